From an optimization exercise on the open Yosys and OpenROAD flow, aimed at small area, a short achievable clock period and few clock cycles per item; shortcuts taken in it are not production practice. At most, simulation tests tie the RTL to the original design; equivalence was not proved. The runs stand in the order in which they began. Some may have run side by side, so a run need not build on the results above it, and the first need not be the original design. The series may have gaps, and a smaller design here may also do less where the tests do not look. Only the layout flow was run in runs 20, 23, 29, 30 and 36; the RTL was not checked for function there.

==> flow/design.v <==
    localparam logic [2047:0] SBOX_TBL = {
        128'h637c777bf26b6fc53001672bfed7ab76, 128'hca82c97dfa5947f0add4a2af9ca472c0,
        128'hb7fd9326363ff7cc34a5e5f171d83115, 128'h04c723c31896059a071280e2eb27b275,
        128'h09832c1a1b6e5aa0523bd6b329e32f84, 128'h53d100ed20fcb15b6acbbe394a4c58cf,
        128'hd0efaafb434d338545f9027f503c9fa8, 128'h51a3408f929d38f5bcb6da2110fff3d2,
        128'hcd0c13ec5f974417c4a77e3d645d1973, 128'h60814fdc222a908846eeb814de5e0bdb,
        128'he0323a0a4906245cc2d3ac629195e479, 128'he7c8376d8dd54ea96c56f4ea657aae08,
        128'hba78252e1ca6b4c6e8dd741f4bbd8b8a, 128'h703eb5664803f60e613557b986c11d9e,
        128'he1f8981169d98e949b1e87e9ce5528df, 128'h8ca1890dbfe6426841992d0fb054bb16
    };
    localparam logic [2047:0] INV_SBOX_TBL = {
        128'h52096ad53036a538bf40a39e81f3d7fb, 128'h7ce339829b2fff87348e4344c4dee9cb,
        128'h547b9432a6c2233dee4c950b42fac34e, 128'h082ea16628d924b2765ba2496d8bd125,
        128'h72f8f66486689816d4a45ccc5d65b692, 128'h6c704850fdedb9da5e154657a78d9d84,
        128'h90d8ab008cbcd30af7e45805b8b34506, 128'hd02c1e8fca3f0f02c1afbd0301138a6b,
        128'h3a9111414f67dcea97f2cfcef0b4e673, 128'h96ac7422e7ad3585e2f937e81c75df6e,
        128'h47f11a711d29c5896fb7620eaa18be1b, 128'hfc563e4bc6d279209adbc0fe78cd5af4,
        128'h1fdda8338807c731b11210592780ec5f, 128'h60517fa919b54a0d2de57a9f93c99cef,
        128'ha0e03b4dae2af5b0c8ebbb3c83539961, 128'h172b047eba77d626e169146355210c7d
    };
    function automatic logic [7:0] sbox(input logic [7:0] b);
        sbox = SBOX_TBL[8*(255-b) +: 8];
    endfunction
    function automatic logic [7:0] inv_sbox(input logic [7:0] b);
        inv_sbox = INV_SBOX_TBL[8*(255-b) +: 8];
    endfunction
    function automatic logic [7:0] xtime(input logic [7:0] b);
        xtime = {b[6:0], 1'b0} ^ (b[7] ? 8'h1b : 8'h00);
    endfunction
    function automatic logic [7:0] get_byte(input logic [127:0] b, input integer n);
        get_byte = b[8*(15-n) +: 8];
    endfunction
    function automatic logic [127:0] set_byte(input logic [127:0] b, input integer n,
                                              input logic [7:0] v);
        logic [127:0] res;
        res = b;
        res[8*(15-n) +: 8] = v;
        set_byte = res;
    endfunction
    function automatic logic [31:0] get_word(input logic [127:0] b, input integer k);
        get_word = {get_byte(b, k + 12), get_byte(b, k + 8), get_byte(b, k + 4), get_byte(b, k)};
    endfunction
    function automatic logic [127:0] put_word(input logic [127:0] b, input integer k,
                                              input logic [31:0] w);
        logic [127:0] res;
        res = b;
        for (int i = 0; i < 4; i++) begin
            res = set_byte(res, k + 4 * i, w[8*i +: 8]);
        end
        put_word = res;
    endfunction
`timescale 1ns/1ps
module aes_dec_regs (
    input  logic         clk,
    input  logic         rst_n,
    input  logic         avs_read_i,
    input  logic         avs_write_i,
    input  logic [3:0]   avs_address_i,
    input  logic [31:0]  avs_writedata_i,
    input  logic         expand_busy_i,
    input  logic         decrypt_busy_i,
    input  logic [127:0] plaintext_i,
    input  logic         plaintext_valid_i,
    output logic [31:0]  avs_readdata_o,
    output logic         avs_waitrequest_o,
    output logic         expand_start_o,
    output logic         decrypt_start_o,
    output logic [127:0] cipher_key_o,
    output logic [127:0] ciphertext_o
);
    localparam logic [2047:0] SBOX_TBL = {
        128'h637c777bf26b6fc53001672bfed7ab76, 128'hca82c97dfa5947f0add4a2af9ca472c0,
        128'hb7fd9326363ff7cc34a5e5f171d83115, 128'h04c723c31896059a071280e2eb27b275,
        128'h09832c1a1b6e5aa0523bd6b329e32f84, 128'h53d100ed20fcb15b6acbbe394a4c58cf,
        128'hd0efaafb434d338545f9027f503c9fa8, 128'h51a3408f929d38f5bcb6da2110fff3d2,
        128'hcd0c13ec5f974417c4a77e3d645d1973, 128'h60814fdc222a908846eeb814de5e0bdb,
        128'he0323a0a4906245cc2d3ac629195e479, 128'he7c8376d8dd54ea96c56f4ea657aae08,
        128'hba78252e1ca6b4c6e8dd741f4bbd8b8a, 128'h703eb5664803f60e613557b986c11d9e,
        128'he1f8981169d98e949b1e87e9ce5528df, 128'h8ca1890dbfe6426841992d0fb054bb16
    };
    localparam logic [2047:0] INV_SBOX_TBL = {
        128'h52096ad53036a538bf40a39e81f3d7fb, 128'h7ce339829b2fff87348e4344c4dee9cb,
        128'h547b9432a6c2233dee4c950b42fac34e, 128'h082ea16628d924b2765ba2496d8bd125,
        128'h72f8f66486689816d4a45ccc5d65b692, 128'h6c704850fdedb9da5e154657a78d9d84,
        128'h90d8ab008cbcd30af7e45805b8b34506, 128'hd02c1e8fca3f0f02c1afbd0301138a6b,
        128'h3a9111414f67dcea97f2cfcef0b4e673, 128'h96ac7422e7ad3585e2f937e81c75df6e,
        128'h47f11a711d29c5896fb7620eaa18be1b, 128'hfc563e4bc6d279209adbc0fe78cd5af4,
        128'h1fdda8338807c731b11210592780ec5f, 128'h60517fa919b54a0d2de57a9f93c99cef,
        128'ha0e03b4dae2af5b0c8ebbb3c83539961, 128'h172b047eba77d626e169146355210c7d
    };
    function automatic logic [7:0] sbox(input logic [7:0] b);
        sbox = SBOX_TBL[8*(255-b) +: 8];
    endfunction
    function automatic logic [7:0] inv_sbox(input logic [7:0] b);
        inv_sbox = INV_SBOX_TBL[8*(255-b) +: 8];
    endfunction
    function automatic logic [7:0] xtime(input logic [7:0] b);
        xtime = {b[6:0], 1'b0} ^ (b[7] ? 8'h1b : 8'h00);
    endfunction
    function automatic logic [7:0] get_byte(input logic [127:0] b, input integer n);
        get_byte = b[8*(15-n) +: 8];
    endfunction
    function automatic logic [127:0] set_byte(input logic [127:0] b, input integer n,
                                              input logic [7:0] v);
        logic [127:0] res;
        res = b;
        res[8*(15-n) +: 8] = v;
        set_byte = res;
    endfunction
    function automatic logic [31:0] get_word(input logic [127:0] b, input integer k);
        get_word = {get_byte(b, k + 12), get_byte(b, k + 8), get_byte(b, k + 4), get_byte(b, k)};
    endfunction
    function automatic logic [127:0] put_word(input logic [127:0] b, input integer k,
                                              input logic [31:0] w);
        logic [127:0] res;
        res = b;
        for (int i = 0; i < 4; i++) begin
            res = set_byte(res, k + 4 * i, w[8*i +: 8]);
        end
        put_word = res;
    endfunction
    logic [3:0]   addr;
    logic         wr_acc;
    logic         wait_q;
    logic [127:0] key_q;
    logic [127:0] ct_q;
    logic [127:0] result_q;
    assign addr   = avs_address_i;
    assign wr_acc = avs_write_i && !avs_waitrequest_o;
    assign expand_start_o  = wr_acc && (addr == 4'(8));
    assign decrypt_start_o = wr_acc && (addr == 4'(9));
    always_ff @(posedge clk) begin
        if (!rst_n) begin
            wait_q <= 1'b1;
        end else begin
            wait_q <= expand_start_o || decrypt_start_o;
        end
    end
    assign avs_waitrequest_o = wait_q || expand_busy_i || decrypt_busy_i;
    always_ff @(posedge clk) begin
        if (wr_acc) begin
            if (addr[3:2] == 2'd0) begin
                key_q <= put_word(key_q, avs_address_i[1:0], avs_writedata_i);
            end else if (addr[3:2] == 2'd1) begin
                ct_q <= put_word(ct_q, avs_address_i[1:0], avs_writedata_i);
            end
        end
        if (plaintext_valid_i) begin
            result_q <= plaintext_i;
        end
    end
    assign cipher_key_o = key_q;
    assign ciphertext_o = ct_q;
    always_comb begin
        avs_readdata_o = '0;
        if (avs_read_i) begin
            if (addr[3:2] == 2'd0) begin
                avs_readdata_o = get_word(result_q, avs_address_i[1:0]);
            end
        end
    end
endmodule
`timescale 1ns/1ps
module aes_key_expand (
    input  logic         clk,
    input  logic         rst_n,
    input  logic         expand_start_i,
    input  logic [127:0] cipher_key_i,
    input  logic [3:0]   rk_idx_i,
    output logic         expand_busy_o,
    output logic [127:0] round_key_o
);
    localparam logic [2047:0] SBOX_TBL = {
        128'h637c777bf26b6fc53001672bfed7ab76, 128'hca82c97dfa5947f0add4a2af9ca472c0,
        128'hb7fd9326363ff7cc34a5e5f171d83115, 128'h04c723c31896059a071280e2eb27b275,
        128'h09832c1a1b6e5aa0523bd6b329e32f84, 128'h53d100ed20fcb15b6acbbe394a4c58cf,
        128'hd0efaafb434d338545f9027f503c9fa8, 128'h51a3408f929d38f5bcb6da2110fff3d2,
        128'hcd0c13ec5f974417c4a77e3d645d1973, 128'h60814fdc222a908846eeb814de5e0bdb,
        128'he0323a0a4906245cc2d3ac629195e479, 128'he7c8376d8dd54ea96c56f4ea657aae08,
        128'hba78252e1ca6b4c6e8dd741f4bbd8b8a, 128'h703eb5664803f60e613557b986c11d9e,
        128'he1f8981169d98e949b1e87e9ce5528df, 128'h8ca1890dbfe6426841992d0fb054bb16
    };
    localparam logic [2047:0] INV_SBOX_TBL = {
        128'h52096ad53036a538bf40a39e81f3d7fb, 128'h7ce339829b2fff87348e4344c4dee9cb,
        128'h547b9432a6c2233dee4c950b42fac34e, 128'h082ea16628d924b2765ba2496d8bd125,
        128'h72f8f66486689816d4a45ccc5d65b692, 128'h6c704850fdedb9da5e154657a78d9d84,
        128'h90d8ab008cbcd30af7e45805b8b34506, 128'hd02c1e8fca3f0f02c1afbd0301138a6b,
        128'h3a9111414f67dcea97f2cfcef0b4e673, 128'h96ac7422e7ad3585e2f937e81c75df6e,
        128'h47f11a711d29c5896fb7620eaa18be1b, 128'hfc563e4bc6d279209adbc0fe78cd5af4,
        128'h1fdda8338807c731b11210592780ec5f, 128'h60517fa919b54a0d2de57a9f93c99cef,
        128'ha0e03b4dae2af5b0c8ebbb3c83539961, 128'h172b047eba77d626e169146355210c7d
    };
    function automatic logic [7:0] sbox(input logic [7:0] b);
        sbox = SBOX_TBL[8*(255-b) +: 8];
    endfunction
    function automatic logic [7:0] inv_sbox(input logic [7:0] b);
        inv_sbox = INV_SBOX_TBL[8*(255-b) +: 8];
    endfunction
    function automatic logic [7:0] xtime(input logic [7:0] b);
        xtime = {b[6:0], 1'b0} ^ (b[7] ? 8'h1b : 8'h00);
    endfunction
    function automatic logic [7:0] get_byte(input logic [127:0] b, input integer n);
        get_byte = b[8*(15-n) +: 8];
    endfunction
    function automatic logic [127:0] set_byte(input logic [127:0] b, input integer n,
                                              input logic [7:0] v);
        logic [127:0] res;
        res = b;
        res[8*(15-n) +: 8] = v;
        set_byte = res;
    endfunction
    function automatic logic [31:0] get_word(input logic [127:0] b, input integer k);
        get_word = {get_byte(b, k + 12), get_byte(b, k + 8), get_byte(b, k + 4), get_byte(b, k)};
    endfunction
    function automatic logic [127:0] put_word(input logic [127:0] b, input integer k,
                                              input logic [31:0] w);
        logic [127:0] res;
        res = b;
        for (int i = 0; i < 4; i++) begin
            res = set_byte(res, k + 4 * i, w[8*i +: 8]);
        end
        put_word = res;
    endfunction
    localparam logic [3:0] LAST_IDX = 4'(10);
    localparam logic KEXP_IDLE = 1'b0;
    localparam logic KEXP_RUN  = 1'b1;
    logic [127:0] rk_mem [0:10];
    logic         state_q;
    logic [3:0]   idx_q;
    logic [7:0]   rcon_q;
    logic [127:0] prev_key;
    logic [31:0]  rot_w;
    logic [31:0]  rot_sub;
    logic [31:0]  w0;
    logic [31:0]  w1;
    logic [31:0]  w2;
    logic [31:0]  w3;
    assign prev_key = rk_mem[idx_q - 1'b1];
    assign rot_w = {prev_key[23:0], prev_key[31:24]};
    always_comb begin
        for (int i = 0; i < 4; i++) begin
            rot_sub[8*i +: 8] = sbox(rot_w[8*i +: 8]);
        end
    end
    assign w0 = prev_key[127:96] ^ rot_sub ^ {rcon_q, 24'h000000};
    assign w1 = prev_key[95:64] ^ w0;
    assign w2 = prev_key[63:32] ^ w1;
    assign w3 = prev_key[31:0] ^ w2;
    always_ff @(posedge clk) begin
        if (!rst_n) begin
            state_q <= KEXP_IDLE;
            idx_q   <= 4'd1;
            rcon_q  <= 8'h01;
        end else begin
            case (state_q)
                KEXP_IDLE: begin
                    if (expand_start_i) begin
                        state_q <= KEXP_RUN;
                        idx_q   <= 4'd1;
                        rcon_q  <= 8'h01;
                    end
                end
                KEXP_RUN: begin
                    idx_q  <= idx_q + 1'b1;
                    rcon_q <= xtime(rcon_q);
                    if (idx_q == LAST_IDX) begin
                        state_q <= KEXP_IDLE;
                    end
                end
            endcase
        end
    end
    always_ff @(posedge clk) begin
        if (state_q == KEXP_IDLE && expand_start_i) begin
            rk_mem[0] <= cipher_key_i;
        end else if (state_q == KEXP_RUN) begin
            rk_mem[idx_q] <= {w0, w1, w2, w3};
        end
    end
    assign expand_busy_o = (state_q == KEXP_RUN);
    assign round_key_o   = rk_mem[rk_idx_i];
endmodule
`timescale 1ns/1ps
module aes_dec_core (
    input  logic         clk,
    input  logic         rst_n,
    input  logic         decrypt_start_i,
    input  logic [127:0] ciphertext_i,
    input  logic [127:0] round_key_i,
    output logic         decrypt_busy_o,
    output logic [3:0]   rk_idx_o,
    output logic [127:0] plaintext_o,
    output logic         plaintext_valid_o
);
    localparam logic [2047:0] SBOX_TBL = {
        128'h637c777bf26b6fc53001672bfed7ab76, 128'hca82c97dfa5947f0add4a2af9ca472c0,
        128'hb7fd9326363ff7cc34a5e5f171d83115, 128'h04c723c31896059a071280e2eb27b275,
        128'h09832c1a1b6e5aa0523bd6b329e32f84, 128'h53d100ed20fcb15b6acbbe394a4c58cf,
        128'hd0efaafb434d338545f9027f503c9fa8, 128'h51a3408f929d38f5bcb6da2110fff3d2,
        128'hcd0c13ec5f974417c4a77e3d645d1973, 128'h60814fdc222a908846eeb814de5e0bdb,
        128'he0323a0a4906245cc2d3ac629195e479, 128'he7c8376d8dd54ea96c56f4ea657aae08,
        128'hba78252e1ca6b4c6e8dd741f4bbd8b8a, 128'h703eb5664803f60e613557b986c11d9e,
        128'he1f8981169d98e949b1e87e9ce5528df, 128'h8ca1890dbfe6426841992d0fb054bb16
    };
    localparam logic [2047:0] INV_SBOX_TBL = {
        128'h52096ad53036a538bf40a39e81f3d7fb, 128'h7ce339829b2fff87348e4344c4dee9cb,
        128'h547b9432a6c2233dee4c950b42fac34e, 128'h082ea16628d924b2765ba2496d8bd125,
        128'h72f8f66486689816d4a45ccc5d65b692, 128'h6c704850fdedb9da5e154657a78d9d84,
        128'h90d8ab008cbcd30af7e45805b8b34506, 128'hd02c1e8fca3f0f02c1afbd0301138a6b,
        128'h3a9111414f67dcea97f2cfcef0b4e673, 128'h96ac7422e7ad3585e2f937e81c75df6e,
        128'h47f11a711d29c5896fb7620eaa18be1b, 128'hfc563e4bc6d279209adbc0fe78cd5af4,
        128'h1fdda8338807c731b11210592780ec5f, 128'h60517fa919b54a0d2de57a9f93c99cef,
        128'ha0e03b4dae2af5b0c8ebbb3c83539961, 128'h172b047eba77d626e169146355210c7d
    };
    function automatic logic [7:0] sbox(input logic [7:0] b);
        sbox = SBOX_TBL[8*(255-b) +: 8];
    endfunction
    function automatic logic [7:0] inv_sbox(input logic [7:0] b);
        inv_sbox = INV_SBOX_TBL[8*(255-b) +: 8];
    endfunction
    function automatic logic [7:0] xtime(input logic [7:0] b);
        xtime = {b[6:0], 1'b0} ^ (b[7] ? 8'h1b : 8'h00);
    endfunction
    function automatic logic [7:0] get_byte(input logic [127:0] b, input integer n);
        get_byte = b[8*(15-n) +: 8];
    endfunction
    function automatic logic [127:0] set_byte(input logic [127:0] b, input integer n,
                                              input logic [7:0] v);
        logic [127:0] res;
        res = b;
        res[8*(15-n) +: 8] = v;
        set_byte = res;
    endfunction
    function automatic logic [31:0] get_word(input logic [127:0] b, input integer k);
        get_word = {get_byte(b, k + 12), get_byte(b, k + 8), get_byte(b, k + 4), get_byte(b, k)};
    endfunction
    function automatic logic [127:0] put_word(input logic [127:0] b, input integer k,
                                              input logic [31:0] w);
        logic [127:0] res;
        res = b;
        for (int i = 0; i < 4; i++) begin
            res = set_byte(res, k + 4 * i, w[8*i +: 8]);
        end
        put_word = res;
    endfunction
    localparam logic [1:0] CORE_IDLE  = 2'd0;
    localparam logic [1:0] CORE_FIRST = 2'd1;
    localparam logic [1:0] CORE_ROUND = 2'd2;
    localparam logic [1:0] CORE_LAST  = 2'd3;
    logic [1:0]   state_q;
    logic [3:0]   cnt_q;
    logic [127:0] data_q;
    logic [127:0] ark;
    logic [127:0] imc;
    function automatic logic [127:0] inv_shift_sub(input logic [127:0] b);
        logic [127:0] res;
        int         src;
        res = '0;
        for (int r = 0; r < 4; r++) begin
            for (int c = 0; c < 4; c++) begin
                src = r + 4 * ((c + 4 - r) % 4);
                res = set_byte(res, r + 4 * c, inv_sbox(get_byte(b, src)));
            end
        end
        inv_shift_sub = res;
    endfunction
    function automatic logic [127:0] inv_mix_columns(input logic [127:0] b);
        logic [7:0] a  [4];
        logic [7:0] x2 [4];
        logic [7:0] x4 [4];
        logic [7:0] x8 [4];
        logic [127:0] res;
        int         n1;
        int         n2;
        int         n3;
        res = '0;
        for (int c = 0; c < 4; c++) begin
            for (int i = 0; i < 4; i++) begin
                a[i]  = get_byte(b, 4 * c + i);
                x2[i] = xtime(a[i]);
                x4[i] = xtime(x2[i]);
                x8[i] = xtime(x4[i]);
            end
            for (int r = 0; r < 4; r++) begin
                n1 = (r + 1) % 4;
                n2 = (r + 2) % 4;
                n3 = (r + 3) % 4;
                res = set_byte(res, 4 * c + r,
                    (x8[r] ^ x4[r] ^ x2[r]) ^ (x8[n1] ^ x2[n1] ^ a[n1]) ^
                    (x8[n2] ^ x4[n2] ^ a[n2]) ^ (x8[n3] ^ a[n3]));
            end
        end
        inv_mix_columns = res;
    endfunction
    assign ark = inv_shift_sub(data_q) ^ round_key_i;
    assign imc = inv_mix_columns(ark);
    always_ff @(posedge clk) begin
        if (!rst_n) begin
            state_q <= CORE_IDLE;
            cnt_q   <= '0;
        end else begin
            case (state_q)
                CORE_IDLE: begin
                    if (decrypt_start_i) begin
                        state_q <= CORE_FIRST;
                        cnt_q   <= 4'(10);
                    end
                end
                CORE_FIRST: begin
                    state_q <= CORE_ROUND;
                    cnt_q   <= cnt_q - 1'b1;
                end
                CORE_ROUND: begin
                    cnt_q <= cnt_q - 1'b1;
                    if (cnt_q == 4'd1) begin
                        state_q <= CORE_LAST;
                    end
                end
                CORE_LAST: begin
                    state_q <= CORE_IDLE;
                end
            endcase
        end
    end
    always_ff @(posedge clk) begin
        if (state_q == CORE_IDLE && decrypt_start_i) begin
            data_q <= ciphertext_i;
        end else if (state_q == CORE_FIRST) begin
            data_q <= data_q ^ round_key_i;
        end else if (state_q == CORE_ROUND) begin
            data_q <= imc;
        end
    end
    assign decrypt_busy_o    = (state_q != CORE_IDLE);
    assign rk_idx_o          = cnt_q;
    assign plaintext_o       = ark;
    assign plaintext_valid_o = (state_q == CORE_LAST);
endmodule
`timescale 1ns/1ps
module aes_dec_top (
    input  logic        clk,
    input  logic        rst_n,
    input  logic        avs_read_i,
    input  logic        avs_write_i,
    input  logic [3:0]  avs_address_i,
    input  logic [31:0] avs_writedata_i,
    output logic [31:0] avs_readdata_o,
    output logic        avs_waitrequest_o
);
    logic         expand_start;
    logic         expand_busy;
    logic         decrypt_start;
    logic         decrypt_busy;
    logic [127:0] cipher_key;
    logic [127:0] ciphertext;
    logic [127:0] plaintext;
    logic         plaintext_valid;
    logic [3:0]   rk_idx;
    logic [127:0] round_key;
    aes_dec_regs i_aes_dec_regs (
        .clk               (clk),
        .rst_n             (rst_n),
        .avs_read_i        (avs_read_i),
        .avs_write_i       (avs_write_i),
        .avs_address_i     (avs_address_i),
        .avs_writedata_i   (avs_writedata_i),
        .expand_busy_i     (expand_busy),
        .decrypt_busy_i    (decrypt_busy),
        .plaintext_i       (plaintext),
        .plaintext_valid_i (plaintext_valid),
        .avs_readdata_o    (avs_readdata_o),
        .avs_waitrequest_o (avs_waitrequest_o),
        .expand_start_o    (expand_start),
        .decrypt_start_o   (decrypt_start),
        .cipher_key_o      (cipher_key),
        .ciphertext_o      (ciphertext)
    );
    aes_key_expand i_aes_key_expand (
        .clk            (clk),
        .rst_n          (rst_n),
        .expand_start_i (expand_start),
        .cipher_key_i   (cipher_key),
        .rk_idx_i       (rk_idx),
        .expand_busy_o  (expand_busy),
        .round_key_o    (round_key)
    );
    aes_dec_core i_aes_dec_core (
        .clk               (clk),
        .rst_n             (rst_n),
        .decrypt_start_i   (decrypt_start),
        .ciphertext_i      (ciphertext),
        .round_key_i       (round_key),
        .decrypt_busy_o    (decrypt_busy),
        .rk_idx_o          (rk_idx),
        .plaintext_o       (plaintext),
        .plaintext_valid_o (plaintext_valid)
    );
endmodule
==> flow/run.sh <==
#!/bin/bash
# synth_recipe.tcl (not shown) runs the flow's synth.tcl, then flattens the netlist and writes it again
# the make line also repeats each setting of config.mk as NAME=value (left out here)
make -C /OpenROAD-flow-scripts/flow DESIGN_CONFIG=/design/flow/config.mk WORK_HOME=/design/flow/orfs CLKGATE_MAP_FILE= SYNTH_SCRIPT=/design/flow/synth_recipe.tcl finish
==> flow/config.mk <==
export PLATFORM = sky130hd
export DESIGN_NAME = aes_dec_top
export DESIGN_NICKNAME = aes_dec_top
export VERILOG_FILES = /design/flow/design.v
export SDC_FILE = /design/flow/constraint.sdc
export NUM_CORES = 8
export LEC_CHECK = 0
export CAP_MARGIN = 20
export CORE_MARGIN = 2
export CORE_UTILIZATION = 30
export SLEW_MARGIN = 20
==> flow/constraint.sdc <==
create_clock -name core_clock -period 9.0 [get_ports {clk}]
set_input_delay 1.8000 -clock core_clock [delete_from_list [all_inputs] [get_ports {clk}]]
set_output_delay 1.8000 -clock core_clock [all_outputs]
set_load 0.01 [all_outputs]
==> flow_summary.yaml, run 1 <==
placement:
  dp.final_hpwl_um: 570000
  portBuffers: 72
  gp_congestion: 1.03
  place_area_um2: 178000
clock_tree:
  cts.sinks: 1944
  insertion_delay_ps: 930
  post-cts-setup-buffers: 0
  cts.htree.levels: 4
  clockRootBuffer: "clkbuf_16"
  tritoncts: "done"
  path_clk_slew_ps: 60
  ctsResizeCount: 0
  clockBufferDepth: 3
  postCtsHoldBufs: 0
  cts_made_buffers: 208
logic_synthesis:
  synthXorXnorAreaFrac_pct: 7.12
  syn_avg_cell_area_um2: 9.49
  ys_ff_latch: 1944
  netlist_top_cells_count: "1920 x edfxtp_1, 1436 x nand2_1, 1273 x a21oi_1"
  synth.area.top_cells: "edfxtp_1 34%, mux4_2 8.8%, xnor2_1 4.8%, a21oi_1 3.7%, mux2i_1 3.6%"
  synth_comb_area_leader: "compound AO/OA/AOI/OAI gates"
  synth_top_area_cell: "edfxtp_1"
  async_flop_share_pct: 0
  synth.area.mux_share_pct: 13.7
  yosys_warnings: 7
  synth-compound-area-share_pct: 22.6
  synth_edf_count: 1920
  synth_flop_cell: "edfxtp_1"
  synthesis.nets: 18300
  syn-cell-area_um2: 171000
  yosysTopAreaCellShare_pct: 33.8
  synth_most_common_cell: "edfxtp_1"
  synthCells: 18000
  synth.distinct_cells: 126
  synth_simple_gate_area_share_pct: 14.4
  synth_fa_ha_area_share_pct: 2.37
  synth_seq_area_share_pct: 34.1
sta:
  slew_violations: 0
  post-route-period-util_pct: 94.3
  fmax_mhz: 118
  setup_tns_ps: 0
  rsz0062_at_grt: "false"
  relSlewSlack_pct: 13.1
  hold_viol: 0
  finalCriticalPeriod_ps: 8490
  worstMarginPinSlew_ps: 1300
  setup_viol: 0
  skew_ps: 113
critical_path:
  worstPathArrival_ps: 9070
  cpMaxStageDelayCell: "ha_4"
  cp_max_fo: 49
  worst-path-stages: 21
  path_class: "reg -> reg"
  cpPeakStageDelay_ps: 810
  crit_start: "i_aes_key_expand.idx_q[0]$_SDFFE_PN1P_"
  worstSetupStartpointType: "flop"
  cp-end-kind: "flop"
  reg2reg_to: "i_aes_key_expand.rk_mem[6][23]$_DFFE_PP_"
  path_buf_inv: 6
  reg2regPathDepth: 21
  worstPathRequired_ps: 9580
  crit_end: "i_aes_key_expand.rk_mem[6][23]$_DFFE_PP_"
  path_cells: "inv_1, ha_4, inv_6, nor2_1, a22oi_1, a31oi_4, inv_2, buf_4, ha_1, inv_1, nor2_1, o21ai_1, o221ai_1, o22a_1, o211a_1, o31ai_1, buf_4, xnor3_1, xor2_1, xnor2_1, a21oi_1"
  reg2reg_from: "i_aes_key_expand.idx_q[0]$_SDFFE_PN1P_"
  cp_top_family: "compound AO/OA/AOI/OAI gates"
  rrSetupSlack_ps: 510
route:
  firstDrtPassIters: 13
  drc: 0
  via_count: 165000
  viasPerCell: 6.66
  wl_um: 818000
  ant_nets: 0
  avgRoutedWirePerCell_um: 33.0
  drt_iter0_markers: 33300
grt:
  first_global_vias: 150000
  grt_pass1_wl_um: 1150000
  grt_usage_pct: 26.9
  grt_antenna_before_repair: 70
  grt_max_degree: 143
  grt_overflow: 0
die:
  die-area_um2: 575000
  coreArea_um2: 568000
  ios: 73
  fp.dieH_um: 758
  floorplan.initialDensity_pct: 30.1
  fp.dieW_um: 758
  std_cell_rows: 277
layout:
  area_delta_synth_final_pct: 8.60
  nets: 17400
  drive_gt1_share_pct: 13.0
  post-route-cell-area_um2: 185000
outcome:
  status: "finished clean"
worst_hold_path:
  worstHoldPathType: "reg -> reg"
job:
  drv_cap: 0
registers in the layout, indices dropped and copies added (netlist names), named ones only:
name	flops
i_aes_dec_core.cnt_q	4
i_aes_dec_core.data_q	128
i_aes_dec_core.state_q	2
i_aes_dec_regs.ct_q	128
i_aes_dec_regs.key_q	128
i_aes_dec_regs.result_q	128
i_aes_dec_regs.wait_q	1
i_aes_key_expand.idx_q	4
i_aes_key_expand.rcon_q	8
i_aes_key_expand.rk_mem	1408
i_aes_key_expand.state_q	1
layout by cell type, fill, tap and decap left out, types with 150 or more instances in the layout:
| cell | synthesis | layout |
|---|---|---|
| xor2_1 | 254 | 253 |
| nor2b_1 | 346 | 345 |
| o21ai_0 | 1090 | 1071 |
| xnor2_1 | 929 | 927 |
| a221oi_1 | 150 | 150 |
| o211ai_1 | 244 | 244 |
| nand2_1 | 1436 | 1431 |
| o22ai_1 | 224 | 224 |
| inv_1 | 331 | 327 |
| nor3_1 | 445 | 432 |
| ha_1 | 323 | 316 |
| o31ai_1 | 167 | 162 |
| edfxtp_1 | 1920 | 1920 |
| a21oi_1 | 1273 | 1259 |
| nor2_1 | 1182 | 1168 |
| nand3_1 | 402 | 401 |
| a211oi_1 | 337 | 334 |
| clkbuf_16 | 0 | 208 |
| mux2i_1 | 612 | 606 |
| a311oi_1 | 204 | 203 |
| o311ai_0 | 196 | 196 |
| mux2_2 | 197 | 197 |
| buf_4 | 87 | 583 |
| mux4_2 | 667 | 667 |
| nand2b_1 | 376 | 374 |
| a31oi_1 | 353 | 344 |
cell type report:
class,count,area (µm²)
clock inverters,142,1590
flip-flops and latches,1944,58200
fillers,58000,382000
diodes,38,95.1
well taps,7533,9430
clock buffers,247,5350
repair buffers,691,5760
inverters,374,1410
multi-input cells,13800,104000
routing by layer:
layer / routed length, µm / vias to the layer above / global-route usage (%)
met4: 56400 / 32 / 14.9
met3: 120000 / 2597 / 8.47
li1: - / 67400 / -
met2: 338000 / 14000 / 38.8
met5: 239 / - / 0
met1: 303000 / 81000 / 35.6
how the worst min path moves through the flow:
stage / start / endpoint / depth (start not counted)
after global routing: i_aes_key_expand.rcon_q[1]$_SDFFE_PN0P_ / i_aes_key_expand.rcon_q[2]$_SDFFE_PN0P_ / 2
after detailed placement: i_aes_key_expand.rcon_q[6]$_SDFFE_PN0P_ / i_aes_key_expand.rcon_q[7]$_SDFFE_PN0P_ / 2
after floorplan: i_aes_key_expand.rcon_q[6]$_SDFFE_PN0P_ / i_aes_key_expand.rcon_q[7]$_SDFFE_PN0P_ / 2
after CTS: i_aes_key_expand.rcon_q[6]$_SDFFE_PN0P_ / i_aes_key_expand.rcon_q[7]$_SDFFE_PN0P_ / 2
after global placement: i_aes_key_expand.rcon_q[4]$_SDFFE_PN0P_ / i_aes_key_expand.rcon_q[5]$_SDFFE_PN0P_ / 2
final: i_aes_key_expand.rcon_q[1]$_SDFFE_PN0P_ / i_aes_key_expand.rcon_q[2]$_SDFFE_PN0P_ / 2
per-stage QoR:
step,instances,utilization (%),worst slack [ps],hold slack (ps)
after detailed placement,24400,31.4,808,532
after global routing,24800,32.6,374,569
after floorplan,18000,-,-50.6,508
after CTS,24800,32.6,804,543
final,24800,32.6,511,550
after global placement,24400,31.4,524,534
tightest hold or removal path: stages (launching register included):
cell	delay, ps
dfxtp_1	330
a21oi_1	120
nor2b_1	50
cell families after synthesis:
logic type / after synthesis
simple gates: 5069
compound gates: 5675
xor+xnor: 1275
mux: 1479
flops: 1944
fa+ha+maj: 323
buf+inv: 2221
Testbench counts, summed over its fixed seeds: cycles 20,780, blocks 895.
Power of run 1 is not shown: default switching activity piles up to over one toggle a cycle in this logic, so the estimate is an artifact.
==> run 2: changes to the inputs <==
==> flow/design.v (replaced) <==
    function automatic logic [7:0] xtime(input logic [7:0] b);
        xtime = {b[6:0], 1'b0} ^ (b[7] ? 8'h1b : 8'h00);
    endfunction
    function automatic logic [7:0] get_byte(input logic [127:0] b, input integer n);
        get_byte = b[8*(15-n) +: 8];
    endfunction
    function automatic logic [31:0] get_word(input logic [127:0] b, input integer k);
        get_word = {get_byte(b, k + 12), get_byte(b, k + 8), get_byte(b, k + 4), get_byte(b, k)};
    endfunction
    function automatic logic [1:0] g4m(input logic [1:0] a, input logic [1:0] b);
        logic m;
        m = (a[1] ^ a[0]) & (b[1] ^ b[0]);
        g4m = {m ^ (a[0] & b[0]), (a[0] & b[0]) ^ (a[1] & b[1])};
    endfunction
    function automatic logic [1:0] g4n(input logic [1:0] a);
        g4n = {a[0] ^ a[1], a[1]};
    endfunction
    function automatic logic [3:0] g16m(input logic [3:0] a, input logic [3:0] b);
        logic [1:0] hh, ll, mm;
        hh = g4m(a[3:2], b[3:2]);
        ll = g4m(a[1:0], b[1:0]);
        mm = g4m(a[3:2] ^ a[1:0], b[3:2] ^ b[1:0]);
        g16m = {mm ^ ll, ll ^ g4n(hh)};
    endfunction
    function automatic logic [3:0] g16sql(input logic [3:0] a);
        g16sql = {a[0], a[1], a[1] ^ a[3], a[0] ^ a[1] ^ a[2] ^ a[3]};
    endfunction
    function automatic logic [3:0] g16inv(input logic [3:0] a);
        case (a)
            4'd0: g16inv = 4'd0;
            4'd1: g16inv = 4'd1;
            4'd2: g16inv = 4'd3;
            4'd3: g16inv = 4'd2;
            4'd4: g16inv = 4'd15;
            4'd5: g16inv = 4'd12;
            4'd6: g16inv = 4'd9;
            4'd7: g16inv = 4'd11;
            4'd8: g16inv = 4'd10;
            4'd9: g16inv = 4'd6;
            4'd10: g16inv = 4'd8;
            4'd11: g16inv = 4'd7;
            4'd12: g16inv = 4'd5;
            4'd13: g16inv = 4'd14;
            4'd14: g16inv = 4'd13;
            4'd15: g16inv = 4'd4;
            default: g16inv = 4'd0;
        endcase
    endfunction
    function automatic logic [7:0] g256inv(input logic [7:0] t);
        logic [3:0] d, e;
        d = g16m(t[3:0], t[7:4] ^ t[3:0]) ^ g16sql(t[7:4]);
        e = g16inv(d);
        g256inv = {g16m(t[7:4], e), g16m(t[7:4] ^ t[3:0], e)};
    endfunction
    function automatic logic [7:0] inv_sbox(input logic [7:0] x);
        logic [7:0] t, u;
        t = {x[1] ^ x[2] ^ x[6] ^ x[7], ~(x[0] ^ x[3]), x[3] ^ x[4] ^ x[5] ^ x[6], ~(x[1] ^ x[2] ^ x[7]), ~(x[5] ^ x[7]), x[1] ^ x[2] ^ x[6], x[2] ^ x[3] ^ x[5] ^ x[6], x[3]};
        u = g256inv(t);
        inv_sbox = {u[1] ^ u[2] ^ u[5], u[2] ^ u[3] ^ u[6] ^ u[7], u[1] ^ u[2] ^ u[5] ^ u[7], u[1] ^ u[3] ^ u[4], u[1] ^ u[4] ^ u[6] ^ u[7], u[1] ^ u[4] ^ u[5], u[4] ^ u[6] ^ u[7], u[0] ^ u[1] ^ u[2] ^ u[4]};
    endfunction
    function automatic logic [7:0] sbox(input logic [7:0] x);
        logic [7:0] t, u;
        t = {x[5] ^ x[7], x[1] ^ x[2] ^ x[3] ^ x[4] ^ x[5] ^ x[6], x[1] ^ x[4] ^ x[6] ^ x[7], x[2] ^ x[3] ^ x[4] ^ x[6] ^ x[7], x[1] ^ x[2] ^ x[6] ^ x[7], x[3] ^ x[4] ^ x[6], x[1] ^ x[3], x[0] ^ x[1] ^ x[2] ^ x[3] ^ x[7]};
        u = g256inv(t);
        sbox = {u[2] ^ u[7], ~(u[4] ^ u[7]), ~(u[2] ^ u[3] ^ u[7]), u[0] ^ u[2] ^ u[3] ^ u[4] ^ u[5], u[0], u[0] ^ u[1] ^ u[2] ^ u[3] ^ u[4], ~(u[0] ^ u[1] ^ u[3] ^ u[7]), ~(u[0] ^ u[6])};
    endfunction
`timescale 1ns/1ps
module aes_dec_regs (
    input  logic         clk,
    input  logic         avs_read_i,
    input  logic         avs_write_i,
    input  logic [3:0]   avs_address_i,
    input  logic [31:0]  avs_writedata_i,
    input  logic         decrypt_busy_i,
    input  logic         key_ready_i,
    input  logic [127:0] plaintext_i,
    output logic [31:0]  avs_readdata_o,
    output logic         avs_waitrequest_o,
    output logic         expand_start_o,
    output logic         decrypt_start_o,
    output logic [127:0] cipher_key_o,
    output logic [127:0] ciphertext_o
);
    function automatic logic [7:0] xtime(input logic [7:0] b);
        xtime = {b[6:0], 1'b0} ^ (b[7] ? 8'h1b : 8'h00);
    endfunction
    function automatic logic [7:0] get_byte(input logic [127:0] b, input integer n);
        get_byte = b[8*(15-n) +: 8];
    endfunction
    function automatic logic [31:0] get_word(input logic [127:0] b, input integer k);
        get_word = {get_byte(b, k + 12), get_byte(b, k + 8), get_byte(b, k + 4), get_byte(b, k)};
    endfunction
    function automatic logic [1:0] g4m(input logic [1:0] a, input logic [1:0] b);
        logic m;
        m = (a[1] ^ a[0]) & (b[1] ^ b[0]);
        g4m = {m ^ (a[0] & b[0]), (a[0] & b[0]) ^ (a[1] & b[1])};
    endfunction
    function automatic logic [1:0] g4n(input logic [1:0] a);
        g4n = {a[0] ^ a[1], a[1]};
    endfunction
    function automatic logic [3:0] g16m(input logic [3:0] a, input logic [3:0] b);
        logic [1:0] hh, ll, mm;
        hh = g4m(a[3:2], b[3:2]);
        ll = g4m(a[1:0], b[1:0]);
        mm = g4m(a[3:2] ^ a[1:0], b[3:2] ^ b[1:0]);
        g16m = {mm ^ ll, ll ^ g4n(hh)};
    endfunction
    function automatic logic [3:0] g16sql(input logic [3:0] a);
        g16sql = {a[0], a[1], a[1] ^ a[3], a[0] ^ a[1] ^ a[2] ^ a[3]};
    endfunction
    function automatic logic [3:0] g16inv(input logic [3:0] a);
        case (a)
            4'd0: g16inv = 4'd0;
            4'd1: g16inv = 4'd1;
            4'd2: g16inv = 4'd3;
            4'd3: g16inv = 4'd2;
            4'd4: g16inv = 4'd15;
            4'd5: g16inv = 4'd12;
            4'd6: g16inv = 4'd9;
            4'd7: g16inv = 4'd11;
            4'd8: g16inv = 4'd10;
            4'd9: g16inv = 4'd6;
            4'd10: g16inv = 4'd8;
            4'd11: g16inv = 4'd7;
            4'd12: g16inv = 4'd5;
            4'd13: g16inv = 4'd14;
            4'd14: g16inv = 4'd13;
            4'd15: g16inv = 4'd4;
            default: g16inv = 4'd0;
        endcase
    endfunction
    function automatic logic [7:0] g256inv(input logic [7:0] t);
        logic [3:0] d, e;
        d = g16m(t[3:0], t[7:4] ^ t[3:0]) ^ g16sql(t[7:4]);
        e = g16inv(d);
        g256inv = {g16m(t[7:4], e), g16m(t[7:4] ^ t[3:0], e)};
    endfunction
    function automatic logic [7:0] inv_sbox(input logic [7:0] x);
        logic [7:0] t, u;
        t = {x[1] ^ x[2] ^ x[6] ^ x[7], ~(x[0] ^ x[3]), x[3] ^ x[4] ^ x[5] ^ x[6], ~(x[1] ^ x[2] ^ x[7]), ~(x[5] ^ x[7]), x[1] ^ x[2] ^ x[6], x[2] ^ x[3] ^ x[5] ^ x[6], x[3]};
        u = g256inv(t);
        inv_sbox = {u[1] ^ u[2] ^ u[5], u[2] ^ u[3] ^ u[6] ^ u[7], u[1] ^ u[2] ^ u[5] ^ u[7], u[1] ^ u[3] ^ u[4], u[1] ^ u[4] ^ u[6] ^ u[7], u[1] ^ u[4] ^ u[5], u[4] ^ u[6] ^ u[7], u[0] ^ u[1] ^ u[2] ^ u[4]};
    endfunction
    function automatic logic [7:0] sbox(input logic [7:0] x);
        logic [7:0] t, u;
        t = {x[5] ^ x[7], x[1] ^ x[2] ^ x[3] ^ x[4] ^ x[5] ^ x[6], x[1] ^ x[4] ^ x[6] ^ x[7], x[2] ^ x[3] ^ x[4] ^ x[6] ^ x[7], x[1] ^ x[2] ^ x[6] ^ x[7], x[3] ^ x[4] ^ x[6], x[1] ^ x[3], x[0] ^ x[1] ^ x[2] ^ x[3] ^ x[7]};
        u = g256inv(t);
        sbox = {u[2] ^ u[7], ~(u[4] ^ u[7]), ~(u[2] ^ u[3] ^ u[7]), u[0] ^ u[2] ^ u[3] ^ u[4] ^ u[5], u[0], u[0] ^ u[1] ^ u[2] ^ u[3] ^ u[4], ~(u[0] ^ u[1] ^ u[3] ^ u[7]), ~(u[0] ^ u[6])};
    endfunction
    logic [3:0]   addr;
    logic         sel_key;
    logic         sel_ct;
    logic         sel_exp;
    logic         sel_dec;
    logic         wr_acc;
    logic [127:0] key_q;
    logic [127:0] ct_q;
    assign addr    = avs_address_i;
    assign sel_key = (addr[3:2] == 2'd0);
    assign sel_ct  = (addr[3:2] == 2'd1);
    assign sel_exp = (addr == 4'(8));
    assign sel_dec = (addr == 4'(9));
    assign avs_waitrequest_o = (avs_read_i  && sel_key && decrypt_busy_i) ||
                               (avs_write_i && sel_exp && decrypt_busy_i) ||
                               (avs_write_i && sel_dec && !key_ready_i);
    assign wr_acc          = avs_write_i && !avs_waitrequest_o;
    assign expand_start_o  = wr_acc && sel_exp;
    assign decrypt_start_o = wr_acc && sel_dec;
    always_ff @(posedge clk) begin
        for (int k = 0; k < 4; k++) begin
            for (int i = 0; i < 4; i++) begin
                if (wr_acc && sel_key && addr[1:0] == 2'(k)) begin
                    key_q[8*(15-(k+4*i)) +: 8] <= avs_writedata_i[8*i +: 8];
                end
                if (wr_acc && sel_ct && addr[1:0] == 2'(k)) begin
                    ct_q[8*(15-(k+4*i)) +: 8] <= avs_writedata_i[8*i +: 8];
                end
            end
        end
    end
    assign cipher_key_o = key_q;
    assign ciphertext_o = ct_q;
    always_comb begin
        avs_readdata_o = '0;
        if (sel_key) begin
            avs_readdata_o = get_word(plaintext_i, addr[1:0]);
        end
    end
endmodule
`timescale 1ns/1ps
module aes_key_expand (
    input  logic         clk,
    input  logic         rst_n,
    input  logic         expand_start_i,
    input  logic         decrypt_start_i,
    input  logic         decrypt_busy_i,
    input  logic [127:0] cipher_key_i,
    output logic         key_ready_o,
    output logic         last_round_o,
    output logic [127:0] whiten_key_o,
    output logic [127:0] round_key_o
);
    function automatic logic [7:0] xtime(input logic [7:0] b);
        xtime = {b[6:0], 1'b0} ^ (b[7] ? 8'h1b : 8'h00);
    endfunction
    function automatic logic [7:0] get_byte(input logic [127:0] b, input integer n);
        get_byte = b[8*(15-n) +: 8];
    endfunction
    function automatic logic [31:0] get_word(input logic [127:0] b, input integer k);
        get_word = {get_byte(b, k + 12), get_byte(b, k + 8), get_byte(b, k + 4), get_byte(b, k)};
    endfunction
    function automatic logic [1:0] g4m(input logic [1:0] a, input logic [1:0] b);
        logic m;
        m = (a[1] ^ a[0]) & (b[1] ^ b[0]);
        g4m = {m ^ (a[0] & b[0]), (a[0] & b[0]) ^ (a[1] & b[1])};
    endfunction
    function automatic logic [1:0] g4n(input logic [1:0] a);
        g4n = {a[0] ^ a[1], a[1]};
    endfunction
    function automatic logic [3:0] g16m(input logic [3:0] a, input logic [3:0] b);
        logic [1:0] hh, ll, mm;
        hh = g4m(a[3:2], b[3:2]);
        ll = g4m(a[1:0], b[1:0]);
        mm = g4m(a[3:2] ^ a[1:0], b[3:2] ^ b[1:0]);
        g16m = {mm ^ ll, ll ^ g4n(hh)};
    endfunction
    function automatic logic [3:0] g16sql(input logic [3:0] a);
        g16sql = {a[0], a[1], a[1] ^ a[3], a[0] ^ a[1] ^ a[2] ^ a[3]};
    endfunction
    function automatic logic [3:0] g16inv(input logic [3:0] a);
        case (a)
            4'd0: g16inv = 4'd0;
            4'd1: g16inv = 4'd1;
            4'd2: g16inv = 4'd3;
            4'd3: g16inv = 4'd2;
            4'd4: g16inv = 4'd15;
            4'd5: g16inv = 4'd12;
            4'd6: g16inv = 4'd9;
            4'd7: g16inv = 4'd11;
            4'd8: g16inv = 4'd10;
            4'd9: g16inv = 4'd6;
            4'd10: g16inv = 4'd8;
            4'd11: g16inv = 4'd7;
            4'd12: g16inv = 4'd5;
            4'd13: g16inv = 4'd14;
            4'd14: g16inv = 4'd13;
            4'd15: g16inv = 4'd4;
            default: g16inv = 4'd0;
        endcase
    endfunction
    function automatic logic [7:0] g256inv(input logic [7:0] t);
        logic [3:0] d, e;
        d = g16m(t[3:0], t[7:4] ^ t[3:0]) ^ g16sql(t[7:4]);
        e = g16inv(d);
        g256inv = {g16m(t[7:4], e), g16m(t[7:4] ^ t[3:0], e)};
    endfunction
    function automatic logic [7:0] inv_sbox(input logic [7:0] x);
        logic [7:0] t, u;
        t = {x[1] ^ x[2] ^ x[6] ^ x[7], ~(x[0] ^ x[3]), x[3] ^ x[4] ^ x[5] ^ x[6], ~(x[1] ^ x[2] ^ x[7]), ~(x[5] ^ x[7]), x[1] ^ x[2] ^ x[6], x[2] ^ x[3] ^ x[5] ^ x[6], x[3]};
        u = g256inv(t);
        inv_sbox = {u[1] ^ u[2] ^ u[5], u[2] ^ u[3] ^ u[6] ^ u[7], u[1] ^ u[2] ^ u[5] ^ u[7], u[1] ^ u[3] ^ u[4], u[1] ^ u[4] ^ u[6] ^ u[7], u[1] ^ u[4] ^ u[5], u[4] ^ u[6] ^ u[7], u[0] ^ u[1] ^ u[2] ^ u[4]};
    endfunction
    function automatic logic [7:0] sbox(input logic [7:0] x);
        logic [7:0] t, u;
        t = {x[5] ^ x[7], x[1] ^ x[2] ^ x[3] ^ x[4] ^ x[5] ^ x[6], x[1] ^ x[4] ^ x[6] ^ x[7], x[2] ^ x[3] ^ x[4] ^ x[6] ^ x[7], x[1] ^ x[2] ^ x[6] ^ x[7], x[3] ^ x[4] ^ x[6], x[1] ^ x[3], x[0] ^ x[1] ^ x[2] ^ x[3] ^ x[7]};
        u = g256inv(t);
        sbox = {u[2] ^ u[7], ~(u[4] ^ u[7]), ~(u[2] ^ u[3] ^ u[7]), u[0] ^ u[2] ^ u[3] ^ u[4] ^ u[5], u[0], u[0] ^ u[1] ^ u[2] ^ u[3] ^ u[4], ~(u[0] ^ u[1] ^ u[3] ^ u[7]), ~(u[0] ^ u[6])};
    endfunction
    localparam logic [3:0] LAST_IDX = 4'(10);
    logic [127:0] rk_q;      
    logic [3:0]   idx_q;
    logic         back;      
    logic [3:0]   rc_idx;
    logic [7:0]   rcon;
    logic [127:0] src;
    logic [31:0]  sub_in;
    logic [31:0]  rot_sub;
    logic [31:0]  w0;
    logic [31:0]  w1;
    logic [31:0]  w2;
    logic [31:0]  w3;
    logic [127:0] fwd_key;
    logic [127:0] bwd_key;
    assign back   = decrypt_start_i || decrypt_busy_i;
    assign rc_idx = expand_start_i ? 4'd1 : (back ? idx_q : idx_q + 4'd1);
    always_comb begin
        case (rc_idx)
            4'd1:    rcon = 8'h01;
            4'd2:    rcon = 8'h02;
            4'd3:    rcon = 8'h04;
            4'd4:    rcon = 8'h08;
            4'd5:    rcon = 8'h10;
            4'd6:    rcon = 8'h20;
            4'd7:    rcon = 8'h40;
            4'd8:    rcon = 8'h80;
            4'd9:    rcon = 8'h1b;
            4'd10:   rcon = 8'h36;
            default: rcon = 8'h00;
        endcase
    end
    assign src    = expand_start_i ? cipher_key_i : rk_q;
    assign sub_in = back ? (rk_q[31:0] ^ rk_q[63:32]) : src[31:0];
    always_comb begin
        for (int i = 0; i < 4; i++) begin
            rot_sub[8*i +: 8] = sbox(sub_in[8*((i+3)%4) +: 8]);
        end
    end
    assign w0 = src[127:96] ^ rot_sub ^ {rcon, 24'h000000};
    assign w1 = src[95:64] ^ w0;
    assign w2 = src[63:32] ^ w1;
    assign w3 = src[31:0] ^ w2;
    assign fwd_key = {w0, w1, w2, w3};
    assign bwd_key = {rk_q[127:96] ^ rot_sub ^ {rcon, 24'h000000},
                      rk_q[127:96] ^ rk_q[95:64],
                      rk_q[95:64] ^ rk_q[63:32],
                      rk_q[63:32] ^ rk_q[31:0]};
    always_ff @(posedge clk) begin
        if (!rst_n) begin
            idx_q <= LAST_IDX;
        end else if (expand_start_i) begin
            idx_q <= 4'd1;
        end else if (back) begin
            if (idx_q != 4'd1) begin
                idx_q <= idx_q - 4'd1;
            end
        end else if (idx_q != LAST_IDX) begin
            idx_q <= idx_q + 4'd1;
        end
    end
    always_ff @(posedge clk) begin
        if (expand_start_i) begin
            rk_q <= fwd_key;
        end else if (back) begin
            if (idx_q != 4'd1) begin
                rk_q <= bwd_key;
            end
        end else if (idx_q != LAST_IDX) begin
            rk_q <= fwd_key;
        end
    end
    assign key_ready_o  = (idx_q == LAST_IDX) && !decrypt_busy_i;
    assign last_round_o = (idx_q == 4'd1);
    assign whiten_key_o = rk_q;
    assign round_key_o  = bwd_key;
endmodule
`timescale 1ns/1ps
module aes_dec_core (
    input  logic         clk,
    input  logic         rst_n,
    input  logic         decrypt_start_i,
    input  logic         last_round_i,
    input  logic [127:0] ciphertext_i,
    input  logic [127:0] whiten_key_i,
    input  logic [127:0] round_key_i,
    output logic         decrypt_busy_o,
    output logic [127:0] plaintext_o
);
    function automatic logic [7:0] xtime(input logic [7:0] b);
        xtime = {b[6:0], 1'b0} ^ (b[7] ? 8'h1b : 8'h00);
    endfunction
    function automatic logic [7:0] get_byte(input logic [127:0] b, input integer n);
        get_byte = b[8*(15-n) +: 8];
    endfunction
    function automatic logic [31:0] get_word(input logic [127:0] b, input integer k);
        get_word = {get_byte(b, k + 12), get_byte(b, k + 8), get_byte(b, k + 4), get_byte(b, k)};
    endfunction
    function automatic logic [1:0] g4m(input logic [1:0] a, input logic [1:0] b);
        logic m;
        m = (a[1] ^ a[0]) & (b[1] ^ b[0]);
        g4m = {m ^ (a[0] & b[0]), (a[0] & b[0]) ^ (a[1] & b[1])};
    endfunction
    function automatic logic [1:0] g4n(input logic [1:0] a);
        g4n = {a[0] ^ a[1], a[1]};
    endfunction
    function automatic logic [3:0] g16m(input logic [3:0] a, input logic [3:0] b);
        logic [1:0] hh, ll, mm;
        hh = g4m(a[3:2], b[3:2]);
        ll = g4m(a[1:0], b[1:0]);
        mm = g4m(a[3:2] ^ a[1:0], b[3:2] ^ b[1:0]);
        g16m = {mm ^ ll, ll ^ g4n(hh)};
    endfunction
    function automatic logic [3:0] g16sql(input logic [3:0] a);
        g16sql = {a[0], a[1], a[1] ^ a[3], a[0] ^ a[1] ^ a[2] ^ a[3]};
    endfunction
    function automatic logic [3:0] g16inv(input logic [3:0] a);
        case (a)
            4'd0: g16inv = 4'd0;
            4'd1: g16inv = 4'd1;
            4'd2: g16inv = 4'd3;
            4'd3: g16inv = 4'd2;
            4'd4: g16inv = 4'd15;
            4'd5: g16inv = 4'd12;
            4'd6: g16inv = 4'd9;
            4'd7: g16inv = 4'd11;
            4'd8: g16inv = 4'd10;
            4'd9: g16inv = 4'd6;
            4'd10: g16inv = 4'd8;
            4'd11: g16inv = 4'd7;
            4'd12: g16inv = 4'd5;
            4'd13: g16inv = 4'd14;
            4'd14: g16inv = 4'd13;
            4'd15: g16inv = 4'd4;
            default: g16inv = 4'd0;
        endcase
    endfunction
    function automatic logic [7:0] g256inv(input logic [7:0] t);
        logic [3:0] d, e;
        d = g16m(t[3:0], t[7:4] ^ t[3:0]) ^ g16sql(t[7:4]);
        e = g16inv(d);
        g256inv = {g16m(t[7:4], e), g16m(t[7:4] ^ t[3:0], e)};
    endfunction
    function automatic logic [7:0] inv_sbox(input logic [7:0] x);
        logic [7:0] t, u;
        t = {x[1] ^ x[2] ^ x[6] ^ x[7], ~(x[0] ^ x[3]), x[3] ^ x[4] ^ x[5] ^ x[6], ~(x[1] ^ x[2] ^ x[7]), ~(x[5] ^ x[7]), x[1] ^ x[2] ^ x[6], x[2] ^ x[3] ^ x[5] ^ x[6], x[3]};
        u = g256inv(t);
        inv_sbox = {u[1] ^ u[2] ^ u[5], u[2] ^ u[3] ^ u[6] ^ u[7], u[1] ^ u[2] ^ u[5] ^ u[7], u[1] ^ u[3] ^ u[4], u[1] ^ u[4] ^ u[6] ^ u[7], u[1] ^ u[4] ^ u[5], u[4] ^ u[6] ^ u[7], u[0] ^ u[1] ^ u[2] ^ u[4]};
    endfunction
    function automatic logic [7:0] sbox(input logic [7:0] x);
        logic [7:0] t, u;
        t = {x[5] ^ x[7], x[1] ^ x[2] ^ x[3] ^ x[4] ^ x[5] ^ x[6], x[1] ^ x[4] ^ x[6] ^ x[7], x[2] ^ x[3] ^ x[4] ^ x[6] ^ x[7], x[1] ^ x[2] ^ x[6] ^ x[7], x[3] ^ x[4] ^ x[6], x[1] ^ x[3], x[0] ^ x[1] ^ x[2] ^ x[3] ^ x[7]};
        u = g256inv(t);
        sbox = {u[2] ^ u[7], ~(u[4] ^ u[7]), ~(u[2] ^ u[3] ^ u[7]), u[0] ^ u[2] ^ u[3] ^ u[4] ^ u[5], u[0], u[0] ^ u[1] ^ u[2] ^ u[3] ^ u[4], ~(u[0] ^ u[1] ^ u[3] ^ u[7]), ~(u[0] ^ u[6])};
    endfunction
    logic         busy_q;
    logic [127:0] state_q;
    logic [127:0] sub_in;
    logic [127:0] nxt;
    function automatic logic [127:0] inv_shift_sub(input logic [127:0] b);
        logic [127:0] res;
        int         src;
        for (int r = 0; r < 4; r++) begin
            for (int c = 0; c < 4; c++) begin
                src = r + 4 * ((c + 4 - r) % 4);
                res[8*(15-(r+4*c)) +: 8] = inv_sbox(get_byte(b, src));
            end
        end
        inv_shift_sub = res;
    endfunction
    function automatic logic [127:0] inv_mix_columns(input logic [127:0] b);
        logic [7:0] a  [4];
        logic [7:0] x2 [4];
        logic [7:0] x4 [4];
        logic [7:0] x8 [4];
        logic [127:0] res;
        int         n1;
        int         n2;
        int         n3;
        for (int c = 0; c < 4; c++) begin
            for (int i = 0; i < 4; i++) begin
                a[i]  = get_byte(b, 4 * c + i);
                x2[i] = xtime(a[i]);
                x4[i] = xtime(x2[i]);
                x8[i] = xtime(x4[i]);
            end
            for (int r = 0; r < 4; r++) begin
                n1 = (r + 1) % 4;
                n2 = (r + 2) % 4;
                n3 = (r + 3) % 4;
                res[8*(15-(4*c+r)) +: 8] =
                    (x8[r] ^ x4[r] ^ x2[r]) ^ (x8[n1] ^ x2[n1] ^ a[n1]) ^
                    (x8[n2] ^ x4[n2] ^ a[n2]) ^ (x8[n3] ^ a[n3]);
            end
        end
        inv_mix_columns = res;
    endfunction
    assign sub_in = decrypt_start_i ? (ciphertext_i ^ whiten_key_i) : inv_mix_columns(state_q);
    assign nxt    = inv_shift_sub(sub_in) ^ round_key_i;
    always_ff @(posedge clk) begin
        if (!rst_n) begin
            busy_q <= 1'b0;
        end else if (decrypt_start_i) begin
            busy_q <= 1'b1;
        end else if (last_round_i) begin
            busy_q <= 1'b0;
        end
    end
    always_ff @(posedge clk) begin
        if (decrypt_start_i || busy_q) begin
            state_q <= nxt;
        end
    end
    assign decrypt_busy_o = busy_q;
    assign plaintext_o    = state_q;
endmodule
`timescale 1ns/1ps
module aes_dec_top (
    input  logic        clk,
    input  logic        rst_n,
    input  logic        avs_read_i,
    input  logic        avs_write_i,
    input  logic [3:0]  avs_address_i,
    input  logic [31:0] avs_writedata_i,
    output logic [31:0] avs_readdata_o,
    output logic        avs_waitrequest_o
);
    logic         expand_start;
    logic         decrypt_start;
    logic         decrypt_busy;
    logic         key_ready;
    logic         last_round;
    logic [127:0] cipher_key;
    logic [127:0] ciphertext;
    logic [127:0] plaintext;
    logic [127:0] whiten_key;
    logic [127:0] round_key;
    aes_dec_regs i_aes_dec_regs (
        .clk               (clk),
        .avs_read_i        (avs_read_i),
        .avs_write_i       (avs_write_i),
        .avs_address_i     (avs_address_i),
        .avs_writedata_i   (avs_writedata_i),
        .decrypt_busy_i    (decrypt_busy),
        .key_ready_i       (key_ready),
        .plaintext_i       (plaintext),
        .avs_readdata_o    (avs_readdata_o),
        .avs_waitrequest_o (avs_waitrequest_o),
        .expand_start_o    (expand_start),
        .decrypt_start_o   (decrypt_start),
        .cipher_key_o      (cipher_key),
        .ciphertext_o      (ciphertext)
    );
    aes_key_expand i_aes_key_expand (
        .clk             (clk),
        .rst_n           (rst_n),
        .expand_start_i  (expand_start),
        .decrypt_start_i (decrypt_start),
        .decrypt_busy_i  (decrypt_busy),
        .cipher_key_i    (cipher_key),
        .key_ready_o     (key_ready),
        .last_round_o    (last_round),
        .whiten_key_o    (whiten_key),
        .round_key_o     (round_key)
    );
    aes_dec_core i_aes_dec_core (
        .clk             (clk),
        .rst_n           (rst_n),
        .decrypt_start_i (decrypt_start),
        .last_round_i    (last_round),
        .ciphertext_i    (ciphertext),
        .whiten_key_i    (whiten_key),
        .round_key_i     (round_key),
        .decrypt_busy_o  (decrypt_busy),
        .plaintext_o     (plaintext)
    );
endmodule
==> run 2 against run 1 <==
  * Largest cell class unchanged
  * Critical path depth up 9
  * Synthesized cell count down 63%
  * Wire length down 71%
  * Setup slack worse by 300 ps
  * Utilization up 3.1 points
  * Fmax down 3.5%
  * Register-to-register slack better by 300 ps
  * First-iteration DRC count down 81%
==> flow_summary.yaml, run 2 <==
outcome:
  status: "finished clean"
grt:
  grt_antenna_before_repair: 23
  grt_pass1_wl_um: 344000
  grt_usage_pct: 21.4
  grt_max_degree: 80
  grt_overflow: 0
  first_global_vias: 50500
die:
  coreArea_um2: 211000
  die-area_um2: 216000
  floorplan.initialDensity_pct: 30.1
  std_cell_rows: 169
  fp.dieW_um: 464
  ios: 73
  fp.dieH_um: 464
sta:
  finalCriticalPeriod_ps: 8790
  hold_viol: 0
  post-route-period-util_pct: 97.7
  setup_viol: 0
  fmax_mhz: 114
  relSlewSlack_pct: 15.1
  worstMarginPinSlew_ps: 1260
  skew_ps: 25.6
  slew_violations: 0
logic_synthesis:
  synth_most_common_cell: "xnor2_1"
  synth_top_area_cell: "edfxtp_1"
  synth_flop_cell: "edfxtp_1"
  synthesis.nets: 6821
  synthCells: 6605
  synth.distinct_cells: 124
  syn_avg_cell_area_um2: 9.63
  yosys_warnings: 7
  synth.area.top_cells: "edfxtp_1 24%, xnor2_1 22%, xor2_1 9.5%, xnor3_1 6.2%, ha_1 3.5%"
  synth_seq_area_share_pct: 24.3
  async_flop_share_pct: 0
  ys_ff_latch: 517
  netlist_top_cells_count: "1600 x xnor2_1, 693 x xor2_1, 536 x nor2_1"
  synth_edf_count: 512
  yosysTopAreaCellShare_pct: 24.2
  syn-cell-area_um2: 63600
placement:
  dp.final_hpwl_um: 191000
  portBuffers: 72
  gp_congestion: 1.01
critical_path:
  cp_max_fo: 16
  cpMaxStageDelayCell: "mux4_2"
  rrSetupSlack_ps: 810
  reg2regPathDepth: 25
  worstPathArrival_ps: 9130
  reg2reg_from: "i_aes_dec_core.state_q[101]$_DFFE_PN_"
  worstPathRequired_ps: 9340
  crit_end: "i_aes_key_expand.rk_q[87]$_DFFE_PP_"
  crit_start: "avs_address_i[2]"
  worstSetupStartpointType: "input port"
  path_class: "in -> reg"
  reg2reg_to: "i_aes_dec_core.state_q[46]$_DFFE_PN_"
  cp-end-kind: "flop"
  cpPeakStageDelay_ps: 550
clock_tree:
  postCtsHoldBufs: 0
  cts.sinks: 517
  clockBufferDepth: 3
  cts.htree.levels: 3
  insertion_delay_ps: 640
  cts_made_buffers: 67
  clockRootBuffer: "clkbuf_16"
  path_clk_slew_ps: 60
  tritoncts: "done"
route:
  firstDrtPassIters: 6
  via_count: 52700
  drc: 0
  wl_um: 239000
  viasPerCell: 5.20
  ant_nets: 0
  avgRoutedWirePerCell_um: 23.6
  drt_iter0_markers: 6162
job:
  drv_cap: 0
layout:
  drive_gt1_share_pct: 17.9
  area_delta_synth_final_pct: 19.0
  nets: 7470
  final_cell_mix: "1580 x xnor2_1, 835 x buf_4, 686 x xor2_1, 529 x nor2_1, 512 x edfxtp_1"
  utilization_pct: 35.8
  layout_commonest_cell: "xnor2_1"
worst_hold_path:
  worstHoldPathType: "reg -> reg"
-- run 2: cell count changes after synthesis, moves of 646 or more --
cell      before   now
clkbuf_1     960   194
nor2_1      1182   536
a21oi_1     1273   390
edfxtp_1    1920   512
o21ai_0     1090   215
xnor2_1      929  1600
nand2_1     1436   355
-- run 2: cell type report --
| cell class | instances | area [µm²] |
|---|---|---|
| multi-input cells | 5565 | 46500 |
| well taps | 2821 | 3530 |
| diodes | 9 | 22.5 |
| fillers | 21200 | 136000 |
| clock inverters | 38 | 337 |
| repair buffers | 926 | 7350 |
| inverters | 177 | 672 |
| clock buffers | 81 | 1790 |
| flip-flops and latches | 517 | 15500 |
-- run 2: layer usage --
| layer | wire, µm | share of wire (%) | up-vias | GRT usage, % |
|---|---|---|---|---|
| met1 | 99200 | 41 | 25600 | 28.8 |
| met5 | 27 | 0.011 | - | 0 |
| met2 | 104000 | 44 | 2444 | 33.3 |
| li1 | - | - | 24100 | - |
| met4 | 13400 | 5.6 | 4 | 10.1 |
| met3 | 22200 | 9.3 | 453 | 3.68 |
-- run 2: timing repair --
item | in CTS | in global routing
gates resized for setup | 0 | 50
setup endpoints to repair | 0 | 94
setup buffers | 0 | 7
-- run 2: metrics by stage --
step	std cells	setup WS, ps	hold WS (ps)	instance area (µm²)	TNS [ps]
after floorplan	6605	21.4	554	63600	0
after global routing	10100	-47.0	675	75700	-126
after global placement	9998	-356	585	73100	-15810
after CTS	10100	161	617	75200	0
final	10100	207	606	75700	0
after detailed placement	9998	-485	604	73100	-32710
-- run 2: logic make-up after synthesis --
family          synth area share [%]
flops                           24.3
fa+ha+maj                       3.46
xor+xnor                        41.9
buf+inv                         3.37
simple gates                    9.74
compound gates                  12.4
mux                             4.85
-- run 2: worst min path at each step --
stage | start | end | slack (ps) | depth (start not counted)
global route | i_aes_key_expand.idx_q[3]$_SDFFE_PN1P_ | i_aes_dec_core.busy_q$_SDFFE_PN0P_ | 670 | 1
detailed placement | i_aes_key_expand.idx_q[3]$_SDFFE_PN1P_ | i_aes_dec_core.busy_q$_SDFFE_PN0P_ | 600 | 1
CTS | i_aes_key_expand.idx_q[3]$_SDFFE_PN1P_ | i_aes_dec_core.busy_q$_SDFFE_PN0P_ | 620 | 1
floorplan | i_aes_key_expand.idx_q[3]$_SDFFE_PN1P_ | i_aes_dec_core.busy_q$_SDFFE_PN0P_ | 550 | 1
global placement | i_aes_key_expand.idx_q[3]$_SDFFE_PN1P_ | i_aes_dec_core.busy_q$_SDFFE_PN0P_ | 590 | 1
finish | i_aes_key_expand.idx_q[3]$_SDFFE_PN1P_ | i_aes_dec_core.busy_q$_SDFFE_PN0P_ | 610 | 1
-- run 2: worst max-delay path: cells and delay by family --
| kind | cells | cell delay (ps) |
|---|---|---|
| XOR/XNOR | 10 | 2300 |
| AND/OR/NAND/NOR | 4 | 950 |
| AO/OA/AOI/OAI | 5 | 1400 |
| buffers and inverters | 8 | 1480 |
| multiplexers | 1 | 550 |
| adder cells (fa/ha/maj) | 2 | 630 |
Testbench counts for the RTL of run 2, summed over its fixed seeds: cycles 18,733, blocks 895.
Power of run 2 is left out for the same reason.
==> run 3: changes to the inputs <==
--- a/flow/design.v
+++ b/flow/design.v
@@ -270,20 +270,16 @@
     logic [127:0] rk_q;      
     logic [3:0]   idx_q;
+    logic         walk;      
     logic         back;      
-    logic [3:0]   rc_idx;
     logic [7:0]   rcon;
-    logic [127:0] src;
     logic [31:0]  sub_in;
     logic [31:0]  rot_sub;
     logic [31:0]  w0;
-    logic [31:0]  w1;
-    logic [31:0]  w2;
-    logic [31:0]  w3;
     logic [127:0] fwd_key;
     logic [127:0] bwd_key;
-    assign back   = decrypt_start_i || decrypt_busy_i;
-    assign rc_idx = expand_start_i ? 4'd1 : (back ? idx_q : idx_q + 4'd1);
+    assign walk = !decrypt_busy_i && (idx_q != LAST_IDX);
+    assign back = !walk;
     always_comb begin
-        case (rc_idx)
+        case (back ? idx_q : idx_q + 4'd1)
             4'd1:    rcon = 8'h01;
             4'd2:    rcon = 8'h02;
@@ -299,6 +295,5 @@
         endcase
     end
-    assign src    = expand_start_i ? cipher_key_i : rk_q;
-    assign sub_in = back ? (rk_q[31:0] ^ rk_q[63:32]) : src[31:0];
+    assign sub_in = back ? (rk_q[31:0] ^ rk_q[63:32]) : rk_q[31:0];
     always_comb begin
         for (int i = 0; i < 4; i++) begin
@@ -306,10 +301,10 @@
         end
     end
-    assign w0 = src[127:96] ^ rot_sub ^ {rcon, 24'h000000};
-    assign w1 = src[95:64] ^ w0;
-    assign w2 = src[63:32] ^ w1;
-    assign w3 = src[31:0] ^ w2;
-    assign fwd_key = {w0, w1, w2, w3};
-    assign bwd_key = {rk_q[127:96] ^ rot_sub ^ {rcon, 24'h000000},
+    assign w0      = rk_q[127:96] ^ rot_sub ^ {rcon, 24'h000000};
+    assign fwd_key = {w0,
+                      rk_q[95:64] ^ w0,
+                      rk_q[95:64] ^ rk_q[63:32] ^ w0,
+                      rk_q[95:64] ^ rk_q[31:0] ^ w0 ^ rk_q[63:32]};
+    assign bwd_key = {w0,
                       rk_q[127:96] ^ rk_q[95:64],
                       rk_q[95:64] ^ rk_q[63:32],
@@ -319,10 +314,8 @@
             idx_q <= LAST_IDX;
         end else if (expand_start_i) begin
-            idx_q <= 4'd1;
-        end else if (back) begin
-            if (idx_q != 4'd1) begin
-                idx_q <= idx_q - 4'd1;
-            end
-        end else if (idx_q != LAST_IDX) begin
+            idx_q <= 4'd0;
+        end else if (decrypt_start_i || (decrypt_busy_i && idx_q != 4'd1)) begin
+            idx_q <= idx_q - 4'd1;
+        end else if (walk) begin
             idx_q <= idx_q + 4'd1;
         end
@@ -330,10 +323,8 @@
     always_ff @(posedge clk) begin
         if (expand_start_i) begin
-            rk_q <= fwd_key;
-        end else if (back) begin
-            if (idx_q != 4'd1) begin
-                rk_q <= bwd_key;
-            end
-        end else if (idx_q != LAST_IDX) begin
+            rk_q <= cipher_key_i;
+        end else if (decrypt_start_i || (decrypt_busy_i && idx_q != 4'd1)) begin
+            rk_q <= bwd_key;
+        end else if (walk) begin
             rk_q <= fwd_key;
         end
@@ -464,5 +455,5 @@
         inv_mix_columns = res;
     endfunction
-    assign sub_in = decrypt_start_i ? (ciphertext_i ^ whiten_key_i) : inv_mix_columns(state_q);
+    assign sub_in = busy_q ? inv_mix_columns(state_q) : (ciphertext_i ^ whiten_key_i);
     assign nxt    = inv_shift_sub(sub_in) ^ round_key_i;
     always_ff @(posedge clk) begin
==> run 3 against run 2 <==
  * Still clean on timing, DRC and antenna
  * Sequential share of layout area up 1.4 points
  * Count of clock-buffer cells in the layout fell by 15
  * First-iteration DRC count fell by 15%
  * Fmax is 0.92% higher
  * Cell count shrank 9.7%
  * Critical path type is now reg -> reg
  * Critical endpoint is now i_aes_dec_core.state_q[5]$_DFFE_PP_
==> flow_summary.yaml, run 3 <==
route:
  drc: 0
  viasPerCell: 5.22
  wl_um: 219000
  via_count: 47800
  drt_iter0_markers: 5265
  firstDrtPassIters: 6
  avgRoutedWirePerCell_um: 24.0
  ant_nets: 0
sta:
  setup_viol: 0
  rsz0062_at_grt: "false"
  relSlewSlack_pct: 20.1
  skew_ps: 23.7
  setup_tns_ps: 0
  slew_violations: 0
  fmax_mhz: 115
  finalCriticalPeriod_ps: 8710
  post-route-period-util_pct: 96.8
  worstMarginPinSlew_ps: 1200
  hold_viol: 0
layout:
  final_cell_mix: "1392 x xnor2_1, 624 x xor2_1, 552 x nor2_1, 512 x edfxtp_1, 328 x nand2_1"
  area_delta_synth_final_pct: 9.91
  layout_commonest_cell: "xnor2_1"
  utilization_pct: 33.3
  drive_gt1_share_pct: 9.53
  nets: 6485
critical_path:
  worstPathArrival_ps: 9020
  worstSetupStartpointType: "flop"
  cp_max_fo: 12
  cp-end-kind: "flop"
  reg2regPathDepth: 20
  worstPathRequired_ps: 9300
  path_class: "reg -> reg"
clock_tree:
  clockBufferDepth: 3
  insertion_delay_ps: 660
  path_clk_slew_ps: 60
  postCtsHoldBufs: 0
  ctsResizeCount: 0
  cts.htree.levels: 2
  cts.sinks: 517
  cts_made_buffers: 58
  tritoncts: "done"
  clockRootBuffer: "clkbuf_16"
  post-cts-setup-buffers: 0
grt:
  first_global_vias: 45800
  grt_max_degree: 119
  grt_usage_pct: 19.5
  grt_antenna_before_repair: 24
  grt_pass1_wl_um: 316000
  grt_overflow: 0
die:
  die-area_um2: 218000
  fp.dieH_um: 467
  floorplan.initialDensity_pct: 30.3
  fp.dieW_um: 467
  std_cell_rows: 169
  ios: 73
  coreArea_um2: 213000
logic_synthesis:
  synthXorXnorAreaFrac_pct: 44.2
  async_flop_share_pct: 0
  syn_avg_cell_area_um2: 10.2
  synth_top_area_cell: "edfxtp_1"
  synthesis.nets: 6494
  synth_fa_ha_area_share_pct: 3.44
  synth_edf_count: 512
  synth.area.top_cells: "edfxtp_1 24%, xnor2_1 19%, xnor3_1 11%, xor2_1 8.5%, ha_1 3.4%"
  synth-compound-area-share_pct: 10.4
  synth.area.mux_share_pct: 5.20
  yosysTopAreaCellShare_pct: 23.9
  synth_simple_gate_area_share_pct: 9.67
  yosys_warnings: 7
  synth_most_common_cell: "xnor2_1"
  ys_ff_latch: 517
  syn-cell-area_um2: 64300
  synthCells: 6277
  synth_seq_area_share_pct: 24.1
  netlist_top_cells_count: "1403 x xnor2_1, 627 x xor2_1, 559 x nor2_1"
  synth_comb_area_leader: "XOR/XNOR gates"
  synth.distinct_cells: 116
  synth_flop_cell: "edfxtp_1"
worst_hold_path:
  whs_path_depth: 2
  worstHoldPathType: "reg -> reg"
job:
  drv_cap: 0
placement:
  gp_congestion: 0.979
  portBuffers: 72
  dp.final_hpwl_um: 175000
outcome:
  status: "finished clean"
==> run 3: cell count changes after synthesis, sizes merged, moves of 22 or more <==
cell,delta
a21oi,-79
a22oi,-22
clkbuf,-41
nand2,-26
o21ai,-33
o22ai,-28
xnor2,-217
xnor3,+162
xor2,-62
xor3,+33
==> run 3: layout make-up <==
cell class | instances | area [µm²]
Multi-Input combinational cell | 5302 | 47100
Antenna cell | 10 | 25.0
Clock inverter | 41 | 567
Inverter | 163 | 618
Clock buffer | 66 | 1480
Timing Repair Buffer | 226 | 1940
Fill cell | 21400 | 142000
Tap cell | 2821 | 3530
Sequential cell | 517 | 15500
==> run 3: final timing paths <==
kind,slack (ps),start,to
setup / recovery,290,i_aes_dec_core.state_q[118]$_DFFE_PP_,i_aes_dec_core.state_q[5]$_DFFE_PP_
hold / removal,510,i_aes_dec_regs.key_q[106]$_DFFE_PP_,i_aes_key_expand.rk_q[106]$_DFFE_PP_
setup reg to reg,290,i_aes_dec_core.state_q[118]$_DFFE_PP_,i_aes_dec_core.state_q[5]$_DFFE_PP_
hold reg to reg,510,i_aes_dec_regs.key_q[106]$_DFFE_PP_,i_aes_key_expand.rk_q[106]$_DFFE_PP_
==> run 3: routing by layer <==
layer,vias to the layer above,GRT usage (%),routed length (µm)
li1,21800,-,-
met1,23600,26.0,90700
met2,2030,31.9,102000
met3,341,2.51,17400
met4,6,7.42,9370
met5,-,0,41
==> run 3: per-stage QoR <==
step           cells  setup WS (ps)  area (µm²)  hold WS (ps)
2_1_floorplan   6277           1490       64300           484
3_3_place_gp    9027            195       68500           485
3_5_place_dp    9027           70.1       68500           495
4_1_cts         9134           5.00       70500           510
5_1_grt         9144           8.13       70700           541
6_report        9146            286       70700           511
==> run 3: cells by family (layout without fill, tap and decap cells) <==
kind of cell / after synthesis / in the layout
AO/OA/AOI/OAI: 1007 / 1007
multiplexers: 260 / 260
other: 0 / 10
buffers and inverters: 458 / 496
adder cells (fa/ha/maj): 177 / 177
XOR/XNOR: 2513 / 2513
flip-flops: 517 / 517
AND/OR/NAND/NOR: 1345 / 1345
==> run 3: worst max-delay path, cell delays in order, from the launching register on <==
cell      delay, ps
edfxtp_1        820
xor3_1          580
xor2_1          180
xnor2_1         140
a21oi_1         610
xor3_2          700
xnor2_1         550
ha_1            490
xor2_1          320
o22ai_1         150
o21a_1          160
or4_1           510
nand2_2         260
mux4_2          670
mux2_2          310
o22ai_1         180
xor2_1          190
buf_4           190
xnor3_1         440
xnor2_1         510
xnor2_1         380
Testbench counts for the RTL of run 3, summed over its fixed seeds: cycles 18,925, blocks 895.
Power of run 3 is left out for the same reason.
==> run 4: changes to the inputs <==
==> flow/design.v (replaced) <==
    function automatic logic [7:0] get_byte(input logic [127:0] b, input integer n);
        get_byte = b[8*(15-n) +: 8];
    endfunction
    function automatic logic [31:0] get_word(input logic [127:0] b, input integer k);
        get_word = {get_byte(b, k + 12), get_byte(b, k + 8), get_byte(b, k + 4), get_byte(b, k)};
    endfunction
    function automatic logic [7:0] rcon(input logic [3:0] i);
        case (i)
            4'd1:    rcon = 8'h01;
            4'd2:    rcon = 8'h02;
            4'd3:    rcon = 8'h04;
            4'd4:    rcon = 8'h08;
            4'd5:    rcon = 8'h10;
            4'd6:    rcon = 8'h20;
            4'd7:    rcon = 8'h40;
            4'd8:    rcon = 8'h80;
            4'd9:    rcon = 8'h1b;
            4'd10:   rcon = 8'h36;
            default: rcon = 8'h00;
        endcase
    endfunction
`timescale 1ns/1ps
module aes_dec_regs (
    input  logic         clk,
    input  logic         avs_read_i,
    input  logic         avs_write_i,
    input  logic [3:0]   avs_address_i,
    input  logic [31:0]  avs_writedata_i,
    input  logic         decrypt_busy_i,
    input  logic         key_ready_i,
    input  logic [127:0] plaintext_i,
    output logic [31:0]  avs_readdata_o,
    output logic         avs_waitrequest_o,
    output logic         expand_start_o,
    output logic         decrypt_start_o,
    output logic [127:0] cipher_key_o,
    output logic [127:0] ciphertext_o
);
    function automatic logic [7:0] get_byte(input logic [127:0] b, input integer n);
        get_byte = b[8*(15-n) +: 8];
    endfunction
    function automatic logic [31:0] get_word(input logic [127:0] b, input integer k);
        get_word = {get_byte(b, k + 12), get_byte(b, k + 8), get_byte(b, k + 4), get_byte(b, k)};
    endfunction
    function automatic logic [7:0] rcon(input logic [3:0] i);
        case (i)
            4'd1:    rcon = 8'h01;
            4'd2:    rcon = 8'h02;
            4'd3:    rcon = 8'h04;
            4'd4:    rcon = 8'h08;
            4'd5:    rcon = 8'h10;
            4'd6:    rcon = 8'h20;
            4'd7:    rcon = 8'h40;
            4'd8:    rcon = 8'h80;
            4'd9:    rcon = 8'h1b;
            4'd10:   rcon = 8'h36;
            default: rcon = 8'h00;
        endcase
    endfunction
    logic [3:0]   addr;
    logic         sel_key;
    logic         sel_ct;
    logic         sel_exp;
    logic         sel_dec;
    logic         wr_acc;
    logic [127:0] key_q;
    logic [127:0] ct_q;
    assign addr    = avs_address_i;
    assign sel_key = (addr[3:2] == 2'd0);
    assign sel_ct  = (addr[3:2] == 2'd1);
    assign sel_exp = (addr == 4'(8));
    assign sel_dec = (addr == 4'(9));
    assign avs_waitrequest_o = (avs_read_i  && sel_key && decrypt_busy_i) ||
                               (avs_write_i && sel_exp && decrypt_busy_i) ||
                               (avs_write_i && sel_dec && !key_ready_i);
    assign wr_acc          = avs_write_i && !avs_waitrequest_o;
    assign expand_start_o  = wr_acc && sel_exp;
    assign decrypt_start_o = wr_acc && sel_dec;
    always_ff @(posedge clk) begin
        for (int k = 0; k < 4; k++) begin
            for (int i = 0; i < 4; i++) begin
                if (wr_acc && sel_key && addr[1:0] == 2'(k)) begin
                    key_q[8*(15-(k+4*i)) +: 8] <= avs_writedata_i[8*i +: 8];
                end
                if (wr_acc && sel_ct && addr[1:0] == 2'(k)) begin
                    ct_q[8*(15-(k+4*i)) +: 8] <= avs_writedata_i[8*i +: 8];
                end
            end
        end
    end
    assign cipher_key_o = key_q;
    assign ciphertext_o = ct_q;
    always_comb begin
        avs_readdata_o = '0;
        if (sel_key) begin
            avs_readdata_o = get_word(plaintext_i, addr[1:0]);
        end
    end
endmodule
`timescale 1ns/1ps
module aes_key_expand (
    input  logic         clk,
    input  logic         rst_n,
    input  logic         expand_start_i,
    input  logic         decrypt_start_i,
    input  logic         decrypt_busy_i,
    input  logic [127:0] cipher_key_i,
    output logic         key_ready_o,
    output logic         last_round_o,
    output logic [127:0] whiten_key_o,
    output logic [127:0] round_key_o
);
    function automatic logic [7:0] get_byte(input logic [127:0] b, input integer n);
        get_byte = b[8*(15-n) +: 8];
    endfunction
    function automatic logic [31:0] get_word(input logic [127:0] b, input integer k);
        get_word = {get_byte(b, k + 12), get_byte(b, k + 8), get_byte(b, k + 4), get_byte(b, k)};
    endfunction
    function automatic logic [7:0] rcon(input logic [3:0] i);
        case (i)
            4'd1:    rcon = 8'h01;
            4'd2:    rcon = 8'h02;
            4'd3:    rcon = 8'h04;
            4'd4:    rcon = 8'h08;
            4'd5:    rcon = 8'h10;
            4'd6:    rcon = 8'h20;
            4'd7:    rcon = 8'h40;
            4'd8:    rcon = 8'h80;
            4'd9:    rcon = 8'h1b;
            4'd10:   rcon = 8'h36;
            default: rcon = 8'h00;
        endcase
    endfunction
    localparam logic [3:0] LAST_IDX = 4'(10);
    logic [127:0] rk_q;      
    logic [3:0]   idx_q;
    logic [31:0]  sub_q;     
    logic         walk;      
    logic         step_back;
    logic [31:0]  k0, k1, k2, k3;
    logic [31:0]  sub;
    logic [31:0]  w0;
    logic [127:0] fwd_key;
    logic [127:0] bwd_key;
    assign {k0, k1, k2, k3} = rk_q;
    assign walk      = !decrypt_busy_i && (idx_q != LAST_IDX);
    assign step_back = decrypt_start_i || (decrypt_busy_i && idx_q != 4'd1);
    for (genvar i = 0; i < 4; i++) begin : g_sbox
        aes_sbox u_sbox (.x(sub_q[8*((i+3)%4) +: 8]), .y(sub[8*i +: 8]));
    end
    assign w0      = k0 ^ sub ^ {rcon(walk ? idx_q + 4'd1 : idx_q), 24'h000000};
    assign fwd_key = {w0, k1 ^ w0, k2 ^ k1 ^ w0, k3 ^ k2 ^ k1 ^ w0};
    assign bwd_key = {w0, k0 ^ k1, k1 ^ k2, k2 ^ k3};
    always_ff @(posedge clk) begin
        if (!rst_n) begin
            idx_q <= LAST_IDX;
        end else if (expand_start_i) begin
            idx_q <= 4'd0;
        end else if (step_back) begin
            idx_q <= idx_q - 4'd1;
        end else if (walk) begin
            idx_q <= idx_q + 4'd1;
        end
    end
    always_ff @(posedge clk) begin
        if (expand_start_i) begin
            rk_q  <= cipher_key_i;
            sub_q <= cipher_key_i[31:0];
        end else if (step_back) begin
            rk_q  <= bwd_key;
            sub_q <= k3 ^ k1;                  
        end else if (decrypt_busy_i) begin
            sub_q <= k3;                       
        end else if (walk) begin
            rk_q  <= fwd_key;
            if (idx_q == LAST_IDX - 4'd1) begin
                sub_q <= k3;                   
            end else begin
                sub_q <= fwd_key[31:0];
            end
        end
    end
    assign key_ready_o  = (idx_q == LAST_IDX) && !decrypt_busy_i;
    assign last_round_o = (idx_q == 4'd1);
    assign whiten_key_o = rk_q;
    assign round_key_o  = bwd_key;
endmodule
`timescale 1ns/1ps
module aes_dec_core (
    input  logic         clk,
    input  logic         rst_n,
    input  logic         decrypt_start_i,
    input  logic         last_round_i,
    input  logic [127:0] ciphertext_i,
    input  logic [127:0] whiten_key_i,
    input  logic [127:0] round_key_i,
    output logic         decrypt_busy_o,
    output logic [127:0] plaintext_o
);
    function automatic logic [7:0] get_byte(input logic [127:0] b, input integer n);
        get_byte = b[8*(15-n) +: 8];
    endfunction
    function automatic logic [31:0] get_word(input logic [127:0] b, input integer k);
        get_word = {get_byte(b, k + 12), get_byte(b, k + 8), get_byte(b, k + 4), get_byte(b, k)};
    endfunction
    function automatic logic [7:0] rcon(input logic [3:0] i);
        case (i)
            4'd1:    rcon = 8'h01;
            4'd2:    rcon = 8'h02;
            4'd3:    rcon = 8'h04;
            4'd4:    rcon = 8'h08;
            4'd5:    rcon = 8'h10;
            4'd6:    rcon = 8'h20;
            4'd7:    rcon = 8'h40;
            4'd8:    rcon = 8'h80;
            4'd9:    rcon = 8'h1b;
            4'd10:   rcon = 8'h36;
            default: rcon = 8'h00;
        endcase
    endfunction
    logic         busy_q;
    logic [127:0] state_q;
    logic [127:0] imc;
    logic [127:0] sub_in;
    logic [127:0] sub_out;
    logic [127:0] nxt;
    for (genvar c = 0; c < 4; c++) begin : g_imc
        aes_imc_col u_imc (
            .a({state_q[127-32*c-24 -: 8], state_q[127-32*c-16 -: 8],
                state_q[127-32*c-8 -: 8], state_q[127-32*c -: 8]}),
            .y({imc[127-32*c-24 -: 8], imc[127-32*c-16 -: 8],
                imc[127-32*c-8 -: 8], imc[127-32*c -: 8]})
        );
    end
    assign sub_in = busy_q ? imc : (ciphertext_i ^ whiten_key_i);
    for (genvar r = 0; r < 4; r++) begin : g_row
        for (genvar c = 0; c < 4; c++) begin : g_col
            aes_inv_sbox u_isbox (
                .x(sub_in[8*(15-(r+4*((c+4-r)%4))) +: 8]),
                .y(sub_out[8*(15-(r+4*c)) +: 8])
            );
        end
    end
    assign nxt = sub_out ^ round_key_i;
    always_ff @(posedge clk) begin
        if (!rst_n) begin
            busy_q <= 1'b0;
        end else if (decrypt_start_i) begin
            busy_q <= 1'b1;
        end else if (last_round_i) begin
            busy_q <= 1'b0;
        end
    end
    always_ff @(posedge clk) begin
        if (decrypt_start_i || busy_q) begin
            state_q <= nxt;
        end
    end
    assign decrypt_busy_o = busy_q;
    assign plaintext_o    = state_q;
endmodule
module aes_g_xor(input logic a, input logic b, output logic y);
    assign y = a ^ b;
endmodule
module aes_g_xnor(input logic a, input logic b, output logic y);
    assign y = ~(a ^ b);
endmodule
module aes_g_and(input logic a, input logic b, output logic y);
    assign y = a & b;
endmodule
module aes_g_nand(input logic a, input logic b, output logic y);
    assign y = ~(a & b);
endmodule
module aes_g_or(input logic a, input logic b, output logic y);
    assign y = a | b;
endmodule
module aes_g_nor(input logic a, input logic b, output logic y);
    assign y = ~(a | b);
endmodule
module aes_g_andn(input logic a, input logic b, output logic y);
    assign y = ~a & b;
endmodule
module aes_g_nandn(input logic a, input logic b, output logic y);
    assign y = a | ~b;
endmodule
module aes_inv_sbox (
    input  logic [7:0] x,
    output logic [7:0] y
);
    logic P0, P1, P2, P3, P4, P5, P6, P7, P8, P9, P10, P11;
    logic P12, P13, P14, P15, P16, P17, P18, P19, P20, P21, P22, P23;
    logic P24, P25, P26, P27, P28, M1, M2, M3, M4, M5, M6, M7;
    logic M8, M9, M10, M11, M12, M13, M14, M15, M16, M17, M18, M19;
    logic M20, M21, M22, M23, M24, M25, M26, M27, M28, M29, M30, M31;
    logic M32, M33, M34, M35, M36, M37, M38, M39, M40, M41, M42, M43;
    logic M44, M45, M46, M47, M48, M49, M50, M51, M52, M53, M54, M55;
    logic M56, M57, M58, M59, M60, M61, M62, M63, Q0, Q1, Q2, Q3;
    logic Q4, Q5, Q6, Q7, Q8, Q9, Q10, Q11, Q12, Q13, Q14, Q15;
    logic Q16, Q17, Q18, Q19, Q20, Q21, Q22, Q23, Q24, Q25, Q26, Q27;
    logic Q28, Q29, Q30, Q31, Q32, Q33, Q34;
    aes_g_xor u0 (.a(x[4]), .b(x[6]), .y(P0));
    aes_g_xor u1 (.a(x[0]), .b(x[1]), .y(P1));
    aes_g_xnor u2 (.a(x[3]), .b(x[4]), .y(P2));
    aes_g_xor u3 (.a(x[3]), .b(x[6]), .y(P3));
    aes_g_xor u4 (.a(P0), .b(P1), .y(P4));
    aes_g_xor u5 (.a(x[2]), .b(x[7]), .y(P5));
    aes_g_xor u6 (.a(P1), .b(P3), .y(P6));
    aes_g_xor u7 (.a(x[5]), .b(P0), .y(P7));
    aes_g_xor u8 (.a(x[7]), .b(P0), .y(P8));
    aes_g_xor u9 (.a(x[6]), .b(x[7]), .y(P9));
    aes_g_xor u10 (.a(x[0]), .b(P3), .y(P10));
    aes_g_xor u11 (.a(x[1]), .b(x[5]), .y(P11));
    aes_g_xor u12 (.a(x[0]), .b(x[3]), .y(P12));
    aes_g_xor u13 (.a(x[5]), .b(P5), .y(P13));
    aes_g_xor u14 (.a(P4), .b(P5), .y(P14));
    aes_g_xnor u15 (.a(x[4]), .b(x[7]), .y(P15));
    aes_g_xnor u16 (.a(x[7]), .b(P10), .y(P16));
    aes_g_xnor u17 (.a(x[2]), .b(P7), .y(P17));
    aes_g_xnor u18 (.a(x[1]), .b(P2), .y(P18));
    aes_g_xnor u19 (.a(x[0]), .b(P2), .y(P19));
    aes_g_xnor u20 (.a(x[5]), .b(P2), .y(P20));
    aes_g_xor u21 (.a(P1), .b(P2), .y(P21));
    aes_g_xor u22 (.a(P3), .b(P11), .y(P22));
    aes_g_xor u23 (.a(P1), .b(P9), .y(P23));
    aes_g_xor u24 (.a(P5), .b(P6), .y(P24));
    aes_g_xor u25 (.a(x[3]), .b(P8), .y(P25));
    aes_g_xnor u26 (.a(x[5]), .b(P4), .y(P26));
    aes_g_xor u27 (.a(x[0]), .b(P7), .y(P27));
    aes_g_xor u28 (.a(x[2]), .b(P18), .y(P28));
    aes_g_nor u29 (.a(P23), .b(P17), .y(M1));
    aes_g_nor u30 (.a(P15), .b(P8), .y(M2));
    aes_g_xnor u31 (.a(P24), .b(M1), .y(M3));
    aes_g_nor u32 (.a(P4), .b(P13), .y(M4));
    aes_g_xor u33 (.a(M4), .b(M1), .y(M5));
    aes_g_nor u34 (.a(P21), .b(P22), .y(M6));
    aes_g_nor u35 (.a(P0), .b(P19), .y(M7));
    aes_g_xnor u36 (.a(P27), .b(M6), .y(M8));
    aes_g_nor u37 (.a(P6), .b(P26), .y(M9));
    aes_g_xor u38 (.a(M9), .b(M6), .y(M10));
    aes_g_nor u39 (.a(P2), .b(P14), .y(M11));
    aes_g_nor u40 (.a(P25), .b(P28), .y(M12));
    aes_g_xor u41 (.a(M12), .b(M11), .y(M13));
    aes_g_nor u42 (.a(P9), .b(P16), .y(M14));
    aes_g_xor u43 (.a(M14), .b(M11), .y(M15));
    aes_g_xor u44 (.a(M3), .b(M2), .y(M16));
    aes_g_xnor u45 (.a(M5), .b(P12), .y(M17));
    aes_g_xor u46 (.a(M8), .b(M7), .y(M18));
    aes_g_xor u47 (.a(M10), .b(M15), .y(M19));
    aes_g_xor u48 (.a(M16), .b(M13), .y(M20));
    aes_g_xor u49 (.a(M17), .b(M15), .y(M21));
    aes_g_xor u50 (.a(M18), .b(M13), .y(M22));
    aes_g_xnor u51 (.a(M19), .b(P20), .y(M23));
    aes_g_xnor u52 (.a(M22), .b(M23), .y(M24));
    aes_g_nand u53 (.a(M22), .b(M20), .y(M25));
    aes_g_xor u54 (.a(M21), .b(M25), .y(M26));
    aes_g_xnor u55 (.a(M20), .b(M21), .y(M27));
    aes_g_xor u56 (.a(M23), .b(M25), .y(M28));
    aes_g_nor u57 (.a(M28), .b(M27), .y(M29));
    aes_g_nor u58 (.a(M26), .b(M24), .y(M30));
    aes_g_nand u59 (.a(M20), .b(M23), .y(M31));
    aes_g_nor u60 (.a(M27), .b(M31), .y(M32));
    aes_g_xor u61 (.a(M27), .b(M25), .y(M33));
    aes_g_nand u62 (.a(M21), .b(M22), .y(M34));
    aes_g_nor u63 (.a(M24), .b(M34), .y(M35));
    aes_g_xor u64 (.a(M24), .b(M25), .y(M36));
    aes_g_xnor u65 (.a(M21), .b(M29), .y(M37));
    aes_g_xnor u66 (.a(M32), .b(M33), .y(M38));
    aes_g_xnor u67 (.a(M23), .b(M30), .y(M39));
    aes_g_xnor u68 (.a(M35), .b(M36), .y(M40));
    aes_g_xnor u69 (.a(M38), .b(M40), .y(M41));
    aes_g_xnor u70 (.a(M37), .b(M39), .y(M42));
    aes_g_xnor u71 (.a(M37), .b(M38), .y(M43));
    aes_g_xnor u72 (.a(M39), .b(M40), .y(M44));
    aes_g_xnor u73 (.a(M42), .b(M41), .y(M45));
    aes_g_nor u74 (.a(M44), .b(P17), .y(M46));
    aes_g_nor u75 (.a(M40), .b(P8), .y(M47));
    aes_g_nor u76 (.a(M39), .b(P13), .y(M48));
    aes_g_nor u77 (.a(M43), .b(P22), .y(M49));
    aes_g_nor u78 (.a(M38), .b(P19), .y(M50));
    aes_g_nor u79 (.a(M37), .b(P26), .y(M51));
    aes_g_nor u80 (.a(M42), .b(P14), .y(M52));
    aes_g_nor u81 (.a(M45), .b(P28), .y(M53));
    aes_g_nor u82 (.a(M41), .b(P16), .y(M54));
    aes_g_nor u83 (.a(M44), .b(P23), .y(M55));
    aes_g_nor u84 (.a(M40), .b(P15), .y(M56));
    aes_g_nor u85 (.a(M39), .b(P4), .y(M57));
    aes_g_nor u86 (.a(M43), .b(P21), .y(M58));
    aes_g_nor u87 (.a(M38), .b(P0), .y(M59));
    aes_g_nor u88 (.a(M37), .b(P6), .y(M60));
    aes_g_nor u89 (.a(M42), .b(P2), .y(M61));
    aes_g_nor u90 (.a(M45), .b(P25), .y(M62));
    aes_g_nor u91 (.a(M41), .b(P9), .y(M63));
    aes_g_xor u92 (.a(M52), .b(M61), .y(Q0));
    aes_g_xor u93 (.a(M59), .b(Q0), .y(Q1));
    aes_g_xor u94 (.a(M58), .b(M62), .y(Q2));
    aes_g_xor u95 (.a(Q1), .b(Q2), .y(Q3));
    aes_g_xor u96 (.a(M47), .b(M54), .y(Q4));
    aes_g_xor u97 (.a(M50), .b(Q4), .y(Q5));
    aes_g_xor u98 (.a(M48), .b(M56), .y(Q6));
    aes_g_xor u99 (.a(M46), .b(M51), .y(Q7));
    aes_g_xor u100 (.a(M57), .b(M63), .y(Q8));
    aes_g_xor u101 (.a(M60), .b(Q6), .y(Q9));
    aes_g_xor u102 (.a(M50), .b(M53), .y(Q10));
    aes_g_xor u103 (.a(M49), .b(Q5), .y(Q11));
    aes_g_xor u104 (.a(M49), .b(Q3), .y(Q12));
    aes_g_xor u105 (.a(Q9), .b(Q11), .y(Q13));
    aes_g_xor u106 (.a(M58), .b(Q6), .y(Q14));
    aes_g_xor u107 (.a(M55), .b(M61), .y(Q15));
    aes_g_xor u108 (.a(M46), .b(Q3), .y(Q16));
    aes_g_xor u109 (.a(Q7), .b(Q8), .y(Q17));
    aes_g_xor u110 (.a(Q3), .b(Q5), .y(Q18));
    aes_g_xor u111 (.a(M51), .b(Q12), .y(Q19));
    aes_g_xor u112 (.a(Q14), .b(Q17), .y(Q20));
    aes_g_xor u113 (.a(Q2), .b(Q13), .y(Q21));
    aes_g_xor u114 (.a(M55), .b(Q1), .y(Q22));
    aes_g_xor u115 (.a(Q1), .b(Q20), .y(Q23));
    aes_g_xor u116 (.a(Q13), .b(Q22), .y(Q24));
    aes_g_xor u117 (.a(M48), .b(M54), .y(Q25));
    aes_g_xor u118 (.a(M57), .b(Q0), .y(Q26));
    aes_g_xor u119 (.a(Q10), .b(Q23), .y(Q27));
    aes_g_xor u120 (.a(Q16), .b(Q25), .y(Q28));
    aes_g_xor u121 (.a(M63), .b(Q24), .y(Q29));
    aes_g_xor u122 (.a(M54), .b(Q19), .y(Q30));
    aes_g_xor u123 (.a(Q21), .b(Q26), .y(Q31));
    aes_g_xor u124 (.a(Q7), .b(Q18), .y(Q32));
    aes_g_xor u125 (.a(Q10), .b(Q12), .y(Q33));
    aes_g_xor u126 (.a(Q8), .b(Q15), .y(Q34));
    assign y[0] = Q34;
    assign y[1] = Q33;
    assign y[2] = Q32;
    assign y[3] = Q27;
    assign y[4] = Q28;
    assign y[5] = Q31;
    assign y[6] = Q29;
    assign y[7] = Q30;
endmodule
module aes_sbox (
    input  logic [7:0] x,
    output logic [7:0] y
);
    logic T1, T2, T3, T4, T5, T6, T7, T8, T9, T10, T11, T12;
    logic T13, T14, T15, T16, T17, T18, T19, T20, T21, T22, T23, T24;
    logic T25, T26, T27, M1, M2, M3, M4, M5, M6, M7, M8, M9;
    logic M10, M11, M12, M13, M14, M15, M16, M17, M18, M19, M20, M21;
    logic M22, M23, M24, M25, M26, M27, M28, M29, M30, M31, M32, M33;
    logic M34, M35, M36, M37, M38, M39, M40, M41, M42, M43, M44, M45;
    logic M46, M47, M48, M49, M50, M51, M52, M53, M54, M55, M56, M57;
    logic M58, M59, M60, M61, M62, M63, L0, L1, L2, L3, L4, L5;
    logic L6, L7, L8, L9, L10, L11, L12, L13, L14, L15, L16, L17;
    logic L18, L19, L20, L21, L22, L23, L24, L25, L26, L27, L28, L29;
    logic S0, S1, S2, S3, S4, S5, S6, S7;
    aes_g_xnor u0 (.a(x[7]), .b(x[4]), .y(T1));
    aes_g_xnor u1 (.a(x[7]), .b(x[2]), .y(T2));
    aes_g_xnor u2 (.a(x[7]), .b(x[1]), .y(T3));
    aes_g_xnor u3 (.a(x[4]), .b(x[2]), .y(T4));
    aes_g_xor u4 (.a(x[3]), .b(x[1]), .y(T5));
    aes_g_xor u5 (.a(T1), .b(T5), .y(T6));
    aes_g_xor u6 (.a(x[6]), .b(x[5]), .y(T7));
    aes_g_xor u7 (.a(x[0]), .b(T6), .y(T8));
    aes_g_xnor u8 (.a(x[0]), .b(T7), .y(T9));
    aes_g_xor u9 (.a(T6), .b(T7), .y(T10));
    aes_g_xor u10 (.a(x[6]), .b(x[2]), .y(T11));
    aes_g_xor u11 (.a(x[5]), .b(x[2]), .y(T12));
    aes_g_xnor u12 (.a(T3), .b(T4), .y(T13));
    aes_g_xnor u13 (.a(T6), .b(T11), .y(T14));
    aes_g_xnor u14 (.a(T5), .b(T11), .y(T15));
    aes_g_xnor u15 (.a(T5), .b(T12), .y(T16));
    aes_g_xnor u16 (.a(T9), .b(T16), .y(T17));
    aes_g_xor u17 (.a(x[4]), .b(x[0]), .y(T18));
    aes_g_xor u18 (.a(T7), .b(T18), .y(T19));
    aes_g_xor u19 (.a(T1), .b(T19), .y(T20));
    aes_g_xor u20 (.a(x[1]), .b(x[0]), .y(T21));
    aes_g_xnor u21 (.a(T7), .b(T21), .y(T22));
    aes_g_xnor u22 (.a(T2), .b(T22), .y(T23));
    aes_g_xor u23 (.a(T2), .b(T10), .y(T24));
    aes_g_xor u24 (.a(T20), .b(T17), .y(T25));
    aes_g_xor u25 (.a(T3), .b(T16), .y(T26));
    aes_g_xor u26 (.a(T1), .b(T12), .y(T27));
    aes_g_nor u27 (.a(T13), .b(T6), .y(M1));
    aes_g_nor u28 (.a(T23), .b(T8), .y(M2));
    aes_g_xor u29 (.a(T14), .b(M1), .y(M3));
    aes_g_nand u30 (.a(T19), .b(x[0]), .y(M4));
    aes_g_xnor u31 (.a(M4), .b(M1), .y(M5));
    aes_g_nor u32 (.a(T3), .b(T16), .y(M6));
    aes_g_nor u33 (.a(T22), .b(T9), .y(M7));
    aes_g_xor u34 (.a(T26), .b(M6), .y(M8));
    aes_g_nor u35 (.a(T20), .b(T17), .y(M9));
    aes_g_xor u36 (.a(M9), .b(M6), .y(M10));
    aes_g_nor u37 (.a(T1), .b(T15), .y(M11));
    aes_g_nor u38 (.a(T4), .b(T27), .y(M12));
    aes_g_xor u39 (.a(M12), .b(M11), .y(M13));
    aes_g_nor u40 (.a(T2), .b(T10), .y(M14));
    aes_g_xor u41 (.a(M14), .b(M11), .y(M15));
    aes_g_xor u42 (.a(M3), .b(M2), .y(M16));
    aes_g_xor u43 (.a(M5), .b(T24), .y(M17));
    aes_g_xor u44 (.a(M8), .b(M7), .y(M18));
    aes_g_xor u45 (.a(M10), .b(M15), .y(M19));
    aes_g_xor u46 (.a(M16), .b(M13), .y(M20));
    aes_g_xor u47 (.a(M17), .b(M15), .y(M21));
    aes_g_xor u48 (.a(M18), .b(M13), .y(M22));
    aes_g_xor u49 (.a(M19), .b(T25), .y(M23));
    aes_g_xnor u50 (.a(M22), .b(M23), .y(M24));
    aes_g_nand u51 (.a(M22), .b(M20), .y(M25));
    aes_g_xor u52 (.a(M21), .b(M25), .y(M26));
    aes_g_xnor u53 (.a(M20), .b(M21), .y(M27));
    aes_g_xor u54 (.a(M23), .b(M25), .y(M28));
    aes_g_nor u55 (.a(M28), .b(M27), .y(M29));
    aes_g_nor u56 (.a(M26), .b(M24), .y(M30));
    aes_g_nand u57 (.a(M20), .b(M23), .y(M31));
    aes_g_nor u58 (.a(M27), .b(M31), .y(M32));
    aes_g_xor u59 (.a(M27), .b(M25), .y(M33));
    aes_g_nand u60 (.a(M21), .b(M22), .y(M34));
    aes_g_nor u61 (.a(M24), .b(M34), .y(M35));
    aes_g_xor u62 (.a(M24), .b(M25), .y(M36));
    aes_g_xnor u63 (.a(M21), .b(M29), .y(M37));
    aes_g_xnor u64 (.a(M32), .b(M33), .y(M38));
    aes_g_xor u65 (.a(M23), .b(M30), .y(M39));
    aes_g_xnor u66 (.a(M35), .b(M36), .y(M40));
    aes_g_xnor u67 (.a(M38), .b(M40), .y(M41));
    aes_g_xor u68 (.a(M37), .b(M39), .y(M42));
    aes_g_xnor u69 (.a(M37), .b(M38), .y(M43));
    aes_g_xor u70 (.a(M39), .b(M40), .y(M44));
    aes_g_xnor u71 (.a(M42), .b(M41), .y(M45));
    aes_g_nor u72 (.a(M44), .b(T6), .y(M46));
    aes_g_nor u73 (.a(M40), .b(T8), .y(M47));
    aes_g_nand u74 (.a(M39), .b(x[0]), .y(M48));
    aes_g_nor u75 (.a(M43), .b(T16), .y(M49));
    aes_g_nor u76 (.a(M38), .b(T9), .y(M50));
    aes_g_nor u77 (.a(M37), .b(T17), .y(M51));
    aes_g_nor u78 (.a(M42), .b(T15), .y(M52));
    aes_g_nor u79 (.a(M45), .b(T27), .y(M53));
    aes_g_nor u80 (.a(M41), .b(T10), .y(M54));
    aes_g_nor u81 (.a(M44), .b(T13), .y(M55));
    aes_g_nor u82 (.a(M40), .b(T23), .y(M56));
    aes_g_nand u83 (.a(M39), .b(T19), .y(M57));
    aes_g_nor u84 (.a(M43), .b(T3), .y(M58));
    aes_g_nor u85 (.a(M38), .b(T22), .y(M59));
    aes_g_nor u86 (.a(M37), .b(T20), .y(M60));
    aes_g_nor u87 (.a(M42), .b(T1), .y(M61));
    aes_g_nor u88 (.a(M45), .b(T4), .y(M62));
    aes_g_nor u89 (.a(M41), .b(T2), .y(M63));
    aes_g_xor u90 (.a(M61), .b(M62), .y(L0));
    aes_g_xor u91 (.a(M50), .b(M56), .y(L1));
    aes_g_xnor u92 (.a(M46), .b(M48), .y(L2));
    aes_g_xor u93 (.a(M47), .b(M55), .y(L3));
    aes_g_xor u94 (.a(M54), .b(M58), .y(L4));
    aes_g_xor u95 (.a(M49), .b(M61), .y(L5));
    aes_g_xor u96 (.a(M62), .b(L5), .y(L6));
    aes_g_xor u97 (.a(M46), .b(L3), .y(L7));
    aes_g_xor u98 (.a(M51), .b(M59), .y(L8));
    aes_g_xor u99 (.a(M52), .b(M53), .y(L9));
    aes_g_xor u100 (.a(M53), .b(L4), .y(L10));
    aes_g_xor u101 (.a(M60), .b(L2), .y(L11));
    aes_g_xnor u102 (.a(M48), .b(M51), .y(L12));
    aes_g_xor u103 (.a(M50), .b(L0), .y(L13));
    aes_g_xor u104 (.a(M52), .b(M61), .y(L14));
    aes_g_xor u105 (.a(M55), .b(L1), .y(L15));
    aes_g_xor u106 (.a(M56), .b(L0), .y(L16));
    aes_g_xnor u107 (.a(M57), .b(L1), .y(L17));
    aes_g_xor u108 (.a(M58), .b(L8), .y(L18));
    aes_g_xor u109 (.a(M63), .b(L4), .y(L19));
    aes_g_xor u110 (.a(L0), .b(L1), .y(L20));
    aes_g_xor u111 (.a(L1), .b(L7), .y(L21));
    aes_g_xor u112 (.a(L3), .b(L12), .y(L22));
    aes_g_xor u113 (.a(L18), .b(L2), .y(L23));
    aes_g_xor u114 (.a(L15), .b(L9), .y(L24));
    aes_g_xor u115 (.a(L6), .b(L10), .y(L25));
    aes_g_xor u116 (.a(L7), .b(L9), .y(L26));
    aes_g_xor u117 (.a(L8), .b(L10), .y(L27));
    aes_g_xor u118 (.a(L11), .b(L14), .y(L28));
    aes_g_xor u119 (.a(L11), .b(L17), .y(L29));
    aes_g_xor u120 (.a(L6), .b(L24), .y(S0));
    aes_g_xnor u121 (.a(L16), .b(L26), .y(S1));
    aes_g_xnor u122 (.a(L19), .b(L28), .y(S2));
    aes_g_xor u123 (.a(L6), .b(L21), .y(S3));
    aes_g_xor u124 (.a(L20), .b(L22), .y(S4));
    aes_g_xor u125 (.a(L25), .b(L29), .y(S5));
    aes_g_xnor u126 (.a(L13), .b(L27), .y(S6));
    aes_g_xnor u127 (.a(L6), .b(L23), .y(S7));
    assign y[0] = S7;
    assign y[1] = S6;
    assign y[2] = S5;
    assign y[3] = S4;
    assign y[4] = S3;
    assign y[5] = S2;
    assign y[6] = S1;
    assign y[7] = S0;
endmodule
module aes_imc_col (
    input  logic [31:0] a,
    output logic [31:0] y
);
    logic T0, T1, T2, T3, T4, T5, T6, T7, T8, T9, T10, T11;
    logic T12, T13, T14, T15, T16, T17, T18, T19, T20, T21, T22, T23;
    logic T24, T25, T26, T27, T28, T29, T30, T31, T32, T33, T34, T35;
    logic T36, T37, T38, T39, T40, T41, T42, T43, T44, T45, T46, T47;
    logic T48, T49, T50, T51, T52, T53, T54, T55, T56, T57, T58, T59;
    logic T60, T61, T62, T63, T64, T65, T66, T67, T68, T69, T70, T71;
    logic T72, T73, T74, T75, T76, T77, T78, T79, T80, T81, T82, T83;
    logic T84, T85, T86, T87, T88, T89, T90, T91, T92, T93, T94, T95;
    logic T96, T97, T98, T99, T100, T101, T102, T103, T104, T105, T106, T107;
    logic T108, T109, T110, T111, T112, T113, T114, T115, T116, T117, T118, T119;
    logic T120, T121, T122, T123, T124, T125, T126, T127, T128, T129, T130, T131;
    logic T132, T133, T134, T135, T136, T137, T138, T139, T140, T141, T142, T143;
    logic T144, T145, T146, T147, T148, T149, T150, T151, T152, T153, T154, T155;
    logic T156, T157, T158, T159, T160, T161, T162, T163, T164, T165;
    aes_g_xor u0 (.a(a[5]), .b(a[21]), .y(T0));
    aes_g_xor u1 (.a(a[13]), .b(a[29]), .y(T1));
    aes_g_xor u2 (.a(a[14]), .b(a[30]), .y(T2));
    aes_g_xor u3 (.a(a[6]), .b(a[22]), .y(T3));
    aes_g_xor u4 (.a(T0), .b(T1), .y(T4));
    aes_g_xor u5 (.a(a[7]), .b(a[23]), .y(T5));
    aes_g_xor u6 (.a(a[15]), .b(a[31]), .y(T6));
    aes_g_xor u7 (.a(a[18]), .b(T2), .y(T7));
    aes_g_xor u8 (.a(a[26]), .b(T3), .y(T8));
    aes_g_xor u9 (.a(a[0]), .b(T4), .y(T9));
    aes_g_xor u10 (.a(a[3]), .b(a[19]), .y(T10));
    aes_g_xor u11 (.a(a[11]), .b(a[27]), .y(T11));
    aes_g_xor u12 (.a(a[9]), .b(a[25]), .y(T12));
    aes_g_xor u13 (.a(a[8]), .b(a[24]), .y(T13));
    aes_g_xor u14 (.a(a[4]), .b(a[20]), .y(T14));
    aes_g_xor u15 (.a(a[1]), .b(a[17]), .y(T15));
    aes_g_xor u16 (.a(a[12]), .b(a[28]), .y(T16));
    aes_g_xor u17 (.a(a[10]), .b(T8), .y(T17));
    aes_g_xor u18 (.a(a[2]), .b(T7), .y(T18));
    aes_g_xor u19 (.a(T5), .b(T11), .y(T19));
    aes_g_xor u20 (.a(T6), .b(T10), .y(T20));
    aes_g_xor u21 (.a(a[16]), .b(T9), .y(T21));
    aes_g_xor u22 (.a(T4), .b(T12), .y(T22));
    aes_g_xor u23 (.a(a[7]), .b(a[15]), .y(T23));
    aes_g_xor u24 (.a(a[15]), .b(a[23]), .y(T24));
    aes_g_xor u25 (.a(a[7]), .b(a[31]), .y(T25));
    aes_g_xor u26 (.a(a[23]), .b(a[31]), .y(T26));
    aes_g_xor u27 (.a(T3), .b(T13), .y(T27));
    aes_g_xor u28 (.a(T14), .b(T16), .y(T28));
    aes_g_xor u29 (.a(T19), .b(T20), .y(T29));
    aes_g_xor u30 (.a(T17), .b(T18), .y(T30));
    aes_g_xor u31 (.a(T15), .b(T22), .y(T31));
    aes_g_xor u32 (.a(T2), .b(T24), .y(T32));
    aes_g_xor u33 (.a(T13), .b(T21), .y(T33));
    aes_g_xor u34 (.a(a[16]), .b(a[25]), .y(T34));
    aes_g_xor u35 (.a(a[1]), .b(a[16]), .y(T35));
    aes_g_xor u36 (.a(a[0]), .b(T6), .y(T36));
    aes_g_xor u37 (.a(T0), .b(T6), .y(T37));
    aes_g_xor u38 (.a(T2), .b(T14), .y(T38));
    aes_g_xor u39 (.a(a[3]), .b(T23), .y(T39));
    aes_g_xor u40 (.a(T3), .b(T16), .y(T40));
    aes_g_xor u41 (.a(T1), .b(T5), .y(T41));
    aes_g_xor u42 (.a(a[27]), .b(T25), .y(T42));
    aes_g_xor u43 (.a(T10), .b(T12), .y(T43));
    aes_g_xor u44 (.a(T11), .b(T15), .y(T44));
    aes_g_xor u45 (.a(a[19]), .b(T26), .y(T45));
    aes_g_xor u46 (.a(T3), .b(T15), .y(T46));
    aes_g_xor u47 (.a(T2), .b(T25), .y(T47));
    aes_g_xor u48 (.a(a[6]), .b(T28), .y(T48));
    aes_g_xor u49 (.a(a[10]), .b(T27), .y(T49));
    aes_g_xor u50 (.a(T1), .b(T20), .y(T50));
    aes_g_xor u51 (.a(a[22]), .b(T28), .y(T51));
    aes_g_xor u52 (.a(T0), .b(T19), .y(T52));
    aes_g_xor u53 (.a(T5), .b(T18), .y(T53));
    aes_g_xor u54 (.a(T16), .b(T18), .y(T54));
    aes_g_xor u55 (.a(a[21]), .b(T29), .y(T55));
    aes_g_xor u56 (.a(T17), .b(T36), .y(T56));
    aes_g_xor u57 (.a(T14), .b(T17), .y(T57));
    aes_g_xor u58 (.a(a[5]), .b(T29), .y(T58));
    aes_g_xor u59 (.a(a[20]), .b(T30), .y(T59));
    aes_g_xor u60 (.a(T31), .b(T57), .y(T60));
    aes_g_xor u61 (.a(T31), .b(T54), .y(T61));
    aes_g_xor u62 (.a(a[4]), .b(T30), .y(T62));
    aes_g_xor u63 (.a(T33), .b(T43), .y(T63));
    aes_g_xor u64 (.a(a[11]), .b(a[20]), .y(T64));
    aes_g_xor u65 (.a(a[14]), .b(a[29]), .y(T65));
    aes_g_xor u66 (.a(a[13]), .b(a[30]), .y(T66));
    aes_g_xor u67 (.a(a[13]), .b(a[22]), .y(T67));
    aes_g_xor u68 (.a(a[11]), .b(a[28]), .y(T68));
    aes_g_xor u69 (.a(a[5]), .b(a[28]), .y(T69));
    aes_g_xor u70 (.a(a[1]), .b(a[25]), .y(T70));
    aes_g_xor u71 (.a(a[11]), .b(a[26]), .y(T71));
    aes_g_xor u72 (.a(a[14]), .b(a[31]), .y(T72));
    aes_g_xor u73 (.a(a[7]), .b(a[30]), .y(T73));
    aes_g_xor u74 (.a(a[6]), .b(a[29]), .y(T74));
    aes_g_xor u75 (.a(a[13]), .b(a[28]), .y(T75));
    aes_g_xor u76 (.a(a[4]), .b(a[19]), .y(T76));
    aes_g_xor u77 (.a(a[8]), .b(a[17]), .y(T77));
    aes_g_xor u78 (.a(a[12]), .b(a[21]), .y(T78));
    aes_g_xor u79 (.a(a[9]), .b(a[17]), .y(T79));
    aes_g_xor u80 (.a(a[12]), .b(a[27]), .y(T80));
    aes_g_xor u81 (.a(a[14]), .b(a[23]), .y(T81));
    aes_g_xor u82 (.a(a[12]), .b(a[29]), .y(T82));
    aes_g_xor u83 (.a(a[15]), .b(a[30]), .y(T83));
    aes_g_xor u84 (.a(a[9]), .b(a[24]), .y(T84));
    aes_g_xor u85 (.a(a[2]), .b(a[17]), .y(T85));
    aes_g_xor u86 (.a(T24), .b(T64), .y(T86));
    aes_g_xor u87 (.a(T2), .b(T85), .y(T87));
    aes_g_xor u88 (.a(a[16]), .b(T23), .y(T88));
    aes_g_xor u89 (.a(T12), .b(T77), .y(T89));
    aes_g_xor u90 (.a(T23), .b(T84), .y(T90));
    aes_g_xor u91 (.a(a[9]), .b(T35), .y(T91));
    aes_g_xor u92 (.a(T26), .b(T34), .y(T92));
    aes_g_xor u93 (.a(a[24]), .b(T35), .y(T93));
    aes_g_xor u94 (.a(T13), .b(T79), .y(T94));
    aes_g_xor u95 (.a(a[2]), .b(T71), .y(T95));
    aes_g_xor u96 (.a(T8), .b(T94), .y(T96));
    aes_g_xor u97 (.a(T37), .b(T81), .y(T97));
    aes_g_xor u98 (.a(a[2]), .b(T45), .y(T98));
    aes_g_xor u99 (.a(T7), .b(T91), .y(T99));
    aes_g_xor u100 (.a(T27), .b(T88), .y(T100));
    aes_g_xor u101 (.a(a[3]), .b(T86), .y(T101));
    aes_g_xor u102 (.a(a[8]), .b(T47), .y(T102));
    aes_g_xor u103 (.a(T38), .b(T67), .y(T103));
    aes_g_xor u104 (.a(T37), .b(T73), .y(T104));
    aes_g_xor u105 (.a(a[10]), .b(T7), .y(T105));
    aes_g_xor u106 (.a(a[18]), .b(T39), .y(T106));
    aes_g_xor u107 (.a(T41), .b(T72), .y(T107));
    aes_g_xor u108 (.a(T41), .b(T83), .y(T108));
    aes_g_xor u109 (.a(T32), .b(T95), .y(T109));
    aes_g_xor u110 (.a(T34), .b(T87), .y(T110));
    aes_g_xor u111 (.a(T32), .b(T89), .y(T111));
    aes_g_xor u112 (.a(a[8]), .b(T92), .y(T112));
    aes_g_xor u113 (.a(T4), .b(T46), .y(T113));
    aes_g_xor u114 (.a(T26), .b(T27), .y(T114));
    aes_g_xor u115 (.a(T46), .b(T90), .y(T115));
    aes_g_xor u116 (.a(T47), .b(T93), .y(T116));
    aes_g_xor u117 (.a(T42), .b(T76), .y(T117));
    aes_g_xor u118 (.a(T45), .b(T68), .y(T118));
    aes_g_xor u119 (.a(T40), .b(T66), .y(T119));
    aes_g_xor u120 (.a(T40), .b(T65), .y(T120));
    aes_g_xor u121 (.a(T39), .b(T80), .y(T121));
    aes_g_xor u122 (.a(T8), .b(T44), .y(T122));
    aes_g_xor u123 (.a(T38), .b(T74), .y(T123));
    aes_g_xor u124 (.a(a[24]), .b(T32), .y(T124));
    aes_g_xor u125 (.a(T9), .b(T115), .y(T125));
    aes_g_xor u126 (.a(T44), .b(T49), .y(T126));
    aes_g_xor u127 (.a(T112), .b(T113), .y(T127));
    aes_g_xor u128 (.a(T48), .b(T108), .y(T128));
    aes_g_xor u129 (.a(T51), .b(T104), .y(T129));
    aes_g_xor u130 (.a(T4), .b(T100), .y(T130));
    aes_g_xor u131 (.a(T9), .b(T111), .y(T131));
    aes_g_xor u132 (.a(T42), .b(T105), .y(T132));
    aes_g_xor u133 (.a(T106), .b(T122), .y(T133));
    aes_g_xor u134 (.a(T51), .b(T107), .y(T134));
    aes_g_xor u135 (.a(T50), .b(T69), .y(T135));
    aes_g_xor u136 (.a(T50), .b(T78), .y(T136));
    aes_g_xor u137 (.a(T52), .b(T82), .y(T137));
    aes_g_xor u138 (.a(T22), .b(T116), .y(T138));
    aes_g_xor u139 (.a(T49), .b(T70), .y(T139));
    aes_g_xor u140 (.a(T9), .b(T114), .y(T140));
    aes_g_xor u141 (.a(T52), .b(T75), .y(T141));
    aes_g_xor u142 (.a(T48), .b(T97), .y(T142));
    aes_g_xor u143 (.a(T21), .b(T102), .y(T143));
    aes_g_xor u144 (.a(T55), .b(T119), .y(T144));
    aes_g_xor u145 (.a(T98), .b(T126), .y(T145));
    aes_g_xor u146 (.a(T56), .b(T99), .y(T146));
    aes_g_xor u147 (.a(T55), .b(T123), .y(T147));
    aes_g_xor u148 (.a(T58), .b(T120), .y(T148));
    aes_g_xor u149 (.a(T58), .b(T103), .y(T149));
    aes_g_xor u150 (.a(T21), .b(T124), .y(T150));
    aes_g_xor u151 (.a(T53), .b(T96), .y(T151));
    aes_g_xor u152 (.a(T56), .b(T110), .y(T152));
    aes_g_xor u153 (.a(T53), .b(T139), .y(T153));
    aes_g_xor u154 (.a(T61), .b(T101), .y(T154));
    aes_g_xor u155 (.a(T60), .b(T118), .y(T155));
    aes_g_xor u156 (.a(T59), .b(T137), .y(T156));
    aes_g_xor u157 (.a(T21), .b(T145), .y(T157));
    aes_g_xor u158 (.a(T60), .b(T121), .y(T158));
    aes_g_xor u159 (.a(T62), .b(T141), .y(T159));
    aes_g_xor u160 (.a(T33), .b(T133), .y(T160));
    aes_g_xor u161 (.a(T62), .b(T136), .y(T161));
    aes_g_xor u162 (.a(T61), .b(T117), .y(T162));
    aes_g_xor u163 (.a(T59), .b(T135), .y(T163));
    aes_g_xor u164 (.a(T63), .b(T109), .y(T164));
    aes_g_xor u165 (.a(T63), .b(T132), .y(T165));
    assign y[0] = T130;
    assign y[1] = T131;
    assign y[2] = T146;
    assign y[3] = T157;
    assign y[4] = T154;
    assign y[5] = T161;
    assign y[6] = T149;
    assign y[7] = T142;
    assign y[8] = T150;
    assign y[9] = T127;
    assign y[10] = T151;
    assign y[11] = T165;
    assign y[12] = T155;
    assign y[13] = T156;
    assign y[14] = T144;
    assign y[15] = T134;
    assign y[16] = T140;
    assign y[17] = T138;
    assign y[18] = T152;
    assign y[19] = T160;
    assign y[20] = T162;
    assign y[21] = T163;
    assign y[22] = T147;
    assign y[23] = T129;
    assign y[24] = T143;
    assign y[25] = T125;
    assign y[26] = T153;
    assign y[27] = T164;
    assign y[28] = T158;
    assign y[29] = T159;
    assign y[30] = T148;
    assign y[31] = T128;
endmodule
`timescale 1ns/1ps
module aes_dec_top (
    input  logic        clk,
    input  logic        rst_n,
    input  logic        avs_read_i,
    input  logic        avs_write_i,
    input  logic [3:0]  avs_address_i,
    input  logic [31:0] avs_writedata_i,
    output logic [31:0] avs_readdata_o,
    output logic        avs_waitrequest_o
);
    logic         expand_start;
    logic         decrypt_start;
    logic         decrypt_busy;
    logic         key_ready;
    logic         last_round;
    logic [127:0] cipher_key;
    logic [127:0] ciphertext;
    logic [127:0] plaintext;
    logic [127:0] whiten_key;
    logic [127:0] round_key;
    aes_dec_regs i_aes_dec_regs (
        .clk               (clk),
        .avs_read_i        (avs_read_i),
        .avs_write_i       (avs_write_i),
        .avs_address_i     (avs_address_i),
        .avs_writedata_i   (avs_writedata_i),
        .decrypt_busy_i    (decrypt_busy),
        .key_ready_i       (key_ready),
        .plaintext_i       (plaintext),
        .avs_readdata_o    (avs_readdata_o),
        .avs_waitrequest_o (avs_waitrequest_o),
        .expand_start_o    (expand_start),
        .decrypt_start_o   (decrypt_start),
        .cipher_key_o      (cipher_key),
        .ciphertext_o      (ciphertext)
    );
    aes_key_expand i_aes_key_expand (
        .clk             (clk),
        .rst_n           (rst_n),
        .expand_start_i  (expand_start),
        .decrypt_start_i (decrypt_start),
        .decrypt_busy_i  (decrypt_busy),
        .cipher_key_i    (cipher_key),
        .key_ready_o     (key_ready),
        .last_round_o    (last_round),
        .whiten_key_o    (whiten_key),
        .round_key_o     (round_key)
    );
    aes_dec_core i_aes_dec_core (
        .clk             (clk),
        .rst_n           (rst_n),
        .decrypt_start_i (decrypt_start),
        .last_round_i    (last_round),
        .ciphertext_i    (ciphertext),
        .whiten_key_i    (whiten_key),
        .round_key_i     (round_key),
        .decrypt_busy_o  (decrypt_busy),
        .plaintext_o     (plaintext)
    );
endmodule
--- a/flow/config.mk
+++ b/flow/config.mk
@@ -10,2 +10,3 @@
 export CORE_UTILIZATION = 30
 export SLEW_MARGIN = 20
+export SYNTH_HIERARCHICAL = 1
==> run 4 against run 3 <==
  * Critical path depth grew 8
  * Count of clock-buffer cells in the layout grew 13
  * Global-route usage shrank 0.48 points
  * Sequential share of layout area grew 6.0 points
==> flow_summary.yaml, run 4 <==
logic_synthesis:
  synth_simple_gate_area_share_pct: 8.85
  async_flop_share_pct: 0
  synthXorXnorAreaFrac_pct: 49.9
  synth_seq_area_share_pct: 30.1
  syn-cell-area_um2: 54600
  synthCells: 5651
  synth_most_common_cell: "xor2_1"
  synth_comb_area_leader: "XOR/XNOR gates"
  ys_ff_latch: 549
  synth.area.mux_share_pct: 2.12
  synth_edf_count: 544
  synth_fa_ha_area_share_pct: 0.0916
  syn_avg_cell_area_um2: 9.67
  synth_flop_cell: "edfxtp_1"
  yosys_warnings: 9
  synth_top_area_cell: "xor2_1"
  synth.area.top_cells: "xor2_1 38%, edfxtp_1 30%, xnor2_1 11%, nor2_1 4.7%, buf_4 4.1%"
  netlist_top_cells_count: "2390 x xor2_1, 701 x xnor2_1, 689 x nor2_1"
  synth-compound-area-share_pct: 3.87
  synth.distinct_cells: 61
  yosysTopAreaCellShare_pct: 38.3
  synthesis.nets: 5695
critical_path:
  cpPeakStageDelay_ps: 520
  path_class: "reg -> reg"
  worstPathArrival_ps: 8930
  worstPathRequired_ps: 9430
  cpMaxStageDelayCell: "xor2_1"
  worstSetupStartpointType: "flop"
  cp-end-kind: "flop"
  cp_max_fo: 5
  cp_common_cell: "xor2_1"
grt:
  grt_usage_pct: 19.0
  grt_pass1_wl_um: 259000
  grt_antenna_before_repair: 9
  grt_overflow: 0
  first_global_vias: 37100
  grt_max_degree: 175
die:
  std_cell_rows: 156
  ios: 73
  floorplan.initialDensity_pct: 30.2
  coreArea_um2: 181000
  fp.dieW_um: 431
  die-area_um2: 186000
  fp.dieH_um: 431
clock_tree:
  cts.sinks: 549
  postCtsHoldBufs: 0
  cts.htree.levels: 3
  insertion_delay_ps: 640
  tritoncts: "done"
  clockRootBuffer: "clkbuf_16"
  cts_made_buffers: 70
  path_clk_slew_ps: 70
  clockBufferDepth: 3
sta:
  fin_hold_ws_ps: 521
  rsz0062_at_grt: "false"
  fmax_mhz: 118
  setup_viol: 0
  setup_tns_ps: 0
  post-route-period-util_pct: 94.4
  slew_violations: 0
  finalCriticalPeriod_ps: 8500
  skew_ps: 32.6
  worstMarginPinSlew_ps: 1240
  relSlewSlack_pct: 17.0
  hold_viol: 0
route:
  ant_nets: 0
  top_layer: "met5"
  firstDrtPassIters: 5
  via_count: 37800
  met2_length_um: 82100
  drc: 0
  wl_um: 182000
  viasPerCell: 4.78
  wl_met3_um: 13300
  wl_met1_um: 78800
  avgRoutedWirePerCell_um: 23.0
  drt_iter0_markers: 3695
placement:
  portBuffers: 72
  gp_congestion: 0.981
  dp.final_hpwl_um: 143000
  place_inst: 7793
layout:
  drive_gt1_share_pct: 7.16
  final_cell_mix: "2372 x xor2_1, 695 x xnor2_1, 682 x nor2_1, 544 x edfxtp_1, 392 x nand2_1"
  final_cells: 7921
  nets: 5539
  area_delta_synth_final_pct: 7.85
  layout_commonest_cell: "xor2_1"
outcome:
  status: "finished clean"
job:
  drv_cap: 0
worst_hold_path:
  worstHoldPathType: "reg -> reg"
[run 4: path summary, 6_finish.rpt]
path                                         startpoint  cells past startpoint                             endpoint  slack (ps)
setup / recovery  i_aes_dec_core.state_q[117]$_DFFE_PP_                     28  i_aes_dec_core.state_q[7]$_DFFE_PP_         500
hold / removal       i_aes_dec_regs.key_q[69]$_DFFE_PP_                      2  i_aes_key_expand.rk_q[69]$_DFFE_PP_         520
setup reg to reg  i_aes_dec_core.state_q[117]$_DFFE_PP_                     28  i_aes_dec_core.state_q[7]$_DFFE_PP_         500
hold reg to reg      i_aes_dec_regs.key_q[69]$_DFFE_PP_                      2  i_aes_key_expand.rk_q[69]$_DFFE_PP_         520
[run 4: metal layers]
metal | track usage [%] | up-vias
met3 | 2.67 | 267
met1 | 25.8 | 18600
met2 | 30.4 | 1453
li1 | - | 17500
met4 | 7.36 | 8
met5 | 0 | -
[run 4: final cells by class]
class	count	area (µm²)
fill	18500	122000
multi-input combinational	4700	35700
sequential	549	16400
tap	2370	2970
clock buffer	79	1850
timing repair buffer	164	1480
clock inverter	46	473
inverter	10	37.5
antenna	3	7.51
[run 4: what timing repair did]
item | CTS | global route
gates resized for setup | 0 | 19
setup buffers | 0 | 0
endpoints found under the hold margin | 0 | 0
setup endpoints to repair | 0 | 32
[run 4: worst max-delay path: cells and delay by family, from the launching register on]
family,cells,cell delay [ps]
DFF,1,500
xor gates and xnor gates,23,6980
and+or+nand+nor,4,620
AOI/OAI and AO/OA,1,180
[run 4: logic make-up after synthesis]
kind of cell | Yosys count
AND/OR/NAND/NOR | 1205
multiplexers | 72
adder cells (fa/ha/maj) | 4
buffers and inverters | 402
AO/OA/AOI/OAI | 320
flip-flops | 549
XOR/XNOR | 3099
[run 4: stage by stage]
step / setup slack, ps / util (%) / cell area, µm²
final: 502 / 32.6 / 58900
after global routing: 13.6 / 32.6 / 58900
after CTS: 98.4 / 32.5 / 58800
after detailed placement: 140 / 31.2 / 56500
after global placement: 266 / 31.2 / 56400
after floorplan: 1550 / - / 54600
[run 4: Yosys stat by module (local to each module, per instance), a selection]
module	flops+latches	cell area (µm²)	copies in the design
aes_dec_regs	256	8810	1
aes_dec_core	129	7850	1
aes_imc_col	0	240	4
aes_sbox	0	60.1	4
aes_inv_sbox	0	60.1	16
aes_g_xnor	0	8.76	480
aes_g_nand	0	3.75	72
aes_g_nor	0	3.75	608
Testbench counts for the RTL of run 4, summed over its fixed seeds: cycles 18,925, blocks 895.
Power of run 4 is left out for the same reason.
==> run 5: changes to the inputs <==
--- a/flow/config.mk
+++ b/flow/config.mk
@@ -9,4 +9,5 @@
 export CORE_MARGIN = 2
 export CORE_UTILIZATION = 30
+export SETUP_SLACK_MARGIN = 2
 export SLEW_MARGIN = 20
 export SYNTH_HIERARCHICAL = 1
==> run 5 against run 4 <==
  * Count of clock-buffer cells in the layout grew 4
  * Global-route usage grew 0.70 points
  * Synthesized area stayed put
  * Wire length is 8.6% higher
  * Sequential share of layout area is 5.3 points lower
  * Die area did not move
  * Flip-flop and latch count unchanged
  * Critical path depth up 3
  * First-iteration DRC count up 10%
  * Register-to-register slack better by 1400 ps
  * Worst hold slack gained 1.5 ps
==> flow_summary.yaml, run 5 <==
logic_synthesis:
  synth.area.top_cells: "xor2_1 38%, edfxtp_1 30%, xnor2_1 11%, nor2_1 4.7%, buf_4 4.1%"
  synth_seq_area_share_pct: 30.1
  syn-cell-area_um2: 54600
  yosysTopAreaCellShare_pct: 38.3
  syn_avg_cell_area_um2: 9.67
  async_flop_share_pct: 0
  synth_edf_count: 544
  synth_most_common_cell: "xor2_1"
  yosys_warnings: 9
  synthesis.nets: 5695
  ys_ff_latch: 549
  synth_top_area_cell: "xor2_1"
  synthCells: 5651
  netlist_top_cells_count: "2390 x xor2_1, 701 x xnor2_1, 689 x nor2_1"
  synth.distinct_cells: 61
  synth_flop_cell: "edfxtp_1"
layout:
  area_delta_synth_final_pct: 33.2
  nets: 6146
  final_cell_mix: "1765 x xor2_1, 641 x buf_4, 546 x nor2_1, 544 x edfxtp_1, 501 x xnor2_1"
  layout_commonest_cell: "xor2_1"
  post-route-cell-area_um2: 72800
  multi_input_area_um2: 44600
  ff_latch_area_um2: 16400
  drive_gt1_share_pct: 32.4
  fillerInstances: 16900
grt:
  first_global_vias: 39400
  grt_overflow: 0
  grt_max_degree: 167
  grt_antenna_before_repair: 11
  grt_usage_pct: 19.7
  grt_pass1_wl_um: 269000
sta:
  hold_viol: 0
  finalCriticalPeriod_ps: 7130
  relSlewSlack_pct: 25.1
  fin_hold_ws_ps: 523
  fmax_mhz: 140
  setup_tns_ps: 0
  skew_ps: 30.0
  fin_ws_ps: 1870
  worstMarginPinSlew_ps: 1110
  setup_viol: 0
  rsz0062_at_grt: "true"
  post-route-period-util_pct: 79.2
  slew_violations: 0
clock_tree:
  cts.htree.levels: 3
  path_clk_slew_ps: 60
  clockBufferDepth: 3
  clockRootBuffer: "clkbuf_16"
  cts.sinks: 549
  postCtsHoldBufs: 0
  insertion_delay_ps: 640
  tritoncts: "done"
  cts_made_buffers: 71
route:
  wl_met1_um: 78700
  avgRoutedWirePerCell_um: 23.2
  drc: 0
  ant_nets: 0
  via_count: 40900
  drt_iter0_markers: 4079
  viasPerCell: 4.80
  met2_length_um: 93600
  wl_met3_um: 14900
  wl_um: 198000
  firstDrtPassIters: 7
  top_layer: "met5"
critical_path:
  cpPeakStageDelay_ps: 460
  reg2regPathDepth: 31
  cp_max_fo: 5
  worstPathArrival_ps: 7530
  cp-end-kind: "flop"
  rrSetupSlack_ps: 1870
  reg2reg_to: "i_aes_dec_core.state_q[38]$_DFFE_PP_"
  worstSetupStartpointType: "flop"
  path_class: "reg -> reg"
  cp_common_cell: "xor2_2"
  cpMaxStageDelayCell: "edfxtp_1"
  worstPathRequired_ps: 9410
  reg2reg_from: "i_aes_dec_core.state_q[6]$_DFFE_PP_"
placement:
  dp_slack_ps: 73.6
  place_area_um2: 56700
  dp.final_hpwl_um: 143000
  portBuffers: 72
  gp_congestion: 0.954
worst_hold_path:
  whs_path_depth: 2
  worst_hold_path.endpoint: "i_aes_key_expand.rk_q[86]$_DFFE_PP_"
  hp-start: "i_aes_dec_regs.key_q[86]$_DFFE_PP_"
  worstHoldPathType: "reg -> reg"
job:
  drv_cap: 0
die:
  ios: 73
  fp.dieW_um: 431
  floorplan.initialDensity_pct: 30.2
  die-area_um2: 186000
  coreArea_um2: 181000
  fp.dieH_um: 431
  std_cell_rows: 156
outcome:
  status: "finished clean"
run 5: cell counts after synthesis:
No cell type changed its count.
run 5: metal layers:
layer	vias to the layer above	track usage, %
met2	1663	31.9
met1	20700	26.1
li1	18200	-
met4	10	8.39
met3	379	2.87
met5	-	0
run 5: final cells by class:
cell class                      count  share of cell area, %
Multi-Input combinational cell   4700                   61.3
Sequential cell                   549                   22.6
Timing Repair Buffer              770                   8.78
Tap cell                         2370                   4.07
Clock buffer                       83                   2.59
Clock inverter                     42                  0.622
Inverter                           10                 0.0516
Antenna cell                        7                 0.0241
run 5: cells by family (layout without fill, tap and decap cells):
| family | after synthesis | after routing | synth area share, % |
|---|---|---|---|
| AO/OA/AOI/OAI | 320 | 320 | 3.87 |
| XOR/XNOR | 3099 | 3099 | 49.9 |
| adder cells (fa/ha/maj) | 4 | 4 | 0.0916 |
| buffers and inverters | 402 | 905 | 5.13 |
| flip-flops | 549 | 549 | 30.1 |
| multiplexers | 72 | 72 | 2.12 |
| other | 0 | 7 | 0 |
| AND/OR/NAND/NOR | 1205 | 1205 | 8.85 |
run 5: how the worst max path moves through the flow:
stage	from	to	slack [ps]	depth (start not counted)
3_5_place_dp	i_aes_dec_core.state_q[14]$_DFFE_PP_	i_aes_dec_core.state_q[38]$_DFFE_PP_	70	26
4_1_cts	i_aes_key_expand.sub_q[12]$_DFFE_PP_	i_aes_key_expand.sub_q[20]$_DFFE_PP_	1960	23
6_report	i_aes_dec_core.state_q[6]$_DFFE_PP_	i_aes_dec_core.state_q[38]$_DFFE_PP_	1870	31
5_1_grt	i_aes_dec_core.state_q[13]$_DFFE_PP_	i_aes_dec_core.state_q[79]$_DFFE_PP_	1570	29
2_1_floorplan	i_aes_dec_core.state_q[5]$_DFFE_PP_	i_aes_dec_core.state_q[119]$_DFFE_PP_	1880	30
3_3_place_gp	i_aes_dec_core.state_q[14]$_DFFE_PP_	i_aes_dec_core.state_q[118]$_DFFE_PP_	-140	27
run 5: critical path: cells and delay by family, from the launching register on:
family	cells	cell delay (ps)
AOI/OAI and AO/OA	1	150
xor gates and xnor gates	22	4980
buffers and inverters	5	900
DFF	1	460
and+or+nand+nor	3	430
run 5: timing repair:
| item | CTS | global route |
|---|---|---|
| cloned | 0 | 0 |
| resized for setup | 527 | 741 |
| setup buffers | 211 | 402 |
| hold endpoints to repair | 0 | 0 |
| pin swaps | 220 | 491 |
| endpoints found under the setup margin | 140 | 178 |
run 5: stage by stage:
| step | instances | util (%) |
|---|---|---|
| after global placement | 7783 | 31.3 |
| after CTS | 8120 | 35.6 |
| after detailed placement | 7784 | 31.3 |
| after global routing | 8526 | 40.2 |
| after floorplan | 5651 | - |
| final | 8531 | 40.2 |
run 5: modules after synthesis, one instance, submodules excluded, a selection:
| module | times used | flops+latches | cell area [µm²] |
|---|---|---|---|
| aes_key_expand | 1 | 164 | 11100 |
| aes_dec_regs | 1 | 256 | 8810 |
| aes_dec_core | 1 | 129 | 7850 |
| aes_imc_col | 4 | 0 | 240 |
| aes_inv_sbox | 16 | 0 | 60.1 |
| aes_g_xnor | 480 | 0 | 8.76 |
| aes_g_xor | 2048 | 0 | 8.76 |
| aes_g_nor | 608 | 0 | 3.75 |
| aes_g_nand | 72 | 0 | 3.75 |
Power of run 5 is left out for the same reason.
## Run 6: large edit since run 5, in outline
flow/design.v: 866 -> 883 lines; modules unchanged: 12
  aes_dec_core: edited, 73 -> 72 lines
  aes_inv_sbox_ark: new, 161 lines, not shown
  aes_imc_col: edited, 217 -> 225 lines, shown in part
  removed: aes_inv_sbox
==> module aes_dec_core, changes in run 6 <==
@@ -35,5 +35,4 @@
     logic [127:0] imc;
     logic [127:0] sub_in;
-    logic [127:0] sub_out;
     logic [127:0] nxt;
     for (genvar c = 0; c < 4; c++) begin : g_imc
@@ -48,11 +47,11 @@
     for (genvar r = 0; r < 4; r++) begin : g_row
         for (genvar c = 0; c < 4; c++) begin : g_col
-            aes_inv_sbox u_isbox (
-                .x(sub_in[8*(15-(r+4*((c+4-r)%4))) +: 8]),
-                .y(sub_out[8*(15-(r+4*c)) +: 8])
+            aes_inv_sbox_ark u_isbox (
+                .x({round_key_i[8*(15-(r+4*c)) +: 8],
+                    sub_in[8*(15-(r+4*((c+4-r)%4))) +: 8]}),
+                .y(nxt[8*(15-(r+4*c)) +: 8])
             );
         end
     end
-    assign nxt = sub_out ^ round_key_i;
     always_ff @(posedge clk) begin
         if (!rst_n) begin
==> module aes_imc_col, changes in run 6, first 34 of 407 lines <==
@@ -16,202 +16,210 @@
     logic T132, T133, T134, T135, T136, T137, T138, T139, T140, T141, T142, T143;
     logic T144, T145, T146, T147, T148, T149, T150, T151, T152, T153, T154, T155;
-    logic T156, T157, T158, T159, T160, T161, T162, T163, T164, T165;
-    aes_g_xor u0 (.a(a[5]), .b(a[21]), .y(T0));
-    aes_g_xor u1 (.a(a[13]), .b(a[29]), .y(T1));
-    aes_g_xor u2 (.a(a[14]), .b(a[30]), .y(T2));
-    aes_g_xor u3 (.a(a[6]), .b(a[22]), .y(T3));
+    logic T156, T157, T158, T159, T160, T161, T162, T163, T164, T165, T166, T167;
+    logic T168, T169, T170, T171, T172;
+    aes_g_xor u0 (.a(a[13]), .b(a[29]), .y(T0));
+    aes_g_xor u1 (.a(a[5]), .b(a[21]), .y(T1));
+    aes_g_xor u2 (.a(a[6]), .b(a[22]), .y(T2));
+    aes_g_xor u3 (.a(a[14]), .b(a[30]), .y(T3));
     aes_g_xor u4 (.a(T0), .b(T1), .y(T4));
-    aes_g_xor u5 (.a(a[7]), .b(a[23]), .y(T5));
-    aes_g_xor u6 (.a(a[15]), .b(a[31]), .y(T6));
-    aes_g_xor u7 (.a(a[18]), .b(T2), .y(T7));
-    aes_g_xor u8 (.a(a[26]), .b(T3), .y(T8));
-    aes_g_xor u9 (.a(a[0]), .b(T4), .y(T9));
-    aes_g_xor u10 (.a(a[3]), .b(a[19]), .y(T10));
-    aes_g_xor u11 (.a(a[11]), .b(a[27]), .y(T11));
+    aes_g_xor u5 (.a(a[11]), .b(a[23]), .y(T5));
+    aes_g_xor u6 (.a(a[7]), .b(a[27]), .y(T6));
+    aes_g_xor u7 (.a(a[19]), .b(a[31]), .y(T7));
+    aes_g_xor u8 (.a(a[3]), .b(a[15]), .y(T8));
+    aes_g_xor u9 (.a(a[18]), .b(T3), .y(T9));
+    aes_g_xor u10 (.a(a[10]), .b(T2), .y(T10));
+    aes_g_xor u11 (.a(a[1]), .b(T4), .y(T11));
     aes_g_xor u12 (.a(a[9]), .b(a[25]), .y(T12));
-    aes_g_xor u13 (.a(a[8]), .b(a[24]), .y(T13));
-    aes_g_xor u14 (.a(a[4]), .b(a[20]), .y(T14));
-    aes_g_xor u15 (.a(a[1]), .b(a[17]), .y(T15));
-    aes_g_xor u16 (.a(a[12]), .b(a[28]), .y(T16));
--- a/flow/config.mk
+++ b/flow/config.mk
@@ -9,5 +9,4 @@
 export CORE_MARGIN = 2
 export CORE_UTILIZATION = 30
-export SETUP_SLACK_MARGIN = 2
 export SLEW_MARGIN = 20
 export SYNTH_HIERARCHICAL = 1
==> run 6 against run 5 <==
  * Die area rose by 0.70%
  * Worst hold slack worse by 19 ps
  * Clock skew up 13 ps
  * Sequential share of layout area up 5.3 points
  * Synthesized cell count is 0.78% higher
  * Critical path depth down 7
  * Utilization fell by 7.9 points
  * Wire length shrank 8.0%
  * Still clean
==> flow_summary.yaml, run 6 <==
job:
  drv_cap: 0
logic_synthesis:
  synthCells: 5695
  synth_edf_count: 544
  ys_ff_latch: 549
  netlist_top_cells_count: "2434 x xor2_1, 701 x xnor2_1, 689 x nor2_1"
  synthesis.nets: 5739
  synth.distinct_cells: 61
  yosys_warnings: 9
  syn_avg_cell_area_um2: 9.66
  async_flop_share_pct: 0
  yosysTopAreaCellShare_pct: 38.7
  synth_most_common_cell: "xor2_1"
  synth_top_area_cell: "xor2_1"
  synth.area.top_cells: "xor2_1 39%, edfxtp_1 30%, xnor2_1 11%, nor2_1 4.7%, buf_4 4.0%"
  synth_flop_cell: "edfxtp_1"
  syn-cell-area_um2: 55000
  synth_seq_area_share_pct: 29.9
route:
  drt_iter0_markers: 3657
  avgRoutedWirePerCell_um: 22.8
  drc: 0
  firstDrtPassIters: 6
  ant_nets: 0
  viasPerCell: 4.73
  via_count: 37700
  wl_um: 182000
worst_hold_path:
  whs_path_depth: 2
  worstHoldPathType: "reg -> reg"
  worst_hold_path.endpoint: "i_aes_key_expand.rk_q[122]$_DFFE_PP_"
  hp-start: "i_aes_dec_regs.key_q[122]$_DFFE_PP_"
critical_path:
  rrSetupSlack_ps: 710
  path_cells: "xor2_1, xor2_1, xor2_1, xor2_1, xor2_1, nand2_1, o21ai_1, xor2_2, xor2_1, xor2_1, nor2_1, xor2_1, xor2_1, xnor2_1, xnor2_1, nor2_1, xnor2_1, xnor2_1, nor2_1, xor2_1, xor2_1, xor2_1, xor2_1, xor2_1"
  cp-end-kind: "flop"
  reg2reg_to: "i_aes_dec_core.state_q[71]$_DFFE_PP_"
  cp_max_fo: 6
  reg2regPathDepth: 24
  worstPathArrival_ps: 8680
  reg2reg_from: "i_aes_dec_core.state_q[45]$_DFFE_PP_"
  worstPathRequired_ps: 9390
  path_class: "reg -> reg"
  cpMaxStageDelayCell: "edfxtp_1"
  worstSetupStartpointType: "flop"
  cpPeakStageDelay_ps: 530
  cp_common_cell: "xor2_1"
  cp_top_family: "XOR/XNOR gates"
  path_buf_inv: 0
layout:
  final_cell_mix: "2430 x xor2_1, 698 x xnor2_1, 682 x nor2_1, 544 x edfxtp_1, 392 x nand2_1"
  area_delta_synth_final_pct: 7.29
  layout_commonest_cell: "xor2_1"
  nets: 5571
  fillerInstances: 18700
  drive_gt1_share_pct: 6.68
sta:
  finalCriticalPeriod_ps: 8290
  relSlewSlack_pct: 12.1
  fin_ws_ps: 706
  setup_viol: 0
  fmax_mhz: 121
  worstMarginPinSlew_ps: 1320
  skew_ps: 42.9
  slew_violations: 0
  rsz0062_at_grt: "false"
  post-route-period-util_pct: 92.2
  hold_viol: 0
  setup_tns_ps: 0
grt:
  grt_max_degree: 176
  grt_antenna_before_repair: 10
  first_global_vias: 37100
  grt_pass1_wl_um: 259000
  grt_usage_pct: 19.0
  grt_overflow: 0
clock_tree:
  cts.sinks: 549
  cts.htree.levels: 3
  path_clk_slew_ps: 60
  insertion_delay_ps: 670
  cts_made_buffers: 66
  tritoncts: "done"
  clockRootBuffer: "clkbuf_16"
  clockBufferDepth: 3
  post-cts-setup-buffers: 0
placement:
  dp_slack_ps: 694
  portBuffers: 72
  dp.final_hpwl_um: 144000
  gp_congestion: 0.980
die:
  ios: 73
  std_cell_rows: 157
  coreArea_um2: 183000
  die-area_um2: 187000
  fp.dieH_um: 432
  fp.dieW_um: 432
  floorplan.initialDensity_pct: 30.1
outcome:
  status: "finished clean"
-- run 6: cell types whose count changed after synthesis --
cell	before	now
xor2_1	2390	2434
-- run 6: per-stage QoR --
step | hold WS [ps] | cells | util (%) | area (µm²)
2_1_floorplan | 498 | 5695 | - | 55000
3_3_place_gp | 505 | 7841 | 31.1 | 56700
3_5_place_dp | 509 | 7843 | 31.1 | 56800
4_1_cts | 492 | 7964 | 32.3 | 59000
5_1_grt | 522 | 7965 | 32.3 | 59000
6_report | 503 | 7967 | 32.3 | 59000
-- run 6: how the worst max path moves through the flow --
stage | cells past startpoint | endpoint | start
final | 24 | i_aes_dec_core.state_q[71]$_DFFE_PP_ | i_aes_dec_core.state_q[45]$_DFFE_PP_
after global routing | 24 | i_aes_dec_core.state_q[71]$_DFFE_PP_ | i_aes_dec_core.state_q[45]$_DFFE_PP_
after global placement | 24 | i_aes_dec_core.state_q[71]$_DFFE_PP_ | i_aes_dec_core.state_q[45]$_DFFE_PP_
after detailed placement | 24 | i_aes_dec_core.state_q[71]$_DFFE_PP_ | i_aes_dec_core.state_q[45]$_DFFE_PP_
after CTS | 24 | i_aes_dec_core.state_q[71]$_DFFE_PP_ | i_aes_dec_core.state_q[45]$_DFFE_PP_
after floorplan | 7 | i_aes_key_expand.sub_q[0]$_DFFE_PP_ | avs_address_i[1]
-- run 6: logic make-up (layout without fill, tap and decap cells) --
group                      count (synthesis)  after routing  share of synthesized area [%]
and+or+nand+nor                         1205           1205                           8.79
AOI/OAI and AO/OA                        320            320                           3.84
DFF                                      549            549                           29.9
buffers and inverters                    402            287                           5.10
adders and majority gates                  4              4                         0.0909
muxes                                     72             72                           2.10
xor gates and xnor gates                3143           3143                           50.2
other                                      0              2                              0
-- run 6: timing repair --
action	4_1_cts	5_1_grt
hold buffers	0	0
endpoints found under the setup margin	0	1
resized for setup	0	1
-- run 6: tightest hold or removal path: cells and delay by family, from the launching register on --
family          cells  cell delay [ps]
simple gates        1               50
compound gates      1               60
flops               1              320
-- run 6: modules after synthesis (local to each module, per instance), excerpt --
module / cells / area, µm²
aes_g_xor: 1 / 8.76
aes_imc_col: 32 / 240
aes_g_nor: 1 / 3.75
aes_key_expand: 1126 / 11100
aes_dec_core: 545 / 6730
aes_inv_sbox_ark: 8 / 60.1
aes_sbox: 8 / 60.1
aes_dec_regs: 356 / 8810
aes_g_xnor: 1 / 8.76
aes_g_nand: 1 / 3.75
-- run 6: area by class of cell --
type                            instances  area, µm²  area share, %
Tap cell                             2385       2980           5.05
Sequential cell                       549      16400           27.8
Timing Repair Buffer                  156       1380           2.34
Clock buffer                           75       1710           2.89
Inverter                               10       37.5         0.0636
Multi-Input combinational cell       4744      35900           60.9
Antenna cell                            2       5.00        0.00848
Clock inverter                         46        551          0.932
-- run 6: routing by layer --
layer,vias up,GRT usage (%),wire (µm)
met5,-,0,12
met4,2,6.98,7620
met3,247,3.80,14200
met2,1338,30.4,82400
met1,18400,25.3,77500
li1,17700,-,-
Testbench counts for the RTL of run 6, summed over its fixed seeds: cycles 18,925, blocks 895.
Power of run 6 is left out for the same reason.
==> run 7: changes to the inputs <==
--- a/flow/config.mk
+++ b/flow/config.mk
@@ -8,5 +8,5 @@
 export CAP_MARGIN = 20
 export CORE_MARGIN = 2
-export CORE_UTILIZATION = 30
+export CORE_UTILIZATION = 60
 export SLEW_MARGIN = 20
 export SYNTH_HIERARCHICAL = 1
==> run 7 against run 6 <==
  * Setup slack worse by 140 ps
  * Register-to-register slack worse by 140 ps
  * Clock skew down 20 ps
  * Flip-flop and latch count did not move
  * Synthesized cell count stayed put
  * Cell count fell by 15%
  * Fmax decreased by 1.7%
  * Final area fell by 2.9%
  * Largest cell class unchanged
==> flow_summary.yaml, run 7 <==
outcome:
  status: "finished clean"
clock_tree:
  path_clk_slew_ps: 60
  postCtsHoldBufs: 0
  clockBufferDepth: 3
  cts_made_buffers: 68
  tritoncts: "done"
  cts.sinks: 549
  insertion_delay_ps: 630
  clockRootBuffer: "clkbuf_16"
  ctsResizeCount: 0
  post-cts-setup-buffers: 0
  cts.htree.levels: 3
die:
  std_cell_rows: 111
  die-area_um2: 94200
  floorplan.initialDensity_pct: 60.3
  ios: 73
  fp.dieH_um: 307
  coreArea_um2: 91200
  fp.dieW_um: 307
logic_synthesis:
  synthesis.nets: 5739
  synth_fa_ha_area_share_pct: 0.0909
  synth.area.mux_share_pct: 2.10
  synth_simple_gate_area_share_pct: 8.79
  synthCells: 5695
  synth_comb_area_leader: "XOR/XNOR gates"
  synth_flop_cell: "edfxtp_1"
  synthXorXnorAreaFrac_pct: 50.2
  ys_ff_latch: 549
  synth-compound-area-share_pct: 3.84
  synth_top_area_cell: "xor2_1"
  syn_avg_cell_area_um2: 9.66
  netlist_top_cells_count: "2434 x xor2_1, 701 x xnor2_1, 689 x nor2_1"
  synth_most_common_cell: "xor2_1"
  synth_seq_area_share_pct: 29.9
  yosys_warnings: 9
  synth.area.top_cells: "xor2_1 39%, edfxtp_1 30%, xnor2_1 11%, nor2_1 4.7%, buf_4 4.0%"
  synth_edf_count: 544
  syn-cell-area_um2: 55000
  yosysTopAreaCellShare_pct: 38.7
  async_flop_share_pct: 0
  synth.distinct_cells: 61
grt:
  grt_usage_pct: 36.2
  grt_antenna_before_repair: 7
  grt_overflow: 0
  met3_usage_pct: 4.27
  gr-usage-met1_pct: 50.1
  grt_max_degree: 165
  first_global_vias: 36800
  busiest_layer: "met2"
  use_met2_pct: 57.2
  grt_pass1_wl_um: 249000
placement:
  portBuffers: 72
  gp_congestion: 0.988
  place_area_um2: 55200
  dp.final_hpwl_um: 136000
  dp_slack_ps: 937
layout:
  nets: 5567
  final_cell_mix: "2434 x xor2_1, 701 x xnor2_1, 682 x nor2_1, 544 x edfxtp_1, 391 x nand2_1"
  post-route-cell-area_um2: 57300
  area_delta_synth_final_pct: 4.21
  layout_commonest_cell: "xor2_1"
  antenna_cells: 0
  drive_gt1_share_pct: 6.22
  fillerInstances: 7912
sta:
  fin_ws_ps: 566
  fmax_mhz: 119
  rsz0062_at_grt: "false"
  setup_viol: 0
  setup_tns_ps: 0
  fin_hold_ws_ps: 521
  post-route-period-util_pct: 93.7
  relSlewSlack_pct: 15.6
  worstMarginPinSlew_ps: 1250
  finalCriticalPeriod_ps: 8430
  slew_violations: 0
  skew_ps: 22.8
  hold_viol: 0
critical_path:
  worstPathRequired_ps: 9320
  cpPeakStageDelay_ps: 660
  path_cells: "xor2_1, xor2_1, xor2_1, xor2_1, xor2_1, nand2_1, o21ai_2, xor2_1, xor2_1, xor2_1, nor2_1, xor2_1, xor2_1, xnor2_1, xnor2_1, nor2_1, xnor2_1, xnor2_1, nor2_1, xor2_1, xor2_1, xor2_1, xor2_1, xor2_1"
  cp_common_cell: "xor2_1"
  cp-end-kind: "flop"
  worstSetupStartpointType: "flop"
  cpMaxStageDelayCell: "xor2_1"
  cp_top_family: "XOR/XNOR gates"
  cp_max_fo: 6
  path_class: "reg -> reg"
  worstPathArrival_ps: 8750
  path_buf_inv: 0
route:
  ant_nets: 0
  firstDrtPassIters: 5
  wl_um: 172000
  drt_iter0_markers: 4083
  via_count: 37800
  drc: 0
  avgRoutedWirePerCell_um: 25.5
  viasPerCell: 5.58
worst_hold_path:
  worstHoldPathType: "reg -> reg"
job:
  drv_cap: 0
==> run 7: cell counts after synthesis <==
No cell type changed its count.
==> run 7: cell families (layout without fill, tap and decap cells) <==
family | count (synthesis) | after routing
AOI/OAI and AO/OA | 320 | 320
xor gates and xnor gates | 3143 | 3143
adders and majority gates | 4 | 4
buffers and inverters | 402 | 284
DFF | 549 | 549
muxes | 72 | 72
and+or+nand+nor | 1205 | 1205
==> run 7: layout make-up <==
class                      instances  area (µm²)  area share (%)
tap                             1186        1480            2.59
clock buffer                      84        1780            3.11
clock inverter                    40         365           0.637
multi-input combinational       4744       35900            62.6
sequential                       549       16400            28.7
inverter                          10        37.5          0.0655
timing repair buffer             150        1350            2.36
==> run 7: tightest hold or removal path: stages (launching register included) <==
cell and delay, ps:
edfxtp_1 310, nand2_1 40, o21ai_0 50
==> run 7: worst paths after layout <==
| path | endpoint | cells after the start | slack, ps | from |
|---|---|---|---|---|
| max | i_aes_dec_core.state_q[15]$_DFFE_PP_ | 24 | 570 | i_aes_dec_core.state_q[69]$_DFFE_PP_ |
| min | i_aes_key_expand.rk_q[69]$_DFFE_PP_ | 2 | 520 | i_aes_dec_regs.key_q[69]$_DFFE_PP_ |
| max reg2reg | i_aes_dec_core.state_q[15]$_DFFE_PP_ | 24 | 570 | i_aes_dec_core.state_q[69]$_DFFE_PP_ |
| min reg2reg | i_aes_key_expand.rk_q[69]$_DFFE_PP_ | 2 | 520 | i_aes_dec_regs.key_q[69]$_DFFE_PP_ |
==> run 7: metrics by stage <==
step                utilization [%]  instances
floorplan                         -       5695
finish                         62.9       6763
CTS                            62.8       6760
global placement               60.5       6636
global route                   62.9       6763
detailed placement             60.5       6636
==> run 7: layer usage <==
metal / up-vias / wire (µm)
met5: - / 8
met4: 2 / 8800
met3: 267 / 12200
met2: 1453 / 77100
met1: 18400 / 74100
li1: 17600 / -
==> run 7: per-module statistics from Yosys (local to each module, per instance), excerpt <==
module | cells inside | flops+latches | cell area, µm² | times used
aes_sbox | 8 | 0 | 60.1 | 4
aes_key_expand | 1126 | 164 | 11100 | 1
aes_g_nor | 1 | 0 | 3.75 | 608
aes_g_xor | 1 | 0 | 8.76 | 2220
aes_inv_sbox_ark | 8 | 0 | 60.1 | 16
aes_g_nand | 1 | 0 | 3.75 | 72
aes_dec_core | 545 | 129 | 6730 | 1
aes_g_xnor | 1 | 0 | 8.76 | 480
aes_imc_col | 32 | 0 | 240 | 4
Power of run 7 is left out for the same reason.
==> run 8: changes to the inputs <==
--- a/flow/config.mk
+++ b/flow/config.mk
@@ -8,5 +8,6 @@
 export CAP_MARGIN = 20
 export CORE_MARGIN = 2
-export CORE_UTILIZATION = 60
+export CORE_UTILIZATION = 30
+export SETUP_SLACK_MARGIN = 0.7
 export SLEW_MARGIN = 20
 export SYNTH_HIERARCHICAL = 1
==> run 8 against run 7 <==
  * Critical path depth increased by 1
  * Setup slack improved by 520 ps
  * Cell count increased by 18%
  * Largest cell class unchanged
  * Count of clock-buffer cells in the layout decreased by 9
  * Sequential share of layout area decreased by 0.92 points
  * Flip-flop and latch count unchanged
  * Via count decreased by 0.60%
  * Global-route usage decreased by 17 points
  * Critical path type unchanged
  * Clock skew increased by 19 ps
  * Critical endpoint unchanged
==> flow_summary.yaml, run 8 <==
outcome:
  status: "finished clean"
sta:
  worstMarginPinSlew_ps: 1260
  rsz0062_at_grt: "true"
  fin_hold_ws_ps: 502
  skew_ps: 41.9
  fmax_mhz: 126
  relSlewSlack_pct: 16.1
  post-route-period-util_pct: 87.9
  hold_viol: 0
  fin_ws_ps: 1090
  setup_viol: 0
  slew_violations: 0
  finalCriticalPeriod_ps: 7910
  setup_tns_ps: 0
logic_synthesis:
  synth_most_common_cell: "xor2_1"
  syn_avg_cell_area_um2: 9.66
  yosysTopAreaCellShare_pct: 38.7
  async_flop_share_pct: 0
  synth.distinct_cells: 61
  syn-cell-area_um2: 55000
  synth_top_area_cell: "xor2_1"
  synth_edf_count: 544
  netlist_top_cells_count: "2434 x xor2_1, 701 x xnor2_1, 689 x nor2_1"
  synth.area.top_cells: "xor2_1 39%, edfxtp_1 30%, xnor2_1 11%, nor2_1 4.7%, buf_4 4.0%"
  yosys_warnings: 9
  synth_seq_area_share_pct: 29.9
  synthCells: 5695
  synthesis.nets: 5739
  synth_flop_cell: "edfxtp_1"
  ys_ff_latch: 549
clock_tree:
  path_clk_slew_ps: 60
  cts.htree.levels: 3
  tritoncts: "done"
  cts.sinks: 549
  clockBufferDepth: 3
  post-cts-setup-buffers: 0
  insertion_delay_ps: 670
  clockRootBuffer: "clkbuf_16"
  cts_made_buffers: 66
critical_path:
  reg2regPathDepth: 25
  worstSetupStartpointType: "flop"
  crit_start: "i_aes_dec_core.state_q[77]$_DFFE_PP_"
  cp_max_fo: 6
  worstPathArrival_ps: 8320
  reg2reg_from: "i_aes_dec_core.state_q[77]$_DFFE_PP_"
  worstPathRequired_ps: 9410
  path_class: "reg -> reg"
  reg2reg_to: "i_aes_dec_core.state_q[15]$_DFFE_PP_"
  cp-end-kind: "flop"
  rrSetupSlack_ps: 1090
route:
  wl_um: 182000
  drc: 0
  drt_iter0_markers: 3561
  via_count: 37500
  ant_nets: 0
  avgRoutedWirePerCell_um: 22.8
  viasPerCell: 4.71
  firstDrtPassIters: 6
die:
  fp.dieW_um: 432
  coreArea_um2: 183000
  std_cell_rows: 157
  fp.dieH_um: 432
  die-area_um2: 187000
  ios: 73
  floorplan.initialDensity_pct: 30.1
layout:
  area_delta_synth_final_pct: 7.65
  fillerInstances: 18700
  nets: 5571
  layout_commonest_cell: "xor2_1"
  final_cell_mix: "2406 x xor2_1, 696 x xnor2_1, 682 x nor2_1, 544 x edfxtp_1, 392 x nand2_1"
  drive_gt1_share_pct: 7.17
worst_hold_path:
  hp-start: "i_aes_dec_regs.key_q[122]$_DFFE_PP_"
  whs_path_depth: 2
  worstHoldPathType: "reg -> reg"
  worst_hold_path.endpoint: "i_aes_key_expand.rk_q[122]$_DFFE_PP_"
placement:
  gp_congestion: 0.980
  portBuffers: 72
  dp.final_hpwl_um: 144000
  dp_slack_ps: 694
grt:
  grt_pass1_wl_um: 259000
  grt_max_degree: 176
  first_global_vias: 37100
  grt_usage_pct: 19.0
  grt_antenna_before_repair: 10
  grt_overflow: 0
job:
  drv_cap: 0
-- run 8: worst max-delay path, stage by stage, from the launching register on --
cell	delay (ps)
edfxtp_1	520
xor2_1	450
xor2_2	340
xor2_1	440
xor2_1	190
buf_4	170
xor2_1	280
nand2_1	120
o21ai_2	170
xor2_2	380
xor2_1	430
xor2_1	270
nor2_1	120
xor2_1	230
xor2_1	180
xnor2_1	460
xnor2_1	250
nor2_1	100
xnor2_1	410
xnor2_1	230
nor2_1	230
xor2_1	290
xor2_1	300
xor2_1	310
xor2_1	400
xor2_2	370
-- run 8: worst max-delay path by stage --
stage | end | slack, ps | cells past startpoint
global placement | i_aes_dec_core.state_q[71]$_DFFE_PP_ | 640 | 24
CTS | i_aes_dec_core.state_q[71]$_DFFE_PP_ | 790 | 24
detailed placement | i_aes_dec_core.state_q[71]$_DFFE_PP_ | 690 | 24
finish | i_aes_dec_core.state_q[15]$_DFFE_PP_ | 1090 | 25
global route | i_aes_dec_core.state_q[71]$_DFFE_PP_ | 570 | 24
floorplan | i_aes_key_expand.sub_q[0]$_DFFE_PP_ | 1680 | 7
-- run 8: stage by stage --
step	instance area [µm²]	instances	util [%]
detailed placement	56800	7843	31.1
global placement	56700	7841	31.1
global route	59200	7965	32.4
finish	59200	7967	32.4
floorplan	55000	5695	-
CTS	59000	7964	32.3
-- run 8: cell type report --
class / count / area (µm²) / share of cell area, %
Tap cell: 2385 / 2980 / 5.04
Timing Repair Buffer: 156 / 1380 / 2.33
Clock buffer: 75 / 1710 / 2.88
Sequential cell: 549 / 16400 / 27.8
Multi-Input combinational cell: 4744 / 36100 / 61.0
Antenna cell: 2 / 5.00 / 0.00845
Inverter: 10 / 37.5 / 0.0634
Clock inverter: 46 / 551 / 0.929
-- run 8: what timing repair did --
action	CTS	global route
hold buffers	0	0
setup endpoints to repair	1	56
gates resized for setup	1	27
pin swaps	0	1
-- run 8: logic make-up (layout without fill, tap and decap cells) --
logic type	after synthesis	count (layout)	synth area share, %
flops	549	549	29.9
fa+ha+maj	4	4	0.0909
mux	72	72	2.10
xor+xnor	3143	3143	50.2
simple gates	1205	1205	8.79
compound gates	320	320	3.84
other cells	0	2	0
buf+inv	402	287	5.10
-- run 8: layer usage --
metal | part of all wire (%) | routed length (µm) | vias to the layer above | global-route usage [%]
li1 | - | - | 17600 | -
met1 | 43 | 77800 | 18400 | 25.3
met2 | 45 | 82400 | 1257 | 30.4
met3 | 7.7 | 13900 | 247 | 3.81
met4 | 4.2 | 7700 | 2 | 7.01
met5 | 0.0066 | 12 | - | 0
-- run 8: modules after synthesis (local to each module, per instance), excerpt --
module	cells inside	copies in the design	area (µm²)	flops+latches
aes_sbox	8	4	60.1	0
aes_g_xnor	1	480	8.76	0
aes_g_nor	1	608	3.75	0
aes_dec_core	545	1	6730	129
aes_g_xor	1	2220	8.76	0
aes_g_nand	1	72	3.75	0
aes_inv_sbox_ark	8	16	60.1	0
aes_imc_col	32	4	240	0
aes_dec_regs	356	1	8810	256
aes_key_expand	1126	1	11100	164
Power of run 8 is left out for the same reason.
==> run 9: changes to the inputs <==
--- a/flow/config.mk
+++ b/flow/config.mk
@@ -9,5 +9,5 @@
 export CORE_MARGIN = 2
 export CORE_UTILIZATION = 30
-export SETUP_SLACK_MARGIN = 0.7
+export SETUP_SLACK_MARGIN = 2.1
 export SLEW_MARGIN = 20
 export SYNTH_HIERARCHICAL = 1
==> run 9 against run 8 <==
  * Register-to-register slack improved by 1000 ps
  * Synthesized cell count did not move
  * Worst hold slack better by 20 ps
  * Count of clock-buffer cells in the layout is 3 lower
  * Critical path depth rose by 1
  * Sequential share of layout area shrank 2.6 points
  * Global-route usage is 0.32 points higher
  * Setup slack improved by 1000 ps
  * Die area is the same
  * Wire length is 3.8% higher
  * Largest cell class unchanged
==> flow_summary.yaml, run 9 <==
sta:
  setup_tns_ps: 0
  finalCriticalPeriod_ps: 6880
  worstMarginPinSlew_ps: 1110
  setup_viol: 0
  fmax_mhz: 145
  rsz0062_at_grt: "true"
  post-route-period-util_pct: 76.4
  slew_violations: 0
  skew_ps: 30.9
  hold_viol: 0
  relSlewSlack_pct: 25.0
grt:
  gr-usage-met1_pct: 26.2
  busiest_layer: "met2"
  grt_max_degree: 183
  first_global_vias: 37800
  grt_pass1_wl_um: 265000
  grt_usage_pct: 19.3
  grt_overflow: 0
  met3_usage_pct: 2.71
  use_met2_pct: 31.5
  grt_antenna_before_repair: 12
logic_synthesis:
  synth_flop_cell: "edfxtp_1"
  yosysTopAreaCellShare_pct: 38.7
  synth_comb_area_leader: "XOR/XNOR gates"
  synth-compound-area-share_pct: 3.84
  synthesis.nets: 5739
  synth_top_area_cell: "xor2_1"
  synth_fa_ha_area_share_pct: 0.0909
  synth_edf_count: 544
  synth.area.mux_share_pct: 2.10
  synth_most_common_cell: "xor2_1"
  synthXorXnorAreaFrac_pct: 50.2
  synth_simple_gate_area_share_pct: 8.79
  netlist_top_cells_count: "2434 x xor2_1, 701 x xnor2_1, 689 x nor2_1"
  synth.distinct_cells: 61
  syn-cell-area_um2: 55000
  syn_avg_cell_area_um2: 9.66
  yosys_warnings: 9
  async_flop_share_pct: 0
  ys_ff_latch: 549
  synth.area.top_cells: "xor2_1 39%, edfxtp_1 30%, xnor2_1 11%, nor2_1 4.7%, buf_4 4.0%"
  synth_seq_area_share_pct: 29.9
  synthCells: 5695
route:
  via_count: 38900
  drc: 0
  avgRoutedWirePerCell_um: 23.1
  drt_iter0_markers: 3733
  wl_um: 189000
  viasPerCell: 4.77
  firstDrtPassIters: 6
  ant_nets: 0
layout:
  nets: 5764
  drive_gt1_share_pct: 19.0
  area_delta_synth_final_pct: 18.7
  final_cell_mix: "2069 x xor2_1, 653 x nor2_1, 579 x xnor2_1, 544 x edfxtp_1, 391 x nand2_1"
  layout_commonest_cell: "xor2_1"
clock_tree:
  clockBufferDepth: 3
  tritoncts: "done"
  cts_made_buffers: 61
  path_clk_slew_ps: 70
  insertion_delay_ps: 670
  cts.htree.levels: 2
  clockRootBuffer: "clkbuf_16"
  postCtsHoldBufs: 0
  cts.sinks: 549
critical_path:
  reg2regPathDepth: 26
  worstSetupStartpointType: "flop"
  cp-end-kind: "flop"
  rrSetupSlack_ps: 2120
  path_class: "reg -> reg"
  worstPathRequired_ps: 9440
  reg2reg_to: "i_aes_dec_core.state_q[11]$_DFFE_PP_"
  cp_max_fo: 4
  worstPathArrival_ps: 7320
  reg2reg_from: "i_aes_dec_core.state_q[71]$_DFFE_PP_"
worst_hold_path:
  worst_hold_path.endpoint: "i_aes_key_expand.rk_q[74]$_DFFE_PP_"
  whs_path_depth: 2
  hp-start: "i_aes_dec_regs.key_q[74]$_DFFE_PP_"
  worstHoldPathType: "reg -> reg"
die:
  coreArea_um2: 183000
  std_cell_rows: 157
  floorplan.initialDensity_pct: 30.1
  ios: 73
  fp.dieH_um: 432
  die-area_um2: 187000
  fp.dieW_um: 432
placement:
  portBuffers: 72
  gp_congestion: 0.980
  dp.final_hpwl_um: 144000
outcome:
  status: "finished clean"
job:
  drv_cap: 0
## run 9: cell types whose count changed in the layout (fill, tap and decap cells not counted), sizes merged
| cell | previous run | this run |
|---|---|---|
| bufinv | 10 | 6 |
| clkbuf | 76 | 72 |
| inv | 17 | 11 |
| clkinvlp | 3 | 7 |
| buf | 85 | 284 |
| diode | 2 | 5 |
| clkinv | 26 | 28 |
## run 9: logic make-up (layout without fill, tap and decap cells)
kind of cell	after synthesis	after routing
mux	72	72
flops	549	549
buf+inv	402	478
fa+ha+maj	4	4
other cells	0	5
xor+xnor	3143	3143
compound gates	320	320
simple gates	1205	1205
## run 9: final cells by class
cell class	instances	area, µm²
repair buffers	354	2970
well taps	2385	2980
diodes	5	12.5
clock inverters	42	397
multi-input cells	4744	40900
inverters	10	41.3
clock buffers	72	1610
fillers	18100	117000
flip-flops and latches	549	16400
## run 9: worst max-delay path by stage
stage	from	endpoint	cells after the start
2_1_floorplan	i_aes_dec_core.state_q[13]$_DFFE_PP_	i_aes_dec_core.state_q[34]$_DFFE_PP_	26
3_3_place_gp	i_aes_dec_core.state_q[53]$_DFFE_PP_	i_aes_dec_core.state_q[69]$_DFFE_PP_	23
3_5_place_dp	i_aes_dec_core.state_q[117]$_DFFE_PP_	i_aes_dec_core.state_q[7]$_DFFE_PP_	24
4_1_cts	i_aes_dec_core.state_q[118]$_DFFE_PP_	i_aes_dec_core.state_q[7]$_DFFE_PP_	24
5_1_grt	i_aes_dec_core.state_q[71]$_DFFE_PP_	i_aes_dec_core.state_q[11]$_DFFE_PP_	26
6_report	i_aes_dec_core.state_q[71]$_DFFE_PP_	i_aes_dec_core.state_q[11]$_DFFE_PP_	26
## run 9: Yosys stat by module, one instance, submodules excluded, a selection
module            cells  copies in the design  flops+latches
aes_dec_regs        356                     1            256
aes_g_nor             1                   608              0
aes_inv_sbox_ark      8                    16              0
aes_imc_col          32                     4              0
aes_g_xor             1                  2220              0
aes_g_nand            1                    72              0
aes_key_expand     1126                     1            164
aes_dec_core        545                     1            129
aes_sbox              8                     4              0
aes_g_xnor            1                   480              0
## run 9: per-stage QoR
| stage | util (%) | cell area [µm²] | setup slack (ps) | std cells | hold slack (ps) |
|---|---|---|---|---|---|
| after floorplan | - | 55000 | 2220 | 5695 | 498 |
| after global placement | 31.1 | 56700 | 872 | 7839 | 503 |
| after detailed placement | 31.1 | 56700 | 846 | 7839 | 512 |
| after CTS | 33.5 | 61200 | 2010 | 7989 | 526 |
| after global routing | 35.8 | 65300 | 1910 | 8156 | 553 |
| final | 35.8 | 65300 | 2120 | 8161 | 522 |
## run 9: critical path, stage by stage, from the launching register on
cell      delay (ps)
edfxtp_1         550
xor2_4           320
buf_4            190
xor2_1           270
xor2_1           320
xor2_2           290
xor2_1           220
nand2_1           90
o21ai_2          220
xor2_4           250
xor2_2           310
xor2_2           140
nor2_2           250
xor2_2           250
xor2_1           280
xnor2_2          100
buf_4            160
xnor2_2          210
nor2_1           110
xnor2_2          290
xnor2_2          160
nor2_1           200
xor2_2           260
xor2_2           290
xor2_4           270
xor2_2           260
xor2_2           380
## run 9: routing by layer
metal	vias to the layer above	share of wire [%]	wire length [µm]
li1	17700	-	-
met1	19500	42	79400
met2	1381	47	87900
met3	292	7.1	13300
met4	10	4.2	8020
met5	-	0.038	71
## run 9: repair_timing
item | CTS | global route
pin swaps | 34 | 134
gates resized for setup | 284 | 387
endpoints found under the setup margin | 161 | 173
setup buffers | 36 | 167
Power of run 9 is left out for the same reason.
==> run 10: changes to the inputs <==
==> flow/flow/run.sh (new file) <==
#!/bin/bash
# Own flow: the standard ORFS layout with extra ORFS make variables
# (flow/make_args.txt) that only steer timing repair: which moves
# repair_timing may use. Everything else is standard.sh unchanged.
set -uo pipefail
ARGS=$(tr '\n' ' ' < flow/make_args.txt)
sed "s|\"\${@:-finish}\"|$ARGS \"\${@:-finish}\"|" standard.sh > my_standard.sh
bash my_standard.sh > standard.log 2>&1
==> flow/flow/make_args.txt (new file) <==
SETUP_MOVE_SEQUENCE=unbuffer,sizeup,swap
==> flow/standard.sh (new file) <==
#!/bin/bash
# synth_recipe.tcl (not shown) runs the flow's synth.tcl, then flattens the netlist and writes it again
# the make line also repeats each setting of config.mk as NAME=value (left out here)
make -C /OpenROAD-flow-scripts/flow DESIGN_CONFIG=/design/flow/config.mk WORK_HOME=/design/flow/orfs CLKGATE_MAP_FILE= SYNTH_SCRIPT=/design/flow/synth_recipe.tcl "${@:-finish}"
--- a/flow/config.mk
+++ b/flow/config.mk
@@ -9,5 +9,5 @@
 export CORE_MARGIN = 2
 export CORE_UTILIZATION = 30
-export SETUP_SLACK_MARGIN = 2.1
+export SETUP_SLACK_MARGIN = 2.5
 export SLEW_MARGIN = 20
 export SYNTH_HIERARCHICAL = 1
removed: flow/run.sh
==> run 10 against run 9 <==
  * Still clean
  * Worst hold slack got worse by 8.2 ps
  * Sequential share of layout area decreased by 1.4 points
  * Synthesized area unchanged
==> flow_summary.yaml, run 10 <==
sta:
  worstMarginPinSlew_ps: 1080
  fmax_mhz: 143
  skew_ps: 30.7
  hold_viol: 0
  relSlewSlack_pct: 27.9
  setup_tns_ps: 0
  rsz0062_at_grt: "true"
  fin_ws_ps: 2010
  fin_hold_ws_ps: 514
  finalCriticalPeriod_ps: 6990
  post-route-period-util_pct: 77.7
  slew_violations: 0
  setup_viol: 0
route:
  drt_iter0_markers: 3682
  via_count: 38200
  avgRoutedWirePerCell_um: 23.7
  ant_nets: 0
  viasPerCell: 4.81
  firstDrtPassIters: 6
  wl_um: 189000
  drc: 0
clock_tree:
  clockBufferDepth: 3
  path_clk_slew_ps: 70
  cts_made_buffers: 67
  post-cts-setup-buffers: 0
  tritoncts: "done"
  clockRootBuffer: "clkbuf_16"
  cts.sinks: 549
  cts.htree.levels: 3
  insertion_delay_ps: 640
  postCtsHoldBufs: 0
logic_synthesis:
  syn-cell-area_um2: 55000
  synth_seq_area_share_pct: 29.9
  syn_avg_cell_area_um2: 9.66
  synthesis.nets: 5739
  synth.distinct_cells: 61
  synth_edf_count: 544
  synth.area.top_cells: "xor2_1 39%, edfxtp_1 30%, xnor2_1 11%, nor2_1 4.7%, buf_4 4.0%"
  synth_most_common_cell: "xor2_1"
  yosys_warnings: 9
  synthCells: 5695
  async_flop_share_pct: 0
  synth_top_area_cell: "xor2_1"
  ys_ff_latch: 549
  netlist_top_cells_count: "2434 x xor2_1, 701 x xnor2_1, 689 x nor2_1"
  yosysTopAreaCellShare_pct: 38.7
  synth_flop_cell: "edfxtp_1"
placement:
  gp_congestion: 0.971
  place_inst: 7828
  portBuffers: 72
  dp_slack_ps: 1020
  dp.final_hpwl_um: 144000
layout:
  final_cell_mix: "1837 x xor2_1, 544 x edfxtp_1, 499 x nor2_1, 497 x xnor2_1, 395 x xor2_2"
  layout_commonest_cell: "xor2_1"
  drive_gt1_share_pct: 25.0
  nets: 5556
  area_delta_synth_final_pct: 25.5
  final_cells: 7952
  fillerInstances: 17400
die:
  std_cell_rows: 157
  floorplan.initialDensity_pct: 30.1
  fp.dieW_um: 432
  die-area_um2: 187000
  fp.dieH_um: 432
  coreArea_um2: 183000
  ios: 73
grt:
  grt_pass1_wl_um: 269000
  grt_antenna_before_repair: 8
  grt_max_degree: 218
  first_global_vias: 38900
  grt_usage_pct: 19.6
  grt_overflow: 0
job:
  drv_cap: 0
critical_path:
  cpMaxStageDelayCell: "edfxtp_1"
  cpPeakStageDelay_ps: 550
  worstPathArrival_ps: 7380
  crit_start: "i_aes_dec_core.state_q[85]$_DFFE_PP_"
  cp_top_family: "XOR/XNOR gates"
  cp_common_cell: "xor2_4"
  reg2reg_from: "i_aes_dec_core.state_q[85]$_DFFE_PP_"
  path_cells: "xor2_4, xor2_4, xor2_4, xor2_4, xor2_1, nand2_2, o21ai_4, xor2_4, xor2_4, xor2_2, nor2_4, xor2_4, xor2_4, xnor2_4, xor2_2, nor2_2, xnor2_4, xnor2_4, nor2_2, xor2_2, xor2_2, xor2_4, xor2_4, xor2_2"
  worstPathRequired_ps: 9380
  cp-end-kind: "flop"
  path_buf_inv: 0
  cp_max_fo: 6
  worstSetupStartpointType: "flop"
  path_class: "reg -> reg"
worst_hold_path:
  worstHoldPathType: "reg -> reg"
  hp-start: "i_aes_dec_regs.key_q[73]$_DFFE_PP_"
outcome:
  status: "finished clean"
## run 10: cell counts after synthesis
Identical to the previous run, type by type.
## run 10: timing repair
action | CTS | global route
resized for setup | 726 | 687
pin swaps | 248 | 410
setup endpoints to repair | 198 | 208
## run 10: layout make-up
type / instances / area, µm² / area share (%)
inverter: 10 / 37.5 / 0.0543
multi-input combinational: 4744 / 46000 / 66.7
clock buffer: 81 / 1790 / 2.60
sequential: 549 / 16400 / 23.8
antenna: 3 / 7.51 / 0.0109
clock inverter: 40 / 449 / 0.650
tap: 2385 / 2980 / 4.32
timing repair buffer: 140 / 1320 / 1.91
## run 10: cells by family after synthesis
kind of cell | synth area share [%]
compound gates | 3.84
simple gates | 8.79
buf+inv | 5.10
flops | 29.9
fa+ha+maj | 0.0909
xor+xnor | 50.2
mux | 2.10
## run 10: tightest hold or removal path: stages (launching register included)
cell and delay (ps):
edfxtp_1 310, nand2_1 50, o21ai_0 50
## run 10: per-module statistics from Yosys, one instance, submodules excluded, a selection
module,times used,cells,flip-flops and latches
aes_sbox,4,8,0
aes_inv_sbox_ark,16,8,0
aes_key_expand,1,1126,164
aes_imc_col,4,32,0
aes_g_nand,72,1,0
aes_g_xor,2220,1,0
aes_dec_regs,1,356,256
aes_g_xnor,480,1,0
aes_dec_core,1,545,129
aes_g_nor,608,1,0
## run 10: through the flow
step / util [%] / cell area (µm²)
after detailed placement: 31.1 / 56800
after global placement: 31.1 / 56800
final: 37.8 / 69100
after global routing: 37.8 / 69100
after CTS: 35.1 / 64100
after floorplan: - / 55200
## run 10: layer usage
| layer | vias up | routed length, µm | GRT usage (%) |
|---|---|---|---|
| met5 | - | 11 | 0 |
| met4 | 2 | 9400 | 8.91 |
| met3 | 296 | 12500 | 2.62 |
| met2 | 1409 | 89900 | 32.1 |
| met1 | 19300 | 76800 | 25.6 |
| li1 | 17200 | - | - |
## run 10: path summary, 6_finish.rpt
path | to | slack [ps] | cells after the start
hold reg to reg | i_aes_key_expand.rk_q[73]$_DFFE_PP_ | 510 | 2
setup / recovery | i_aes_dec_core.state_q[11]$_DFFE_PP_ | 2010 | 24
hold / removal | i_aes_key_expand.rk_q[73]$_DFFE_PP_ | 510 | 2
setup reg to reg | i_aes_dec_core.state_q[11]$_DFFE_PP_ | 2010 | 24
Power of run 10 is left out for the same reason.
==> run 11: changes to the inputs <==
==> flow/run.sh (new file) <==
#!/bin/bash
# synth_recipe.tcl (not shown) runs the flow's synth.tcl, then flattens the netlist and writes it again
# the make line also repeats each setting of config.mk as NAME=value (left out here)
make -C /OpenROAD-flow-scripts/flow DESIGN_CONFIG=/design/flow/config.mk WORK_HOME=/design/flow/orfs CLKGATE_MAP_FILE= SYNTH_SCRIPT=/design/flow/synth_recipe.tcl finish
--- a/flow/config.mk
+++ b/flow/config.mk
@@ -6,8 +6,8 @@
 export NUM_CORES = 8
 export LEC_CHECK = 0
-export CAP_MARGIN = 20
+export CAP_MARGIN = 0
 export CORE_MARGIN = 2
 export CORE_UTILIZATION = 30
-export SETUP_SLACK_MARGIN = 2.5
-export SLEW_MARGIN = 20
+export SETUP_SLACK_MARGIN = 1.4
+export SLEW_MARGIN = 0
 export SYNTH_HIERARCHICAL = 1
removed: flow/flow/run.sh
removed: flow/flow/make_args.txt
removed: flow/standard.sh
==> run 11 against run 10 <==
  * Still clean
  * Worst hold slack worse by 2.8 ps
  * Cell count rose by 0.44%
  * Final area fell by 12%
  * Setup slack lost 280 ps
  * First-iteration DRC count increased by 0.27%
  * Utilization is 4.6 points lower
  * Via count fell by 0.58%
  * Flip-flop and latch count stayed put
  * Synthesized cell count did not move
  * Largest cell class unchanged
==> flow_summary.yaml, run 11 <==
sta:
  post-route-period-util_pct: 80.9
  rsz0062_at_grt: "true"
  skew_ps: 34.7
  worstMarginPinSlew_ps: 1300
  fmax_mhz: 137
  setup_viol: 0
  finalCriticalPeriod_ps: 7280
  slew_violations: 0
  setup_tns_ps: 0
  relSlewSlack_pct: 12.4
  hold_viol: 0
route:
  firstDrtPassIters: 5
  drc: 0
  drt_iter0_markers: 3692
  ant_nets: 0
  via_count: 38000
  viasPerCell: 4.76
  wl_um: 183000
  avgRoutedWirePerCell_um: 23.0
logic_synthesis:
  synth_edf_count: 544
  syn-cell-area_um2: 55000
  synth_top_area_cell: "xor2_1"
  synthesis.nets: 5739
  ys_ff_latch: 549
  synth_flop_cell: "edfxtp_1"
  synth.distinct_cells: 61
  synthCells: 5695
  synth-compound-area-share_pct: 3.84
  async_flop_share_pct: 0
  synthXorXnorAreaFrac_pct: 50.2
  synth.area.top_cells: "xor2_1 39%, edfxtp_1 30%, xnor2_1 11%, nor2_1 4.7%, buf_4 4.0%"
  netlist_top_cells_count: "2434 x xor2_1, 701 x xnor2_1, 689 x nor2_1"
  synth_seq_area_share_pct: 29.9
  syn_avg_cell_area_um2: 9.66
  synth_comb_area_leader: "XOR/XNOR gates"
  synth_simple_gate_area_share_pct: 8.79
  synth_fa_ha_area_share_pct: 0.0909
  synth.area.mux_share_pct: 2.10
  yosysTopAreaCellShare_pct: 38.7
  yosys_warnings: 9
  synth_most_common_cell: "xor2_1"
critical_path:
  rrSetupSlack_ps: 1720
  path_class: "reg -> reg"
  cp-end-kind: "flop"
  cp_max_fo: 6
  worstPathArrival_ps: 7730
  worstSetupStartpointType: "flop"
  cp_common_cell: "xor2_1"
  path_buf_inv: 0
  worstPathRequired_ps: 9450
  cpMaxStageDelayCell: "edfxtp_1"
  path_cells: "xor2_2, xor2_2, xor2_1, xor2_1, xor2_1, nand2_1, o21ai_2, xor2_4, xor2_2, xor2_1, nor2_1, xor2_1, xor2_1, xnor2_2, xnor2_1, nor2_1, xnor2_2, xnor2_1, nor2_1, xor2_1, xor2_1, xor2_2, xor2_2, xor2_1"
  cpPeakStageDelay_ps: 550
  cp_top_family: "XOR/XNOR gates"
clock_tree:
  clockRootBuffer: "clkbuf_16"
  cts.sinks: 549
  tritoncts: "done"
  path_clk_slew_ps: 60
  insertion_delay_ps: 660
  cts_made_buffers: 66
  cts.htree.levels: 3
  postCtsHoldBufs: 0
  clockBufferDepth: 3
die:
  ios: 73
  die-area_um2: 187000
  floorplan.initialDensity_pct: 30.1
  std_cell_rows: 157
  coreArea_um2: 183000
  fp.dieH_um: 432
  fp.dieW_um: 432
layout:
  area_delta_synth_final_pct: 10.4
  fillerInstances: 18500
  ff_latch_area_um2: 16400
  multi_input_area_um2: 37500
  drive_gt1_share_pct: 10.3
  nets: 5595
  final_cell_mix: "2303 x xor2_1, 682 x nor2_1, 647 x xnor2_1, 544 x edfxtp_1, 392 x nand2_1"
  layout_commonest_cell: "xor2_1"
grt:
  grt_usage_pct: 19.1
  grt_max_degree: 176
  grt_antenna_before_repair: 12
  first_global_vias: 37400
  grt_pass1_wl_um: 260000
  grt_overflow: 0
placement:
  portBuffers: 72
  gp_congestion: 0.980
  dp.final_hpwl_um: 145000
worst_hold_path:
  worstHoldPathType: "reg -> reg"
outcome:
  status: "finished clean"
job:
  drv_cap: 0
==> run 11: tightest hold or removal path, stage by stage, from the launching register on <==
cell      delay, ps
edfxtp_1        320
nand2_1          50
o21ai_0          60
==> run 11: final cells by class <==
cell class / instances / share of cell area, %
inverters: 10 / 0.0618
well taps: 2385 / 4.91
clock buffers: 78 / 2.86
clock inverters: 40 / 0.725
repair buffers: 180 / 2.57
diodes: 1 / 0.00412
flip-flops and latches: 549 / 27.1
multi-input cells: 4744 / 61.8
==> run 11: Yosys stat by module, one instance, submodules excluded, a selection <==
module	area [µm²]	times used
aes_key_expand	11100	1
aes_dec_core	6730	1
aes_sbox	60.1	4
aes_inv_sbox_ark	60.1	16
aes_g_xnor	8.76	480
aes_g_nand	3.75	72
==> run 11: routing by layer <==
layer  global-route usage, %  vias up  share of wire [%]
li1                        -    17600                  -
met2                    31.1     1309                 46
met4                    5.83        6                3.7
met5                       0        -              0.022
met1                    25.2    18800                 42
met3                    4.04      266                7.8
==> run 11: cells by family after synthesis <==
group,count (synthesis)
buf+inv,402
xor+xnor,3143
compound gates,320
flops,549
fa+ha+maj,4
mux,72
simple gates,1205
==> run 11: final timing paths <==
| path | start | end | cells after the start |
|---|---|---|---|
| worst max-delay path | i_aes_dec_core.state_q[71]$_DFFE_PP_ | i_aes_dec_core.state_q[12]$_DFFE_PP_ | 24 |
| worst min-delay path | i_aes_dec_regs.key_q[122]$_DFFE_PP_ | i_aes_key_expand.rk_q[122]$_DFFE_PP_ | 2 |
| worst max register to register | i_aes_dec_core.state_q[71]$_DFFE_PP_ | i_aes_dec_core.state_q[12]$_DFFE_PP_ | 24 |
| worst min register to register | i_aes_dec_regs.key_q[122]$_DFFE_PP_ | i_aes_key_expand.rk_q[122]$_DFFE_PP_ | 2 |
==> run 11: timing repair <==
action | 4_1_cts | 5_1_grt
pin swaps | 1 | 10
setup buffers | 0 | 27
endpoints found under the setup margin | 78 | 128
gates resized for setup | 36 | 191
==> run 11: metrics by stage <==
stage | utilization [%] | std cells | hold WS, ps | setup WS (ps) | area, µm²
finish | 33.2 | 7987 | 511 | 1720 | 60700
global route | 33.2 | 7986 | 534 | 1260 | 60700
CTS | 32.4 | 7959 | 512 | 1400 | 59200
detailed placement | 31.1 | 7841 | 511 | 698 | 56700
global placement | 31.1 | 7841 | 505 | 640 | 56700
floorplan | - | 5695 | 498 | 1680 | 55000
Power of run 11 is left out for the same reason.
==> run 12: changes to the inputs <==
--- a/flow/config.mk
+++ b/flow/config.mk
@@ -6,8 +6,8 @@
 export NUM_CORES = 8
 export LEC_CHECK = 0
-export CAP_MARGIN = 0
+export CAP_MARGIN = 20
 export CORE_MARGIN = 2
 export CORE_UTILIZATION = 30
 export SETUP_SLACK_MARGIN = 1.4
-export SLEW_MARGIN = 0
+export SLEW_MARGIN = 20
 export SYNTH_HIERARCHICAL = 1
==> run 12 against run 11 <==
  * Final area up 0.13%
  * Worst hold slack got worse by 14 ps
  * Register-to-register slack worse by 40 ps
  * Cell count increased by 0.30%
  * First-iteration DRC count up 1.0%
  * Count of clock-buffer cells in the layout fell by 3
  * Wire length barely moved
  * Utilization about the same
  * Clock skew increased by 13 ps
  * Non-clock buffer count rose by 18
  * Sequential share of layout area about the same
  * Setup slack got worse by 43 ps
==> flow_summary.yaml, run 12 <==
critical_path:
  cp_max_fo: 5
  worstPathRequired_ps: 9370
  cp_common_cell: "xor2_1"
  cp_top_family: "XOR/XNOR gates"
  cpPeakStageDelay_ps: 540
  worstPathArrival_ps: 7690
  path_class: "reg -> reg"
  worstSetupStartpointType: "flop"
  path_buf_inv: 1
  cp-end-kind: "flop"
  rrSetupSlack_ps: 1680
  cpMaxStageDelayCell: "edfxtp_1"
grt:
  grt_usage_pct: 19.1
  grt_max_degree: 176
  grt_pass1_wl_um: 260000
  first_global_vias: 37100
  grt_antenna_before_repair: 12
  grt_overflow: 0
sta:
  hold_viol: 0
  post-route-period-util_pct: 81.3
  worstMarginPinSlew_ps: 1220
  finalCriticalPeriod_ps: 7320
  setup_viol: 0
  rsz0062_at_grt: "true"
  fmax_mhz: 137
  skew_ps: 47.8
  setup_tns_ps: 0
  relSlewSlack_pct: 17.8
  slew_violations: 0
clock_tree:
  cts_made_buffers: 66
  tritoncts: "done"
  postCtsHoldBufs: 0
  cts.htree.levels: 3
  path_clk_slew_ps: 60
  insertion_delay_ps: 670
  cts.sinks: 549
  clockRootBuffer: "clkbuf_16"
  clockBufferDepth: 3
logic_synthesis:
  synth_seq_area_share_pct: 29.9
  synthCells: 5695
  async_flop_share_pct: 0
  synth.area.top_cells: "xor2_1 39%, edfxtp_1 30%, xnor2_1 11%, nor2_1 4.7%, buf_4 4.0%"
  synth_top_area_cell: "xor2_1"
  synth_most_common_cell: "xor2_1"
  netlist_top_cells_count: "2434 x xor2_1, 701 x xnor2_1, 689 x nor2_1"
  synthesis.nets: 5739
  synth_edf_count: 544
  syn-cell-area_um2: 55000
  ys_ff_latch: 549
  yosys_warnings: 9
  synth.distinct_cells: 61
  synth_flop_cell: "edfxtp_1"
  syn_avg_cell_area_um2: 9.66
  yosysTopAreaCellShare_pct: 38.7
die:
  fp.dieW_um: 432
  ios: 73
  coreArea_um2: 183000
  std_cell_rows: 157
  fp.dieH_um: 432
  floorplan.initialDensity_pct: 30.1
  die-area_um2: 187000
outcome:
  status: "finished clean"
job:
  drv_cap: 0
route:
  wl_um: 183000
  firstDrtPassIters: 5
  drt_iter0_markers: 3729
  ant_nets: 0
  avgRoutedWirePerCell_um: 22.9
  drc: 0
  viasPerCell: 4.73
  via_count: 37900
placement:
  portBuffers: 72
  gp_congestion: 0.980
  dp.final_hpwl_um: 144000
layout:
  layout_commonest_cell: "xor2_1"
  fillerInstances: 18600
  drive_gt1_share_pct: 10.3
  final_cell_mix: "2314 x xor2_1, 682 x nor2_1, 656 x xnor2_1, 544 x edfxtp_1, 392 x nand2_1"
  area_delta_synth_final_pct: 10.5
  ff_latch_area_um2: 16400
  multi_input_area_um2: 37400
  nets: 5613
worst_hold_path:
  worstHoldPathType: "reg -> reg"
==> run 12: final timing paths <==
path,start,depth (start not counted),to
max,i_aes_dec_core.state_q[22]$_DFFE_PP_,25,i_aes_dec_core.state_q[76]$_DFFE_PP_
min,i_aes_dec_regs.key_q[122]$_DFFE_PP_,2,i_aes_key_expand.rk_q[122]$_DFFE_PP_
max reg2reg,i_aes_dec_core.state_q[22]$_DFFE_PP_,25,i_aes_dec_core.state_q[76]$_DFFE_PP_
min reg2reg,i_aes_dec_regs.key_q[122]$_DFFE_PP_,2,i_aes_key_expand.rk_q[122]$_DFFE_PP_
==> run 12: kinds of logic (layout without fill, tap and decap cells) <==
| kind of cell | after synthesis | in the layout | synth area share [%] |
|---|---|---|---|
| adder cells (fa/ha/maj) | 4 | 4 | 0.0909 |
| buffers and inverters | 402 | 329 | 5.10 |
| AND/OR/NAND/NOR | 1205 | 1205 | 8.79 |
| flip-flops | 549 | 549 | 29.9 |
| XOR/XNOR | 3143 | 3143 | 50.2 |
| multiplexers | 72 | 72 | 2.10 |
| AO/OA/AOI/OAI | 320 | 320 | 3.84 |
| other | 0 | 4 | 0 |
==> run 12: routing by layer <==
metal | track usage, % | up-vias | part of all wire, %
li1 | - | 17600 | -
met1 | 25.5 | 18800 | 43
met2 | 30.7 | 1266 | 46
met3 | 3.52 | 237 | 7.2
met4 | 6.52 | 2 | 3.9
met5 | 0 | - | 0.0065
==> run 12: timing repair <==
item / in CTS / in global routing
endpoints found under the setup margin: 74 / 124
pin swaps: 1 / 14
setup buffers: 0 / 42
gates resized for setup: 33 / 166
==> run 12: modules after synthesis, one instance, submodules excluded, excerpt <==
module | flip-flops and latches | cell area, µm²
aes_imc_col | 0 | 240
aes_dec_regs | 256 | 8810
aes_key_expand | 164 | 11100
aes_inv_sbox_ark | 0 | 60.1
aes_g_xnor | 0 | 8.76
aes_sbox | 0 | 60.1
aes_g_xor | 0 | 8.76
aes_g_nor | 0 | 3.75
aes_g_nand | 0 | 3.75
aes_dec_core | 129 | 6730
==> run 12: tightest hold or removal path, stage by stage (launching register included) <==
cell      delay (ps)
edfxtp_1         320
nand2_1           50
o21ai_0           60
==> run 12: stage by stage <==
step	util, %	instance area (µm²)	instances	setup WS (ps)	hold WS (ps)
global placement	31.1	56700	7841	640	505
CTS	32.4	59300	7964	1240	492
detailed placement	31.1	56800	7843	694	509
floorplan	-	55000	5695	1680	498
finish	33.3	60800	8011	1680	497
global route	33.3	60800	8007	1180	523
==> run 12: area by class of cell <==
class | count | share of cell area [%]
multi-input cells | 4744 | 61.5
flip-flops and latches | 549 | 27.0
well taps | 2385 | 4.91
clock buffers | 75 | 2.81
repair buffers | 198 | 2.79
clock inverters | 46 | 0.905
inverters | 10 | 0.0617
diodes | 4 | 0.0165
Power of run 12 is left out for the same reason.
==> run 13: changes to the inputs <==
--- a/flow/design.v
+++ b/flow/design.v
@@ -33,4 +33,5 @@
     output logic         avs_waitrequest_o,
     output logic         expand_start_o,
+    output logic         key_write_o,
     output logic         decrypt_start_o,
     output logic [127:0] cipher_key_o,
@@ -72,9 +73,10 @@
     assign sel_dec = (addr == 4'(9));
     assign avs_waitrequest_o = (avs_read_i  && sel_key && decrypt_busy_i) ||
-                               (avs_write_i && sel_exp && decrypt_busy_i) ||
+                               (avs_write_i && (sel_key || sel_exp) && decrypt_busy_i) ||
                                (avs_write_i && sel_dec && !key_ready_i);
     assign wr_acc          = avs_write_i && !avs_waitrequest_o;
     assign expand_start_o  = wr_acc && sel_exp;
     assign decrypt_start_o = wr_acc && sel_dec;
+    assign key_write_o     = wr_acc && sel_key;
     always_ff @(posedge clk) begin
         for (int k = 0; k < 4; k++) begin
@@ -105,4 +107,5 @@
     input  logic         decrypt_start_i,
     input  logic         decrypt_busy_i,
+    input  logic         key_write_i,
     input  logic [127:0] cipher_key_i,
     output logic         key_ready_o,
@@ -136,5 +139,9 @@
     logic [3:0]   idx_q;
     logic [31:0]  sub_q;     
+    logic         clean_q;   
     logic         walk;      
+    logic         last;      
+    logic         fast;      
+    logic         fwd;       
     logic         step_back;
     logic [31:0]  k0, k1, k2, k3;
@@ -145,9 +152,12 @@
     assign {k0, k1, k2, k3} = rk_q;
     assign walk      = !decrypt_busy_i && (idx_q != LAST_IDX);
+    assign last      = decrypt_busy_i && (idx_q == 4'd1);
+    assign fast      = last && clean_q;
+    assign fwd       = walk || fast;
     assign step_back = decrypt_start_i || (decrypt_busy_i && idx_q != 4'd1);
     for (genvar i = 0; i < 4; i++) begin : g_sbox
         aes_sbox u_sbox (.x(sub_q[8*((i+3)%4) +: 8]), .y(sub[8*i +: 8]));
     end
-    assign w0      = k0 ^ sub ^ {rcon(walk ? idx_q + 4'd1 : idx_q), 24'h000000};
+    assign w0      = k0 ^ sub ^ {rcon(fwd ? idx_q + 4'd1 : idx_q), 24'h000000};
     assign fwd_key = {w0, k1 ^ w0, k2 ^ k1 ^ w0, k3 ^ k2 ^ k1 ^ w0};
     assign bwd_key = {w0, k0 ^ k1, k1 ^ k2, k2 ^ k3};
@@ -159,9 +169,18 @@
         end else if (step_back) begin
             idx_q <= idx_q - 4'd1;
-        end else if (walk) begin
+        end else if (fwd) begin
             idx_q <= idx_q + 4'd1;
         end
     end
     always_ff @(posedge clk) begin
+        if (!rst_n) begin
+            clean_q <= 1'b0;
+        end else if (expand_start_i) begin
+            clean_q <= 1'b1;
+        end else if (key_write_i) begin
+            clean_q <= 1'b0;
+        end
+    end
+    always_ff @(posedge clk) begin
         if (expand_start_i) begin
             rk_q  <= cipher_key_i;
@@ -169,8 +188,12 @@
         end else if (step_back) begin
             rk_q  <= bwd_key;
-            sub_q <= k3 ^ k1;                  
-        end else if (decrypt_busy_i) begin
+            if (idx_q == 4'd2 && clean_q) begin
+                sub_q <= k3 ^ k2;              
+            end else begin
+                sub_q <= k3 ^ k1;              
+            end
+        end else if (last && !clean_q) begin
             sub_q <= k3;                       
-        end else if (walk) begin
+        end else if (fwd) begin
             rk_q  <= fwd_key;
             if (idx_q == LAST_IDX - 4'd1) begin
@@ -184,5 +207,5 @@
     assign last_round_o = (idx_q == 4'd1);
     assign whiten_key_o = rk_q;
-    assign round_key_o  = bwd_key;
+    assign round_key_o  = {fast ? cipher_key_i[127:96] : w0, bwd_key[95:0]};
 endmodule
 `timescale 1ns/1ps
@@ -833,4 +856,5 @@
 );
     logic         expand_start;
+    logic         key_write;
     logic         decrypt_start;
     logic         decrypt_busy;
@@ -854,4 +878,5 @@
         .avs_waitrequest_o (avs_waitrequest_o),
         .expand_start_o    (expand_start),
+        .key_write_o       (key_write),
         .decrypt_start_o   (decrypt_start),
         .cipher_key_o      (cipher_key),
@@ -864,4 +889,5 @@
         .decrypt_start_i (decrypt_start),
         .decrypt_busy_i  (decrypt_busy),
+        .key_write_i     (key_write),
         .cipher_key_i    (cipher_key),
         .key_ready_o     (key_ready),
==> run 13 against run 12 <==
  * Sequential share of layout area fell by 0.49 points
  * Still clean on timing, DRC and antenna
  * Cell count rose by 3.1%
  * Fmax fell by 0.12%
  * Critical path type unchanged
  * Utilization fell by 0.20 points
==> flow_summary.yaml, run 13 <==
critical_path:
  path_cells: "xor2_2, xor2_2, xor2_2, xor2_1, xor2_1, nand2_1, o21ai_2, xor2_2, xor2_2, xor2_1, nor2_1, xor2_1, xor2_1, xnor2_2, xnor2_1, nor2_1, xnor2_2, xnor2_1, nor2_1, xor2_1, xor2_1, xor2_1, xor2_1, xor2_1"
  worst-path-stages: 24
  path_class: "reg -> reg"
  cpMaxStageDelayCell: "edfxtp_1"
  cp_common_cell: "xor2_1"
  worstPathRequired_ps: 9370
  cp_max_fo: 5
  cpPeakStageDelay_ps: 510
  reg2regPathDepth: 24
  cp_top_family: "XOR/XNOR gates"
  worstPathArrival_ps: 7700
  cp-end-kind: "flop"
  path_buf_inv: 0
  worstSetupStartpointType: "flop"
die:
  floorplan.initialDensity_pct: 30.1
  coreArea_um2: 187000
  die-area_um2: 192000
  fp.dieW_um: 438
  fp.dieH_um: 438
  ios: 73
  std_cell_rows: 159
layout:
  area_delta_synth_final_pct: 9.82
  drive_gt1_share_pct: 10.1
  final_cells: 8260
  nets: 5752
  fillerInstances: 19000
  final_cell_mix: "2258 x xor2_1, 696 x nor2_1, 668 x xnor2_1, 544 x edfxtp_1, 426 x nand2_1"
  layout_commonest_cell: "xor2_1"
placement:
  portBuffers: 72
  place_inst: 8111
  gp_congestion: 0.953
  dp_slack_ps: 747
  dp.final_hpwl_um: 149000
logic_synthesis:
  synth-compound-area-share_pct: 4.36
  synth_fa_ha_area_share_pct: 0.0886
  synth_comb_area_leader: "XOR/XNOR gates"
  synth_flop_cell: "edfxtp_1"
  synth_simple_gate_area_share_pct: 9.27
  ys_ff_latch: 550
  netlist_top_cells_count: "2399 x xor2_1, 718 x xnor2_1, 701 x nor2_1"
  async_flop_share_pct: 0
  yosysTopAreaCellShare_pct: 37.2
  synth_seq_area_share_pct: 29.1
  synthCells: 5936
  syn_avg_cell_area_um2: 9.51
  synth_edf_count: 544
  synth.area.mux_share_pct: 3.12
  synth.area.top_cells: "xor2_1 37%, edfxtp_1 29%, xnor2_1 11%, nor2_1 4.7%, buf_4 3.9%"
  synth_top_area_cell: "xor2_1"
  yosys_warnings: 9
  synth.distinct_cells: 77
  synthesis.nets: 5980
  synth_most_common_cell: "xor2_1"
  syn-cell-area_um2: 56500
  synthXorXnorAreaFrac_pct: 48.6
job:
  drv_cap: 0
sta:
  setup_tns_ps: 0
  slew_violations: 0
  skew_ps: 48.3
  fin_ws_ps: 1670
  worstMarginPinSlew_ps: 1240
  finalCriticalPeriod_ps: 7330
  hold_viol: 0
  fmax_mhz: 136
  post-route-period-util_pct: 81.4
  setup_viol: 0
  relSlewSlack_pct: 17.1
  rsz0062_at_grt: "true"
grt:
  grt_usage_pct: 19.1
  grt_max_degree: 137
  grt_antenna_before_repair: 14
  grt_pass1_wl_um: 271000
  first_global_vias: 38900
  grt_overflow: 0
route:
  via_count: 39800
  wl_um: 191000
  avgRoutedWirePerCell_um: 23.1
  firstDrtPassIters: 6
  drt_iter0_markers: 4103
  viasPerCell: 4.82
  drc: 0
  ant_nets: 0
clock_tree:
  cts.htree.levels: 3
  clockRootBuffer: "clkbuf_16"
  clockBufferDepth: 3
  tritoncts: "done"
  insertion_delay_ps: 670
  path_clk_slew_ps: 60
  cts_made_buffers: 69
  cts.sinks: 550
  postCtsHoldBufs: 0
worst_hold_path:
  worstHoldPathType: "reg -> reg"
  whs_path_depth: 2
outcome:
  status: "finished clean"
[run 13: cell count changes after synthesis, sizes merged, moves of 25 or more]
cell	before	now
mux2i	12	42
nand2	392	427
clkbuf	66	121
and2	38	5
o22ai	0	48
mux2	28	54
nor3b	2	27
xor2	2436	2399
[run 13: modules after synthesis (local to each module, per instance), a selection]
module / flip-flops and latches / cells / cell area (µm²) / copies in the design
aes_inv_sbox_ark: 0 / 8 / 60.1 / 16
aes_key_expand: 165 / 1368 / 12500 / 1
aes_g_xnor: 0 / 1 / 8.76 / 480
aes_dec_regs: 256 / 355 / 8840 / 1
aes_imc_col: 0 / 32 / 240 / 4
aes_sbox: 0 / 8 / 60.1 / 4
aes_g_nor: 0 / 1 / 3.75 / 608
aes_g_nand: 0 / 1 / 3.75 / 72
aes_dec_core: 129 / 545 / 6730 / 1
aes_g_xor: 0 / 1 / 8.76 / 2220
[run 13: per-layer routing]
metal	vias to the layer above	GRT usage (%)	share of wire (%)
met5	-	0	0.030
met2	1508	31.3	47
met3	326	3.02	7.0
li1	18300	-	-
met1	19600	25.0	42
met4	6	8.02	4.8
[run 13: worst paths after layout]
check	slack, ps	endpoint	startpoint
hold / removal	500	i_aes_key_expand.rk_q[91]$_DFFE_PP_	i_aes_dec_regs.key_q[91]$_DFFE_PP_
setup / recovery	1670	i_aes_dec_core.state_q[98]$_DFFE_PP_	i_aes_dec_core.state_q[77]$_DFFE_PP_
setup reg to reg	1670	i_aes_dec_core.state_q[98]$_DFFE_PP_	i_aes_dec_core.state_q[77]$_DFFE_PP_
hold reg to reg	500	i_aes_key_expand.rk_q[91]$_DFFE_PP_	i_aes_dec_regs.key_q[91]$_DFFE_PP_
[run 13: stage by stage]
| stage | hold slack [ps] | utilization (%) | instance area, µm² |
|---|---|---|---|
| 5_1_grt | 541 | 33.1 | 62000 |
| 3_3_place_gp | 502 | 30.9 | 57900 |
| 6_report | 503 | 33.1 | 62000 |
| 4_1_cts | 501 | 32.3 | 60400 |
| 2_1_floorplan | 498 | - | 56500 |
| 3_5_place_dp | 510 | 30.9 | 58000 |
[run 13: logic make-up (layout without fill, tap and decap cells)]
family | Yosys count | count (layout)
xor+xnor | 3124 | 3124
compound gates | 378 | 378
buf+inv | 471 | 293
mux | 128 | 128
simple gates | 1281 | 1281
fa+ha+maj | 4 | 4
flops | 550 | 550
other cells | 0 | 7
[run 13: worst min-delay path, stage by stage (launching register included)]
cell      delay, ps
edfxtp_1        320
nand2_1          50
o21ai_0          60
[run 13: what timing repair did]
action	4_1_cts	5_1_grt
pin swaps	1	9
setup buffers	0	18
endpoints found under the setup margin	86	126
gates resized for setup	40	182
[run 13: cell type report]
type / count / area, µm² / share of cell area (%)
inverters: 19 / 71.3 / 0.115
repair buffers: 153 / 1430 / 2.30
clock buffers: 83 / 1810 / 2.92
clock inverters: 38 / 388 / 0.625
flip-flops and latches: 550 / 16500 / 26.5
multi-input cells: 4915 / 38700 / 62.4
diodes: 7 / 17.5 / 0.0282
well taps: 2495 / 3120 / 5.03
Testbench counts for the RTL of run 13, summed over its fixed seeds: cycles 18,222, blocks 895.
Power of run 13 is left out for the same reason.
==> run 14: changes to the inputs <==
--- a/flow/config.mk
+++ b/flow/config.mk
@@ -9,4 +9,5 @@
 export CORE_MARGIN = 2
 export CORE_UTILIZATION = 30
+export PLACE_DENSITY = 0.9
 export SETUP_SLACK_MARGIN = 1.4
 export SLEW_MARGIN = 20
==> run 14 against run 13 <==
  * First-iteration DRC count is 40% higher
  * Synthesized area stayed put
  * Register-to-register slack improved by 40 ps
  * Wire length shrank 7.1%
  * Largest cell class unchanged
  * Highest routed layer unchanged
==> flow_summary.yaml, run 14 <==
clock_tree:
  insertion_delay_ps: 640
  cts.htree.levels: 3
  tritoncts: "done"
  clockBufferDepth: 3
  clockRootBuffer: "clkbuf_16"
  path_clk_slew_ps: 60
  cts_made_buffers: 66
  cts.sinks: 550
sta:
  worstMarginPinSlew_ps: 1290
  fmax_mhz: 137
  fin_ws_ps: 1710
  relSlewSlack_pct: 12.9
  post-route-period-util_pct: 81.0
  finalCriticalPeriod_ps: 7290
  skew_ps: 47.1
  setup_tns_ps: 0
  rsz0062_at_grt: "true"
  setup_viol: 0
  slew_violations: 0
  hold_viol: 0
grt:
  grt_usage_pct: 17.5
  grt_antenna_before_repair: 23
  grt_max_degree: 100
  first_global_vias: 39400
  grt_overflow: 0
  grt_pass1_wl_um: 255000
die:
  fp.dieH_um: 438
  fp.dieW_um: 438
  floorplan.initialDensity_pct: 30.1
  ios: 73
  std_cell_rows: 159
  coreArea_um2: 187000
  die-area_um2: 192000
logic_synthesis:
  synthesis.nets: 5980
  yosys_warnings: 9
  synth_seq_area_share_pct: 29.1
  synth_edf_count: 544
  netlist_top_cells_count: "2399 x xor2_1, 718 x xnor2_1, 701 x nor2_1"
  synthCells: 5936
  async_flop_share_pct: 0
  synth_flop_cell: "edfxtp_1"
  synth.distinct_cells: 77
  syn-cell-area_um2: 56500
  synth_most_common_cell: "xor2_1"
  synth.area.top_cells: "xor2_1 37%, edfxtp_1 29%, xnor2_1 11%, nor2_1 4.7%, buf_4 3.9%"
  syn_avg_cell_area_um2: 9.51
  synth_top_area_cell: "xor2_1"
  ys_ff_latch: 550
  yosysTopAreaCellShare_pct: 37.2
placement:
  dp_slack_ps: 1210
  portBuffers: 72
  gp_congestion: 1.02
  dp.final_hpwl_um: 136000
critical_path:
  crit_start: "i_aes_dec_core.state_q[110]$_DFFE_PP_"
  worstPathRequired_ps: 9450
  cp_max_fo: 6
  cp-end-kind: "flop"
  worstSetupStartpointType: "flop"
  path_class: "reg -> reg"
  worstPathArrival_ps: 7740
  reg2reg_from: "i_aes_dec_core.state_q[110]$_DFFE_PP_"
route:
  viasPerCell: 5.01
  ant_nets: 0
  firstDrtPassIters: 6
  drc: 0
  avgRoutedWirePerCell_um: 21.5
  wl_um: 177000
  via_count: 41300
  drt_iter0_markers: 5740
layout:
  utilization_pct: 32.8
  final_cell_mix: "2284 x xor2_1, 696 x nor2_1, 675 x xnor2_1, 544 x edfxtp_1, 426 x nand2_1"
  fillerInstances: 18400
  layout_commonest_cell: "xor2_1"
  drive_gt1_share_pct: 9.04
  area_delta_synth_final_pct: 8.73
  nets: 5721
job:
  drv_cap: 0
worst_hold_path:
  worstHoldPathType: "reg -> reg"
  hp-start: "i_aes_dec_regs.key_q[94]$_DFFE_PP_"
outcome:
  status: "finished clean"
## run 14: cell counts after synthesis
No cell type changed its count.
## run 14: worst paths after layout
check / end / slack, ps / cells after the start
max: i_aes_dec_core.state_q[7]$_DFFE_PP_ / 1710 / 24
min: i_aes_key_expand.rk_q[94]$_DFFE_PP_ / 510 / 2
max reg2reg: i_aes_dec_core.state_q[7]$_DFFE_PP_ / 1710 / 24
min reg2reg: i_aes_key_expand.rk_q[94]$_DFFE_PP_ / 510 / 2
## run 14: timing repair
item                                    in CTS  in global routing
setup buffers                                0                 12
pin swaps                                    0                 10
resized for setup                           16                161
endpoints found under the setup margin      54                132
hold buffers                                 0                  0
## run 14: critical path, stage by stage (launching register included)
cell	delay (ps)
edfxtp_1	520
xor2_2	370
xor2_1	500
xor2_2	380
xor2_1	210
xor2_1	180
nand2_1	130
o21ai_2	200
xor2_2	410
xor2_1	420
xor2_1	160
nor2_1	220
xor2_1	280
xor2_1	270
xnor2_2	170
xnor2_1	370
nor2_1	140
xnor2_2	280
xnor2_1	170
nor2_1	220
xor2_1	300
xor2_1	280
xor2_1	310
xor2_1	350
xor2_1	270
## run 14: area by class of cell
cell class                 instances  area [µm²]  area share (%)
timing repair buffer             125        1180            1.92
clock buffer                      75        1710            2.78
multi-input combinational       4915       38400            62.5
clock inverter                    44         487           0.793
tap                             2495        3120            5.08
inverter                          19        71.3           0.116
antenna                           12        30.0          0.0489
sequential                       550       16500            26.8
## run 14: stage by stage
stage / cells / cell area, µm² / hold WS [ps]
floorplan: 5936 / 56500 / 498
global placement: 8090 / 57800 / 502
detailed placement: 8090 / 57800 / 509
CTS: 8209 / 60100 / 502
global route: 8227 / 61400 / 537
finish: 8235 / 61400 / 506
## run 14: cell families (layout without fill, tap and decap cells)
family	Yosys count	in the layout	synth area share, %
xor gates and xnor gates	3124	3124	48.6
AOI/OAI and AO/OA	378	378	4.36
muxes	128	128	3.12
other	0	12	0
buffers and inverters	471	263	5.42
adders and majority gates	4	4	0.0886
DFF	550	550	29.1
and+or+nand+nor	1281	1281	9.27
## run 14: metal layers
metal,part of all wire (%),global-route usage (%)
met5,0.063,0
met1,35,21.2
met3,12,4.46
met2,44,27.3
met4,8.2,12.0
## run 14: modules after synthesis (local to each module, per instance), excerpt
module            cells  flip-flops and latches  copies in the design
aes_dec_regs        355                     256                     1
aes_inv_sbox_ark      8                       0                    16
aes_g_xnor            1                       0                   480
aes_g_xor             1                       0                  2220
aes_g_nor             1                       0                   608
aes_imc_col          32                       0                     4
aes_key_expand     1368                     165                     1
aes_sbox              8                       0                     4
aes_g_nand            1                       0                    72
Power of run 14 is left out for the same reason.
==> run 15: changes to the inputs <==
--- a/flow/config.mk
+++ b/flow/config.mk
@@ -9,5 +9,5 @@
 export CORE_MARGIN = 2
 export CORE_UTILIZATION = 30
-export PLACE_DENSITY = 0.9
+export PLACE_DENSITY = 0.75
 export SETUP_SLACK_MARGIN = 1.4
 export SLEW_MARGIN = 20
==> run 15 against run 14 <==
  * Count of clock-buffer cells in the layout is 13 higher
  * Non-clock buffer count grew 42
  * Wire length is 4.1% higher
==> flow_summary.yaml, run 15 <==
grt:
  first_global_vias: 39600
  grt_antenna_before_repair: 19
  grt_max_degree: 196
  grt_usage_pct: 18.4
  grt_pass1_wl_um: 264000
  grt_overflow: 0
outcome:
  status: "finished clean"
clock_tree:
  cts.sinks: 550
  cts_made_buffers: 68
  path_clk_slew_ps: 50
  tritoncts: "done"
  insertion_delay_ps: 640
  clockRootBuffer: "clkbuf_16"
  cts.htree.levels: 3
  clockBufferDepth: 3
  postCtsHoldBufs: 0
logic_synthesis:
  synth.area.top_cells: "xor2_1 37%, edfxtp_1 29%, xnor2_1 11%, nor2_1 4.7%, buf_4 3.9%"
  netlist_top_cells_count: "2399 x xor2_1, 718 x xnor2_1, 701 x nor2_1"
  ys_ff_latch: 550
  synthesis.nets: 5980
  synth_edf_count: 544
  synthCells: 5936
  synth_seq_area_share_pct: 29.1
  yosysTopAreaCellShare_pct: 37.2
  synth.distinct_cells: 77
  async_flop_share_pct: 0
  syn-cell-area_um2: 56500
  syn_avg_cell_area_um2: 9.51
  yosys_warnings: 9
  synth_top_area_cell: "xor2_1"
  synth_flop_cell: "edfxtp_1"
  synth_most_common_cell: "xor2_1"
sta:
  skew_ps: 31.8
  post-route-period-util_pct: 80.7
  rsz0062_at_grt: "true"
  fmax_mhz: 138
  setup_tns_ps: 0
  finalCriticalPeriod_ps: 7260
  worstMarginPinSlew_ps: 1270
  setup_viol: 0
  relSlewSlack_pct: 15.0
  slew_violations: 0
  hold_viol: 0
job:
  drv_cap: 0
layout:
  nets: 5765
  area_delta_synth_final_pct: 9.86
  ff_latch_area_um2: 16500
  multi_input_area_um2: 38700
  drive_gt1_share_pct: 10.0
  layout_commonest_cell: "xor2_1"
  utilization_pct: 33.1
  final_cell_mix: "2272 x xor2_1, 696 x nor2_1, 663 x xnor2_1, 544 x edfxtp_1, 426 x nand2_1"
  fillerInstances: 18800
route:
  drt_iter0_markers: 4713
  firstDrtPassIters: 6
  avgRoutedWirePerCell_um: 22.3
  wl_um: 184000
  drc: 0
  ant_nets: 0
  viasPerCell: 4.89
  via_count: 40500
worst_hold_path:
  worst_hold_path.endpoint: "i_aes_key_expand.rk_q[86]$_DFFE_PP_"
  hp-start: "i_aes_dec_regs.key_q[86]$_DFFE_PP_"
  whs_path_depth: 2
  worstHoldPathType: "reg -> reg"
critical_path:
  cpMaxStageDelayCell: "edfxtp_1"
  reg2reg_to: "i_aes_dec_core.state_q[84]$_DFFE_PP_"
  path_cells: "xor2_2, xor2_2, xor2_2, xor2_2, xor2_1, nand2_1, o21ai_2, xor2_4, xor2_2, xor2_1, nor2_1, xor2_1, xor2_1, xnor2_2, xnor2_1, nor2_1, xnor2_2, xnor2_1, nor2_1, xor2_1, xor2_1, xor2_1, xor2_1, xor2_1"
  cp_max_fo: 6
  worstSetupStartpointType: "flop"
  worstPathArrival_ps: 7620
  worstPathRequired_ps: 9360
  cp-end-kind: "flop"
  path_class: "reg -> reg"
  cp_common_cell: "xor2_1"
  reg2regPathDepth: 24
  cp_top_family: "XOR/XNOR gates"
  path_buf_inv: 0
  cpPeakStageDelay_ps: 560
  reg2reg_from: "i_aes_dec_core.state_q[117]$_DFFE_PP_"
  rrSetupSlack_ps: 1740
placement:
  portBuffers: 72
  gp_congestion: 1.01
  dp.final_hpwl_um: 143000
die:
  ios: 73
  coreArea_um2: 187000
  fp.dieW_um: 438
  die-area_um2: 192000
  fp.dieH_um: 438
  std_cell_rows: 159
  floorplan.initialDensity_pct: 30.1
==> run 15: cell count changes in the layout (fill, tap and decap cells not counted), moves of 4 or more <==
cell / before / now
xnor2_2: 43 / 55
xor2_4: 7 / 21
clkinv_1: 13 / 18
o21ai_2: 88 / 92
clkinv_2: 10 / 5
xnor2_1: 675 / 663
clkbuf_1: 8 / 18
buf_4: 49 / 88
xor2_1: 2284 / 2272
==> run 15: layer usage <==
layer / GRT usage, % / part of all wire (%)
met2: 29.7 / 46
met5: 0 / 0.041
met1: 22.7 / 38
met4: 10.7 / 6.8
met3: 3.93 / 9.4
==> run 15: area by class of cell <==
type / instances / area share (%)
antenna: 9 / 0.0363
multi-input combinational: 4915 / 62.4
timing repair buffer: 167 / 2.45
inverter: 19 / 0.115
sequential: 550 / 26.5
clock inverter: 37 / 0.532
tap: 2495 / 5.03
clock buffer: 88 / 2.93
==> run 15: what timing repair did <==
item | 4_1_cts | 5_1_grt
pin swaps | 2 | 11
resized for setup | 39 | 183
setup buffers | 4 | 31
endpoints found under the setup margin | 87 | 123
==> run 15: how the worst max path moves through the flow <==
stage | endpoint | from | cells past startpoint | slack, ps
6_report | i_aes_dec_core.state_q[84]$_DFFE_PP_ | i_aes_dec_core.state_q[117]$_DFFE_PP_ | 24 | 1740
5_1_grt | i_aes_key_expand.sub_q[7]$_DFFE_PP_ | i_aes_key_expand.sub_q[25]$_DFFE_PP_ | 23 | 1340
4_1_cts | i_aes_dec_core.state_q[84]$_DFFE_PP_ | i_aes_dec_core.state_q[117]$_DFFE_PP_ | 24 | 1410
3_5_place_dp | i_aes_dec_core.state_q[34]$_DFFE_PP_ | i_aes_dec_core.state_q[5]$_DFFE_PP_ | 24 | 940
3_3_place_gp | i_aes_dec_core.state_q[116]$_DFFE_PP_ | i_aes_dec_core.state_q[13]$_DFFE_PP_ | 24 | 1020
2_1_floorplan | i_aes_dec_core.state_q[34]$_DFFE_PP_ | i_aes_dec_core.state_q[13]$_DFFE_PP_ | 26 | 2230
==> run 15: tightest hold or removal path, delay by kind of cell, from the launching register on <==
kind	cells	cell delay, ps
AND/OR/NAND/NOR	1	40
AO/OA/AOI/OAI	1	50
flip-flops	1	310
==> run 15: through the flow <==
step | hold slack, ps | cell area [µm²] | cells | setup WS (ps)
final | 521 | 62000 | 8280 | 1740
after global routing | 537 | 62000 | 8272 | 1340
after CTS | 525 | 60400 | 8237 | 1410
after detailed placement | 512 | 57900 | 8108 | 938
after global placement | 503 | 57900 | 8108 | 1020
after floorplan | 498 | 56500 | 5936 | 2230
==> run 15: cell families after synthesis <==
family / synth area share [%]
compound gates: 4.36
xor+xnor: 48.6
fa+ha+maj: 0.0886
buf+inv: 5.42
flops: 29.1
mux: 3.12
simple gates: 9.27
==> run 15: Yosys stat by module (local to each module, per instance), excerpt <==
module | times used | cell area [µm²] | cells inside | flip-flops and latches
aes_imc_col | 4 | 240 | 32 | 0
aes_g_nand | 72 | 3.75 | 1 | 0
aes_inv_sbox_ark | 16 | 60.1 | 8 | 0
aes_dec_core | 1 | 6730 | 545 | 129
aes_g_xnor | 480 | 8.76 | 1 | 0
aes_g_xor | 2220 | 8.76 | 1 | 0
aes_dec_regs | 1 | 8840 | 355 | 256
aes_g_nor | 608 | 3.75 | 1 | 0
aes_sbox | 4 | 60.1 | 8 | 0
aes_key_expand | 1 | 12500 | 1368 | 165
Power of run 15 is left out for the same reason.
==> run 16: changes to the inputs <==
--- a/flow/design.v
+++ b/flow/design.v
@@ -138,5 +138,4 @@
     logic [127:0] rk_q;      
     logic [3:0]   idx_q;
-    logic [31:0]  sub_q;     
     logic         clean_q;   
     logic         walk;      
@@ -144,11 +143,16 @@
     logic         fast;      
     logic         fwd;       
+    logic         fwd_q;     
+    logic         fast_q;    
     logic         step_back;
-    logic [31:0]  k0, k1, k2, k3;
+    logic         busy_d;
+    logic [3:0]   idx_d;
+    logic         clean_d;
+    logic [31:0]  k0, k1, k2, k3p;
+    logic [31:0]  sub_in;
     logic [31:0]  sub;
-    logic [31:0]  w0;
-    logic [127:0] fwd_key;
-    logic [127:0] bwd_key;
-    assign {k0, k1, k2, k3} = rk_q;
+    logic [31:0]  t;
+    logic [127:0] nxt_key;
+    assign {k0, k1, k2, k3p} = rk_q;
     assign walk      = !decrypt_busy_i && (idx_q != LAST_IDX);
     assign last      = decrypt_busy_i && (idx_q == 4'd1);
@@ -156,56 +160,50 @@
     assign fwd       = walk || fast;
     assign step_back = decrypt_start_i || (decrypt_busy_i && idx_q != 4'd1);
+    assign sub_in = fwd_q ? (k2 ^ k3p) : k3p;
     for (genvar i = 0; i < 4; i++) begin : g_sbox
-        aes_sbox u_sbox (.x(sub_q[8*((i+3)%4) +: 8]), .y(sub[8*i +: 8]));
+        aes_sbox u_sbox (.x(sub_in[8*((i+3)%4) +: 8]), .y(sub[8*i +: 8]));
     end
-    assign w0      = k0 ^ sub ^ {rcon(fwd ? idx_q + 4'd1 : idx_q), 24'h000000};
-    assign fwd_key = {w0, k1 ^ w0, k2 ^ k1 ^ w0, k3 ^ k2 ^ k1 ^ w0};
-    assign bwd_key = {w0, k0 ^ k1, k1 ^ k2, k2 ^ k3};
-    always_ff @(posedge clk) begin
-        if (!rst_n) begin
-            idx_q <= LAST_IDX;
-        end else if (expand_start_i) begin
-            idx_q <= 4'd0;
+    assign t = k0 ^ sub ^ {rcon(fwd_q ? idx_q + 4'd1 : idx_q), 24'h000000};
+    assign nxt_key = {t,
+                      k1 ^ (fwd ? t : k0),
+                      k1 ^ k2 ^ (fwd ? t : 32'h0),
+                      k2 ^ k3p ^ (fwd ? 32'h0 : k1)};
+    always_comb begin
+        if (expand_start_i) begin
+            idx_d = 4'd0;
         end else if (step_back) begin
-            idx_q <= idx_q - 4'd1;
+            idx_d = idx_q - 4'd1;
         end else if (fwd) begin
-            idx_q <= idx_q + 4'd1;
+            idx_d = idx_q + 4'd1;
+        end else begin
+            idx_d = idx_q;
         end
     end
+    assign clean_d = expand_start_i || (clean_q && !key_write_i);
+    assign busy_d = decrypt_start_i || (decrypt_busy_i && !last);
     always_ff @(posedge clk) begin
         if (!rst_n) begin
+            idx_q   <= LAST_IDX;
             clean_q <= 1'b0;
-        end else if (expand_start_i) begin
-            clean_q <= 1'b1;
-        end else if (key_write_i) begin
-            clean_q <= 1'b0;
+            fwd_q   <= 1'b0;
+            fast_q  <= 1'b0;
+        end else begin
+            idx_q   <= idx_d;
+            clean_q <= clean_d;
+            fwd_q   <= (!busy_d && idx_d != LAST_IDX) || (busy_d && idx_d == 4'd1 && clean_d);
+            fast_q  <= busy_d && idx_d == 4'd1 && clean_d;
         end
     end
     always_ff @(posedge clk) begin
         if (expand_start_i) begin
-            rk_q  <= cipher_key_i;
-            sub_q <= cipher_key_i[31:0];
-        end else if (step_back) begin
-            rk_q  <= bwd_key;
-            if (idx_q == 4'd2 && clean_q) begin
-                sub_q <= k3 ^ k2;              
-            end else begin
-                sub_q <= k3 ^ k1;              
-            end
-        end else if (last && !clean_q) begin
-            sub_q <= k3;                       
-        end else if (fwd) begin
-            rk_q  <= fwd_key;
-            if (idx_q == LAST_IDX - 4'd1) begin
-                sub_q <= k3;                   
-            end else begin
-                sub_q <= fwd_key[31:0];
-            end
+            rk_q <= {cipher_key_i[127:32], cipher_key_i[63:32] ^ cipher_key_i[31:0]};
+        end else if (step_back || fwd) begin
+            rk_q <= nxt_key;
         end
     end
     assign key_ready_o  = (idx_q == LAST_IDX) && !decrypt_busy_i;
     assign last_round_o = (idx_q == 4'd1);
-    assign whiten_key_o = rk_q;
-    assign round_key_o  = {fast ? cipher_key_i[127:96] : w0, bwd_key[95:0]};
+    assign whiten_key_o = {k0, k1, k2, k2 ^ k3p};
+    assign round_key_o  = {fast_q ? cipher_key_i[127:96] : t, k0 ^ k1, k1 ^ k2, k3p};
 endmodule
 `timescale 1ns/1ps
--- a/flow/config.mk
+++ b/flow/config.mk
@@ -9,5 +9,4 @@
 export CORE_MARGIN = 2
 export CORE_UTILIZATION = 30
-export PLACE_DENSITY = 0.75
 export SETUP_SLACK_MARGIN = 1.4
 export SLEW_MARGIN = 20
==> run 16 against run 15 <==
  * Highest routed layer unchanged
  * Fmax is 0.60% lower
  * Flip-flop and latch count shrank 30
  * Synthesized cell count decreased by 6.4%
==> flow_summary.yaml, run 16 <==
sta:
  post-route-period-util_pct: 81.1
  relSlewSlack_pct: 24.6
  rsz0062_at_grt: "true"
  fmax_mhz: 137
  hold_viol: 0
  finalCriticalPeriod_ps: 7300
  setup_tns_ps: 0
  slew_violations: 0
  worstMarginPinSlew_ps: 1120
  setup_viol: 0
  skew_ps: 21.8
critical_path:
  cp_top_family: "XOR/XNOR gates"
  path_buf_inv: 0
  cp_common_cell: "xor2_1"
  worst-path-stages: 22
  worstPathRequired_ps: 9360
  cpPeakStageDelay_ps: 610
  rrSetupSlack_ps: 1700
  reg2reg_to: "i_aes_dec_core.state_q[13]$_DFFE_PP_"
  crit_start: "i_aes_dec_core.state_q[95]$_DFFE_PP_"
  path_class: "reg -> reg"
  path_cells: "xor2_2, xor2_1, xor2_1, xor2_1, xor2_1, nand2_1, o21ai_2, xor2_4, xor2_2, xor2_1, nor2_1, xor2_1, xor2_1, xnor2_1, xor2_1, xnor2_1, xnor2_1, xnor2_1, nor2_1, xor2_1, xor2_1, xor2_1"
  reg2regPathDepth: 22
  reg2reg_from: "i_aes_dec_core.state_q[95]$_DFFE_PP_"
  crit_end: "i_aes_dec_core.state_q[13]$_DFFE_PP_"
  worstSetupStartpointType: "flop"
  cpMaxStageDelayCell: "xor2_1"
  cp-end-kind: "flop"
  worstPathArrival_ps: 7660
  cp_max_fo: 6
clock_tree:
  clockRootBuffer: "clkbuf_16"
  cts_made_buffers: 61
  path_clk_slew_ps: 60
  insertion_delay_ps: 670
  cts.htree.levels: 2
  clockBufferDepth: 3
  cts.sinks: 520
  tritoncts: "done"
grt:
  grt_pass1_wl_um: 253000
  grt_overflow: 0
  first_global_vias: 36400
  grt_usage_pct: 18.9
  grt_max_degree: 102
  grt_antenna_before_repair: 11
logic_synthesis:
  synth_most_common_cell: "xor2_1"
  syn-cell-area_um2: 53500
  synth.area.top_cells: "xor2_1 40%, edfxtp_1 29%, xnor2_1 11%, nor2_1 4.4%, buf_4 4.1%"
  ys_ff_latch: 520
  async_flop_share_pct: 0
  synthesis.nets: 5605
  syn_avg_cell_area_um2: 9.63
  yosysTopAreaCellShare_pct: 40.2
  synth_top_area_cell: "xor2_1"
  synth.distinct_cells: 64
  synth_flop_cell: "edfxtp_1"
  yosys_warnings: 9
  synth_seq_area_share_pct: 29.0
  synth_edf_count: 512
  netlist_top_cells_count: "2457 x xor2_1, 665 x xnor2_1, 624 x nor2_1"
  synthCells: 5557
job:
  drv_cap: 0
die:
  std_cell_rows: 155
  die-area_um2: 182000
  floorplan.initialDensity_pct: 30.1
  coreArea_um2: 178000
  fp.dieH_um: 426
  ios: 73
  fp.dieW_um: 426
layout:
  utilization_pct: 33.3
  fillerInstances: 18000
  drive_gt1_share_pct: 10.6
  nets: 5453
  ff_latch_area_um2: 15500
  final_cell_mix: "2320 x xor2_1, 620 x nor2_1, 611 x xnor2_1, 512 x edfxtp_1, 426 x nand2_1"
  layout_commonest_cell: "xor2_1"
  area_delta_synth_final_pct: 10.5
  multi_input_area_um2: 37200
worst_hold_path:
  worstHoldPathType: "reg -> reg"
route:
  ant_nets: 0
  avgRoutedWirePerCell_um: 22.6
  wl_um: 176000
  viasPerCell: 4.66
  drc: 0
  via_count: 36400
  firstDrtPassIters: 5
  drt_iter0_markers: 3497
placement:
  dp.final_hpwl_um: 141000
  gp_congestion: 0.970
  portBuffers: 72
outcome:
  status: "finished clean"
-- run 16: cell count changes in the layout (fill, tap and decap cells not counted), sizes merged, moves of 20 or more --
cell    previous run  this run
nor3b             27         6
edfxtp           544       512
o22ai             48         0
nor3              38        12
xor2            2399      2458
o21ai            259       239
mux2i             42         2
xnor2            718       665
nor2             701       625
-- run 16: kinds of logic after synthesis --
group,count (synthesis),synth area share (%)
xor gates and xnor gates,3123,51.1
and+or+nand+nor,1153,8.67
DFF,520,29.0
buffers and inverters,390,5.16
AOI/OAI and AO/OA,277,3.36
muxes,86,2.50
adders and majority gates,8,0.187
-- run 16: worst min-delay path, cell delays in order (launching register included) --
cell and delay [ps]:
edfxtp_1 320, nand2_1 50, o21ai_0 50
-- run 16: area by class of cell --
class	instances	share of cell area, %
diodes	3	0.0127
flip-flops and latches	520	26.3
inverters	13	0.0825
clock inverters	37	0.669
clock buffers	74	2.66
well taps	2355	4.98
multi-input cells	4647	62.8
repair buffers	162	2.47
-- run 16: through the flow --
stage / instances / hold WS [ps] / setup WS (ps) / area [µm²]
floorplan: 5557 / 498 / 2230 / 53500
global placement: 7662 / 504 / 509 / 55000
detailed placement: 7662 / 511 / 477 / 55000
CTS: 7774 / 523 / 1380 / 57400
global route: 7809 / 538 / 1270 / 59100
finish: 7811 / 526 / 1700 / 59100
-- run 16: worst min path at each step --
stage	start	endpoint	slack [ps]	cells past startpoint
after floorplan	i_aes_dec_regs.key_q[91]$_DFFE_PP_	i_aes_key_expand.rk_q[91]$_DFFE_PP_	500	2
after global placement	i_aes_dec_regs.key_q[87]$_DFFE_PP_	i_aes_key_expand.rk_q[87]$_DFFE_PP_	500	2
after detailed placement	i_aes_dec_regs.key_q[72]$_DFFE_PP_	i_aes_key_expand.rk_q[72]$_DFFE_PP_	510	2
after CTS	i_aes_dec_regs.key_q[72]$_DFFE_PP_	i_aes_key_expand.rk_q[72]$_DFFE_PP_	520	2
after global routing	i_aes_dec_regs.key_q[72]$_DFFE_PP_	i_aes_key_expand.rk_q[72]$_DFFE_PP_	540	2
final	i_aes_dec_regs.key_q[86]$_DFFE_PP_	i_aes_key_expand.rk_q[86]$_DFFE_PP_	530	2
-- run 16: routing by layer --
metal  share of wire [%]  track usage, %  routed length [µm]  up-vias
li1                    -               -                   -    17100
met1                  43            25.5               76300    18000
met2                  47            31.3               83100     1149
met3                 6.3            2.55               11200      204
met4                 3.2            5.28                5620        2
met5              0.0074               0                  13        -
-- run 16: what timing repair did --
action	4_1_cts	5_1_grt
endpoints found under the hold margin	0	0
endpoints found under the setup margin	84	113
setup buffers	1	33
hold buffers	0	0
pin swaps	3	14
resized for setup	64	187
-- run 16: Yosys stat by module (local to each module, per instance), a selection --
module            flops+latches  cells  area (µm²)
aes_g_nor                     0      1        3.75
aes_g_xor                     0      1        8.76
aes_imc_col                   0     32         240
aes_inv_sbox_ark              0      8        60.1
aes_key_expand              135    989        9610
aes_sbox                      0      8        60.1
Testbench counts for the RTL of run 16, summed over its fixed seeds: cycles 18,222, blocks 895.
Power of run 16 is left out for the same reason.
==> run 17: changes to the inputs <==
--- a/flow/config.mk
+++ b/flow/config.mk
@@ -9,5 +9,5 @@
 export CORE_MARGIN = 2
 export CORE_UTILIZATION = 30
-export SETUP_SLACK_MARGIN = 1.4
+export SETUP_SLACK_MARGIN = 1.8
 export SLEW_MARGIN = 20
 export SYNTH_HIERARCHICAL = 1
==> run 17 against run 16 <==
  * Final area is 4.4% higher
  * Die area did not move
  * Utilization grew 1.5 points
  * Critical path depth grew 5
  * Cell count is 1.0% higher
  * Sequential share of layout area is 1.1 points lower
  * Non-clock buffer count up 80
  * Wire length up 0.96%
  * Count of clock-buffer cells in the layout did not move
  * Setup slack better by 260 ps
==> flow_summary.yaml, run 17 <==
logic_synthesis:
  synthesis.nets: 5605
  synth_top_area_cell: "xor2_1"
  syn_avg_cell_area_um2: 9.63
  yosys_warnings: 9
  async_flop_share_pct: 0
  synth_edf_count: 512
  ys_ff_latch: 520
  syn-cell-area_um2: 53500
  netlist_top_cells_count: "2457 x xor2_1, 665 x xnor2_1, 624 x nor2_1"
  synth.area.top_cells: "xor2_1 40%, edfxtp_1 29%, xnor2_1 11%, nor2_1 4.4%, buf_4 4.1%"
  yosysTopAreaCellShare_pct: 40.2
  synth_seq_area_share_pct: 29.0
  synth_most_common_cell: "xor2_1"
  synth.distinct_cells: 64
  synth_flop_cell: "edfxtp_1"
  synthCells: 5557
die:
  die-area_um2: 182000
  coreArea_um2: 178000
  std_cell_rows: 155
  ios: 73
  floorplan.initialDensity_pct: 30.1
  fp.dieH_um: 426
  fp.dieW_um: 426
grt:
  grt_usage_pct: 19.0
  grt_max_degree: 102
  grt_overflow: 0
  first_global_vias: 36600
  grt_pass1_wl_um: 254000
  grt_antenna_before_repair: 14
route:
  wl_um: 178000
  drt_iter0_markers: 3527
  viasPerCell: 4.68
  drc: 0
  firstDrtPassIters: 5
  avgRoutedWirePerCell_um: 22.5
  via_count: 36900
  ant_nets: 0
critical_path:
  reg2regPathDepth: 27
  worstPathRequired_ps: 9400
  path_class: "reg -> reg"
  crit_start: "i_aes_dec_core.state_q[29]$_DFFE_PP_"
  cp_max_fo: 5
  cp-end-kind: "flop"
  worstSetupStartpointType: "flop"
  worstPathArrival_ps: 7440
  reg2reg_from: "i_aes_dec_core.state_q[29]$_DFFE_PP_"
sta:
  setup_tns_ps: 0
  rsz0062_at_grt: "true"
  finalCriticalPeriod_ps: 7040
  skew_ps: 25.5
  post-route-period-util_pct: 78.2
  worstMarginPinSlew_ps: 1260
  fmax_mhz: 142
  relSlewSlack_pct: 14.8
  setup_viol: 0
  hold_viol: 0
  slew_violations: 0
clock_tree:
  cts.sinks: 520
  cts.htree.levels: 2
  insertion_delay_ps: 670
  cts_made_buffers: 61
  clockRootBuffer: "clkbuf_16"
  path_clk_slew_ps: 60
  tritoncts: "done"
  clockBufferDepth: 3
layout:
  area_delta_synth_final_pct: 15.4
  final_cell_mix: "2175 x xor2_1, 607 x nor2_1, 560 x xnor2_1, 512 x edfxtp_1, 426 x nand2_1"
  layout_commonest_cell: "xor2_1"
  drive_gt1_share_pct: 15.9
  nets: 5533
  fillerInstances: 17800
placement:
  gp_congestion: 0.970
  portBuffers: 72
  dp.final_hpwl_um: 141000
worst_hold_path:
  worstHoldPathType: "reg -> reg"
  whs_path_depth: 2
  hp-start: "i_aes_dec_regs.key_q[72]$_DFFE_PP_"
outcome:
  status: "finished clean"
job:
  drv_cap: 0
[run 17: cell count changes in the layout (fill, tap and decap cells not counted), sizes merged]
| cell | previous run | this run |
|---|---|---|
| buf | 92 | 172 |
| diode | 3 | 4 |
[run 17: cell type report]
cell class                 instances  area, µm²  area share, %
antenna                            4       10.0         0.0162
clock inverter                    37        395          0.640
timing repair buffer             242       2080           3.38
sequential                       520      15500           25.2
multi-input combinational       4647      39200           63.4
inverter                          13       48.8         0.0790
tap                             2355       2950           4.77
clock buffer                      74       1580           2.55
[run 17: modules after synthesis (local to each module, per instance), a selection]
module,times used,area [µm²],cells,flip-flops and latches
aes_dec_regs,1,8840,355,256
aes_imc_col,4,240,32,0
aes_g_xnor,480,8.76,1,0
aes_g_xor,2220,8.76,1,0
aes_g_nor,608,3.75,1,0
aes_g_nand,72,3.75,1,0
[run 17: worst paths after layout]
path / end / slack (ps)
hold / removal: i_aes_key_expand.rk_q[72]$_DFFE_PP_ / 520
hold reg to reg: i_aes_key_expand.rk_q[72]$_DFFE_PP_ / 520
setup reg to reg: i_aes_dec_core.state_q[73]$_DFFE_PP_ / 1960
setup / recovery: i_aes_dec_core.state_q[73]$_DFFE_PP_ / 1960
[run 17: routing by layer]
layer  wire length, µm  up-vias  track usage [%]
met4              6020        4             5.43
met1             75500    18300             25.6
li1                  -    17100                -
met3             11700      236             2.51
met5                32        -                0
met2             84700     1218             31.5
[run 17: kinds of logic (layout without fill, tap and decap cells)]
logic type	Yosys count	count (layout)	synth area share (%)
xor gates and xnor gates	3123	3123	51.1
and+or+nand+nor	1153	1153	8.67
AOI/OAI and AO/OA	277	277	3.36
DFF	520	520	29.0
muxes	86	86	2.50
adders and majority gates	8	8	0.187
buffers and inverters	390	366	5.16
other	0	4	0
[run 17: what timing repair did]
item,in CTS,in global routing
hold buffers,0,0
pin swaps,12,67
setup buffers,10,104
setup endpoints to repair,142,136
resized for setup,194,327
[run 17: critical path, cell delays in order, from the launching register on]
cell and delay (ps):
edfxtp_1 540, xor2_2 320, xor2_2 160, buf_4 210
xor2_4 260, xor2_1 250, buf_4 180, xor2_1 300
nand2_1 190, o21ai_2 240, xor2_4 340, xor2_2 280
xor2_1 340, nor2_1 100, xor2_1 250, xor2_1 320
nand2_1 220, xor2_1 210, nor2_1 200, xnor2_2 160
xnor2_1 290, nor2_1 120, xor2_1 280, xor2_1 280
xor2_1 190, buf_4 160, xor2_1 240, xor2_1 110
[run 17: per-stage QoR]
| step | cell area, µm² | util, % | cells | setup WS (ps) | hold slack (ps) |
|---|---|---|---|---|---|
| 5_1_grt | 61800 | 34.7 | 7889 | 1670 | 539 |
| 2_1_floorplan | 53500 | - | 5557 | 2230 | 498 |
| 6_report | 61800 | 34.7 | 7892 | 1960 | 525 |
| 4_1_cts | 58500 | 32.9 | 7783 | 1780 | 523 |
| 3_5_place_dp | 55000 | 30.9 | 7662 | 477 | 511 |
| 3_3_place_gp | 55000 | 30.9 | 7662 | 509 | 504 |
Power of run 17 is left out for the same reason.
==> run 18: changes to the inputs <==
--- a/flow/config.mk
+++ b/flow/config.mk
@@ -9,5 +9,5 @@
 export CORE_MARGIN = 2
 export CORE_UTILIZATION = 30
-export SETUP_SLACK_MARGIN = 1.8
+export SETUP_SLACK_MARGIN = 1.0
 export SLEW_MARGIN = 20
 export SYNTH_HIERARCHICAL = 1
==> run 18 against run 17 <==
  * Still clean on timing, DRC and antenna
  * Register-to-register slack lost 630 ps
  * Utilization shrank 2.3 points
  * Final area shrank 6.5%
  * Cell count shrank 1.4%
  * Fmax shrank 8.2%
  * Wire length shrank 1.6%
  * Setup slack lost 630 ps
  * First-iteration DRC count shrank 3.6%
==> flow_summary.yaml, run 18 <==
outcome:
  status: "finished clean"
logic_synthesis:
  async_flop_share_pct: 0
  synth.distinct_cells: 64
  netlist_top_cells_count: "2457 x xor2_1, 665 x xnor2_1, 624 x nor2_1"
  synth_edf_count: 512
  syn-cell-area_um2: 53500
  synthCells: 5557
  synth_top_area_cell: "xor2_1"
  yosysTopAreaCellShare_pct: 40.2
  yosys_warnings: 9
  synth.area.top_cells: "xor2_1 40%, edfxtp_1 29%, xnor2_1 11%, nor2_1 4.4%, buf_4 4.1%"
  ys_ff_latch: 520
  synth_most_common_cell: "xor2_1"
  synth_flop_cell: "edfxtp_1"
  synthesis.nets: 5605
  synth_seq_area_share_pct: 29.0
  syn_avg_cell_area_um2: 9.63
die:
  std_cell_rows: 155
  die-area_um2: 182000
  ios: 73
  coreArea_um2: 178000
  floorplan.initialDensity_pct: 30.1
  fp.dieH_um: 426
  fp.dieW_um: 426
sta:
  rsz0062_at_grt: "true"
  fmax_mhz: 130
  fin_ws_ps: 1330
  finalCriticalPeriod_ps: 7670
  slew_violations: 0
  setup_viol: 0
  setup_tns_ps: 0
  skew_ps: 26.0
  worstMarginPinSlew_ps: 1180
  hold_viol: 0
  relSlewSlack_pct: 20.2
  post-route-period-util_pct: 85.3
layout:
  nets: 5422
  ff_latch_area_um2: 15500
  drive_gt1_share_pct: 7.99
  area_delta_synth_final_pct: 7.85
  multi_input_area_um2: 36000
  final_cell_mix: "2392 x xor2_1, 642 x xnor2_1, 620 x nor2_1, 512 x edfxtp_1, 427 x nand2_1"
  layout_commonest_cell: "xor2_1"
  fillerInstances: 18100
  final_cells: 7779
route:
  drc: 0
  drt_iter0_markers: 3399
  firstDrtPassIters: 7
  wl_um: 175000
  avgRoutedWirePerCell_um: 22.5
  via_count: 36300
  ant_nets: 0
  viasPerCell: 4.66
critical_path:
  worstSetupStartpointType: "flop"
  cp-end-kind: "flop"
  rrSetupSlack_ps: 1330
  worstPathRequired_ps: 9450
  worstPathArrival_ps: 8120
  cp_max_fo: 6
  path_class: "reg -> reg"
grt:
  grt_overflow: 0
  grt_pass1_wl_um: 252000
  grt_max_degree: 102
  grt_antenna_before_repair: 11
  grt_usage_pct: 18.8
  first_global_vias: 36400
clock_tree:
  clockBufferDepth: 3
  path_clk_slew_ps: 60
  insertion_delay_ps: 670
  cts.sinks: 520
  cts_made_buffers: 61
  clockRootBuffer: "clkbuf_16"
  tritoncts: "done"
  cts.htree.levels: 2
placement:
  gp_congestion: 0.970
  portBuffers: 72
  place_inst: 7662
  dp.final_hpwl_um: 141000
  dp_slack_ps: 477
job:
  drv_cap: 0
worst_hold_path:
  worstHoldPathType: "reg -> reg"
## run 18: cell counts after synthesis
No cell type changed its count.
## run 18: cell families after synthesis
kind of cell,Yosys count,share of synthesized area [%]
and+or+nand+nor,1153,8.67
AOI/OAI and AO/OA,277,3.36
DFF,520,29.0
xor gates and xnor gates,3123,51.1
buffers and inverters,390,5.16
muxes,86,2.50
adders and majority gates,8,0.187
## run 18: through the flow
| step | cell area (µm²) | utilization [%] | hold WS [ps] |
|---|---|---|---|
| floorplan | 53500 | - | 498 |
| global placement | 55000 | 30.9 | 504 |
| detailed placement | 55000 | 30.9 | 511 |
| CTS | 57100 | 32.1 | 523 |
| global route | 57700 | 32.5 | 538 |
| finish | 57700 | 32.5 | 525 |
## run 18: path summary, 6_finish.rpt
kind	to	start	depth (start not counted)
max	i_aes_dec_core.state_q[71]$_DFFE_PP_	i_aes_dec_core.state_q[47]$_DFFE_PP_	24
min	i_aes_key_expand.rk_q[72]$_DFFE_PP_	i_aes_dec_regs.key_q[72]$_DFFE_PP_	2
max reg2reg	i_aes_dec_core.state_q[71]$_DFFE_PP_	i_aes_dec_core.state_q[47]$_DFFE_PP_	24
min reg2reg	i_aes_key_expand.rk_q[72]$_DFFE_PP_	i_aes_dec_regs.key_q[72]$_DFFE_PP_	2
## run 18: area by class of cell
type	count	share of cell area [%]
Multi-Input combinational cell	4647	62.4
Sequential cell	520	26.9
Tap cell	2355	5.10
Clock buffer	74	2.73
Timing Repair Buffer	131	2.10
Clock inverter	37	0.685
Inverter	13	0.0845
Antenna cell	2	0.00867
## run 18: repair_timing
item	in CTS	in global routing
pin swaps	0	2
endpoints found under the setup margin	39	95
setup buffers	0	3
hold buffers	0	0
gates resized for setup	18	79
## run 18: modules after synthesis, one instance, submodules excluded, a selection
module / cell area (µm²) / cells inside
aes_dec_regs: 8840 / 355
aes_sbox: 60.1 / 8
aes_inv_sbox_ark: 60.1 / 8
aes_g_nand: 3.75 / 1
aes_g_xor: 8.76 / 1
aes_key_expand: 9610 / 989
aes_imc_col: 240 / 32
aes_dec_core: 6730 / 545
aes_g_xnor: 8.76 / 1
aes_g_nor: 3.75 / 1
## run 18: layer usage
| layer | routed length [µm] | up-vias | part of all wire, % | GRT usage (%) |
|---|---|---|---|---|
| met5 | 0 | - | 0 | 0 |
| met1 | 76500 | 17900 | 44 | 25.5 |
| li1 | - | 17100 | - | - |
| met2 | 82100 | 1158 | 47 | 31.2 |
| met4 | 5600 | 0 | 3.2 | 5.38 |
| met3 | 10700 | 208 | 6.1 | 2.34 |
## run 18: worst max-delay path, stage by stage (launching register included)
cell      delay (ps)
edfxtp_1         580
xor2_1           410
xor2_1           420
xor2_1           320
xor2_1           270
xor2_1           300
nand2_1          130
o21ai_1          350
xor2_2           450
xor2_2           300
xor2_1           290
nor2_1           130
xor2_1           330
xor2_1           330
nand2_1          210
xor2_1           210
nor2_1           210
xnor2_2          170
xnor2_1          330
nor2_1           140
xor2_1           320
xor2_1           280
xor2_1           280
xor2_1           360
xor2_1           340
Power of run 18 is left out for the same reason.
==> run 19: changes to the inputs <==
==> flow/flow/run.sh (new file) <==
#!/bin/bash
# Own flow: the standard ORFS layout with extra ORFS make variables
# (flow/make_args.txt) that only steer timing repair: which moves
# repair_timing may use. Everything else is standard.sh unchanged.
set -uo pipefail
ARGS=$(tr '\n' ' ' < flow/make_args.txt)
sed "s|\"\${@:-finish}\"|$ARGS \"\${@:-finish}\"|" standard.sh > my_standard.sh
bash my_standard.sh > standard.log 2>&1
==> flow/flow/make_args.txt (new file) <==
RECOVER_POWER=100
==> flow/standard.sh (new file) <==
#!/bin/bash
# synth_recipe.tcl (not shown) runs the flow's synth.tcl, then flattens the netlist and writes it again
# the make line also repeats each setting of config.mk as NAME=value (left out here)
make -C /OpenROAD-flow-scripts/flow DESIGN_CONFIG=/design/flow/config.mk WORK_HOME=/design/flow/orfs CLKGATE_MAP_FILE= SYNTH_SCRIPT=/design/flow/synth_recipe.tcl "${@:-finish}"
--- a/flow/config.mk
+++ b/flow/config.mk
@@ -9,5 +9,5 @@
 export CORE_MARGIN = 2
 export CORE_UTILIZATION = 30
-export SETUP_SLACK_MARGIN = 1.0
+export SETUP_SLACK_MARGIN = 1.4
 export SLEW_MARGIN = 20
 export SYNTH_HIERARCHICAL = 1
removed: flow/run.sh
==> run 19 against run 18 <==
  * The layout now fails its checks (max-capacitance violations, max-slew violations)
  * Critical path depth stayed put
  * Global-route usage is essentially flat
  * Wire length is 0.47% higher
  * Synthesized cell count stayed put
  * Synthesized area unchanged
  * Register-to-register slack got worse by 250 ps
  * Count of clock-buffer cells in the layout unchanged
  * Fmax decreased by 3.1%
  * Clock skew is 6.6 ps lower
  * Final area is 1.4% higher
  * Critical path type unchanged
==> flow_summary.yaml, run 19 <==
outcome:
  status: "finished with violations"
  check.faults: "max-capacitance violations, max-slew violations"
route:
  via_count: 36400
  avgRoutedWirePerCell_um: 22.5
  viasPerCell: 4.66
  drc: 0
  wl_um: 176000
  drt_iter0_markers: 3489
  firstDrtPassIters: 5
  ant_nets: 0
sta:
  skew_ps: 19.4
  finalCriticalPeriod_ps: 7920
  slew_violations: 647
  setup_tns_ps: 0
  hold_viol: 0
  rsz0062_at_grt: "true"
  relSlewSlack_pct: -109
  fmax_mhz: 126
  post-route-period-util_pct: 88.0
  setup_viol: 0
  worstMarginPinSlew_ps: 3130
placement:
  gp_congestion: 0.970
  dp.final_hpwl_um: 141000
  place_inst: 7662
  portBuffers: 72
  place_area_um2: 55000
clock_tree:
  cts_made_buffers: 61
  cts.sinks: 520
  path_clk_slew_ps: 60
  cts.htree.levels: 2
  insertion_delay_ps: 670
  postCtsHoldBufs: 0
  clockBufferDepth: 3
  clockRootBuffer: "clkbuf_16"
  tritoncts: "done"
logic_synthesis:
  synth.distinct_cells: 64
  synthCells: 5557
  ys_ff_latch: 520
  yosys_warnings: 9
  synth_seq_area_share_pct: 29.0
  synth_flop_cell: "edfxtp_1"
  synth_most_common_cell: "xor2_1"
  netlist_top_cells_count: "2457 x xor2_1, 665 x xnor2_1, 624 x nor2_1"
  synth.area.top_cells: "xor2_1 40%, edfxtp_1 29%, xnor2_1 11%, nor2_1 4.4%, buf_4 4.1%"
  synth_edf_count: 512
  async_flop_share_pct: 0
  syn-cell-area_um2: 53500
  synth_top_area_cell: "xor2_1"
  syn_avg_cell_area_um2: 9.63
  synthesis.nets: 5605
  yosysTopAreaCellShare_pct: 40.2
grt:
  grt_overflow: 0
  grt_usage_pct: 18.9
  grt_antenna_before_repair: 17
  grt_pass1_wl_um: 253000
  grt_max_degree: 102
  first_global_vias: 36400
critical_path:
  worstSetupStartpointType: "flop"
  cp_max_fo: 6
  path_class: "reg -> reg"
  worstPathArrival_ps: 8320
  cp-end-kind: "flop"
  worstPathRequired_ps: 9400
die:
  ios: 73
  coreArea_um2: 178000
  std_cell_rows: 155
  fp.dieH_um: 426
  die-area_um2: 182000
  floorplan.initialDensity_pct: 30.1
  fp.dieW_um: 426
layout:
  post-route-cell-area_um2: 58600
  final_cells: 7811
  drive_gt1_share_pct: 9.02
  nets: 5453
  final_cell_mix: "2351 x xor2_1, 625 x xnor2_1, 624 x nor2_1, 512 x edfxtp_1, 426 x nand2_1"
  layout_commonest_cell: "xor2_1"
  area_delta_synth_final_pct: 9.38
job:
  drv_cap: 16
worst_hold_path:
  worstHoldPathType: "reg -> reg"
-- run 19: cell counts after synthesis --
Identical to the previous run, type by type.
-- run 19: final timing paths --
kind	slack, ps	to	cells past startpoint	startpoint
min	520	i_aes_key_expand.rk_q[72]$_DFFE_PP_	2	i_aes_dec_regs.key_q[72]$_DFFE_PP_
max	1080	i_aes_dec_core.state_q[11]$_DFFE_PP_	24	i_aes_dec_core.state_q[95]$_DFFE_PP_
max reg2reg	1080	i_aes_dec_core.state_q[11]$_DFFE_PP_	24	i_aes_dec_core.state_q[95]$_DFFE_PP_
min reg2reg	520	i_aes_key_expand.rk_q[72]$_DFFE_PP_	2	i_aes_dec_regs.key_q[72]$_DFFE_PP_
-- run 19: kinds of logic after synthesis --
family | Yosys count | share of synthesized area, %
compound gates | 277 | 3.36
flops | 520 | 29.0
simple gates | 1153 | 8.67
mux | 86 | 2.50
fa+ha+maj | 8 | 0.187
xor+xnor | 3123 | 51.1
buf+inv | 390 | 5.16
-- run 19: layer usage --
layer  GRT usage (%)  wire length, µm  vias to the layer above
li1                -                -                    17100
met5               0               13                        -
met3            2.55            11200                      209
met1            25.5            76100                    18000
met4            5.28             5580                        2
met2            31.3            82900                     1136
-- run 19: Yosys stat by module, one instance, submodules excluded, excerpt --
module            flip-flops and latches  cell area [µm²]  times used  cells inside
aes_g_xor                              0             8.76        2220             1
aes_g_nor                              0             3.75         608             1
aes_sbox                               0             60.1           4             8
aes_key_expand                       135             9610           1           989
aes_g_xnor                             0             8.76         480             1
aes_inv_sbox_ark                       0             60.1          16             8
aes_dec_regs                         256             8840           1           355
aes_dec_core                         129             6730           1           545
aes_g_nand                             0             3.75          72             1
aes_imc_col                            0              240           4            32
-- run 19: what timing repair did --
item,in CTS,in global routing
hold endpoints to repair,0,0
endpoints found under the setup margin,84,113
pin swaps,3,14
gates resized for setup,64,187
setup buffers,1,33
-- run 19: cell type report --
type | instances | area (µm²)
fill | 18100 | 119000
multi-input combinational | 4647 | 36700
sequential | 520 | 15500
tap | 2355 | 2950
clock buffer | 74 | 1580
timing repair buffer | 162 | 1380
clock inverter | 37 | 395
inverter | 13 | 48.8
antenna | 3 | 7.51
-- run 19: critical path, stage by stage, from the launching register on --
cell and delay [ps]:
edfxtp_1 570, xor2_1 470, xor2_1 370, xor2_1 280
xor2_1 280, xor2_1 350, nand2_1 110, o21ai_2 180
xor2_1 630, xor2_2 260, xor2_1 220, nor2_1 220
xor2_1 270, xor2_1 270, xnor2_2 150, xnor2_1 310
nor2_1 100, xnor2_1 480, xnor2_1 220, nor2_1 220
xor2_1 280, xor2_1 300, xor2_1 390, xor2_2 290
xor2_2 440
-- run 19: metrics by stage --
stage / utilization (%) / worst slack (ps) / hold slack, ps
after floorplan: - / 2230 / 498
after global placement: 30.9 / 509 / 504
after detailed placement: 30.9 / 477 / 511
after CTS: 32.3 / 1380 / 523
after global routing: 32.9 / 670 / 538
final: 32.9 / 1080 / 524
Power of run 19 is left out for the same reason.
==> run 20: changes to the inputs <==
--- a/flow/design.v
+++ b/flow/design.v
@@ -242,16 +242,19 @@
     logic         busy_q;
     logic [127:0] state_q;
-    logic [127:0] imc;
+    logic [127:0] gcw;
     logic [127:0] sub_in;
     logic [127:0] nxt;
+    assign gcw = busy_q ? 128'h0 : (ciphertext_i ^ whiten_key_i);
     for (genvar c = 0; c < 4; c++) begin : g_imc
-        aes_imc_col u_imc (
-            .a({state_q[127-32*c-24 -: 8], state_q[127-32*c-16 -: 8],
+        aes_imc_col_g u_imc (
+            .x({gcw[127-32*c-24 -: 8], gcw[127-32*c-16 -: 8],
+                gcw[127-32*c-8 -: 8], gcw[127-32*c -: 8],
+                busy_q,
+                state_q[127-32*c-24 -: 8], state_q[127-32*c-16 -: 8],
                 state_q[127-32*c-8 -: 8], state_q[127-32*c -: 8]}),
-            .y({imc[127-32*c-24 -: 8], imc[127-32*c-16 -: 8],
-                imc[127-32*c-8 -: 8], imc[127-32*c -: 8]})
+            .y({sub_in[127-32*c-24 -: 8], sub_in[127-32*c-16 -: 8],
+                sub_in[127-32*c-8 -: 8], sub_in[127-32*c -: 8]})
         );
     end
-    assign sub_in = busy_q ? imc : (ciphertext_i ^ whiten_key_i);
     for (genvar r = 0; r < 4; r++) begin : g_row
         for (genvar c = 0; c < 4; c++) begin : g_col
@@ -617,228 +620,297 @@
     assign y[7] = S0;
 endmodule
-module aes_imc_col (
-    input  logic [31:0] a,
+module aes_imc_col_g (
+    input  logic [64:0] x,
     output logic [31:0] y
 );
-    logic T0, T1, T2, T3, T4, T5, T6, T7, T8, T9, T10, T11;
-    logic T12, T13, T14, T15, T16, T17, T18, T19, T20, T21, T22, T23;
-    logic T24, T25, T26, T27, T28, T29, T30, T31, T32, T33, T34, T35;
-    logic T36, T37, T38, T39, T40, T41, T42, T43, T44, T45, T46, T47;
-    logic T48, T49, T50, T51, T52, T53, T54, T55, T56, T57, T58, T59;
-    logic T60, T61, T62, T63, T64, T65, T66, T67, T68, T69, T70, T71;
-    logic T72, T73, T74, T75, T76, T77, T78, T79, T80, T81, T82, T83;
-    logic T84, T85, T86, T87, T88, T89, T90, T91, T92, T93, T94, T95;
-    logic T96, T97, T98, T99, T100, T101, T102, T103, T104, T105, T106, T107;
-    logic T108, T109, T110, T111, T112, T113, T114, T115, T116, T117, T118, T119;
-    logic T120, T121, T122, T123, T124, T125, T126, T127, T128, T129, T130, T131;
-    logic T132, T133, T134, T135, T136, T137, T138, T139, T140, T141, T142, T143;
-    logic T144, T145, T146, T147, T148, T149, T150, T151, T152, T153, T154, T155;
-    logic T156, T157, T158, T159, T160, T161, T162, T163, T164, T165, T166, T167;
-    logic T168, T169, T170, T171, T172;
-    aes_g_xor u0 (.a(a[13]), .b(a[29]), .y(T0));
-    aes_g_xor u1 (.a(a[5]), .b(a[21]), .y(T1));
-    aes_g_xor u2 (.a(a[6]), .b(a[22]), .y(T2));
-    aes_g_xor u3 (.a(a[14]), .b(a[30]), .y(T3));
-    aes_g_xor u4 (.a(T0), .b(T1), .y(T4));
-    aes_g_xor u5 (.a(a[11]), .b(a[23]), .y(T5));
-    aes_g_xor u6 (.a(a[7]), .b(a[27]), .y(T6));
-    aes_g_xor u7 (.a(a[19]), .b(a[31]), .y(T7));
-    aes_g_xor u8 (.a(a[3]), .b(a[15]), .y(T8));
-    aes_g_xor u9 (.a(a[18]), .b(T3), .y(T9));
-    aes_g_xor u10 (.a(a[10]), .b(T2), .y(T10));
-    aes_g_xor u11 (.a(a[1]), .b(T4), .y(T11));
-    aes_g_xor u12 (.a(a[9]), .b(a[25]), .y(T12));
-    aes_g_xor u13 (.a(a[4]), .b(a[20]), .y(T13));
-    aes_g_xor u14 (.a(a[12]), .b(a[28]), .y(T14));
-    aes_g_xor u15 (.a(a[0]), .b(a[16]), .y(T15));
-    aes_g_xor u16 (.a(a[8]), .b(a[24]), .y(T16));
-    aes_g_xor u17 (.a(a[26]), .b(T10), .y(T17));
-    aes_g_xor u18 (.a(a[2]), .b(T9), .y(T18));
-    aes_g_xor u19 (.a(T5), .b(T7), .y(T19));
-    aes_g_xor u20 (.a(T6), .b(T8), .y(T20));
-    aes_g_xor u21 (.a(a[17]), .b(T12), .y(T21));
-    aes_g_xor u22 (.a(a[7]), .b(a[23]), .y(T22));
-    aes_g_xor u23 (.a(a[15]), .b(a[31]), .y(T23));
-    aes_g_xor u24 (.a(a[17]), .b(T2), .y(T24));
-    aes_g_xor u25 (.a(T15), .b(T16), .y(T25));
-    aes_g_xor u26 (.a(T13), .b(T14), .y(T26));
-    aes_g_xor u27 (.a(T19), .b(T20), .y(T27));
-    aes_g_xor u28 (.a(T3), .b(T4), .y(T28));
-    aes_g_xor u29 (.a(T11), .b(T21), .y(T29));
-    aes_g_xor u30 (.a(T17), .b(T18), .y(T30));
-    aes_g_xor u31 (.a(T11), .b(T24), .y(T31));
-    aes_g_xor u32 (.a(a[15]), .b(a[23]), .y(T32));
-    aes_g_xor u33 (.a(a[7]), .b(a[31]), .y(T33));
-    aes_g_xor u34 (.a(a[23]), .b(a[31]), .y(T34));
-    aes_g_xor u35 (.a(a[7]), .b(a[15]), .y(T35));
-    aes_g_xor u36 (.a(a[2]), .b(a[17]), .y(T36));
-    aes_g_xor u37 (.a(T5), .b(T8), .y(T37));
-    aes_g_xor u38 (.a(a[4]), .b(T7), .y(T38));
-    aes_g_xor u39 (.a(T5), .b(T6), .y(T39));
-    aes_g_xor u40 (.a(T15), .b(T23), .y(T40));
-    aes_g_xor u41 (.a(T2), .b(T14), .y(T41));
-    aes_g_xor u42 (.a(T3), .b(T13), .y(T42));
-    aes_g_xor u43 (.a(T2), .b(T16), .y(T43));
-    aes_g_xor u44 (.a(T16), .b(T22), .y(T44));
-    aes_g_xor u45 (.a(T0), .b(T8), .y(T45));
-    aes_g_xor u46 (.a(T1), .b(T23), .y(T46));
-    aes_g_xor u47 (.a(T0), .b(T22), .y(T47));
-    aes_g_xor u48 (.a(a[26]), .b(T25), .y(T48));
-    aes_g_xor u49 (.a(T1), .b(T39), .y(T49));
-    aes_g_xor u50 (.a(T4), .b(T43), .y(T50));
-    aes_g_xor u51 (.a(a[6]), .b(T26), .y(T51));
-    aes_g_xor u52 (.a(a[22]), .b(T26), .y(T52));
-    aes_g_xor u53 (.a(T17), .b(T40), .y(T53));
-    aes_g_xor u54 (.a(T18), .b(T44), .y(T54));
-    aes_g_xor u55 (.a(T27), .b(T41), .y(T55));
-    aes_g_xor u56 (.a(T28), .b(T32), .y(T56));
-    aes_g_xor u57 (.a(T27), .b(T42), .y(T57));
-    aes_g_xor u58 (.a(a[13]), .b(a[30]), .y(T58));
-    aes_g_xor u59 (.a(a[5]), .b(a[22]), .y(T59));
-    aes_g_xor u60 (.a(a[4]), .b(a[28]), .y(T60));
-    aes_g_xor u61 (.a(a[7]), .b(a[30]), .y(T61));
-    aes_g_xor u62 (.a(a[1]), .b(a[9]), .y(T62));
-    aes_g_xor u63 (.a(a[12]), .b(a[20]), .y(T63));
-    aes_g_xor u64 (.a(a[1]), .b(a[25]), .y(T64));
-    aes_g_xor u65 (.a(a[21]), .b(a[29]), .y(T65));
-    aes_g_xor u66 (.a(a[14]), .b(a[23]), .y(T66));
-    aes_g_xor u67 (.a(a[5]), .b(a[14]), .y(T67));
-    aes_g_xor u68 (.a(a[8]), .b(a[16]), .y(T68));
-    aes_g_xor u69 (.a(a[3]), .b(a[10]), .y(T69));
-    aes_g_xor u70 (.a(a[2]), .b(a[19]), .y(T70));
-    aes_g_xor u71 (.a(a[15]), .b(a[30]), .y(T71));
-    aes_g_xor u72 (.a(a[12]), .b(a[21]), .y(T72));
-    aes_g_xor u73 (.a(a[0]), .b(a[8]), .y(T73));
-    aes_g_xor u74 (.a(a[11]), .b(a[18]), .y(T74));
-    aes_g_xor u75 (.a(a[5]), .b(a[28]), .y(T75));
-    aes_g_xor u76 (.a(a[16]), .b(a[24]), .y(T76));
-    aes_g_xor u77 (.a(a[9]), .b(a[24]), .y(T77));
-    aes_g_xor u78 (.a(a[9]), .b(a[26]), .y(T78));
-    aes_g_xor u79 (.a(a[14]), .b(a[31]), .y(T79));
-    aes_g_xor u80 (.a(a[25]), .b(T3), .y(T80));
-    aes_g_xor u81 (.a(T7), .b(T69), .y(T81));
-    aes_g_xor u82 (.a(T15), .b(T33), .y(T82));
-    aes_g_xor u83 (.a(T34), .b(T68), .y(T83));
-    aes_g_xor u84 (.a(a[24]), .b(T15), .y(T84));
-    aes_g_xor u85 (.a(a[12]), .b(T13), .y(T85));
-    aes_g_xor u86 (.a(a[29]), .b(T63), .y(T86));
-    aes_g_xor u87 (.a(a[16]), .b(T35), .y(T87));
-    aes_g_xor u88 (.a(T33), .b(T76), .y(T88));
-    aes_g_xor u89 (.a(T6), .b(T12), .y(T89));
-    aes_g_xor u90 (.a(a[0]), .b(T35), .y(T90));
-    aes_g_xor u91 (.a(T7), .b(T75), .y(T91));
-    aes_g_xor u92 (.a(a[28]), .b(T13), .y(T92));
-    aes_g_xor u93 (.a(a[21]), .b(T58), .y(T93));
-    aes_g_xor u94 (.a(T6), .b(T14), .y(T94));
-    aes_g_xor u95 (.a(a[13]), .b(T59), .y(T95));
-    aes_g_xor u96 (.a(a[27]), .b(T36), .y(T96));
-    aes_g_xor u97 (.a(a[29]), .b(T67), .y(T97));
-    aes_g_xor u98 (.a(T12), .b(T70), .y(T98));
-    aes_g_xor u99 (.a(T3), .b(T12), .y(T99));
-    aes_g_xor u100 (.a(a[20]), .b(T14), .y(T100));
-    aes_g_xor u101 (.a(a[6]), .b(T65), .y(T101));
-    aes_g_xor u102 (.a(a[0]), .b(T34), .y(T102));
-    aes_g_xor u103 (.a(a[13]), .b(T60), .y(T103));
-    aes_g_xor u104 (.a(a[8]), .b(T82), .y(T104));
-    aes_g_xor u105 (.a(T9), .b(T25), .y(T105));
-    aes_g_xor u106 (.a(T38), .b(T94), .y(T106));
-    aes_g_xor u107 (.a(a[20]), .b(T45), .y(T107));
-    aes_g_xor u108 (.a(T19), .b(T92), .y(T108));
-    aes_g_xor u109 (.a(T10), .b(T96), .y(T109));
-    aes_g_xor u110 (.a(T45), .b(T72), .y(T110));
-    aes_g_xor u111 (.a(a[25]), .b(T83), .y(T111));
-    aes_g_xor u112 (.a(T20), .b(T74), .y(T112));
-    aes_g_xor u113 (.a(T4), .b(T81), .y(T113));
-    aes_g_xor u114 (.a(T46), .b(T61), .y(T114));
-    aes_g_xor u115 (.a(T10), .b(T64), .y(T115));
-    aes_g_xor u116 (.a(T88), .b(T99), .y(T116));
-    aes_g_xor u117 (.a(T37), .b(T98), .y(T117));
-    aes_g_xor u118 (.a(T24), .b(T78), .y(T118));
-    aes_g_xor u119 (.a(T37), .b(T100), .y(T119));
-    aes_g_xor u120 (.a(T46), .b(T66), .y(T120));
-    aes_g_xor u121 (.a(T47), .b(T79), .y(T121));
-    aes_g_xor u122 (.a(T77), .b(T90), .y(T122));
-    aes_g_xor u123 (.a(T36), .b(T80), .y(T123));
-    aes_g_xor u124 (.a(T20), .b(T85), .y(T124));
-    aes_g_xor u125 (.a(T19), .b(T25), .y(T125));
-    aes_g_xor u126 (.a(T9), .b(T62), .y(T126));
-    aes_g_xor u127 (.a(T21), .b(T73), .y(T127));
-    aes_g_xor u128 (.a(T47), .b(T71), .y(T128));
-    aes_g_xor u129 (.a(T11), .b(T116), .y(T129));
-    aes_g_xor u130 (.a(T50), .b(T102), .y(T130));
-    aes_g_xor u131 (.a(T28), .b(T117), .y(T131));
-    aes_g_xor u132 (.a(T89), .b(T105), .y(T132));
-    aes_g_xor u133 (.a(T18), .b(T106), .y(T133));
-    aes_g_xor u134 (.a(T49), .b(T103), .y(T134));
-    aes_g_xor u135 (.a(T52), .b(T121), .y(T135));
-    aes_g_xor u136 (.a(T51), .b(T128), .y(T136));
-    aes_g_xor u137 (.a(T109), .b(T125), .y(T137));
-    aes_g_xor u138 (.a(T52), .b(T114), .y(T138));
-    aes_g_xor u139 (.a(T48), .b(T112), .y(T139));
-    aes_g_xor u140 (.a(T51), .b(T120), .y(T140));
-    aes_g_xor u141 (.a(T18), .b(T119), .y(T141));
-    aes_g_xor u142 (.a(T38), .b(T110), .y(T142));
-    aes_g_xor u143 (.a(T50), .b(T87), .y(T143));
-    aes_g_xor u144 (.a(T49), .b(T86), .y(T144));
-    aes_g_xor u145 (.a(T28), .b(T104), .y(T145));
-    aes_g_xor u146 (.a(T17), .b(T124), .y(T146));
-    aes_g_xor u147 (.a(T91), .b(T107), .y(T147));
-    aes_g_xor u148 (.a(T17), .b(T108), .y(T148));
-    aes_g_xor u149 (.a(T11), .b(T137), .y(T149));
-    aes_g_xor u150 (.a(T55), .b(T93), .y(T150));
-    aes_g_xor u151 (.a(T53), .b(T123), .y(T151));
-    aes_g_xor u152 (.a(T29), .b(T146), .y(T152));
-    aes_g_xor u153 (.a(T54), .b(T118), .y(T153));
-    aes_g_xor u154 (.a(T53), .b(T126), .y(T154));
-    aes_g_xor u155 (.a(T56), .b(T84), .y(T155));
-    aes_g_xor u156 (.a(T56), .b(T127), .y(T156));
-    aes_g_xor u157 (.a(T30), .b(T142), .y(T157));
-    aes_g_xor u158 (.a(T30), .b(T147), .y(T158));
-    aes_g_xor u159 (.a(T29), .b(T148), .y(T159));
-    aes_g_xor u160 (.a(T55), .b(T97), .y(T160));
-    aes_g_xor u161 (.a(T31), .b(T139), .y(T161));
-    aes_g_xor u162 (.a(T48), .b(T131), .y(T162));
-    aes_g_xor u163 (.a(T30), .b(T144), .y(T163));
-    aes_g_xor u164 (.a(T29), .b(T133), .y(T164));
-    aes_g_xor u165 (.a(T54), .b(T115), .y(T165));
-    aes_g_xor u166 (.a(T30), .b(T134), .y(T166));
-    aes_g_xor u167 (.a(T31), .b(T122), .y(T167));
-    aes_g_xor u168 (.a(T29), .b(T141), .y(T168));
-    aes_g_xor u169 (.a(T57), .b(T101), .y(T169));
-    aes_g_xor u170 (.a(T31), .b(T111), .y(T170));
-    aes_g_xor u171 (.a(T113), .b(T132), .y(T171));
-    aes_g_xor u172 (.a(T57), .b(T95), .y(T172));
-    assign y[0] = T143;
-    assign y[1] = T156;
-    assign y[2] = T154;
-    assign y[3] = T149;
-    assign y[4] = T168;
-    assign y[5] = T157;
-    assign y[6] = T172;
-    assign y[7] = T140;
-    assign y[8] = T155;
-    assign y[9] = T170;
-    assign y[10] = T153;
-    assign y[11] = T171;
-    assign y[12] = T159;
-    assign y[13] = T163;
-    assign y[14] = T150;
-    assign y[15] = T135;
-    assign y[16] = T130;
-    assign y[17] = T129;
-    assign y[18] = T151;
-    assign y[19] = T161;
-    assign y[20] = T164;
-    assign y[21] = T158;
-    assign y[22] = T169;
-    assign y[23] = T138;
-    assign y[24] = T145;
-    assign y[25] = T167;
-    assign y[26] = T165;
-    assign y[27] = T162;
-    assign y[28] = T152;
-    assign y[29] = T166;
-    assign y[30] = T160;
-    assign y[31] = T136;
+    logic U0, U1, U2, U3, U4, U5, U6, U7, U8, U9, U10, U11;
+    logic U12, U13, U14, U15, U16, U17, U18, U19, U20, U21, U22, U23;
+    logic U24, U25, U26, U27, U28, U29, U30, U31, T0, T1, T2, T3;
+    logic T4, T5, T6, T7, T8, T9, T10, T11, T12, T13, T14, T15;
+    logic T16, T17, T18, T19, T20, T21, T22, T23, T24, T25, T26, T27;
+    logic T28, T29, T30, T31, T32, T33, T34, T35, T36, T37, T38, T39;
+    logic T40, T41, T42, T43, T44, T45, T46, T47, T48, T49, T50, T51;
+    logic T52, T53, T54, T55, T56, T57, T58, T59, T60, T61, T62, T63;
+    logic T64, T65, T66, T67, T68, T69, T70, T71, T72, T73, T74, T75;
+    logic T76, T77, T78, T79, T80, T81, T82, T83, T84, T85, T86, T87;
+    logic T88, T89, T90, T91, T92, T93, T94, T95, T96, T97, T98, T99;
+    logic T100, T101, T102, T103, T104, T105, T106, T107, T108, T109, T110, T111;
+    logic T112, T113, T114, T115, T116, T117, T118, T119, T120, T121, T122, T123;
+    logic T124, T125, T126, T127, T128, T129, T130, T131, T132, T133, T134, T135;
+    logic T136, T137, T138, T139, T140, T141, T142, T143, T144, T145, T146, T147;
+    logic T148, T149, T150, T151, T152, T153, T154, T155, T156, T157, T158, T159;
+    logic T160, T161, T162, T163, T164, T165, T166, T167, T168, T169, T170, T171;
+    logic T172, T173, T174, T175, T176, T177, T178, T179, T180, T181, T182, T183;
+    logic T184, T185, T186, T187, T188, T189, T190, T191, T192, T193, T194, T195;
+    logic T196, T197, T198, T199, T200, T201, T202, T203, T204;
+    aes_g_nand u0 (.a(x[0]), .b(x[32]), .y(U0));
+    aes_g_nand u1 (.a(x[1]), .b(x[32]), .y(U1));
+    aes_g_nand u2 (.a(x[2]), .b(x[32]), .y(U2));
+    aes_g_nand u3 (.a(x[3]), .b(x[32]), .y(U3));
+    aes_g_nand u4 (.a(x[4]), .b(x[32]), .y(U4));
+    aes_g_nand u5 (.a(x[5]), .b(x[32]), .y(U5));
+    aes_g_nand u6 (.a(x[6]), .b(x[32]), .y(U6));
+    aes_g_nand u7 (.a(x[7]), .b(x[32]), .y(U7));
+    aes_g_nand u8 (.a(x[8]), .b(x[32]), .y(U8));
+    aes_g_nand u9 (.a(x[9]), .b(x[32]), .y(U9));
+    aes_g_nand u10 (.a(x[10]), .b(x[32]), .y(U10));
+    aes_g_nand u11 (.a(x[11]), .b(x[32]), .y(U11));
+    aes_g_nand u12 (.a(x[12]), .b(x[32]), .y(U12));
+    aes_g_nand u13 (.a(x[13]), .b(x[32]), .y(U13));
+    aes_g_nand u14 (.a(x[14]), .b(x[32]), .y(U14));
+    aes_g_nand u15 (.a(x[15]), .b(x[32]), .y(U15));
+    aes_g_nand u16 (.a(x[16]), .b(x[32]), .y(U16));
+    aes_g_nand u17 (.a(x[17]), .b(x[32]), .y(U17));
+    aes_g_nand u18 (.a(x[18]), .b(x[32]), .y(U18));
+    aes_g_nand u19 (.a(x[19]), .b(x[32]), .y(U19));
+    aes_g_nand u20 (.a(x[20]), .b(x[32]), .y(U20));
+    aes_g_nand u21 (.a(x[21]), .b(x[32]), .y(U21));
+    aes_g_nand u22 (.a(x[22]), .b(x[32]), .y(U22));
+    aes_g_nand u23 (.a(x[23]), .b(x[32]), .y(U23));
+    aes_g_nand u24 (.a(x[24]), .b(x[32]), .y(U24));
+    aes_g_nand u25 (.a(x[25]), .b(x[32]), .y(U25));
+    aes_g_nand u26 (.a(x[26]), .b(x[32]), .y(U26));
+    aes_g_nand u27 (.a(x[27]), .b(x[32]), .y(U27));
+    aes_g_nand u28 (.a(x[28]), .b(x[32]), .y(U28));
+    aes_g_nand u29 (.a(x[29]), .b(x[32]), .y(U29));
+    aes_g_nand u30 (.a(x[30]), .b(x[32]), .y(U30));
+    aes_g_nand u31 (.a(x[31]), .b(x[32]), .y(U31));
+    aes_g_xor u32 (.a(U13), .b(U29), .y(T0));
+    aes_g_xor u33 (.a(U5), .b(U21), .y(T1));
+    aes_g_xor u34 (.a(U6), .b(U22), .y(T2));
+    aes_g_xor u35 (.a(U14), .b(U30), .y(T3));
+    aes_g_xor u36 (.a(T0), .b(T1), .y(T4));
+    aes_g_xor u37 (.a(U7), .b(U15), .y(T5));
+    aes_g_xor u38 (.a(U23), .b(U31), .y(T6));
+    aes_g_xor u39 (.a(U2), .b(T3), .y(T7));
+    aes_g_xor u40 (.a(U10), .b(T2), .y(T8));
+    aes_g_xor u41 (.a(U17), .b(T4), .y(T9));
+    aes_g_xor u42 (.a(U4), .b(U20), .y(T10));
+    aes_g_xor u43 (.a(U8), .b(U24), .y(T11));
+    aes_g_xor u44 (.a(U0), .b(U16), .y(T12));
+    aes_g_xor u45 (.a(U11), .b(U27), .y(T13));
+    aes_g_xor u46 (.a(U3), .b(U19), .y(T14));
+    aes_g_xor u47 (.a(U12), .b(U28), .y(T15));
+    aes_g_xor u48 (.a(U9), .b(U25), .y(T16));
+    aes_g_xor u49 (.a(U26), .b(T8), .y(T17));
+    aes_g_xor u50 (.a(U18), .b(T7), .y(T18));
+    aes_g_xor u51 (.a(T5), .b(T10), .y(T19));
+    aes_g_xor u52 (.a(U1), .b(T16), .y(T20));
+    aes_g_xor u53 (.a(T2), .b(T5), .y(T21));
+    aes_g_xor u54 (.a(T6), .b(T13), .y(T22));
+    aes_g_xor u55 (.a(U7), .b(U23), .y(T23));
+    aes_g_xor u56 (.a(U15), .b(U31), .y(T24));
+    aes_g_xor u57 (.a(U7), .b(U31), .y(T25));
+    aes_g_xor u58 (.a(U15), .b(U23), .y(T26));
+    aes_g_xor u59 (.a(T3), .b(T12), .y(T27));
+    aes_g_xor u60 (.a(T4), .b(T11), .y(T28));
+    aes_g_xor u61 (.a(T14), .b(T22), .y(T29));
+    aes_g_xor u62 (.a(T17), .b(T18), .y(T30));
+    aes_g_xor u63 (.a(U1), .b(T9), .y(T31));
+    aes_g_xor u64 (.a(U30), .b(T15), .y(T32));
+    aes_g_xor u65 (.a(T6), .b(T10), .y(T33));
+    aes_g_xor u66 (.a(U14), .b(T15), .y(T34));
+    aes_g_xor u67 (.a(T1), .b(T13), .y(T35));
+    aes_g_xor u68 (.a(T2), .b(T6), .y(T36));
+    aes_g_xor u69 (.a(T11), .b(T12), .y(T37));
+    aes_g_xor u70 (.a(T11), .b(T23), .y(T38));
+    aes_g_xor u71 (.a(T14), .b(T16), .y(T39));
+    aes_g_xor u72 (.a(T0), .b(T24), .y(T40));
+    aes_g_xor u73 (.a(U11), .b(T26), .y(T41));
+    aes_g_xor u74 (.a(U27), .b(T25), .y(T42));
+    aes_g_xor u75 (.a(T14), .b(T40), .y(T43));
+    aes_g_xor u76 (.a(U18), .b(T27), .y(T44));
+    aes_g_xor u77 (.a(U6), .b(T19), .y(T45));
+    aes_g_xor u78 (.a(T4), .b(T27), .y(T46));
+    aes_g_xor u79 (.a(T33), .b(T34), .y(T47));
+    aes_g_xor u80 (.a(T15), .b(T20), .y(T48));
+    aes_g_xor u81 (.a(U22), .b(T19), .y(T49));
+    aes_g_xor u82 (.a(T23), .b(T35), .y(T50));
+    aes_g_xor u83 (.a(T7), .b(T12), .y(T51));
+    aes_g_xor u84 (.a(U5), .b(T29), .y(T52));
+    aes_g_xor u85 (.a(T28), .b(T39), .y(T53));
+    aes_g_xor u86 (.a(T9), .b(T18), .y(T54));
+    aes_g_xor u87 (.a(T18), .b(T38), .y(T55));
+    aes_g_xor u88 (.a(T17), .b(T24), .y(T56));
+    aes_g_xor u89 (.a(T9), .b(T17), .y(T57));
+    aes_g_xor u90 (.a(U21), .b(T29), .y(T58));
+    aes_g_xor u91 (.a(U2), .b(U19), .y(T59));
+    aes_g_xor u92 (.a(U3), .b(U18), .y(T60));
+    aes_g_xor u93 (.a(U12), .b(U21), .y(T61));
+    aes_g_xor u94 (.a(U4), .b(U28), .y(T62));
+    aes_g_xor u95 (.a(U11), .b(U28), .y(T63));
+    aes_g_xor u96 (.a(U3), .b(U20), .y(T64));
+    aes_g_xor u97 (.a(U1), .b(U25), .y(T65));
+    aes_g_xor u98 (.a(U5), .b(U28), .y(T66));
+    aes_g_xor u99 (.a(U9), .b(U26), .y(T67));
+    aes_g_xor u100 (.a(U20), .b(U29), .y(T68));
+    aes_g_xor u101 (.a(U17), .b(U25), .y(T69));
+    aes_g_xor u102 (.a(U0), .b(U8), .y(T70));
+    aes_g_xor u103 (.a(U8), .b(U16), .y(T71));
+    aes_g_xor u104 (.a(U9), .b(U24), .y(T72));
+    aes_g_xor u105 (.a(U16), .b(U24), .y(T73));
+    aes_g_xor u106 (.a(U4), .b(U19), .y(T74));
+    aes_g_xor u107 (.a(U3), .b(U27), .y(T75));
+    aes_g_xor u108 (.a(U1), .b(U9), .y(T76));
+    aes_g_xor u109 (.a(U7), .b(U22), .y(T77));
+    aes_g_xor u110 (.a(U6), .b(U15), .y(T78));
+    aes_g_xor u111 (.a(T1), .b(T78), .y(T79));
+    aes_g_xor u112 (.a(x[43]), .b(T67), .y(T80));
+    aes_g_xor u113 (.a(U19), .b(T63), .y(T81));
+    aes_g_xor u114 (.a(x[50]), .b(T3), .y(T82));
+    aes_g_xor u115 (.a(U20), .b(T66), .y(T83));
+    aes_g_xor u116 (.a(x[55]), .b(T3), .y(T84));
+    aes_g_xor u117 (.a(T25), .b(T73), .y(T85));
+    aes_g_xor u118 (.a(U24), .b(T26), .y(T86));
+    aes_g_xor u119 (.a(x[38]), .b(T61), .y(T87));
+    aes_g_xor u120 (.a(U31), .b(x[56]), .y(T88));
+    aes_g_xor u121 (.a(x[57]), .b(T25), .y(T89));
+    aes_g_xor u122 (.a(x[53]), .b(T74), .y(T90));
+    aes_g_xor u123 (.a(U26), .b(x[60]), .y(T91));
+    aes_g_xor u124 (.a(x[42]), .b(T71), .y(T92));
+    aes_g_xor u125 (.a(x[36]), .b(T59), .y(T93));
+    aes_g_xor u126 (.a(U0), .b(T72), .y(T94));
+    aes_g_xor u127 (.a(x[48]), .b(T0), .y(T95));
+    aes_g_xor u128 (.a(x[52]), .b(T13), .y(T96));
+    aes_g_xor u129 (.a(T26), .b(T70), .y(T97));
+    aes_g_xor u130 (.a(x[61]), .b(T75), .y(T98));
+    aes_g_xor u131 (.a(U13), .b(T3), .y(T99));
+    aes_g_xor u132 (.a(U23), .b(T0), .y(T100));
+    aes_g_xor u133 (.a(x[35]), .b(T76), .y(T101));
+    aes_g_xor u134 (.a(T3), .b(T16), .y(T102));
+    aes_g_xor u135 (.a(x[37]), .b(T64), .y(T103));
+    aes_g_xor u136 (.a(U13), .b(x[62]), .y(T104));
+    aes_g_xor u137 (.a(U13), .b(x[47]), .y(T105));
+    aes_g_xor u138 (.a(U17), .b(T2), .y(T106));
+    aes_g_xor u139 (.a(U16), .b(x[33]), .y(T107));
+    aes_g_xor u140 (.a(U10), .b(x[44]), .y(T108));
+    aes_g_xor u141 (.a(U12), .b(T68), .y(T109));
+    aes_g_xor u142 (.a(U29), .b(x[63]), .y(T110));
+    aes_g_xor u143 (.a(U0), .b(x[49]), .y(T111));
+    aes_g_xor u144 (.a(U26), .b(T60), .y(T112));
+    aes_g_xor u145 (.a(x[59]), .b(T65), .y(T113));
+    aes_g_xor u146 (.a(x[51]), .b(T69), .y(T114));
+    aes_g_xor u147 (.a(U25), .b(T36), .y(T115));
+    aes_g_xor u148 (.a(T22), .b(T93), .y(T116));
+    aes_g_xor u149 (.a(x[58]), .b(T21), .y(T117));
+    aes_g_xor u150 (.a(U12), .b(T19), .y(T118));
+    aes_g_xor u151 (.a(T20), .b(T98), .y(T119));
+    aes_g_xor u152 (.a(T77), .b(T95), .y(T120));
+    aes_g_xor u153 (.a(T32), .b(T105), .y(T121));
+    aes_g_xor u154 (.a(T21), .b(T96), .y(T122));
+    aes_g_xor u155 (.a(T21), .b(T107), .y(T123));
+    aes_g_xor u156 (.a(U4), .b(T87), .y(T124));
+    aes_g_xor u157 (.a(U8), .b(T89), .y(T125));
+    aes_g_xor u158 (.a(T36), .b(T111), .y(T126));
+    aes_g_xor u159 (.a(T80), .b(T106), .y(T127));
+    aes_g_xor u160 (.a(U29), .b(T84), .y(T128));
+    aes_g_xor u161 (.a(x[46]), .b(T109), .y(T129));
+    aes_g_xor u162 (.a(T20), .b(T85), .y(T130));
+    aes_g_xor u163 (.a(T33), .b(T81), .y(T131));
+    aes_g_xor u164 (.a(x[34]), .b(T97), .y(T132));
+    aes_g_xor u165 (.a(T41), .b(T91), .y(T133));
+    aes_g_xor u166 (.a(T32), .b(T100), .y(T134));
+    aes_g_xor u167 (.a(T8), .b(T113), .y(T135));
+    aes_g_xor u168 (.a(T4), .b(T82), .y(T136));
+    aes_g_xor u169 (.a(x[39]), .b(T99), .y(T137));
+    aes_g_xor u170 (.a(T42), .b(T108), .y(T138));
+    aes_g_xor u171 (.a(T41), .b(T103), .y(T139));
+    aes_g_xor u172 (.a(T1), .b(T88), .y(T140));
+    aes_g_xor u173 (.a(x[41]), .b(T86), .y(T141));
+    aes_g_xor u174 (.a(T37), .b(T112), .y(T142));
+    aes_g_xor u175 (.a(x[54]), .b(T83), .y(T143));
+    aes_g_xor u176 (.a(T8), .b(T37), .y(T144));
+    aes_g_xor u177 (.a(T62), .b(T104), .y(T145));
+    aes_g_xor u178 (.a(T42), .b(T90), .y(T146));
+    aes_g_xor u179 (.a(T34), .b(T110), .y(T147));
+    aes_g_xor u180 (.a(x[40]), .b(T79), .y(T148));
+    aes_g_xor u181 (.a(x[45]), .b(T20), .y(T149));
+    aes_g_xor u182 (.a(T43), .b(T124), .y(T150));
+    aes_g_xor u183 (.a(T32), .b(T140), .y(T151));
+    aes_g_xor u184 (.a(T48), .b(T146), .y(T152));
+    aes_g_xor u185 (.a(T21), .b(T147), .y(T153));
+    aes_g_xor u186 (.a(T45), .b(T134), .y(T154));
+    aes_g_xor u187 (.a(T50), .b(T129), .y(T155));
+    aes_g_xor u188 (.a(T118), .b(T119), .y(T156));
+    aes_g_xor u189 (.a(T45), .b(T128), .y(T157));
+    aes_g_xor u190 (.a(T44), .b(T138), .y(T158));
+    aes_g_xor u191 (.a(T43), .b(T143), .y(T159));
+    aes_g_xor u192 (.a(T21), .b(T121), .y(T160));
+    aes_g_xnor u193 (.a(T28), .b(T123), .y(T161));
+    aes_g_xor u194 (.a(T94), .b(T117), .y(T162));
+    aes_g_xnor u195 (.a(T28), .b(T126), .y(T163));
+    aes_g_xor u196 (.a(T50), .b(T145), .y(T164));
+    aes_g_xor u197 (.a(T48), .b(T139), .y(T165));
+    aes_g_xor u198 (.a(T122), .b(T142), .y(T166));
+    aes_g_xnor u199 (.a(T47), .b(T148), .y(T167));
+    aes_g_xor u200 (.a(T92), .b(T115), .y(T168));
+    aes_g_xor u201 (.a(T131), .b(T149), .y(T169));
+    aes_g_xor u202 (.a(T116), .b(T144), .y(T170));
+    aes_g_xnor u203 (.a(T130), .b(T136), .y(T171));
+    aes_g_xor u204 (.a(T9), .b(T102), .y(T172));
+    aes_g_xnor u205 (.a(T46), .b(T141), .y(T173));
+    aes_g_xnor u206 (.a(T47), .b(T120), .y(T174));
+    aes_g_xor u207 (.a(T44), .b(T101), .y(T175));
+    aes_g_xnor u208 (.a(T46), .b(T125), .y(T176));
+    aes_g_xor u209 (.a(T51), .b(T114), .y(T177));
+    aes_g_xor u210 (.a(T51), .b(T133), .y(T178));
+    aes_g_xor u211 (.a(T49), .b(T137), .y(T179));
+    aes_g_xnor u212 (.a(x[64]), .b(T154), .y(T180));
+    aes_g_xnor u213 (.a(T53), .b(T178), .y(T181));
+    aes_g_xnor u214 (.a(T56), .b(T175), .y(T182));
+    aes_g_xnor u215 (.a(T31), .b(T162), .y(T183));
+    aes_g_xnor u216 (.a(T57), .b(T156), .y(T184));
+    aes_g_xnor u217 (.a(T57), .b(T169), .y(T185));
+    aes_g_xnor u218 (.a(T31), .b(T170), .y(T186));
+    aes_g_xnor u219 (.a(T30), .b(T164), .y(T187));
+    aes_g_xnor u220 (.a(T58), .b(T160), .y(T188));
+    aes_g_xnor u221 (.a(T31), .b(T166), .y(T189));
+    aes_g_xnor u222 (.a(T56), .b(T177), .y(T190));
+    aes_g_xnor u223 (.a(T49), .b(T151), .y(T191));
+    aes_g_xnor u224 (.a(T30), .b(T155), .y(T192));
+    aes_g_xnor u225 (.a(T132), .b(T172), .y(T193));
+    aes_g_xnor u226 (.a(T52), .b(T179), .y(T194));
+    aes_g_xnor u227 (.a(T54), .b(T152), .y(T195));
+    aes_g_xnor u228 (.a(T58), .b(T157), .y(T196));
+    aes_g_xnor u229 (.a(T30), .b(T159), .y(T197));
+    aes_g_xnor u230 (.a(T55), .b(T127), .y(T198));
+    aes_g_xnor u231 (.a(T55), .b(T135), .y(T199));
+    aes_g_xnor u232 (.a(T54), .b(T165), .y(T200));
+    aes_g_xnor u233 (.a(T52), .b(T153), .y(T201));
+    aes_g_xnor u234 (.a(T30), .b(T150), .y(T202));
+    aes_g_xnor u235 (.a(T31), .b(T168), .y(T203));
+    aes_g_xnor u236 (.a(T53), .b(T158), .y(T204));
+    assign y[0] = T161;
+    assign y[1] = T193;
+    assign y[2] = T182;
+    assign y[3] = T186;
+    assign y[4] = T200;
+    assign y[5] = T202;
+    assign y[6] = T194;
+    assign y[7] = T167;
+    assign y[8] = T173;
+    assign y[9] = T203;
+    assign y[10] = T198;
+    assign y[11] = T204;
+    assign y[12] = T185;
+    assign y[13] = T192;
+    assign y[14] = T188;
+    assign y[15] = T174;
+    assign y[16] = T163;
+    assign y[17] = T171;
+    assign y[18] = T190;
+    assign y[19] = T189;
+    assign y[20] = T195;
+    assign y[21] = T197;
+    assign y[22] = T196;
+    assign y[23] = T191;
+    assign y[24] = T176;
+    assign y[25] = T183;
+    assign y[26] = T199;
+    assign y[27] = T181;
+    assign y[28] = T184;
+    assign y[29] = T187;
+    assign y[30] = T201;
+    assign y[31] = T180;
 endmodule
 `timescale 1ns/1ps
==> flow/run.sh (new file) <==
#!/bin/bash
# synth_recipe.tcl (not shown) runs the flow's synth.tcl, then flattens the netlist and writes it again
# the make line also repeats each setting of config.mk as NAME=value (left out here)
make -C /OpenROAD-flow-scripts/flow DESIGN_CONFIG=/design/flow/config.mk WORK_HOME=/design/flow/orfs CLKGATE_MAP_FILE= SYNTH_SCRIPT=/design/flow/synth_recipe.tcl finish
removed: flow/flow/run.sh
removed: flow/flow/make_args.txt
removed: flow/standard.sh
==> run 20 against run 19 <==
  * The run now finishes clean
  * Utilization rose by 1.1 points
  * Cell count up 2.3%
  * Fmax rose by 6.9%
  * Synthesized area up 0.94%
  * Register-to-register slack improved by 510 ps
  * Critical path type unchanged
==> flow_summary.yaml, run 20 <==
logic_synthesis:
  synth.distinct_cells: 61
  synth_top_area_cell: "xor2_1"
  synth.area.top_cells: "xor2_1 40%, edfxtp_1 28%, xnor2_1 13%, nor2_1 5.2%, buf_4 4.0%"
  synthesis.nets: 5718
  yosysTopAreaCellShare_pct: 39.8
  syn_avg_cell_area_um2: 9.53
  synth_edf_count: 512
  synthCells: 5670
  synth_flop_cell: "edfxtp_1"
  yosys_warnings: 9
  synth_most_common_cell: "xor2_1"
  syn-cell-area_um2: 54000
  ys_ff_latch: 520
  synth_seq_area_share_pct: 28.7
  netlist_top_cells_count: "2457 x xor2_1, 793 x xnor2_1, 752 x nor2_1"
  async_flop_share_pct: 0
critical_path:
  reg2reg_from: "i_aes_dec_core.busy_q$_SDFFE_PN0P_"
  path_buf_inv: 3
  crit_start: "i_aes_dec_core.busy_q$_SDFFE_PN0P_"
  worstPathArrival_ps: 7800
  cp_common_cell: "xor2_1"
  cpMaxStageDelayCell: "xor2_1"
  cpPeakStageDelay_ps: 430
  worstSetupStartpointType: "flop"
  worstPathRequired_ps: 9380
  cp_top_family: "XOR/XNOR gates"
  rrSetupSlack_ps: 1590
  cp-end-kind: "flop"
  path_class: "reg -> reg"
  cp_max_fo: 40
clock_tree:
  cts.htree.levels: 3
  clockRootBuffer: "clkbuf_16"
  path_clk_slew_ps: 60
  insertion_delay_ps: 650
  clockBufferDepth: 3
  tritoncts: "done"
  cts_made_buffers: 66
  postCtsHoldBufs: 0
  cts.sinks: 520
sta:
  setup_viol: 0
  skew_ps: 37.5
  rsz0062_at_grt: "true"
  finalCriticalPeriod_ps: 7410
  hold_viol: 0
  worstMarginPinSlew_ps: 1160
  relSlewSlack_pct: 22.3
  setup_tns_ps: 0
  post-route-period-util_pct: 82.4
  slew_violations: 0
  fmax_mhz: 135
layout:
  post-route-cell-area_um2: 60800
  nets: 5635
  area_delta_synth_final_pct: 12.5
  final_cell_mix: "2315 x xor2_1, 747 x nor2_1, 655 x xnor2_1, 512 x edfxtp_1, 427 x nand2_1"
  layout_commonest_cell: "xor2_1"
  drive_gt1_share_pct: 11.0
grt:
  grt_pass1_wl_um: 265000
  grt_overflow: 0
  grt_antenna_before_repair: 4
  grt_usage_pct: 19.6
  grt_max_degree: 94
  first_global_vias: 37600
route:
  wl_um: 187000
  drt_iter0_markers: 3680
  via_count: 38000
  viasPerCell: 4.76
  avgRoutedWirePerCell_um: 23.4
  firstDrtPassIters: 8
  ant_nets: 0
  drc: 0
worst_hold_path:
  hp-start: "i_aes_dec_regs.key_q[64]$_DFFE_PP_"
  worstHoldPathType: "reg -> reg"
placement:
  dp.final_hpwl_um: 150000
  portBuffers: 72
  gp_congestion: 0.983
  place_area_um2: 56200
die:
  std_cell_rows: 155
  coreArea_um2: 179000
  fp.dieH_um: 428
  fp.dieW_um: 428
  die-area_um2: 184000
  ios: 73
  floorplan.initialDensity_pct: 30.2
outcome:
  status: "finished clean"
job:
  drv_cap: 0
==> run 20: logic make-up after synthesis <==
group	Yosys count	synth area share, %
AOI/OAI and AO/OA	149	1.56
and+or+nand+nor	1281	9.47
muxes	86	2.47
DFF	520	28.7
xor gates and xnor gates	3251	52.7
buffers and inverters	375	4.87
adders and majority gates	8	0.185
==> run 20: metrics by stage <==
stage / instances / setup slack [ps] / hold WS (ps) / utilization [%]
global route: 7992 / 1260 / 549 / 34.0
detailed placement: 7858 / 524 / 514 / 31.4
global placement: 7857 / 720 / 504 / 31.4
floorplan: 5670 / 1590 / 498 / -
CTS: 7980 / 1470 / 527 / 32.9
finish: 7993 / 1590 / 524 / 34.0
==> run 20: timing repair <==
item                       CTS  global route
setup endpoints to repair  121           110
setup buffers                4            11
gates resized for setup     68           239
pin swaps                    0            13
==> run 20: path summary, 6_finish.rpt <==
check	endpoint	cells after the start
setup reg to reg	i_aes_dec_core.state_q[11]$_DFFE_PP_	26
hold / removal	i_aes_key_expand.rk_q[64]$_DFFE_PP_	2
setup / recovery	i_aes_dec_core.state_q[11]$_DFFE_PP_	26
hold reg to reg	i_aes_key_expand.rk_q[64]$_DFFE_PP_	2
==> run 20: routing by layer <==
metal | global-route usage (%) | routed length [µm] | up-vias
met4 | 6.61 | 7100 | 6
met2 | 32.9 | 88600 | 1461
met1 | 25.6 | 77700 | 18900
met5 | 0 | 41 | -
met3 | 3.15 | 13600 | 300
li1 | - | - | 17400
==> run 20: area by class of cell <==
class	instances	area, µm²
Sequential cell	520	15500
Fill cell	18100	118000
Clock inverter	36	312
Inverter	13	48.8
Tap cell	2355	2950
Multi-Input combinational cell	4775	38300
Antenna cell	1	2.50
Timing Repair Buffer	211	1880
Clock buffer	82	1730
==> run 20: worst register-to-register path, stage by stage, from the launching register on <==
cell	delay (ps)
dfxtp_4	370
buf_12	170
buf_12	220
nand2_1	320
xor2_4	380
xor2_1	300
xor2_1	370
xor2_1	430
xnor2_2	240
xor2_2	320
xor2_1	390
xor2_1	270
nor2_1	100
xor2_1	250
xor2_1	310
nand2_1	220
xor2_1	220
nor2_1	70
xnor2_1	380
xnor2_1	200
nor2_1	220
xor2_1	280
xor2_1	300
xor2_1	290
xor2_1	290
xor2_1	120
buf_4	160
==> run 20: per-module statistics from Yosys (local to each module, per instance), a selection <==
module / area [µm²] / flip-flops and latches / times used
aes_key_expand: 9610 / 135 / 1
aes_dec_core: 5630 / 129 / 1
aes_g_nand: 3.75 / 0 / 200
aes_imc_col_g: 240 / 0 / 4
aes_g_nor: 3.75 / 0 / 608
aes_inv_sbox_ark: 60.1 / 0 / 16
aes_dec_regs: 8840 / 256 / 1
aes_g_xnor: 8.76 / 0 / 608
aes_g_xor: 8.76 / 0 / 2220
aes_sbox: 60.1 / 0 / 4
Power of run 20 is left out for the same reason.
==> run 21: changes to the inputs <==
==> flow/design.v: back to that of run 16 <==
--- a/flow/config.mk
+++ b/flow/config.mk
@@ -9,5 +9,6 @@
 export CORE_MARGIN = 2
 export CORE_UTILIZATION = 30
-export SETUP_SLACK_MARGIN = 1.4
+export PLACE_DENSITY = 0.9
+export SETUP_SLACK_MARGIN = 1.5
 export SLEW_MARGIN = 20
 export SYNTH_HIERARCHICAL = 1
==> run 21 against run 20 <==
  * Largest cell class unchanged
  * Fmax grew 1.0%
  * Via count is essentially flat
  * Register-to-register slack gained 80 ps
  * Still clean
  * Critical endpoint is now i_aes_dec_core.state_q[9]$_DFFE_PP_
  * Highest routed layer unchanged
==> flow_summary.yaml, run 21 <==
route:
  drt_iter0_markers: 4326
  ant_nets: 0
  via_count: 38000
  avgRoutedWirePerCell_um: 21.8
  firstDrtPassIters: 6
  wl_um: 170000
  viasPerCell: 4.87
  drc: 0
clock_tree:
  postCtsHoldBufs: 0
  tritoncts: "done"
  path_clk_slew_ps: 60
  insertion_delay_ps: 690
  cts.sinks: 520
  cts.htree.levels: 2
  clockRootBuffer: "clkbuf_16"
  cts_made_buffers: 56
  clockBufferDepth: 3
critical_path:
  reg2reg_to: "i_aes_dec_core.state_q[9]$_DFFE_PP_"
  reg2reg_from: "i_aes_dec_core.state_q[87]$_DFFE_PP_"
  rrSetupSlack_ps: 1660
  path_class: "reg -> reg"
  cp_max_fo: 6
  cp-end-kind: "flop"
  crit_start: "i_aes_dec_core.state_q[87]$_DFFE_PP_"
  worstSetupStartpointType: "flop"
  reg2regPathDepth: 24
  worstPathRequired_ps: 9400
  worstPathArrival_ps: 7730
worst_hold_path:
  whs_path_depth: 2
  worstHoldPathType: "reg -> reg"
  worst_hold_path.endpoint: "i_aes_key_expand.rk_q[84]$_DFFE_PP_"
  hp-start: "i_aes_dec_regs.key_q[84]$_DFFE_PP_"
logic_synthesis:
  syn-cell-area_um2: 53500
  synth_flop_cell: "edfxtp_1"
  synth.distinct_cells: 64
  synthesis.nets: 5605
  netlist_top_cells_count: "2457 x xor2_1, 665 x xnor2_1, 624 x nor2_1"
  yosys_warnings: 9
  synth_edf_count: 512
  synth_seq_area_share_pct: 29.0
  synth.area.top_cells: "xor2_1 40%, edfxtp_1 29%, xnor2_1 11%, nor2_1 4.4%, buf_4 4.1%"
  synth_top_area_cell: "xor2_1"
  synthCells: 5557
  ys_ff_latch: 520
  async_flop_share_pct: 0
  synth_most_common_cell: "xor2_1"
  syn_avg_cell_area_um2: 9.63
  yosysTopAreaCellShare_pct: 40.2
grt:
  grt_pass1_wl_um: 245000
  grt_antenna_before_repair: 18
  grt_max_degree: 227
  first_global_vias: 38100
  grt_usage_pct: 17.9
  grt_overflow: 0
layout:
  post-route-cell-area_um2: 59700
  nets: 5446
  drive_gt1_share_pct: 11.7
  utilization_pct: 33.6
  final_cells: 7804
  layout_commonest_cell: "xor2_1"
  area_delta_synth_final_pct: 11.4
  final_cell_mix: "2277 x xor2_1, 619 x nor2_1, 586 x xnor2_1, 512 x edfxtp_1, 427 x nand2_1"
die:
  fp.dieH_um: 426
  coreArea_um2: 178000
  die-area_um2: 182000
  fp.dieW_um: 426
  std_cell_rows: 155
  ios: 73
  floorplan.initialDensity_pct: 30.1
placement:
  dp.final_hpwl_um: 132000
  place_inst: 7648
  place_area_um2: 54900
  portBuffers: 72
  gp_congestion: 0.991
sta:
  rsz0062_at_grt: "true"
  setup_tns_ps: 0
  hold_viol: 0
  slew_violations: 0
  worstMarginPinSlew_ps: 1240
  fmax_mhz: 136
  skew_ps: 40.8
  finalCriticalPeriod_ps: 7340
  post-route-period-util_pct: 81.5
  setup_viol: 0
  relSlewSlack_pct: 16.2
outcome:
  status: "finished clean"
job:
  drv_cap: 0
-- run 21: worst max-delay path by stage --
stage | endpoint | slack, ps | depth (start not counted)
4_1_cts | i_aes_dec_core.state_q[106]$_DFFE_PP_ | 1450 | 24
3_3_place_gp | i_aes_dec_core.state_q[7]$_DFFE_PP_ | 830 | 24
3_5_place_dp | i_aes_dec_core.state_q[7]$_DFFE_PP_ | 750 | 24
2_1_floorplan | i_aes_dec_core.state_q[34]$_DFFE_PP_ | 2230 | 26
5_1_grt | i_aes_dec_core.state_q[23]$_DFFE_PP_ | 1320 | 23
6_report | i_aes_dec_core.state_q[9]$_DFFE_PP_ | 1660 | 24
-- run 21: repair_timing --
action	in CTS	in global routing
resized for setup	74	256
setup buffers	2	43
pin swaps	2	29
endpoints found under the setup margin	99	137
-- run 21: through the flow --
step,worst slack [ps],hold slack (ps)
3_3_place_gp,829,503
3_5_place_dp,752,516
6_report,1660,519
2_1_floorplan,2230,498
5_1_grt,1320,547
4_1_cts,1450,526
-- run 21: area by class of cell --
class / instances / area [µm²]
sequential: 520 / 15500
antenna: 5 / 12.5
timing repair buffer: 160 / 1470
clock inverter: 36 / 412
inverter: 13 / 48.8
tap: 2355 / 2950
multi-input combinational: 4647 / 37800
fill: 17400 / 118000
clock buffer: 68 / 1450
-- run 21: cells by family after synthesis --
family | share of synthesized area (%)
compound gates | 3.36
xor+xnor | 51.1
fa+ha+maj | 0.187
buf+inv | 5.16
flops | 29.0
mux | 2.50
simple gates | 8.67
-- run 21: Yosys stat by module, one instance, submodules excluded, excerpt --
module            cells  times used  area [µm²]  flip-flops and latches
aes_key_expand      989           1        9610                     135
aes_dec_regs        355           1        8840                     256
aes_inv_sbox_ark      8          16        60.1                       0
aes_g_xnor            1         480        8.76                       0
aes_sbox              8           4        60.1                       0
aes_imc_col          32           4         240                       0
aes_dec_core        545           1        6730                     129
aes_g_nor             1         608        3.75                       0
aes_g_nand            1          72        3.75                       0
aes_g_xor             1        2220        8.76                       0
-- run 21: layer usage --
metal,global-route usage (%),share of wire (%)
met1,22.2,37
met2,28.7,45
met3,4.01,11
met4,9.70,6.5
met5,0,0.054
-- run 21: worst max-delay path: stages, from the launching register on --
cell and delay (ps):
edfxtp_1 610, xor2_4 250, xor2_2 280, xor2_1 360, xor2_1 300, xor2_1 370, nand2_1 200, o21ai_2 290
xor2_4 340, xor2_2 310, xor2_1 250, nor2_1 120, xor2_1 330, xor2_1 260, xnor2_2 160, xnor2_1 330
nor2_1 140, xnor2_2 310, xnor2_1 190, nor2_1 240, xor2_1 290, xor2_1 350, xor2_2 250, xor2_1 350
xor2_1 160
Testbench counts for the RTL of run 21, summed over its fixed seeds: cycles 18,222, blocks 895.
Power of run 21 is left out for the same reason.
==> run 22: changes to the inputs <==
--- a/flow/config.mk
+++ b/flow/config.mk
@@ -9,6 +9,6 @@
 export CORE_MARGIN = 2
 export CORE_UTILIZATION = 30
-export PLACE_DENSITY = 0.9
-export SETUP_SLACK_MARGIN = 1.5
+export SETUP_SLACK_MARGIN = 1.4
 export SLEW_MARGIN = 20
 export SYNTH_HIERARCHICAL = 1
+export TNS_END_PERCENT = 5
==> run 22 against run 21 <==
  * Still clean on timing, DRC and antenna
  * Utilization down 0.50 points
  * Fmax decreased by 1.0%
  * Setup slack worse by 74 ps
  * Sequential share of layout area is 0.40 points higher
  * Worst hold slack better by 8.4 ps
  * Synthesized area unchanged
  * Critical path type unchanged
  * Critical endpoint is now i_aes_dec_core.state_q[11]$_DFFE_PP_
  * Largest cell class unchanged
==> flow_summary.yaml, run 22 <==
job:
  drv_cap: 0
clock_tree:
  cts_made_buffers: 61
  tritoncts: "done"
  cts.htree.levels: 2
  path_clk_slew_ps: 70
  postCtsHoldBufs: 0
  insertion_delay_ps: 660
  cts.sinks: 520
  clockRootBuffer: "clkbuf_16"
  clockBufferDepth: 3
die:
  fp.dieH_um: 426
  die-area_um2: 182000
  std_cell_rows: 155
  coreArea_um2: 178000
  ios: 73
  floorplan.initialDensity_pct: 30.1
  fp.dieW_um: 426
logic_synthesis:
  synth_seq_area_share_pct: 29.0
  synth_flop_cell: "edfxtp_1"
  synthCells: 5557
  synth.area.top_cells: "xor2_1 40%, edfxtp_1 29%, xnor2_1 11%, nor2_1 4.4%, buf_4 4.1%"
  ys_ff_latch: 520
  synth_top_area_cell: "xor2_1"
  synthesis.nets: 5605
  syn_avg_cell_area_um2: 9.63
  synth.distinct_cells: 64
  netlist_top_cells_count: "2457 x xor2_1, 665 x xnor2_1, 624 x nor2_1"
  async_flop_share_pct: 0
  yosys_warnings: 9
  syn-cell-area_um2: 53500
  synth_most_common_cell: "xor2_1"
  yosysTopAreaCellShare_pct: 40.2
  synth_edf_count: 512
route:
  ant_nets: 0
  firstDrtPassIters: 5
  avgRoutedWirePerCell_um: 22.5
  drt_iter0_markers: 3585
  drc: 0
  viasPerCell: 4.66
  wl_um: 176000
  via_count: 36400
layout:
  fillerInstances: 18000
  utilization_pct: 33.1
  post-route-cell-area_um2: 58800
  layout_commonest_cell: "xor2_1"
  ff_latch_area_um2: 15500
  drive_gt1_share_pct: 9.93
  area_delta_synth_final_pct: 9.79
  nets: 5447
  final_cell_mix: "2339 x xor2_1, 620 x xnor2_1, 620 x nor2_1, 512 x edfxtp_1, 427 x nand2_1"
  multi_input_area_um2: 36900
critical_path:
  worstPathRequired_ps: 9410
  reg2regPathDepth: 24
  cp_max_fo: 6
  reg2reg_from: "i_aes_dec_core.state_q[95]$_DFFE_PP_"
  worstSetupStartpointType: "flop"
  cp-end-kind: "flop"
  worstPathArrival_ps: 7820
  path_class: "reg -> reg"
  rrSetupSlack_ps: 1590
  reg2reg_to: "i_aes_dec_core.state_q[11]$_DFFE_PP_"
grt:
  gr-usage-met1_pct: 25.5
  grt_max_degree: 102
  grt_antenna_before_repair: 10
  grt_usage_pct: 18.9
  met3_usage_pct: 2.46
  first_global_vias: 36400
  use_met2_pct: 31.3
  grt_overflow: 0
  grt_pass1_wl_um: 252000
  busiest_layer: "met2"
worst_hold_path:
  worstHoldPathType: "reg -> reg"
  hp-start: "i_aes_dec_regs.key_q[76]$_DFFE_PP_"
  whs_path_depth: 2
  worst_hold_path.endpoint: "i_aes_key_expand.rk_q[76]$_DFFE_PP_"
sta:
  setup_tns_ps: 0
  slew_violations: 0
  finalCriticalPeriod_ps: 7410
  post-route-period-util_pct: 82.3
  setup_viol: 0
  hold_viol: 0
  fin_ws_ps: 1590
  fmax_mhz: 135
  worstMarginPinSlew_ps: 1330
  skew_ps: 24.3
  rsz0062_at_grt: "true"
  relSlewSlack_pct: 10.3
placement:
  dp_slack_ps: 477
  dp.final_hpwl_um: 141000
  gp_congestion: 0.970
  portBuffers: 72
  place_area_um2: 55000
outcome:
  status: "finished clean"
-- run 22: cell counts after synthesis --
Identical to the previous run, type by type.
-- run 22: repair_timing --
item / in CTS / in global routing
cloned: 0 / 0
setup buffers: 0 / 28
pin swaps: 2 / 11
endpoints found under the setup margin: 84 / 116
resized for setup: 52 / 157
endpoints found under the hold margin: 0 / 0
-- run 22: cells by family after synthesis --
family / after synthesis / share of synthesized area (%)
xor+xnor: 3123 / 51.1
simple gates: 1153 / 8.67
flops: 520 / 29.0
buf+inv: 390 / 5.16
compound gates: 277 / 3.36
mux: 86 / 2.50
fa+ha+maj: 8 / 0.187
-- run 22: layer usage --
metal / wire length (µm) / vias up / share of wire, %
met5: 216 / - / 0.12
met4: 5770 / 4 / 3.3
met3: 10500 / 210 / 6.0
met2: 82600 / 1080 / 47
met1: 76500 / 18000 / 44
li1: - / 17100 / -
-- run 22: cell type report --
type / instances / area share [%]
antenna: 2 / 0.00851
clock buffer: 74 / 2.68
clock inverter: 37 / 0.673
inverter: 13 / 0.0830
multi-input combinational: 4647 / 62.7
sequential: 520 / 26.4
tap: 2355 / 5.01
timing repair buffer: 156 / 2.41
-- run 22: how the worst max path moves through the flow --
stage / startpoint / endpoint / slack [ps] / cells past startpoint
after floorplan: i_aes_dec_core.state_q[13]$_DFFE_PP_ / i_aes_dec_core.state_q[34]$_DFFE_PP_ / 2230 / 26
after global placement: i_aes_dec_core.state_q[69]$_DFFE_PP_ / i_aes_dec_core.state_q[15]$_DFFE_PP_ / 510 / 24
after detailed placement: i_aes_dec_core.state_q[69]$_DFFE_PP_ / i_aes_dec_core.state_q[15]$_DFFE_PP_ / 480 / 24
after CTS: i_aes_dec_core.state_q[47]$_DFFE_PP_ / i_aes_dec_core.state_q[67]$_DFFE_PP_ / 1250 / 24
after global routing: i_aes_dec_core.state_q[95]$_DFFE_PP_ / i_aes_dec_core.state_q[11]$_DFFE_PP_ / 1240 / 24
final: i_aes_dec_core.state_q[95]$_DFFE_PP_ / i_aes_dec_core.state_q[11]$_DFFE_PP_ / 1590 / 24
-- run 22: through the flow --
| step | hold slack (ps) | cells |
|---|---|---|
| 5_1_grt | 538 | 7803 |
| 3_3_place_gp | 504 | 7662 |
| 4_1_cts | 523 | 7773 |
| 6_report | 527 | 7804 |
| 2_1_floorplan | 498 | 5557 |
| 3_5_place_dp | 511 | 7662 |
-- run 22: Yosys stat by module, one instance, submodules excluded, excerpt --
module / cells inside / area (µm²) / flip-flops and latches
aes_key_expand: 989 / 9610 / 135
aes_g_xor: 1 / 8.76 / 0
aes_imc_col: 32 / 240 / 0
aes_dec_regs: 355 / 8840 / 256
aes_dec_core: 545 / 6730 / 129
aes_g_nor: 1 / 3.75 / 0
aes_g_xnor: 1 / 8.76 / 0
-- run 22: critical path, cell delays in order (launching register included) --
cell	delay (ps)
edfxtp_1	600
xor2_2	320
xor2_1	360
xor2_1	270
xor2_1	270
xor2_1	370
nand2_1	110
o21ai_2	210
xor2_4	330
xor2_2	330
xor2_1	140
nor2_1	220
xor2_1	270
xor2_1	260
xnor2_2	160
xnor2_1	320
nor2_1	130
xnor2_2	330
xnor2_1	180
nor2_1	210
xor2_1	290
xor2_1	310
xor2_1	340
xor2_1	370
xor2_2	440
Power of run 22 is left out for the same reason.
==> run 23: changes to the inputs <==
--- a/flow/design.v
+++ b/flow/design.v
@@ -312,12 +312,11 @@
     logic P24, P25, P26, P27, P28, P29, M1, M2, M3, M4, M5, M6;
     logic M7, M8, M9, M10, M11, M12, M13, M14, M15, M16, M17, M18;
-    logic M19, M20, M21, M22, M23, M24, M25, M26, M27, M28, M29, M30;
-    logic M31, M32, M33, M34, M35, M36, M37, M38, M39, M40, M41, M42;
-    logic M43, M44, M45, M46, M47, M48, M49, M50, M51, M52, M53, M54;
-    logic M55, M56, M57, M58, M59, M60, M61, M62, M63, Q0, Q1, Q2;
-    logic Q3, Q4, Q5, Q6, Q7, Q8, Q9, Q10, Q11, Q12, Q13, Q14;
-    logic Q15, Q16, Q17, Q18, Q19, Q20, Q21, Q22, Q23, Q24, Q25, Q26;
-    logic Q27, Q28, Q29, Q30, Q31, Q32, Q33, Q34, Q35, Q36, Q37, Q38;
-    logic Q39, Q40, Q41, Q42;
+    logic M19, M20, M21, M22, M23, M46, M47, M48, M49, M50, M51, M52;
+    logic M53, M54, M55, M56, M57, M58, M59, M60, M61, M62, M63, Q0;
+    logic Q1, Q2, Q3, Q4, Q5, Q6, Q7, Q8, Q9, Q10, Q11, Q12;
+    logic Q13, Q14, Q15, Q16, Q17, Q18, Q19, Q20, Q21, Q22, Q23, Q24;
+    logic Q25, Q26, Q27, Q28, Q29, Q30, Q31, Q32, Q33, Q34, Q35, Q36;
+    logic Q37, Q38, Q39, Q40, Q41, Q42, M37, M38, M39, M40, M41, M42;
+    logic M43, M44, M45;
     aes_g_xor u0 (.a(x[4]), .b(x[6]), .y(P0));
     aes_g_xor u1 (.a(x[0]), .b(x[1]), .y(P1));
@@ -373,87 +372,66 @@
     aes_g_xor u51 (.a(M18), .b(M13), .y(M22));
     aes_g_xnor u52 (.a(M19), .b(P18), .y(M23));
-    aes_g_xnor u53 (.a(M22), .b(M23), .y(M24));
-    aes_g_nand u54 (.a(M22), .b(M20), .y(M25));
-    aes_g_xor u55 (.a(M21), .b(M25), .y(M26));
-    aes_g_xnor u56 (.a(M20), .b(M21), .y(M27));
-    aes_g_xor u57 (.a(M23), .b(M25), .y(M28));
-    aes_g_nor u58 (.a(M28), .b(M27), .y(M29));
-    aes_g_nor u59 (.a(M26), .b(M24), .y(M30));
-    aes_g_nand u60 (.a(M20), .b(M23), .y(M31));
-    aes_g_nor u61 (.a(M27), .b(M31), .y(M32));
-    aes_g_xor u62 (.a(M27), .b(M25), .y(M33));
-    aes_g_nand u63 (.a(M21), .b(M22), .y(M34));
-    aes_g_nor u64 (.a(M24), .b(M34), .y(M35));
-    aes_g_xor u65 (.a(M24), .b(M25), .y(M36));
-    aes_g_xnor u66 (.a(M21), .b(M29), .y(M37));
-    aes_g_xnor u67 (.a(M32), .b(M33), .y(M38));
-    aes_g_xnor u68 (.a(M23), .b(M30), .y(M39));
-    aes_g_xnor u69 (.a(M35), .b(M36), .y(M40));
-    aes_g_xnor u70 (.a(M38), .b(M40), .y(M41));
-    aes_g_xnor u71 (.a(M37), .b(M39), .y(M42));
-    aes_g_xnor u72 (.a(M37), .b(M38), .y(M43));
-    aes_g_xnor u73 (.a(M39), .b(M40), .y(M44));
-    aes_g_xnor u74 (.a(M42), .b(M41), .y(M45));
-    aes_g_nor u75 (.a(M44), .b(P24), .y(M46));
-    aes_g_nor u76 (.a(M40), .b(P8), .y(M47));
-    aes_g_nor u77 (.a(M39), .b(P17), .y(M48));
-    aes_g_nor u78 (.a(M43), .b(P19), .y(M49));
-    aes_g_nor u79 (.a(M38), .b(P25), .y(M50));
-    aes_g_nor u80 (.a(M37), .b(P29), .y(M51));
-    aes_g_nor u81 (.a(M42), .b(P26), .y(M52));
-    aes_g_nor u82 (.a(M45), .b(P23), .y(M53));
-    aes_g_nor u83 (.a(M41), .b(P16), .y(M54));
-    aes_g_nor u84 (.a(M44), .b(P9), .y(M55));
-    aes_g_nor u85 (.a(M40), .b(P14), .y(M56));
-    aes_g_nor u86 (.a(M39), .b(P4), .y(M57));
-    aes_g_nor u87 (.a(M43), .b(P22), .y(M58));
-    aes_g_nor u88 (.a(M38), .b(P0), .y(M59));
-    aes_g_nor u89 (.a(M37), .b(P20), .y(M60));
-    aes_g_nor u90 (.a(M42), .b(P2), .y(M61));
-    aes_g_nor u91 (.a(M45), .b(P28), .y(M62));
-    aes_g_nor u92 (.a(M41), .b(P3), .y(M63));
-    aes_g_xor u93 (.a(M52), .b(M61), .y(Q0));
-    aes_g_xor u94 (.a(M58), .b(Q0), .y(Q1));
-    aes_g_xor u95 (.a(M59), .b(Q1), .y(Q2));
-    aes_g_xor u96 (.a(M54), .b(M62), .y(Q3));
-    aes_g_xor u97 (.a(M47), .b(M50), .y(Q4));
-    aes_g_xor u98 (.a(M48), .b(M56), .y(Q5));
-    aes_g_xor u99 (.a(Q2), .b(Q3), .y(Q6));
-    aes_g_xor u100 (.a(M57), .b(M63), .y(Q7));
-    aes_g_xor u101 (.a(M60), .b(Q4), .y(Q8));
-    aes_g_xor u102 (.a(M49), .b(Q5), .y(Q9));
-    aes_g_xor u103 (.a(M46), .b(M51), .y(Q10));
-    aes_g_xor u104 (.a(M50), .b(M53), .y(Q11));
-    aes_g_xor u105 (.a(Q8), .b(Q9), .y(Q12));
-    aes_g_xor u106 (.a(Q2), .b(Q11), .y(Q13));
-    aes_g_xor u107 (.a(M59), .b(x[14]), .y(Q14));
-    aes_g_xor u108 (.a(M54), .b(M63), .y(Q15));
-    aes_g_xor u109 (.a(M48), .b(x[12]), .y(Q16));
-    aes_g_xor u110 (.a(M51), .b(x[15]), .y(Q17));
-    aes_g_xor u111 (.a(M57), .b(x[13]), .y(Q18));
-    aes_g_xor u112 (.a(x[10]), .b(Q4), .y(Q19));
-    aes_g_xor u113 (.a(M55), .b(M61), .y(Q20));
-    aes_g_xor u114 (.a(Q5), .b(Q7), .y(Q21));
-    aes_g_xor u115 (.a(M49), .b(Q17), .y(Q22));
-    aes_g_xor u116 (.a(M55), .b(Q15), .y(Q23));
-    aes_g_xor u117 (.a(M49), .b(x[9]), .y(Q24));
-    aes_g_xor u118 (.a(x[8]), .b(Q7), .y(Q25));
-    aes_g_xor u119 (.a(M46), .b(Q16), .y(Q26));
-    aes_g_xor u120 (.a(Q10), .b(Q19), .y(Q27));
-    aes_g_xor u121 (.a(Q14), .b(Q23), .y(Q28));
-    aes_g_xor u122 (.a(x[11]), .b(Q10), .y(Q29));
-    aes_g_xor u123 (.a(Q20), .b(Q25), .y(Q30));
-    aes_g_xor u124 (.a(M62), .b(Q24), .y(Q31));
-    aes_g_xor u125 (.a(Q3), .b(Q12), .y(Q32));
-    aes_g_xor u126 (.a(Q21), .b(Q29), .y(Q33));
-    aes_g_xor u127 (.a(Q0), .b(Q12), .y(Q34));
-    aes_g_xor u128 (.a(Q1), .b(Q18), .y(Q35));
-    aes_g_xor u129 (.a(Q28), .b(Q34), .y(Q36));
-    aes_g_xor u130 (.a(Q32), .b(Q35), .y(Q37));
-    aes_g_xor u131 (.a(Q13), .b(Q33), .y(Q38));
-    aes_g_xor u132 (.a(Q13), .b(Q31), .y(Q39));
-    aes_g_xor u133 (.a(Q6), .b(Q26), .y(Q40));
-    aes_g_xor u134 (.a(Q6), .b(Q22), .y(Q41));
-    aes_g_xor u135 (.a(Q6), .b(Q27), .y(Q42));
+    aes_g_andn u53 (.a(P24), .b(M44), .y(M46));
+    aes_g_andn u54 (.a(P8), .b(M40), .y(M47));
+    aes_g_andn u55 (.a(P17), .b(M39), .y(M48));
+    aes_g_andn u56 (.a(P19), .b(M43), .y(M49));
+    aes_g_andn u57 (.a(P25), .b(M38), .y(M50));
+    aes_g_andn u58 (.a(P29), .b(M37), .y(M51));
+    aes_g_andn u59 (.a(P26), .b(M42), .y(M52));
+    aes_g_andn u60 (.a(P23), .b(M45), .y(M53));
+    aes_g_andn u61 (.a(P16), .b(M41), .y(M54));
+    aes_g_andn u62 (.a(P9), .b(M44), .y(M55));
+    aes_g_andn u63 (.a(P14), .b(M40), .y(M56));
+    aes_g_andn u64 (.a(P4), .b(M39), .y(M57));
+    aes_g_andn u65 (.a(P22), .b(M43), .y(M58));
+    aes_g_andn u66 (.a(P0), .b(M38), .y(M59));
+    aes_g_andn u67 (.a(P20), .b(M37), .y(M60));
+    aes_g_andn u68 (.a(P2), .b(M42), .y(M61));
+    aes_g_andn u69 (.a(P28), .b(M45), .y(M62));
+    aes_g_andn u70 (.a(P3), .b(M41), .y(M63));
+    aes_g_xor u71 (.a(M52), .b(M61), .y(Q0));
+    aes_g_xor u72 (.a(M58), .b(Q0), .y(Q1));
+    aes_g_xor u73 (.a(M59), .b(Q1), .y(Q2));
+    aes_g_xor u74 (.a(M54), .b(M62), .y(Q3));
+    aes_g_xor u75 (.a(M47), .b(M50), .y(Q4));
+    aes_g_xor u76 (.a(M48), .b(M56), .y(Q5));
+    aes_g_xor u77 (.a(Q2), .b(Q3), .y(Q6));
+    aes_g_xor u78 (.a(M57), .b(M63), .y(Q7));
+    aes_g_xor u79 (.a(M60), .b(Q4), .y(Q8));
+    aes_g_xor u80 (.a(M49), .b(Q5), .y(Q9));
+    aes_g_xor u81 (.a(M46), .b(M51), .y(Q10));
+    aes_g_xor u82 (.a(M50), .b(M53), .y(Q11));
+    aes_g_xor u83 (.a(Q8), .b(Q9), .y(Q12));
+    aes_g_xor u84 (.a(Q2), .b(Q11), .y(Q13));
+    aes_g_xor u85 (.a(M59), .b(x[14]), .y(Q14));
+    aes_g_xor u86 (.a(M54), .b(M63), .y(Q15));
+    aes_g_xor u87 (.a(M48), .b(x[12]), .y(Q16));
+    aes_g_xor u88 (.a(M51), .b(x[15]), .y(Q17));
+    aes_g_xor u89 (.a(M57), .b(x[13]), .y(Q18));
+    aes_g_xor u90 (.a(x[10]), .b(Q4), .y(Q19));
+    aes_g_xor u91 (.a(M55), .b(M61), .y(Q20));
+    aes_g_xor u92 (.a(Q5), .b(Q7), .y(Q21));
+    aes_g_xor u93 (.a(M49), .b(Q17), .y(Q22));
+    aes_g_xor u94 (.a(M55), .b(Q15), .y(Q23));
+    aes_g_xor u95 (.a(M49), .b(x[9]), .y(Q24));
+    aes_g_xor u96 (.a(x[8]), .b(Q7), .y(Q25));
+    aes_g_xor u97 (.a(M46), .b(Q16), .y(Q26));
+    aes_g_xor u98 (.a(Q10), .b(Q19), .y(Q27));
+    aes_g_xor u99 (.a(Q14), .b(Q23), .y(Q28));
+    aes_g_xor u100 (.a(x[11]), .b(Q10), .y(Q29));
+    aes_g_xor u101 (.a(Q20), .b(Q25), .y(Q30));
+    aes_g_xor u102 (.a(M62), .b(Q24), .y(Q31));
+    aes_g_xor u103 (.a(Q3), .b(Q12), .y(Q32));
+    aes_g_xor u104 (.a(Q21), .b(Q29), .y(Q33));
+    aes_g_xor u105 (.a(Q0), .b(Q12), .y(Q34));
+    aes_g_xor u106 (.a(Q1), .b(Q18), .y(Q35));
+    aes_g_xor u107 (.a(Q28), .b(Q34), .y(Q36));
+    aes_g_xor u108 (.a(Q32), .b(Q35), .y(Q37));
+    aes_g_xor u109 (.a(Q13), .b(Q33), .y(Q38));
+    aes_g_xor u110 (.a(Q13), .b(Q31), .y(Q39));
+    aes_g_xor u111 (.a(Q6), .b(Q26), .y(Q40));
+    aes_g_xor u112 (.a(Q6), .b(Q22), .y(Q41));
+    aes_g_xor u113 (.a(Q6), .b(Q27), .y(Q42));
+    aes_gf16_inv u_inv (.d({M23, M22, M21, M20}), .e({M45, M44, M43, M42, M41, M40, M39, M38, M37}));
     assign y[0] = Q30;
     assign y[1] = Q39;
@@ -465,4 +443,54 @@
     assign y[7] = Q41;
 endmodule
+module aes_gf16_inv (
+    input  logic [3:0] d,
+    output logic [8:0] e
+);
+    aes_gf16_inv_b0 u0 (.d(d), .e(e[0]));
+    aes_gf16_inv_b1 u1 (.d(d), .e(e[1]));
+    aes_gf16_inv_b2 u2 (.d(d), .e(e[2]));
+    aes_gf16_inv_b3 u3 (.d(d), .e(e[3]));
+    aes_gf16_inv_b4 u4 (.d(d), .e(e[4]));
+    aes_gf16_inv_b5 u5 (.d(d), .e(e[5]));
+    aes_gf16_inv_b6 u6 (.d(d), .e(e[6]));
+    aes_gf16_inv_b7 u7 (.d(d), .e(e[7]));
+    aes_gf16_inv_b8 u8 (.d(d), .e(e[8]));
+endmodule
+module aes_gf16_inv_b0 (input logic [3:0] d, output logic e);
+    localparam logic [15:0] TT = 16'h8aec;
+    assign e = TT[d];
+endmodule
+module aes_gf16_inv_b1 (input logic [3:0] d, output logic e);
+    localparam logic [15:0] TT = 16'he4c6;
+    assign e = TT[d];
+endmodule
+module aes_gf16_inv_b2 (input logic [3:0] d, output logic e);
+    localparam logic [15:0] TT = 16'hf360;
+    assign e = TT[d];
+endmodule
+module aes_gf16_inv_b3 (input logic [3:0] d, output logic e);
+    localparam logic [15:0] TT = 16'haf90;
+    assign e = TT[d];
+endmodule
+module aes_gf16_inv_b4 (input logic [3:0] d, output logic e);
+    localparam logic [15:0] TT = 16'h4b56;
+    assign e = TT[d];
+endmodule
+module aes_gf16_inv_b5 (input logic [3:0] d, output logic e);
+    localparam logic [15:0] TT = 16'h798c;
+    assign e = TT[d];
+endmodule
+module aes_gf16_inv_b6 (input logic [3:0] d, output logic e);
+    localparam logic [15:0] TT = 16'h6e2a;
+    assign e = TT[d];
+endmodule
+module aes_gf16_inv_b7 (input logic [3:0] d, output logic e);
+    localparam logic [15:0] TT = 16'h5cf0;
+    assign e = TT[d];
+endmodule
+module aes_gf16_inv_b8 (input logic [3:0] d, output logic e);
+    localparam logic [15:0] TT = 16'h32da;
+    assign e = TT[d];
+endmodule
 module aes_sbox (
     input  logic [7:0] x,
--- a/flow/config.mk
+++ b/flow/config.mk
@@ -12,3 +12,2 @@
 export SLEW_MARGIN = 20
 export SYNTH_HIERARCHICAL = 1
-export TNS_END_PERCENT = 5
==> run 23 against run 22 <==
  * Still clean on timing, DRC and antenna
  * Register-to-register slack gained 130 ps
  * Critical path depth rose by 1
  * Clock skew is 24 ps higher
  * Via count increased by 7.4%
  * Synthesized area up 10%
  * Global-route usage is 1.2 points lower
==> flow_summary.yaml, run 23 <==
job:
  drv_cap: 0
layout:
  layout_commonest_cell: "xor2_1"
  final_cells: 8364
  drive_gt1_share_pct: 15.7
  final_cell_mix: "2307 x xor2_1, 512 x edfxtp_1, 472 x xnor2_1, 379 x nand2_1, 289 x nor2b_4"
  area_delta_synth_final_pct: 9.38
  nets: 5833
grt:
  use_met2_pct: 29.1
  grt_max_degree: 203
  busiest_layer: "met2"
  gr-usage-met1_pct: 23.4
  grt_overflow: 0
  met3_usage_pct: 2.16
  grt_pass1_wl_um: 262000
  grt_antenna_before_repair: 8
  grt_usage_pct: 17.7
  first_global_vias: 38700
die:
  fp.dieW_um: 447
  ios: 73
  std_cell_rows: 162
  fp.dieH_um: 447
  die-area_um2: 200000
  floorplan.initialDensity_pct: 30.2
  coreArea_um2: 195000
clock_tree:
  cts.htree.levels: 2
  tritoncts: "done"
  path_clk_slew_ps: 60
  cts_made_buffers: 60
  insertion_delay_ps: 700
  clockBufferDepth: 3
  cts.sinks: 520
  clockRootBuffer: "clkbuf_16"
  postCtsHoldBufs: 0
critical_path:
  cp-end-kind: "flop"
  path_class: "reg -> reg"
  worstSetupStartpointType: "flop"
  worstPathRequired_ps: 9430
  cp_max_fo: 5
  rrSetupSlack_ps: 1720
  worstPathArrival_ps: 7710
route:
  avgRoutedWirePerCell_um: 21.6
  drc: 0
  drt_iter0_markers: 3445
  ant_nets: 0
  wl_um: 181000
  via_count: 39100
  firstDrtPassIters: 5
  viasPerCell: 4.67
logic_synthesis:
  yosys_warnings: 9
  synth_edf_count: 512
  yosysTopAreaCellShare_pct: 35.8
  synthesis.nets: 5941
  synthCells: 5797
  syn-cell-area_um2: 58900
  synth_flop_cell: "edfxtp_1"
  synth.distinct_cells: 68
  synth_top_area_cell: "xor2_1"
  async_flop_share_pct: 0
  syn_avg_cell_area_um2: 10.2
  ys_ff_latch: 520
  synth_seq_area_share_pct: 26.4
  synth.area.top_cells: "xor2_1 36%, edfxtp_1 26%, xnor2_1 7.3%, nor2b_4 6.8%, buf_4 3.8%"
  synth_most_common_cell: "xor2_1"
  netlist_top_cells_count: "2409 x xor2_1, 512 x edfxtp_1, 489 x xnor2_1"
sta:
  setup_viol: 0
  fin_ws_ps: 1720
  setup_tns_ps: 0
  rsz0062_at_grt: "true"
  finalCriticalPeriod_ps: 7280
  post-route-period-util_pct: 80.9
  hold_viol: 0
  skew_ps: 48.1
  worstMarginPinSlew_ps: 1130
  slew_violations: 0
  relSlewSlack_pct: 24.0
  fmax_mhz: 137
placement:
  gp_congestion: 0.957
  dp.final_hpwl_um: 145000
  place_inst: 8241
  dp_slack_ps: 795
  portBuffers: 72
worst_hold_path:
  worstHoldPathType: "reg -> reg"
outcome:
  status: "finished clean"
[run 23: changes by cell type after synthesis, sizes merged, moves of 48 or more]
cell,before,now
xor2,2458,2410
mux4,32,80
inv,13,157
ha,8,104
nor2,625,289
nand2,427,379
nor2b,41,361
xnor2,665,489
[run 23: layout make-up]
| class | count | area, µm² |
|---|---|---|
| fill | 20000 | 131000 |
| clock inverter | 38 | 390 |
| antenna | 2 | 5.00 |
| clock buffer | 73 | 1590 |
| tap | 2624 | 3280 |
| timing repair buffer | 207 | 1850 |
| inverter | 157 | 589 |
| multi-input combinational | 4743 | 41200 |
| sequential | 520 | 15500 |
[run 23: timing repair]
item,CTS,global route
endpoints found under the setup margin,55,117
resized for setup,21,115
setup buffers,0,8
pin swaps,1,3
[run 23: per-module statistics from Yosys (local to each module, per instance), a selection]
module,flip-flops and latches,cells,area (µm²),copies in the design
aes_dec_regs,256,355,8840,1
aes_dec_core,129,545,6730,1
aes_imc_col,0,32,240,4
aes_gf16_inv_b1,0,4,36.3,16
aes_gf16_inv_b3,0,4,30.0,16
aes_gf16_inv_b8,0,3,18.8,16
aes_g_xnor,0,1,8.76,304
aes_g_nor,0,1,3.75,256
aes_g_nand,0,1,3.75,24
[run 23: logic make-up after synthesis]
group,share of synthesized area [%]
AO/OA/AOI/OAI,5.12
XOR/XNOR,43.1
adder cells (fa/ha/maj),2.21
buffers and inverters,5.61
flip-flops,26.4
multiplexers,4.10
AND/OR/NAND/NOR,13.5
[run 23: final timing paths]
check / startpoint / to / cells past startpoint
max reg2reg: i_aes_key_expand.rk_q[17]$_DFFE_PP_ / i_aes_dec_core.state_q[126]$_DFFE_PP_ / 25
min reg2reg: i_aes_dec_regs.key_q[86]$_DFFE_PP_ / i_aes_key_expand.rk_q[86]$_DFFE_PP_ / 2
max: i_aes_key_expand.rk_q[17]$_DFFE_PP_ / i_aes_dec_core.state_q[126]$_DFFE_PP_ / 25
min: i_aes_dec_regs.key_q[86]$_DFFE_PP_ / i_aes_key_expand.rk_q[86]$_DFFE_PP_ / 2
[run 23: critical path: stages, from the launching register on]
cell and delay [ps]:
edfxtp_1 630, xnor2_1 540, xor2_2 340, xor2_2 330, xor2_1 290, nor2_1 100
xor2_1 270, xor2_1 200, xor2_1 410, xnor2_1 210, xor2_1 190, xnor2_1 410
xnor2_1 210, xnor2_1 180, nor2_1 190, xor2_1 370, xor2_1 230, xnor2_1 170
xnor2_1 150, inv_1 70, and4_1 190, or2_2 340, o21ai_0 500, xor2_1 230
xor2_1 200, xor2_1 90
[run 23: through the flow]
| stage | util [%] | hold slack (ps) | area (µm²) |
|---|---|---|---|
| floorplan | - | 498 | 58900 |
| global placement | 31.4 | 503 | 61300 |
| detailed placement | 31.4 | 513 | 61300 |
| CTS | 32.5 | 519 | 63400 |
| global route | 33.1 | 543 | 64500 |
| finish | 33.1 | 529 | 64500 |
[run 23: metal layers]
metal	vias to the layer above	wire length (µm)
met5	-	0
met4	0	8000
met3	226	10800
met2	1179	84400
met1	19300	77900
li1	18300	-
Power of run 23 is left out for the same reason.
==> run 24: changes to the inputs <==
==> flow/design.v: back to that of run 16 <==
--- a/flow/config.mk
+++ b/flow/config.mk
@@ -9,4 +9,5 @@
 export CORE_MARGIN = 2
 export CORE_UTILIZATION = 30
+export CTS_BUF_LIST = sky130_fd_sc_hd__clkbuf_4
 export SETUP_SLACK_MARGIN = 1.4
 export SLEW_MARGIN = 20
==> run 24 against run 23 <==
  * Highest routed layer is now met5
  * Critical path type unchanged
  * First-iteration DRC count is essentially flat
  * Worst hold slack worse by 6.0 ps
  * Still clean
  * Synthesized area fell by 9.1%
==> flow_summary.yaml, run 24 <==
outcome:
  status: "finished clean"
placement:
  portBuffers: 72
  gp_congestion: 0.970
  dp.final_hpwl_um: 141000
sta:
  fmax_mhz: 137
  finalCriticalPeriod_ps: 7280
  hold_viol: 0
  post-route-period-util_pct: 80.9
  setup_tns_ps: 0
  setup_viol: 0
  rsz0062_at_grt: "true"
  skew_ps: 63.5
  worstMarginPinSlew_ps: 1160
  slew_violations: 0
  relSlewSlack_pct: 21.5
die:
  coreArea_um2: 178000
  floorplan.initialDensity_pct: 30.1
  die-area_um2: 182000
  fp.dieH_um: 426
  std_cell_rows: 155
  fp.dieW_um: 426
  ios: 73
clock_tree:
  insertion_delay_ps: 1060
  path_clk_slew_ps: 60
  clockRootBuffer: "clkbuf_4"
  cts.htree.levels: 4
  postCtsHoldBufs: 0
  cts_made_buffers: 148
  cts.sinks: 520
  clockBufferDepth: 3
  tritoncts: "done"
logic_synthesis:
  synth.area.top_cells: "xor2_1 40%, edfxtp_1 29%, xnor2_1 11%, nor2_1 4.4%, buf_4 4.1%"
  synthCells: 5557
  synth_most_common_cell: "xor2_1"
  synth.distinct_cells: 64
  synth_simple_gate_area_share_pct: 8.67
  yosysTopAreaCellShare_pct: 40.2
  synth_edf_count: 512
  async_flop_share_pct: 0
  syn-cell-area_um2: 53500
  synth_seq_area_share_pct: 29.0
  synthXorXnorAreaFrac_pct: 51.1
  yosys_warnings: 9
  synth_comb_area_leader: "XOR/XNOR gates"
  ys_ff_latch: 520
  synth_top_area_cell: "xor2_1"
  synthesis.nets: 5605
  synth_flop_cell: "edfxtp_1"
  synth.area.mux_share_pct: 2.50
  synth-compound-area-share_pct: 3.36
  synth_fa_ha_area_share_pct: 0.187
  syn_avg_cell_area_um2: 9.63
  netlist_top_cells_count: "2457 x xor2_1, 665 x xnor2_1, 624 x nor2_1"
route:
  via_count: 37100
  drc: 0
  avgRoutedWirePerCell_um: 22.2
  firstDrtPassIters: 6
  viasPerCell: 4.66
  ant_nets: 0
  drt_iter0_markers: 3446
  wl_um: 177000
grt:
  grt_overflow: 0
  grt_antenna_before_repair: 15
  first_global_vias: 37200
  grt_usage_pct: 19.0
  grt_max_degree: 102
  grt_pass1_wl_um: 254000
layout:
  final_cell_mix: "2316 x xor2_1, 620 x nor2_1, 611 x xnor2_1, 512 x edfxtp_1, 426 x nand2_1"
  area_delta_synth_final_pct: 10.2
  drive_gt1_share_pct: 12.8
  nets: 5540
  layout_commonest_cell: "xor2_1"
critical_path:
  worstPathArrival_ps: 8120
  path_class: "reg -> reg"
  worstSetupStartpointType: "flop"
  worstPathRequired_ps: 9830
  cp_max_fo: 6
  cp-end-kind: "flop"
worst_hold_path:
  worstHoldPathType: "reg -> reg"
job:
  drv_cap: 0
-- run 24: cell types whose count changed in the layout (fill, tap and decap cells not counted), moves of 37 or more --
cell       delta
nand2_1      +47
xnor2_2      +37
nor2_1      +336
ha_1         -96
buf_4        -41
mux4_2       -48
clkbuf_4    +205
inv_1       -144
xnor2_1     +139
clkbuf_16    -61
nor2b_4     -288
-- run 24: final timing paths --
| kind | start | to | slack, ps | cells after the start |
|---|---|---|---|---|
| worst max-delay path | i_aes_dec_core.state_q[38]$_DFFE_PP_ | i_aes_dec_core.state_q[105]$_DFFE_PP_ | 1720 | 24 |
| worst min-delay path | i_aes_dec_regs.key_q[76]$_DFFE_PP_ | i_aes_key_expand.rk_q[76]$_DFFE_PP_ | 520 | 2 |
| worst max register to register | i_aes_dec_core.state_q[38]$_DFFE_PP_ | i_aes_dec_core.state_q[105]$_DFFE_PP_ | 1720 | 24 |
| worst min register to register | i_aes_dec_regs.key_q[76]$_DFFE_PP_ | i_aes_key_expand.rk_q[76]$_DFFE_PP_ | 520 | 2 |
-- run 24: layout make-up --
cell class	instances	area (µm²)
fillers	18100	119000
inverters	13	48.8
diodes	4	10.0
clock inverters	50	312
well taps	2355	2950
multi-input cells	4647	37200
repair buffers	162	1460
clock buffers	205	1540
flip-flops and latches	520	15500
-- run 24: through the flow --
step,utilization [%],worst slack [ps],cell area [µm²],hold slack (ps),cells
3_5_place_dp,30.9,477,55000,511,7662
4_1_cts,32.2,1350,57300,505,7918
2_1_floorplan,-,2230,53500,498,5557
6_report,33.2,1720,59000,523,7956
3_3_place_gp,30.9,509,55000,504,7662
5_1_grt,33.2,1300,59000,535,7955
-- run 24: kinds of logic (layout without fill, tap and decap cells) --
kind of cell,Yosys count,count (layout)
multiplexers,86,86
AO/OA/AOI/OAI,277,277
flip-flops,520,520
other,0,4
AND/OR/NAND/NOR,1153,1153
XOR/XNOR,3123,3123
adder cells (fa/ha/maj),8,8
buffers and inverters,390,430
-- run 24: timing repair --
action	CTS	global route
resized for setup	67	186
hold endpoints to repair	0	0
setup buffers	1	33
setup endpoints to repair	89	114
pin swaps	3	17
-- run 24: layer usage --
metal | GRT usage (%) | share of wire (%) | up-vias
li1 | - | - | 17300
met1 | 25.5 | 43 | 18300
met2 | 31.3 | 47 | 1268
met3 | 2.75 | 6.9 | 242
met4 | 6.40 | 3.5 | 2
met5 | 0 | 0.0074 | -
-- run 24: critical path: stages (launching register included) --
cell	delay [ps]
edfxtp_1	550
xor2_4	410
xor2_2	320
xor2_2	310
xor2_1	310
xor2_1	400
nand2_1	140
o21ai_2	240
xor2_4	320
xor2_2	270
xor2_1	270
nor2_1	120
xor2_1	300
xor2_1	260
xnor2_2	160
xnor2_1	310
nor2_1	130
xnor2_2	340
xnor2_1	200
nor2_1	230
xor2_1	280
xor2_1	270
xor2_1	340
xor2_1	290
xor2_1	280
-- run 24: per-module statistics from Yosys, one instance, submodules excluded, a selection --
| module | times used | flops+latches | area, µm² |
|---|---|---|---|
| aes_inv_sbox_ark | 16 | 0 | 60.1 |
| aes_g_xnor | 480 | 0 | 8.76 |
| aes_imc_col | 4 | 0 | 240 |
| aes_dec_core | 1 | 129 | 6730 |
| aes_dec_regs | 1 | 256 | 8840 |
| aes_g_nand | 72 | 0 | 3.75 |
| aes_g_nor | 608 | 0 | 3.75 |
| aes_sbox | 4 | 0 | 60.1 |
Testbench counts for the RTL of run 24, summed over its fixed seeds: cycles 18,222, blocks 895.
Power of run 24 is left out for the same reason.
==> run 25: changes to the inputs <==
--- a/flow/config.mk
+++ b/flow/config.mk
@@ -9,5 +9,6 @@
 export CORE_MARGIN = 2
 export CORE_UTILIZATION = 30
-export CTS_BUF_LIST = sky130_fd_sc_hd__clkbuf_4
+export CTS_BUF_LIST = sky130_fd_sc_hd__clkbuf_8
+export CTS_CLUSTER_SIZE = 30
 export SETUP_SLACK_MARGIN = 1.4
 export SLEW_MARGIN = 20
==> run 25 against run 24 <==
  * Still clean on timing, DRC and antenna
  * Synthesized cell count unchanged
  * Cell count fell by 1.0%
  * Count of clock-buffer cells in the layout down 111
  * Highest routed layer unchanged
==> flow_summary.yaml, run 25 <==
outcome:
  status: "finished clean"
critical_path:
  worstPathArrival_ps: 7840
  path_cells: "xor2_4, xor2_4, buf_4, xor2_1, xor2_1, nand2_1, o21ai_1, xor2_2, xor2_2, xor2_1, nor2_1, xor2_1, xor2_1, xnor2_2, xnor2_1, nor2_1, xnor2_2, xnor2_1, nor2_1, xor2_1, xor2_1, xor2_1, xor2_1, xor2_1"
  worstPathRequired_ps: 9550
  path_buf_inv: 1
  cp_top_family: "XOR/XNOR gates"
  cp_common_cell: "xor2_1"
  cpPeakStageDelay_ps: 540
  cp-end-kind: "flop"
  path_class: "reg -> reg"
  cpMaxStageDelayCell: "edfxtp_1"
  cp_max_fo: 5
  worstSetupStartpointType: "flop"
layout:
  layout_commonest_cell: "xor2_1"
  area_delta_synth_final_pct: 10.1
  nets: 5492
  final_cells: 7876
  final_cell_mix: "2320 x xor2_1, 620 x nor2_1, 613 x xnor2_1, 512 x edfxtp_1, 427 x nand2_1"
  utilization_pct: 33.1
  drive_gt1_share_pct: 11.1
die:
  std_cell_rows: 155
  ios: 73
  fp.dieW_um: 426
  coreArea_um2: 178000
  die-area_um2: 182000
  fp.dieH_um: 426
  floorplan.initialDensity_pct: 30.1
sta:
  rsz0062_at_grt: "true"
  fmax_mhz: 137
  hold_viol: 0
  finalCriticalPeriod_ps: 7290
  worstMarginPinSlew_ps: 1140
  setup_tns_ps: 0
  relSlewSlack_pct: 23.5
  post-route-period-util_pct: 81.0
  skew_ps: 49.0
  slew_violations: 0
  setup_viol: 0
logic_synthesis:
  yosysTopAreaCellShare_pct: 40.2
  synthCells: 5557
  syn_avg_cell_area_um2: 9.63
  synthesis.nets: 5605
  synth_most_common_cell: "xor2_1"
  synth_edf_count: 512
  synth.area.top_cells: "xor2_1 40%, edfxtp_1 29%, xnor2_1 11%, nor2_1 4.4%, buf_4 4.1%"
  async_flop_share_pct: 0
  yosys_warnings: 9
  netlist_top_cells_count: "2457 x xor2_1, 665 x xnor2_1, 624 x nor2_1"
  syn-cell-area_um2: 53500
  synth_flop_cell: "edfxtp_1"
  synth_seq_area_share_pct: 29.0
  ys_ff_latch: 520
  synth_top_area_cell: "xor2_1"
  synth.distinct_cells: 64
clock_tree:
  path_clk_slew_ps: 60
  cts.sinks: 520
  postCtsHoldBufs: 0
  clockBufferDepth: 3
  insertion_delay_ps: 780
  cts.htree.levels: 3
  cts_made_buffers: 94
  tritoncts: "done"
  clockRootBuffer: "clkbuf_8"
grt:
  grt_pass1_wl_um: 254000
  grt_overflow: 0
  grt_antenna_before_repair: 15
  grt_usage_pct: 19.0
  grt_max_degree: 102
  first_global_vias: 36700
route:
  firstDrtPassIters: 5
  avgRoutedWirePerCell_um: 22.4
  via_count: 36700
  wl_um: 177000
  viasPerCell: 4.66
  drt_iter0_markers: 3404
  ant_nets: 0
  drc: 0
job:
  drv_cap: 0
placement:
  dp.final_hpwl_um: 141000
  gp_congestion: 0.970
  portBuffers: 72
  place_inst: 7662
worst_hold_path:
  worstHoldPathType: "reg -> reg"
## run 25: path summary, 6_finish.rpt
check                                                to                            startpoint  slack [ps]  cells past startpoint
setup / recovery  i_aes_dec_core.state_q[105]$_DFFE_PP_  i_aes_dec_core.state_q[37]$_DFFE_PP_        1710                     24
hold / removal      i_aes_key_expand.rk_q[91]$_DFFE_PP_    i_aes_dec_regs.key_q[91]$_DFFE_PP_         510                      2
setup reg to reg  i_aes_dec_core.state_q[105]$_DFFE_PP_  i_aes_dec_core.state_q[37]$_DFFE_PP_        1710                     24
hold reg to reg     i_aes_key_expand.rk_q[91]$_DFFE_PP_    i_aes_dec_regs.key_q[91]$_DFFE_PP_         510                      2
## run 25: metal layers
layer | share of wire (%) | global-route usage, %
met5 | 0.0074 | 0
met2 | 47 | 31.6
met3 | 6.3 | 2.31
met4 | 3.0 | 5.59
met1 | 43 | 25.6
## run 25: cell families (layout without fill, tap and decap cells)
kind of cell / count (synthesis) / after routing / synth area share, %
and+or+nand+nor: 1153 / 1153 / 8.67
DFF: 520 / 520 / 29.0
buffers and inverters: 390 / 350 / 5.16
adders and majority gates: 8 / 8 / 0.187
other: 0 / 4 / 0
xor gates and xnor gates: 3123 / 3123 / 51.1
AOI/OAI and AO/OA: 277 / 277 / 3.36
muxes: 86 / 86 / 2.50
## run 25: per-module statistics from Yosys, one instance, submodules excluded, a selection
module / times used / cells inside / cell area (µm²)
aes_key_expand: 1 / 989 / 9610
aes_dec_regs: 1 / 355 / 8840
aes_dec_core: 1 / 545 / 6730
aes_imc_col: 4 / 32 / 240
aes_inv_sbox_ark: 16 / 8 / 60.1
aes_sbox: 4 / 8 / 60.1
aes_g_xnor: 480 / 1 / 8.76
aes_g_xor: 2220 / 1 / 8.76
aes_g_nand: 72 / 1 / 3.75
aes_g_nor: 608 / 1 / 3.75
## run 25: area by class of cell
class,count,area (µm²)
Fill cell,18100,119000
Multi-Input combinational cell,4647,37100
Sequential cell,520,15500
Tap cell,2355,2950
Timing Repair Buffer,168,1500
Clock buffer,94,1290
Clock inverter,75,449
Inverter,13,48.8
Antenna cell,4,10.0
## run 25: metrics by stage
step	instance area [µm²]	hold WS, ps	setup WS (ps)
detailed placement	55000	511	477
global route	58900	530	1320
global placement	55000	504	509
floorplan	53500	498	2230
finish	58900	511	1710
CTS	57200	517	1360
## run 25: what timing repair did
item	4_1_cts	5_1_grt
endpoints found under the setup margin	85	117
resized for setup	65	182
setup buffers	1	39
pin swaps	3	17
## run 25: worst min-delay path, cell delays in order (launching register included)
cell	delay [ps]
edfxtp_1	310
nand2_1	50
o31ai_1	70
Power of run 25 is left out for the same reason.
==> run 26: changes to the inputs <==
--- a/flow/config.mk
+++ b/flow/config.mk
@@ -11,5 +11,6 @@
 export CTS_BUF_LIST = sky130_fd_sc_hd__clkbuf_8
 export CTS_CLUSTER_SIZE = 30
-export SETUP_SLACK_MARGIN = 1.4
+export PLACE_DENSITY = 0.8
+export SETUP_SLACK_MARGIN = 1.5
 export SLEW_MARGIN = 20
 export SYNTH_HIERARCHICAL = 1
==> run 26 against run 25 <==
  * Still clean
  * Final area is 0.59% higher
  * Non-clock buffer count fell by 25
  * Worst hold slack better by 6.2 ps
  * Wire length down 5.7%
  * Via count grew 2.1%
==> flow_summary.yaml, run 26 <==
layout:
  multi_input_area_um2: 37700
  layout_commonest_cell: "xor2_1"
  ff_latch_area_um2: 15500
  final_cell_mix: "2284 x xor2_1, 619 x nor2_1, 582 x xnor2_1, 512 x edfxtp_1, 427 x nand2_1"
  fillerInstances: 17600
  area_delta_synth_final_pct: 10.7
  drive_gt1_share_pct: 12.0
  nets: 5461
grt:
  grt_max_degree: 103
  gr-usage-met1_pct: 21.7
  first_global_vias: 37200
  grt_usage_pct: 17.7
  grt_overflow: 0
  use_met2_pct: 29.4
  met3_usage_pct: 2.85
  grt_antenna_before_repair: 20
  busiest_layer: "met2"
  grt_pass1_wl_um: 240000
route:
  wl_um: 167000
  ant_nets: 0
  avgRoutedWirePerCell_um: 21.2
  drt_iter0_markers: 4055
  via_count: 37500
  drc: 0
  firstDrtPassIters: 5
  viasPerCell: 4.78
sta:
  setup_viol: 0
  post-route-period-util_pct: 80.6
  setup_tns_ps: 0
  hold_viol: 0
  skew_ps: 37.8
  fmax_mhz: 138
  finalCriticalPeriod_ps: 7260
  slew_violations: 0
  relSlewSlack_pct: 23.6
  worstMarginPinSlew_ps: 1140
  rsz0062_at_grt: "true"
logic_synthesis:
  synth_simple_gate_area_share_pct: 8.67
  synth_top_area_cell: "xor2_1"
  ys_ff_latch: 520
  syn-cell-area_um2: 53500
  synth_fa_ha_area_share_pct: 0.187
  synth_comb_area_leader: "XOR/XNOR gates"
  syn_avg_cell_area_um2: 9.63
  synth_edf_count: 512
  synth-compound-area-share_pct: 3.36
  synth.area.mux_share_pct: 2.50
  synth_most_common_cell: "xor2_1"
  synthXorXnorAreaFrac_pct: 51.1
  synth.distinct_cells: 64
  synthCells: 5557
  synth.area.top_cells: "xor2_1 40%, edfxtp_1 29%, xnor2_1 11%, nor2_1 4.4%, buf_4 4.1%"
  synth_seq_area_share_pct: 29.0
  async_flop_share_pct: 0
  yosysTopAreaCellShare_pct: 40.2
  synth_flop_cell: "edfxtp_1"
  yosys_warnings: 9
  synthesis.nets: 5605
  netlist_top_cells_count: "2457 x xor2_1, 665 x xnor2_1, 624 x nor2_1"
clock_tree:
  clockRootBuffer: "clkbuf_8"
  cts.htree.levels: 3
  insertion_delay_ps: 740
  path_clk_slew_ps: 70
  cts.sinks: 520
  tritoncts: "done"
  cts_made_buffers: 88
  clockBufferDepth: 3
critical_path:
  cp_max_fo: 5
  worstPathRequired_ps: 9440
  reg2reg_to: "i_aes_dec_core.state_q[75]$_DFFE_PP_"
  worstSetupStartpointType: "flop"
  cpPeakStageDelay_ps: 520
  cpMaxStageDelayCell: "o21ai_1"
  reg2regPathDepth: 24
  crit_start: "i_aes_dec_core.state_q[12]$_DFFE_PP_"
  cp-end-kind: "flop"
  path_cells: "buf_4, xor2_1, xor2_1, xor2_1, xor2_1, nand2_1, o21ai_1, xor2_1, xor2_1, xor2_1, xnor2_1, xor2_1, xor2_1, nand2_1, xor2_1, nor2_1, xnor2_2, xnor2_1, nor2_1, xor2_1, xor2_1, xor2_1, xor2_1, xor2_1"
  cp_common_cell: "xor2_1"
  path_class: "reg -> reg"
  reg2reg_from: "i_aes_dec_core.state_q[12]$_DFFE_PP_"
  path_buf_inv: 1
  cp_top_family: "XOR/XNOR gates"
  rrSetupSlack_ps: 1740
  worst-path-stages: 24
  worstPathArrival_ps: 7700
die:
  ios: 73
  fp.dieH_um: 426
  std_cell_rows: 155
  floorplan.initialDensity_pct: 30.1
  coreArea_um2: 178000
  fp.dieW_um: 426
  die-area_um2: 182000
worst_hold_path:
  whs_path_depth: 2
  worst_hold_path.endpoint: "i_aes_key_expand.rk_q[86]$_DFFE_PP_"
  worstHoldPathType: "reg -> reg"
  hp-start: "i_aes_dec_regs.key_q[86]$_DFFE_PP_"
job:
  drv_cap: 0
outcome:
  status: "finished clean"
placement:
  dp.final_hpwl_um: 132000
  portBuffers: 72
  gp_congestion: 0.999
[run 26: cell counts after synthesis]
No cell type changed its count.
[run 26: how the worst max path moves through the flow]
| stage | end |
|---|---|
| 3_3_place_gp | i_aes_dec_core.state_q[3]$_DFFE_PP_ |
| 4_1_cts | i_aes_dec_core.state_q[11]$_DFFE_PP_ |
| 2_1_floorplan | i_aes_dec_core.state_q[34]$_DFFE_PP_ |
| 6_report | i_aes_dec_core.state_q[75]$_DFFE_PP_ |
| 5_1_grt | i_aes_dec_core.state_q[11]$_DFFE_PP_ |
| 3_5_place_dp | i_aes_dec_core.state_q[107]$_DFFE_PP_ |
[run 26: cell type report]
type,count,share of cell area (%)
Multi-Input combinational cell,4647,63.6
Sequential cell,520,26.2
Tap cell,2355,4.97
Timing Repair Buffer,143,2.18
Clock buffer,89,2.07
Clock inverter,68,0.889
Inverter,13,0.0823
Antenna cell,6,0.0253
[run 26: cells by family (layout without fill, tap and decap cells)]
kind of cell / after synthesis / in the layout
other cells: 0 / 6
buf+inv: 390 / 313
simple gates: 1153 / 1153
xor+xnor: 3123 / 3123
fa+ha+maj: 8 / 8
flops: 520 / 520
mux: 86 / 86
compound gates: 277 / 277
[run 26: worst register-to-register path: cells and delay by family, from the launching register on]
family | cells | cell delay [ps]
flip-flops | 1 | 360
XOR/XNOR | 18 | 5100
AO/OA/AOI/OAI | 1 | 530
buffers and inverters | 1 | 200
AND/OR/NAND/NOR | 4 | 770
[run 26: repair_timing]
| action | in CTS | in global routing |
|---|---|---|
| setup endpoints to repair | 99 | 131 |
| resized for setup | 83 | 236 |
| hold buffers | 0 | 0 |
| pin swaps | 2 | 23 |
| setup buffers | 0 | 32 |
[run 26: per-stage QoR]
step | util [%] | hold WS [ps] | area (µm²) | setup slack [ps] | std cells
floorplan | - | 498 | 53500 | 2230 | 5557
global placement | 30.9 | 503 | 54900 | 872 | 7645
finish | 33.3 | 518 | 59300 | 1740 | 7841
global route | 33.3 | 541 | 59300 | 1320 | 7839
CTS | 32.2 | 515 | 57200 | 1460 | 7803
detailed placement | 30.9 | 511 | 54900 | 754 | 7646
[run 26: modules after synthesis, one instance, submodules excluded, excerpt]
module,flip-flops and latches,cell area (µm²),cells inside
aes_g_nand,0,3.75,1
aes_g_nor,0,3.75,1
aes_inv_sbox_ark,0,60.1,8
aes_key_expand,135,9610,989
aes_g_xnor,0,8.76,1
aes_g_xor,0,8.76,1
aes_sbox,0,60.1,8
[run 26: layer usage]
| layer | vias up | wire (µm) |
|---|---|---|
| met3 | 421 | 14800 |
| met5 | - | 84 |
| li1 | 17100 | - |
| met4 | 14 | 10800 |
| met1 | 18200 | 62700 |
| met2 | 1773 | 78200 |
Power of run 26 is left out for the same reason.
==> run 27: changes to the inputs <==
--- a/flow/config.mk
+++ b/flow/config.mk
@@ -11,6 +11,6 @@
 export CTS_BUF_LIST = sky130_fd_sc_hd__clkbuf_8
 export CTS_CLUSTER_SIZE = 30
-export PLACE_DENSITY = 0.8
-export SETUP_SLACK_MARGIN = 1.5
+export GPL_ROUTABILITY_DRIVEN = 0
+export SETUP_SLACK_MARGIN = 1.4
 export SLEW_MARGIN = 20
 export SYNTH_HIERARCHICAL = 1
==> run 27 against run 26 <==
  * Setup slack worse by 41 ps
  * Worst hold slack barely moved
  * Cell count is 0.38% higher
  * Wire length rose by 3.1%
  * First-iteration DRC count shrank 2.1%
  * Synthesized area is the same
  * Synthesized cell count unchanged
  * Non-clock buffer count is 13 higher
  * Register-to-register slack got worse by 40 ps
  * Clock skew rose by 7.3 ps
==> flow_summary.yaml, run 27 <==
die:
  std_cell_rows: 155
  fp.dieH_um: 426
  coreArea_um2: 178000
  die-area_um2: 182000
  floorplan.initialDensity_pct: 30.1
  ios: 73
  fp.dieW_um: 426
logic_synthesis:
  synth.distinct_cells: 64
  synth_flop_cell: "edfxtp_1"
  synthCells: 5557
  async_flop_share_pct: 0
  synth_seq_area_share_pct: 29.0
  syn-cell-area_um2: 53500
  synth.area.top_cells: "xor2_1 40%, edfxtp_1 29%, xnor2_1 11%, nor2_1 4.4%, buf_4 4.1%"
  synth_top_area_cell: "xor2_1"
  netlist_top_cells_count: "2457 x xor2_1, 665 x xnor2_1, 624 x nor2_1"
  synthesis.nets: 5605
  yosysTopAreaCellShare_pct: 40.2
  synth_most_common_cell: "xor2_1"
  syn_avg_cell_area_um2: 9.63
  yosys_warnings: 9
  synth_edf_count: 512
  ys_ff_latch: 520
clock_tree:
  clockRootBuffer: "clkbuf_8"
  path_clk_slew_ps: 60
  clockBufferDepth: 3
  tritoncts: "done"
  cts_made_buffers: 96
  cts.sinks: 520
  cts.htree.levels: 3
  insertion_delay_ps: 760
  postCtsHoldBufs: 0
sta:
  setup_viol: 0
  slew_violations: 0
  skew_ps: 45.1
  rsz0062_at_grt: "true"
  setup_tns_ps: 0
  fmax_mhz: 137
  hold_viol: 0
  post-route-period-util_pct: 81.1
  worstMarginPinSlew_ps: 1130
  relSlewSlack_pct: 24.6
  finalCriticalPeriod_ps: 7300
job:
  drv_cap: 0
route:
  avgRoutedWirePerCell_um: 21.8
  drc: 0
  viasPerCell: 4.73
  ant_nets: 0
  drt_iter0_markers: 3971
  wl_um: 172000
  firstDrtPassIters: 6
  via_count: 37200
grt:
  grt_antenna_before_repair: 21
  first_global_vias: 36600
  grt_overflow: 0
  grt_max_degree: 211
  grt_usage_pct: 18.3
  grt_pass1_wl_um: 246000
critical_path:
  worstSetupStartpointType: "flop"
  cp_max_fo: 4
  worstPathArrival_ps: 7790
  cp-end-kind: "flop"
  path_class: "reg -> reg"
  reg2regPathDepth: 23
  worstPathRequired_ps: 9490
worst_hold_path:
  worstHoldPathType: "reg -> reg"
  whs_path_depth: 2
layout:
  fillerInstances: 18000
  area_delta_synth_final_pct: 10.4
  layout_commonest_cell: "xor2_1"
  nets: 5482
  ff_latch_area_um2: 15500
  drive_gt1_share_pct: 11.1
  multi_input_area_um2: 37200
  final_cell_mix: "2318 x xor2_1, 618 x nor2_1, 605 x xnor2_1, 512 x edfxtp_1, 427 x nand2_1"
outcome:
  status: "finished clean"
placement:
  portBuffers: 72
  dp.final_hpwl_um: 135000
## run 27: cell types whose count changed in the layout (fill, tap and decap cells not counted), moves of 4 or more
cell,delta
xnor2_2,-27
clkinv_2,-6
xnor2_4,+4
buf_4,+12
xnor2_1,+23
clkbuf_8,+8
xor2_4,-6
xor2_2,-28
inv_1,+14
o21ai_2,-6
o21ai_0,+7
xor2_1,+34
## run 27: stage by stage
stage | area, µm² | hold WS, ps | util (%) | worst slack, ps | std cells
2_1_floorplan | 53500 | 498 | - | 2230 | 5557
3_3_place_gp | 54900 | 504 | 30.9 | 930 | 7650
3_5_place_dp | 54900 | 511 | 30.9 | 847 | 7650
4_1_cts | 57200 | 515 | 32.2 | 1310 | 7824
5_1_grt | 59100 | 550 | 33.2 | 1290 | 7866
6_report | 59100 | 518 | 33.2 | 1700 | 7871
## run 27: layer usage
| metal | vias to the layer above | wire (µm) | track usage [%] |
|---|---|---|---|
| li1 | 17100 | - | - |
| met1 | 18400 | 74300 | 25.1 |
| met2 | 1429 | 79800 | 29.8 |
| met3 | 256 | 12100 | 2.48 |
| met4 | 0 | 5610 | 5.59 |
| met5 | - | 0 | 0 |
## run 27: kinds of logic after synthesis
family                   count (synthesis)  share of synthesized area [%]
adder cells (fa/ha/maj)                  8                          0.187
XOR/XNOR                              3123                           51.1
multiplexers                            86                           2.50
AO/OA/AOI/OAI                          277                           3.36
AND/OR/NAND/NOR                       1153                           8.67
flip-flops                             520                           29.0
buffers and inverters                  390                           5.16
## run 27: area by class of cell
| class | count | area share [%] |
|---|---|---|
| Inverter | 13 | 0.0826 |
| Clock inverter | 76 | 0.974 |
| Antenna cell | 7 | 0.0296 |
| Multi-Input combinational cell | 4647 | 63.0 |
| Tap cell | 2355 | 4.99 |
| Timing Repair Buffer | 156 | 2.40 |
| Sequential cell | 520 | 26.3 |
| Clock buffer | 97 | 2.26 |
## run 27: worst max-delay path, stage by stage (launching register included)
cell and delay [ps]:
edfxtp_1 490, xor2_2 420, xor2_1 420, xor2_2 350
xor2_1 320, xor2_1 360, nand2_1 190, o21ai_2 190
xor2_1 300, xnor2_1 150, nor2_1 240, xor2_1 200
xnor2_1 150, xor2_1 450, xnor2_1 270, nor2_1 140
xnor2_2 310, xnor2_1 170, nor2_1 200, xor2_1 290
xor2_1 280, xor2_1 330, xor2_1 360, xor2_2 420
## run 27: path summary, 6_finish.rpt
kind	end	slack (ps)	startpoint
worst max-delay path	i_aes_dec_core.state_q[11]$_DFFE_PP_	1700	i_aes_dec_core.state_q[78]$_DFFE_PP_
worst min-delay path	i_aes_key_expand.rk_q[77]$_DFFE_PP_	520	i_aes_dec_regs.key_q[77]$_DFFE_PP_
worst max register to register	i_aes_dec_core.state_q[11]$_DFFE_PP_	1700	i_aes_dec_core.state_q[78]$_DFFE_PP_
worst min register to register	i_aes_key_expand.rk_q[77]$_DFFE_PP_	520	i_aes_dec_regs.key_q[77]$_DFFE_PP_
## run 27: Yosys stat by module (local to each module, per instance), a selection
| module | cells | copies in the design | flops+latches |
|---|---|---|---|
| aes_g_nor | 1 | 608 | 0 |
| aes_inv_sbox_ark | 8 | 16 | 0 |
| aes_dec_core | 545 | 1 | 129 |
| aes_g_xor | 1 | 2220 | 0 |
| aes_g_xnor | 1 | 480 | 0 |
| aes_dec_regs | 355 | 1 | 256 |
| aes_imc_col | 32 | 4 | 0 |
| aes_sbox | 8 | 4 | 0 |
| aes_key_expand | 989 | 1 | 135 |
| aes_g_nand | 1 | 72 | 0 |
## run 27: what timing repair did
| item | 4_1_cts | 5_1_grt |
|---|---|---|
| setup endpoints to repair | 74 | 125 |
| pin swaps | 0 | 15 |
| setup buffers | 1 | 39 |
| gates resized for setup | 47 | 202 |
Power of run 27 is left out for the same reason.
==> run 28: changes to the inputs <==
--- a/flow/config.mk
+++ b/flow/config.mk
@@ -9,7 +9,6 @@
 export CORE_MARGIN = 2
 export CORE_UTILIZATION = 30
-export CTS_BUF_LIST = sky130_fd_sc_hd__clkbuf_8
-export CTS_CLUSTER_SIZE = 30
-export GPL_ROUTABILITY_DRIVEN = 0
+export CTS_BUF_LIST = sky130_fd_sc_hd__clkbuf_4 sky130_fd_sc_hd__clkbuf_8
+export CTS_CLUSTER_SIZE = 40
 export SETUP_SLACK_MARGIN = 1.4
 export SLEW_MARGIN = 20
==> run 28 against run 27 <==
  * Flip-flop and latch count did not move
  * Wire length rose by 2.8%
  * Synthesized cell count did not move
  * Non-clock buffer count rose by 12
  * Sequential share of layout area barely moved
  * Register-to-register slack barely moved
  * Critical path type unchanged
  * Highest routed layer is now met5
==> flow_summary.yaml, run 28 <==
outcome:
  status: "finished clean"
sta:
  setup_tns_ps: 0
  finalCriticalPeriod_ps: 7310
  worstMarginPinSlew_ps: 1170
  hold_viol: 0
  relSlewSlack_pct: 21.1
  slew_violations: 0
  fmax_mhz: 137
  rsz0062_at_grt: "false"
  fin_ws_ps: 1690
  post-route-period-util_pct: 81.2
  setup_viol: 0
  skew_ps: 52.2
clock_tree:
  clockBufferDepth: 3
  clockRootBuffer: "clkbuf_8"
  cts_made_buffers: 94
  tritoncts: "done"
  insertion_delay_ps: 790
  cts.sinks: 520
  path_clk_slew_ps: 60
  cts.htree.levels: 3
grt:
  first_global_vias: 36700
  grt_overflow: 0
  grt_pass1_wl_um: 254000
  grt_usage_pct: 19.0
  grt_antenna_before_repair: 14
  grt_max_degree: 102
critical_path:
  path_class: "reg -> reg"
  reg2reg_from: "i_aes_dec_core.state_q[87]$_DFFE_PP_"
  rrSetupSlack_ps: 1690
  reg2reg_to: "i_aes_dec_core.state_q[11]$_DFFE_PP_"
  reg2regPathDepth: 24
  cp_max_fo: 6
  worstPathRequired_ps: 9510
  crit_start: "i_aes_dec_core.state_q[87]$_DFFE_PP_"
  cp-end-kind: "flop"
  worstPathArrival_ps: 7820
  crit_end: "i_aes_dec_core.state_q[11]$_DFFE_PP_"
  worstSetupStartpointType: "flop"
die:
  die-area_um2: 182000
  std_cell_rows: 155
  fp.dieH_um: 426
  floorplan.initialDensity_pct: 30.1
  coreArea_um2: 178000
  ios: 73
  fp.dieW_um: 426
placement:
  dp_slack_ps: 477
  gp_congestion: 0.970
  dp.final_hpwl_um: 141000
  portBuffers: 72
logic_synthesis:
  synth.distinct_cells: 64
  yosys_warnings: 9
  synth_most_common_cell: "xor2_1"
  synth_top_area_cell: "xor2_1"
  yosysTopAreaCellShare_pct: 40.2
  synth_edf_count: 512
  synth_flop_cell: "edfxtp_1"
  synthCells: 5557
  netlist_top_cells_count: "2457 x xor2_1, 665 x xnor2_1, 624 x nor2_1"
  syn_avg_cell_area_um2: 9.63
  synthesis.nets: 5605
  synth_seq_area_share_pct: 29.0
  async_flop_share_pct: 0
  syn-cell-area_um2: 53500
  ys_ff_latch: 520
  synth.area.top_cells: "xor2_1 40%, edfxtp_1 29%, xnor2_1 11%, nor2_1 4.4%, buf_4 4.1%"
layout:
  area_delta_synth_final_pct: 10.3
  nets: 5492
  ff_latch_area_um2: 15500
  utilization_pct: 33.2
  fillerInstances: 18100
  layout_commonest_cell: "xor2_1"
  multi_input_area_um2: 37200
  final_cell_mix: "2316 x xor2_1, 620 x nor2_1, 612 x xnor2_1, 512 x edfxtp_1, 427 x nand2_1"
  drive_gt1_share_pct: 11.6
route:
  drt_iter0_markers: 3400
  drc: 0
  ant_nets: 0
  firstDrtPassIters: 5
  wl_um: 177000
  avgRoutedWirePerCell_um: 22.4
  via_count: 36700
  viasPerCell: 4.66
worst_hold_path:
  worstHoldPathType: "reg -> reg"
job:
  drv_cap: 0
run 28: through the flow:
step,hold slack (ps),cells,area [µm²]
after floorplan,498,5557,53500
after global placement,504,7662,55000
after detailed placement,511,7662,55000
after CTS,517,7832,57300
after global routing,530,7874,59100
final,508,7875,59100
run 28: final cells by class:
cell class / instances / area share, %
Clock inverter: 50 / 0.602
Multi-Input combinational cell: 4647 / 63.0
Timing Repair Buffer: 168 / 2.55
Clock buffer: 119 / 2.51
Antenna cell: 3 / 0.0127
Sequential cell: 520 / 26.3
Tap cell: 2355 / 4.99
Inverter: 13 / 0.0826
run 28: worst min-delay path by stage:
stage                                                  start                                   to  slack, ps  depth (start not counted)
after floorplan           i_aes_dec_regs.key_q[91]$_DFFE_PP_  i_aes_key_expand.rk_q[91]$_DFFE_PP_        500                          2
after global placement    i_aes_dec_regs.key_q[87]$_DFFE_PP_  i_aes_key_expand.rk_q[87]$_DFFE_PP_        500                          2
after detailed placement  i_aes_dec_regs.key_q[72]$_DFFE_PP_  i_aes_key_expand.rk_q[72]$_DFFE_PP_        510                          2
after CTS                 i_aes_dec_regs.key_q[91]$_DFFE_PP_  i_aes_key_expand.rk_q[91]$_DFFE_PP_        520                          2
after global routing      i_aes_dec_regs.key_q[91]$_DFFE_PP_  i_aes_key_expand.rk_q[91]$_DFFE_PP_        530                          2
final                     i_aes_dec_regs.key_q[91]$_DFFE_PP_  i_aes_key_expand.rk_q[91]$_DFFE_PP_        510                          2
run 28: worst max-delay path, cell delays in order, from the launching register on:
cell and delay, ps:
edfxtp_1 570, xor2_2 380, xor2_2 260, xor2_1 260
xor2_1 330, xor2_1 360, nand2_1 110, o21ai_2 230
xor2_4 330, xor2_2 330, xor2_1 140, nor2_1 220
xor2_1 270, xor2_1 260, xnor2_2 160, xnor2_1 320
nor2_1 130, xnor2_2 340, xnor2_1 190, nor2_1 210
xor2_1 280, xor2_1 350, xor2_2 290, xor2_2 280
xor2_2 420
run 28: kinds of logic (layout without fill, tap and decap cells):
family	after synthesis	after routing	share of synthesized area [%]
xor gates and xnor gates	3123	3123	51.1
and+or+nand+nor	1153	1153	8.67
DFF	520	520	29.0
buffers and inverters	390	350	5.16
AOI/OAI and AO/OA	277	277	3.36
muxes	86	86	2.50
adders and majority gates	8	8	0.187
other	0	3	0
run 28: modules after synthesis (local to each module, per instance), excerpt:
| module | area, µm² | cells | flip-flops and latches |
|---|---|---|---|
| aes_g_nor | 3.75 | 1 | 0 |
| aes_g_xnor | 8.76 | 1 | 0 |
| aes_dec_regs | 8840 | 355 | 256 |
| aes_imc_col | 240 | 32 | 0 |
| aes_dec_core | 6730 | 545 | 129 |
| aes_key_expand | 9610 | 989 | 135 |
| aes_g_nand | 3.75 | 1 | 0 |
| aes_inv_sbox_ark | 60.1 | 8 | 0 |
| aes_sbox | 60.1 | 8 | 0 |
| aes_g_xor | 8.76 | 1 | 0 |
run 28: metal layers:
metal	GRT usage [%]	part of all wire, %	routed length [µm]
met2	31.6	47	83700
met1	25.6	43	76600
met5	0	0.0074	13
met3	2.31	6.3	11200
met4	5.76	2.9	5130
run 28: repair_timing:
action,CTS,global route
pin swaps,3,16
setup buffers,1,39
hold endpoints to repair,0,0
setup endpoints to repair,85,117
hold buffers,0,0
resized for setup,65,188
Power of run 28 is left out for the same reason.
==> run 29: changes to the inputs <==
--- a/flow/design.v
+++ b/flow/design.v
@@ -312,16 +312,17 @@
     logic P24, P25, P26, P27, P28, P29, M1, M2, M3, M4, M5, M6;
     logic M7, M8, M9, M10, M11, M12, M13, M14, M15, M16, M17, M18;
-    logic M19, M20, M21, M22, M23, M24, M25, M26, M27, M28, M29, M30;
-    logic M31, M32, M33, M34, M35, M36, M37, M38, M39, M40, M41, M42;
-    logic M43, M44, M45, M46, M47, M48, M49, M50, M51, M52, M53, M54;
-    logic M55, M56, M57, M58, M59, M60, M61, M62, M63, Q0, Q1, Q2;
-    logic Q3, Q4, Q5, Q6, Q7, Q8, Q9, Q10, Q11, Q12, Q13, Q14;
-    logic Q15, Q16, Q17, Q18, Q19, Q20, Q21, Q22, Q23, Q24, Q25, Q26;
-    logic Q27, Q28, Q29, Q30, Q31, Q32, Q33, Q34, Q35, Q36, Q37, Q38;
-    logic Q39, Q40, Q41, Q42;
-    aes_g_xor u0 (.a(x[4]), .b(x[6]), .y(P0));
+    logic M19, M20, M21, M22, M23, M46, M47, M48, M49, M50, M51, M52;
+    logic M53, M54, M55, M56, M57, M58, M59, M60, M61, M62, M63, R0;
+    logic R1, R2, R3, R4, R5, R6, R7, R8, R9, R10, R11, R12;
+    logic R13, R14, R15, R16, R17, R18, R19, R20, R21, R22, R23, R24;
+    logic R25, R26, R27, R28, R29, R30, R31, R32, R33, R34, R35, R36;
+    logic R37, R38, R39, R40, R41, R42, SEL00, SEL01, SEL10, SEL11, G8, G4;
+    logic H0_0, H0_1, M37, G11, H1_0, H1_1, M38, G2, H2_0, H2_1, M39, G13;
+    logic H3_0, H3_1, M40, G6, G5, G3, H4_0, H4_1, M41, H5_0, H5_1, M42;
+    logic G7, H6_0, H6_1, M43, H7_0, H7_1, M44, G14, H8_0, H8_1, M45;
+    aes_g_xnor u0 (.a(x[4]), .b(x[6]), .y(P0));
     aes_g_xor u1 (.a(x[0]), .b(x[1]), .y(P1));
-    aes_g_xnor u2 (.a(x[3]), .b(x[4]), .y(P2));
-    aes_g_xor u3 (.a(x[6]), .b(x[7]), .y(P3));
+    aes_g_xor u2 (.a(x[3]), .b(x[4]), .y(P2));
+    aes_g_xnor u3 (.a(x[6]), .b(x[7]), .y(P3));
     aes_g_xor u4 (.a(P0), .b(P1), .y(P4));
     aes_g_xor u5 (.a(x[2]), .b(x[5]), .y(P5));
@@ -334,12 +335,12 @@
     aes_g_xor u12 (.a(x[2]), .b(x[3]), .y(P12));
     aes_g_xor u13 (.a(x[2]), .b(x[7]), .y(P13));
-    aes_g_xnor u14 (.a(x[4]), .b(x[7]), .y(P14));
+    aes_g_xor u14 (.a(x[4]), .b(x[7]), .y(P14));
     aes_g_xor u15 (.a(x[1]), .b(x[5]), .y(P15));
     aes_g_xnor u16 (.a(P3), .b(P6), .y(P16));
-    aes_g_xor u17 (.a(x[7]), .b(P5), .y(P17));
-    aes_g_xnor u18 (.a(x[5]), .b(P2), .y(P18));
-    aes_g_xor u19 (.a(P7), .b(P15), .y(P19));
-    aes_g_xor u20 (.a(P1), .b(P7), .y(P20));
-    aes_g_xor u21 (.a(P0), .b(P11), .y(P21));
+    aes_g_xnor u17 (.a(x[7]), .b(P5), .y(P17));
+    aes_g_xor u18 (.a(x[5]), .b(P2), .y(P18));
+    aes_g_xnor u19 (.a(P7), .b(P15), .y(P19));
+    aes_g_xnor u20 (.a(P1), .b(P7), .y(P20));
+    aes_g_xnor u21 (.a(P0), .b(P11), .y(P21));
     aes_g_xor u22 (.a(P1), .b(P2), .y(P22));
     aes_g_xnor u23 (.a(P2), .b(P10), .y(P23));
@@ -347,25 +348,25 @@
     aes_g_xnor u25 (.a(x[0]), .b(P2), .y(P25));
     aes_g_xor u26 (.a(P4), .b(P13), .y(P26));
-    aes_g_xor u27 (.a(P9), .b(P12), .y(P27));
+    aes_g_xnor u27 (.a(P9), .b(P12), .y(P27));
     aes_g_xor u28 (.a(x[3]), .b(P8), .y(P28));
     aes_g_xnor u29 (.a(x[5]), .b(P4), .y(P29));
-    aes_g_nor u30 (.a(P9), .b(P24), .y(M1));
-    aes_g_nor u31 (.a(P14), .b(P8), .y(M2));
-    aes_g_xnor u32 (.a(P27), .b(M1), .y(M3));
-    aes_g_nor u33 (.a(P4), .b(P17), .y(M4));
+    aes_g_nand u30 (.a(P9), .b(P24), .y(M1));
+    aes_g_nand u31 (.a(P14), .b(P8), .y(M2));
+    aes_g_xor u32 (.a(P27), .b(M1), .y(M3));
+    aes_g_nand u33 (.a(P4), .b(P17), .y(M4));
     aes_g_xor u34 (.a(M4), .b(M1), .y(M5));
-    aes_g_nor u35 (.a(P22), .b(P19), .y(M6));
-    aes_g_nor u36 (.a(P0), .b(P25), .y(M7));
-    aes_g_xnor u37 (.a(P21), .b(M6), .y(M8));
-    aes_g_nor u38 (.a(P20), .b(P29), .y(M9));
+    aes_g_nand u35 (.a(P22), .b(P19), .y(M6));
+    aes_g_nand u36 (.a(P0), .b(P25), .y(M7));
+    aes_g_xor u37 (.a(P21), .b(M6), .y(M8));
+    aes_g_nand u38 (.a(P20), .b(P29), .y(M9));
     aes_g_xor u39 (.a(M9), .b(M6), .y(M10));
-    aes_g_nor u40 (.a(P2), .b(P26), .y(M11));
-    aes_g_nor u41 (.a(P28), .b(P23), .y(M12));
+    aes_g_nand u40 (.a(P2), .b(P26), .y(M11));
+    aes_g_nand u41 (.a(P28), .b(P23), .y(M12));
     aes_g_xor u42 (.a(M12), .b(M11), .y(M13));
-    aes_g_nor u43 (.a(P3), .b(P16), .y(M14));
+    aes_g_nand u43 (.a(P3), .b(P16), .y(M14));
     aes_g_xor u44 (.a(M14), .b(M11), .y(M15));
-    aes_g_xor u45 (.a(M3), .b(M2), .y(M16));
+    aes_g_xnor u45 (.a(M3), .b(M2), .y(M16));
     aes_g_xnor u46 (.a(M5), .b(P6), .y(M17));
-    aes_g_xor u47 (.a(M8), .b(M7), .y(M18));
+    aes_g_xnor u47 (.a(M8), .b(M7), .y(M18));
     aes_g_xor u48 (.a(M10), .b(M15), .y(M19));
     aes_g_xor u49 (.a(M16), .b(M13), .y(M20));
@@ -373,95 +374,123 @@
     aes_g_xor u51 (.a(M18), .b(M13), .y(M22));
     aes_g_xnor u52 (.a(M19), .b(P18), .y(M23));
-    aes_g_xnor u53 (.a(M22), .b(M23), .y(M24));
-    aes_g_nand u54 (.a(M22), .b(M20), .y(M25));
-    aes_g_xor u55 (.a(M21), .b(M25), .y(M26));
-    aes_g_xnor u56 (.a(M20), .b(M21), .y(M27));
-    aes_g_xor u57 (.a(M23), .b(M25), .y(M28));
-    aes_g_nor u58 (.a(M28), .b(M27), .y(M29));
-    aes_g_nor u59 (.a(M26), .b(M24), .y(M30));
-    aes_g_nand u60 (.a(M20), .b(M23), .y(M31));
-    aes_g_nor u61 (.a(M27), .b(M31), .y(M32));
-    aes_g_xor u62 (.a(M27), .b(M25), .y(M33));
-    aes_g_nand u63 (.a(M21), .b(M22), .y(M34));
-    aes_g_nor u64 (.a(M24), .b(M34), .y(M35));
-    aes_g_xor u65 (.a(M24), .b(M25), .y(M36));
-    aes_g_xnor u66 (.a(M21), .b(M29), .y(M37));
-    aes_g_xnor u67 (.a(M32), .b(M33), .y(M38));
-    aes_g_xnor u68 (.a(M23), .b(M30), .y(M39));
-    aes_g_xnor u69 (.a(M35), .b(M36), .y(M40));
-    aes_g_xnor u70 (.a(M38), .b(M40), .y(M41));
-    aes_g_xnor u71 (.a(M37), .b(M39), .y(M42));
-    aes_g_xnor u72 (.a(M37), .b(M38), .y(M43));
-    aes_g_xnor u73 (.a(M39), .b(M40), .y(M44));
-    aes_g_xnor u74 (.a(M42), .b(M41), .y(M45));
-    aes_g_nor u75 (.a(M44), .b(P24), .y(M46));
-    aes_g_nor u76 (.a(M40), .b(P8), .y(M47));
-    aes_g_nor u77 (.a(M39), .b(P17), .y(M48));
-    aes_g_nor u78 (.a(M43), .b(P19), .y(M49));
-    aes_g_nor u79 (.a(M38), .b(P25), .y(M50));
-    aes_g_nor u80 (.a(M37), .b(P29), .y(M51));
-    aes_g_nor u81 (.a(M42), .b(P26), .y(M52));
-    aes_g_nor u82 (.a(M45), .b(P23), .y(M53));
-    aes_g_nor u83 (.a(M41), .b(P16), .y(M54));
-    aes_g_nor u84 (.a(M44), .b(P9), .y(M55));
-    aes_g_nor u85 (.a(M40), .b(P14), .y(M56));
-    aes_g_nor u86 (.a(M39), .b(P4), .y(M57));
-    aes_g_nor u87 (.a(M43), .b(P22), .y(M58));
-    aes_g_nor u88 (.a(M38), .b(P0), .y(M59));
-    aes_g_nor u89 (.a(M37), .b(P20), .y(M60));
-    aes_g_nor u90 (.a(M42), .b(P2), .y(M61));
-    aes_g_nor u91 (.a(M45), .b(P28), .y(M62));
-    aes_g_nor u92 (.a(M41), .b(P3), .y(M63));
-    aes_g_xor u93 (.a(M52), .b(M61), .y(Q0));
-    aes_g_xor u94 (.a(M58), .b(Q0), .y(Q1));
-    aes_g_xor u95 (.a(M59), .b(Q1), .y(Q2));
-    aes_g_xor u96 (.a(M54), .b(M62), .y(Q3));
-    aes_g_xor u97 (.a(M47), .b(M50), .y(Q4));
-    aes_g_xor u98 (.a(M48), .b(M56), .y(Q5));
-    aes_g_xor u99 (.a(Q2), .b(Q3), .y(Q6));
-    aes_g_xor u100 (.a(M57), .b(M63), .y(Q7));
-    aes_g_xor u101 (.a(M60), .b(Q4), .y(Q8));
-    aes_g_xor u102 (.a(M49), .b(Q5), .y(Q9));
-    aes_g_xor u103 (.a(M46), .b(M51), .y(Q10));
-    aes_g_xor u104 (.a(M50), .b(M53), .y(Q11));
-    aes_g_xor u105 (.a(Q8), .b(Q9), .y(Q12));
-    aes_g_xor u106 (.a(Q2), .b(Q11), .y(Q13));
-    aes_g_xor u107 (.a(M59), .b(x[14]), .y(Q14));
-    aes_g_xor u108 (.a(M54), .b(M63), .y(Q15));
-    aes_g_xor u109 (.a(M48), .b(x[12]), .y(Q16));
-    aes_g_xor u110 (.a(M51), .b(x[15]), .y(Q17));
-    aes_g_xor u111 (.a(M57), .b(x[13]), .y(Q18));
-    aes_g_xor u112 (.a(x[10]), .b(Q4), .y(Q19));
-    aes_g_xor u113 (.a(M55), .b(M61), .y(Q20));
-    aes_g_xor u114 (.a(Q5), .b(Q7), .y(Q21));
-    aes_g_xor u115 (.a(M49), .b(Q17), .y(Q22));
-    aes_g_xor u116 (.a(M55), .b(Q15), .y(Q23));
-    aes_g_xor u117 (.a(M49), .b(x[9]), .y(Q24));
-    aes_g_xor u118 (.a(x[8]), .b(Q7), .y(Q25));
-    aes_g_xor u119 (.a(M46), .b(Q16), .y(Q26));
-    aes_g_xor u120 (.a(Q10), .b(Q19), .y(Q27));
-    aes_g_xor u121 (.a(Q14), .b(Q23), .y(Q28));
-    aes_g_xor u122 (.a(x[11]), .b(Q10), .y(Q29));
-    aes_g_xor u123 (.a(Q20), .b(Q25), .y(Q30));
-    aes_g_xor u124 (.a(M62), .b(Q24), .y(Q31));
-    aes_g_xor u125 (.a(Q3), .b(Q12), .y(Q32));
-    aes_g_xor u126 (.a(Q21), .b(Q29), .y(Q33));
-    aes_g_xor u127 (.a(Q0), .b(Q12), .y(Q34));
-    aes_g_xor u128 (.a(Q1), .b(Q18), .y(Q35));
-    aes_g_xor u129 (.a(Q28), .b(Q34), .y(Q36));
-    aes_g_xor u130 (.a(Q32), .b(Q35), .y(Q37));
-    aes_g_xor u131 (.a(Q13), .b(Q33), .y(Q38));
-    aes_g_xor u132 (.a(Q13), .b(Q31), .y(Q39));
-    aes_g_xor u133 (.a(Q6), .b(Q26), .y(Q40));
-    aes_g_xor u134 (.a(Q6), .b(Q22), .y(Q41));
-    aes_g_xor u135 (.a(Q6), .b(Q27), .y(Q42));
-    assign y[0] = Q30;
-    assign y[1] = Q39;
-    assign y[2] = Q42;
-    assign y[3] = Q38;
-    assign y[4] = Q40;
-    assign y[5] = Q37;
-    assign y[6] = Q36;
-    assign y[7] = Q41;
+    aes_g_nand u53 (.a(M44), .b(P24), .y(M46));
+    aes_g_nand u54 (.a(M40), .b(P8), .y(M47));
+    aes_g_nand u55 (.a(M39), .b(P17), .y(M48));
+    aes_g_nand u56 (.a(M43), .b(P19), .y(M49));
+    aes_g_nand u57 (.a(M38), .b(P25), .y(M50));
+    aes_g_nand u58 (.a(M37), .b(P29), .y(M51));
+    aes_g_nand u59 (.a(M42), .b(P26), .y(M52));
+    aes_g_nand u60 (.a(M45), .b(P23), .y(M53));
+    aes_g_nand u61 (.a(M41), .b(P16), .y(M54));
+    aes_g_nand u62 (.a(M44), .b(P9), .y(M55));
+    aes_g_nand u63 (.a(M40), .b(P14), .y(M56));
+    aes_g_nand u64 (.a(M39), .b(P4), .y(M57));
+    aes_g_nand u65 (.a(M43), .b(P22), .y(M58));
+    aes_g_nand u66 (.a(M38), .b(P0), .y(M59));
+    aes_g_nand u67 (.a(M37), .b(P20), .y(M60));
+    aes_g_nand u68 (.a(M42), .b(P2), .y(M61));
+    aes_g_nand u69 (.a(M45), .b(P28), .y(M62));
+    aes_g_nand u70 (.a(M41), .b(P3), .y(M63));
+    aes_g_xor u71 (.a(M52), .b(M61), .y(R0));
+    aes_g_xnor u72 (.a(M59), .b(R0), .y(R1));
+    aes_g_xor u73 (.a(M58), .b(M62), .y(R2));
+    aes_g_xnor u74 (.a(M54), .b(R2), .y(R3));
+    aes_g_xor u75 (.a(M47), .b(M50), .y(R4));
+    aes_g_xor u76 (.a(M48), .b(M56), .y(R5));
+    aes_g_xor u77 (.a(R1), .b(R3), .y(R6));
+    aes_g_xor u78 (.a(M46), .b(M51), .y(R7));
+    aes_g_xor u79 (.a(M50), .b(M53), .y(R8));
+    aes_g_xor u80 (.a(M49), .b(M60), .y(R9));
+    aes_g_xor u81 (.a(M57), .b(M63), .y(R10));
+    aes_g_xor u82 (.a(R5), .b(R9), .y(R11));
+    aes_g_xor u83 (.a(R1), .b(R8), .y(R12));
+    aes_g_xor u84 (.a(R4), .b(R11), .y(R13));
+    aes_g_xor u85 (.a(M55), .b(M61), .y(R14));
+    aes_g_xnor u86 (.a(M51), .b(x[15]), .y(R15));
+    aes_g_xnor u87 (.a(M49), .b(x[9]), .y(R16));
+    aes_g_xor u88 (.a(M54), .b(M55), .y(R17));
+    aes_g_xnor u89 (.a(M48), .b(x[12]), .y(R18));
+    aes_g_xnor u90 (.a(M57), .b(x[13]), .y(R19));
+    aes_g_xnor u91 (.a(M58), .b(x[11]), .y(R20));
+    aes_g_xnor u92 (.a(M63), .b(x[14]), .y(R21));
+    aes_g_xor u93 (.a(R10), .b(R14), .y(R22));
+    aes_g_xor u94 (.a(R2), .b(R16), .y(R23));
+    aes_g_xor u95 (.a(R0), .b(R19), .y(R24));
+    aes_g_xor u96 (.a(R5), .b(R20), .y(R25));
+    aes_g_xnor u97 (.a(M46), .b(R18), .y(R26));
+    aes_g_xnor u98 (.a(M49), .b(R15), .y(R27));
+    aes_g_xor u99 (.a(x[10]), .b(R7), .y(R28));
+    aes_g_xor u100 (.a(R7), .b(R10), .y(R29));
+    aes_g_xor u101 (.a(R17), .b(R21), .y(R30));
+    aes_g_xor u102 (.a(R1), .b(R30), .y(R31));
+    aes_g_xor u103 (.a(R3), .b(R24), .y(R32));
+    aes_g_xor u104 (.a(R25), .b(R29), .y(R33));
+    aes_g_xor u105 (.a(R4), .b(R28), .y(R34));
+    aes_g_xor u106 (.a(x[8]), .b(R22), .y(R35));
+    aes_g_xor u107 (.a(R13), .b(R32), .y(R36));
+    aes_g_xor u108 (.a(R6), .b(R34), .y(R37));
+    aes_g_xor u109 (.a(R12), .b(R23), .y(R38));
+    aes_g_xor u110 (.a(R12), .b(R33), .y(R39));
+    aes_g_xor u111 (.a(R13), .b(R31), .y(R40));
+    aes_g_xor u112 (.a(R6), .b(R26), .y(R41));
+    aes_g_xor u113 (.a(R6), .b(R27), .y(R42));
+    aes_g_nor u114 (.a(M21), .b(M23), .y(SEL00));
+    aes_g_andn u115 (.a(M21), .b(M23), .y(SEL01));
+    aes_g_andn u116 (.a(M23), .b(M21), .y(SEL10));
+    aes_g_and u117 (.a(M21), .b(M23), .y(SEL11));
+    aes_g_and u118 (.a(M20), .b(M22), .y(G8));
+    aes_g_andn u119 (.a(M22), .b(M20), .y(G4));
+    aes_g_a22oi u120 (.a1(SEL00), .a2(G8), .b1(SEL01), .b2(G4), .y(H0_0));
+    aes_g_a21oi u121 (.a1(SEL11), .a2(M20), .b1(SEL10), .y(H0_1));
+    aes_g_nand u122 (.a(H0_0), .b(H0_1), .y(M37));
+    aes_g_nandn u123 (.a(M22), .b(M20), .y(G11));
+    aes_g_a22oi u124 (.a1(SEL00), .a2(G4), .b1(SEL01), .b2(G8), .y(H1_0));
+    aes_g_a22oi u125 (.a1(SEL10), .a2(G11), .b1(SEL11), .b2(G11), .y(H1_1));
+    aes_g_nand u126 (.a(H1_0), .b(H1_1), .y(M38));
+    aes_g_andn u127 (.a(M20), .b(M22), .y(G2));
+    aes_g_a21oi u128 (.a1(SEL00), .a2(G8), .b1(SEL01), .y(H2_0));
+    aes_g_a22oi u129 (.a1(SEL10), .a2(G2), .b1(SEL11), .b2(M22), .y(H2_1));
+    aes_g_nand u130 (.a(H2_0), .b(H2_1), .y(M39));
+    aes_g_nandn u131 (.a(M20), .b(M22), .y(G13));
+    aes_g_a22oi u132 (.a1(SEL00), .a2(G2), .b1(SEL01), .b2(G13), .y(H3_0));
+    aes_g_a22oi u133 (.a1(SEL10), .a2(G8), .b1(SEL11), .b2(G13), .y(H3_1));
+    aes_g_nand u134 (.a(H3_0), .b(H3_1), .y(M40));
+    aes_g_xor u135 (.a(M20), .b(M22), .y(G6));
+    aes_g_inv u136 (.a(M22), .y(G5));
+    aes_g_inv u137 (.a(M20), .y(G3));
+    aes_g_a22oi u138 (.a1(SEL00), .a2(G6), .b1(SEL01), .b2(G5), .y(H4_0));
+    aes_g_a22oi u139 (.a1(SEL10), .a2(G3), .b1(SEL11), .b2(G6), .y(H4_1));
+    aes_g_nand u140 (.a(H4_0), .b(H4_1), .y(M41));
+    aes_g_a22oi u141 (.a1(SEL01), .a2(G11), .b1(SEL10), .b2(G13), .y(H5_0));
+    aes_g_nand u142 (.a(SEL11), .b(G6), .y(H5_1));
+    aes_g_nand u143 (.a(H5_0), .b(H5_1), .y(M42));
+    aes_g_nand u144 (.a(M20), .b(M22), .y(G7));
+    aes_g_a22oi u145 (.a1(SEL00), .a2(M20), .b1(SEL01), .b2(M20), .y(H6_0));
+    aes_g_a22oi u146 (.a1(SEL10), .a2(G4), .b1(SEL11), .b2(G7), .y(H6_1));
+    aes_g_nand u147 (.a(H6_0), .b(H6_1), .y(M43));
+    aes_g_a22oi u148 (.a1(SEL00), .a2(M22), .b1(SEL01), .b2(G2), .y(H7_0));
+    aes_g_a22oi u149 (.a1(SEL10), .a2(M22), .b1(SEL11), .b2(G7), .y(H7_1));
+    aes_g_nand u150 (.a(H7_0), .b(H7_1), .y(M44));
+    aes_g_or u151 (.a(M20), .b(M22), .y(G14));
+    aes_g_a22oi u152 (.a1(SEL00), .a2(G6), .b1(SEL01), .b2(G14), .y(H8_0));
+    aes_g_nand u153 (.a(SEL10), .b(G14), .y(H8_1));
+    aes_g_nand u154 (.a(H8_0), .b(H8_1), .y(M45));
+    assign y[0] = R35;
+    assign y[1] = R38;
+    assign y[2] = R37;
+    assign y[3] = R39;
+    assign y[4] = R41;
+    assign y[5] = R36;
+    assign y[6] = R40;
+    assign y[7] = R42;
+endmodule
+module aes_g_inv(input logic a, output logic y);
+    assign y = ~a;
+endmodule
+module aes_g_a21oi(input logic a1, input logic a2, input logic b1, output logic y);
+    assign y = ~((a1 & a2) | b1);
+endmodule
+module aes_g_a22oi(input logic a1, input logic a2, input logic b1, input logic b2, output logic y);
+    assign y = ~((a1 & a2) | (b1 & b2));
 endmodule
 module aes_sbox (
--- a/flow/config.mk
+++ b/flow/config.mk
@@ -9,6 +9,6 @@
 export CORE_MARGIN = 2
 export CORE_UTILIZATION = 30
-export CTS_BUF_LIST = sky130_fd_sc_hd__clkbuf_4 sky130_fd_sc_hd__clkbuf_8
-export CTS_CLUSTER_SIZE = 40
+export CTS_BUF_LIST = sky130_fd_sc_hd__clkbuf_8
+export CTS_CLUSTER_SIZE = 30
 export SETUP_SLACK_MARGIN = 1.4
 export SLEW_MARGIN = 20
==> run 29 against run 28 <==
  * Non-clock buffer count is 37 lower
  * Critical path depth increased by 1
  * Still clean on timing, DRC and antenna
  * Cell count rose by 5.1%
  * Fmax about the same
  * Via count increased by 7.5%
  * Wire length up 2.9%
  * Worst hold slack got worse by 33 ps
  * Final area up 3.0%
  * Register-to-register slack about the same
  * Count of clock-buffer cells in the layout fell by 24
  * Synthesized area rose by 5.6%
  * Sequential share of layout area fell by 0.77 points
==> flow_summary.yaml, run 29 <==
outcome:
  status: "finished clean"
logic_synthesis:
  ys_ff_latch: 520
  async_flop_share_pct: 0
  synth_most_common_cell: "xor2_1"
  synth_simple_gate_area_share_pct: 11.3
  synth_comb_area_leader: "XOR/XNOR gates"
  syn_avg_cell_area_um2: 9.64
  syn-cell-area_um2: 56500
  synthCells: 5861
  yosysTopAreaCellShare_pct: 33.9
  synthXorXnorAreaFrac_pct: 44.9
  synth_fa_ha_area_share_pct: 0.177
  synth_edf_count: 512
  synth_top_area_cell: "xor2_1"
  synth.distinct_cells: 65
  synth.area.top_cells: "xor2_1 34%, edfxtp_1 27%, xnor2_1 11%, nand2_1 6.7%, a22oi_2 5.0%"
  synth_seq_area_share_pct: 27.5
  synth.area.mux_share_pct: 2.37
  synthesis.nets: 5909
  netlist_top_cells_count: "2185 x xor2_1, 1003 x nand2_1, 713 x xnor2_1"
  yosys_warnings: 9
  synth_flop_cell: "edfxtp_1"
  synth-compound-area-share_pct: 8.63
sta:
  rsz0062_at_grt: "false"
  worstMarginPinSlew_ps: 1220
  fmax_mhz: 137
  setup_tns_ps: 0
  post-route-period-util_pct: 81.2
  skew_ps: 98.7
  setup_viol: 0
  hold_viol: 0
  slew_violations: 0
  relSlewSlack_pct: 18.9
  finalCriticalPeriod_ps: 7310
placement:
  portBuffers: 72
  dp.final_hpwl_um: 145000
  gp_congestion: 0.947
  place_inst: 8105
layout:
  fillerInstances: 19300
  area_delta_synth_final_pct: 7.66
  nets: 5759
  layout_commonest_cell: "xor2_1"
  drive_gt1_share_pct: 13.8
  final_cell_mix: "2140 x xor2_1, 1003 x nand2_1, 670 x xnor2_1, 512 x edfxtp_1, 224 x a22oi_2"
  final_cells: 8278
critical_path:
  cpPeakStageDelay_ps: 520
  worstPathRequired_ps: 9560
  path_class: "reg -> reg"
  worstPathArrival_ps: 7870
  cpMaxStageDelayCell: "xnor2_1"
  reg2regPathDepth: 25
  cp-end-kind: "flop"
  worst-path-stages: 25
  cp_top_family: "XOR/XNOR gates"
  cp_max_fo: 25
  cp_common_cell: "xor2_1"
  worstSetupStartpointType: "flop"
  path_buf_inv: 1
die:
  fp.dieH_um: 438
  ios: 73
  fp.dieW_um: 438
  floorplan.initialDensity_pct: 30.2
  coreArea_um2: 187000
  std_cell_rows: 159
  die-area_um2: 192000
clock_tree:
  cts_made_buffers: 94
  clockBufferDepth: 3
  clockRootBuffer: "clkbuf_8"
  cts.htree.levels: 3
  path_clk_slew_ps: 70
  cts.sinks: 520
  tritoncts: "done"
  insertion_delay_ps: 820
route:
  ant_nets: 0
  avgRoutedWirePerCell_um: 22.0
  drc: 0
  drt_iter0_markers: 3606
  wl_um: 182000
  via_count: 39400
  viasPerCell: 4.76
  firstDrtPassIters: 5
grt:
  grt_pass1_wl_um: 262000
  busiest_layer: "met2"
  grt_max_degree: 226
  grt_antenna_before_repair: 11
  gr-usage-met1_pct: 24.6
  use_met2_pct: 30.0
  grt_overflow: 0
  grt_usage_pct: 18.4
  met3_usage_pct: 1.98
  first_global_vias: 38900
job:
  drv_cap: 0
worst_hold_path:
  worstHoldPathType: "reg -> reg"
  whs_path_depth: 2
## run 29: cell count changes after synthesis, moves of 32 or more
cell / delta
and2_1: +32
nand2_1: +576
nor2b_4: +64
nor2_1: -480
nand2b_1: +32
xnor2_1: +48
inv_1: +32
a22oi_2: +224
xor2_1: -272
a21oi_2: +32
## run 29: per-stage QoR
step / hold slack, ps / cell area (µm²) / util, % / setup WS (ps)
5_1_grt: 504 / 60900 / 32.5 / 1340
6_report: 475 / 60900 / 32.5 / 1690
3_3_place_gp: 503 / 58200 / 31.0 / 985
4_1_cts: 465 / 60100 / 32.1 / 1370
2_1_floorplan: 498 / 56500 / - / 2260
3_5_place_dp: 511 / 58200 / 31.0 / 984
## run 29: cells by family after synthesis
| logic type | after synthesis |
|---|---|
| flip-flops | 520 |
| XOR/XNOR | 2899 |
| AND/OR/NAND/NOR | 1393 |
| buffers and inverters | 422 |
| multiplexers | 86 |
| AO/OA/AOI/OAI | 533 |
| adder cells (fa/ha/maj) | 8 |
## run 29: timing repair
| action | 4_1_cts | 5_1_grt |
|---|---|---|
| pin swaps | 0 | 5 |
| setup buffers | 0 | 3 |
| endpoints found under the setup margin | 21 | 120 |
| hold buffers | 0 | 0 |
| gates resized for setup | 10 | 97 |
| hold endpoints to repair | 0 | 0 |
## run 29: tightest hold or removal path: stages, from the launching register on
cell and delay (ps):
edfxtp_1 320, nand2_1 50, o21ai_0 60
## run 29: modules after synthesis (local to each module, per instance), excerpt
module,times used,flops+latches,cell area (µm²)
aes_g_andn,64,0,13.8
aes_key_expand,1,135,9610
aes_sbox,4,0,60.1
aes_g_a22oi,224,0,12.5
aes_g_nandn,32,0,6.26
aes_g_nand,648,0,3.75
aes_g_nor,128,0,3.75
aes_g_xnor,528,0,8.76
aes_imc_col,4,0,240
aes_g_inv,32,0,3.75
aes_g_a21oi,32,0,8.76
aes_inv_sbox_ark,16,0,60.1
aes_g_and,32,0,6.26
aes_g_or,16,0,6.26
aes_dec_regs,1,256,8840
## run 29: cell type report
cell class	count	area [µm²]	share of cell area, %
clock buffers	95	1310	2.15
well taps	2495	3120	5.13
flip-flops and latches	520	15500	25.5
clock inverters	70	542	0.890
repair buffers	131	1250	2.05
multi-input cells	4919	38900	63.9
inverters	45	169	0.278
diodes	3	7.51	0.0123
## run 29: worst paths after layout
| path | startpoint | endpoint | slack, ps |
|---|---|---|---|
| worst max-delay path | i_aes_key_expand.fwd_q$_SDFF_PN0_ | i_aes_dec_core.state_q[101]$_DFFE_PP_ | 1690 |
| worst min-delay path | i_aes_dec_regs.key_q[82]$_DFFE_PP_ | i_aes_key_expand.rk_q[82]$_DFFE_PP_ | 480 |
| worst max register to register | i_aes_key_expand.fwd_q$_SDFF_PN0_ | i_aes_dec_core.state_q[101]$_DFFE_PP_ | 1690 |
| worst min register to register | i_aes_dec_regs.key_q[82]$_DFFE_PP_ | i_aes_key_expand.rk_q[82]$_DFFE_PP_ | 480 |
## run 29: layer usage
layer  share of wire [%]  vias to the layer above  wire, µm
met4                 4.5                        6      8130
met3                 5.5                      259     10000
met5               0.017                        -        31
met1                  44                    19400     79700
li1                    -                    18500         -
met2                  46                     1246     83800
Power of run 29 is left out for the same reason.
==> run 30: changes to the inputs <==
--- a/flow/config.mk
+++ b/flow/config.mk
@@ -11,5 +11,5 @@
 export CTS_BUF_LIST = sky130_fd_sc_hd__clkbuf_8
 export CTS_CLUSTER_SIZE = 30
-export SETUP_SLACK_MARGIN = 1.4
+export SETUP_SLACK_MARGIN = 2.0
 export SLEW_MARGIN = 20
 export SYNTH_HIERARCHICAL = 1
==> run 30 against run 29 <==
  * Global-route usage is 0.068 points higher
  * Cell count rose by 0.87%
  * Worst hold slack gained 1.2 ps
  * Register-to-register slack gained 540 ps
  * Sequential share of layout area fell by 1.1 points
  * Critical path depth is the same
  * Count of clock-buffer cells in the layout unchanged
  * Utilization is 1.5 points higher
  * Synthesized cell count did not move
  * Fmax increased by 8.0%
  * Via count rose by 1.1%
  * Setup slack better by 540 ps
  * Critical endpoint is now i_aes_dec_core.state_q[122]$_DFFE_PP_
  * Largest cell class unchanged
==> flow_summary.yaml, run 30 <==
sta:
  fmax_mhz: 148
  finalCriticalPeriod_ps: 6770
  setup_tns_ps: 0
  skew_ps: 95.1
  slew_violations: 0
  post-route-period-util_pct: 75.2
  setup_viol: 0
  hold_viol: 0
  relSlewSlack_pct: 19.8
  rsz0062_at_grt: "true"
  worstMarginPinSlew_ps: 1190
worst_hold_path:
  hp-start: "i_aes_dec_regs.key_q[82]$_DFFE_PP_"
  whs_path_depth: 2
  worst_hold_path.endpoint: "i_aes_key_expand.rk_q[82]$_DFFE_PP_"
  worstHoldPathType: "reg -> reg"
logic_synthesis:
  synthCells: 5861
  yosysTopAreaCellShare_pct: 33.9
  netlist_top_cells_count: "2185 x xor2_1, 1003 x nand2_1, 713 x xnor2_1"
  syn-cell-area_um2: 56500
  synth.distinct_cells: 65
  ys_ff_latch: 520
  synth_most_common_cell: "xor2_1"
  yosys_warnings: 9
  synth_edf_count: 512
  synth.area.top_cells: "xor2_1 34%, edfxtp_1 27%, xnor2_1 11%, nand2_1 6.7%, a22oi_2 5.0%"
  synth_flop_cell: "edfxtp_1"
  syn_avg_cell_area_um2: 9.64
  synth_top_area_cell: "xor2_1"
  synthesis.nets: 5909
  synth_seq_area_share_pct: 27.5
  async_flop_share_pct: 0
die:
  coreArea_um2: 187000
  fp.dieH_um: 438
  floorplan.initialDensity_pct: 30.2
  std_cell_rows: 159
  fp.dieW_um: 438
  die-area_um2: 192000
  ios: 73
critical_path:
  crit_start: "i_aes_key_expand.fwd_q$_SDFF_PN0_"
  cp-end-kind: "flop"
  reg2reg_to: "i_aes_dec_core.state_q[122]$_DFFE_PP_"
  reg2reg_from: "i_aes_key_expand.fwd_q$_SDFF_PN0_"
  path_class: "reg -> reg"
  worstPathRequired_ps: 9480
  reg2regPathDepth: 25
  worstSetupStartpointType: "flop"
  cp_max_fo: 16
  rrSetupSlack_ps: 2230
  worstPathArrival_ps: 7250
route:
  firstDrtPassIters: 6
  via_count: 39800
  drt_iter0_markers: 3468
  viasPerCell: 4.77
  avgRoutedWirePerCell_um: 22.0
  ant_nets: 0
  drc: 0
  wl_um: 184000
layout:
  area_delta_synth_final_pct: 12.6
  nets: 5831
  fillerInstances: 19000
  drive_gt1_share_pct: 18.7
  layout_commonest_cell: "xor2_1"
  final_cell_mix: "2005 x xor2_1, 1003 x nand2_1, 612 x xnor2_1, 512 x edfxtp_1, 224 x a22oi_2"
placement:
  portBuffers: 72
  gp_congestion: 0.947
  dp.final_hpwl_um: 145000
grt:
  grt_usage_pct: 18.4
  first_global_vias: 39100
  grt_overflow: 0
  grt_antenna_before_repair: 10
  grt_pass1_wl_um: 263000
  grt_max_degree: 226
outcome:
  status: "finished clean"
clock_tree:
  insertion_delay_ps: 820
  cts.htree.levels: 3
  path_clk_slew_ps: 70
  tritoncts: "done"
  clockRootBuffer: "clkbuf_8"
  clockBufferDepth: 3
  cts.sinks: 520
  cts_made_buffers: 94
job:
  drv_cap: 0
==> run 30: changes by cell type in the layout (fill, tap and decap cells not counted), sizes merged <==
cell / before / now
buf: 61 / 133
==> run 30: area by class of cell <==
| class | instances | area [µm²] | area share (%) |
|---|---|---|---|
| Tap cell | 2495 | 3120 | 4.91 |
| Multi-Input combinational cell | 4919 | 41100 | 64.6 |
| Inverter | 45 | 169 | 0.265 |
| Clock inverter | 70 | 542 | 0.851 |
| Timing Repair Buffer | 203 | 1820 | 2.85 |
| Antenna cell | 3 | 7.51 | 0.0118 |
| Clock buffer | 95 | 1310 | 2.05 |
| Sequential cell | 520 | 15500 | 24.4 |
==> run 30: how the worst max path moves through the flow <==
stage	endpoint	slack (ps)	depth (start not counted)
6_report	i_aes_dec_core.state_q[122]$_DFFE_PP_	2230	25
5_1_grt	i_aes_dec_core.state_q[126]$_DFFE_PP_	1910	29
4_1_cts	i_aes_dec_core.state_q[115]$_DFFE_PP_	1990	25
3_5_place_dp	i_aes_dec_core.state_q[122]$_DFFE_PP_	980	24
3_3_place_gp	i_aes_dec_core.state_q[122]$_DFFE_PP_	990	24
2_1_floorplan	i_aes_dec_core.state_q[126]$_DFFE_PP_	2260	31
==> run 30: logic make-up after synthesis <==
family,after synthesis,synth area share [%]
adder cells (fa/ha/maj),8,0.177
multiplexers,86,2.37
AND/OR/NAND/NOR,1393,11.3
XOR/XNOR,2899,44.9
AO/OA/AOI/OAI,533,8.63
flip-flops,520,27.5
buffers and inverters,422,5.10
==> run 30: per-layer routing <==
layer	GRT usage, %	share of wire (%)	up-vias
met2	29.8	46	1298
met5	0	0.017	-
li1	-	-	18600
met3	2.16	6.0	283
met1	24.7	43	19700
met4	8.14	4.8	6
==> run 30: critical path, stage by stage (launching register included) <==
cell     delay, ps
dfxtp_4        480
nand2_1        180
xnor2_4        330
xor2_4         250
xor2_4         240
xor2_1         320
nor2_1         130
xor2_2         240
xor2_1         260
xor2_2         270
xnor2_2        180
xor2_1         290
xnor2_2        220
xor2_1         250
nor2_1         120
xnor2_1        310
xor2_1         300
buf_4          170
xor2_1         170
xor2_1         400
xnor2_1        190
xnor2_2        320
o21ai_1        200
xor2_1         210
xor2_1         200
xor2_1         200
==> run 30: metrics by stage <==
stage / util (%) / hold WS [ps] / instance area, µm² / instances / setup slack (ps)
after floorplan: - / 498 / 56500 / 5861 / 2260
after global placement: 31.0 / 503 / 58200 / 8105 / 985
after detailed placement: 31.0 / 511 / 58200 / 8105 / 984
after CTS: 32.5 / 465 / 61000 / 8278 / 1990
after global routing: 34.0 / 502 / 63600 / 8350 / 1910
final: 34.0 / 476 / 63600 / 8350 / 2230
==> run 30: per-module statistics from Yosys (local to each module, per instance), excerpt <==
module / area (µm²) / times used / flip-flops and latches / cells
aes_g_and: 6.26 / 32 / 0 / 1
aes_dec_core: 6730 / 1 / 129 / 545
aes_dec_regs: 8840 / 1 / 256 / 355
aes_g_nand: 3.75 / 648 / 0 / 1
aes_sbox: 60.1 / 4 / 0 / 8
aes_g_a21oi: 8.76 / 32 / 0 / 1
aes_key_expand: 9610 / 1 / 135 / 989
aes_g_nandn: 6.26 / 32 / 0 / 1
aes_g_xor: 8.76 / 1948 / 0 / 1
aes_g_inv: 3.75 / 32 / 0 / 1
aes_g_xnor: 8.76 / 528 / 0 / 1
aes_imc_col: 240 / 4 / 0 / 32
aes_g_a22oi: 12.5 / 224 / 0 / 1
aes_g_nor: 3.75 / 128 / 0 / 1
==> run 30: what timing repair did <==
action,CTS,global route
endpoints found under the setup margin,161,145
resized for setup,128,278
pin swaps,11,45
setup buffers,8,67
hold buffers,0,0
Power of run 30 is left out for the same reason.
==> run 31: changes to the inputs <==
==> flow/design.v: back to that of run 16 <==
==> run 31 against run 30 <==
  * Largest cell class unchanged
  * Still clean
  * Critical path type unchanged
  * Flip-flop and latch count is the same
  * Wire length shrank 1.8%
  * Utilization grew 1.6 points
==> flow_summary.yaml, run 31 <==
outcome:
  status: "finished clean"
grt:
  grt_pass1_wl_um: 256000
  grt_max_degree: 102
  gr-usage-met1_pct: 25.7
  met3_usage_pct: 2.48
  busiest_layer: "met2"
  first_global_vias: 37300
  use_met2_pct: 32.1
  grt_antenna_before_repair: 16
  grt_overflow: 0
  grt_usage_pct: 19.2
clock_tree:
  clockBufferDepth: 3
  cts_made_buffers: 94
  insertion_delay_ps: 790
  clockRootBuffer: "clkbuf_8"
  cts.sinks: 520
  tritoncts: "done"
  path_clk_slew_ps: 60
  postCtsHoldBufs: 0
  cts.htree.levels: 3
logic_synthesis:
  yosys_warnings: 9
  synth_edf_count: 512
  synthCells: 5557
  synthesis.nets: 5605
  syn-cell-area_um2: 53500
  syn_avg_cell_area_um2: 9.63
  async_flop_share_pct: 0
  synth_seq_area_share_pct: 29.0
  synth_most_common_cell: "xor2_1"
  synth.area.top_cells: "xor2_1 40%, edfxtp_1 29%, xnor2_1 11%, nor2_1 4.4%, buf_4 4.1%"
  synth_flop_cell: "edfxtp_1"
  netlist_top_cells_count: "2457 x xor2_1, 665 x xnor2_1, 624 x nor2_1"
  ys_ff_latch: 520
  synth_top_area_cell: "xor2_1"
  synth.distinct_cells: 64
  yosysTopAreaCellShare_pct: 40.2
sta:
  fmax_mhz: 147
  relSlewSlack_pct: 22.6
  skew_ps: 54.6
  rsz0062_at_grt: "true"
  finalCriticalPeriod_ps: 6800
  post-route-period-util_pct: 75.6
  hold_viol: 0
  setup_viol: 0
  setup_tns_ps: 0
  worstMarginPinSlew_ps: 1160
  slew_violations: 0
critical_path:
  path_buf_inv: 1
  worstPathRequired_ps: 9540
  worstPathArrival_ps: 7340
  crit_start: "i_aes_dec_core.state_q[35]$_DFFE_PP_"
  path_class: "reg -> reg"
  worstSetupStartpointType: "flop"
  reg2reg_from: "i_aes_dec_core.state_q[35]$_DFFE_PP_"
  cpMaxStageDelayCell: "edfxtp_1"
  cp_top_family: "XOR/XNOR gates"
  cpPeakStageDelay_ps: 520
  cp-end-kind: "flop"
  cp_max_fo: 4
layout:
  area_delta_synth_final_pct: 17.9
  drive_gt1_share_pct: 19.4
  layout_commonest_cell: "xor2_1"
  nets: 5624
  final_cell_mix: "2103 x xor2_1, 593 x nor2_1, 529 x xnor2_1, 512 x edfxtp_1, 422 x nand2_1"
route:
  via_count: 37500
  drt_iter0_markers: 3462
  viasPerCell: 4.68
  firstDrtPassIters: 5
  wl_um: 181000
  avgRoutedWirePerCell_um: 22.6
  drc: 0
  ant_nets: 0
placement:
  portBuffers: 72
  gp_congestion: 0.970
  dp.final_hpwl_um: 141000
die:
  fp.dieW_um: 426
  coreArea_um2: 178000
  die-area_um2: 182000
  fp.dieH_um: 426
  floorplan.initialDensity_pct: 30.1
  ios: 73
  std_cell_rows: 155
job:
  drv_cap: 0
worst_hold_path:
  worstHoldPathType: "reg -> reg"
  hp-start: "i_aes_dec_regs.key_q[91]$_DFFE_PP_"
-- run 31: cell count changes in the layout (fill, tap and decap cells not counted), sizes merged, moves of 32 or more --
cell    change
buf        +97
nor2b      -64
xor2      +272
a21oi      -32
nor2      +480
and2       -32
nand2b     -32
inv        -42
xnor2      -48
nand2     -576
a22oi     -224
-- run 31: stage by stage --
stage,area (µm²),worst slack [ps],util [%],std cells,hold WS [ps]
finish,63100,2200,35.5,8008,510
global route,63100,1850,35.5,8006,531
CTS,59100,1930,33.2,7863,517
detailed placement,55000,477,30.9,7662,511
global placement,55000,509,30.9,7662,504
floorplan,53500,2230,-,5557,498
-- run 31: routing by layer --
layer  share of wire (%)  vias up  routed length, µm
met5              0.0072        -                 13
met4                 3.1        2               5680
met3                 6.7      251              12000
met2                  48     1317              86700
met1                  42    18600              76200
li1                    -    17300                  -
-- run 31: layout make-up --
type | count | area, µm²
antenna | 4 | 10.0
multi-input combinational | 4647 | 40300
sequential | 520 | 15500
fill | 17600 | 115000
inverter | 13 | 48.8
tap | 2355 | 2950
clock inverter | 75 | 449
clock buffer | 94 | 1290
timing repair buffer | 300 | 2570
-- run 31: final timing paths --
check,to,slack (ps),cells past startpoint
setup / recovery,i_aes_dec_core.state_q[71]$_DFFE_PP_,2200,25
hold / removal,i_aes_key_expand.rk_q[91]$_DFFE_PP_,510,2
setup reg to reg,i_aes_dec_core.state_q[71]$_DFFE_PP_,2200,25
hold reg to reg,i_aes_key_expand.rk_q[91]$_DFFE_PP_,510,2
-- run 31: cell families after synthesis --
group	share of synthesized area, %
AO/OA/AOI/OAI	3.36
XOR/XNOR	51.1
adder cells (fa/ha/maj)	0.187
buffers and inverters	5.16
flip-flops	29.0
multiplexers	2.50
AND/OR/NAND/NOR	8.67
-- run 31: modules after synthesis (local to each module, per instance), excerpt --
module | copies in the design | area, µm²
aes_sbox | 4 | 60.1
aes_g_xnor | 480 | 8.76
aes_g_nor | 608 | 3.75
aes_dec_regs | 1 | 8840
aes_imc_col | 4 | 240
aes_dec_core | 1 | 6730
aes_g_xor | 2220 | 8.76
aes_inv_sbox_ark | 16 | 60.1
-- run 31: what timing repair did --
action / 4_1_cts / 5_1_grt
endpoints found under the setup margin: 169 / 147
setup buffers: 32 / 140
gates resized for setup: 277 / 404
pin swaps: 27 / 114
-- run 31: tightest hold or removal path: stages (launching register included) --
cell	delay (ps)
edfxtp_1	310
nand2_1	50
o31ai_1	70
Testbench counts for the RTL of run 31, summed over its fixed seeds: cycles 18,222, blocks 895.
Power of run 31 is left out for the same reason.
==> run 32: changes to the inputs <==
--- a/flow/config.mk
+++ b/flow/config.mk
@@ -11,5 +11,5 @@
 export CTS_BUF_LIST = sky130_fd_sc_hd__clkbuf_8
 export CTS_CLUSTER_SIZE = 30
-export SETUP_SLACK_MARGIN = 2.0
+export SETUP_SLACK_MARGIN = 2.8
 export SLEW_MARGIN = 20
 export SYNTH_HIERARCHICAL = 1
==> run 32 against run 31 <==
  * Clock skew grew 14 ps
  * Critical path depth is the same
  * Via count grew 13%
  * Synthesized cell count is the same
  * Setup slack gained 350 ps
  * Utilization grew 10 points
  * Final area grew 29%
  * Critical path type unchanged
  * Critical endpoint is now i_aes_dec_core.state_q[111]$_DFFE_PP_
==> flow_summary.yaml, run 32 <==
logic_synthesis:
  synth.distinct_cells: 64
  syn_avg_cell_area_um2: 9.63
  synth_most_common_cell: "xor2_1"
  synthCells: 5557
  synth_seq_area_share_pct: 29.0
  ys_ff_latch: 520
  netlist_top_cells_count: "2457 x xor2_1, 665 x xnor2_1, 624 x nor2_1"
  synth.area.top_cells: "xor2_1 40%, edfxtp_1 29%, xnor2_1 11%, nor2_1 4.4%, buf_4 4.1%"
  synthesis.nets: 5605
  async_flop_share_pct: 0
  yosysTopAreaCellShare_pct: 40.2
  synth_top_area_cell: "xor2_1"
  syn-cell-area_um2: 53500
  synth_edf_count: 512
  synth_flop_cell: "edfxtp_1"
  yosys_warnings: 9
sta:
  fin_ws_ps: 2540
  setup_viol: 0
  rsz0062_at_grt: "true"
  hold_viol: 0
  setup_tns_ps: 0
  slew_violations: 0
  finalCriticalPeriod_ps: 6460
  fmax_mhz: 155
  worstMarginPinSlew_ps: 1120
  skew_ps: 68.3
  post-route-period-util_pct: 71.7
  relSlewSlack_pct: 25.3
clock_tree:
  postCtsHoldBufs: 0
  insertion_delay_ps: 810
  cts_made_buffers: 98
  cts.htree.levels: 3
  path_clk_slew_ps: 60
  clockRootBuffer: "clkbuf_8"
  clockBufferDepth: 3
  cts.sinks: 520
  tritoncts: "done"
grt:
  grt_max_degree: 98
  grt_usage_pct: 20.6
  grt_overflow: 0
  use_met2_pct: 34.5
  first_global_vias: 40500
  grt_antenna_before_repair: 14
  gr-usage-met1_pct: 26.5
  met3_usage_pct: 3.25
  grt_pass1_wl_um: 275000
  busiest_layer: "met2"
route:
  via_count: 42300
  viasPerCell: 4.74
  firstDrtPassIters: 5
  wl_um: 207000
  avgRoutedWirePerCell_um: 23.2
  drt_iter0_markers: 3429
  drc: 0
  ant_nets: 0
die:
  fp.dieW_um: 426
  floorplan.initialDensity_pct: 30.1
  std_cell_rows: 155
  ios: 73
  die-area_um2: 182000
  fp.dieH_um: 426
  coreArea_um2: 178000
layout:
  utilization_pct: 45.7
  ff_latch_area_um2: 15500
  multi_input_area_um2: 50700
  nets: 6530
  final_cells: 8929
  layout_commonest_cell: "xor2_1"
  fillerInstances: 15400
  drive_gt1_share_pct: 46.0
  area_delta_synth_final_pct: 51.9
  final_cell_mix: "1585 x xor2_1, 996 x buf_4, 586 x xor2_2, 512 x edfxtp_1, 364 x nor2_1"
placement:
  place_inst: 7641
  dp.final_hpwl_um: 143000
  dp_slack_ps: 1110
  gp_congestion: 0.959
  portBuffers: 72
critical_path:
  cpMaxStageDelayCell: "edfxtp_1"
  path_class: "reg -> reg"
  worstSetupStartpointType: "flop"
  path_buf_inv: 2
  cp_common_cell: "xor2_2"
  worstPathArrival_ps: 7010
  cp-end-kind: "flop"
  cp_max_fo: 4
  cpPeakStageDelay_ps: 520
  cp_top_family: "XOR/XNOR gates"
  worstPathRequired_ps: 9560
job:
  drv_cap: 0
outcome:
  status: "finished clean"
worst_hold_path:
  worstHoldPathType: "reg -> reg"
## run 32: cell counts after synthesis
No cell type changed its count.
## run 32: worst paths after layout
| check | startpoint | end | slack (ps) | depth (start not counted) |
|---|---|---|---|---|
| setup / recovery | i_aes_dec_core.state_q[46]$_DFFE_PP_ | i_aes_dec_core.state_q[111]$_DFFE_PP_ | 2540 | 25 |
| hold / removal | i_aes_dec_regs.key_q[91]$_DFFE_PP_ | i_aes_key_expand.rk_q[91]$_DFFE_PP_ | 530 | 2 |
| setup reg to reg | i_aes_dec_core.state_q[46]$_DFFE_PP_ | i_aes_dec_core.state_q[111]$_DFFE_PP_ | 2540 | 25 |
| hold reg to reg | i_aes_dec_regs.key_q[91]$_DFFE_PP_ | i_aes_key_expand.rk_q[91]$_DFFE_PP_ | 530 | 2 |
## run 32: through the flow
stage	cell area, µm²	hold slack, ps
final	81300	526
after global routing	81300	552
after CTS	68300	516
after detailed placement	56000	512
after global placement	56000	503
after floorplan	54700	498
## run 32: layout make-up
class	count	area share, %
clock inverter	86	0.885
clock buffer	99	1.68
timing repair buffer	1202	12.3
antenna	7	0.0215
tap	2355	3.62
inverter	13	0.0600
sequential	520	19.1
multi-input combinational	4647	62.3
## run 32: per-layer routing
metal	vias to the layer above	wire [µm]	part of all wire [%]
met4	2	10200	4.9
met1	21700	81200	39
met5	-	16	0.0077
met3	407	13900	6.7
met2	1634	102000	49
li1	18600	-	-
## run 32: cells by family (layout without fill, tap and decap cells)
kind of cell | count (synthesis) | after routing | synth area share (%)
adders and majority gates | 8 | 8 | 0.187
AOI/OAI and AO/OA | 277 | 277 | 3.36
and+or+nand+nor | 1153 | 1153 | 8.67
muxes | 86 | 86 | 2.50
other | 0 | 7 | 0
xor gates and xnor gates | 3123 | 3123 | 51.1
buffers and inverters | 390 | 1400 | 5.16
DFF | 520 | 520 | 29.0
## run 32: worst register-to-register path, delay by kind of cell (launching register included)
kind | cells | cell delay, ps
buffers and inverters | 2 | 320
and+or+nand+nor | 4 | 630
DFF | 1 | 520
AOI/OAI and AO/OA | 1 | 180
xor gates and xnor gates | 18 | 4570
## run 32: modules after synthesis, one instance, submodules excluded, excerpt
module,copies in the design,flip-flops and latches,cells inside
aes_key_expand,1,135,989
aes_g_xor,2220,0,1
aes_g_nand,72,0,1
aes_imc_col,4,0,32
aes_inv_sbox_ark,16,0,8
aes_sbox,4,0,8
aes_g_nor,608,0,1
aes_g_xnor,480,0,1
aes_dec_core,1,129,545
aes_dec_regs,1,256,355
## run 32: timing repair
item                       4_1_cts  5_1_grt
pin swaps                      412      767
setup endpoints to repair      224      163
gates resized for setup        865     1224
setup buffers                  491      605
Power of run 32 is left out for the same reason.
==> run 33: changes to the inputs <==
--- a/flow/config.mk
+++ b/flow/config.mk
@@ -11,5 +11,5 @@
 export CTS_BUF_LIST = sky130_fd_sc_hd__clkbuf_8
 export CTS_CLUSTER_SIZE = 30
-export SETUP_SLACK_MARGIN = 2.8
+export SETUP_SLACK_MARGIN = 1.7
 export SLEW_MARGIN = 20
 export SYNTH_HIERARCHICAL = 1
==> run 33 against run 32 <==
  * Count of clock-buffer cells in the layout down 5
  * Setup slack worse by 670 ps
  * Worst hold slack gained 1.4 ps
  * Final area decreased by 25%
  * Cell count fell by 11%
  * Critical path type unchanged
  * Synthesized area did not move
  * Register-to-register slack worse by 670 ps
  * Via count decreased by 13%
==> flow_summary.yaml, run 33 <==
outcome:
  status: "finished clean"
route:
  wl_met3_um: 12000
  top_layer: "met5"
  avgRoutedWirePerCell_um: 22.5
  firstDrtPassIters: 5
  drc: 0
  wl_met1_um: 76000
  via_count: 37000
  drt_iter0_markers: 3344
  met2_length_um: 84800
  viasPerCell: 4.67
  wl_um: 178000
  ant_nets: 0
critical_path:
  worstSetupStartpointType: "flop"
  worstPathRequired_ps: 9500
  reg2regPathDepth: 28
  cp_common_cell: "xor2_1"
  path_class: "reg -> reg"
  worstPathArrival_ps: 7630
  cp_max_fo: 5
  rrSetupSlack_ps: 1870
  cp-end-kind: "flop"
  cpMaxStageDelayCell: "edfxtp_1"
  cpPeakStageDelay_ps: 540
logic_synthesis:
  synthCells: 5557
  synth_seq_area_share_pct: 29.0
  synth_most_common_cell: "xor2_1"
  yosys_warnings: 9
  yosysTopAreaCellShare_pct: 40.2
  synth_flop_cell: "edfxtp_1"
  synth_top_area_cell: "xor2_1"
  synth.area.top_cells: "xor2_1 40%, edfxtp_1 29%, xnor2_1 11%, nor2_1 4.4%, buf_4 4.1%"
  synth_edf_count: 512
  syn_avg_cell_area_um2: 9.63
  ys_ff_latch: 520
  synthesis.nets: 5605
  synth.distinct_cells: 64
  syn-cell-area_um2: 53500
  netlist_top_cells_count: "2457 x xor2_1, 665 x xnor2_1, 624 x nor2_1"
  async_flop_share_pct: 0
die:
  coreArea_um2: 178000
  die-area_um2: 182000
  ios: 73
  floorplan.initialDensity_pct: 30.1
  fp.dieH_um: 426
  std_cell_rows: 155
  fp.dieW_um: 426
sta:
  rsz0062_at_grt: "true"
  slew_violations: 0
  finalCriticalPeriod_ps: 7130
  relSlewSlack_pct: 20.8
  post-route-period-util_pct: 79.2
  skew_ps: 47.4
  setup_tns_ps: 0
  hold_viol: 0
  worstMarginPinSlew_ps: 1180
  setup_viol: 0
  fmax_mhz: 140
grt:
  grt_pass1_wl_um: 254000
  grt_antenna_before_repair: 15
  first_global_vias: 36800
  grt_max_degree: 102
  grt_usage_pct: 19.0
  grt_overflow: 0
worst_hold_path:
  whs_path_depth: 2
  worstHoldPathType: "reg -> reg"
clock_tree:
  cts_made_buffers: 94
  clockRootBuffer: "clkbuf_8"
  cts.htree.levels: 3
  clockBufferDepth: 3
  cts.sinks: 520
  insertion_delay_ps: 780
  tritoncts: "done"
  path_clk_slew_ps: 60
layout:
  area_delta_synth_final_pct: 13.6
  multi_input_area_um2: 38700
  drive_gt1_share_pct: 14.9
  final_cell_mix: "2210 x xor2_1, 612 x nor2_1, 567 x xnor2_1, 512 x edfxtp_1, 426 x nand2_1"
  nets: 5538
  layout_commonest_cell: "xor2_1"
  ff_latch_area_um2: 15500
  fillerInstances: 17900
placement:
  portBuffers: 72
  dp.final_hpwl_um: 141000
  gp_congestion: 0.970
job:
  drv_cap: 0
[run 33: cell counts after synthesis]
Identical to the previous run, type by type.
[run 33: critical path: cells and delay by family (launching register included)]
family | cells | cell delay [ps]
AO/OA/AOI/OAI | 1 | 240
XOR/XNOR | 18 | 4480
buffers and inverters | 4 | 720
flip-flops | 1 | 540
AND/OR/NAND/NOR | 5 | 850
[run 33: layout make-up]
class	count	area share [%]
multi-input cells	4647	63.6
repair buffers	214	3.06
flip-flops and latches	520	25.6
inverters	13	0.0802
clock inverters	75	0.739
diodes	3	0.0123
well taps	2355	4.85
clock buffers	94	2.13
[run 33: metrics by stage]
step	cells	area (µm²)	hold slack (ps)	util, %	setup WS [ps]
after floorplan	5557	53500	498	-	2230
after global placement	7662	55000	504	30.9	509
after detailed placement	7662	55000	511	30.9	477
after CTS	7837	57900	517	32.6	1610
after global routing	7920	60800	531	34.2	1580
final	7921	60800	527	34.2	1870
[run 33: logic make-up after synthesis]
| family | count (synthesis) | synth area share (%) |
|---|---|---|
| simple gates | 1153 | 8.67 |
| mux | 86 | 2.50 |
| buf+inv | 390 | 5.16 |
| compound gates | 277 | 3.36 |
| fa+ha+maj | 8 | 0.187 |
| xor+xnor | 3123 | 51.1 |
| flops | 520 | 29.0 |
[run 33: what timing repair did]
action / CTS / global route
setup buffers: 6 / 80
hold endpoints to repair: 0 / 0
gates resized for setup: 150 / 302
hold buffers: 0 / 0
setup endpoints to repair: 131 / 141
pin swaps: 10 / 52
[run 33: final timing paths]
kind,startpoint,end
hold / removal,i_aes_dec_regs.key_q[80]$_DFFE_PP_,i_aes_key_expand.rk_q[80]$_DFFE_PP_
setup / recovery,i_aes_dec_core.state_q[29]$_DFFE_PP_,i_aes_dec_core.state_q[76]$_DFFE_PP_
setup reg to reg,i_aes_dec_core.state_q[29]$_DFFE_PP_,i_aes_dec_core.state_q[76]$_DFFE_PP_
hold reg to reg,i_aes_dec_regs.key_q[80]$_DFFE_PP_,i_aes_key_expand.rk_q[80]$_DFFE_PP_
[run 33: modules after synthesis, one instance, submodules excluded, a selection]
| module | area [µm²] | cells |
|---|---|---|
| aes_inv_sbox_ark | 60.1 | 8 |
| aes_g_nor | 3.75 | 1 |
| aes_sbox | 60.1 | 8 |
| aes_key_expand | 9610 | 989 |
| aes_dec_regs | 8840 | 355 |
| aes_dec_core | 6730 | 545 |
| aes_g_xnor | 8.76 | 1 |
| aes_imc_col | 240 | 32 |
| aes_g_nand | 3.75 | 1 |
| aes_g_xor | 8.76 | 1 |
[run 33: layer usage]
metal  vias up  track usage [%]
met5         -                0
li1      17200                -
met2      1276             31.7
met1     18300             25.6
met4         2             5.59
met3       215             2.45
Power of run 33 is left out for the same reason.
==> run 34: changes to the inputs <==
--- a/flow/config.mk
+++ b/flow/config.mk
@@ -11,5 +11,5 @@
 export CTS_BUF_LIST = sky130_fd_sc_hd__clkbuf_8
 export CTS_CLUSTER_SIZE = 30
-export SETUP_SLACK_MARGIN = 1.7
+export SETUP_SLACK_MARGIN = 1.6
 export SLEW_MARGIN = 20
 export SYNTH_HIERARCHICAL = 1
==> run 34 against run 33 <==
  * Still clean
  * Die area unchanged
  * First-iteration DRC count up 2.0%
  * Synthesized area is the same
  * Via count decreased by 0.32%
  * Worst hold slack got worse by 13 ps
  * Critical path depth is 5 lower
  * Cell count is 0.15% lower
  * Non-clock buffer count shrank 14
  * Setup slack worse by 82 ps
  * Wire length fell by 0.37%
  * Highest routed layer unchanged
==> flow_summary.yaml, run 34 <==
die:
  fp.dieW_um: 426
  std_cell_rows: 155
  fp.dieH_um: 426
  die-area_um2: 182000
  coreArea_um2: 178000
  floorplan.initialDensity_pct: 30.1
  ios: 73
logic_synthesis:
  synth.area.mux_share_pct: 2.50
  netlist_top_cells_count: "2457 x xor2_1, 665 x xnor2_1, 624 x nor2_1"
  synth_edf_count: 512
  synth.distinct_cells: 64
  synth-compound-area-share_pct: 3.36
  synth_flop_cell: "edfxtp_1"
  synthCells: 5557
  yosysTopAreaCellShare_pct: 40.2
  synth_seq_area_share_pct: 29.0
  synth_fa_ha_area_share_pct: 0.187
  yosys_warnings: 9
  synthesis.nets: 5605
  async_flop_share_pct: 0
  synthXorXnorAreaFrac_pct: 51.1
  synth_top_area_cell: "xor2_1"
  ys_ff_latch: 520
  synth_comb_area_leader: "XOR/XNOR gates"
  synth.area.top_cells: "xor2_1 40%, edfxtp_1 29%, xnor2_1 11%, nor2_1 4.4%, buf_4 4.1%"
  synth_simple_gate_area_share_pct: 8.67
  synth_most_common_cell: "xor2_1"
  syn-cell-area_um2: 53500
  syn_avg_cell_area_um2: 9.63
sta:
  finalCriticalPeriod_ps: 7210
  worstMarginPinSlew_ps: 1150
  fmax_mhz: 139
  fin_hold_ws_ps: 514
  hold_viol: 0
  setup_tns_ps: 0
  relSlewSlack_pct: 22.9
  skew_ps: 48.0
  slew_violations: 0
  rsz0062_at_grt: "true"
  post-route-period-util_pct: 80.1
  setup_viol: 0
layout:
  ff_latch_area_um2: 15500
  fillerInstances: 18000
  area_delta_synth_final_pct: 12.5
  layout_commonest_cell: "xor2_1"
  utilization_pct: 33.9
  drive_gt1_share_pct: 13.5
  final_cell_mix: "2257 x xor2_1, 618 x nor2_1, 575 x xnor2_1, 512 x edfxtp_1, 426 x nand2_1"
  nets: 5524
  multi_input_area_um2: 38200
clock_tree:
  insertion_delay_ps: 780
  path_clk_slew_ps: 60
  cts.htree.levels: 3
  clockRootBuffer: "clkbuf_8"
  clockBufferDepth: 3
  postCtsHoldBufs: 0
  cts_made_buffers: 94
  tritoncts: "done"
  cts.sinks: 520
route:
  drt_iter0_markers: 3411
  viasPerCell: 4.66
  ant_nets: 0
  avgRoutedWirePerCell_um: 22.5
  drc: 0
  wl_um: 178000
  via_count: 36900
  firstDrtPassIters: 6
grt:
  grt_antenna_before_repair: 15
  grt_usage_pct: 19.0
  grt_overflow: 0
  first_global_vias: 36800
  grt_pass1_wl_um: 254000
  grt_max_degree: 102
critical_path:
  worstPathRequired_ps: 9560
  worstPathArrival_ps: 7770
  worstSetupStartpointType: "flop"
  path_class: "reg -> reg"
  cp-end-kind: "flop"
  cp_max_fo: 4
placement:
  portBuffers: 72
  gp_congestion: 0.970
  dp.final_hpwl_um: 141000
outcome:
  status: "finished clean"
worst_hold_path:
  worstHoldPathType: "reg -> reg"
job:
  drv_cap: 0
-- run 34: cell counts after synthesis --
Identical to the previous run, type by type.
-- run 34: final cells by class --
type / count / share of cell area, %
tap: 2355 / 4.89
multi-input combinational: 4647 / 63.4
clock buffer: 94 / 2.15
inverter: 13 / 0.0810
timing repair buffer: 200 / 2.94
antenna: 5 / 0.0208
clock inverter: 75 / 0.746
sequential: 520 / 25.8
-- run 34: path summary, 6_finish.rpt --
kind                                                      startpoint                               endpoint  slack (ps)  cells past startpoint
worst max-delay path            i_aes_dec_core.state_q[46]$_DFFE_PP_  i_aes_dec_core.state_q[105]$_DFFE_PP_        1790                     23
worst min-delay path              i_aes_dec_regs.key_q[91]$_DFFE_PP_    i_aes_key_expand.rk_q[91]$_DFFE_PP_         510                      2
worst max register to register  i_aes_dec_core.state_q[46]$_DFFE_PP_  i_aes_dec_core.state_q[105]$_DFFE_PP_        1790                     23
worst min register to register    i_aes_dec_regs.key_q[91]$_DFFE_PP_    i_aes_key_expand.rk_q[91]$_DFFE_PP_         510                      2
-- run 34: critical path, cell delays in order, from the launching register on --
cell and delay (ps):
edfxtp_1 550, xor2_4 370, buf_4 180, xor2_1 190, xor2_1 300, xor2_1 290
nand2_1 110, o21ai_1 550, xor2_2 300, xor2_2 350, xor2_1 150, nor2_1 280
xor2_1 290, xor2_1 480, xnor2_1 250, nor2_1 130, xnor2_2 310, xnor2_1 190
nor2_1 230, xor2_1 280, xor2_1 280, xor2_1 330, xor2_1 290, xor2_1 300
-- run 34: stage by stage --
step	cells	worst slack (ps)	area, µm²
after CTS	7837	1530	57600
after detailed placement	7662	477	55000
final	7909	1790	60200
after floorplan	5557	2230	53500
after global placement	7662	509	55000
after global routing	7906	1460	60200
-- run 34: cell families after synthesis --
family          Yosys count
buf+inv                 390
simple gates           1153
flops                   520
xor+xnor               3123
compound gates          277
fa+ha+maj                 8
mux                      86
-- run 34: modules after synthesis, one instance, submodules excluded, excerpt --
module	flops+latches	area, µm²
aes_key_expand	135	9610
aes_dec_regs	256	8840
aes_imc_col	0	240
aes_sbox	0	60.1
aes_g_xor	0	8.76
aes_g_xnor	0	8.76
aes_g_nor	0	3.75
-- run 34: what timing repair did --
item                       CTS  global route
setup endpoints to repair  117           134
setup buffers                6            66
resized for setup          112           266
gates cloned                 0             0
pin swaps                    6            40
-- run 34: layer usage --
metal	wire (µm)	track usage, %	vias to the layer above	part of all wire, %
li1	-	-	17200	-
met1	76600	25.5	18200	43
met2	84400	31.7	1224	47
met3	11300	2.54	217	6.3
met4	5480	5.57	2	3.1
met5	13	0	-	0.0073
Power of run 34 is left out for the same reason.
==> run 35: changes to the inputs <==
==> flow/flow/run.sh (new file) <==
#!/bin/bash
# Own flow: the standard ORFS layout (standard.sh, unchanged steps and
# settings) plus extra ORFS make variables from flow/make_args.txt. The only
# one used here picks the cell that buffer_ports puts on every input and
# output port (a plain buffer instead of the delay buffer it picks itself).
# ORFS writes each step's log under orfs/logs; make's own output goes to
# standard.log here.
set -uo pipefail
ARGS=$(tr '\n' ' ' < flow/make_args.txt)
sed "s|\"\${@:-finish}\"|$ARGS \"\${@:-finish}\"|" standard.sh > my_standard.sh
bash my_standard.sh > standard.log 2>&1
==> flow/flow/make_args.txt (new file) <==
BUFFER_PORTS_ARGS="-buffer_cell sky130_fd_sc_hd__buf_1"
==> flow/standard.sh (new file) <==
#!/bin/bash
# synth_recipe.tcl (not shown) runs the flow's synth.tcl, then flattens the netlist and writes it again
# the make line also repeats each setting of config.mk as NAME=value (left out here)
make -C /OpenROAD-flow-scripts/flow DESIGN_CONFIG=/design/flow/config.mk WORK_HOME=/design/flow/orfs CLKGATE_MAP_FILE= SYNTH_SCRIPT=/design/flow/synth_recipe.tcl "${@:-finish}"
--- a/flow/config.mk
+++ b/flow/config.mk
@@ -11,5 +11,5 @@
 export CTS_BUF_LIST = sky130_fd_sc_hd__clkbuf_8
 export CTS_CLUSTER_SIZE = 30
-export SETUP_SLACK_MARGIN = 1.6
+export SETUP_SLACK_MARGIN = 1.4
 export SLEW_MARGIN = 20
 export SYNTH_HIERARCHICAL = 1
removed: flow/run.sh
==> run 35 against run 34 <==
  * Sequential share of layout area up 0.54 points
  * Non-clock buffer count down 28
  * Die area unchanged
  * Synthesized area unchanged
  * Wire length down 1.8%
  * Utilization down 0.70 points
  * Final area down 2.1%
  * Still clean on timing, DRC and antenna
  * Global-route usage down 0.42 points
  * Synthesized cell count unchanged
  * First-iteration DRC count up 3.3%
  * Worst hold slack worse by 3.1 ps
==> flow_summary.yaml, run 35 <==
outcome:
  status: "finished clean"
route:
  drc: 0
  drt_iter0_markers: 3522
  ant_nets: 0
  via_count: 36800
  firstDrtPassIters: 6
  viasPerCell: 4.67
  wl_um: 175000
  avgRoutedWirePerCell_um: 22.2
die:
  fp.dieH_um: 426
  ios: 73
  die-area_um2: 182000
  fp.dieW_um: 426
  floorplan.initialDensity_pct: 30.1
  std_cell_rows: 155
  coreArea_um2: 178000
logic_synthesis:
  syn_avg_cell_area_um2: 9.63
  ys_ff_latch: 520
  yosys_warnings: 9
  synth_edf_count: 512
  synthCells: 5557
  synth_seq_area_share_pct: 29.0
  yosysTopAreaCellShare_pct: 40.2
  synth.distinct_cells: 64
  synth_most_common_cell: "xor2_1"
  synth.area.top_cells: "xor2_1 40%, edfxtp_1 29%, xnor2_1 11%, nor2_1 4.4%, buf_4 4.1%"
  synthesis.nets: 5605
  syn-cell-area_um2: 53500
  async_flop_share_pct: 0
  synth_flop_cell: "edfxtp_1"
  synth_top_area_cell: "xor2_1"
  netlist_top_cells_count: "2457 x xor2_1, 665 x xnor2_1, 624 x nor2_1"
sta:
  fmax_mhz: 137
  fin_hold_ws_ps: 511
  worstMarginPinSlew_ps: 1160
  post-route-period-util_pct: 81.3
  finalCriticalPeriod_ps: 7320
  rsz0062_at_grt: "false"
  relSlewSlack_pct: 22.2
  hold_viol: 0
  skew_ps: 50.9
  setup_tns_ps: 0
  slew_violations: 0
  setup_viol: 0
critical_path:
  worstPathArrival_ps: 7780
  worstSetupStartpointType: "flop"
  worstPathRequired_ps: 9460
  cp-end-kind: "flop"
  cp_max_fo: 5
  path_class: "reg -> reg"
grt:
  grt_pass1_wl_um: 249000
  grt_usage_pct: 18.6
  grt_antenna_before_repair: 17
  grt_overflow: 0
  grt_max_degree: 162
  first_global_vias: 36400
layout:
  area_delta_synth_final_pct: 10.1
  final_cells: 7879
  final_cell_mix: "2295 x xor2_1, 620 x nor2_1, 593 x xnor2_1, 512 x edfxtp_1, 427 x nand2_1"
  layout_commonest_cell: "xor2_1"
  drive_gt1_share_pct: 11.9
  post-route-cell-area_um2: 59000
  fillerInstances: 18000
  nets: 5497
clock_tree:
  cts.sinks: 520
  cts.htree.levels: 3
  insertion_delay_ps: 770
  clockBufferDepth: 3
  tritoncts: "done"
  clockRootBuffer: "clkbuf_8"
  postCtsHoldBufs: 0
  path_clk_slew_ps: 60
  cts_made_buffers: 95
placement:
  place_area_um2: 54600
  place_inst: 7655
  gp_congestion: 0.963
  dp.final_hpwl_um: 139000
  portBuffers: 72
worst_hold_path:
  worstHoldPathType: "reg -> reg"
job:
  drv_cap: 0
## run 35: kinds of logic after synthesis
family / after synthesis / share of synthesized area, %
buffers and inverters: 390 / 5.16
multiplexers: 86 / 2.50
XOR/XNOR: 3123 / 51.1
adder cells (fa/ha/maj): 8 / 0.187
flip-flops: 520 / 29.0
AND/OR/NAND/NOR: 1153 / 8.67
AO/OA/AOI/OAI: 277 / 3.36
## run 35: cell type report
type	count	area, µm²	area share (%)
Sequential cell	520	15500	26.4
Inverter	13	48.8	0.0828
Tap cell	2355	2950	5.00
Multi-Input combinational cell	4647	37500	63.5
Clock buffer	98	1350	2.29
Timing Repair Buffer	172	1140	1.94
Clock inverter	69	468	0.794
Antenna cell	5	12.5	0.0212
## run 35: path summary, 6_finish.rpt
check	startpoint	end	slack, ps	cells after the start
worst max-delay path	i_aes_dec_core.state_q[78]$_DFFE_PP_	i_aes_dec_core.state_q[98]$_DFFE_PP_	1680	25
worst min-delay path	i_aes_dec_regs.key_q[82]$_DFFE_PP_	i_aes_key_expand.rk_q[82]$_DFFE_PP_	510	2
worst min register to register	i_aes_dec_regs.key_q[82]$_DFFE_PP_	i_aes_key_expand.rk_q[82]$_DFFE_PP_	510	2
worst max register to register	i_aes_dec_core.state_q[78]$_DFFE_PP_	i_aes_dec_core.state_q[98]$_DFFE_PP_	1680	25
## run 35: per-module statistics from Yosys (local to each module, per instance), excerpt
| module | cell area, µm² | flops+latches |
|---|---|---|
| aes_dec_core | 6730 | 129 |
| aes_imc_col | 240 | 0 |
| aes_sbox | 60.1 | 0 |
| aes_g_xor | 8.76 | 0 |
| aes_g_nand | 3.75 | 0 |
| aes_dec_regs | 8840 | 256 |
| aes_key_expand | 9610 | 135 |
| aes_g_nor | 3.75 | 0 |
| aes_g_xnor | 8.76 | 0 |
| aes_inv_sbox_ark | 60.1 | 0 |
## run 35: per-layer routing
metal,vias up,track usage (%),share of wire [%]
met3,209,2.43,6.7
met4,0,5.82,3.1
li1,17100,-,-
met2,1206,31.1,48
met5,-,0,0
met1,18300,24.7,42
## run 35: repair_timing
item | in CTS | in global routing
setup buffers | 2 | 50
resized for setup | 52 | 232
pin swaps | 1 | 21
endpoints found under the setup margin | 85 | 118
## run 35: per-stage QoR
step | utilization [%] | worst slack [ps]
6_report | 33.2 | 1680
5_1_grt | 33.2 | 1260
4_1_cts | 31.9 | 1300
3_5_place_dp | 30.7 | 805
3_3_place_gp | 30.7 | 889
2_1_floorplan | - | 2230
## run 35: critical path, cell delays in order, from the launching register on
cell	delay (ps)
edfxtp_1	520
xor2_2	400
xor2_2	310
xor2_2	370
xor2_1	310
xor2_2	410
nand2_1	150
o21ai_2	150
xor2_1	290
buf_4	210
xor2_1	330
xor2_1	150
nor2_1	180
xor2_1	280
xor2_1	320
nand2_1	220
xor2_1	210
nor2_1	250
xnor2_2	170
xnor2_1	320
nor2_1	120
xor2_1	330
xor2_1	270
xor2_1	340
xor2_2	270
xor2_1	110
Power of run 35 is left out for the same reason.
==> run 36: changes to the inputs <==
--- a/flow/design.v
+++ b/flow/design.v
@@ -243,5 +243,6 @@
     logic [127:0] state_q;
     logic [127:0] imc;
-    logic [127:0] sub_in;
+    logic [127:0] cw;
+    logic [127:0] sub_in_n;
     logic [127:0] nxt;
     for (genvar c = 0; c < 4; c++) begin : g_imc
@@ -253,10 +254,13 @@
         );
     end
-    assign sub_in = busy_q ? imc : (ciphertext_i ^ whiten_key_i);
+    assign cw = ciphertext_i ^ whiten_key_i;
+    for (genvar i = 0; i < 128; i++) begin : g_sel
+        aes_g_mux2i u_sel (.s(busy_q), .a(imc[i]), .b(cw[i]), .y(sub_in_n[i]));
+    end
     for (genvar r = 0; r < 4; r++) begin : g_row
         for (genvar c = 0; c < 4; c++) begin : g_col
             aes_inv_sbox_ark u_isbox (
                 .x({round_key_i[8*(15-(r+4*c)) +: 8],
-                    sub_in[8*(15-(r+4*((c+4-r)%4))) +: 8]}),
+                    sub_in_n[8*(15-(r+4*((c+4-r)%4))) +: 8]}),
                 .y(nxt[8*(15-(r+4*c)) +: 8])
             );
@@ -304,4 +308,7 @@
     assign y = a | ~b;
 endmodule
+module aes_g_mux2i(input logic s, input logic a, input logic b, output logic y);
+    assign y = ~(s ? a : b);
+endmodule
 module aes_inv_sbox_ark (
     input  logic [15:0] x,
@@ -328,5 +335,5 @@
     aes_g_xor u6 (.a(x[0]), .b(x[3]), .y(P6));
     aes_g_xor u7 (.a(x[3]), .b(x[6]), .y(P7));
-    aes_g_xor u8 (.a(x[7]), .b(P0), .y(P8));
+    aes_g_xnor u8 (.a(x[7]), .b(P0), .y(P8));
     aes_g_xor u9 (.a(P1), .b(P3), .y(P9));
     aes_g_xor u10 (.a(x[1]), .b(x[2]), .y(P10));
@@ -337,5 +344,5 @@
     aes_g_xor u15 (.a(x[1]), .b(x[5]), .y(P15));
     aes_g_xnor u16 (.a(P3), .b(P6), .y(P16));
-    aes_g_xor u17 (.a(x[7]), .b(P5), .y(P17));
+    aes_g_xnor u17 (.a(x[7]), .b(P5), .y(P17));
     aes_g_xnor u18 (.a(x[5]), .b(P2), .y(P18));
     aes_g_xor u19 (.a(P7), .b(P15), .y(P19));
@@ -345,9 +352,9 @@
     aes_g_xnor u23 (.a(P2), .b(P10), .y(P23));
     aes_g_xnor u24 (.a(P0), .b(P5), .y(P24));
-    aes_g_xnor u25 (.a(x[0]), .b(P2), .y(P25));
+    aes_g_xor u25 (.a(x[0]), .b(P2), .y(P25));
     aes_g_xor u26 (.a(P4), .b(P13), .y(P26));
     aes_g_xor u27 (.a(P9), .b(P12), .y(P27));
-    aes_g_xor u28 (.a(x[3]), .b(P8), .y(P28));
-    aes_g_xnor u29 (.a(x[5]), .b(P4), .y(P29));
+    aes_g_xnor u28 (.a(x[3]), .b(P8), .y(P28));
+    aes_g_xor u29 (.a(x[5]), .b(P4), .y(P29));
     aes_g_nor u30 (.a(P9), .b(P24), .y(M1));
     aes_g_nor u31 (.a(P14), .b(P8), .y(M2));
@@ -372,5 +379,5 @@
     aes_g_xor u50 (.a(M17), .b(M15), .y(M21));
     aes_g_xor u51 (.a(M18), .b(M13), .y(M22));
-    aes_g_xnor u52 (.a(M19), .b(P18), .y(M23));
+    aes_g_xor u52 (.a(M19), .b(P18), .y(M23));
     aes_g_xnor u53 (.a(M22), .b(M23), .y(M24));
     aes_g_nand u54 (.a(M22), .b(M20), .y(M25));
==> flow/run.sh (new file) <==
#!/bin/bash
# synth_recipe.tcl (not shown) runs the flow's synth.tcl, then flattens the netlist and writes it again
# the make line also repeats each setting of config.mk as NAME=value (left out here)
make -C /OpenROAD-flow-scripts/flow DESIGN_CONFIG=/design/flow/config.mk WORK_HOME=/design/flow/orfs CLKGATE_MAP_FILE= SYNTH_SCRIPT=/design/flow/synth_recipe.tcl finish
removed: flow/flow/run.sh
removed: flow/flow/make_args.txt
removed: flow/standard.sh
==> run 36 against run 35 <==
  * Worst hold slack improved by 11 ps
  * Clock skew increased by 8.1 ps
  * Synthesized area decreased by 0.82%
  * Critical path type unchanged
  * Critical endpoint is now i_aes_dec_core.state_q[108]$_DFFE_PP_
==> flow_summary.yaml, run 36 <==
clock_tree:
  clockBufferDepth: 3
  tritoncts: "done"
  cts_made_buffers: 99
  cts.htree.levels: 3
  clockRootBuffer: "clkbuf_8"
  path_clk_slew_ps: 70
  cts.sinks: 520
  insertion_delay_ps: 750
die:
  std_cell_rows: 154
  floorplan.initialDensity_pct: 30.2
  fp.dieH_um: 425
  ios: 73
  die-area_um2: 180000
  coreArea_um2: 176000
  fp.dieW_um: 425
critical_path:
  cp_top_family: "XOR/XNOR gates"
  cp-end-kind: "flop"
  worstSetupStartpointType: "flop"
  worstPathArrival_ps: 7800
  cpPeakStageDelay_ps: 550
  reg2reg_to: "i_aes_dec_core.state_q[108]$_DFFE_PP_"
  rrSetupSlack_ps: 1650
  path_cells: "xor2_4, xor2_4, xor2_2, xor2_2, xor2_1, mux2i_4, xor2_2, xor2_1, xor2_1, nor2_1, xor2_1, xor2_1, xor2_2, xnor2_1, nor2_1, xnor2_2, xnor2_1, nor2_1, xor2_1, xor2_1, xor2_1, xor2_2, xor2_1"
  worstPathRequired_ps: 9450
  cp_max_fo: 6
  path_class: "reg -> reg"
  reg2reg_from: "i_aes_dec_core.state_q[45]$_DFFE_PP_"
  path_buf_inv: 0
  reg2regPathDepth: 23
  cpMaxStageDelayCell: "edfxtp_1"
  cp_common_cell: "xor2_1"
logic_synthesis:
  syn-cell-area_um2: 53100
  synth_most_common_cell: "xor2_1"
  synth.area.top_cells: "xor2_1 43%, edfxtp_1 29%, xnor2_1 8.9%, nor2_1 4.4%, buf_4 4.1%"
  yosys_warnings: 9
  synth_seq_area_share_pct: 29.3
  async_flop_share_pct: 0
  synth_flop_cell: "edfxtp_1"
  synth_edf_count: 512
  synth_top_area_cell: "xor2_1"
  synthesis.nets: 5448
  netlist_top_cells_count: "2585 x xor2_1, 624 x nor2_1, 537 x xnor2_1"
  yosysTopAreaCellShare_pct: 42.6
  syn_avg_cell_area_um2: 9.83
  synthCells: 5400
  synth.distinct_cells: 62
  ys_ff_latch: 520
placement:
  place_inst: 7513
  dp.final_hpwl_um: 140000
  portBuffers: 72
  gp_congestion: 0.960
worst_hold_path:
  worstHoldPathType: "reg -> reg"
  whs_path_depth: 2
  hp-start: "i_aes_dec_regs.key_q[78]$_DFFE_PP_"
  worst_hold_path.endpoint: "i_aes_key_expand.rk_q[78]$_DFFE_PP_"
sta:
  worstMarginPinSlew_ps: 1150
  setup_tns_ps: 0
  relSlewSlack_pct: 23.0
  skew_ps: 59.0
  rsz0062_at_grt: "true"
  finalCriticalPeriod_ps: 7350
  setup_viol: 0
  hold_viol: 0
  slew_violations: 0
  post-route-period-util_pct: 81.7
  fmax_mhz: 136
layout:
  drive_gt1_share_pct: 11.3
  layout_commonest_cell: "xor2_1"
  final_cells: 7723
  area_delta_synth_final_pct: 12.1
  fillerInstances: 17700
  final_cell_mix: "2412 x xor2_1, 620 x nor2_1, 512 x edfxtp_1, 483 x xnor2_1, 299 x nand2_1"
  nets: 5348
grt:
  first_global_vias: 36200
  grt_antenna_before_repair: 13
  grt_pass1_wl_um: 250000
  grt_overflow: 0
  grt_usage_pct: 18.8
  grt_max_degree: 89
route:
  drt_iter0_markers: 3285
  firstDrtPassIters: 5
  drc: 0
  ant_nets: 0
  wl_um: 176000
  viasPerCell: 4.68
  via_count: 36100
  avgRoutedWirePerCell_um: 22.8
job:
  drv_cap: 0
outcome:
  status: "finished clean"
## run 36: cells by family after synthesis
group / synth area share, %
compound gates: 1.58
buf+inv: 4.68
simple gates: 7.84
xor+xnor: 51.5
flops: 29.3
fa+ha+maj: 0.189
mux: 4.93
## run 36: area by class of cell
class / count / area [µm²] / area share, %
Clock buffer: 100 / 1380 / 2.31
Sequential cell: 520 / 15500 / 26.1
Tap cell: 2340 / 2930 / 4.92
Multi-Input combinational cell: 4519 / 37700 / 63.3
Clock inverter: 80 / 577 / 0.969
Antenna cell: 4 / 10.0 / 0.0168
Inverter: 13 / 48.8 / 0.0820
Timing Repair Buffer: 147 / 1360 / 2.29
## run 36: metrics by stage
step	cell area, µm²	setup slack [ps]	utilization (%)	hold WS, ps
final	59500	1650	33.8	522
after global routing	59500	1320	33.8	539
after detailed placement	54800	290	31.2	513
after CTS	57500	1350	32.7	522
after global placement	54800	261	31.1	503
after floorplan	53100	1420	-	498
## run 36: per-layer routing
metal | vias up | wire length, µm | track usage (%)
met5 | - | 23 | 0
met4 | 4 | 7290 | 6.64
met3 | 265 | 12200 | 2.52
met2 | 1155 | 82600 | 31.2
met1 | 18000 | 74400 | 25.1
li1 | 16700 | - | -
## run 36: worst max path at each step
| stage | depth (start not counted) | slack, ps | endpoint | startpoint |
|---|---|---|---|---|
| global route | 23 | 1320 | i_aes_dec_core.state_q[28]$_DFFE_PP_ | i_aes_dec_core.state_q[5]$_DFFE_PP_ |
| detailed placement | 23 | 290 | i_aes_dec_core.state_q[11]$_DFFE_PP_ | i_aes_dec_core.state_q[77]$_DFFE_PP_ |
| CTS | 23 | 1350 | i_aes_dec_core.state_q[15]$_DFFE_PP_ | i_aes_dec_core.state_q[87]$_DFFE_PP_ |
| floorplan | 19 | 1420 | i_aes_dec_core.state_q[100]$_DFFE_PP_ | i_aes_dec_core.busy_q$_SDFFE_PN0P_ |
| global placement | 23 | 260 | i_aes_dec_core.state_q[15]$_DFFE_PP_ | i_aes_dec_core.state_q[77]$_DFFE_PP_ |
| finish | 23 | 1650 | i_aes_dec_core.state_q[108]$_DFFE_PP_ | i_aes_dec_core.state_q[45]$_DFFE_PP_ |
## run 36: what timing repair did
item,4_1_cts,5_1_grt
pin swaps,1,12
setup endpoints to repair,102,127
hold buffers,0,0
setup buffers,1,23
resized for setup,104,245
## run 36: worst reg2reg max path: cells and delay by family, from the launching register on
kind | cells | cell delay, ps
multiplexers | 1 | 190
XOR/XNOR | 19 | 5880
flip-flops | 1 | 550
AND/OR/NAND/NOR | 3 | 450
## run 36: Yosys stat by module (local to each module, per instance), a selection
module	cell area, µm²	copies in the design	flops+latches
aes_key_expand	9610	1	135
aes_g_nor	3.75	608	0
aes_g_nand	3.75	72	0
aes_dec_core	5010	1	129
aes_g_xor	8.76	2220	0
aes_sbox	60.1	4	0
aes_dec_regs	8840	1	256
aes_inv_sbox_ark	60.1	16	0
aes_g_xnor	8.76	480	0
Power of run 36 is left out for the same reason.

## static timing again, ports no longer ideal
No port has a modelled driver above. Below, the same layouts with a new extraction and two added sets of constraints. Step 1, drivers: a clkbuf_16 drives clk and a buf_2 each remaining input, both assumed. Step 2, shift: input delay + t, output delay - t, t = (earliest + latest rising clock arrival at the registers) / 2. This alone moves slack from input paths to output paths. Slacks: ideal ports / drivers / drivers and shift; pairs: ideal ports / drivers.
| run | shift t [ns] | setup slack, ns | hold slack, ns | slew at the worst register clock pin (ns) |
|---|---|---|---|---|
| run 1 | 0.990 | 0.511 / 0.511 / 0.511 | 0.550 / 0.550 / 0.550 | 0.07 / 0.07 |
| run 2 | 0.712 | 0.207 / 0.263 / -0.449 | 0.606 / 0.606 / 0.606 | 0.07 / 0.07 |
| run 3 | 0.732 | 0.286 / 0.286 / 0.286 | 0.511 / 0.511 / 0.511 | 0.07 / 0.07 |
| run 4 | 0.708 | 0.502 / 0.502 / 0.502 | 0.521 / 0.521 / 0.521 | 0.07 / 0.07 |
| run 5 | 0.698 | 1.875 / 1.875 / 1.875 | 0.523 / 0.523 / 0.523 | 0.06 / 0.06 |
| run 6 | 0.720 | 0.706 / 0.706 / 0.706 | 0.503 / 0.503 / 0.503 | 0.07 / 0.07 |
| run 7 | 0.694 | 0.566 / 0.566 / 0.566 | 0.521 / 0.521 / 0.521 | 0.07 / 0.07 |
| run 8 | 0.722 | 1.088 / 1.088 / 1.088 | 0.502 / 0.502 / 0.502 | 0.07 / 0.07 |
| run 9 | 0.730 | 2.121 / 2.121 / 2.121 | 0.522 / 0.522 / 0.522 | 0.07 / 0.07 |
| run 10 | 0.712 | 2.007 / 2.007 / 2.007 | 0.514 / 0.514 / 0.514 | 0.07 / 0.07 |
| run 11 | 0.722 | 1.722 / 1.722 / 1.722 | 0.511 / 0.511 / 0.511 | 0.07 / 0.07 |
| run 12 | 0.726 | 1.680 / 1.680 / 1.680 | 0.497 / 0.497 / 0.497 | 0.07 / 0.07 |
| run 13 | 0.718 | 1.671 / 1.671 / 1.671 | 0.503 / 0.503 / 0.503 | 0.06 / 0.06 |
| run 14 | 0.687 | 1.707 / 1.707 / 1.707 | 0.506 / 0.506 / 0.506 | 0.07 / 0.07 |
| run 15 | 0.698 | 1.740 / 1.740 / 1.740 | 0.521 / 0.521 / 0.521 | 0.07 / 0.07 |
| run 16 | 0.742 | 1.697 / 1.697 / 1.697 | 0.526 / 0.526 / 0.526 | 0.07 / 0.07 |
| run 17 | 0.747 | 1.958 / 1.958 / 1.958 | 0.525 / 0.525 / 0.525 | 0.07 / 0.07 |
| run 18 | 0.742 | 1.326 / 1.326 / 1.326 | 0.525 / 0.525 / 0.525 | 0.06 / 0.06 |
| run 19 | 0.742 | 1.078 / 1.078 / 0.638 | 0.524 / 0.524 / 0.524 | 0.06 / 0.06 |
| run 20 | 0.719 | 1.587 / 1.587 / 1.587 | 0.524 / 0.524 / 0.524 | 0.06 / 0.06 |
| run 21 | 0.746 | 1.664 / 1.664 / 1.664 | 0.519 / 0.519 / 0.519 | 0.08 / 0.08 |
| run 22 | 0.738 | 1.590 / 1.590 / 1.590 | 0.527 / 0.527 / 0.527 | 0.07 / 0.07 |
| run 23 | 0.765 | 1.718 / 1.718 / 1.718 | 0.529 / 0.529 / 0.529 | 0.07 / 0.07 |
| run 24 | 1.111 | 1.718 / 1.718 / 1.718 | 0.523 / 0.523 / 0.523 | 0.08 / 0.08 |
| run 25 | 0.843 | 1.708 / 1.708 / 1.708 | 0.511 / 0.511 / 0.511 | 0.07 / 0.07 |
| run 26 | 0.801 | 1.743 / 1.743 / 1.743 | 0.518 / 0.518 / 0.518 | 0.07 / 0.07 |
| run 27 | 0.821 | 1.702 / 1.702 / 1.702 | 0.518 / 0.518 / 0.518 | 0.08 / 0.08 |
| run 28 | 0.843 | 1.693 / 1.693 / 1.693 | 0.508 / 0.508 / 0.508 | 0.07 / 0.07 |
| run 29 | 0.858 | 1.690 / 1.690 / 1.690 | 0.475 / 0.475 / 0.475 | 0.07 / 0.07 |
| run 30 | 0.863 | 2.232 / 2.232 / 2.232 | 0.476 / 0.476 / 0.476 | 0.07 / 0.07 |
| run 31 | 0.842 | 2.197 / 2.197 / 2.197 | 0.510 / 0.510 / 0.510 | 0.07 / 0.07 |
| run 32 | 0.859 | 2.544 / 2.544 / 2.544 | 0.526 / 0.526 / 0.526 | 0.07 / 0.07 |
| run 33 | 0.844 | 1.870 / 1.870 / 1.870 | 0.527 / 0.527 / 0.527 | 0.07 / 0.07 |
| run 34 | 0.843 | 1.788 / 1.788 / 1.788 | 0.514 / 0.514 / 0.514 | 0.07 / 0.07 |
| run 35 | 0.831 | 1.684 / 1.684 / 1.684 | 0.511 / 0.511 / 0.511 | 0.07 / 0.07 |
| run 36 | 0.786 | 1.651 / 1.651 / 1.651 | 0.522 / 0.522 / 0.522 | 0.07 / 0.07 |
With both steps, setup timing fails in run 2, where it was met with ideal ports. For run 2, which loses most, drivers alone change the setup slack by +0.056 ns; drivers and shift together by -0.656 ns.
